This design comes from an exercise in tuning for small area, a short achievable clock period and few clock cycles per item on the open sky130 flow, not from production work. At most, simulation tests tie the RTL to the original design; equivalence was not proved. Runs are listed by start time; runs that overlapped did not see each other's results, and the first one shown may already differ from the original design. Not every run is shown, and edits may drop behaviour that the tests do not exercise. No functional check of the RTL was part of runs 3 to 6 and 14 to 24. The clock port is modelled as an ideal driver; clocking choices that lean on that would not hold on a real chip. Power figures rest on the tool's default switching activity, not on a simulated workload.

--- design/flow/run.sh ---
#!/bin/bash
# synth_recipe.tcl (not shown) runs the flow's synth.tcl, then flattens the netlist and writes it again
# the make line also repeats each setting of config.mk as NAME=value (left out here)
make -C /OpenROAD-flow-scripts/flow DESIGN_CONFIG=/design/flow/config.mk WORK_HOME=/design/flow/orfs CLKGATE_MAP_FILE= SYNTH_SCRIPT=/design/flow/synth_recipe.tcl finish
--- design/flow/config.mk ---
export PLATFORM = sky130hd
export DESIGN_NAME = weight_loader
export DESIGN_NICKNAME = weight_loader
export VERILOG_FILES = /design/flow/design.v
export SDC_FILE = /design/flow/constraint.sdc
export NUM_CORES = 4
export LEC_CHECK = 0
export CAP_MARGIN = 20
export CORE_MARGIN = 2
export CORE_UTILIZATION = 40
export PLACE_DENSITY = 0.6
export SLEW_MARGIN = 20
--- design/flow/constraint.sdc ---
create_clock -name core_clock -period 8.0 [get_ports {clk}]
set_input_delay 1.6000 -clock core_clock [delete_from_list [all_inputs] [get_ports {clk}]]
set_output_delay 1.6000 -clock core_clock [all_outputs]
set_load 0.01 [all_outputs]
--- design/flow/design.v ---
`timescale 1ns/1ps
`default_nettype none
package wl_data_pkg;
    typedef logic [8-1:0] weight_t;
    typedef logic [4*8-1:0] weight_vec_t;
    typedef union packed {
        weight_vec_t                  by_ch;     
        weight_t [4-1:0]     by_col;    
    } rom_word_u;
    typedef logic [4*4*4*8-1:0] kernel_t;
endpackage
`default_nettype wire
`timescale 1ns/1ps
`default_nettype none
package wl_ctrl_pkg;
    typedef logic [14-1:0]   rom_addr_t;    
    typedef logic [7-1:0]  group_t;       
    typedef logic [6-1:0] out_ch_t;      
    typedef logic [$clog2(4)-1:0]            row_t;   
    typedef logic [$clog2(4*4)-1:0] pos_t;   
    typedef enum logic [1:0] {
        SEQ_IDLE,
        SEQ_RUN,
        SEQ_DONE
    } seq_state_t;
    typedef enum logic [2:0] {
        L_IDLE,
        L_SKEW,      
        L_BURST,     
        L_GAP,       
        L_DONE
    } lane_state_t;
endpackage
`default_nettype wire
`timescale 1ns/1ps
`default_nettype none
module kernel_fetcher (
    input  logic                   clk,
    input  logic                   reset,
    input  logic                   stall,
    input  logic                   single_ch,                 
    input  wl_ctrl_pkg::out_ch_t   out_ch,
    input  wl_ctrl_pkg::group_t    ch_groups,
    input  wl_ctrl_pkg::rom_addr_t base_addr,
    input  wl_data_pkg::weight_vec_t [4-1:0] rom_data,  
    output logic                   rom_rd_en,
    output wl_ctrl_pkg::rom_addr_t rom_addr,
    input  logic                   fetch_req,
    input  wl_ctrl_pkg::group_t    group,
    output logic                   tile_ready,                
    output wl_data_pkg::kernel_t   kernel                     
);
    logic      busy;             
    wl_ctrl_pkg::row_t      rd_row;           
    wl_ctrl_pkg::row_t      wr_row;           
    logic      rd_valid;         
    logic      rd_last;
    logic      wr_last;
    logic      tile_ready_q;
    wl_ctrl_pkg::rom_addr_t filt_base;        
    wl_data_pkg::kernel_t   sc_kernel;        
    assign filt_base = base_addr
                     + wl_ctrl_pkg::rom_addr_t'(out_ch) * wl_ctrl_pkg::rom_addr_t'(ch_groups) * wl_ctrl_pkg::rom_addr_t'(4);
    assign rom_addr = filt_base
                    + wl_ctrl_pkg::rom_addr_t'(group) * wl_ctrl_pkg::rom_addr_t'(4)
                    + wl_ctrl_pkg::rom_addr_t'(rd_row);
    assign rom_rd_en = busy && !stall;       
    assign rd_last   = single_ch || (rd_row == wl_ctrl_pkg::row_t'(4 - 1));
    assign wr_last   = rd_valid && (single_ch || (wr_row == wl_ctrl_pkg::row_t'(4 - 1)));
    always_ff @(posedge clk) begin
        if (reset) begin
            busy   <= 1'b0;
            rd_row <= '0;
        end else if (!stall) begin
            if (fetch_req) begin
                busy   <= 1'b1;              
                rd_row <= '0;
            end else if (rom_rd_en) begin
                rd_row <= rd_row + wl_ctrl_pkg::row_t'(1);
                if (rd_last) begin
                    busy <= 1'b0;
                end
            end
        end
    end
    always_ff @(posedge clk) begin
        if (reset) begin
            rd_valid     <= 1'b0;
            wr_row       <= '0;
            tile_ready_q <= 1'b0;
        end else begin
            rd_valid <= rom_rd_en;           
            if (fetch_req && !stall) begin
                wr_row <= '0;
            end else if (rd_valid) begin
                wr_row <= wr_row + wl_ctrl_pkg::row_t'(1);
            end
            if (wr_last) begin
                tile_ready_q <= 1'b1;        
            end else if (!stall) begin
                tile_ready_q <= 1'b0;        
            end
        end
    end
    assign tile_ready = tile_ready_q;
    always_comb begin
        sc_kernel = '0;
        for (int r = 0; r < 4; r++) begin
            for (int q = 0; q < 4; q++) begin
                sc_kernel[(r * 4 + q) * 32 +: 8] = rom_data[r][8 * q +: 8];
            end
        end
    end
    always_ff @(posedge clk) begin
        if (rd_valid) begin
            if (single_ch) begin
                kernel <= sc_kernel;    
            end else begin
                for (int k = 0; k < 4; k++) begin
                    kernel[(int'(wr_row) * 4 + k) * 32 +: 32] <= rom_data[k];
                end
            end
        end
    end
endmodule
`default_nettype wire
`timescale 1ns/1ps
`default_nettype none
module column_lane #(
    parameter int LANE_SKEW = 0                  
) (
    input  logic                     clk,
    input  logic                     reset,
    input  logic                     stall,
    input  logic                     fetch_req,
    input  logic                     tile_ready,
    input  wl_data_pkg::kernel_t     kernel,
    output wl_data_pkg::weight_vec_t weights,    
    output logic                     lane_done
);
    localparam int SKEW_BITS = (LANE_SKEW > 0) ? $clog2(LANE_SKEW + 1) : 1;
    wl_ctrl_pkg::lane_state_t          state;
    logic [SKEW_BITS-1:0] skew_cnt;      
    logic [2:0]           phase_cnt;     
    wl_ctrl_pkg::pos_t                 pos;           
    always_ff @(posedge clk) begin
        if (reset) begin
            state     <= wl_ctrl_pkg::L_IDLE;
            skew_cnt  <= '0;
            phase_cnt <= '0;
            pos       <= '0;
        end else if (!stall) begin
            case (state)
                wl_ctrl_pkg::L_IDLE: begin
                    if (tile_ready) begin
                        state    <= wl_ctrl_pkg::L_SKEW;
                        skew_cnt <= '0;
                    end
                end
                wl_ctrl_pkg::L_SKEW: begin
                    if (skew_cnt == SKEW_BITS'(LANE_SKEW)) begin
                        state     <= wl_ctrl_pkg::L_BURST;
                        phase_cnt <= '0;
                        pos       <= '0;
                    end else begin
                        skew_cnt <= skew_cnt + 1'b1;
                    end
                end
                wl_ctrl_pkg::L_BURST: begin
                    pos <= pos + wl_ctrl_pkg::pos_t'(1);      
                    if (phase_cnt == 3'(4 - 1)) begin
                        state     <= wl_ctrl_pkg::L_GAP;
                        phase_cnt <= '0;
                    end else begin
                        phase_cnt <= phase_cnt + 3'd1;
                    end
                end
                wl_ctrl_pkg::L_GAP: begin
                    if (phase_cnt == 3'(3 - 1)) begin
                        phase_cnt <= '0;
                        state <= (pos == '0) ? wl_ctrl_pkg::L_DONE : wl_ctrl_pkg::L_BURST;
                    end else begin
                        phase_cnt <= phase_cnt + 3'd1;
                    end
                end
                wl_ctrl_pkg::L_DONE: begin
                    if (fetch_req) begin
                        state <= wl_ctrl_pkg::L_IDLE;         
                    end
                end
                default: state <= wl_ctrl_pkg::L_IDLE;
            endcase
        end
    end
    assign weights   = (state == wl_ctrl_pkg::L_BURST) ? kernel[int'(pos) * 32 +: 32] : '0;
    assign lane_done = (state == wl_ctrl_pkg::L_DONE);    
endmodule
`default_nettype wire
`timescale 1ns/1ps
`default_nettype none
module group_sequencer (
    input  logic                  clk,
    input  logic                  reset,
    input  logic                  stall,
    input  logic                  start,
    input  wl_ctrl_pkg::group_t   ch_groups,      
    input  logic [4-1:0] lane_done,      
    output logic                  fetch_req,      
    output wl_ctrl_pkg::group_t   group,          
    output logic                  idle,
    output logic                  done
);
    wl_ctrl_pkg::seq_state_t state;
    wl_ctrl_pkg::group_t     group_q;         
    logic       fetch_q;         
    logic       last_group;
    logic       all_done;
    assign last_group = (group_q == ch_groups - wl_ctrl_pkg::group_t'(1));
    assign all_done = (&lane_done) && !fetch_q;
    always_ff @(posedge clk) begin
        if (reset) begin
            state   <= wl_ctrl_pkg::SEQ_IDLE;
            group_q <= '0;
            fetch_q <= 1'b0;
        end else if (!stall) begin
            fetch_q <= 1'b0;                     
            case (state)
                wl_ctrl_pkg::SEQ_IDLE, wl_ctrl_pkg::SEQ_DONE: begin
                    if (start) begin
                        state   <= wl_ctrl_pkg::SEQ_RUN;
                        group_q <= '0;
                        fetch_q <= 1'b1;         
                    end
                end
                wl_ctrl_pkg::SEQ_RUN: begin
                    if (all_done) begin
                        if (last_group) begin
                            state <= wl_ctrl_pkg::SEQ_DONE;
                        end else begin
                            group_q <= group_q + wl_ctrl_pkg::group_t'(1);
                            fetch_q <= 1'b1;     
                        end
                    end
                end
                default: state <= wl_ctrl_pkg::SEQ_IDLE;
            endcase
        end
    end
    assign fetch_req = fetch_q;
    assign group     = group_q;
    assign idle = (state != wl_ctrl_pkg::SEQ_RUN);
    assign done = (state == wl_ctrl_pkg::SEQ_DONE);
endmodule
`default_nettype wire
`timescale 1ns/1ps
`default_nettype none
module weight_loader (
    input  logic                     clk,
    input  logic                     reset,
    input  logic                     start,
    input  logic                     stall,          
    input  logic                     single_ch,      
    input  logic [6:0]               ch_groups,
    input  logic [5:0]               out_ch,
    input  logic [13:0]              base_addr,
    input  logic [31:0]              rom_data_0,
    input  logic [31:0]              rom_data_1,
    input  logic [31:0]              rom_data_2,
    input  logic [31:0]              rom_data_3,
    output logic                     rom_rd_en,
    output logic [13:0]              rom_addr,
    output logic [127:0]             col_weights,    
    output logic                     idle,
    output logic                     done
);
    wl_data_pkg::weight_vec_t [4-1:0] rom_words;         
    logic [4-1:0] lane_done;
    wl_data_pkg::weight_vec_t [4-1:0] lane_weights;
    logic                  fetch_req;                
    wl_ctrl_pkg::group_t                group;                    
    logic                  tile_ready;               
    wl_data_pkg::kernel_t               kernel;                   
    assign rom_words[0] = rom_data_0;
    assign rom_words[1] = rom_data_1;
    assign rom_words[2] = rom_data_2;
    assign rom_words[3] = rom_data_3;
    kernel_fetcher i_kernel_fetcher (
        .clk        (clk),
        .reset      (reset),
        .stall      (stall),
        .single_ch  (single_ch),
        .out_ch     (out_ch),
        .ch_groups  (ch_groups),
        .base_addr  (base_addr),
        .rom_data   (rom_words),
        .rom_rd_en  (rom_rd_en),
        .rom_addr   (rom_addr),
        .fetch_req  (fetch_req),
        .group      (group),
        .tile_ready (tile_ready),
        .kernel     (kernel)
    );
    for (genvar i = 0; i < 4; i++) begin : g_lane
        column_lane #(
            .LANE_SKEW (i)
        ) i_column_lane (
            .clk        (clk),
            .reset      (reset),
            .stall      (stall),
            .fetch_req  (fetch_req),
            .tile_ready (tile_ready),
            .kernel     (kernel),
            .weights    (lane_weights[i]),
            .lane_done  (lane_done[i])
        );
        assign col_weights[32*i +: 32] = lane_weights[i];
    end
    group_sequencer i_group_sequencer (
        .clk        (clk),
        .reset      (reset),
        .stall      (stall),
        .start      (start),
        .ch_groups  (ch_groups),
        .lane_done  (lane_done),
        .fetch_req  (fetch_req),
        .group      (group),
        .idle       (idle),
        .done       (done)
    );
endmodule
`default_nettype wire
==> summary.txt, run 1 <==
Run status
  • Outcome: complete, no violations

Yosys
  • Synth warnings: 6
  • Asr flop ratio synth: 0
  • Synth unique cells: 67
  • Share of the yosys chip area belonging to registers: 0.372
  • Synth area leaders: edfxtp_1 34%, mux4_2 32%, nor2b_1 5.4%, a21oi_1 3.7%, a22o_1 3.4%
  • Syn nets: 3794
  • EDFF count, synth: around 510
  • Top_reg_cell synth: edfxtp_1
  • Mean Syn Cell Area: 12.7 um2
  • Commonest cells post-synth: 640 x mux4_2, 512 x edfxtp_1, 386 x nor2b_1
  • Post-Syn Area: 44700 um2
  • Most common cell in the synthesized netlist: mux4_2
  • Mapped Cells: 3531
  • Top-area cell type share of the netlist area: 0.344
  • #FFs+latches synth: 574
  • Biggest area consumer among synthesized cells: edfxtp_1

Power
  • Peak VDD IR: 0.000126 V
  • Static leakage: 16.5 nW
  • Cell Pwr Density: 155 nW/um2

Die
  • Num rows: 122
  • Chip Width: approximately 340 um
  • Die area: 114000 um2
  • Initial Utilization: 0.403
  • IO Pins: 305
  • Core area: 111000 um2
  • Die Y: 338 um

STA
  • Worst Skew: 0.0248 ns
  • Final min period: slightly below 8 ns
  • Final period utilization: 0.967
  • Final setup vio count: 0
  • Setup TNS: 0 ns
  • Fin. Hold Viols: 0
  • Final count of pins violating max slew: 0
  • Least-Margin Pin Slew: about 1.2 ns
  • Peak Freq: between 100 and 150 MHz
  • Max-slew headroom: 0.214
  • Hold_ws: 0.484 ns

Final layout
  • Register area: 16700 um2
  • Area taken by multi-input logic gates: between 20000 and 30000 um2
  • Core Util, Final: 0.467
  • Fill cells: 9921
  • Fin nets: between 3000 and 4000
  • Final non-filler cell total: approximately 5200
  • P&R area growth vs syn: 15.8%
  • Fraction of layout cells with a size suffix above 1: 0.248

Clocking
  • Longest Clk Path Bufs: 3
  • Clk Latency, worst-skew pair: between 0.6 and 0.7 ns
  • TritonCTS Buffers: 71
  • CTS Sinks: 574
  • Clk slew on worst S/H paths: approximately 0.060 ns
  • CTS tree: done
  • CTS root buf: clkbuf_16
  • H-tree levels: 3
  • Hold_buf cts: 0

Routing
  • Routed len/inst: about 32 um
  • DRT Wirelength: 165 mm
  • DRC: 0
  • DR iter-0 viols: 4868
  • Routed vias/inst: 6.67
  • Via count: 34800
  • Drt first pass iters: 8
  • Routed Antenna Nets: 0

Global route
  • First-pass GRT wire length: 241 mm
  • Largest net degree at the start of global routing: 164
  • Number of global-route vias before repair: ~33000
  • Antenna violations before repair: 13
  • Grt total ovfl: 0
  • Total GRT Usage: 0.283

Worst setup path
  • CP Class: in -> out
  • Required @ worst endpoint: 6.40 ns
  • Critical Path Start Type: input pin
  • Crit path DAT: just over 6 ns
  • Critical Path End Type: output port
  • Crit path max fanout: 7
  • R2R Setup Slk: approximately 4.3 ns

Min path
  • HP Class: reg -> reg

Placed design
  • HPWL after DPL: 102 mm
  • # port buffers: 304
  • Routability Congestion: between 0.8 and 0.9
  • Dpl cells: about 5100

Flow run
  • Max Cap Viol: 0
==> path summary, 6_finish.rpt <==
check | from | endpoint | depth (start not counted)
setup / recovery | out_ch[4] | rom_addr[13] | 20
hold / removal | g_lane[3].i_column_lane.skew_cnt[1] | g_lane[3].i_column_lane.skew_cnt[1] | 2
setup reg to reg | i_kernel_fetcher.wr_row[0] | i_kernel_fetcher.kernel[3] | 6
hold reg to reg | g_lane[3].i_column_lane.skew_cnt[1] | g_lane[3].i_column_lane.skew_cnt[1] | 2
==> where the power goes <==
| part | leakage [nW] | internal [mW] | switching, mW | total, mW |
|---|---|---|---|---|
| clock | 1.16 | 2.03 | 1.39 | 3.42 |
| combinational | 10.2 | 0.649 | 0.667 | 1.32 |
| sequential | 5.18 | 3.28 | 0.0254 | 3.30 |
==> critical path, cell delays in order <==
cell	delay, ns
dlygate4sd2_1	0.35
and2_1	0.20
fa_1	0.43
fa_1	0.49
inv_1	0.05
fa_1	0.47
inv_1	0.07
ha_4	0.27
inv_1	0.06
xnor2_2	0.14
fa_1	0.50
inv_1	0.04
ha_1	0.18
or3_4	0.39
o211ai_1	0.21
buf_4	0.15
nand2_1	0.04
a31oi_1	0.19
xnor2_1	0.13
buf_2	0.15
==> registers in the layout (all words and copies together) (netlist names) <==
signal                          cells
g_lane.i_column_lane.phase_cnt     12
g_lane.i_column_lane.pos           16
g_lane.i_column_lane.skew_cnt       5
g_lane.i_column_lane.state         12
i_group_sequencer.fetch_q           1
i_group_sequencer.group_q           7
i_group_sequencer.state             2
i_kernel_fetcher.busy               1
i_kernel_fetcher.kernel           512
i_kernel_fetcher.rd_row             2
i_kernel_fetcher.rd_valid           1
i_kernel_fetcher.tile_ready_q       1
i_kernel_fetcher.wr_row             2
==> logic make-up after synthesis <==
group           share of synthesized area
flops                               0.372
xor+xnor                          0.00842
simple gates                        0.115
mux                                 0.327
fa+ha+maj                          0.0335
compound gates                      0.103
buf+inv                            0.0417
==> what timing repair did <==
item                                    CTS  global route
setup buffers                             2             0
resized for setup                        29            32
pin swaps                                 3             9
endpoints found under the hold margin     0             0
endpoints found under the setup margin    7             7
==> through the flow <==
stage / power (mW) / cell area, um2 / setup WS, ns
after floorplan: 4.03 / 44700 / 0.639
after global placement: 4.62 / 49200 / -0.500
after detailed placement: 4.63 / 49200 / -0.495
after CTS: 8.01 / 51600 / -0.00141
after global routing: 8.28 / 51700 / -0.00170
final: 8.04 / 51800 / 0.268
==> cells in the final DEF (no fill, tap or decap), types with 9 or more instances in the layout <==
cell / synthesis / layout
mux4_2: 640 / 640
edfxtp_1: 512 / 512
nor2b_1: 386 / 385
a21oi_1: 327 / 324
nor2_1: 307 / 303
clkdlybuf4s50_1: 0 / 284
a22o_1: 176 / 176
inv_1: 124 / 123
nand2_1: 105 / 103
buf_4: 4 / 90
o21ai_0: 92 / 89
clkbuf_16: 0 / 75
ha_1: 75 / 68
and2_1: 65 / 64
dfxtp_1: 62 / 45
a222oi_1: 32 / 32
xnor2_1: 29 / 28
fa_1: 28 / 28
nor3b_1: 30 / 27
a221o_1: 24 / 24
nor3_1: 22 / 19
clkinv_1: 0 / 17
clkbuf_1: 264 / 15
xor2_1: 14 / 14
mux2i_1: 14 / 14
dfxtp_4: 0 / 13
or3_1: 12 / 11
nand3_1: 10 / 10
bufinv_16: 0 / 10
buf_12: 0 / 10
diode_2: 0 / 9
==> area by class of cell <==
cell class / count / area share
inverter: 124 / 0.00899
clock inverter: 40 / 0.00863
sequential: 574 / 0.322
multi-input combinational: 2485 / 0.511
clock buffer: 90 / 0.0374
tap: 1488 / 0.0360
antenna: 9 / 0.000435
timing repair buffer: 406 / 0.0756
==> metal layers <==
layer	track usage	vias up	part of all wire
li1	-	14200	-
met1	0.390	17700	0.38
met2	0.428	2389	0.45
met3	0.0593	397	0.11
met4	0.136	10	0.054
met5	0	-	0.00040
Testbench counts, summed over its fixed seeds: cycles 20,014, groups 499.
==> inputs of run 2 (changes only) <==
==> design/flow/design.v (replaced) <==
`timescale 1ns/1ps
`default_nettype none
package wl_data_pkg;
    typedef logic [8-1:0] weight_t;
    typedef logic [4*8-1:0] weight_vec_t;
    typedef union packed {
        weight_vec_t                  by_ch;     
        weight_t [4-1:0]     by_col;    
    } rom_word_u;
    typedef logic [4*4*4*8-1:0] kernel_t;
endpackage
`default_nettype wire
`timescale 1ns/1ps
`default_nettype none
package wl_ctrl_pkg;
    typedef logic [14-1:0]   rom_addr_t;    
    typedef logic [7-1:0]  group_t;       
    typedef logic [6-1:0] out_ch_t;      
    typedef logic [$clog2(4)-1:0]            row_t;   
    typedef logic [$clog2(4*4)-1:0] pos_t;   
    typedef enum logic [1:0] {
        SEQ_IDLE,
        SEQ_RUN,
        SEQ_DONE
    } seq_state_t;
    typedef enum logic [2:0] {
        L_IDLE,
        L_SKEW,      
        L_BURST,     
        L_GAP,       
        L_DONE
    } lane_state_t;
endpackage
`default_nettype wire
`timescale 1ns/1ps
`default_nettype none
module weight_loader (
    input  logic                     clk,
    input  logic                     reset,
    input  logic                     start,
    input  logic                     stall,          
    input  logic                     single_ch,      
    input  logic [6:0]               ch_groups,
    input  logic [5:0]               out_ch,
    input  logic [13:0]              base_addr,
    input  logic [31:0]              rom_data_0,
    input  logic [31:0]              rom_data_1,
    input  logic [31:0]              rom_data_2,
    input  logic [31:0]              rom_data_3,
    output logic                     rom_rd_en,
    output logic [13:0]              rom_addr,
    output logic [127:0]             col_weights,    
    output logic                     idle,
    output logic                     done
);
    logic        run_q;          
    logic        done_q;         
    logic [2:0]  ph_q;           
    logic [1:0]  row_q;          
    logic [6:0]  grp_q;          
    logic        rd_q;           
    logic        rdv_q;          
    logic [13:0] addr_q;         
    logic [3:0]  v_q;            
    logic [3:0]  vh_q;           
    logic        step;
    logic        go;
    logic        last;
    logic        ph6;
    logic        row3;
    logic        fin;
    logic        v0_n;
    logic [13:0] filt;
    assign step = !stall;
    assign go   = start && !run_q;
    assign last = (grp_q == ch_groups);
    assign ph6  = (ph_q == 3'd6);
    assign row3 = (row_q == 2'd3);
    assign fin  = ph6 && row3 && last;
    assign v0_n = run_q && (ph6 ? !(row3 && last) : (ph_q < 3'd3));
    assign filt = base_addr + {14'(out_ch) * 14'(ch_groups), 2'b00};
    always_ff @(posedge clk) begin
        if (reset) begin
            run_q  <= 1'b0;
            done_q <= 1'b0;
            rd_q   <= 1'b0;
            v_q    <= '0;
            vh_q   <= '0;
        end else if (step) begin
            v_q  <= {v_q[2:0], v0_n};
            vh_q <= {vh_q[2:0], v0_n && !single_ch};
            if (go) begin
                run_q  <= 1'b1;
                done_q <= 1'b0;
                rd_q   <= 1'b1;                  
            end else if (run_q) begin
                if (fin) begin
                    run_q  <= 1'b0;
                    done_q <= 1'b1;
                end
                rd_q <= (ph_q == 3'd4) &&
                        (single_ch ? (row3 && !last) : (!row3 || !last));
            end
        end
    end
    always_ff @(posedge clk) begin
        if (step) begin
            if (go) begin
                ph_q  <= 3'd5;                   
                row_q <= 2'd3;
                grp_q <= '0;
            end else begin
                ph_q <= ph6 ? 3'd0 : ph_q + 3'd1;
                if (ph6) begin
                    row_q <= row_q + 2'd1;
                    if (row3) grp_q <= grp_q + 7'd1;
                end
            end
        end
    end
    assign rom_rd_en = rd_q && !stall;
    assign rom_addr  = addr_q;
    always_ff @(posedge clk) begin
        rdv_q <= rom_rd_en;
        if (step && go) begin
            addr_q <= filt;
        end else if (rom_rd_en) begin
            addr_q <= addr_q + (single_ch ? 14'd4 : 14'd1);
        end
    end
    assign idle = !run_q;
    assign done = done_q;
    logic [31:0] r_q [4];        
    logic [31:0] c_q [1:3];      
    always_ff @(posedge clk) begin
        if (rdv_q) begin
            c_q[1] <= rom_data_1;
            c_q[2] <= rom_data_2;
            c_q[3] <= rom_data_3;
        end
    end
    always_ff @(posedge clk) begin
        if (rdv_q) begin
            r_q[0] <= rom_data_0;
        end else if (step && run_q) begin
            if (!single_ch) begin
                case (ph_q)
                    3'd0: r_q[0] <= c_q[1];
                    3'd1: r_q[0] <= c_q[2];
                    3'd2: r_q[0] <= c_q[3];
                    default: ;
                endcase
            end else if (ph_q < 3'd3) begin
                r_q[0][23:0] <= r_q[0][31:8];
            end else if (ph6 && !row3) begin
                r_q[0] <= c_q[row_q + 2'd1];
            end
        end
    end
    always_ff @(posedge clk) begin
        if (step) begin
            r_q[1] <= r_q[0];
            r_q[2] <= r_q[1];
            r_q[3] <= r_q[2];
        end
    end
    for (genvar i = 0; i < 4; i++) begin : g_col
        assign col_weights[32*i +: 8]      = r_q[i][7:0]  & {8{v_q[i]}};
        assign col_weights[32*i + 8 +: 24] = r_q[i][31:8] & {24{vh_q[i]}};
    end
endmodule
`default_nettype wire
==> run 2 against run 1 <==
Critical path depth down 3. Sequential cell count down 312. Die area down 70%. Count of clock-buffer cells in the layout down 51. Register-to-register slack better by 0.58 ns. Setup slack better by 1.8 ns. Global-route usage down 7.6 points. Critical path type is now in -> reg. Sequential share of layout area up 12 points. Clock skew down 0.0059 ns. Still clean on timing, DRC and antenna.
==> summary.txt, run 2 <==
Die
  • Initial Utilization: 0.407 (+0.00321)
  • Die Y: 186 um (-45%)
  • Core area: 32500 um2 (-71%)
  • Chip Width: 186 um (-45%)
  • Die area: 34500 um2 (-70%)
  • Num rows: 66 (-46%)
  • IO Pins: 305 (unchanged)

Clocking
  • Cts repair resizes: 0 (-100%)
  • Clk Latency, worst-skew pair: 0.56 ns (-0.09 ns)
  • Clk slew on worst S/H paths: 0.06 ns (about the same)
  • Longest Clk Path Bufs: 3 (unchanged)
  • Setup Buffers After CTS: 0 (-2)
  • CTS tree: done
  • TritonCTS Buffers: 29 (-59%)
  • CTS root buf: clkbuf_16
  • Hold_buf cts: 0 (unchanged)
  • H-tree levels: 1 (-2)
  • CTS Sinks: 262 (-54%)

Yosys
  • Top_reg_cell synth: edfxtp_1
  • Asr flop ratio synth: 0 (unchanged)
  • Top-area cell type share of the netlist area: 0.567 (+0.224)
  • Syn nets: 1375 (-64%)
  • Biggest area consumer among synthesized cells: edfxtp_1
  • Mapped Cells: 1151 (-67%)
  • #FFs+latches synth: 262 (-54%)
  • Post-Syn Area: 13200 um2 (-70%)
  • EDFF count, synth: 250 (-51%)
  • Synth warnings: 35 (+29)
  • Commonest cells post-synth: 250 x edfxtp_1, 158 x and2_1, 152 x nand2_1
  • Synth area leaders: edfxtp_1 57%, and2_1 7.5%, nand2_1 4.3%, ha_1 4.1%, a22oi_1 3.6%
  • Most common cell in the synthesized netlist: edfxtp_1
  • Share of the yosys chip area belonging to registers: 0.586 (+0.214)
  • Synth unique cells: 51 (-24%)
  • Mean Syn Cell Area: 11.5 um2 (-9.2%)

Placed design
  • Routability Congestion: 0.816 (-6.2%)
  • # port buffers: 304 (unchanged)
  • HPWL after DPL: 26.4 mm (-74%)
  • Worst slack, placed: 1.55 ns (+2.05 ns)
  • Dpl cells: 1849 (-64%)
  • Placed cell area: 16700 um2 (-66%)

Final layout
  • Fraction of layout cells with a size suffix above 1: 0.0486 (-0.199)
  • Core Util, Final: 0.543 (+0.0761)
  • Most frequent cells in the layout: 304 x clkdlybuf4s50_1, 250 x edfxtp_1, 158 x and2_1
  • Final non-filler cell total: 1911 (-63%)
  • Largest register by flop count: r_q
  • Commonest non-fill, non-tap cell in the layout: clkdlybuf4s50_1
  • Fin nets: 1662 (-58%)
  • Biggest registers after layout: r_q: 128 flops, c_q: 96 flops, addr_q: 14 flops
  • Design Area, Final: 17700 um2 (-66%)
  • P&R area growth vs syn: 33.6%
  • Max FFs per register: 128 (-75%)

Routing
  • Routed len/inst: 19.2 um (-39%)
  • DRC: 0 (unchanged)
  • Routed vias/inst: 5.09 (-24%)
  • Via count: 9729 (-72%)
  • Drt first pass iters: 5 (-3)
  • DRT Wirelength: 36.7 mm (-78%)
  • DR iter-0 viols: 705 (-86%)
  • Routed Antenna Nets: 0 (unchanged)

Worst setup path
  • Crit path DAT: 6.21 ns (+0.08 ns)
  • CP cell instances: clkdlybuf4s50_1, and2_1, fa_1, inv_1, fa_1, fa_1, inv_1, ha_1, a21oi_1, xnor2_1, ha_1, a2111oi_4, o21ai_2, a41oi_2, a21oi_2, nor4_1, a211oi_1
  • Largest stage delay, worst path: 0.54 ns (+0.04 ns)
  • Crit-path most repeated cell: fa_1
  • Critical Path Start Type: input pin
  • Worst path slowest cell: clkdlybuf4s50_1
  • CP Class: in -> reg
  • Critical Path End Type: flop
  • Crit path max fanout: 7 (unchanged)
  • Required @ worst endpoint: 8.26 ns (+1.86 ns)

STA
  • Setup TNS: 0 ns (unchanged)
  • Final setup vio count: 0 (unchanged)
  • Final min period: 5.95 ns (-1.78 ns)
  • Final worst slack: 2.05 ns (+1.78 ns)
  • Least-Margin Pin Slew: 1.11 ns (-0.0736 ns)
  • Max-slew headroom: 0.261 (+0.0475)
  • Hold_ws: 0.439 ns (-0.0448 ns)
  • Peak Freq: 168 MHz (+30%)
  • Final period utilization: 0.743 (-0.223)
  • RSZ-0062 raised after global routing: false
  • Final count of pins violating max slew: 0 (unchanged)
  • Fin. Hold Viols: 0 (unchanged)
  • Worst Skew: 0.0189 ns (-0.00592 ns)

Global route
  • Met2 Use GR: 0.332 (-0.0965)
  • GR Util met3: 0.0368 (-0.0225)
  • Number of global-route vias before repair: 9424 (-72%)
  • First-pass GRT wire length: 54.5 mm (-77%)
  • Largest net degree at the start of global routing: 98 (-40%)
  • Grt total ovfl: 0 (unchanged)
  • Total GRT Usage: 0.207 (-0.0761)
  • Antenna violations before repair: 10 (-3)
  • Met1 Use GR: 0.285 (-0.105)
  • Grt peak-use layer: met2

Power
  • Static leakage: 6.39 nW (-61%)
  • Peak VDD IR: 0.000161 V (+28%)
  • Total power: 3.71 mW (-54%)
  • Cell Pwr Density: 210 nW/um2 (+35%)

Min path
  • HP Class: reg -> reg

Run status
  • Outcome: complete, no violations

Flow run
  • Max Cap Viol: 0 (unchanged)
run 2: layer usage:
| layer | part of all wire | vias up |
|---|---|---|
| met1 | 0.44 | 4641 |
| met5 | 0 | - |
| met4 | 0.030 | 0 |
| li1 | - | 4694 |
| met2 | 0.46 | 333 |
| met3 | 0.069 | 61 |
run 2: area by class of cell:
class	count	area, um2
Timing Repair Buffer	314	3120
Clock buffer	39	793
Multi-Input combinational cell	788	5120
Antenna cell	8	20.0
Fill cell	2883	14900
Sequential cell	262	7750
Tap cell	442	553
Inverter	43	164
Clock inverter	15	146
run 2: final timing paths:
path,cells past startpoint,end,from,slack [ns]
worst max register to register,8,r_q[0][3],ph_q[0],4.84
worst max-delay path,17,addr_q[13],out_ch[2],2.05
worst min register to register,0,r_q[3][23],r_q[2][23],0.44
worst min-delay path,0,r_q[3][23],r_q[2][23],0.44
run 2: worst max-delay path, delay by kind of cell:
kind	cells	cell delay, ns
AOI/OAI and AO/OA	6	1.17
xor gates and xnor gates	1	0.17
adders and majority gates	5	2.19
buffers and inverters	3	0.63
and+or+nand+nor	2	0.44
run 2: kinds of logic after synthesis:
kind of cell | Yosys count | synth area share
and+or+nand+nor | 424 | 0.158
DFF | 262 | 0.586
AOI/OAI and AO/OA | 254 | 0.123
buffers and inverters | 101 | 0.0298
adders and majority gates | 64 | 0.0724
xor gates and xnor gates | 38 | 0.0252
muxes | 8 | 0.00605
run 2: power by group:
group / total [mW] / internal, mW / switching (mW)
registers: 1.65 / 1.60 / 0.0517
logic: 0.755 / 0.348 / 0.407
clock network: 1.31 / 0.763 / 0.547
Testbench counts for the RTL of run 2, summed over its fixed seeds: cycles 14,172, groups 499.
==> inputs of run 3 (changes only) <==
--- a/design/flow/design.v
+++ b/design/flow/design.v
@@ -65,20 +65,48 @@
     logic [3:0]  vh_q;           
     logic        step;
     logic        go;
+    logic        pre;
     logic        last;
     logic        ph6;
     logic        row3;
     logic        fin;
     logic        v0_n;
-    logic [13:0] filt;
+    logic        horner;
+    logic        base_st;
+    logic        hbit;
+    logic [13:0] add_a;
+    logic [13:0] add_b;
+    logic [13:0] sum;
     assign step = !stall;
     assign go   = start && !run_q;
+    assign pre  = (grp_q == 7'd0);            
     assign last = (grp_q == ch_groups);
     assign ph6  = (ph_q == 3'd6);
     assign row3 = (row_q == 2'd3);
     assign fin  = ph6 && row3 && last;
-    assign v0_n = run_q && (ph6 ? !(row3 && last) : (ph_q < 3'd3));
-    assign filt = base_addr + {14'(out_ch) * 14'(ch_groups), 2'b00};
+    assign v0_n = run_q && (ph6 ? (row3 ? !last : !pre) : (ph_q < 3'd3 && !pre));
+    assign horner  = pre && !(row3 && ph_q[2]);
+    assign base_st = pre && row3 && (ph_q == 3'd4);
+    always_comb begin
+        case ({row_q[0], ph_q})
+            4'b0_101: hbit = ch_groups[5];
+            4'b0_110: hbit = ch_groups[4];
+            4'b1_000: hbit = ch_groups[3];
+            4'b1_001: hbit = ch_groups[2];
+            4'b1_010: hbit = ch_groups[1];
+            default:  hbit = ch_groups[0];
+        endcase
+        if (go)          hbit = ch_groups[6];
+    end
+    always_comb begin
+        if (go)          add_a = '0;
+        else if (horner) add_a = {addr_q[12:0], 1'b0};
+        else             add_a = addr_q;
+        if (go || horner) add_b = hbit ? {6'd0, out_ch, 2'b00} : 14'd0;
+        else if (base_st) add_b = base_addr;
+        else              add_b = single_ch ? 14'd4 : 14'd1;
+    end
+    assign sum = add_a + add_b;
     always_ff @(posedge clk) begin
         if (reset) begin
             run_q  <= 1'b0;
@@ -92,7 +120,7 @@
             if (go) begin
                 run_q  <= 1'b1;
                 done_q <= 1'b0;
-                rd_q   <= 1'b1;                  
+                rd_q   <= 1'b0;
             end else if (run_q) begin
                 if (fin) begin
                     run_q  <= 1'b0;
@@ -106,8 +134,8 @@
     always_ff @(posedge clk) begin
         if (step) begin
             if (go) begin
-                ph_q  <= 3'd5;                   
-                row_q <= 2'd3;
+                ph_q  <= 3'd5;
+                row_q <= 2'd2;
                 grp_q <= '0;
             end else begin
                 ph_q <= ph6 ? 3'd0 : ph_q + 3'd1;
@@ -122,10 +150,8 @@
     assign rom_addr  = addr_q;
     always_ff @(posedge clk) begin
         rdv_q <= rom_rd_en;
-        if (step && go) begin
-            addr_q <= filt;
-        end else if (rom_rd_en) begin
-            addr_q <= addr_q + (single_ch ? 14'd4 : 14'd1);
+        if ((step && (go || (run_q && (horner || base_st)))) || rom_rd_en) begin
+            addr_q <= sum;
         end
     end
     assign idle = !run_q;
--- a/design/flow/config.mk
+++ b/design/flow/config.mk
@@ -9,4 +9,5 @@
 export CORE_MARGIN = 2
 export CORE_UTILIZATION = 40
 export PLACE_DENSITY = 0.6
+export SETUP_SLACK_MARGIN = 4.0
 export SLEW_MARGIN = 20
==> run 3 against run 2 <==
Still clean. Clock power fell by 5%. Non-clock buffer count rose by 7. Core utilization rose by 1.4 points. Final area fell by 6.5%. Sequential power fell by 4%. Largest power group unchanged.
==> summary.txt, run 3 <==
Worst setup path
  • Critical Path End Type: flop
  • Critical Path Start Type: input pin
  • Crit path max fanout: 6 (-1)
  • Required @ worst endpoint: 8.29 ns (+0.03 ns)
  • Crit path DAT: 4.22 ns (-1.99 ns)
  • CP Class: in -> reg

Routing
  • Via count: 8890 (-8.6%)
  • DRC: 0 (unchanged)
  • Drt first pass iters: 7 (+2)
  • Routed vias/inst: 5.21 (+2.4%)
  • Routed Antenna Nets: 0 (unchanged)
  • Routed len/inst: 20.4 um (+6.6%)
  • DRT Wirelength: 34.9 mm (-4.9%)
  • DR iter-0 viols: 834 (+18%)

Global route
  • Total GRT Usage: 0.212 (+0.00537)
  • First-pass GRT wire length: 50.7 mm (-7.0%)
  • Met1 Use GR: 0.310 (+0.0249)
  • Grt peak-use layer: met2
  • Antenna violations before repair: 3 (-7)
  • GR Util met3: 0.0353 (-0.00144)
  • Largest net degree at the start of global routing: 85 (-13%)
  • Grt total ovfl: 0 (unchanged)
  • Met2 Use GR: 0.328 (-0.00342)
  • Number of global-route vias before repair: 8489 (-9.9%)

Clocking
  • H-tree levels: 1 (unchanged)
  • Clk Latency, worst-skew pair: 0.55 ns (about the same)
  • TritonCTS Buffers: 29 (unchanged)
  • Clk slew on worst S/H paths: 0.06 ns (about the same)
  • CTS tree: done
  • Hold_buf cts: 0 (unchanged)
  • CTS root buf: clkbuf_16
  • CTS Sinks: 262 (unchanged)
  • Longest Clk Path Bufs: 3 (unchanged)

STA
  • Final count of pins violating max slew: 0 (unchanged)
  • Final worst slack: 4.07 ns (+2.02 ns)
  • Max-slew headroom: 0.323 (+0.0615)
  • Fin. Hold Viols: 0 (unchanged)
  • Peak Freq: 254 MHz (+51%)
  • Setup TNS: 0 ns (unchanged)
  • Worst Skew: 0.0128 ns (-0.00614 ns)
  • RSZ-0062 raised after global routing: true
  • Final period utilization: 0.491 (-0.252)
  • Final setup vio count: 0 (unchanged)
  • Final min period: 3.93 ns (-2.02 ns)
  • Least-Margin Pin Slew: 1.01 ns (-0.0936 ns)

Yosys
  • Mean Syn Cell Area: 12.1 um2 (+5.2%)
  • Biggest area consumer among synthesized cells: edfxtp_1
  • Commonest cells post-synth: 250 x edfxtp_1, 134 x and2_1, 118 x nand2_1
  • Post-Syn Area: 12100 um2 (-8.8%)
  • Synth unique cells: 46 (-9.8%)
  • Asr flop ratio synth: 0 (unchanged)
  • Synth warnings: 35 (unchanged)
  • Top-area cell type share of the netlist area: 0.622 (+0.0550)
  • Most common cell in the synthesized netlist: edfxtp_1
  • Mapped Cells: 997 (-13%)
  • Synth area leaders: edfxtp_1 62%, and2_1 7.0%, nand2_1 3.7%, a22oi_1 3.4%, o21ai_0 2.9%
  • #FFs+latches synth: 262 (unchanged)
  • Share of the yosys chip area belonging to registers: 0.642 (+0.0567)
  • Syn nets: 1180 (-14%)
  • EDFF count, synth: 250 (unchanged)
  • Top_reg_cell synth: edfxtp_1

Run status
  • Outcome: complete, no violations

Power
  • Static leakage: 5.80 nW (-9.2%)
  • Cell Pwr Density: 190 nW/um2 (-9.4%)
  • Peak VDD IR: 0.000154 V (-4.1%)
  • Total power: 3.15 mW (-15%)

Die
  • Die area: 31600 um2 (-8.6%)
  • Core area: 29600 um2 (-8.9%)
  • IO Pins: 305 (unchanged)
  • Die Y: 178 um (-4.4%)
  • Num rows: 63 (-4.5%)
  • Chip Width: 178 um (-4.4%)
  • Initial Utilization: 0.407 (about the same)

Final layout
  • Fraction of layout cells with a size suffix above 1: 0.0655 (+0.0170)
  • P&R area growth vs syn: 37.0%
  • Max FFs per register: 128 (unchanged)
  • Fin nets: 1475 (-11%)
  • Core Util, Final: 0.558 (+0.0145)
  • Commonest non-fill, non-tap cell in the layout: clkdlybuf4s50_1
  • Biggest registers after layout: r_q: 128 flops, c_q: 96 flops, addr_q: 14 flops
  • Most frequent cells in the layout: 294 x clkdlybuf4s50_1, 250 x edfxtp_1, 133 x and2_1
  • Final non-filler cell total: 1705 (-11%)
  • Largest register by flop count: r_q

Placed design
  • # port buffers: 304 (unchanged)
  • Routability Congestion: 0.861 (+5.5%)
  • Dpl cells: 1646 (-11%)
  • Worst slack, placed: 2.91 ns (+1.36 ns)
  • HPWL after DPL: 25.3 mm (-4.4%)

Min path
  • HP Class: reg -> reg

Flow run
  • Max Cap Viol: 0 (unchanged)
[run 3: critical path, stage by stage]
cell	delay, ns
dlygate4sd2_1	0.25
a22o_1	0.24
a311oi_2	0.36
o31ai_4	0.17
a22o_1	0.28
ha_4	0.24
o21a_1	0.20
o31a_1	0.15
a221oi_4	0.30
o211ai_1	0.16
a21oi_2	0.17
xnor2_1	0.08
[run 3: what timing repair did]
item / CTS / global route
gates cloned: 0 / 1
resized for setup: 38 / 5
endpoints found under the hold margin: 0 / 0
setup endpoints to repair: 10 / 5
setup buffers: 3 / 1
pin swaps: 14 / 8
[run 3: path summary, 6_finish.rpt]
path / depth (start not counted) / slack, ns / endpoint / startpoint
min: 0 / 0.44 / r_q[2][17] / r_q[1][17]
max: 12 / 4.07 / addr_q[12] / ch_groups[4]
min reg2reg: 0 / 0.44 / r_q[2][17] / r_q[1][17]
max reg2reg: 14 / 4.24 / addr_q[12] / grp_q[0]
[run 3: layout make-up]
class / instances / area (um2)
Fill cell: 2551 / 13100
Sequential cell: 262 / 7750
Multi-Input combinational cell: 659 / 4120
Timing Repair Buffer: 321 / 3200
Clock buffer: 35 / 748
Tap cell: 390 / 488
Clock inverter: 16 / 129
Inverter: 19 / 87.6
Antenna cell: 3 / 7.51
[run 3: power by group]
group	switching [mW]	internal [mW]	total (mW)	leakage, nW
Clock	0.522	0.724	1.25	0.424
Sequential	0.0279	1.55	1.58	2.44
Combinational	0.166	0.155	0.321	2.94
Total	0.715	2.43	3.15	5.80
[run 3: logic make-up after synthesis]
logic type,after synthesis,synth area share
fa+ha+maj,23,0.0245
buf+inv,76,0.0244
xor+xnor,24,0.0174
compound gates,262,0.142
simple gates,342,0.143
flops,262,0.642
mux,8,0.00674
[run 3: layer usage]
layer  part of all wire  vias up
li1                   -     4278
met1               0.45     4190
met2               0.45      370
met3              0.072       52
met4              0.025        0
met5                  0        -
[run 3: stage by stage]
step           instance area, um2  hold slack (ns)
3_3_place_gp                15500            0.422
3_5_place_dp                15500            0.427
4_1_cts                     16500            0.440
6_report                    16500            0.440
2_1_floorplan               12100            0.418
5_1_grt                     16500            0.455
==> inputs of run 4 (changes only) <==
--- a/design/flow/config.mk
+++ b/design/flow/config.mk
@@ -9,5 +9,5 @@
 export CORE_MARGIN = 2
 export CORE_UTILIZATION = 40
 export PLACE_DENSITY = 0.6
-export SETUP_SLACK_MARGIN = 4.0
+export SETUP_SLACK_MARGIN = 4.5
 export SLEW_MARGIN = 20
==> run 4 against run 3 <==
Still clean on timing, DRC and antenna. First-iteration DRC count down 26%. Worst hold slack worse by 0.0044 ns. Register-to-register slack better by 0.08 ns. Wire length down 3.5%. Die area unchanged. Cell count up 0.82%. Synthesized cell count unchanged. Maximum frequency up 0.72%. Clock skew up 0.0053 ns. Combinational power up 3%. Clock power about the same. Core utilization up 0.99 points. Highest routed layer is now met5.
==> summary.txt, run 4 <==
STA
  • Least-Margin Pin Slew: 1.05 ns (+0.0415 ns)
  • RSZ-0062 raised after global routing: true
  • Final period utilization: 0.488 (-0.00351)
  • Fin. Hold Viols: 0 (unchanged)
  • Setup TNS: 0 ns (unchanged)
  • Final setup vio count: 0 (unchanged)
  • Worst Skew: 0.0181 ns (+0.00534 ns)
  • Max-slew headroom: 0.297 (-0.0252)
  • Final count of pins violating max slew: 0 (unchanged)
  • Final worst slack: 4.10 ns (+0.0281 ns)
  • Peak Freq: 256 MHz (+0.72%)
  • Final min period: 3.90 ns (-0.0281 ns)

Worst setup path
  • Required @ worst endpoint: 8.29 ns (about the same)
  • R2r startpoint: ph_q[0]
  • CP bufs+invs: 2 (+1)
  • Critical Path Source: ch_groups[1]
  • Critical Path Start Type: input pin
  • Largest stage delay, worst path: 0.32 ns (-0.04 ns)
  • Critical Path End Type: flop
  • Crit path max fanout: 4 (-2)
  • Worst path slowest cell: a311oi_2
  • CP Class: in -> reg
  • Worst-case reg-to-reg path depth: 15 (+1)
  • Crit path DAT: 4.19 ns (-0.03 ns)
  • Crit-path most repeated cell: buf_6
  • CP cell instances: buf_6, a222oi_1, nor3_1, a311oi_2, o31ai_4, buf_6, a22o_1, ha_4, o21a_1, o31a_1, a221oi_2, o211ai_1, a21oi_1, xnor2_1
  • Reg2reg end: addr_q[12]
  • R2R Setup Slk: 4.32 ns (+0.08 ns)
  • Crit path max-delay family: compound AO/OA/AOI/OAI gates

Placed design
  • Dpl cells: 1643 (-0.18%)
  • Placed cell area: 15600 um2 (+0.44%)
  • Worst slack, placed: 2.87 ns (-0.0438 ns)
  • # port buffers: 304 (unchanged)
  • Routability Congestion: 0.814 (-5.5%)
  • HPWL after DPL: 23.8 mm (-5.6%)

Power
  • Static leakage: 5.89 nW (+1.6%)
  • Peak VDD IR: 0.000185 V (+20%)
  • Cell Pwr Density: 188 nW/um2 (-1.0%)

Yosys
  • Syn nets: 1180 (unchanged)
  • Top-area cell type share of the netlist area: 0.622 (unchanged)
  • Post-Syn Area: 12100 um2 (unchanged)
  • Most common cell in the synthesized netlist: edfxtp_1
  • Synth area leaders: edfxtp_1 62%, and2_1 7.0%, nand2_1 3.7%, a22oi_1 3.4%, o21ai_0 2.9%
  • Asr flop ratio synth: 0 (unchanged)
  • Biggest area consumer among synthesized cells: edfxtp_1
  • Commonest cells post-synth: 250 x edfxtp_1, 134 x and2_1, 118 x nand2_1
  • EDFF count, synth: 250 (unchanged)
  • Top_reg_cell synth: edfxtp_1
  • Mapped Cells: 997 (unchanged)
  • Mean Syn Cell Area: 12.1 um2 (unchanged)
  • Synth unique cells: 46 (unchanged)
  • Synth warnings: 35 (unchanged)
  • Share of the yosys chip area belonging to registers: 0.642 (unchanged)
  • #FFs+latches synth: 262 (unchanged)

Final layout
  • Commonest non-fill, non-tap cell in the layout: clkdlybuf4s50_1
  • Max FFs per register: 128 (unchanged)
  • Biggest registers after layout: r_q: 128 flops, c_q: 96 flops, addr_q: 14 flops
  • Most frequent cells in the layout: 294 x clkdlybuf4s50_1, 250 x edfxtp_1, 133 x and2_1
  • Final non-filler cell total: 1719 (+0.82%)
  • Fin nets: 1486 (+0.75%)
  • Fraction of layout cells with a size suffix above 1: 0.0921 (+0.0265)
  • Core Util, Final: 0.567 (+0.00988)
  • Largest register by flop count: r_q
  • Fill cells: 2539 (-0.47%)
  • P&R area growth vs syn: 39.4%
  • Design Area, Final: 16800 um2 (+1.8%)

Global route
  • Grt total ovfl: 0 (unchanged)
  • Largest net degree at the start of global routing: 96 (+13%)
  • Antenna violations before repair: 6 (+3)
  • Total GRT Usage: 0.207 (-0.00556)
  • Number of global-route vias before repair: 8471 (-0.21%)
  • First-pass GRT wire length: 49.6 mm (-2.2%)

Clocking
  • CTS root buf: clkbuf_16
  • Clk Latency, worst-skew pair: 0.55 ns (about the same)
  • Longest Clk Path Bufs: 3 (unchanged)
  • CTS tree: done
  • H-tree levels: 1 (unchanged)
  • Hold_buf cts: 0 (unchanged)
  • CTS Sinks: 262 (unchanged)
  • Clk slew on worst S/H paths: 0.06 ns (about the same)
  • TritonCTS Buffers: 28 (-3.4%)

Routing
  • Routed Antenna Nets: 0 (unchanged)
  • DRC: 0 (unchanged)
  • Routed len/inst: 19.6 um (-4.3%)
  • Via count: 8876 (-0.16%)
  • Routed vias/inst: 5.16 (-0.97%)
  • DRT Wirelength: 33.6 mm (-3.5%)
  • Drt first pass iters: 7 (unchanged)
  • DR iter-0 viols: 614 (-26%)

Die
  • IO Pins: 305 (unchanged)
  • Die Y: 178 um (unchanged)
  • Core area: 29600 um2 (unchanged)
  • Chip Width: 178 um (unchanged)
  • Num rows: 63 (unchanged)
  • Initial Utilization: 0.407 (unchanged)
  • Die area: 31600 um2 (unchanged)

Min path
  • Worst-case hold path end point: r_q[3][20]
  • Min-Delay Path Depth: 0 (unchanged)
  • Worst hold start: r_q[2][20]
  • HP Class: reg -> reg

Flow run
  • Max Cap Viol: 0 (unchanged)

Run status
  • Outcome: complete, no violations
==> run 4: cell count changes in the layout (fill, tap and decap cells not counted), moves of 3 or more <==
cell,change
buf_6,+7
dfxtp_1,-4
clkinv_1,-6
a21oi_4,+3
clkbuf_1,+3
buf_4,+6
ha_4,+3
clkbuf_8,+3
ha_1,-4
dfxtp_4,+4
==> run 4: layout make-up <==
cell class	instances	area (um2)	share of cell area
Sequential cell	262	7770	0.462
Multi-Input combinational cell	659	4230	0.252
Timing Repair Buffer	333	3330	0.198
Clock buffer	40	776	0.0461
Tap cell	390	488	0.0290
Clock inverter	12	125	0.00744
Inverter	19	87.6	0.00521
Antenna cell	4	10.0	0.000595
==> run 4: worst max path at each step <==
| stage | slack [ns] | end | cells past startpoint |
|---|---|---|---|
| 5_1_grt | 4.00 | addr_q[12] | 14 |
| 2_1_floorplan | 3.91 | addr_q[12] | 13 |
| 3_5_place_dp | 2.87 | addr_q[12] | 14 |
| 4_1_cts | 4.09 | addr_q[12] | 14 |
| 3_3_place_gp | 2.96 | addr_q[12] | 14 |
| 6_report | 4.10 | addr_q[12] | 14 |
==> run 4: power breakdown <==
part           internal [mW]  total [mW]  switching (mW)
logic                  0.165       0.332           0.167
clock network          0.739        1.26           0.522
registers               1.55        1.58          0.0264
total                   2.45        3.17           0.715
==> run 4: routing by layer <==
metal / wire [um] / share of wire / GRT usage / vias up
li1: - / - / - / 4299
met1: 14100 / 0.42 / 0.283 / 4137
met2: 15900 / 0.47 / 0.336 / 386
met3: 2730 / 0.081 / 0.0407 / 50
met4: 828 / 0.025 / 0.0577 / 4
met5: 27 / 0.00080 / 0 / -
==> run 4: cells by family (layout without fill, tap and decap cells) <==
logic type,Yosys count,in the layout,share of synthesized area
XOR/XNOR,24,24,0.0174
flip-flops,262,262,0.642
other,0,4,0
buffers and inverters,76,404,0.0244
AND/OR/NAND/NOR,342,342,0.143
multiplexers,8,8,0.00674
adder cells (fa/ha/maj),23,23,0.0245
AO/OA/AOI/OAI,262,262,0.142
==> run 4: repair_timing <==
item,in CTS,in global routing
gates resized for setup,51,25
setup buffers,7,12
cloned,1,0
endpoints found under the setup margin,239,11
pin swaps,24,15
==> run 4: metrics by stage <==
step,power (mW),hold WS (ns)
2_1_floorplan,1.76,0.418
3_3_place_gp,1.92,0.422
3_5_place_dp,1.92,0.425
4_1_cts,3.19,0.438
5_1_grt,3.28,0.449
6_report,3.17,0.436
==> run 4: worst register-to-register path: stages, from the launching register on <==
cell and delay, ns:
edfxtp_1 0.45, inv_1 0.10, ha_1 0.32, a222oi_1 0.38, nor3_1 0.10, a311oi_2 0.32
o31ai_4 0.15, buf_6 0.15, a22o_1 0.25, ha_4 0.24, o21a_1 0.10, o31a_1 0.13
a221oi_2 0.31, o211ai_1 0.15, a21oi_1 0.20, xnor2_1 0.09
==> inputs of run 5 (changes only) <==
--- a/design/flow/design.v
+++ b/design/flow/design.v
@@ -72,11 +72,11 @@
     logic        fin;
     logic        v0_n;
     logic        horner;
-    logic        base_st;
-    logic        hbit;
-    logic [13:0] add_a;
+    logic        hb_n;
+    logic        hb_q;           
     logic [13:0] add_b;
     logic [13:0] sum;
+    logic [11:0] mcand;          
     assign step = !stall;
     assign go   = start && !run_q;
     assign pre  = (grp_q == 7'd0);            
@@ -85,28 +85,24 @@
     assign row3 = (row_q == 2'd3);
     assign fin  = ph6 && row3 && last;
     assign v0_n = run_q && (ph6 ? (row3 ? !last : !pre) : (ph_q < 3'd3 && !pre));
-    assign horner  = pre && !(row3 && ph_q[2]);
-    assign base_st = pre && row3 && (ph_q == 3'd4);
+    assign horner = pre && !(row3 && (ph_q == 3'd5 || ph_q == 3'd6));
+    assign mcand  = c_q[1][11:0];
     always_comb begin
         case ({row_q[0], ph_q})
-            4'b0_101: hbit = ch_groups[5];
-            4'b0_110: hbit = ch_groups[4];
-            4'b1_000: hbit = ch_groups[3];
-            4'b1_001: hbit = ch_groups[2];
-            4'b1_010: hbit = ch_groups[1];
-            default:  hbit = ch_groups[0];
+            4'b0_101: hb_n = ch_groups[1];
+            4'b0_110: hb_n = ch_groups[2];
+            4'b1_000: hb_n = ch_groups[3];
+            4'b1_001: hb_n = ch_groups[4];
+            4'b1_010: hb_n = ch_groups[5];
+            default:  hb_n = ch_groups[6];
         endcase
-        if (go)          hbit = ch_groups[6];
+        if (go)   hb_n = ch_groups[0];
     end
     always_comb begin
-        if (go)          add_a = '0;
-        else if (horner) add_a = {addr_q[12:0], 1'b0};
-        else             add_a = addr_q;
-        if (go || horner) add_b = hbit ? {6'd0, out_ch, 2'b00} : 14'd0;
-        else if (base_st) add_b = base_addr;
-        else              add_b = single_ch ? 14'd4 : 14'd1;
-    end
-    assign sum = add_a + add_b;
+        if (horner) add_b = hb_q ? {mcand, 2'b00} : 14'd0;
+        else        add_b = single_ch ? 14'd4 : 14'd1;
+    end
+    assign sum = addr_q + add_b;
     always_ff @(posedge clk) begin
         if (reset) begin
             run_q  <= 1'b0;
@@ -133,6 +129,7 @@
     end
     always_ff @(posedge clk) begin
         if (step) begin
+            hb_q <= hb_n;
             if (go) begin
                 ph_q  <= 3'd5;
                 row_q <= 2'd2;
@@ -149,8 +146,10 @@
     assign rom_rd_en = rd_q && !stall;
     assign rom_addr  = addr_q;
     always_ff @(posedge clk) begin
-        rdv_q <= rom_rd_en;
-        if ((step && (go || (run_q && (horner || base_st)))) || rom_rd_en) begin
+        rdv_q <= rom_rd_en && !reset;
+        if (step && go) begin
+            addr_q <= base_addr;
+        end else if ((step && run_q && horner) || rom_rd_en) begin
             addr_q <= sum;
         end
     end
@@ -163,6 +162,10 @@
             c_q[1] <= rom_data_1;
             c_q[2] <= rom_data_2;
             c_q[3] <= rom_data_3;
+        end else if (step && go) begin
+            c_q[1][11:0] <= 12'(out_ch);
+        end else if (step && run_q && horner) begin
+            c_q[1][11:0] <= {c_q[1][10:0], 1'b0};
         end
     end
     always_ff @(posedge clk) begin
--- a/design/flow/config.mk
+++ b/design/flow/config.mk
@@ -9,5 +9,5 @@
 export CORE_MARGIN = 2
 export CORE_UTILIZATION = 40
 export PLACE_DENSITY = 0.6
-export SETUP_SLACK_MARGIN = 4.5
+export SETUP_SLACK_MARGIN = 5
 export SLEW_MARGIN = 20
==> run 5 against run 4 <==
Sequential cell count grew 1. Core utilization grew 2.2 points. First-iteration DRC count grew 38%. Total power grew 6.2%. Clock skew shrank 0.0087 ns. Clock power grew 13%. Combinational power grew 9.0%. Non-clock buffer count grew 58. Sequential power is essentially flat. Setup slack gained 0.27 ns. Count of clock-buffer cells in the layout shrank 2. Critical path type is now in -> out.
==> summary.txt, run 5 <==
Die
  • Die area: 31900 um2 (+0.97%)
  • Core area: 29800 um2 (+0.53%)
  • Die Y: 179 um (+0.48%)
  • Num rows: 63 (unchanged)
  • Chip Width: 179 um (+0.48%)
  • IO Pins: 305 (unchanged)
  • Initial Utilization: 0.409 (+0.00188)

Power
  • Comb pwr share: 0.108 (+0.003)
  • Cell Pwr Density: 192 nW/um2 (+1.7%)
  • Seq pwr share: 0.470 (-0.027)
  • Static leakage: 6.70 nW (+14%)
  • Sw Share: 0.229 (+0.00308)
  • Internal power: 2.59 mW (+5.8%)
  • Switching Power: 769 uW (+7.6%)
  • Peak VDD IR: 0.000160 V (-14%)
  • Clock share of power: 0.422 (+0.024)

Yosys
  • Synth area leaders: edfxtp_1 62%, and2_1 7.3%, a22oi_1 5.5%, nand2_1 3.8%, o21ai_0 3.2%
  • Syn nets: 1203 (+1.9%)
  • Asr flop ratio synth: 0 (unchanged)
  • Biggest area consumer among synthesized cells: edfxtp_1
  • #FFs+latches synth: 263 (+0.38%)
  • EDFF count, synth: 251 (+0.40%)
  • Synth unique cells: 45 (-2.2%)
  • Commonest cells post-synth: 251 x edfxtp_1, 143 x and2_1, 123 x nand2_1
  • Top-area cell type share of the netlist area: 0.619 (-0.00367)
  • Mapped Cells: 1021 (+2.4%)
  • Top_reg_cell synth: edfxtp_1
  • Mean Syn Cell Area: 11.9 um2 (-1.4%)
  • Synth warnings: 35 (unchanged)
  • Most common cell in the synthesized netlist: edfxtp_1
  • Share of the yosys chip area belonging to registers: 0.638 (-0.00387)
  • Post-Syn Area: 12200 um2 (+1.0%)

STA
  • Final setup vio count: 0 (unchanged)
  • Final worst slack: 4.36 ns (+0.265 ns)
  • Setup TNS: 0 ns (unchanged)
  • Max-slew headroom: 0.248 (-0.0490)
  • Least-Margin Pin Slew: 1.12 ns (+0.0616 ns)
  • Final min period: 3.64 ns (-0.265 ns)
  • Final count of pins violating max slew: 0 (unchanged)
  • Final period utilization: 0.455 (-0.0331)
  • Worst Skew: 0.00938 ns (-0.00873 ns)
  • RSZ-0062 raised after global routing: true
  • Fin. Hold Viols: 0 (unchanged)
  • Peak Freq: 275 MHz (+7.3%)

Final layout
  • Commonest non-fill, non-tap cell in the layout: edfxtp_1
  • Largest register by flop count: r_q
  • Fin nets: 1563 (+5.2%)
  • Fraction of layout cells with a size suffix above 1: 0.244 (+0.152)
  • Max FFs per register: 128 (unchanged)
  • Biggest registers after layout: r_q: 128 flops, c_q: 96 flops, addr_q: 14 flops
  • Final non-filler cell total: 1797 (+4.5%)
  • Most frequent cells in the layout: 251 x edfxtp_1, 157 x clkdlybuf4s50_1, 117 x nand2_1
  • Core Util, Final: 0.589 (+0.0218)
  • P&R area growth vs syn: 44.1%

Clocking
  • Clk slew on worst S/H paths: 0.06 ns (about the same)
  • Longest Clk Path Bufs: 3 (unchanged)
  • CTS Sinks: 263 (+0.38%)
  • Clk Latency, worst-skew pair: 0.56 ns (about the same)
  • TritonCTS Buffers: 30 (+7.1%)
  • CTS tree: done
  • H-tree levels: 1 (unchanged)
  • CTS root buf: clkbuf_16

Global route
  • Grt total ovfl: 0 (unchanged)
  • Total GRT Usage: 0.244 (+0.0375)
  • Largest net degree at the start of global routing: 101 (+5.2%)
  • Number of global-route vias before repair: 9667 (+14%)
  • Antenna violations before repair: 7 (+1)
  • First-pass GRT wire length: 58.0 mm (+17%)

Worst setup path
  • Largest stage delay, worst path: 0.12 ns (-0.20 ns)
  • CP Class: in -> out
  • Crit path max-delay family: buffers and inverters
  • CP bufs+invs: 3 (+1)
  • Crit path DAT: 2.04 ns (-2.15 ns)
  • Critical Path End Type: output port
  • Crit path max fanout: 3 (-1)
  • Required @ worst endpoint: 6.40 ns (-1.89 ns)
  • Worst path slowest cell: nor2b_4
  • Critical Path Start Type: input pin
  • Crit-path most repeated cell: buf_6
  • CP cell instances: buf_6, buf_12, nor2b_4, buf_6

Placed design
  • HPWL after DPL: 25.1 mm (+5.5%)
  • Worst slack, placed: 3.29 ns (+0.419 ns)
  • Routability Congestion: 0.879 (+8.0%)
  • # port buffers: 304 (unchanged)
  • Dpl cells: 1656 (+0.79%)

Min path
  • HP Class: reg -> reg

Routing
  • DRT Wirelength: 40.6 mm (+21%)
  • DR iter-0 viols: 846 (+38%)
  • Routed len/inst: 22.6 um (+15%)
  • Routed Antenna Nets: 0 (unchanged)
  • DRC: 0 (unchanged)
  • Via count: 9825 (+11%)
  • Routed vias/inst: 5.47 (+5.9%)
  • Drt first pass iters: 5 (-2)

Run status
  • Outcome: complete, no violations

Flow run
  • Max Cap Viol: 0 (unchanged)
[run 5: cell count changes in the layout (fill, tap and decap cells not counted), sizes merged, moves of 18 or more]
cell,before,now
buf,33,186
clkdlybuf4s50,294,157
a22oi,55,90
o221ai,0,26
a22o,20,0
dlygate4sd2,4,22
[run 5: final cells by class]
cell class                 instances  area [um2]
clock buffer                      38         801
sequential                       263        7810
fill                            2511       12200
timing repair inverter             1        6.26
clock inverter                    17         220
multi-input combinational        683        4560
timing repair buffer             391        3610
antenna                            3        7.51
inverter                          11        52.6
tap                              390         488
[run 5: kinds of logic after synthesis]
family | share of synthesized area
DFF | 0.638
buffers and inverters | 0.0238
xor gates and xnor gates | 0.0180
muxes | 0.00904
and+or+nand+nor | 0.144
adders and majority gates | 0.0226
AOI/OAI and AO/OA | 0.144
[run 5: path summary, 6_finish.rpt]
kind | start | endpoint | slack (ns) | cells after the start
setup / recovery | stall | rom_rd_en | 4.36 | 4
hold / removal | r_q[1][29] | r_q[2][29] | 0.44 | 0
setup reg to reg | grp_q[0] | addr_q[11] | 4.71 | 14
hold reg to reg | r_q[1][29] | r_q[2][29] | 0.44 | 0
[run 5: worst reg2reg max path, stage by stage, from the launching register on]
cell and delay (ns):
edfxtp_1 0.38, inv_1 0.07, ha_1 0.13, or4b_4 0.49, and4bb_4 0.37, buf_12 0.12
and2_4 0.15, ha_4 0.20, buf_4 0.15, nand2_1 0.16, nand2_1 0.12, a21o_1 0.20
a31oi_2 0.20, xor2_1 0.19, a21oi_1 0.09
[run 5: through the flow]
| step | hold slack, ns | power [mW] | instance area, um2 |
|---|---|---|---|
| floorplan | 0.418 | 1.77 | 12300 |
| global placement | 0.421 | 1.92 | 15600 |
| detailed placement | 0.426 | 1.93 | 15600 |
| CTS | 0.439 | 3.38 | 17000 |
| global route | 0.446 | 3.47 | 17600 |
| finish | 0.436 | 3.36 | 17600 |
[run 5: what timing repair did]
item,CTS,global route
setup buffers,58,16
hold buffers,0,0
pin swaps,36,18
endpoints found under the setup margin,342,114
gates cloned,3,5
gates resized for setup,551,77
[run 5: routing by layer]
layer | track usage | vias to the layer above | routed length, um | share of wire
met5 | 0 | - | 41 | 0.0010
met4 | 0.0901 | 6 | 1410 | 0.035
met3 | 0.0586 | 76 | 3300 | 0.081
met2 | 0.399 | 450 | 19500 | 0.48
met1 | 0.316 | 4778 | 16300 | 0.40
li1 | - | 4515 | - | -
[run 5: power by group through the flow]
| stage | Sequential [mW] | Clock (mW) | Combinational [mW] |
|---|---|---|---|
| global placement | 1.61 | 0 | 0.310 |
| detailed placement | 1.61 | 0 | 0.314 |
| finish | 1.58 | 1.42 | 0.362 |
| floorplan | 1.60 | 0 | 0.166 |
| CTS | 1.58 | 1.45 | 0.349 |
| global route | 1.59 | 1.49 | 0.390 |
==> inputs of run 6 (changes only) <==
--- a/design/flow/config.mk
+++ b/design/flow/config.mk
@@ -9,5 +9,5 @@
 export CORE_MARGIN = 2
 export CORE_UTILIZATION = 40
 export PLACE_DENSITY = 0.6
-export SETUP_SLACK_MARGIN = 5
+export SETUP_SLACK_MARGIN = 4.5
 export SLEW_MARGIN = 20
==> run 6 against run 5 <==
Die area unchanged. Still clean. Sequential cell count unchanged. Critical path depth down 1. Global-route usage down 2.6 points.
==> summary.txt, run 6 <==
Routing
  • DR iter-0 viols: 783 (-7.4%)
  • DRT Wirelength: 36.2 mm (-11%)
  • Drt first pass iters: 5 (unchanged)
  • Routed vias/inst: 5.40 (-1.3%)
  • Routed len/inst: 20.9 um (-7.3%)
  • DRC: 0 (unchanged)
  • Routed Antenna Nets: 0 (unchanged)
  • Via count: 9336 (-5.0%)

Worst setup path
  • Worst-case reg-to-reg path depth: 12 (-2)
  • Critical Path End Type: output port
  • Worst path slowest cell: nor2b_4
  • Crit path max-delay family: buffers and inverters
  • Crit path DAT: 1.94 ns (-0.10 ns)
  • Reg2reg end: addr_q[11]
  • R2r startpoint: grp_q[0]
  • CP bufs+invs: 2 (-1)
  • R2R Setup Slk: 4.66 ns (-0.05 ns)
  • Critical Path Start Type: input pin
  • CP Class: in -> out
  • Required @ worst endpoint: 6.40 ns (about the same)
  • CP cell instances: buf_16, nor2b_4, buf_6
  • Largest stage delay, worst path: 0.12 ns (about the same)
  • Crit path max fanout: 4 (+1)

Global route
  • First-pass GRT wire length: 52.6 mm (-9.3%)
  • Largest net degree at the start of global routing: 96 (-5.0%)
  • Total GRT Usage: 0.218 (-0.0258)
  • Grt total ovfl: 0 (unchanged)
  • Antenna violations before repair: 0 (-7)
  • Number of global-route vias before repair: 8933 (-7.6%)

Clocking
  • CTS Sinks: 263 (unchanged)
  • Clk slew on worst S/H paths: 0.06 ns (about the same)
  • CTS tree: done
  • CTS root buf: clkbuf_16
  • H-tree levels: 1 (unchanged)
  • TritonCTS Buffers: 29 (-3.3%)
  • Longest Clk Path Bufs: 3 (unchanged)
  • Hold_buf cts: 0 (unchanged)
  • Clk Latency, worst-skew pair: 0.54 ns (-0.02 ns)

Yosys
  • Most common cell in the synthesized netlist: edfxtp_1
  • Top-area cell type share of the netlist area: 0.619 (unchanged)
  • Synth unique cells: 45 (unchanged)
  • Share of the yosys chip area belonging to registers: 0.638 (unchanged)
  • Post-Syn Area: 12200 um2 (unchanged)
  • Top_reg_cell synth: edfxtp_1
  • Synth warnings: 35 (unchanged)
  • Asr flop ratio synth: 0 (unchanged)
  • Syn nets: 1203 (unchanged)
  • Commonest cells post-synth: 251 x edfxtp_1, 143 x and2_1, 123 x nand2_1
  • Mean Syn Cell Area: 11.9 um2 (unchanged)
  • Biggest area consumer among synthesized cells: edfxtp_1
  • #FFs+latches synth: 263 (unchanged)
  • Synth area leaders: edfxtp_1 62%, and2_1 7.3%, a22oi_1 5.5%, nand2_1 3.8%, o21ai_0 3.2%
  • Mapped Cells: 1021 (unchanged)
  • EDFF count, synth: 251 (unchanged)

Die
  • Initial Utilization: 0.409 (unchanged)
  • Die Y: 179 um (unchanged)
  • IO Pins: 305 (unchanged)
  • Chip Width: 179 um (unchanged)
  • Num rows: 63 (unchanged)
  • Core area: 29800 um2 (unchanged)
  • Die area: 31900 um2 (unchanged)

Final layout
  • Fraction of layout cells with a size suffix above 1: 0.0761 (-0.167)
  • Fin nets: 1499 (-4.1%)
  • Biggest registers after layout: r_q: 128 flops, c_q: 96 flops, addr_q: 14 flops
  • Commonest non-fill, non-tap cell in the layout: clkdlybuf4s50_1
  • Most frequent cells in the layout: 301 x clkdlybuf4s50_1, 251 x edfxtp_1, 143 x and2_1
  • Diodes inserted: 0 (-3)
  • Final non-filler cell total: 1730 (-3.7%)
  • Fill cells: 2524 (+0.52%)
  • P&R area growth vs syn: 37.9%
  • Max FFs per register: 128 (unchanged)
  • Largest register by flop count: r_q

Placed design
  • Dpl cells: 1655 (-0.060%)
  • HPWL after DPL: 24.9 mm (-1.1%)
  • # port buffers: 304 (unchanged)
  • Routability Congestion: 0.884 (+0.63%)

STA
  • Final period utilization: 0.443 (-0.0121)
  • Final count of pins violating max slew: 0 (unchanged)
  • Max-slew headroom: 0.320 (+0.0717)
  • Worst Skew: 0.0133 ns (+0.00388 ns)
  • Peak Freq: 282 MHz (+2.7%)
  • Final setup vio count: 0 (unchanged)
  • Final min period: 3.54 ns (-0.0967 ns)
  • Fin. Hold Viols: 0 (unchanged)
  • Least-Margin Pin Slew: 1.02 ns (-0.0996 ns)
  • Setup TNS: 0 ns (unchanged)
  • Hold_ws: 0.441 ns (+0.00510 ns)
  • RSZ-0062 raised after global routing: true

Flow run
  • Max Cap Viol: 0 (unchanged)

Power
  • Peak VDD IR: 0.000131 V (-18%)
  • Static leakage: 5.84 nW (-13%)
  • Cell Pwr Density: 186 nW/um2 (-2.7%)
  • Total power: 3.13 mW (-6.9%)

Min path
  • Worst hold start: r_q[2][2]
  • Min-Delay Path Depth: 0 (unchanged)
  • Worst-case hold path end point: r_q[3][2]
  • HP Class: reg -> reg

Run status
  • Outcome: complete, no violations
## run 6: metrics by stage
stage,util,instance area (um2),worst slack [ns]
finish,0.564,16800,4.46
global route,0.564,16800,4.44
CTS,0.556,16600,4.27
detailed placement,0.523,15600,2.91
global placement,0.523,15600,2.96
floorplan,-,12300,3.99
## run 6: layer usage
metal,global-route usage,vias to the layer above,wire length (um),part of all wire
met5,0,-,0,0
met2,0.368,376,17600,0.48
met4,0.0579,0,997,0.028
met1,0.293,4524,15200,0.42
li1,-,4384,-,-
met3,0.0354,52,2480,0.069
## run 6: worst reg2reg max path, delay by kind of cell, from the launching register on
family          cells  cell delay [ns]
compound gates      4             0.80
xor+xnor            1             0.17
fa+ha+maj           2             0.34
buf+inv             1             0.09
flops               1             0.44
simple gates        4             1.24
## run 6: report_power, final
part           total, mW  internal [mW]  switching, mW
Combinational      0.334          0.162          0.172
Sequential          1.59           1.56         0.0282
Clock               1.21          0.688          0.526
Total               3.13           2.41          0.726
## run 6: what timing repair did
| item | in CTS | in global routing |
|---|---|---|
| setup buffers | 5 | 14 |
| pin swaps | 0 | 6 |
| gates resized for setup | 29 | 18 |
| endpoints found under the setup margin | 223 | 34 |
| cloned | 0 | 1 |
## run 6: logic make-up (layout without fill, tap and decap cells)
family,after synthesis,in the layout,share of synthesized area
AND/OR/NAND/NOR,353,354,0.144
AO/OA/AOI/OAI,271,271,0.144
flip-flops,263,263,0.638
buffers and inverters,76,394,0.0238
XOR/XNOR,25,25,0.0180
adder cells (fa/ha/maj),22,22,0.0226
multiplexers,11,11,0.00904
## run 6: area by class of cell
class | instances | area [um2] | share of cell area
clock buffers | 43 | 798 | 0.0475
clock inverters | 11 | 57.6 | 0.00343
inverters | 11 | 57.6 | 0.00343
multi-input cells | 683 | 4290 | 0.255
flip-flops and latches | 263 | 7800 | 0.464
well taps | 390 | 488 | 0.0290
repair buffers | 329 | 3320 | 0.197
## run 6: how the worst max path moves through the flow
| stage | start | depth (start not counted) | to |
|---|---|---|---|
| 3_5_place_dp | stall | 3 | rom_rd_en |
| 3_3_place_gp | stall | 3 | rom_rd_en |
| 6_report | stall | 3 | rom_rd_en |
| 4_1_cts | stall | 3 | rom_rd_en |
| 5_1_grt | stall | 3 | rom_rd_en |
| 2_1_floorplan | stall | 5 | addr_q[6] |
==> inputs of run 7 (changes only) <==
--- a/design/flow/design.v
+++ b/design/flow/design.v
@@ -61,8 +61,8 @@
     logic        rd_q;           
     logic        rdv_q;          
     logic [13:0] addr_q;         
-    logic [3:0]  v_q;            
-    logic [3:0]  vh_q;           
+    logic [3:0]  vn_q;           
+    logic [3:0]  vhn_q;          
     logic        step;
     logic        go;
     logic        pre;
@@ -108,11 +108,11 @@
             run_q  <= 1'b0;
             done_q <= 1'b0;
             rd_q   <= 1'b0;
-            v_q    <= '0;
-            vh_q   <= '0;
+            vn_q   <= '1;
+            vhn_q  <= '1;
         end else if (step) begin
-            v_q  <= {v_q[2:0], v0_n};
-            vh_q <= {vh_q[2:0], v0_n && !single_ch};
+            vn_q  <= {vn_q[2:0], !v0_n};
+            vhn_q <= {vhn_q[2:0], !(v0_n && !single_ch)};
             if (go) begin
                 run_q  <= 1'b1;
                 done_q <= 1'b0;
@@ -155,7 +155,7 @@
     end
     assign idle = !run_q;
     assign done = done_q;
-    logic [31:0] r_q [4];        
+    logic [31:0] rn_q [4];       
     logic [31:0] c_q [1:3];      
     always_ff @(posedge clk) begin
         if (rdv_q) begin
@@ -170,32 +170,32 @@
     end
     always_ff @(posedge clk) begin
         if (rdv_q) begin
-            r_q[0] <= rom_data_0;
+            rn_q[0] <= ~rom_data_0;
         end else if (step && run_q) begin
             if (!single_ch) begin
                 case (ph_q)
-                    3'd0: r_q[0] <= c_q[1];
-                    3'd1: r_q[0] <= c_q[2];
-                    3'd2: r_q[0] <= c_q[3];
+                    3'd0: rn_q[0] <= ~c_q[1];
+                    3'd1: rn_q[0] <= ~c_q[2];
+                    3'd2: rn_q[0] <= ~c_q[3];
                     default: ;
                 endcase
             end else if (ph_q < 3'd3) begin
-                r_q[0][23:0] <= r_q[0][31:8];
+                rn_q[0][23:0] <= rn_q[0][31:8];
             end else if (ph6 && !row3) begin
-                r_q[0] <= c_q[row_q + 2'd1];
+                rn_q[0] <= ~c_q[row_q + 2'd1];
             end
         end
     end
     always_ff @(posedge clk) begin
         if (step) begin
-            r_q[1] <= r_q[0];
-            r_q[2] <= r_q[1];
-            r_q[3] <= r_q[2];
+            rn_q[1] <= rn_q[0];
+            rn_q[2] <= rn_q[1];
+            rn_q[3] <= rn_q[2];
         end
     end
     for (genvar i = 0; i < 4; i++) begin : g_col
-        assign col_weights[32*i +: 8]      = r_q[i][7:0]  & {8{v_q[i]}};
-        assign col_weights[32*i + 8 +: 24] = r_q[i][31:8] & {24{vh_q[i]}};
+        assign col_weights[32*i +: 8]      = ~(rn_q[i][7:0]  | {8{vn_q[i]}});
+        assign col_weights[32*i + 8 +: 24] = ~(rn_q[i][31:8] | {24{vhn_q[i]}});
     end
 endmodule
 `default_nettype wire
==> run 7 against run 6 <==
Still clean. Register-to-register slack better by 0.11 ns. Non-clock buffer count is 6 lower. Count of clock-buffer cells in the layout is 9 lower. Maximum frequency hardly changed. Critical path depth stayed put. First-iteration DRC count is 33% higher. Clock power is 11% higher. Setup slack better by 0.0034 ns. Largest cell class unchanged.
==> summary.txt, run 7 <==
Worst setup path
  • Required @ worst endpoint: 6.40 ns (about the same)
  • Critical Path End Type: output port
  • Worst-case reg-to-reg path depth: 12 (unchanged)
  • Crit path DAT: 1.94 ns (about the same)
  • Crit path max fanout: 20 (+16)
  • Critical Path Start Type: input pin
  • R2R Setup Slk: 4.77 ns (+0.11 ns)
  • Reg2reg end: addr_q[11]
  • R2r startpoint: ph_q[0]
  • CP Class: in -> out

STA
  • RSZ-0062 raised after global routing: true
  • Peak Freq: 283 MHz (about the same)
  • Worst Skew: 0.00964 ns (-0.00362 ns)
  • Final setup vio count: 0 (unchanged)
  • Hold_ws: 0.444 ns (+0.00270 ns)
  • Max-slew headroom: 0.346 (+0.0262)
  • Setup TNS: 0 ns (unchanged)
  • Final period utilization: 0.442 (about the same)
  • Final count of pins violating max slew: 0 (unchanged)
  • Final min period: 3.54 ns (-0.00342 ns)
  • Least-Margin Pin Slew: 0.981 ns (-0.0354 ns)
  • Fin. Hold Viols: 0 (unchanged)

Clocking
  • Hold_buf cts: 0 (unchanged)
  • CTS Sinks: 263 (unchanged)
  • Clk slew on worst S/H paths: 0.06 ns (about the same)
  • CTS tree: done
  • H-tree levels: 1 (unchanged)
  • CTS root buf: clkbuf_16
  • Clk Latency, worst-skew pair: 0.55 ns (about the same)
  • Longest Clk Path Bufs: 3 (unchanged)
  • TritonCTS Buffers: 29 (unchanged)

Die
  • Die area: 30800 um2 (-3.4%)
  • Initial Utilization: 0.408 (-0.00127)
  • Chip Width: 175 um (-1.7%)
  • Core area: 28900 um2 (-3.1%)
  • IO Pins: 305 (unchanged)
  • Num rows: 62 (-1.6%)
  • Die Y: 175 um (-1.7%)

Yosys
  • Synth unique cells: 49 (+8.9%)
  • #FFs+latches synth: 263 (unchanged)
  • Most common cell in the synthesized netlist: edfxtp_1
  • Synth warnings: 35 (unchanged)
  • EDFF count, synth: 251 (unchanged)
  • Asr flop ratio synth: 0 (unchanged)
  • Synth area leaders: edfxtp_1 64%, nor2_1 7.1%, a21oi_1 3.7%, a22oi_1 3.6%, ha_1 2.3%
  • Post-Syn Area: 11800 um2 (-3.5%)
  • Syn nets: 1176 (-2.2%)
  • Commonest cells post-synth: 251 x edfxtp_1, 222 x nor2_1, 86 x a21oi_1
  • Top_reg_cell synth: edfxtp_1
  • Share of the yosys chip area belonging to registers: 0.661 (+0.0228)
  • Top-area cell type share of the netlist area: 0.641 (+0.0221)
  • Biggest area consumer among synthesized cells: edfxtp_1
  • Mean Syn Cell Area: 11.8 um2 (-0.83%)
  • Mapped Cells: 994 (-2.6%)

Final layout
  • Largest register by flop count: rn_q
  • Max FFs per register: 128 (unchanged)
  • Commonest non-fill, non-tap cell in the layout: clkdlybuf4s50_1
  • Biggest registers after layout: rn_q: 128 flops, c_q: 96 flops, addr_q: 14 flops
  • Fin nets: 1465 (-2.3%)
  • Most frequent cells in the layout: 301 x clkdlybuf4s50_1, 251 x edfxtp_1, 218 x nor2_1
  • P&R area growth vs syn: 38.4%
  • Fraction of layout cells with a size suffix above 1: 0.0773 (+0.00122)

Min path
  • HP Class: reg -> reg
  • Worst hold start: rn_q[1][20]
  • Min-Delay Path Depth: 0 (unchanged)
  • Worst-case hold path end point: rn_q[2][20]

Placed design
  • HPWL after DPL: 25.2 mm (+1.3%)
  • Routability Congestion: 0.891 (+0.81%)
  • # port buffers: 304 (unchanged)

Power
  • Total power: 3.30 mW (+5.4%)
  • Static leakage: 5.62 nW (-3.7%)
  • Peak VDD IR: 0.000192 V (+47%)
  • Cell Pwr Density: 203 nW/um2 (+8.8%)

Routing
  • DRT Wirelength: 35.4 mm (-2.2%)
  • Via count: 9044 (-3.1%)
  • Drt first pass iters: 6 (+1)
  • Routed Antenna Nets: 0 (unchanged)
  • DRC: 0 (unchanged)
  • DR iter-0 viols: 1039 (+33%)
  • Routed vias/inst: 5.35 (-0.95%)
  • Routed len/inst: 20.9 um (about the same)

Run status
  • Outcome: complete, no violations

Global route
  • Number of global-route vias before repair: 8470 (-5.2%)
  • First-pass GRT wire length: 51.2 mm (-2.6%)
  • Largest net degree at the start of global routing: 97 (+1.0%)
  • Grt total ovfl: 0 (unchanged)
  • Total GRT Usage: 0.219 (+0.000223)
  • Antenna violations before repair: 2 (+2)

Flow run
  • Max Cap Viol: 0 (unchanged)
[run 7: changes by cell type after synthesis, moves of 32 or more]
cell / delta
a22oi_1: -33
a21oi_1: +36
nand2_1: -69
nor2_1: +160
o21ai_0: -56
o22ai_1: +32
and2_1: -128
[run 7: where the power goes]
group	switching [mW]	total [mW]	internal, mW
clock network	0.552	1.34	0.787
registers	0.0363	1.60	1.56
logic	0.189	0.367	0.179
[run 7: through the flow]
| stage | util | setup slack [ns] | cells | cell area (um2) |
|---|---|---|---|---|
| after floorplan | - | 3.75 | 994 | 11800 |
| after global placement | 0.525 | 3.12 | 1629 | 15100 |
| after detailed placement | 0.525 | 3.11 | 1629 | 15100 |
| after CTS | 0.560 | 4.21 | 1686 | 16200 |
| after global routing | 0.564 | 4.44 | 1692 | 16300 |
| final | 0.564 | 4.46 | 1692 | 16300 |
[run 7: cells by family (layout without fill, tap and decap cells)]
| kind of cell | Yosys count | in the layout | share of synthesized area |
|---|---|---|---|
| other cells | 0 | 2 | 0 |
| flops | 263 | 263 | 0.661 |
| simple gates | 318 | 318 | 0.111 |
| mux | 8 | 8 | 0.00681 |
| xor+xnor | 25 | 25 | 0.0186 |
| compound gates | 274 | 275 | 0.151 |
| buf+inv | 84 | 395 | 0.0278 |
| fa+ha+maj | 22 | 22 | 0.0234 |
[run 7: worst max-delay path: stages]
cell and delay [ns]:
buf_8 0.15, nor2_4 0.09, buf_6 0.10
[run 7: repair_timing]
action	4_1_cts	5_1_grt
cloned	0	1
pin swaps	0	11
gates resized for setup	18	21
setup endpoints to repair	233	43
setup buffers	3	3
[run 7: metal layers]
metal | track usage | up-vias | part of all wire
li1 | - | 4291 | -
met1 | 0.308 | 4250 | 0.43
met2 | 0.344 | 444 | 0.46
met3 | 0.0403 | 59 | 0.085
met4 | 0.0689 | 0 | 0.028
met5 | 0 | - | 0
[run 7: area by class of cell]
class                           count  area (um2)
Inverter                           18        75.1
Sequential cell                   263        7790
Multi-Input combinational cell    648        3760
Antenna cell                        2        5.00
Clock inverter                     20         188
Timing Repair Buffer              323        3200
Fill cell                        2475       12600
Clock buffer                       34         774
Tap cell                          384         480
[run 7: how the worst max path moves through the flow]
| stage | from | end | slack [ns] | cells past startpoint |
|---|---|---|---|---|
| after floorplan | stall | addr_q[13] | 3.75 | 5 |
| after global placement | stall | rom_rd_en | 3.12 | 3 |
| after detailed placement | stall | rom_rd_en | 3.11 | 3 |
| after CTS | stall | rom_rd_en | 4.21 | 3 |
| after global routing | stall | rom_rd_en | 4.44 | 3 |
| final | stall | rom_rd_en | 4.46 | 3 |
Testbench counts for the RTL of run 7, summed over its fixed seeds: cycles 14,620, groups 499.
==> inputs of run 8 (changes only) <==
==> design/flow/flow/run.sh (new file) <==
#!/bin/bash
# The standard layout, with the port buffers made of the smallest buffer cell
# instead of the default choice. Each tool's output goes to ORFS's own logs
# under orfs/logs/; make's output goes to standard.log.
set -euo pipefail
export BUFFER_PORTS_ARGS="-buffer_cell sky130_fd_sc_hd__buf_1"
bash standard.sh > standard.log 2>&1
==> design/flow/standard.sh (new file) <==
#!/bin/bash
# synth_recipe.tcl (not shown) runs the flow's synth.tcl, then flattens the netlist and writes it again
# the make line also repeats each setting of config.mk as NAME=value (left out here)
make -C /OpenROAD-flow-scripts/flow DESIGN_CONFIG=/design/flow/config.mk WORK_HOME=/design/flow/orfs CLKGATE_MAP_FILE= SYNTH_SCRIPT=/design/flow/synth_recipe.tcl "${@:-finish}"
removed: design/flow/run.sh
==> run 8 against run 7 <==
Cell count decreased by 0.47%. Register-to-register slack about the same. First-iteration DRC count decreased by 6.4%. Critical path type unchanged. Final area decreased by 12%. Sequential power about the same. Synthesized cell count unchanged. Largest cell class unchanged. Maximum frequency decreased by 1.3%. Wire length decreased by 1.4%. Core utilization decreased by 6.8 points. Area after synthesis unchanged. Combinational power decreased by 19%.
==> summary.txt, run 8 <==
Routing
  • DRT Wirelength: 34.9 mm (-1.4%)
  • DRC: 0 (unchanged)
  • Drt first pass iters: 5 (-1)
  • Routed Antenna Nets: 0 (unchanged)
  • Routed len/inst: 20.7 um (-0.91%)
  • Routed vias/inst: 5.38 (+0.60%)
  • DR iter-0 viols: 973 (-6.4%)
  • Via count: 9055 (+0.12%)

Final layout
  • Register area: 7790 um2 (about the same)
  • Most frequent cells in the layout: 301 x buf_1, 251 x edfxtp_1, 220 x nor2_1
  • Final non-filler cell total: 1684 (-0.47%)
  • Biggest registers after layout: rn_q: 128 flops, c_q: 96 flops, addr_q: 14 flops
  • Fraction of layout cells with a size suffix above 1: 0.0677 (-0.00959)
  • Fin nets: 1462 (-0.20%)
  • Commonest non-fill, non-tap cell in the layout: buf_1
  • Fill cells: 2685 (+8.5%)
  • Core Util, Final: 0.497 (-0.0676)
  • Design Area, Final: 14300 um2 (-12%)
  • Area taken by multi-input logic gates: 3700 um2 (-1.8%)
  • Largest register by flop count: rn_q
  • Max FFs per register: 128 (unchanged)
  • P&R area growth vs syn: 21.9%

Min path
  • HP Class: reg -> reg
  • Min-Delay Path Depth: 0 (unchanged)
  • Worst hold start: rn_q[2][31]
  • Worst-case hold path end point: rn_q[3][31]

STA
  • Worst Skew: 0.00787 ns (-0.00177 ns)
  • Final min period: 3.59 ns (+0.0484 ns)
  • RSZ-0062 raised after global routing: true
  • Final worst slack: 4.41 ns (-0.0484 ns)
  • Final period utilization: 0.448 (+0.00605)
  • Final count of pins violating max slew: 0 (unchanged)
  • Peak Freq: 279 MHz (-1.3%)
  • Max-slew headroom: 0.374 (+0.0282)
  • Fin. Hold Viols: 0 (unchanged)
  • Final setup vio count: 0 (unchanged)
  • Hold_ws: 0.447 ns (+0.00246 ns)
  • Least-Margin Pin Slew: 0.938 ns (-0.0424 ns)
  • Setup TNS: 0 ns (unchanged)

Yosys
  • Asr flop ratio synth: 0 (unchanged)
  • Synth unique cells: 49 (unchanged)
  • Top_reg_cell synth: edfxtp_1
  • Mean Syn Cell Area: 11.8 um2 (unchanged)
  • Biggest area consumer among synthesized cells: edfxtp_1
  • Post-synthesis xor/xnor area fraction: 0.0186 (unchanged)
  • Mux contribution to synthesized area: 0.00681 (unchanged)
  • Share of the yosys chip area belonging to registers: 0.661 (unchanged)
  • Synth warnings: 35 (unchanged)
  • Syn nets: 1176 (unchanged)
  • Top-area cell type share of the netlist area: 0.641 (unchanged)
  • Simple-Gate Fraction of Synth Area: 0.111 (unchanged)
  • #FFs+latches synth: 263 (unchanged)
  • Main combinational cell family by area after synthesis: compound AO/OA/AOI/OAI gates
  • EDFF count, synth: 251 (unchanged)
  • Synth area leaders: edfxtp_1 64%, nor2_1 7.1%, a21oi_1 3.7%, a22oi_1 3.6%, ha_1 2.3%
  • Compound-Gate Fraction of Synth Area: 0.151 (unchanged)
  • Post-Syn Area: 11800 um2 (unchanged)
  • Most common cell in the synthesized netlist: edfxtp_1
  • Adder-cell share of the synthesized area: 0.0234 (unchanged)
  • Mapped Cells: 994 (unchanged)
  • Commonest cells post-synth: 251 x edfxtp_1, 222 x nor2_1, 86 x a21oi_1

Flow run
  • Max Cap Viol: 0 (unchanged)

Placed design
  • Routability Congestion: 0.854 (-4.2%)
  • Worst slack, placed: 3.32 ns (+0.213 ns)
  • Placed cell area: 13200 um2 (-13%)
  • HPWL after DPL: 24.9 mm (-1.2%)
  • Dpl cells: 1629 (unchanged)
  • # port buffers: 304 (unchanged)

Run status
  • Outcome: complete, no violations

Worst setup path
  • Crit path max fanout: 2 (-90%)
  • Critical Path Source: stall
  • Worst-case reg-to-reg path depth: 12 (unchanged)
  • R2R Setup Slk: 4.77 ns (about the same)
  • Required @ worst endpoint: 6.40 ns (about the same)
  • R2r startpoint: ph_q[0]
  • Crit path DAT: 1.99 ns (+0.05 ns)
  • Reg2reg end: addr_q[11]
  • CP Class: in -> out
  • Critical Path End Type: output port
  • Critical Path Start Type: input pin

Global route
  • Largest net degree at the start of global routing: 66 (-32%)
  • Number of global-route vias before repair: 8596 (+1.5%)
  • Total GRT Usage: 0.216 (-0.00264)
  • Grt total ovfl: 0 (unchanged)
  • First-pass GRT wire length: 50.7 mm (-0.88%)
  • Antenna violations before repair: 0 (-2)
  • Met1 Use GR: 0.307 (-0.00153)
  • GR Util met3: 0.0331 (-0.00714)
  • Met2 Use GR: 0.351 (+0.00640)
  • Grt peak-use layer: met2

Clocking
  • CTS Sinks: 263 (unchanged)
  • CTS tree: done
  • CTS root buf: clkbuf_16
  • TritonCTS Buffers: 29 (unchanged)
  • Clk Latency, worst-skew pair: 0.55 ns (about the same)
  • H-tree levels: 1 (unchanged)
  • Longest Clk Path Bufs: 3 (unchanged)
  • Hold_buf cts: 0 (unchanged)
  • Clk slew on worst S/H paths: 0.06 ns (about the same)

Die
  • Chip Width: 175 um (unchanged)
  • Die area: 30800 um2 (unchanged)
  • Core area: 28900 um2 (unchanged)
  • IO Pins: 305 (unchanged)
  • Die Y: 175 um (unchanged)
  • Num rows: 62 (unchanged)
  • Initial Utilization: 0.408 (unchanged)

Power
  • Peak VDD IR: 0.000153 V (-21%)
  • Cell Pwr Density: 227 nW/um2 (+12%)
  • Static leakage: 4.85 nW (-14%)
  • Total power: 3.25 mW (-1.5%)
run 8: worst max path at each step:
stage | endpoint | slack, ns | cells past startpoint
5_1_grt | rom_rd_en | 4.39 | 4
3_3_place_gp | addr_q[11] | 3.45 | 10
4_1_cts | rom_rd_en | 4.41 | 4
6_report | rom_rd_en | 4.41 | 4
3_5_place_dp | addr_q[11] | 3.32 | 10
2_1_floorplan | addr_q[13] | 3.75 | 5
run 8: final cells by class:
cell class	instances	area share
antenna	1	0.000175
clock buffer	32	0.0514
clock inverter	18	0.0155
inverter	18	0.00524
multi-input combinational	647	0.258
sequential	263	0.543
tap	384	0.0335
timing repair buffer	321	0.0927
run 8: routing by layer:
metal	vias up	part of all wire	routed length (um)
met1	4294	0.44	15400
met2	434	0.46	16100
met3	45	0.076	2650
met4	0	0.022	764
li1	4282	-	-
met5	-	0	0
run 8: power by group:
part	leakage, nW	internal, mW	total (mW)	switching [mW]
combinational	1.93	0.107	0.296	0.189
sequential	2.45	1.56	1.60	0.0352
clock	0.468	0.820	1.36	0.540
total	4.85	2.49	3.25	0.765
run 8: logic make-up (layout without fill, tap and decap cells):
group	count (synthesis)	after routing
simple gates	318	318
xor+xnor	25	25
mux	8	8
other cells	0	1
compound gates	274	274
buf+inv	84	389
flops	263	263
fa+ha+maj	22	22
run 8: critical path: stages:
cell and delay (ns):
buf_8 0.10, buf_12 0.12, nor2_4 0.07, buf_6 0.10
run 8: repair_timing:
| item | in CTS | in global routing |
|---|---|---|
| resized for setup | 13 | 7 |
| setup endpoints to repair | 26 | 7 |
| pin swaps | 0 | 1 |
| cloned | 1 | 0 |
| setup buffers | 2 | 1 |
==> inputs of run 9 (changes only) <==
--- a/design/flow/config.mk
+++ b/design/flow/config.mk
@@ -7,7 +7,7 @@
 export LEC_CHECK = 0
 export CAP_MARGIN = 20
 export CORE_MARGIN = 2
-export CORE_UTILIZATION = 40
-export PLACE_DENSITY = 0.6
+export CORE_UTILIZATION = 65
+export PLACE_DENSITY = 0.75
 export SETUP_SLACK_MARGIN = 4.5
 export SLEW_MARGIN = 20
==> run 9 against run 8 <==
Still clean on timing, DRC and antenna. Clock skew up 0.011 ns. Setup slack lost 0.0040 ns. Cell count decreased by 9.2%. Critical endpoint unchanged. Wire length is 7.4% lower. Total power is 2.8% lower. Core utilization up 29 points. Sequential cell count is the same.
==> summary.txt, run 9 <==
STA
  • Max-slew headroom: 0.282 (-0.0924)
  • Setup TNS: 0 ns (unchanged)
  • Final min period: 3.59 ns (+0.00403 ns)
  • Final count of pins violating max slew: 0 (unchanged)
  • RSZ-0062 raised after global routing: true
  • Final period utilization: 0.449 (+0.000504)
  • Fin. Hold Viols: 0 (unchanged)
  • Final setup vio count: 0 (unchanged)
  • Worst Skew: 0.0193 ns (+0.0114 ns)
  • Least-Margin Pin Slew: 1.07 ns (+0.132 ns)
  • Peak Freq: 279 MHz (-0.11%)

Clocking
  • H-tree levels: 1 (unchanged)
  • CTS root buf: clkbuf_16
  • CTS Sinks: 263 (unchanged)
  • Longest Clk Path Bufs: 3 (unchanged)
  • CTS tree: done
  • Clk Latency, worst-skew pair: 0.54 ns (about the same)
  • Clk slew on worst S/H paths: 0.06 ns (about the same)
  • TritonCTS Buffers: 26 (-10%)

Routing
  • DRT Wirelength: 32.3 mm (-7.4%)
  • Routed vias/inst: 6.09 (+13%)
  • DR iter-0 viols: 974 (+0.10%)
  • Drt first pass iters: 6 (+1)
  • DRC: 0 (unchanged)
  • Routed len/inst: 21.1 um (+2.0%)
  • Routed Antenna Nets: 0 (unchanged)
  • Via count: 9314 (+2.9%)

Yosys
  • Post-Syn Area: 11800 um2 (unchanged)
  • Share of the yosys chip area belonging to registers: 0.661 (unchanged)
  • Synth warnings: 35 (unchanged)
  • Mapped Cells: 994 (unchanged)
  • #FFs+latches synth: 263 (unchanged)
  • Top_reg_cell synth: edfxtp_1
  • Syn nets: 1176 (unchanged)
  • Compound-Gate Fraction of Synth Area: 0.151 (unchanged)
  • Asr flop ratio synth: 0 (unchanged)
  • Post-synthesis xor/xnor area fraction: 0.0186 (unchanged)
  • Mean Syn Cell Area: 11.8 um2 (unchanged)
  • Adder-cell share of the synthesized area: 0.0234 (unchanged)
  • Mux contribution to synthesized area: 0.00681 (unchanged)
  • Synth area leaders: edfxtp_1 64%, nor2_1 7.1%, a21oi_1 3.7%, a22oi_1 3.6%, ha_1 2.3%
  • EDFF count, synth: 251 (unchanged)
  • Synth unique cells: 49 (unchanged)
  • Main combinational cell family by area after synthesis: compound AO/OA/AOI/OAI gates
  • Top-area cell type share of the netlist area: 0.641 (unchanged)
  • Commonest cells post-synth: 251 x edfxtp_1, 222 x nor2_1, 86 x a21oi_1
  • Simple-Gate Fraction of Synth Area: 0.111 (unchanged)
  • Biggest area consumer among synthesized cells: edfxtp_1
  • Most common cell in the synthesized netlist: edfxtp_1

Final layout
  • Fraction of layout cells with a size suffix above 1: 0.0655 (-0.00221)
  • Design Area, Final: 14100 um2 (-1.8%)
  • Fill cells: 1180 (-56%)
  • Most frequent cells in the layout: 301 x buf_1, 251 x edfxtp_1, 220 x nor2_1
  • Area taken by multi-input logic gates: 3690 um2 (-0.17%)
  • Register area: 7780 um2 (about the same)
  • Max FFs per register: 128 (unchanged)
  • Largest register by flop count: rn_q
  • Biggest registers after layout: rn_q: 128 flops, c_q: 96 flops, addr_q: 14 flops
  • Fin nets: 1459 (-0.21%)
  • Commonest non-fill, non-tap cell in the layout: buf_1
  • P&R area growth vs syn: 19.7%

Placed design
  • # port buffers: 304 (unchanged)
  • HPWL after DPL: 22.8 mm (-8.4%)
  • Placed cell area: 13000 um2 (-1.6%)
  • Routability Congestion: 0.939 (+10%)

Worst setup path
  • Critical Path End Type: output port
  • Critical Path Start Type: input pin
  • Required @ worst endpoint: 6.40 ns (about the same)
  • Crit-path most repeated cell: buf_8
  • CP Class: in -> out
  • Largest stage delay, worst path: 0.12 ns (about the same)
  • CP cell instances: buf_8, buf_8, nor2_4, buf_6
  • Crit path max fanout: 2 (unchanged)
  • Worst path slowest cell: buf_8
  • Crit path DAT: 1.99 ns (about the same)

Power
  • Sw Share: 0.235 (-0.000374)
  • Seq pwr share: 0.504 (+0.014)
  • Static leakage: 4.79 nW (-1.2%)
  • Clock share of power: 0.402 (-0.016)
  • Cell Pwr Density: 225 nW/um2 (-1.1%)
  • Peak VDD IR: 0.000199 V (+31%)
  • Comb pwr share: 0.093 (+0.002)
  • Internal power: 2.42 mW (-2.8%)
  • Switching Power: 742 uW (-3.0%)

Die
  • Num rows: 49 (-21%)
  • IO Pins: 305 (unchanged)
  • Initial Utilization: 0.659 (+0.252)
  • Die Y: 139 um (-21%)
  • Chip Width: 139 um (-21%)
  • Die area: 19200 um2 (-38%)
  • Core area: 17800 um2 (-38%)

Global route
  • Largest net degree at the start of global routing: 87 (+32%)
  • Number of global-route vias before repair: 8636 (+0.47%)
  • First-pass GRT wire length: 48.8 mm (-3.8%)
  • Grt total ovfl: 0 (unchanged)
  • Antenna violations before repair: 1 (+1)
  • Total GRT Usage: 0.327 (+0.111)

Run status
  • Outcome: complete, no violations

Min path
  • HP Class: reg -> reg

Flow run
  • Max Cap Viol: 0 (unchanged)
-- run 9: cell counts after synthesis --
No cell type changed its count.
-- run 9: path summary, 6_finish.rpt --
path         startpoint          to  slack [ns]  cells past startpoint
min          rn_q[1][9]  rn_q[2][9]        0.45                      0
max               stall   rom_rd_en        4.41                      4
max reg2reg    grp_q[0]  addr_q[12]        4.71                     12
min reg2reg  rn_q[1][9]  rn_q[2][9]        0.45                      0
-- run 9: timing repair --
item | CTS | global route
resized for setup | 11 | 4
cloned | 1 | 0
hold endpoints to repair | 0 | 0
endpoints found under the setup margin | 8 | 7
pin swaps | 1 | 2
setup buffers | 3 | 3
hold buffers | 0 | 0
-- run 9: metrics by stage --
stage	setup WS, ns	power (mW)	cells	utilization	hold slack (ns)
floorplan	3.75	1.79	994	-	0.427
global route	4.41	3.25	1527	0.789	0.461
finish	4.41	3.16	1529	0.789	0.447
global placement	3.61	1.89	1471	0.730	0.430
CTS	4.40	3.16	1523	0.786	0.449
detailed placement	3.55	1.90	1471	0.730	0.434
-- run 9: layer usage --
| layer | part of all wire | global-route usage | vias up |
|---|---|---|---|
| li1 | - | - | 4265 |
| met1 | 0.38 | 0.462 | 4372 |
| met2 | 0.48 | 0.528 | 619 |
| met3 | 0.11 | 0.0620 | 58 |
| met4 | 0.026 | 0.0924 | 0 |
| met5 | 0 | 0 | - |
-- run 9: power groups by stage --
stage                     clock (mW)  sequential, mW  combinational (mW)
after floorplan                    0            1.61               0.186
after global placement             0            1.62               0.273
after detailed placement           0            1.62               0.277
after CTS                       1.28            1.59               0.285
after global routing            1.33            1.60               0.321
final                           1.27            1.59               0.294
-- run 9: worst max-delay path: cells and delay by family --
kind | cells | cell delay (ns)
and+or+nand+nor | 1 | 0.07
buffers and inverters | 3 | 0.32
-- run 9: kinds of logic after synthesis --
kind of cell,count (synthesis)
simple gates,318
compound gates,274
flops,263
buf+inv,84
xor+xnor,25
fa+ha+maj,22
mux,8
-- run 9: final cells by class --
cell class,instances,area share
tap,229,0.0204
sequential,263,0.553
timing repair buffer,321,0.0939
clock inverter,16,0.0152
inverter,18,0.00533
clock buffer,32,0.0493
multi-input combinational,647,0.262
antenna,3,0.000533
==> inputs of run 10 (changes only) <==
--- a/design/flow/config.mk
+++ b/design/flow/config.mk
@@ -7,7 +7,9 @@
 export LEC_CHECK = 0
 export CAP_MARGIN = 20
 export CORE_MARGIN = 2
-export CORE_UTILIZATION = 65
-export PLACE_DENSITY = 0.75
+export CORE_UTILIZATION = 40
+export CTS_CLUSTER_DIAMETER = 60
+export CTS_CLUSTER_SIZE = 30
+export PLACE_DENSITY = 0.6
 export SETUP_SLACK_MARGIN = 4.5
 export SLEW_MARGIN = 20
==> run 10 against run 9 <==
Still clean on timing, DRC and antenna. Combinational power barely moved. Critical path depth did not move. Via count fell by 3.0%. Area after synthesis did not move. Register-to-register slack improved by 0.05 ns. Sequential power barely moved. Count of clock-buffer cells in the layout fell by 7. Wire length rose by 7.7%. Largest cell class unchanged.
==> summary.txt, run 10 <==
Run status
  • Outcome: complete, no violations

STA
  • Final period utilization: 0.448 (-0.000812)
  • Max-slew headroom: 0.382 (+0.100)
  • Final min period: 3.58 ns (-0.00650 ns)
  • Final setup vio count: 0 (unchanged)
  • Setup TNS: 0 ns (unchanged)
  • Peak Freq: 279 MHz (+0.18%)
  • Fin. Hold Viols: 0 (unchanged)
  • Final worst slack: 4.42 ns (+0.00650 ns)
  • Worst Skew: 0.0258 ns (+0.00651 ns)
  • Final count of pins violating max slew: 0 (unchanged)
  • RSZ-0062 raised after global routing: true
  • Hold_ws: 0.446 ns (-0.000789 ns)
  • Least-Margin Pin Slew: 0.924 ns (-0.146 ns)

Final layout
  • Fraction of layout cells with a size suffix above 1: 0.0696 (+0.00407)
  • Max FFs per register: 128 (unchanged)
  • Most frequent cells in the layout: 301 x buf_1, 251 x edfxtp_1, 220 x nor2_1
  • Biggest registers after layout: rn_q: 128 flops, c_q: 96 flops, addr_q: 14 flops
  • Largest register by flop count: rn_q
  • Fin nets: 1458 (-0.069%)
  • Commonest non-fill, non-tap cell in the layout: buf_1
  • P&R area growth vs syn: 21.7%
  • Design Area, Final: 14300 um2 (+1.7%)

Power
  • Comb pwr share: 0.093 (about the same)
  • Peak VDD IR: 0.000143 V (-28%)
  • Internal power: 2.34 mW (-3.4%)
  • Cell Pwr Density: 224 nW/um2 (about the same)
  • Switching Power: 874 uW (+18%)
  • Seq pwr share: 0.496 (-0.008)
  • Static leakage: 4.83 nW (+0.87%)
  • Sw Share: 0.272 (+0.0374)
  • Clock share of power: 0.411 (+0.009)

Global route
  • Grt total ovfl: 0 (unchanged)
  • Total GRT Usage: 0.216 (-0.111)
  • Largest net degree at the start of global routing: 66 (-24%)
  • Number of global-route vias before repair: 8472 (-1.9%)
  • First-pass GRT wire length: 50.7 mm (+3.9%)
  • Antenna violations before repair: 1 (unchanged)

Yosys
  • Share of the yosys chip area belonging to registers: 0.661 (unchanged)
  • Most common cell in the synthesized netlist: edfxtp_1
  • EDFF count, synth: 251 (unchanged)
  • #FFs+latches synth: 263 (unchanged)
  • Synth area leaders: edfxtp_1 64%, nor2_1 7.1%, a21oi_1 3.7%, a22oi_1 3.6%, ha_1 2.3%
  • Top_reg_cell synth: edfxtp_1
  • Top-area cell type share of the netlist area: 0.641 (unchanged)
  • Biggest area consumer among synthesized cells: edfxtp_1
  • Mapped Cells: 994 (unchanged)
  • Post-Syn Area: 11800 um2 (unchanged)
  • Commonest cells post-synth: 251 x edfxtp_1, 222 x nor2_1, 86 x a21oi_1
  • Asr flop ratio synth: 0 (unchanged)
  • Mean Syn Cell Area: 11.8 um2 (unchanged)
  • Synth unique cells: 49 (unchanged)
  • Syn nets: 1176 (unchanged)
  • Synth warnings: 35 (unchanged)

Clocking
  • H-tree levels: 1 (unchanged)
  • Clk Latency, worst-skew pair: 0.54 ns (about the same)
  • Clk slew on worst S/H paths: 0.09 ns (+0.03 ns)
  • TritonCTS Buffers: 24 (-7.7%)
  • Longest Clk Path Bufs: 3 (unchanged)
  • Hold_buf cts: 0 (unchanged)
  • CTS tree: done
  • CTS root buf: clkbuf_16
  • CTS Sinks: 263 (unchanged)

Placed design
  • # port buffers: 304 (unchanged)
  • HPWL after DPL: 24.9 mm (+9.2%)
  • Worst slack, placed: 3.32 ns (-0.228 ns)
  • Routability Congestion: 0.854 (-9.1%)
  • Placed cell area: 13200 um2 (+1.7%)

Routing
  • Routed vias/inst: 5.38 (-12%)
  • DRC: 0 (unchanged)
  • DR iter-0 viols: 886 (-9.0%)
  • Via count: 9034 (-3.0%)
  • Drt first pass iters: 5 (-1)
  • Routed len/inst: 20.7 um (-2.0%)
  • Routed Antenna Nets: 0 (unchanged)
  • DRT Wirelength: 34.8 mm (+7.7%)

Die
  • Initial Utilization: 0.408 (-0.252)
  • Chip Width: 175 um (+27%)
  • IO Pins: 305 (unchanged)
  • Core area: 28900 um2 (+62%)
  • Die area: 30800 um2 (+60%)
  • Die Y: 175 um (+27%)
  • Num rows: 62 (+27%)

Flow run
  • Max Cap Viol: 0 (unchanged)

Worst setup path
  • Critical Path Start Type: input pin
  • Critical Path End Type: output port
  • Required @ worst endpoint: 6.40 ns (about the same)
  • Crit path DAT: 1.98 ns (about the same)
  • CP Class: in -> out
  • Crit path max fanout: 2 (unchanged)

Min path
  • HP Class: reg -> reg
[run 10: changes by cell type in the layout (fill, tap and decap cells not counted), sizes merged]
cell	before	now
bufinv	4	1
clkbuf	32	26
clkinvlp	10	3
inv	14	26
[run 10: critical path, cell delays in order]
cell and delay (ns):
buf_8 0.10, buf_12 0.11, nor2_4 0.07, buf_6 0.10
[run 10: cells by family (layout without fill, tap and decap cells)]
| kind of cell | Yosys count | after routing | share of synthesized area |
|---|---|---|---|
| DFF | 263 | 263 | 0.661 |
| other | 0 | 3 | 0 |
| and+or+nand+nor | 318 | 318 | 0.111 |
| AOI/OAI and AO/OA | 274 | 274 | 0.151 |
| buffers and inverters | 84 | 383 | 0.0278 |
| adders and majority gates | 22 | 22 | 0.0234 |
| xor gates and xnor gates | 25 | 25 | 0.0186 |
| muxes | 8 | 8 | 0.00681 |
[run 10: power by group through the flow]
stage | sequential (mW) | clock (mW) | combinational, mW
after floorplan | 1.61 | 0 | 0.186
after global placement | 1.62 | 0 | 0.283
after detailed placement | 1.62 | 0 | 0.287
after CTS | 1.59 | 1.34 | 0.292
after global routing | 1.60 | 1.40 | 0.324
final | 1.59 | 1.32 | 0.297
[run 10: path summary, 6_finish.rpt]
| kind | startpoint | end | slack (ns) | depth (start not counted) |
|---|---|---|---|---|
| setup / recovery | stall | rom_rd_en | 4.42 | 4 |
| hold / removal | rn_q[1][5] | rn_q[2][5] | 0.45 | 0 |
| setup reg to reg | ph_q[0] | addr_q[11] | 4.76 | 12 |
| hold reg to reg | rn_q[1][5] | rn_q[2][5] | 0.45 | 0 |
[run 10: final cells by class]
type | instances | area (um2)
clock buffer | 25 | 626
sequential | 263 | 7790
timing repair buffer | 322 | 1340
inverter | 18 | 75.1
clock inverter | 18 | 303
antenna | 3 | 7.51
fill | 2672 | 14500
multi-input combinational | 647 | 3700
tap | 384 | 480
[run 10: through the flow]
step	instances	util	power, mW
3_5_place_dp	1629	0.459	1.91
5_1_grt	1678	0.496	3.32
2_1_floorplan	994	-	1.79
6_report	1680	0.496	3.21
4_1_cts	1675	0.494	3.23
3_3_place_gp	1629	0.459	1.91
[run 10: routing by layer]
metal / global-route usage / wire [um]
met1: 0.312 / 15300
met2: 0.348 / 16300
met3: 0.0331 / 2770
met4: 0.0437 / 414
met5: 0 / 0
[run 10: timing repair]
item,4_1_cts,5_1_grt
endpoints found under the setup margin,30,8
hold endpoints to repair,0,0
gates cloned,1,0
setup buffers,2,2
gates resized for setup,13,7
==> inputs of run 11 (changes only) <==
--- a/design/flow/config.mk
+++ b/design/flow/config.mk
@@ -8,7 +8,7 @@
 export CAP_MARGIN = 20
 export CORE_MARGIN = 2
 export CORE_UTILIZATION = 40
-export CTS_CLUSTER_DIAMETER = 60
+export CTS_BUF_LIST = sky130_fd_sc_hd__clkbuf_8
 export CTS_CLUSTER_SIZE = 30
 export PLACE_DENSITY = 0.6
 export SETUP_SLACK_MARGIN = 4.5
==> run 11 against run 10 <==
Largest cell class unchanged. Register-to-register slack better by 0.04 ns. Final area fell by 0.58%. Global-route usage up 0.25 points. Total power down 4.4%. Die area stayed put. Via count increased by 1.1%. Combinational power is essentially flat. Clock skew shrank 0.0036 ns. Critical endpoint unchanged. Still clean. Clock power fell by 11%. Wire length grew 0.59%. Maximum frequency barely moved.
==> summary.txt, run 11 <==
Routing
  • Via count: 9137 (+1.1%)
  • Routed vias/inst: 5.33 (-0.81%)
  • Drt first pass iters: 5 (unchanged)
  • DRC: 0 (unchanged)
  • Routed Antenna Nets: 0 (unchanged)
  • DRT Wirelength: 35.0 mm (+0.59%)
  • Routed len/inst: 20.4 um (-1.3%)
  • DR iter-0 viols: 792 (-11%)

Placed design
  • Dpl cells: 1629 (unchanged)
  • # port buffers: 304 (unchanged)
  • HPWL after DPL: 24.9 mm (unchanged)
  • Routability Congestion: 0.854 (unchanged)
  • Worst slack, placed: 3.32 ns (unchanged)

Worst setup path
  • CP cell instances: buf_8, buf_12, nor2_4, buf_6
  • Required @ worst endpoint: 6.40 ns (about the same)
  • Crit path max-delay family: buffers and inverters
  • R2R Setup Slk: 4.80 ns (+0.04 ns)
  • Crit path DAT: 1.98 ns (about the same)
  • Reg2reg end: addr_q[11]
  • Worst-case reg-to-reg path depth: 12 (unchanged)
  • Largest stage delay, worst path: 0.12 ns (about the same)
  • CP bufs+invs: 3 (unchanged)
  • Crit path max fanout: 2 (unchanged)
  • Critical Path End Type: output port
  • R2r startpoint: ph_q[0]
  • Worst path slowest cell: buf_12
  • Critical Path Start Type: input pin
  • CP Class: in -> out

Global route
  • Antenna violations before repair: 1 (unchanged)
  • Grt total ovfl: 0 (unchanged)
  • Total GRT Usage: 0.219 (+0.00250)
  • First-pass GRT wire length: 50.9 mm (+0.49%)
  • Largest net degree at the start of global routing: 66 (unchanged)
  • Number of global-route vias before repair: 8700 (+2.7%)

Yosys
  • Top-area cell type share of the netlist area: 0.641 (unchanged)
  • Post-Syn Area: 11800 um2 (unchanged)
  • Mapped Cells: 994 (unchanged)
  • Syn nets: 1176 (unchanged)
  • Biggest area consumer among synthesized cells: edfxtp_1
  • Top_reg_cell synth: edfxtp_1
  • Synth warnings: 35 (unchanged)
  • Commonest cells post-synth: 251 x edfxtp_1, 222 x nor2_1, 86 x a21oi_1
  • Share of the yosys chip area belonging to registers: 0.661 (unchanged)
  • Asr flop ratio synth: 0 (unchanged)
  • #FFs+latches synth: 263 (unchanged)
  • Synth unique cells: 49 (unchanged)
  • Most common cell in the synthesized netlist: edfxtp_1
  • Synth area leaders: edfxtp_1 64%, nor2_1 7.1%, a21oi_1 3.7%, a22oi_1 3.6%, ha_1 2.3%
  • Mean Syn Cell Area: 11.8 um2 (unchanged)
  • EDFF count, synth: 251 (unchanged)

Clocking
  • CTS tree: done
  • CTS root buf: clkbuf_8
  • Clk Latency, worst-skew pair: 0.56 ns (+0.02 ns)
  • H-tree levels: 2 (+1)
  • CTS Sinks: 263 (unchanged)
  • Hold_buf cts: 0 (unchanged)
  • TritonCTS Buffers: 46 (+92%)
  • Longest Clk Path Bufs: 3 (unchanged)
  • Clk slew on worst S/H paths: 0.06 ns (-0.03 ns)

STA
  • Worst Skew: 0.0222 ns (-0.00361 ns)
  • RSZ-0062 raised after global routing: true
  • Peak Freq: 279 MHz (about the same)
  • Final min period: 3.58 ns (+0.000570 ns)
  • Max-slew headroom: 0.369 (-0.0135)
  • Final count of pins violating max slew: 0 (unchanged)
  • Final worst slack: 4.42 ns (-0.000570 ns)
  • Hold_ws: 0.444 ns (-0.00286 ns)
  • Least-Margin Pin Slew: 0.947 ns (+0.0221 ns)
  • Final period utilization: 0.448 (about the same)
  • Fin. Hold Viols: 0 (unchanged)
  • Setup TNS: 0 ns (unchanged)
  • Final setup vio count: 0 (unchanged)

Flow run
  • Max Cap Viol: 0 (unchanged)

Power
  • Cell Pwr Density: 216 nW/um2 (-3.8%)
  • Total power: 3.07 mW (-4.4%)
  • Static leakage: 4.85 nW (+0.38%)
  • Peak VDD IR: 0.000138 V (-3.4%)

Final layout
  • Largest register by flop count: rn_q
  • Commonest non-fill, non-tap cell in the layout: buf_1
  • P&R area growth vs syn: 21.0%
  • Fraction of layout cells with a size suffix above 1: 0.0806 (+0.0110)
  • Max FFs per register: 128 (unchanged)
  • Fin nets: 1479 (+1.4%)
  • Final non-filler cell total: 1713 (+2.0%)
  • Most frequent cells in the layout: 301 x buf_1, 251 x edfxtp_1, 220 x nor2_1
  • Biggest registers after layout: rn_q: 128 flops, c_q: 96 flops, addr_q: 14 flops

Min path
  • Worst-case hold path end point: rn_q[2][13]
  • Min-Delay Path Depth: 0 (unchanged)
  • HP Class: reg -> reg
  • Worst hold start: rn_q[1][13]

Die
  • IO Pins: 305 (unchanged)
  • Die Y: 175 um (unchanged)
  • Core area: 28900 um2 (unchanged)
  • Chip Width: 175 um (unchanged)
  • Num rows: 62 (unchanged)
  • Initial Utilization: 0.408 (unchanged)
  • Die area: 30800 um2 (unchanged)

Run status
  • Outcome: complete, no violations
==> run 11: kinds of logic (layout without fill, tap and decap cells) <==
kind of cell,count (synthesis),in the layout,synth area share
other,0,2,0
adder cells (fa/ha/maj),22,22,0.0234
AND/OR/NAND/NOR,318,318,0.111
XOR/XNOR,25,25,0.0186
multiplexers,8,8,0.00681
buffers and inverters,84,417,0.0278
AO/OA/AOI/OAI,274,274,0.151
flip-flops,263,263,0.661
==> run 11: area by class of cell <==
type,instances,area (um2)
diodes,2,5.00
clock inverters,32,223
well taps,384,480
flip-flops and latches,263,7790
multi-input cells,647,3700
fillers,2711,14600
repair buffers,321,1330
inverters,18,75.1
clock buffers,46,633
==> run 11: repair_timing <==
item,CTS,global route
gates cloned,1,0
setup endpoints to repair,29,8
setup buffers,2,1
gates resized for setup,13,7
pin swaps,0,1
==> run 11: where the power goes <==
| part | internal, mW | switching (mW) |
|---|---|---|
| sequential | 1.56 | 0.0354 |
| combinational | 0.107 | 0.188 |
| clock | 0.633 | 0.546 |
==> run 11: through the flow <==
step           area, um2  utilization
2_1_floorplan      11800            -
3_3_place_gp       13200        0.459
3_5_place_dp       13200        0.459
4_1_cts            14200        0.492
5_1_grt            14200        0.493
6_report           14200        0.493
==> run 11: how the worst max path moves through the flow <==
stage | startpoint | to | slack [ns] | cells past startpoint
6_report | stall | rom_rd_en | 4.42 | 4
2_1_floorplan | stall | addr_q[13] | 3.75 | 5
5_1_grt | stall | rom_rd_en | 4.39 | 4
4_1_cts | stall | rom_rd_en | 4.41 | 4
3_5_place_dp | single_ch | addr_q[11] | 3.32 | 10
3_3_place_gp | single_ch | addr_q[11] | 3.45 | 10
==> run 11: metal layers <==
metal | vias to the layer above | global-route usage | routed length (um)
li1 | 4322 | - | -
met1 | 4288 | 0.306 | 15200
met2 | 469 | 0.347 | 15900
met3 | 58 | 0.0416 | 2980
met4 | 0 | 0.0675 | 898
met5 | - | 0 | 0
==> inputs of run 12 (changes only) <==
--- a/design/flow/design.v
+++ b/design/flow/design.v
@@ -168,23 +168,36 @@
             c_q[1][11:0] <= {c_q[1][10:0], 1'b0};
         end
     end
-    always_ff @(posedge clk) begin
-        if (rdv_q) begin
-            rn_q[0] <= ~rom_data_0;
-        end else if (step && run_q) begin
+    logic        s_rom;          
+    logic [3:1]  s_c;            
+    logic        s_sh;           
+    logic        s_any;
+    logic [31:0] r0_n;
+    always_comb begin
+        s_rom = rdv_q;
+        s_c   = '0;
+        s_sh  = 1'b0;
+        if (!rdv_q && step && run_q) begin
             if (!single_ch) begin
-                case (ph_q)
-                    3'd0: rn_q[0] <= ~c_q[1];
-                    3'd1: rn_q[0] <= ~c_q[2];
-                    3'd2: rn_q[0] <= ~c_q[3];
-                    default: ;
-                endcase
-            end else if (ph_q < 3'd3) begin
-                rn_q[0][23:0] <= rn_q[0][31:8];
-            end else if (ph6 && !row3) begin
-                rn_q[0] <= ~c_q[row_q + 2'd1];
+                s_c[1] = (ph_q == 3'd0);
+                s_c[2] = (ph_q == 3'd1);
+                s_c[3] = (ph_q == 3'd2);
+            end else begin
+                s_sh   = (ph_q < 3'd3);
+                s_c[1] = ph6 && (row_q == 2'd0);
+                s_c[2] = ph6 && (row_q == 2'd1);
+                s_c[3] = ph6 && (row_q == 2'd2);
             end
         end
+        s_any = s_rom || (|s_c) || s_sh;
+        r0_n = ({32{s_rom}}  & ~rom_data_0)
+             | ({32{s_c[1]}} & ~c_q[1])
+             | ({32{s_c[2]}} & ~c_q[2])
+             | ({32{s_c[3]}} & ~c_q[3])
+             | ({32{s_sh}}   & {8'hff, rn_q[0][31:8]});
+    end
+    always_ff @(posedge clk) begin
+        if (s_any) rn_q[0] <= r0_n;
     end
     always_ff @(posedge clk) begin
         if (step) begin
==> run 12 against run 11 <==
Total power shrank 5.0%. Setup slack worse by 0.034 ns. Synthesized cell count is 15% lower. Critical path depth is the same.
==> summary.txt, run 12 <==
Routing
  • Routed Antenna Nets: 0 (unchanged)
  • Routed len/inst: 20.0 um (-1.9%)
  • DRT Wirelength: 30.9 mm (-12%)
  • Drt first pass iters: 5 (unchanged)
  • Via count: 8011 (-12%)
  • Routed vias/inst: 5.19 (-2.7%)
  • DR iter-0 viols: 779 (-1.6%)
  • DRC: 0 (unchanged)

Clocking
  • Clk Latency, worst-skew pair: 0.55 ns (about the same)
  • CTS root buf: clkbuf_8
  • CTS tree: done
  • CTS Sinks: 263 (unchanged)
  • Hold_buf cts: 0 (unchanged)
  • H-tree levels: 2 (unchanged)
  • Longest Clk Path Bufs: 3 (unchanged)
  • TritonCTS Buffers: 45 (-2.2%)
  • Clk slew on worst S/H paths: 0.06 ns (about the same)

Yosys
  • Synth warnings: 3 (-91%)
  • Share of the yosys chip area belonging to registers: 0.706 (+0.0445)
  • Top_reg_cell synth: edfxtp_1
  • Mean Syn Cell Area: 13.1 um2 (+11%)
  • Synth area leaders: edfxtp_1 68%, nor2_1 6.1%, o221ai_1 2.7%, ha_1 2.6%, dfxtp_1 2.2%
  • #FFs+latches synth: 263 (unchanged)
  • Syn nets: 1023 (-13%)
  • Mapped Cells: 840 (-15%)
  • Synth unique cells: 49 (unchanged)
  • Post-Syn Area: 11000 um2 (-6.3%)
  • Asr flop ratio synth: 0 (unchanged)
  • Top-area cell type share of the netlist area: 0.684 (+0.0432)
  • Most common cell in the synthesized netlist: edfxtp_1
  • EDFF count, synth: 251 (unchanged)
  • Biggest area consumer among synthesized cells: edfxtp_1
  • Commonest cells post-synth: 251 x edfxtp_1, 180 x nor2_1, 47 x nand2_1

Global route
  • Antenna violations before repair: 3 (+2)
  • Number of global-route vias before repair: 7729 (-11%)
  • Total GRT Usage: 0.208 (-0.0109)
  • First-pass GRT wire length: 45.0 mm (-12%)
  • Largest net degree at the start of global routing: 85 (+29%)
  • Grt total ovfl: 0 (unchanged)

Worst setup path
  • CP cell instances: buf_1, buf_6, nor2_4, buf_6
  • Worst-case reg-to-reg path depth: 12 (unchanged)
  • Critical Path End Type: output port
  • Crit path DAT: 2.02 ns (+0.04 ns)
  • Required @ worst endpoint: 6.40 ns (about the same)
  • Crit-path most repeated cell: buf_6
  • Worst path slowest cell: buf_6
  • CP Class: in -> out
  • Crit path max fanout: 4 (+2)
  • Largest stage delay, worst path: 0.14 ns (+0.02 ns)
  • Critical Path Start Type: input pin

Final layout
  • Largest register by flop count: rn_q
  • Core Util, Final: 0.503 (+0.00953)
  • Max FFs per register: 128 (unchanged)
  • Design Area, Final: 13600 um2 (-4.5%)
  • Fraction of layout cells with a size suffix above 1: 0.0893 (+0.00868)
  • Commonest non-fill, non-tap cell in the layout: buf_1
  • P&R area growth vs syn: 23.3%
  • Biggest registers after layout: rn_q: 128 flops, c_q: 96 flops, addr_q: 14 flops
  • Most frequent cells in the layout: 302 x buf_1, 251 x edfxtp_1, 177 x nor2_1
  • Fin nets: 1349 (-8.8%)

Run status
  • Outcome: complete, no violations

Placed design
  • Routability Congestion: 0.904 (+5.8%)
  • # port buffers: 304 (unchanged)
  • Placed cell area: 12600 um2 (-5.2%)
  • HPWL after DPL: 22.3 mm (-10%)

Power
  • Static leakage: 4.64 nW (-4.4%)
  • Total power: 2.92 mW (-5.0%)
  • Internal power: 2.22 mW (-3.5%)
  • Comb pwr share: 0.069 (-0.027)
  • Seq pwr share: 0.545 (+0.025)
  • Switching Power: 695 uW (-9.7%)
  • Clock share of power: 0.386 (+0.002)
  • Peak VDD IR: 0.000117 V (-15%)
  • Cell Pwr Density: 215 nW/um2 (-0.53%)
  • Sw Share: 0.238 (-0.0124)

Flow run
  • Max Cap Viol: 0 (unchanged)

Min path
  • Min-Delay Path Depth: 0 (unchanged)
  • HP Class: reg -> reg

STA
  • Final period utilization: 0.452 (+0.00429)
  • Worst Skew: 0.0243 ns (+0.00216 ns)
  • Peak Freq: 276 MHz (-0.95%)
  • Setup TNS: 0 ns (unchanged)
  • Fin. Hold Viols: 0 (unchanged)
  • Hold_ws: 0.439 ns (-0.00465 ns)
  • Least-Margin Pin Slew: 1.02 ns (+0.0750 ns)
  • Final count of pins violating max slew: 0 (unchanged)
  • Final min period: 3.62 ns (+0.0343 ns)
  • Final setup vio count: 0 (unchanged)
  • Max-slew headroom: 0.319 (-0.0500)
  • RSZ-0062 raised after global routing: true

Die
  • Chip Width: 170 um (-3.1%)
  • Die area: 28900 um2 (-6.2%)
  • Initial Utilization: 0.408 (about the same)
  • Die Y: 170 um (-3.1%)
  • Num rows: 60 (-3.2%)
  • Core area: 27000 um2 (-6.3%)
  • IO Pins: 305 (unchanged)
[run 12: per-layer routing]
metal	wire, um	vias to the layer above	global-route usage
li1	-	3786	-
met1	13600	3813	0.285
met2	14000	349	0.321
met3	2340	63	0.0467
met4	961	0	0.0840
met5	0	-	0
[run 12: final timing paths]
path	slack [ns]	endpoint	startpoint
max reg2reg	4.72	addr_q[12]	grp_q[5]
max	4.38	rom_rd_en	stall
min	0.44	rn_q[2][16]	rn_q[1][16]
min reg2reg	0.44	rn_q[2][16]	rn_q[1][16]
[run 12: cells by family after synthesis]
group,Yosys count,share of synthesized area
AOI/OAI and AO/OA,185,0.114
and+or+nand+nor,277,0.107
DFF,263,0.706
adders and majority gates,23,0.0261
buffers and inverters,62,0.0217
xor gates and xnor gates,25,0.0206
muxes,5,0.00454
[run 12: final cells by class]
class	count	area [um2]
multi-input cells	515	3120
well taps	341	427
flip-flops and latches	263	7790
clock buffers	45	619
clock inverters	34	200
inverters	15	72.6
diodes	4	10.0
fillers	2493	13400
repair buffers	326	1350
[run 12: metrics by stage]
step | setup WS [ns] | cells
after CTS | 4.38 | 1533
after detailed placement | 3.63 | 1448
after global routing | 4.36 | 1541
final | 4.38 | 1543
after floorplan | 3.84 | 840
after global placement | 3.65 | 1447
[run 12: power by group through the flow]
| stage | clock network [mW] | logic, mW | registers (mW) |
|---|---|---|---|
| after floorplan | 0 | 0.116 | 1.60 |
| after global placement | 0 | 0.188 | 1.62 |
| after detailed placement | 0 | 0.192 | 1.62 |
| after CTS | 1.16 | 0.196 | 1.59 |
| after global routing | 1.22 | 0.223 | 1.59 |
| final | 1.13 | 0.201 | 1.59 |
[run 12: what timing repair did]
item	in CTS	in global routing
setup buffers	6	6
resized for setup	12	13
setup endpoints to repair	66	104
[run 12: critical path: cells and delay by family]
kind                   cells  cell delay, ns
buffers and inverters      3            0.33
AND/OR/NAND/NOR            1            0.09
Testbench counts for the RTL of run 12, summed over its fixed seeds: cycles 14,620, groups 499.
==> inputs of run 13 (changes only) <==
--- a/design/flow/design.v
+++ b/design/flow/design.v
@@ -86,7 +86,7 @@
     assign fin  = ph6 && row3 && last;
     assign v0_n = run_q && (ph6 ? (row3 ? !last : !pre) : (ph_q < 3'd3 && !pre));
     assign horner = pre && !(row3 && (ph_q == 3'd5 || ph_q == 3'd6));
-    assign mcand  = c_q[1][11:0];
+    assign mcand  = c3_q[11:0];
     always_comb begin
         case ({row_q[0], ph_q})
             4'b0_101: hb_n = ch_groups[1];
@@ -156,55 +156,93 @@
     assign idle = !run_q;
     assign done = done_q;
     logic [31:0] rn_q [4];       
-    logic [31:0] c_q [1:3];      
+    logic [31:0] c3_q;           
+    logic        dstep;          
+    logic        reg_m;
+    logic        sgl_m;
+    logic        ph0, ph1, ph2, ph012;
+    logic        row0, row1, row2;
+    assign dstep = step && run_q;
+    assign reg_m = dstep && !single_ch;
+    assign sgl_m = dstep && single_ch;
+    assign ph0   = (ph_q == 3'd0);
+    assign ph1   = (ph_q == 3'd1);
+    assign ph2   = (ph_q == 3'd2);
+    assign ph012 = (ph_q < 3'd3);
+    assign row0  = (row_q == 2'd0);
+    assign row1  = (row_q == 2'd1);
+    assign row2  = (row_q == 2'd2);
     always_ff @(posedge clk) begin
         if (rdv_q) begin
-            c_q[1] <= rom_data_1;
-            c_q[2] <= rom_data_2;
-            c_q[3] <= rom_data_3;
+            c3_q <= rom_data_3;
         end else if (step && go) begin
-            c_q[1][11:0] <= 12'(out_ch);
+            c3_q[11:0] <= 12'(out_ch);
         end else if (step && run_q && horner) begin
-            c_q[1][11:0] <= {c_q[1][10:0], 1'b0};
-        end
-    end
-    logic        s_rom;          
-    logic [3:1]  s_c;            
-    logic        s_sh;           
-    logic        s_any;
+            c3_q[11:0] <= {c3_q[10:0], 1'b0};
+        end
+    end
+    logic        s_r1, s_r2, s_c3, s_sh;     
+    logic        t_r1, t_r2, t_c3;           
+    logic        t_f1, t_f2;                 
+    logic        s0_sh;                      
+    logic        s0_r1, s0_r2;               
+    logic        r0_en;
     logic [31:0] r0_n;
     always_comb begin
-        s_rom = rdv_q;
-        s_c   = '0;
-        s_sh  = 1'b0;
-        if (!rdv_q && step && run_q) begin
-            if (!single_ch) begin
-                s_c[1] = (ph_q == 3'd0);
-                s_c[2] = (ph_q == 3'd1);
-                s_c[3] = (ph_q == 3'd2);
-            end else begin
-                s_sh   = (ph_q < 3'd3);
-                s_c[1] = ph6 && (row_q == 2'd0);
-                s_c[2] = ph6 && (row_q == 2'd1);
-                s_c[3] = ph6 && (row_q == 2'd2);
-            end
-        end
-        s_any = s_rom || (|s_c) || s_sh;
-        r0_n = ({32{s_rom}}  & ~rom_data_0)
-             | ({32{s_c[1]}} & ~c_q[1])
-             | ({32{s_c[2]}} & ~c_q[2])
-             | ({32{s_c[3]}} & ~c_q[3])
-             | ({32{s_sh}}   & {8'hff, rn_q[0][31:8]});
-    end
-    always_ff @(posedge clk) begin
-        if (s_any) rn_q[0] <= r0_n;
-    end
-    always_ff @(posedge clk) begin
-        if (step) begin
-            rn_q[1] <= rn_q[0];
-            rn_q[2] <= rn_q[1];
-            rn_q[3] <= rn_q[2];
-        end
+        s0_r1 = reg_m && ph0;
+        s0_r2 = reg_m && ph1;
+        s_c3  = (reg_m && ph2) || (sgl_m && ph6 && row2);
+        s_r1  = s0_r1 || (sgl_m && ph6 && row0);
+        s_r2  = s0_r2 || (sgl_m && ph6 && row1);
+        s_sh  = sgl_m && ph012;
+        s0_sh = s_sh || (sgl_m && ph6 && (row0 || row1));
+        t_r1  = s_r1 || (sgl_m && ph0 && row1);
+        t_r2  = s_r2;
+        t_c3  = s_c3;
+        t_f1  = sgl_m && ph0 && !row1;
+        t_f2  = sgl_m && !ph0 && ph012;
+        r0_en = rdv_q || s0_r1 || s0_r2 || s_c3 || s_r1 || s_r2 || s_sh || s0_sh;
+        r0_n[7:0]   = ({8{rdv_q}} & ~rom_data_0[7:0])
+                    | ({8{s0_r1}} & rn_q[1][7:0])
+                    | ({8{s0_r2}} & rn_q[2][7:0])
+                    | ({8{s_c3}}  & ~c3_q[7:0])
+                    | ({8{s0_sh}} & rn_q[0][15:8]);
+        r0_n[23:8]  = ({16{rdv_q}} & ~rom_data_0[23:8])
+                    | ({16{s_r1}}  & rn_q[1][23:8])
+                    | ({16{s_r2}}  & rn_q[2][23:8])
+                    | ({16{s_c3}}  & ~c3_q[23:8])
+                    | ({16{s_sh}}  & rn_q[0][31:16]);
+        r0_n[31:24] = ({8{rdv_q}} & ~rom_data_0[31:24])
+                    | ({8{t_r1}}  & rn_q[1][31:24])
+                    | ({8{t_r2}}  & rn_q[2][31:24])
+                    | ({8{t_c3}}  & ~c3_q[31:24])
+                    | ({8{t_f1}}  & rn_q[1][7:0])
+                    | ({8{t_f2}}  & rn_q[2][7:0]);
+    end
+    always_ff @(posedge clk) begin
+        if (r0_en) rn_q[0] <= r0_n;
+    end
+    logic        c1_lo_en, c1_mid_en, c1_hi_en, c1_park;
+    assign c1_lo_en  = rdv_q || (step && !ph6);
+    assign c1_mid_en = rdv_q || (step && !ph6 && !single_ch);
+    assign c1_park   = sgl_m && ph6 && row0;
+    assign c1_hi_en  = c1_mid_en || c1_park;
+    always_ff @(posedge clk) begin
+        if (c1_lo_en)  rn_q[1][7:0]  <= rdv_q ? ~rom_data_1[7:0] : rn_q[0][7:0];
+        if (c1_mid_en) rn_q[1][23:8] <= rdv_q ? ~rom_data_1[23:8] : rn_q[0][23:8];
+        if (c1_hi_en)  rn_q[1][31:24] <= ({8{rdv_q}} & ~rom_data_1[31:24])
+                                       | ({8{!rdv_q && !c1_park}} & rn_q[0][31:24])
+                                       | ({8{!rdv_q && c1_park}} & rn_q[0][23:16]);
+    end
+    logic        c2_lo_en, c2_hi_en;
+    assign c2_lo_en = rdv_q || (step && !ph6 && !ph0);
+    assign c2_hi_en = rdv_q || (step && !ph6 && !ph0 && !single_ch);
+    always_ff @(posedge clk) begin
+        if (c2_lo_en) rn_q[2][7:0]  <= rdv_q ? ~rom_data_2[7:0] : rn_q[1][7:0];
+        if (c2_hi_en) rn_q[2][31:8] <= rdv_q ? ~rom_data_2[31:8] : rn_q[1][31:8];
+    end
+    always_ff @(posedge clk) begin
+        if (step) rn_q[3] <= rn_q[2];
     end
     for (genvar i = 0; i < 4; i++) begin : g_col
         assign col_weights[32*i +: 8]      = ~(rn_q[i][7:0]  | {8{vn_q[i]}});
==> run 13 against run 12 <==
Still clean on timing, DRC and antenna. Total power decreased by 28%. Final area decreased by 12%. Clock skew decreased by 0.0065 ns. Critical path depth increased by 3. Combinational power increased by 5%. Clock power decreased by 42%. Sequential power decreased by 22%. Wire length increased by 12%. Worst hold slack improved by 0.046 ns. Register-to-register slack improved by 0.05 ns. Via count increased by 9.4%. Cell count increased by 3.2%. Critical endpoint unchanged. Highest routed layer unchanged.
==> summary.txt, run 13 <==
STA
  • Setup TNS: 0 ns (unchanged)
  • Final worst slack: 4.19 ns (-0.196 ns)
  • Least-Margin Pin Slew: 1.18 ns (+0.157 ns)
  • Final setup vio count: 0 (unchanged)
  • RSZ-0062 raised after global routing: true
  • Max-slew headroom: 0.208 (-0.111)
  • Peak Freq: 262 MHz (-5.1%)
  • Fin. Hold Viols: 0 (unchanged)
  • Hold_ws: 0.485 ns (+0.0461 ns)
  • Final count of pins violating max slew: 0 (unchanged)
  • Final min period: 3.81 ns (+0.196 ns)
  • Worst Skew: 0.0178 ns (-0.00654 ns)
  • Final period utilization: 0.477 (+0.0245)

Power
  • Cell Pwr Density: 175 nW/um2 (-18%)
  • Peak VDD IR: 0.0000846 V (-28%)
  • Static leakage: 4.27 nW (-8.0%)

Routing
  • Via count: 8763 (+9.4%)
  • Routed Antenna Nets: 0 (unchanged)
  • DRT Wirelength: 34.6 mm (+12%)
  • DR iter-0 viols: 926 (+19%)
  • Routed len/inst: 21.8 um (+8.5%)
  • DRC: 0 (unchanged)
  • Drt first pass iters: 11 (+6)
  • Routed vias/inst: 5.50 (+6.0%)

Placed design
  • Dpl cells: 1546 (+6.8%)
  • HPWL after DPL: 25.0 mm (+12%)
  • Worst slack, placed: 3.58 ns (-0.0499 ns)
  • # port buffers: 304 (unchanged)
  • Routability Congestion: 0.884 (-2.2%)

Flow run
  • Max Cap Viol: 0 (unchanged)

Worst setup path
  • Critical Path Start Type: input pin
  • CP Class: in -> out
  • Critical Path End Type: output port
  • Crit path DAT: 2.21 ns (+0.19 ns)
  • Worst path slowest cell: buf_12
  • CP cell instances: buf_8, buf_6, clkinvlp_4, buf_12, nand2_4, inv_2, buf_6
  • Crit path max fanout: 2 (-2)
  • R2R Setup Slk: 4.77 ns (+0.05 ns)
  • Largest stage delay, worst path: 0.14 ns (about the same)
  • Worst-case reg-to-reg path depth: 12 (unchanged)
  • R2r startpoint: ph_q[0]
  • Crit-path most repeated cell: buf_6
  • Required @ worst endpoint: 6.40 ns (about the same)
  • Reg2reg end: addr_q[12]

Min path
  • HP Class: reg -> reg
  • Worst-case hold path end point: done_q
  • Min-Delay Path Depth: 1 (+1)
  • Worst hold start: done_q

Die
  • Die Y: 162 um (-4.8%)
  • Chip Width: 162 um (-4.8%)
  • Core area: 24400 um2 (-9.7%)
  • Initial Utilization: 0.409 (+0.00111)
  • Die area: 26200 um2 (-9.3%)
  • Num rows: 57 (-5.0%)
  • IO Pins: 305 (unchanged)

Global route
  • Antenna violations before repair: 2 (-1)
  • Grt total ovfl: 0 (unchanged)
  • Number of global-route vias before repair: 8384 (+8.5%)
  • First-pass GRT wire length: 50.2 mm (+12%)
  • Largest net degree at the start of global routing: 92 (+8.2%)
  • Total GRT Usage: 0.259 (+0.0510)

Yosys
  • Mean Syn Cell Area: 10.3 um2 (-21%)
  • Synth area leaders: edfxtp_1 56%, nor2_1 8.5%, a21oi_1 4.8%, a222oi_1 3.3%, ha_1 2.9%
  • Most common cell in the synthesized netlist: nor2_1
  • Asr flop ratio synth: 0 (unchanged)
  • Mapped Cells: 966 (+15%)
  • Top_reg_cell synth: edfxtp_1
  • Synth unique cells: 52 (+6.1%)
  • Biggest area consumer among synthesized cells: edfxtp_1
  • Share of the yosys chip area belonging to registers: 0.587 (-0.119)
  • #FFs+latches synth: 199 (-24%)
  • Commonest cells post-synth: 227 x nor2_1, 187 x edfxtp_1, 95 x a21oi_1
  • Post-Syn Area: 9970 um2 (-9.5%)
  • EDFF count, synth: 187 (-25%)
  • Syn nets: 1149 (+12%)
  • Synth warnings: 2 (-1)
  • Top-area cell type share of the netlist area: 0.563 (-0.121)

Run status
  • Outcome: complete, no violations

Clocking
  • Clk slew on worst S/H paths: 0.11 ns (+0.05 ns)
  • TritonCTS Buffers: 17 (-62%)
  • Longest Clk Path Bufs: 2 (-1)
  • Clk Latency, worst-skew pair: 0.48 ns (-0.07 ns)
  • CTS root buf: clkbuf_8
  • CTS tree: done
  • H-tree levels: 4 (+2)
  • CTS Sinks: 199 (-24%)

Final layout
  • Fraction of layout cells with a size suffix above 1: 0.0632 (-0.0261)
  • Commonest non-fill, non-tap cell in the layout: buf_1
  • Area taken by multi-input logic gates: 3760 um2 (+21%)
  • Biggest registers after layout: rn_q: 128 flops, c3_q: 32 flops, addr_q: 14 flops
  • Most frequent cells in the layout: 301 x buf_1, 226 x nor2_1, 187 x edfxtp_1
  • Register area: 5860 um2 (-25%)
  • Fin nets: 1436 (+6.4%)
  • Fill cells: 2450 (-1.7%)
  • P&R area growth vs syn: 20.4%
  • Largest register by flop count: rn_q
  • Final non-filler cell total: 1592 (+3.2%)
  • Core Util, Final: 0.492 (-0.0103)
  • Max FFs per register: 128 (unchanged)
==> run 13: metrics by stage <==
step           total power, mW  area (um2)
2_1_floorplan             1.35        9980
3_3_place_gp              1.46       11400
3_5_place_dp              1.46       11400
4_1_cts                   2.11       12000
5_1_grt                   2.17       12000
6_report                  2.10       12000
==> run 13: final cells by class <==
type | count | share of cell area
repair buffers | 325 | 0.116
well taps | 324 | 0.0338
flip-flops and latches | 199 | 0.488
clock buffers | 17 | 0.0195
multi-input cells | 664 | 0.314
diodes | 2 | 0.000417
inverters | 46 | 0.0147
clock inverters | 15 | 0.0137
==> run 13: power by group <==
part           leakage (nW)  internal (mW)  switching [mW]  total, mW
clock network         0.193          0.235           0.419      0.654
logic                  2.21         0.0813           0.130      0.211
registers              1.86           1.19          0.0509       1.24
==> run 13: worst max-delay path by stage <==
stage | start | end | slack [ns] | depth (start not counted)
after floorplan | stall | rom_rd_en | 4.00 | 3
after global placement | stall | rom_rd_en | 3.58 | 7
after detailed placement | stall | rom_rd_en | 3.58 | 7
after CTS | stall | rom_rd_en | 4.20 | 7
after global routing | stall | rom_rd_en | 4.17 | 7
final | stall | rom_rd_en | 4.19 | 7
==> run 13: cells by family after synthesis <==
| kind of cell | after synthesis | synth area share |
|---|---|---|
| muxes | 5 | 0.00502 |
| DFF | 199 | 0.587 |
| buffers and inverters | 104 | 0.0403 |
| xor gates and xnor gates | 20 | 0.0176 |
| adders and majority gates | 23 | 0.0289 |
| and+or+nand+nor | 379 | 0.165 |
| AOI/OAI and AO/OA | 236 | 0.156 |
==> run 13: worst max-delay path, delay by kind of cell <==
kind	cells	cell delay, ns
buf+inv	6	0.55
simple gates	1	0.05
==> run 13: timing repair <==
action / CTS / global route
pin swaps: 1 / 1
setup buffers: 8 / 0
setup endpoints to repair: 46 / 37
resized for setup: 17 / 7
gates cloned: 4 / 0
hold buffers: 0 / 0
==> run 13: metal layers <==
layer	vias up	global-route usage	routed length, um	part of all wire
li1	4096	-	-	-
met1	4156	0.352	14500	0.42
met2	457	0.420	16300	0.47
met3	54	0.0475	2860	0.083
met4	0	0.0853	896	0.026
met5	-	0	0	0
Testbench counts for the RTL of run 13, summed over its fixed seeds: cycles 14,620, groups 499.
==> inputs of run 14 (changes only) <==
--- a/design/flow/design.v
+++ b/design/flow/design.v
@@ -58,7 +58,7 @@
     logic [2:0]  ph_q;           
     logic [1:0]  row_q;          
     logic [6:0]  grp_q;          
-    logic        rd_q;           
+    logic        rdn_q;          
     logic        rdv_q;          
     logic [13:0] addr_q;         
     logic [3:0]  vn_q;           
@@ -107,7 +107,7 @@
         if (reset) begin
             run_q  <= 1'b0;
             done_q <= 1'b0;
-            rd_q   <= 1'b0;
+            rdn_q  <= 1'b1;
             vn_q   <= '1;
             vhn_q  <= '1;
         end else if (step) begin
@@ -116,14 +116,14 @@
             if (go) begin
                 run_q  <= 1'b1;
                 done_q <= 1'b0;
-                rd_q   <= 1'b0;
+                rdn_q  <= 1'b1;
             end else if (run_q) begin
                 if (fin) begin
                     run_q  <= 1'b0;
                     done_q <= 1'b1;
                 end
-                rd_q <= (ph_q == 3'd4) &&
-                        (single_ch ? (row3 && !last) : (!row3 || !last));
+                rdn_q <= !((ph_q == 3'd4) &&
+                          (single_ch ? (row3 && !last) : (!row3 || !last)));
             end
         end
     end
@@ -143,7 +143,7 @@
             end
         end
     end
-    assign rom_rd_en = rd_q && !stall;
+    assign rom_rd_en = !(rdn_q || stall);
     assign rom_addr  = addr_q;
     always_ff @(posedge clk) begin
         rdv_q <= rom_rd_en && !reset;
--- a/design/flow/config.mk
+++ b/design/flow/config.mk
@@ -8,8 +8,6 @@
 export CAP_MARGIN = 20
 export CORE_MARGIN = 2
 export CORE_UTILIZATION = 40
-export CTS_BUF_LIST = sky130_fd_sc_hd__clkbuf_8
-export CTS_CLUSTER_SIZE = 30
 export PLACE_DENSITY = 0.6
 export SETUP_SLACK_MARGIN = 4.5
 export SLEW_MARGIN = 20
==> run 14 against run 13 <==
Still clean on timing, DRC and antenna. Cell count decreased by 0.31%. Register-to-register slack got worse by 0.05 ns. Count of clock-buffer cells in the layout increased by 1. Non-clock buffer count decreased by 2. Worst hold slack got worse by 0.011 ns. Critical path depth decreased by 3. Global-route usage decreased by 0.34 points. Sequential power about the same. Setup slack improved by 0.23 ns. Sequential cell count unchanged. Critical path type unchanged. Largest cell class unchanged. Highest routed layer unchanged.
==> summary.txt, run 14 <==
Run status
  • Outcome: complete, no violations

STA
  • Final period utilization: 0.448 (-0.0289)
  • Final worst slack: 4.42 ns (+0.231 ns)
  • Final min period: 3.58 ns (-0.231 ns)
  • Final setup vio count: 0 (unchanged)
  • Worst Skew: 0.0159 ns (-0.00187 ns)
  • Max-slew headroom: 0.294 (+0.0860)
  • Hold_ws: 0.474 ns (-0.0111 ns)
  • Fin. Hold Viols: 0 (unchanged)
  • Peak Freq: 279 MHz (+6.4%)
  • RSZ-0062 raised after global routing: true
  • Least-Margin Pin Slew: 1.05 ns (-0.124 ns)
  • Setup TNS: 0 ns (unchanged)
  • Final count of pins violating max slew: 0 (unchanged)

Final layout
  • Diodes inserted: 0 (-2)
  • Area taken by multi-input logic gates: 3800 um2 (+0.90%)
  • Final non-filler cell total: 1587 (-0.31%)
  • Max FFs per register: 128 (unchanged)
  • Fin nets: 1433 (-0.21%)
  • P&R area growth vs syn: 22.0%
  • Register area: 5860 um2 (unchanged)
  • Fraction of layout cells with a size suffix above 1: 0.0649 (+0.00173)
  • Commonest non-fill, non-tap cell in the layout: buf_1
  • Most frequent cells in the layout: 301 x buf_1, 224 x nor2_1, 187 x edfxtp_1
  • Largest register by flop count: rn_q
  • Fill cells: 2358 (-3.8%)
  • Biggest registers after layout: rn_q: 128 flops, c3_q: 32 flops, addr_q: 14 flops

Routing
  • Routed vias/inst: 5.52 (+0.34%)
  • Via count: 8765 (+0.023%)
  • DRT Wirelength: 34.2 mm (-1.2%)
  • Metal2 WL: 16.2 mm (-0.72%)
  • Drt first pass iters: 13 (+2)
  • WL met3: 2.51 mm (-12%)
  • M1 wire length: 14.6 mm (+0.14%)
  • DR iter-0 viols: 1101 (+19%)
  • DRC: 0 (unchanged)
  • Uppermost layer routed: met4
  • Routed len/inst: 21.6 um (-0.91%)
  • Routed Antenna Nets: 0 (unchanged)

Clocking
  • Clk Latency, worst-skew pair: 0.45 ns (-0.03 ns)
  • Longest Clk Path Bufs: 2 (unchanged)
  • CTS Sinks: 199 (unchanged)
  • CTS tree: done
  • TritonCTS Buffers: 17 (unchanged)
  • CTS root buf: clkbuf_16
  • Clk slew on worst S/H paths: 0.07 ns (-0.04 ns)
  • H-tree levels: 4 (unchanged)

Worst setup path
  • CP cell instances: buf_8, buf_6, nor2_2, buf_2
  • Critical Path Start Type: input pin
  • Required @ worst endpoint: 6.40 ns (about the same)
  • Crit path max fanout: 2 (unchanged)
  • Worst path slowest cell: buf_2
  • CP bufs+invs: 3 (-3)
  • Largest stage delay, worst path: 0.13 ns (about the same)
  • Crit path DAT: 1.98 ns (-0.23 ns)
  • CP Class: in -> out
  • Crit path max-delay family: buffers and inverters
  • Critical Path End Type: output port

Die
  • Initial Utilization: 0.409 (about the same)
  • Die area: 26200 um2 (about the same)
  • IO Pins: 305 (unchanged)
  • Num rows: 57 (unchanged)
  • Core area: 24400 um2 (unchanged)
  • Die Y: 162 um (about the same)
  • Chip Width: 162 um (about the same)

Placed design
  • HPWL after DPL: 24.9 mm (-0.43%)
  • # port buffers: 304 (unchanged)
  • Worst slack, placed: 3.65 ns (+0.0685 ns)
  • Dpl cells: 1544 (-0.13%)
  • Routability Congestion: 0.895 (+1.3%)

Global route
  • Grt total ovfl: 0 (unchanged)
  • Number of global-route vias before repair: 8263 (-1.4%)
  • Antenna violations before repair: 0 (-2)
  • Total GRT Usage: 0.255 (-0.00342)
  • First-pass GRT wire length: 49.6 mm (-1.2%)
  • Largest net degree at the start of global routing: 119 (+29%)

Yosys
  • Synth unique cells: 53 (+1.9%)
  • Biggest area consumer among synthesized cells: edfxtp_1
  • Top-area cell type share of the netlist area: 0.563 (about the same)
  • Post-Syn Area: 9980 um2 (about the same)
  • EDFF count, synth: 187 (unchanged)
  • Mean Syn Cell Area: 10.3 um2 (+0.15%)
  • #FFs+latches synth: 199 (unchanged)
  • Synth warnings: 2 (unchanged)
  • Syn nets: 1148 (-0.087%)
  • Most common cell in the synthesized netlist: nor2_1
  • Asr flop ratio synth: 0 (unchanged)
  • Commonest cells post-synth: 226 x nor2_1, 187 x edfxtp_1, 94 x a21oi_1
  • Top_reg_cell synth: edfxtp_1
  • Synth area leaders: edfxtp_1 56%, nor2_1 8.5%, a21oi_1 4.7%, a222oi_1 3.3%, ha_1 2.9%
  • Share of the yosys chip area belonging to registers: 0.587 (about the same)
  • Mapped Cells: 965 (-0.10%)

Flow run
  • Max Cap Viol: 0 (unchanged)

Power
  • Seq pwr share: 0.529 (-0.060)
  • Peak VDD IR: 0.000114 V (+35%)
  • Switching Power: 625 uW (+4.3%)
  • Comb pwr share: 0.089 (-0.011)
  • Cell Pwr Density: 193 nW/um2 (+9.9%)
  • Sw Share: 0.267 (-0.0182)
  • Static leakage: 4.33 nW (+1.5%)
  • Clock share of power: 0.382 (+0.071)
  • Internal power: 1.72 mW (+14%)
  • Total power: 2.34 mW (+11%)

Min path
  • HP Class: reg -> reg
run 14: kinds of logic (layout without fill, tap and decap cells):
kind of cell | count (synthesis) | after routing | synth area share
AND/OR/NAND/NOR | 378 | 379 | 0.164
AO/OA/AOI/OAI | 237 | 237 | 0.158
flip-flops | 199 | 199 | 0.587
buffers and inverters | 103 | 400 | 0.0400
adder cells (fa/ha/maj) | 23 | 23 | 0.0288
XOR/XNOR | 20 | 20 | 0.0176
multiplexers | 5 | 5 | 0.00502
run 14: power by group through the flow:
stage | Sequential [mW] | Clock, mW | Combinational, mW
4_1_cts | 1.24 | 0.903 | 0.206
3_3_place_gp | 1.26 | 0 | 0.198
3_5_place_dp | 1.26 | 0 | 0.200
6_report | 1.24 | 0.896 | 0.209
2_1_floorplan | 1.23 | 0 | 0.121
5_1_grt | 1.24 | 0.945 | 0.231
run 14: layout make-up:
class / count / area share
clock buffers: 18 / 0.0352
multi-input cells: 664 / 0.312
clock inverters: 14 / 0.0151
flip-flops and latches: 199 / 0.482
inverters: 45 / 0.0141
well taps: 324 / 0.0333
repair buffers: 323 / 0.109
run 14: final timing paths:
check / from / to / slack, ns / depth (start not counted)
max: stall / rom_rd_en / 4.42 / 4
min: done_q / done_q / 0.47 / 1
max reg2reg: ph_q[0] / addr_q[11] / 4.72 / 12
min reg2reg: done_q / done_q / 0.47 / 1
run 14: layer usage:
metal,track usage,vias to the layer above
met3,0.0393,59
met4,0.0825,0
met5,0,-
met2,0.417,450
li1,-,4096
met1,0.350,4160
run 14: repair_timing:
action | 4_1_cts | 5_1_grt
pin swaps | 2 | 2
gates cloned | 2 | 0
setup endpoints to repair | 43 | 58
setup buffers | 7 | 1
hold buffers | 0 | 0
gates resized for setup | 11 | 14
run 14: stage by stage:
step | utilization | area, um2
final | 0.499 | 12200
after global placement | 0.466 | 11400
after global routing | 0.499 | 12200
after floorplan | - | 9980
after CTS | 0.496 | 12100
after detailed placement | 0.466 | 11400
==> inputs of run 15 (changes only) <==
--- a/design/flow/config.mk
+++ b/design/flow/config.mk
@@ -8,6 +8,8 @@
 export CAP_MARGIN = 20
 export CORE_MARGIN = 2
 export CORE_UTILIZATION = 40
+export CTS_BUF_LIST = sky130_fd_sc_hd__clkbuf_8
+export CTS_CLUSTER_SIZE = 30
 export PLACE_DENSITY = 0.6
 export SETUP_SLACK_MARGIN = 4.5
 export SLEW_MARGIN = 20
==> run 15 against run 14 <==
Still clean on timing, DRC and antenna. Wire length down 0.62%. Combinational power about the same. Sequential cell count unchanged. Register-to-register slack better by 0.04 ns. Sequential power about the same. Via count about the same. Total power down 9.1%. Synthesized cell count unchanged. Cell count down 0.13%. First-iteration DRC count up 0.73%. Global-route usage up 0.061 points. Critical path type unchanged.
==> summary.txt, run 15 <==
STA
  • Final setup vio count: 0 (unchanged)
  • RSZ-0062 raised after global routing: true
  • Final min period: 3.58 ns (-0.00252 ns)
  • Fin. Hold Viols: 0 (unchanged)
  • Worst Skew: 0.0220 ns (+0.00606 ns)
  • Max-slew headroom: 0.297 (+0.00304)
  • Setup TNS: 0 ns (unchanged)
  • Final worst slack: 4.42 ns (+0.00252 ns)
  • Least-Margin Pin Slew: 1.05 ns (-0.00872 ns)
  • Peak Freq: 279 MHz (about the same)
  • Final period utilization: 0.448 (about the same)
  • Final count of pins violating max slew: 0 (unchanged)

Yosys
  • Share of the yosys chip area belonging to registers: 0.587 (unchanged)
  • Synth area leaders: edfxtp_1 56%, nor2_1 8.5%, a21oi_1 4.7%, a222oi_1 3.3%, ha_1 2.9%
  • Commonest cells post-synth: 226 x nor2_1, 187 x edfxtp_1, 94 x a21oi_1
  • EDFF count, synth: 187 (unchanged)
  • Top-area cell type share of the netlist area: 0.563 (unchanged)
  • #FFs+latches synth: 199 (unchanged)
  • Post-Syn Area: 9980 um2 (unchanged)
  • Asr flop ratio synth: 0 (unchanged)
  • Mapped Cells: 965 (unchanged)
  • Synth warnings: 2 (unchanged)
  • Most common cell in the synthesized netlist: nor2_1
  • Top_reg_cell synth: edfxtp_1
  • Syn nets: 1148 (unchanged)
  • Biggest area consumer among synthesized cells: edfxtp_1
  • Synth unique cells: 53 (unchanged)
  • Mean Syn Cell Area: 10.3 um2 (unchanged)

Power
  • Static leakage: 4.23 nW (-2.4%)
  • Peak VDD IR: 0.000129 V (+13%)
  • Cell Pwr Density: 178 nW/um2 (-7.3%)

Clocking
  • Clk Latency, worst-skew pair: 0.51 ns (+0.06 ns)
  • CTS root buf: clkbuf_8
  • H-tree levels: 4 (unchanged)
  • Hold_buf cts: 0 (unchanged)
  • TritonCTS Buffers: 17 (unchanged)
  • CTS tree: done
  • Longest Clk Path Bufs: 2 (unchanged)
  • CTS Sinks: 199 (unchanged)
  • Clk slew on worst S/H paths: 0.10 ns (+0.03 ns)

Placed design
  • Dpl cells: 1544 (unchanged)
  • Worst slack, placed: 3.65 ns (unchanged)
  • # port buffers: 304 (unchanged)
  • HPWL after DPL: 24.9 mm (unchanged)
  • Routability Congestion: 0.895 (unchanged)

Routing
  • Routed vias/inst: 5.53 (about the same)
  • DRT Wirelength: 34.0 mm (-0.62%)
  • Via count: 8762 (-0.034%)
  • DR iter-0 viols: 1109 (+0.73%)
  • Routed Antenna Nets: 0 (unchanged)
  • DRC: 0 (unchanged)
  • Routed len/inst: 21.5 um (-0.49%)
  • Drt first pass iters: 7 (-6)

Worst setup path
  • CP bufs+invs: 3 (unchanged)
  • CP Class: in -> out
  • Largest stage delay, worst path: 0.13 ns (about the same)
  • Critical Path End Type: output port
  • Crit path max fanout: 2 (unchanged)
  • Critical Path Start Type: input pin
  • Crit path DAT: 1.98 ns (about the same)
  • CP cell instances: buf_8, buf_6, nor2_2, buf_2
  • Crit path max-delay family: buffers and inverters
  • Worst path slowest cell: buf_2
  • Required @ worst endpoint: 6.40 ns (about the same)

Die
  • Core area: 24400 um2 (unchanged)
  • IO Pins: 305 (unchanged)
  • Die area: 26200 um2 (unchanged)
  • Num rows: 57 (unchanged)
  • Chip Width: 162 um (unchanged)
  • Initial Utilization: 0.409 (unchanged)
  • Die Y: 162 um (unchanged)

Global route
  • First-pass GRT wire length: 49.5 mm (about the same)
  • Grt total ovfl: 0 (unchanged)
  • Largest net degree at the start of global routing: 119 (unchanged)
  • Number of global-route vias before repair: 8235 (-0.34%)
  • Total GRT Usage: 0.256 (+0.000607)
  • Antenna violations before repair: 0 (unchanged)

Final layout
  • P&R area growth vs syn: 19.7%
  • Commonest non-fill, non-tap cell in the layout: buf_1
  • Biggest registers after layout: rn_q: 128 flops, c3_q: 32 flops, addr_q: 14 flops
  • Core Util, Final: 0.489 (-0.00970)
  • Fill cells: 2389 (+1.3%)
  • Fraction of layout cells with a size suffix above 1: 0.0626 (-0.00228)
  • Most frequent cells in the layout: 301 x buf_1, 224 x nor2_1, 187 x edfxtp_1
  • Max FFs per register: 128 (unchanged)
  • Final non-filler cell total: 1585 (-0.13%)
  • Fin nets: 1431 (-0.14%)
  • Diodes inserted: 0 (unchanged)
  • Largest register by flop count: rn_q

Min path
  • HP Class: reg -> reg

Run status
  • Outcome: complete, no violations

Flow run
  • Max Cap Viol: 0 (unchanged)
-- run 15: path summary, 6_finish.rpt --
path	startpoint	endpoint	slack, ns	depth (start not counted)
worst min register to register	done_q	done_q	0.48	1
worst max register to register	ph_q[0]	addr_q[11]	4.76	12
worst min-delay path	done_q	done_q	0.48	1
worst max-delay path	stall	rom_rd_en	4.42	4
-- run 15: power by group --
group	internal, mW	total, mW	switching, mW	leakage [nW]
combinational	0.0770	0.206	0.129	2.15
clock	0.266	0.686	0.419	0.214
sequential	1.19	1.24	0.0511	1.87
-- run 15: cells by family (layout without fill, tap and decap cells) --
group	Yosys count	count (layout)	share of synthesized area
flip-flops	199	199	0.587
adder cells (fa/ha/maj)	23	23	0.0288
XOR/XNOR	20	20	0.0176
multiplexers	5	5	0.00502
AND/OR/NAND/NOR	378	379	0.164
AO/OA/AOI/OAI	237	237	0.158
buffers and inverters	103	398	0.0400
-- run 15: final cells by class --
type                    instances  area (um2)  area share
flip-flops and latches        199        5860       0.491
multi-input cells             664        3780       0.317
repair buffers                321        1300       0.109
well taps                     324         405      0.0340
clock buffers                  17         234      0.0196
clock inverters                15         188      0.0157
inverters                      45         169      0.0141
-- run 15: routing by layer --
metal,track usage,part of all wire,routed length (um)
met4,0.0829,0.025,860
met3,0.0424,0.080,2710
met1,0.350,0.42,14300
met5,0,0,0
met2,0.417,0.48,16200
-- run 15: what timing repair did --
item                                    CTS  global route
gates cloned                              2             0
resized for setup                        11            10
endpoints found under the setup margin   71            43
setup buffers                             5             0
pin swaps                                 3             1
-- run 15: per-stage QoR --
step | total power [mW] | instance area (um2) | hold slack (ns)
finish | 2.13 | 11900 | 0.481
global route | 2.21 | 11900 | 0.505
CTS | 2.14 | 11900 | 0.487
detailed placement | 1.46 | 11400 | 0.460
global placement | 1.46 | 11400 | 0.458
floorplan | 1.35 | 9980 | 0.438
-- run 15: worst register-to-register path, stage by stage, from the launching register on --
cell	delay, ns
edfxtp_1	0.48
inv_1	0.13
ha_2	0.31
o211ai_1	0.18
nor3b_4	0.21
buf_4	0.18
and3_1	0.18
ha_1	0.23
or3_1	0.43
o221a_2	0.29
o21ai_0	0.17
a21oi_1	0.06
o31ai_1	0.23
==> inputs of run 16 (changes only) <==
--- a/design/flow/config.mk
+++ b/design/flow/config.mk
@@ -9,7 +9,8 @@
 export CORE_MARGIN = 2
 export CORE_UTILIZATION = 40
 export CTS_BUF_LIST = sky130_fd_sc_hd__clkbuf_8
-export CTS_CLUSTER_SIZE = 30
+export CTS_CLUSTER_DIAMETER = 50
+export CTS_CLUSTER_SIZE = 20
 export PLACE_DENSITY = 0.6
 export SETUP_SLACK_MARGIN = 4.5
 export SLEW_MARGIN = 20
==> run 16 against run 15 <==
Critical path depth unchanged. Clock power about the same. Sequential cell count did not move. Cell count unchanged. Maximum frequency unchanged. Wire length stayed put. Sequential power barely moved. Setup slack did not move. Combinational power about the same. Die area unchanged. Non-clock buffer count unchanged.
==> summary.txt, run 16 <==
Run status
  • Outcome: complete, no violations

Die
  • Core area: 24400 um2 (unchanged)
  • Chip Width: 162 um (unchanged)
  • Die area: 26200 um2 (unchanged)
  • Initial Utilization: 0.409 (unchanged)
  • Num rows: 57 (unchanged)
  • Die Y: 162 um (unchanged)
  • IO Pins: 305 (unchanged)

Clocking
  • CTS Sinks: 199 (unchanged)
  • Clk slew on worst S/H paths: 0.10 ns (about the same)
  • TritonCTS Buffers: 17 (unchanged)
  • CTS tree: done
  • Longest Clk Path Bufs: 2 (unchanged)
  • Clk Latency, worst-skew pair: 0.51 ns (about the same)
  • H-tree levels: 4 (unchanged)
  • CTS root buf: clkbuf_8

Worst setup path
  • Required @ worst endpoint: 6.40 ns (about the same)
  • Crit path DAT: 1.98 ns (about the same)
  • Critical Path End Type: output port
  • Critical Path Start Type: input pin
  • R2r startpoint: ph_q[0]
  • Critical Path Source: stall
  • Crit path max fanout: 2 (unchanged)
  • Worst-case reg-to-reg path depth: 12 (unchanged)
  • CP Class: in -> out

STA
  • Least-Margin Pin Slew: 1.05 ns (unchanged)
  • Max-slew headroom: 0.297 (unchanged)
  • RSZ-0062 raised after global routing: true
  • Final min period: 3.58 ns (unchanged)
  • Hold_ws: 0.481 ns (unchanged)
  • Setup TNS: 0 ns (unchanged)
  • Final count of pins violating max slew: 0 (unchanged)
  • Final setup vio count: 0 (unchanged)
  • Fin. Hold Viols: 0 (unchanged)
  • Peak Freq: 279 MHz (unchanged)
  • Final worst slack: 4.42 ns (unchanged)
  • Worst Skew: 0.0220 ns (unchanged)
  • Final period utilization: 0.448 (unchanged)

Final layout
  • Area taken by multi-input logic gates: 3780 um2 (unchanged)
  • Fin nets: 1431 (unchanged)
  • Commonest non-fill, non-tap cell in the layout: buf_1
  • Register area: 5860 um2 (unchanged)
  • Max FFs per register: 128 (unchanged)
  • Most frequent cells in the layout: 301 x buf_1, 224 x nor2_1, 187 x edfxtp_1
  • Final non-filler cell total: 1585 (unchanged)
  • P&R area growth vs syn: 19.7% (unchanged)
  • Largest register by flop count: rn_q
  • Biggest registers after layout: rn_q: 128 flops, c3_q: 32 flops, addr_q: 14 flops
  • Core Util, Final: 0.489 (unchanged)
  • Fraction of layout cells with a size suffix above 1: 0.0626 (unchanged)
  • Fill cells: 2389 (unchanged)
  • Design Area, Final: 11900 um2 (unchanged)
  • Diodes inserted: 0 (unchanged)

Placed design
  • # port buffers: 304 (unchanged)
  • Worst slack, placed: 3.65 ns (unchanged)
  • Routability Congestion: 0.895 (unchanged)
  • Dpl cells: 1544 (unchanged)
  • HPWL after DPL: 24.9 mm (unchanged)
  • Placed cell area: 11400 um2 (unchanged)

Global route
  • Largest net degree at the start of global routing: 119 (unchanged)
  • Antenna violations before repair: 0 (unchanged)
  • Number of global-route vias before repair: 8235 (unchanged)
  • Total GRT Usage: 0.256 (unchanged)
  • First-pass GRT wire length: 49.5 mm (unchanged)
  • Grt total ovfl: 0 (unchanged)

Yosys
  • #FFs+latches synth: 199 (unchanged)
  • Synth unique cells: 53 (unchanged)
  • Synth warnings: 2 (unchanged)
  • Synth area leaders: edfxtp_1 56%, nor2_1 8.5%, a21oi_1 4.7%, a222oi_1 3.3%, ha_1 2.9%
  • Most common cell in the synthesized netlist: nor2_1
  • EDFF count, synth: 187 (unchanged)
  • Syn nets: 1148 (unchanged)
  • Commonest cells post-synth: 226 x nor2_1, 187 x edfxtp_1, 94 x a21oi_1
  • Mean Syn Cell Area: 10.3 um2 (unchanged)
  • Post-Syn Area: 9980 um2 (unchanged)
  • Mapped Cells: 965 (unchanged)
  • Share of the yosys chip area belonging to registers: 0.587 (unchanged)
  • Top_reg_cell synth: edfxtp_1
  • Asr flop ratio synth: 0 (unchanged)
  • Biggest area consumer among synthesized cells: edfxtp_1
  • Top-area cell type share of the netlist area: 0.563 (unchanged)

Routing
  • DRT Wirelength: 34.0 mm (unchanged)
  • Drt first pass iters: 7 (unchanged)
  • Via count: 8762 (unchanged)
  • Routed vias/inst: 5.53 (unchanged)
  • DR iter-0 viols: 1109 (unchanged)
  • Routed len/inst: 21.5 um (unchanged)
  • Routed Antenna Nets: 0 (unchanged)
  • DRC: 0 (unchanged)

Power
  • Peak VDD IR: 0.000129 V (unchanged)
  • Cell Pwr Density: 178 nW/um2 (unchanged)
  • Total power: 2.13 mW (unchanged)
  • Static leakage: 4.23 nW (unchanged)

Min path
  • Min-Delay Path Depth: 1 (unchanged)
  • Worst hold start: done_q
  • HP Class: reg -> reg

Flow run
  • Max Cap Viol: 0 (unchanged)
[run 16: cell counts after synthesis]
No cell type changed its count.
[run 16: path summary, 6_finish.rpt]
| path | to | slack [ns] |
|---|---|---|
| worst max-delay path | rom_rd_en | 4.42 |
| worst min-delay path | done_q | 0.48 |
| worst max register to register | addr_q[11] | 4.76 |
| worst min register to register | done_q | 0.48 |
[run 16: what timing repair did]
| item | CTS | global route |
|---|---|---|
| gates cloned | 2 | 0 |
| pin swaps | 3 | 1 |
| setup buffers | 5 | 0 |
| endpoints found under the hold margin | 0 | 0 |
| hold buffers | 0 | 0 |
| resized for setup | 11 | 10 |
| endpoints found under the setup margin | 71 | 43 |
[run 16: where the power goes]
| part | internal (mW) | total [mW] | switching [mW] |
|---|---|---|---|
| registers | 1.19 | 1.24 | 0.0511 |
| logic | 0.0770 | 0.206 | 0.129 |
| clock network | 0.266 | 0.686 | 0.419 |
[run 16: cells by family (layout without fill, tap and decap cells)]
family / after synthesis / in the layout / share of synthesized area
flops: 199 / 199 / 0.587
mux: 5 / 5 / 0.00502
fa+ha+maj: 23 / 23 / 0.0288
buf+inv: 103 / 398 / 0.0400
simple gates: 378 / 379 / 0.164
compound gates: 237 / 237 / 0.158
xor+xnor: 20 / 20 / 0.0176
[run 16: layer usage]
metal  track usage  part of all wire  vias up
li1              -                 -     4095
met1         0.350              0.42     4138
met2         0.417              0.48      473
met3        0.0424             0.080       56
met4        0.0829             0.025        0
met5             0                 0        -
[run 16: worst max-delay path, stage by stage]
cell	delay, ns
buf_8	0.09
buf_6	0.10
nor2_2	0.06
buf_2	0.13
[run 16: cell type report]
type	instances	share of cell area
sequential	199	0.491
clock inverter	15	0.0157
inverter	45	0.0141
clock buffer	17	0.0196
tap	324	0.0340
multi-input combinational	664	0.317
timing repair buffer	321	0.109
==> inputs of run 17 (changes only) <==
--- a/design/flow/config.mk
+++ b/design/flow/config.mk
@@ -8,9 +8,8 @@
 export CAP_MARGIN = 20
 export CORE_MARGIN = 2
 export CORE_UTILIZATION = 40
-export CTS_BUF_LIST = sky130_fd_sc_hd__clkbuf_8
-export CTS_CLUSTER_DIAMETER = 50
-export CTS_CLUSTER_SIZE = 20
+export CTS_BUF_LIST = sky130_fd_sc_hd__clkbuf_8 sky130_fd_sc_hd__clkbuf_16
+export CTS_CLUSTER_SIZE = 30
 export PLACE_DENSITY = 0.6
 export SETUP_SLACK_MARGIN = 4.5
 export SLEW_MARGIN = 20
==> run 17 against run 16 <==
Die area stayed put. Sequential cell count unchanged. First-iteration DRC count up 0.18%. Global-route usage is 0.061 points lower. Sequential power barely moved. Core utilization grew 0.97 points. Still clean. Critical path depth unchanged. Critical path type unchanged. Final area up 2.0%. Worst hold slack lost 0.0070 ns. Count of clock-buffer cells in the layout did not move.
==> summary.txt, run 17 <==
Run status
  • Outcome: complete, no violations

Power
  • Peak VDD IR: 0.000114 V (-11%)
  • Sw Share: 0.267 (-0.0146)
  • Static leakage: 4.34 nW (+2.6%)
  • Seq pwr share: 0.529 (-0.053)
  • Internal power: 1.72 mW (+12%)
  • Comb pwr share: 0.089 (-0.008)
  • Clock share of power: 0.382 (+0.060)
  • Switching Power: 625 uW (+4.2%)
  • Cell Pwr Density: 192 nW/um2 (+7.8%)

Die
  • Die area: 26200 um2 (unchanged)
  • IO Pins: 305 (unchanged)
  • Initial Utilization: 0.409 (unchanged)
  • Die Y: 162 um (unchanged)
  • Chip Width: 162 um (unchanged)
  • Num rows: 57 (unchanged)
  • Core area: 24400 um2 (unchanged)

Yosys
  • Synth warnings: 2 (unchanged)
  • Share of the yosys chip area belonging to registers: 0.587 (unchanged)
  • Mapped Cells: 965 (unchanged)
  • Synth unique cells: 53 (unchanged)
  • Mean Syn Cell Area: 10.3 um2 (unchanged)
  • Biggest area consumer among synthesized cells: edfxtp_1
  • Most common cell in the synthesized netlist: nor2_1
  • Synth area leaders: edfxtp_1 56%, nor2_1 8.5%, a21oi_1 4.7%, a222oi_1 3.3%, ha_1 2.9%
  • Post-Syn Area: 9980 um2 (unchanged)
  • Top-area cell type share of the netlist area: 0.563 (unchanged)
  • Commonest cells post-synth: 226 x nor2_1, 187 x edfxtp_1, 94 x a21oi_1
  • Asr flop ratio synth: 0 (unchanged)
  • Top_reg_cell synth: edfxtp_1
  • Syn nets: 1148 (unchanged)
  • #FFs+latches synth: 199 (unchanged)
  • EDFF count, synth: 187 (unchanged)

Routing
  • Routed Antenna Nets: 0 (unchanged)
  • DRC: 0 (unchanged)
  • Routed vias/inst: 5.52 (-0.21%)
  • Drt first pass iters: 13 (+6)
  • DR iter-0 viols: 1111 (+0.18%)
  • Via count: 8755 (-0.080%)
  • DRT Wirelength: 34.2 mm (+0.44%)
  • Routed len/inst: 21.5 um (+0.32%)

STA
  • Max-slew headroom: 0.293 (-0.00376)
  • Fin. Hold Viols: 0 (unchanged)
  • Least-Margin Pin Slew: 1.06 ns (+0.00979 ns)
  • Final period utilization: 0.448 (about the same)
  • Worst Skew: 0.0162 ns (-0.00579 ns)
  • Peak Freq: 279 MHz (about the same)
  • Final count of pins violating max slew: 0 (unchanged)
  • Final setup vio count: 0 (unchanged)
  • Final min period: 3.58 ns (+0.00271 ns)
  • Hold_ws: 0.474 ns (-0.00699 ns)
  • Setup TNS: 0 ns (unchanged)
  • RSZ-0062 raised after global routing: true

Clocking
  • Clk Latency, worst-skew pair: 0.45 ns (-0.06 ns)
  • H-tree levels: 4 (unchanged)
  • CTS root buf: clkbuf_16
  • CTS tree: done
  • CTS Sinks: 199 (unchanged)
  • Longest Clk Path Bufs: 2 (unchanged)
  • Hold_buf cts: 0 (unchanged)
  • Clk slew on worst S/H paths: 0.07 ns (-0.03 ns)
  • TritonCTS Buffers: 17 (unchanged)

Final layout
  • Diodes inserted: 0 (unchanged)
  • Biggest registers after layout: rn_q: 128 flops, c3_q: 32 flops, addr_q: 14 flops
  • Max FFs per register: 128 (unchanged)
  • Fraction of layout cells with a size suffix above 1: 0.0649 (+0.00228)
  • Core Util, Final: 0.499 (+0.00970)
  • P&R area growth vs syn: 22.0%
  • Design Area, Final: 12200 um2 (+2.0%)
  • Commonest non-fill, non-tap cell in the layout: buf_1
  • Largest register by flop count: rn_q
  • Fin nets: 1433 (+0.14%)
  • Most frequent cells in the layout: 301 x buf_1, 224 x nor2_1, 187 x edfxtp_1

Worst setup path
  • Crit path DAT: 1.98 ns (about the same)
  • Required @ worst endpoint: 6.40 ns (about the same)
  • CP Class: in -> out
  • Critical Path End Type: output port
  • Crit path max fanout: 2 (unchanged)
  • Critical Path Start Type: input pin

Global route
  • First-pass GRT wire length: 49.6 mm (about the same)
  • Total GRT Usage: 0.255 (-0.000607)
  • Number of global-route vias before repair: 8263 (+0.34%)
  • Largest net degree at the start of global routing: 119 (unchanged)
  • Grt total ovfl: 0 (unchanged)
  • Antenna violations before repair: 0 (unchanged)

Placed design
  • # port buffers: 304 (unchanged)
  • Routability Congestion: 0.895 (unchanged)
  • Placed cell area: 11400 um2 (unchanged)
  • HPWL after DPL: 24.9 mm (unchanged)

Flow run
  • Max Cap Viol: 0 (unchanged)

Min path
  • HP Class: reg -> reg
[run 17: cell counts after synthesis]
Identical to the previous run, type by type.
[run 17: cell type report]
class | count | area (um2)
fill | 2358 | 12200
clock buffer | 17 | 425
tap | 324 | 405
multi-input combinational | 664 | 3800
sequential | 199 | 5860
clock inverter | 15 | 188
inverter | 45 | 171
timing repair buffer | 323 | 1320
[run 17: kinds of logic after synthesis]
group / Yosys count / share of synthesized area
compound gates: 237 / 0.158
xor+xnor: 20 / 0.0176
fa+ha+maj: 23 / 0.0288
buf+inv: 103 / 0.0400
flops: 199 / 0.587
mux: 5 / 0.00502
simple gates: 378 / 0.164
[run 17: final timing paths]
path,start,cells after the start,slack (ns),to
max reg2reg,ph_q[0],12,4.75,addr_q[11]
min,done_q,1,0.47,done_q
min reg2reg,done_q,1,0.47,done_q
max,stall,4,4.42,rom_rd_en
[run 17: critical path: stages]
cell    delay, ns
buf_8        0.10
buf_6        0.11
nor2_2       0.06
buf_2        0.13
[run 17: metal layers]
layer | GRT usage | wire (um) | vias to the layer above
met5 | 0 | 0 | -
met4 | 0.0825 | 839 | 0
met3 | 0.0393 | 2500 | 54
met2 | 0.417 | 16300 | 453
met1 | 0.350 | 14500 | 4146
li1 | - | - | 4102
[run 17: timing repair]
action                     in CTS  in global routing
pin swaps                       2                  2
cloned                          2                  0
setup endpoints to repair      43                 58
setup buffers                   7                  1
gates resized for setup        11                 14
[run 17: power groups by stage]
stage,clock network (mW),logic (mW),registers (mW)
2_1_floorplan,0,0.121,1.23
3_3_place_gp,0,0.198,1.26
3_5_place_dp,0,0.200,1.26
4_1_cts,0.903,0.206,1.24
5_1_grt,0.944,0.231,1.24
6_report,0.894,0.209,1.24
[run 17: metrics by stage]
stage	worst slack, ns	instances	power [mW]
final	4.42	1587	2.34
after floorplan	4.26	965	1.35
after global placement	3.71	1544	1.46
after global routing	4.40	1587	2.42
after detailed placement	3.65	1544	1.46
after CTS	4.39	1585	2.35
==> inputs of run 18 (changes only) <==
==> design/flow/flow/run.sh (replaced) <==
#!/bin/bash
# The standard layout, with the port buffers made of the smallest buffer cell
# instead of the default choice, and after clock tree synthesis the stall
# input buffer wired straight to the rom_rd_en gate (flow/post_cts.tcl).
# Each tool's output goes to ORFS's own logs under orfs/logs/; make's output
# goes to standard.log.
set -euo pipefail
export BUFFER_PORTS_ARGS="-buffer_cell sky130_fd_sc_hd__buf_1"
export POST_CTS_TCL="$PWD/flow/post_cts.tcl"
bash standard.sh > standard.log 2>&1
==> design/flow/flow/post_cts.tcl (new file) <==
# Shorten the stall -> rom_rd_en feed-through: drive the gate that makes
# rom_rd_en straight from the stall input buffer (the buffer tree that
# repair inserted keeps the other loads), and give that buffer more drive.
proc wl_out_driver {net} {
  foreach it [$net getITerms] {
    if {[$it isOutputSignal]} { return $it }
  }
  return ""
}
proc wl_fix_stall_path {} {
  set db [ord::get_db]
  set block [ord::get_db_block]
  set snet [$block findNet stall]
  set ibuf ""
  foreach it [$snet getITerms] {
    if {[$it isInputSignal]} { set ibuf [$it getInst] }
  }
  if {$ibuf eq ""} { puts "wl: no stall input buffer"; return }
  set ibo [[wl_out_driver_pin $ibuf] getNet]
  set rnet [$block findNet rom_rd_en]
  set obuf [[wl_out_driver $rnet] getInst]
  set gate_it [wl_out_driver [[$obuf findITerm A] getNet]]
  set gate [$gate_it getInst]
  puts "wl: input buffer [$ibuf getName] ([[$ibuf getMaster] getName]), gate [$gate getName] ([[$gate getMaster] getName]), output buffer [$obuf getName]"
  # Find the gate input fed (through buffers only) from the input buffer
  foreach it [$gate getITerms] {
    if {![$it isInputSignal]} { continue }
    set n [$it getNet]
    if {$n eq "NULL"} { continue }
    set hops 0
    set cur $n
    while {$hops < 6} {
      if {[$cur getName] eq [$ibo getName]} { break }
      set d [wl_out_driver $cur]
      if {$d eq ""} { set cur ""; break }
      set di [$d getInst]
      set m [[$di getMaster] getName]
      if {![string match "*__buf_*" $m] && ![string match "*__clkbuf_*" $m]} { set cur ""; break }
      set cur [[$di findITerm A] getNet]
      incr hops
    }
    if {$cur ne "" && $hops > 0} {
      puts "wl: reconnect [$gate getName]/[[$it getMTerm] getName] from [$n getName] to [$ibo getName] ($hops buffers skipped)"
      $it disconnect
      $it connect $ibo
    }
  }
  set m8 [$db findMaster sky130_fd_sc_hd__buf_8]
  $ibuf swapMaster $m8
}
proc wl_out_driver_pin {inst} {
  foreach it [$inst getITerms] {
    if {[$it isOutputSignal]} { return $it }
  }
}
wl_fix_stall_path
estimate_parasitics -placement
repair_timing_helper
detailed_placement
check_placement -verbose
report_checks -through [get_ports rom_rd_en]
--- a/design/flow/config.mk
+++ b/design/flow/config.mk
@@ -8,8 +8,6 @@
 export CAP_MARGIN = 20
 export CORE_MARGIN = 2
 export CORE_UTILIZATION = 40
-export CTS_BUF_LIST = sky130_fd_sc_hd__clkbuf_8 sky130_fd_sc_hd__clkbuf_16
-export CTS_CLUSTER_SIZE = 30
 export PLACE_DENSITY = 0.6
 export SETUP_SLACK_MARGIN = 4.5
 export SLEW_MARGIN = 20
==> run 18 against run 17 <==
Still clean on timing, DRC and antenna. Count of clock-buffer cells in the layout is 1 higher. Combinational power hardly changed. Cell count hardly changed. Final area is 0.10% lower. Critical endpoint is now rn_q[0][27]. Largest cell class unchanged. Largest power group unchanged. Highest routed layer unchanged.
==> summary.txt, run 18 <==
Final layout
  • Diodes inserted: 0 (unchanged)
  • Core Util, Final: 0.499 (-0.000513)
  • Most frequent cells in the layout: 301 x buf_1, 224 x nor2_1, 187 x edfxtp_1
  • Largest register by flop count: rn_q
  • Max FFs per register: 128 (unchanged)
  • Fill cells: 2359 (+0.042%)
  • Commonest non-fill, non-tap cell in the layout: buf_1
  • Biggest registers after layout: rn_q: 128 flops, c3_q: 32 flops, addr_q: 14 flops
  • Fin nets: 1432 (-0.070%)
  • Fraction of layout cells with a size suffix above 1: 0.0634 (-0.00153)
  • P&R area growth vs syn: 21.9%

Worst setup path
  • Worst path slowest cell: nor3_1
  • R2r startpoint: ph_q[0]
  • Critical Path Start Type: input pin
  • Critical Path Source: stall
  • CP bufs+invs: 4 (+1)
  • Crit path max fanout: 8 (+6)
  • Crit path max-delay family: simple AND/OR/NAND/NOR gates
  • CP cell instances: buf_8, buf_6, buf_4, buf_12, nor2b_2, nand2_1, nor3_1, a222oi_1, o211ai_1
  • Required @ worst endpoint: 8.25 ns (+1.85 ns)
  • Crit path DAT: 3.74 ns (+1.76 ns)
  • Largest stage delay, worst path: 0.88 ns (+0.75 ns)
  • Critical Path End Type: flop
  • CP Class: in -> reg

Power
  • Total power: 2.34 mW (about the same)
  • Internal power: 1.72 mW (about the same)
  • Sw Share: 0.267 (about the same)
  • Comb pwr share: 0.089 (about the same)
  • Cell Pwr Density: 193 nW/um2 (+0.14%)
  • Clock share of power: 0.382 (about the same)
  • Static leakage: 4.33 nW (-0.21%)
  • Switching Power: 625 uW (about the same)
  • Peak VDD IR: 0.000115 V (+0.41%)
  • Seq pwr share: 0.529 (about the same)

Routing
  • Drt first pass iters: 9 (-4)
  • DRT Wirelength: 34.2 mm (about the same)
  • Routed Antenna Nets: 0 (unchanged)
  • DR iter-0 viols: 1016 (-8.6%)
  • DRC: 0 (unchanged)
  • Routed len/inst: 21.5 um (+0.11%)
  • Via count: 8766 (+0.13%)
  • Routed vias/inst: 5.53 (+0.19%)

STA
  • Final setup vio count: 0 (unchanged)
  • Final period utilization: 0.437 (-0.0110)
  • Max-slew headroom: 0.284 (-0.00919)
  • Final count of pins violating max slew: 0 (unchanged)
  • RSZ-0062 raised after global routing: true
  • Hold_ws: 0.474 ns (-0.000403 ns)
  • Worst Skew: 0.0160 ns (-0.000212 ns)
  • Fin. Hold Viols: 0 (unchanged)
  • Final min period: 3.50 ns (-0.0884 ns)
  • Least-Margin Pin Slew: 1.07 ns (+0.00949 ns)
  • Setup TNS: 0 ns (unchanged)
  • Peak Freq: 286 MHz (+2.5%)

Global route
  • Antenna violations before repair: 0 (unchanged)
  • Grt total ovfl: 0 (unchanged)
  • Grt peak-use layer: met2
  • Largest net degree at the start of global routing: 119 (unchanged)
  • Met1 Use GR: 0.349 (-0.00166)
  • Total GRT Usage: 0.255 (about the same)
  • GR Util met3: 0.0416 (+0.00230)
  • Met2 Use GR: 0.417 (about the same)
  • Number of global-route vias before repair: 8268 (+0.061%)
  • First-pass GRT wire length: 49.6 mm (about the same)

Yosys
  • Main combinational cell family by area after synthesis: simple AND/OR/NAND/NOR gates
  • Synth area leaders: edfxtp_1 56%, nor2_1 8.5%, a21oi_1 4.7%, a222oi_1 3.3%, ha_1 2.9%
  • Syn nets: 1148 (unchanged)
  • Adder-cell share of the synthesized area: 0.0288 (unchanged)
  • Share of the yosys chip area belonging to registers: 0.587 (unchanged)
  • Biggest area consumer among synthesized cells: edfxtp_1
  • Post-Syn Area: 9980 um2 (unchanged)
  • Most common cell in the synthesized netlist: nor2_1
  • Simple-Gate Fraction of Synth Area: 0.164 (unchanged)
  • Mean Syn Cell Area: 10.3 um2 (unchanged)
  • #FFs+latches synth: 199 (unchanged)
  • Top_reg_cell synth: edfxtp_1
  • Compound-Gate Fraction of Synth Area: 0.158 (unchanged)
  • Post-synthesis xor/xnor area fraction: 0.0176 (unchanged)
  • Synth warnings: 2 (unchanged)
  • Commonest cells post-synth: 226 x nor2_1, 187 x edfxtp_1, 94 x a21oi_1
  • Mux contribution to synthesized area: 0.00502 (unchanged)
  • Mapped Cells: 965 (unchanged)
  • EDFF count, synth: 187 (unchanged)
  • Top-area cell type share of the netlist area: 0.563 (unchanged)
  • Synth unique cells: 53 (unchanged)
  • Asr flop ratio synth: 0 (unchanged)

Min path
  • Worst hold start: done_q
  • HP Class: reg -> reg

Die
  • IO Pins: 305 (unchanged)
  • Core area: 24400 um2 (unchanged)
  • Die area: 26200 um2 (unchanged)
  • Die Y: 162 um (unchanged)
  • Chip Width: 162 um (unchanged)
  • Num rows: 57 (unchanged)
  • Initial Utilization: 0.409 (unchanged)

Clocking
  • Clk Latency, worst-skew pair: 0.44 ns (about the same)
  • CTS Sinks: 199 (unchanged)
  • Clk slew on worst S/H paths: 0.09 ns (+0.02 ns)
  • CTS tree: done

Placed design
  • Routability Congestion: 0.895 (unchanged)
  • HPWL after DPL: 24.9 mm (unchanged)
  • # port buffers: 304 (unchanged)

Flow run
  • Max Cap Viol: 0 (unchanged)

Run status
  • Outcome: complete, no violations
-- run 18: cell counts after synthesis --
Identical to the previous run, type by type.
-- run 18: worst register-to-register path, cell delays in order (launching register included) --
cell      delay (ns)
edfxtp_1        0.43
inv_1           0.10
ha_2            0.27
o211ai_1        0.31
nor3b_4         0.32
buf_4           0.21
and3_1          0.17
ha_1            0.28
o21a_1          0.23
o221a_2         0.31
o21ai_0         0.17
a21oi_1         0.06
o31ai_1         0.22
-- run 18: per-layer routing --
metal / wire length (um) / vias up
li1: - / 4098
met1: 14300 / 4149
met4: 884 / 0
met5: 0 / -
met3: 2730 / 53
met2: 16300 / 466
-- run 18: power by group through the flow --
stage / Clock (mW) / Sequential [mW] / Combinational (mW)
after floorplan: 0 / 1.23 / 0.121
after global routing: 0.945 / 1.24 / 0.230
final: 0.895 / 1.24 / 0.208
after global placement: 0 / 1.26 / 0.198
after detailed placement: 0 / 1.26 / 0.200
-- run 18: cell families after synthesis --
family,after synthesis
DFF,199
adders and majority gates,23
xor gates and xnor gates,20
AOI/OAI and AO/OA,237
buffers and inverters,103
and+or+nand+nor,378
muxes,5
-- run 18: layout make-up --
type                    count  area [um2]  area share
flip-flops and latches    199        5860       0.482
inverters                  45         171      0.0141
clock buffers              18         429      0.0353
well taps                 324         405      0.0333
repair buffers            322        1320       0.108
multi-input cells         664        3790       0.312
clock inverters            14         184      0.0151
-- run 18: stage by stage --
stage,setup slack (ns),instances,cell area (um2)
after global routing,4.50,1586,12200
after global placement,3.71,1544,11400
after detailed placement,3.65,1544,11400
after floorplan,4.26,965,9980
final,4.50,1586,12200
-- run 18: final timing paths --
path                               endpoint  slack (ns)  cells after the start
worst min register to register       done_q        0.47                      1
worst min-delay path                 done_q        0.47                      1
worst max-delay path            rn_q[0][27]        4.50                      9
worst max register to register   addr_q[11]        4.76                     12
==> inputs of run 19 (changes only) <==
--- a/design/flow/config.mk
+++ b/design/flow/config.mk
@@ -9,5 +9,5 @@
 export CORE_MARGIN = 2
 export CORE_UTILIZATION = 40
 export PLACE_DENSITY = 0.6
-export SETUP_SLACK_MARGIN = 4.5
+export SETUP_SLACK_MARGIN = 4.65
 export SLEW_MARGIN = 20
==> run 19 against run 18 <==
Register-to-register slack gained 0.05 ns. Final area rose by 0.84%. Still clean. Total power decreased by 1.1%. Combinational power grew 4%. Setup slack improved by 0.015 ns. Non-clock buffer count is 7 higher.
==> summary.txt, run 19 <==
Final layout
  • Max FFs per register: 128 (unchanged)
  • Largest register by flop count: rn_q
  • P&R area growth vs syn: 22.9%
  • Fin nets: 1441 (+0.63%)
  • Diodes inserted: 0 (unchanged)
  • Final non-filler cell total: 1595 (+0.57%)
  • Commonest non-fill, non-tap cell in the layout: buf_1
  • Fraction of layout cells with a size suffix above 1: 0.0740 (+0.0106)
  • Biggest registers after layout: rn_q: 128 flops, c3_q: 32 flops, addr_q: 14 flops
  • Most frequent cells in the layout: 301 x buf_1, 224 x nor2_1, 187 x edfxtp_1
  • Design Area, Final: 12300 um2 (+0.84%)

Yosys
  • Commonest cells post-synth: 226 x nor2_1, 187 x edfxtp_1, 94 x a21oi_1
  • Mean Syn Cell Area: 10.3 um2 (unchanged)
  • Synth unique cells: 53 (unchanged)
  • Mux contribution to synthesized area: 0.00502 (unchanged)
  • Syn nets: 1148 (unchanged)
  • Post-Syn Area: 9980 um2 (unchanged)
  • Most common cell in the synthesized netlist: nor2_1
  • Biggest area consumer among synthesized cells: edfxtp_1
  • Share of the yosys chip area belonging to registers: 0.587 (unchanged)
  • Post-synthesis xor/xnor area fraction: 0.0176 (unchanged)
  • Mapped Cells: 965 (unchanged)
  • Adder-cell share of the synthesized area: 0.0288 (unchanged)
  • Compound-Gate Fraction of Synth Area: 0.158 (unchanged)
  • Synth area leaders: edfxtp_1 56%, nor2_1 8.5%, a21oi_1 4.7%, a222oi_1 3.3%, ha_1 2.9%
  • Top-area cell type share of the netlist area: 0.563 (unchanged)
  • Simple-Gate Fraction of Synth Area: 0.164 (unchanged)
  • Asr flop ratio synth: 0 (unchanged)
  • Main combinational cell family by area after synthesis: simple AND/OR/NAND/NOR gates
  • Top_reg_cell synth: edfxtp_1
  • Synth warnings: 2 (unchanged)
  • #FFs+latches synth: 199 (unchanged)
  • EDFF count, synth: 187 (unchanged)

Routing
  • Drt first pass iters: 8 (-1)
  • Routed Antenna Nets: 0 (unchanged)
  • DRC: 0 (unchanged)
  • Via count: 8769 (+0.034%)
  • DR iter-0 viols: 961 (-5.4%)
  • Routed len/inst: 21.6 um (+0.12%)
  • Routed vias/inst: 5.50 (-0.53%)
  • DRT Wirelength: 34.4 mm (+0.69%)

STA
  • Final setup vio count: 0 (unchanged)
  • Least-Margin Pin Slew: 1.16 ns (+0.0963 ns)
  • RSZ-0062 raised after global routing: true
  • Peak Freq: 287 MHz (+0.42%)
  • Final period utilization: 0.435 (-0.00184)
  • Final count of pins violating max slew: 0 (unchanged)
  • Setup TNS: 0 ns (unchanged)
  • Fin. Hold Viols: 0 (unchanged)
  • Max-slew headroom: 0.223 (-0.0616)
  • Final min period: 3.48 ns (-0.0147 ns)
  • Worst Skew: 0.0162 ns (+0.000190 ns)

Global route
  • Total GRT Usage: 0.254 (-0.00166)
  • First-pass GRT wire length: 49.2 mm (-0.90%)
  • Grt total ovfl: 0 (unchanged)
  • Number of global-route vias before repair: 8202 (-0.80%)
  • Antenna violations before repair: 0 (unchanged)
  • Largest net degree at the start of global routing: 94 (-21%)

Placed design
  • HPWL after DPL: 25.0 mm (+0.46%)
  • Dpl cells: 1545 (+0.065%)
  • # port buffers: 304 (unchanged)
  • Placed cell area: 11400 um2 (+0.15%)
  • Routability Congestion: 0.872 (-2.6%)

Worst setup path
  • Reg2reg end: addr_q[10]
  • Critical Path Start Type: input pin
  • Worst-case reg-to-reg path depth: 10 (-2)
  • R2R Setup Slk: 4.81 ns (+0.05 ns)
  • R2r startpoint: grp_q[2]
  • Required @ worst endpoint: 6.40 ns (-1.85 ns)
  • CP Class: in -> out
  • Crit path max fanout: 3 (-5)
  • Crit path DAT: 1.88 ns (-1.86 ns)
  • Critical Path End Type: output port

Min path
  • Worst hold start: done_q
  • HP Class: reg -> reg
  • Worst-case hold path end point: done_q
  • Min-Delay Path Depth: 1 (unchanged)

Die
  • Num rows: 57 (unchanged)
  • IO Pins: 305 (unchanged)
  • Chip Width: 162 um (unchanged)
  • Die area: 26200 um2 (unchanged)
  • Core area: 24400 um2 (unchanged)
  • Die Y: 162 um (unchanged)
  • Initial Utilization: 0.409 (unchanged)

Power
  • Static leakage: 4.37 nW (+0.89%)
  • Cell Pwr Density: 189 nW/um2 (-1.9%)
  • Total power: 2.32 mW (-1.1%)
  • Peak VDD IR: 0.000123 V (+7.1%)

Flow run
  • Max Cap Viol: 0 (unchanged)

Clocking
  • Clk Latency, worst-skew pair: 0.45 ns (about the same)
  • CTS Sinks: 199 (unchanged)
  • CTS tree: done
  • Clk slew on worst S/H paths: 0.07 ns (-0.02 ns)

Run status
  • Outcome: complete, no violations
## run 19: worst max-delay path: stages
cell,delay (ns)
buf_8,0.11
nor2_4,0.07
buf_6,0.10
## run 19: per-layer routing
metal,wire length [um],GRT usage,vias up
li1,-,-,4112
met1,14700,0.340,4208
met2,16300,0.413,395
met3,2580,0.0478,54
met4,909,0.0909,0
met5,0,0,-
## run 19: through the flow
step	utilization	setup WS, ns	hold WS [ns]
after floorplan	-	4.45	0.452
after global placement	0.467	3.78	0.457
after detailed placement	0.467	3.68	0.458
after global routing	0.503	4.51	0.493
final	0.503	4.52	0.474
## run 19: final cells by class
class / instances / area (um2)
Clock buffer: 17 / 425
Fill cell: 2358 / 12100
Timing Repair Buffer: 329 / 1390
Sequential cell: 199 / 5860
Clock inverter: 15 / 163
Tap cell: 324 / 405
Timing Repair inverter: 2 / 12.5
Multi-Input combinational cell: 664 / 3830
Inverter: 45 / 173
## run 19: cell families (layout without fill, tap and decap cells)
| family | count (synthesis) | in the layout |
|---|---|---|
| AND/OR/NAND/NOR | 378 | 379 |
| XOR/XNOR | 20 | 20 |
| AO/OA/AOI/OAI | 237 | 237 |
| adder cells (fa/ha/maj) | 23 | 23 |
| flip-flops | 199 | 199 |
| buffers and inverters | 103 | 408 |
| multiplexers | 5 | 5 |
## run 19: where the power goes
part	internal [mW]	switching, mW	total, mW
clock	0.419	0.443	0.862
combinational	0.0833	0.133	0.217
sequential	1.19	0.0506	1.24
## run 19: worst max-delay path by stage
stage           from          end  slack, ns
2_1_floorplan  stall    rom_rd_en       4.45
3_3_place_gp   stall  rn_q[0][13]       3.78
3_5_place_dp   stall  rn_q[0][13]       3.68
5_1_grt        stall    rom_rd_en       4.51
6_report       stall    rom_rd_en       4.52
==> inputs of run 20 (changes only) <==
--- a/design/flow/design.v
+++ b/design/flow/design.v
@@ -157,14 +157,14 @@
     assign done = done_q;
     logic [31:0] rn_q [4];       
     logic [31:0] c3_q;           
-    logic        dstep;          
+    logic        dsel;           
     logic        reg_m;
     logic        sgl_m;
     logic        ph0, ph1, ph2, ph012;
     logic        row0, row1, row2;
-    assign dstep = step && run_q;
-    assign reg_m = dstep && !single_ch;
-    assign sgl_m = dstep && single_ch;
+    assign dsel  = run_q && !rdv_q;
+    assign reg_m = dsel && !single_ch;
+    assign sgl_m = dsel && single_ch;
     assign ph0   = (ph_q == 3'd0);
     assign ph1   = (ph_q == 3'd1);
     assign ph2   = (ph_q == 3'd2);
@@ -201,7 +201,7 @@
         t_c3  = s_c3;
         t_f1  = sgl_m && ph0 && !row1;
         t_f2  = sgl_m && !ph0 && ph012;
-        r0_en = rdv_q || s0_r1 || s0_r2 || s_c3 || s_r1 || s_r2 || s_sh || s0_sh;
+        r0_en = rdv_q || (step && (s0_r1 || s0_r2 || s_c3 || s_r1 || s_r2 || s_sh || s0_sh));
         r0_n[7:0]   = ({8{rdv_q}} & ~rom_data_0[7:0])
                     | ({8{s0_r1}} & rn_q[1][7:0])
                     | ({8{s0_r2}} & rn_q[2][7:0])
@@ -226,7 +226,7 @@
     assign c1_lo_en  = rdv_q || (step && !ph6);
     assign c1_mid_en = rdv_q || (step && !ph6 && !single_ch);
     assign c1_park   = sgl_m && ph6 && row0;
-    assign c1_hi_en  = c1_mid_en || c1_park;
+    assign c1_hi_en  = c1_mid_en || (step && c1_park);
     always_ff @(posedge clk) begin
         if (c1_lo_en)  rn_q[1][7:0]  <= rdv_q ? ~rom_data_1[7:0] : rn_q[0][7:0];
         if (c1_mid_en) rn_q[1][23:8] <= rdv_q ? ~rom_data_1[23:8] : rn_q[0][23:8];
--- a/design/flow/config.mk
+++ b/design/flow/config.mk
@@ -9,5 +9,5 @@
 export CORE_MARGIN = 2
 export CORE_UTILIZATION = 40
 export PLACE_DENSITY = 0.6
-export SETUP_SLACK_MARGIN = 4.65
+export SETUP_SLACK_MARGIN = 4.5
 export SLEW_MARGIN = 20
==> run 20 against run 19 <==
Area after synthesis up 0.76%. Worst hold slack better by 0.022 ns. Clock skew down 0.0021 ns. Count of clock-buffer cells in the layout unchanged. Die area up 0.75%. Critical path type unchanged. Largest cell class unchanged.
==> summary.txt, run 20 <==
Run status
  • Outcome: complete, no violations

Final layout
  • Most frequent cells in the layout: 301 x buf_1, 221 x nor2_1, 187 x edfxtp_1
  • Core Util, Final: 0.492 (-0.0112)
  • P&R area growth vs syn: 21.7%
  • Design Area, Final: 12200 um2 (-0.22%)
  • Max FFs per register: 128 (unchanged)
  • Fraction of layout cells with a size suffix above 1: 0.0628 (-0.0112)
  • Largest register by flop count: rn_q
  • Fill cells: 2420 (+2.6%)
  • Fin nets: 1413 (-1.9%)
  • Biggest registers after layout: rn_q: 128 flops, c3_q: 32 flops, addr_q: 14 flops
  • Commonest non-fill, non-tap cell in the layout: buf_1

Yosys
  • Biggest area consumer among synthesized cells: edfxtp_1
  • Top-area cell type share of the netlist area: 0.559 (-0.00427)
  • EDFF count, synth: 187 (unchanged)
  • Top_reg_cell synth: edfxtp_1
  • Synth unique cells: 64 (+21%)
  • Post-Syn Area: 10100 um2 (+0.76%)
  • Share of the yosys chip area belonging to registers: 0.582 (-0.00446)
  • Commonest cells post-synth: 223 x nor2_1, 187 x edfxtp_1, 85 x a21oi_1
  • Mean Syn Cell Area: 10.5 um2 (+1.8%)
  • Asr flop ratio synth: 0 (unchanged)
  • Syn nets: 1138 (-0.87%)
  • #FFs+latches synth: 199 (unchanged)
  • Mapped Cells: 955 (-1.0%)
  • Compound-Gate Fraction of Synth Area: 0.162 (+0.00440)
  • Synth area leaders: edfxtp_1 56%, nor2_1 8.3%, a21oi_1 4.2%, a222oi_1 3.3%, ha_1 2.9%
  • Post-synthesis xor/xnor area fraction: 0.0192 (+0.00161)
  • Synth warnings: 2 (unchanged)
  • Most common cell in the synthesized netlist: nor2_1
  • Mux contribution to synthesized area: 0.00498 (-0.0000381)
  • Main combinational cell family by area after synthesis: compound AO/OA/AOI/OAI gates
  • Simple-Gate Fraction of Synth Area: 0.157 (-0.00722)
  • Adder-cell share of the synthesized area: 0.0286 (-0.000219)

Die
  • Num rows: 58 (+1.8%)
  • Initial Utilization: 0.404 (-0.00516)
  • Core area: 24900 um2 (+2.1%)
  • Chip Width: 163 um (+0.37%)
  • Die area: 26400 um2 (+0.75%)
  • Die Y: 163 um (+0.37%)
  • IO Pins: 305 (unchanged)

Global route
  • Number of global-route vias before repair: 7861 (-4.2%)
  • Total GRT Usage: 0.246 (-0.00776)
  • Grt total ovfl: 0 (unchanged)
  • Antenna violations before repair: 6 (+6)
  • Largest net degree at the start of global routing: 109 (+16%)
  • First-pass GRT wire length: 47.9 mm (-2.7%)

STA
  • Final period utilization: 0.438 (+0.00267)
  • Final setup vio count: 0 (unchanged)
  • Peak Freq: 286 MHz (-0.61%)
  • Worst Skew: 0.0141 ns (-0.00209 ns)
  • Least-Margin Pin Slew: 1.10 ns (-0.0578 ns)
  • Max-slew headroom: 0.258 (+0.0357)
  • Final count of pins violating max slew: 0 (unchanged)
  • RSZ-0062 raised after global routing: true
  • Fin. Hold Viols: 0 (unchanged)
  • Setup TNS: 0 ns (unchanged)
  • Final min period: 3.50 ns (+0.0213 ns)

Clocking
  • Clk Latency, worst-skew pair: 0.44 ns (about the same)
  • CTS Sinks: 199 (unchanged)
  • Clk slew on worst S/H paths: 0.08 ns (about the same)
  • CTS tree: done

Worst setup path
  • CP Class: in -> out
  • Critical Path Source: stall
  • Crit path DAT: 1.90 ns (+0.02 ns)
  • Critical Path End Type: output port
  • Critical Path Start Type: input pin
  • R2r startpoint: ph_q[0]
  • Largest stage delay, worst path: 0.11 ns (about the same)
  • Crit path max fanout: 3 (unchanged)
  • CP cell instances: buf_12, nor2_4, buf_6
  • Worst path slowest cell: buf_12
  • Required @ worst endpoint: 6.40 ns (about the same)

Min path
  • Worst hold start: rn_q[2][15]
  • HP Class: reg -> reg

Power
  • Peak VDD IR: 0.000134 V (+8.8%)
  • Static leakage: 4.35 nW (-0.33%)
  • Cell Pwr Density: 194 nW/um2 (+2.9%)

Placed design
  • HPWL after DPL: 23.9 mm (-4.3%)
  • # port buffers: 304 (unchanged)
  • Routability Congestion: 0.870 (-0.17%)
  • Placed cell area: 11400 um2 (+0.12%)

Flow run
  • Max Cap Viol: 0 (unchanged)

Routing
  • Via count: 8559 (-2.4%)
  • DRT Wirelength: 33.1 mm (-3.7%)
  • Routed len/inst: 21.0 um (-2.7%)
  • Routed Antenna Nets: 0 (unchanged)
  • DR iter-0 viols: 960 (-0.10%)
  • Routed vias/inst: 5.42 (-1.4%)
  • Drt first pass iters: 9 (+1)
  • DRC: 0 (unchanged)
-- run 20: path summary, 6_finish.rpt --
| path | cells past startpoint | slack [ns] | end |
|---|---|---|---|
| max | 3 | 4.50 | rom_rd_en |
| min | 0 | 0.50 | rn_q[3][15] |
| max reg2reg | 12 | 4.72 | addr_q[11] |
| min reg2reg | 0 | 0.50 | rn_q[3][15] |
-- run 20: final cells by class --
class	instances	area [um2]	area share
Clock inverter	15	200	0.0164
Multi-Input combinational cell	647	3800	0.311
Sequential cell	199	5860	0.479
Timing Repair Buffer	319	1340	0.110
Inverter	46	178	0.0145
Antenna cell	6	15.0	0.00123
Tap cell	330	413	0.0337
Clock buffer	17	425	0.0348
-- run 20: kinds of logic (layout without fill, tap and decap cells) --
family / Yosys count / in the layout
AND/OR/NAND/NOR: 362 / 362
AO/OA/AOI/OAI: 234 / 235
flip-flops: 199 / 199
buffers and inverters: 110 / 397
adder cells (fa/ha/maj): 23 / 23
XOR/XNOR: 22 / 22
multiplexers: 5 / 5
other: 0 / 6
-- run 20: routing by layer --
layer	up-vias	share of wire	global-route usage
li1	4031	-	-
met5	-	0.00051	0
met3	66	0.073	0.0379
met1	4030	0.42	0.340
met2	430	0.47	0.383
met4	2	0.039	0.112
-- run 20: power breakdown --
group	internal, mW	switching, mW
Sequential	1.19	0.0517
Clock	0.457	0.458
Combinational	0.0859	0.138
Total	1.73	0.648
-- run 20: stage by stage --
stage / hold WS [ns] / total power, mW / cells / setup WS [ns]
2_1_floorplan: 0.452 / 1.37 / 955 / 4.42
6_report: 0.496 / 2.38 / 1579 / 4.50
3_3_place_gp: 0.462 / 1.47 / 1533 / 3.16
3_5_place_dp: 0.476 / 1.48 / 1533 / 3.07
5_1_grt: 0.514 / 2.45 / 1577 / 4.43
-- run 20: critical path, delay by kind of cell --
kind	cells	cell delay, ns
buffers and inverters	2	0.21
and+or+nand+nor	1	0.08
==> inputs of run 21 (changes only) <==
--- a/design/flow/config.mk
+++ b/design/flow/config.mk
@@ -9,5 +9,5 @@
 export CORE_MARGIN = 2
 export CORE_UTILIZATION = 40
 export PLACE_DENSITY = 0.6
-export SETUP_SLACK_MARGIN = 4.5
+export SETUP_SLACK_MARGIN = 4.65
 export SLEW_MARGIN = 20
==> run 21 against run 20 <==
First-iteration DRC count fell by 1.8%. Total power fell by 1.3%. Combinational power rose by 2%. Global-route usage rose by 0.20 points. Critical path type unchanged. Largest power group unchanged.
==> summary.txt, run 21 <==
Global route
  • First-pass GRT wire length: 48.2 mm (+0.74%)
  • Antenna violations before repair: 4 (-2)
  • Grt total ovfl: 0 (unchanged)
  • Number of global-route vias before repair: 7958 (+1.2%)
  • Largest net degree at the start of global routing: 110 (+0.92%)
  • Total GRT Usage: 0.248 (+0.00200)

Final layout
  • Most frequent cells in the layout: 301 x buf_1, 221 x nor2_1, 187 x edfxtp_1
  • Fraction of layout cells with a size suffix above 1: 0.0704 (+0.00765)
  • P&R area growth vs syn: 22.6%
  • Fin nets: 1420 (+0.50%)
  • Core Util, Final: 0.495 (+0.00352)
  • Biggest registers after layout: rn_q: 128 flops, c3_q: 32 flops, addr_q: 14 flops
  • Commonest non-fill, non-tap cell in the layout: buf_1
  • Max FFs per register: 128 (unchanged)
  • Largest register by flop count: rn_q

Yosys
  • Biggest area consumer among synthesized cells: edfxtp_1
  • Asr flop ratio synth: 0 (unchanged)
  • Synth unique cells: 64 (unchanged)
  • Share of the yosys chip area belonging to registers: 0.582 (unchanged)
  • Mean Syn Cell Area: 10.5 um2 (unchanged)
  • Commonest cells post-synth: 223 x nor2_1, 187 x edfxtp_1, 85 x a21oi_1
  • Syn nets: 1138 (unchanged)
  • Post-Syn Area: 10100 um2 (unchanged)
  • EDFF count, synth: 187 (unchanged)
  • Mapped Cells: 955 (unchanged)
  • Top-area cell type share of the netlist area: 0.559 (unchanged)
  • Most common cell in the synthesized netlist: nor2_1
  • Synth warnings: 2 (unchanged)
  • #FFs+latches synth: 199 (unchanged)
  • Synth area leaders: edfxtp_1 56%, nor2_1 8.3%, a21oi_1 4.2%, a222oi_1 3.3%, ha_1 2.9%
  • Top_reg_cell synth: edfxtp_1

Die
  • Die area: 26400 um2 (unchanged)
  • Die Y: 163 um (unchanged)
  • Chip Width: 163 um (unchanged)
  • Num rows: 58 (unchanged)
  • IO Pins: 305 (unchanged)
  • Initial Utilization: 0.404 (unchanged)
  • Core area: 24900 um2 (unchanged)

STA
  • Worst Skew: 0.0167 ns (+0.00263 ns)
  • Least-Margin Pin Slew: 1.13 ns (+0.0268 ns)
  • Fin. Hold Viols: 0 (unchanged)
  • Setup TNS: 0 ns (unchanged)
  • Final count of pins violating max slew: 0 (unchanged)
  • Final setup vio count: 0 (unchanged)
  • Final min period: 3.51 ns (+0.00986 ns)
  • Max-slew headroom: 0.240 (-0.0180)
  • Final period utilization: 0.439 (+0.00123)
  • RSZ-0062 raised after global routing: true
  • Peak Freq: 285 MHz (-0.28%)

Worst setup path
  • R2r startpoint: ph_q[1]
  • Worst path slowest cell: buf_12
  • Worst-case reg-to-reg path depth: 12 (unchanged)
  • CP Class: in -> out
  • Critical Path Start Type: input pin
  • Crit path to: rom_rd_en
  • Required @ worst endpoint: 6.40 ns (about the same)
  • Worst path depth: 3 (unchanged)
  • R2R Setup Slk: 4.82 ns (+0.10 ns)
  • Largest stage delay, worst path: 0.11 ns (about the same)
  • Crit path max fanout: 2 (-1)
  • Reg2reg end: addr_q[11]
  • CP cell instances: buf_12, nor2_4, buf_6
  • CP bufs+invs: 2 (unchanged)
  • Critical Path Source: stall
  • Crit path max-delay family: buffers and inverters
  • Crit path DAT: 1.91 ns (about the same)
  • Critical Path End Type: output port

Routing
  • Drt first pass iters: 10 (+1)
  • Via count: 8618 (+0.69%)
  • DRC: 0 (unchanged)
  • Routed Antenna Nets: 0 (unchanged)
  • DR iter-0 viols: 943 (-1.8%)
  • DRT Wirelength: 33.3 mm (+0.41%)
  • Routed vias/inst: 5.44 (+0.43%)
  • Routed len/inst: 21.0 um (+0.16%)

Clocking
  • CTS Sinks: 199 (unchanged)
  • Clk slew on worst S/H paths: 0.07 ns (about the same)
  • CTS tree: done
  • Clk Latency, worst-skew pair: 0.45 ns (about the same)

Flow run
  • Max Cap Viol: 0 (unchanged)

Power
  • Cell Pwr Density: 191 nW/um2 (-2.0%)
  • Static leakage: 4.39 nW (+0.89%)
  • Peak VDD IR: 0.000145 V (+8.0%)

Placed design
  • # port buffers: 304 (unchanged)
  • HPWL after DPL: 23.8 mm (-0.30%)
  • Routability Congestion: 0.862 (-1.0%)

Run status
  • Outcome: complete, no violations

Min path
  • HP Class: reg -> reg
-- run 21: worst reg2reg max path, cell delays in order (launching register included) --
cell      delay [ns]
edfxtp_1        0.47
inv_1           0.17
ha_4            0.17
nor2_1          0.07
o2111a_2        0.34
and2_1          0.19
ha_1            0.24
or3_1           0.45
o221ai_4        0.22
nand4b_1        0.13
a31oi_1         0.21
xor2_1          0.17
o21ai_1         0.07
-- run 21: kinds of logic after synthesis --
group	Yosys count	share of synthesized area
muxes	5	0.00498
AOI/OAI and AO/OA	234	0.162
buffers and inverters	110	0.0459
DFF	199	0.582
and+or+nand+nor	362	0.157
xor gates and xnor gates	22	0.0192
adders and majority gates	23	0.0286
-- run 21: area by class of cell --
| class | count | area [um2] |
|---|---|---|
| Timing Repair Buffer | 326 | 1430 |
| Clock buffer | 17 | 425 |
| Fill cell | 2383 | 12600 |
| Clock inverter | 15 | 176 |
| Tap cell | 330 | 413 |
| Inverter | 46 | 180 |
| Multi-Input combinational cell | 647 | 3830 |
| Antenna cell | 3 | 7.51 |
| Sequential cell | 199 | 5860 |
-- run 21: worst min path at each step --
| stage | start | slack (ns) | to | cells past startpoint |
|---|---|---|---|---|
| finish | rn_q[2][15] | 0.49 | rn_q[3][15] | 0 |
| global route | rn_q[2][11] | 0.51 | rn_q[3][11] | 0 |
| detailed placement | rn_q[2][9] | 0.47 | rn_q[3][9] | 0 |
| global placement | rn_q[2][9] | 0.47 | rn_q[3][9] | 0 |
| floorplan | rn_q[2][24] | 0.45 | rn_q[3][24] | 0 |
-- run 21: report_power, final --
group	internal [mW]	total [mW]	switching, mW
Clock	0.423	0.879	0.456
Combinational	0.0889	0.228	0.139
Sequential	1.19	1.24	0.0520
Total	1.70	2.35	0.647
-- run 21: routing by layer --
metal,global-route usage,up-vias,wire (um)
met2,0.399,403,15900
li1,-,4038,-
met4,0.0998,4,969
met1,0.337,4120,13700
met5,0,-,25
met3,0.0387,53,2720
-- run 21: per-stage QoR --
stage / hold WS (ns) / instances / area [um2] / setup WS [ns] / power [mW]
finish: 0.492 / 1583 / 12300 / 4.49 / 2.35
global placement: 0.466 / 1532 / 11400 / 3.12 / 1.47
global route: 0.515 / 1582 / 12300 / 4.49 / 2.42
floorplan: 0.452 / 955 / 10100 / 4.42 / 1.37
detailed placement: 0.472 / 1532 / 11400 / 3.01 / 1.48
==> inputs of run 22 (changes only) <==
--- a/design/flow/config.mk
+++ b/design/flow/config.mk
@@ -9,5 +9,5 @@
 export CORE_MARGIN = 2
 export CORE_UTILIZATION = 40
 export PLACE_DENSITY = 0.6
-export SETUP_SLACK_MARGIN = 4.65
+export SETUP_SLACK_MARGIN = 4.8
 export SLEW_MARGIN = 20
==> run 22 against run 21 <==
Synthesized cell count stayed put. Via count is 1.5% higher. Sequential power hardly changed. Wire length is 1.2% higher. Largest power group unchanged. Highest routed layer is now met4.
==> summary.txt, run 22 <==
Worst setup path
  • R2R Setup Slk: 4.88 ns (+0.06 ns)
  • Required @ worst endpoint: 6.40 ns (about the same)
  • Crit path DAT: 1.89 ns (-0.02 ns)
  • Worst-case reg-to-reg path depth: 12 (unchanged)
  • Critical Path Start Type: input pin
  • Critical Path End Type: output port
  • CP Class: in -> out
  • Crit path max fanout: 2 (unchanged)

Routing
  • Routed vias/inst: 5.51 (+1.1%)
  • DRC: 0 (unchanged)
  • Drt first pass iters: 10 (unchanged)
  • DRT Wirelength: 33.7 mm (+1.2%)
  • Routed len/inst: 21.2 um (+0.85%)
  • Routed Antenna Nets: 0 (unchanged)
  • Via count: 8749 (+1.5%)
  • DR iter-0 viols: 928 (-1.6%)

STA
  • Fin. Hold Viols: 0 (unchanged)
  • Final period utilization: 0.437 (-0.00224)
  • Hold_ws: 0.495 ns (+0.00322 ns)
  • Final count of pins violating max slew: 0 (unchanged)
  • Max-slew headroom: 0.305 (+0.0647)
  • RSZ-0062 raised after global routing: true
  • Least-Margin Pin Slew: 1.03 ns (-0.0963 ns)
  • Final min period: 3.49 ns (-0.0179 ns)
  • Peak Freq: 286 MHz (+0.51%)
  • Setup TNS: 0 ns (unchanged)
  • Final setup vio count: 0 (unchanged)
  • Worst Skew: 0.0147 ns (-0.00199 ns)

Yosys
  • Mux contribution to synthesized area: 0.00498 (unchanged)
  • Synth unique cells: 64 (unchanged)
  • EDFF count, synth: 187 (unchanged)
  • Asr flop ratio synth: 0 (unchanged)
  • Compound-Gate Fraction of Synth Area: 0.162 (unchanged)
  • Top-area cell type share of the netlist area: 0.559 (unchanged)
  • Adder-cell share of the synthesized area: 0.0286 (unchanged)
  • Main combinational cell family by area after synthesis: compound AO/OA/AOI/OAI gates
  • Mapped Cells: 955 (unchanged)
  • Commonest cells post-synth: 223 x nor2_1, 187 x edfxtp_1, 85 x a21oi_1
  • Share of the yosys chip area belonging to registers: 0.582 (unchanged)
  • Synth area leaders: edfxtp_1 56%, nor2_1 8.3%, a21oi_1 4.2%, a222oi_1 3.3%, ha_1 2.9%
  • Post-synthesis xor/xnor area fraction: 0.0192 (unchanged)
  • Biggest area consumer among synthesized cells: edfxtp_1
  • #FFs+latches synth: 199 (unchanged)
  • Mean Syn Cell Area: 10.5 um2 (unchanged)
  • Synth warnings: 2 (unchanged)
  • Most common cell in the synthesized netlist: nor2_1
  • Post-Syn Area: 10100 um2 (unchanged)
  • Top_reg_cell synth: edfxtp_1
  • Simple-Gate Fraction of Synth Area: 0.157 (unchanged)
  • Syn nets: 1138 (unchanged)

Final layout
  • Design Area, Final: 12500 um2 (+1.2%)
  • Fill cells: 2354 (-1.2%)
  • Max FFs per register: 128 (unchanged)
  • Fin nets: 1427 (+0.49%)
  • Fraction of layout cells with a size suffix above 1: 0.0843 (+0.0139)
  • P&R area growth vs syn: 24.0%
  • Final non-filler cell total: 1589 (+0.38%)
  • Biggest registers after layout: rn_q: 128 flops, c3_q: 32 flops, addr_q: 14 flops
  • Commonest non-fill, non-tap cell in the layout: buf_1
  • Largest register by flop count: rn_q
  • Most frequent cells in the layout: 301 x buf_1, 220 x nor2_1, 187 x edfxtp_1

Run status
  • Outcome: complete, no violations

Min path
  • HP Class: reg -> reg
  • Min-Delay Path Depth: 0 (unchanged)

Power
  • Cell Pwr Density: 191 nW/um2 (+0.26%)
  • Peak VDD IR: 0.000120 V (-17%)
  • Static leakage: 4.44 nW (+1.2%)
  • Total power: 2.38 mW (+1.4%)

Die
  • Initial Utilization: 0.404 (unchanged)
  • Num rows: 58 (unchanged)
  • Core area: 24900 um2 (unchanged)
  • Chip Width: 163 um (unchanged)
  • Die Y: 163 um (unchanged)
  • Die area: 26400 um2 (unchanged)
  • IO Pins: 305 (unchanged)

Clocking
  • CTS Sinks: 199 (unchanged)
  • Clk Latency, worst-skew pair: 0.45 ns (about the same)
  • CTS tree: done
  • Clk slew on worst S/H paths: 0.08 ns (about the same)

Global route
  • Number of global-route vias before repair: 7955 (-0.038%)
  • Antenna violations before repair: 2 (-2)
  • Largest net degree at the start of global routing: 92 (-16%)
  • Grt total ovfl: 0 (unchanged)
  • Total GRT Usage: 0.246 (-0.00167)
  • First-pass GRT wire length: 47.5 mm (-1.5%)

Placed design
  • Placed cell area: 11500 um2 (+0.48%)
  • Routability Congestion: 0.845 (-1.9%)
  • HPWL after DPL: 24.0 mm (+0.54%)
  • Dpl cells: 1533 (+0.065%)
  • # port buffers: 304 (unchanged)

Flow run
  • Max Cap Viol: 0 (unchanged)
run 22: area by class of cell:
cell class | count | area, um2 | area share
antenna | 2 | 5.00 | 0.000401
clock buffer | 17 | 425 | 0.0341
clock inverter | 15 | 198 | 0.0159
inverter | 46 | 196 | 0.0158
multi-input combinational | 648 | 3900 | 0.312
sequential | 199 | 5870 | 0.471
tap | 330 | 413 | 0.0331
timing repair buffer | 332 | 1470 | 0.118
run 22: per-layer routing:
layer | part of all wire | up-vias | global-route usage
met3 | 0.079 | 57 | 0.0385
met5 | 0 | - | 0
li1 | - | 4052 | -
met2 | 0.47 | 476 | 0.393
met4 | 0.036 | 0 | 0.108
met1 | 0.41 | 4164 | 0.334
run 22: where the power goes:
| part | switching [mW] | internal (mW) |
|---|---|---|
| sequential | 0.0518 | 1.19 |
| clock | 0.471 | 0.431 |
| combinational | 0.145 | 0.0931 |
run 22: final timing paths:
kind | startpoint | endpoint
setup / recovery | stall | rom_rd_en
hold / removal | rn_q[2][15] | rn_q[3][15]
hold reg to reg | rn_q[2][15] | rn_q[3][15]
setup reg to reg | grp_q[5] | addr_q[11]
run 22: cells by family (layout without fill, tap and decap cells):
logic type / after synthesis / count (layout)
mux: 5 / 5
simple gates: 362 / 362
flops: 199 / 199
fa+ha+maj: 23 / 23
xor+xnor: 22 / 22
buf+inv: 110 / 410
other cells: 0 / 2
compound gates: 234 / 236
run 22: per-stage QoR:
stage          setup slack (ns)  utilization
2_1_floorplan              4.42            -
3_3_place_gp               3.06        0.460
3_5_place_dp               2.97        0.460
5_1_grt                    4.50        0.501
6_report                   4.51        0.501
run 22: critical path, cell delays in order:
cell    delay [ns]
buf_12        0.11
nor2_4        0.08
buf_6         0.10
==> inputs of run 23 (changes only) <==
--- a/design/flow/flow/post_cts.tcl
+++ b/design/flow/flow/post_cts.tcl
@@ -53,7 +53,28 @@
     if {[$it isOutputSignal]} { return $it }
   }
 }
+proc wl_size_clock_tree {} {
+  set db [ord::get_db]
+  set block [ord::get_db_block]
+  set m16 [$db findMaster sky130_fd_sc_hd__clkbuf_16]
+  foreach inst [$block getInsts] {
+    set m [[$inst getMaster] getName]
+    if {![string match "sky130_fd_sc_hd__clkbuf_*" $m] || $m eq "sky130_fd_sc_hd__clkbuf_16"} { continue }
+    if {![string match "clkbuf_*" [$inst getName]]} { continue }
+    set out [wl_out_driver_pin $inst]
+    set n [$out getNet]
+    set loads 0
+    foreach it [$n getITerms] { if {[$it isInputSignal]} { incr loads } }
+    set root [string match "clkbuf_0_*" [$inst getName]]
+    if {$root || $loads >= $::wl_leaf_max} {
+      puts "wl: [$inst getName] $m with $loads loads -> clkbuf_16"
+      $inst swapMaster $m16
+    }
+  }
+}
+set ::wl_leaf_max 15
 wl_fix_stall_path
+wl_size_clock_tree
 estimate_parasitics -placement
 repair_timing_helper
 detailed_placement
--- a/design/flow/config.mk
+++ b/design/flow/config.mk
@@ -8,6 +8,7 @@
 export CAP_MARGIN = 20
 export CORE_MARGIN = 2
 export CORE_UTILIZATION = 40
+export CTS_BUF_LIST = sky130_fd_sc_hd__clkbuf_8
 export PLACE_DENSITY = 0.6
-export SETUP_SLACK_MARGIN = 4.8
+export SETUP_SLACK_MARGIN = 4.65
 export SLEW_MARGIN = 20
==> run 23 against run 22 <==
Total power fell by 7.1%. Synthesized cell count did not move. Sequential share of layout area rose by 1.0 points. Global-route usage rose by 0.14 points. Count of clock-buffer cells in the layout did not move. Critical endpoint unchanged. Setup slack got worse by 0.018 ns. Still clean. Combinational power fell by 4%. Clock skew rose by 0.013 ns. Largest power group unchanged. Non-clock buffer count fell by 5. Register-to-register slack got worse by 0.03 ns. Wire length fell by 1.4%.
==> summary.txt, run 23 <==
Run status
  • Outcome: complete, no violations

Worst setup path
  • Required @ worst endpoint: 6.40 ns (about the same)
  • Crit path DAT: 1.91 ns (+0.02 ns)
  • Critical Path Start Type: input pin
  • Critical Path End Type: output port
  • Crit path max fanout: 3 (+1)
  • CP cell instances: buf_12, nor2_4, buf_6
  • Largest stage delay, worst path: 0.11 ns (about the same)
  • Worst path slowest cell: buf_12
  • CP Class: in -> out

Die
  • Core area: 24900 um2 (unchanged)
  • Die Y: 163 um (unchanged)
  • IO Pins: 305 (unchanged)
  • Die area: 26400 um2 (unchanged)
  • Chip Width: 163 um (unchanged)
  • Num rows: 58 (unchanged)
  • Initial Utilization: 0.404 (unchanged)

Global route
  • First-pass GRT wire length: 48.1 mm (+1.3%)
  • Total GRT Usage: 0.248 (+0.00139)
  • Antenna violations before repair: 4 (+2)
  • Largest net degree at the start of global routing: 110 (+20%)
  • Number of global-route vias before repair: 8002 (+0.59%)
  • Grt total ovfl: 0 (unchanged)

Clocking
  • Clk slew on worst S/H paths: 0.11 ns (+0.03 ns)
  • CTS tree: done
  • CTS Sinks: 199 (unchanged)
  • Clk Latency, worst-skew pair: 0.42 ns (-0.03 ns)

Routing
  • Routed len/inst: 21.0 um (-1.0%)
  • Drt first pass iters: 9 (-1)
  • Routed Antenna Nets: 0 (unchanged)
  • Via count: 8622 (-1.5%)
  • Routed vias/inst: 5.45 (-1.1%)
  • DRC: 0 (unchanged)
  • DRT Wirelength: 33.2 mm (-1.4%)
  • DR iter-0 viols: 984 (+6.0%)

Yosys
  • Post-Syn Area: 10100 um2 (unchanged)
  • Share of the yosys chip area belonging to registers: 0.582 (unchanged)
  • Synth warnings: 2 (unchanged)
  • Most common cell in the synthesized netlist: nor2_1
  • Mean Syn Cell Area: 10.5 um2 (unchanged)
  • Commonest cells post-synth: 223 x nor2_1, 187 x edfxtp_1, 85 x a21oi_1
  • #FFs+latches synth: 199 (unchanged)
  • Mapped Cells: 955 (unchanged)
  • Synth unique cells: 64 (unchanged)
  • EDFF count, synth: 187 (unchanged)
  • Syn nets: 1138 (unchanged)
  • Synth area leaders: edfxtp_1 56%, nor2_1 8.3%, a21oi_1 4.2%, a222oi_1 3.3%, ha_1 2.9%
  • Top_reg_cell synth: edfxtp_1
  • Biggest area consumer among synthesized cells: edfxtp_1
  • Top-area cell type share of the netlist area: 0.559 (unchanged)
  • Asr flop ratio synth: 0 (unchanged)

Placed design
  • Routability Congestion: 0.862 (+2.0%)
  • Dpl cells: 1532 (-0.065%)
  • Placed cell area: 11400 um2 (-0.48%)
  • # port buffers: 304 (unchanged)
  • HPWL after DPL: 23.8 mm (-0.54%)

STA
  • Peak Freq: 285 MHz (-0.52%)
  • Final period utilization: 0.439 (+0.00227)
  • Final count of pins violating max slew: 0 (unchanged)
  • Fin. Hold Viols: 0 (unchanged)
  • Final min period: 3.51 ns (+0.0181 ns)
  • Max-slew headroom: 0.258 (-0.0471)
  • RSZ-0062 raised after global routing: true
  • Least-Margin Pin Slew: 1.10 ns (+0.0701 ns)
  • Setup TNS: 0 ns (unchanged)
  • Worst Skew: 0.0276 ns (+0.0129 ns)
  • Final setup vio count: 0 (unchanged)

Min path
  • HP Class: reg -> reg

Power
  • Static leakage: 4.33 nW (-2.4%)
  • Sw Share: 0.284 (+0.00343)
  • Switching Power: 629 uW (-5.9%)
  • Comb pwr share: 0.103 (+0.003)
  • Internal power: 1.58 mW (-7.5%)
  • Seq pwr share: 0.561 (+0.040)
  • Clock share of power: 0.336 (-0.043)
  • Peak VDD IR: 0.000113 V (-5.3%)
  • Cell Pwr Density: 181 nW/um2 (-5.0%)

Final layout
  • Largest register by flop count: rn_q
  • Commonest non-fill, non-tap cell in the layout: buf_1
  • Design Area, Final: 12200 um2 (-2.2%)
  • P&R area growth vs syn: 21.3%
  • Fin nets: 1421 (-0.42%)
  • Final non-filler cell total: 1583 (-0.38%)
  • Most frequent cells in the layout: 301 x buf_1, 221 x nor2_1, 187 x edfxtp_1
  • Biggest registers after layout: rn_q: 128 flops, c3_q: 32 flops, addr_q: 14 flops
  • Fraction of layout cells with a size suffix above 1: 0.0735 (-0.0108)
  • Max FFs per register: 128 (unchanged)

Flow run
  • Max Cap Viol: 0 (unchanged)
[run 23: cell counts after synthesis]
No cell type changed its count.
[run 23: stage by stage]
step | utilization | hold slack, ns | setup slack (ns) | total power, mW
final | 0.490 | 0.502 | 4.49 | 2.21
after global routing | 0.490 | 0.525 | 4.49 | 2.29
after detailed placement | 0.458 | 0.472 | 3.01 | 1.48
after global placement | 0.458 | 0.466 | 3.12 | 1.47
after floorplan | - | 0.452 | 4.42 | 1.37
[run 23: cell type report]
| type | count | area [um2] |
|---|---|---|
| inverters | 46 | 180 |
| clock buffers | 17 | 302 |
| repair buffers | 327 | 1430 |
| multi-input cells | 647 | 3830 |
| flip-flops and latches | 199 | 5860 |
| well taps | 330 | 413 |
| diodes | 2 | 5.00 |
| fillers | 2394 | 12700 |
| clock inverters | 15 | 176 |
[run 23: path summary, 6_finish.rpt]
path	start	to	slack [ns]	depth (start not counted)
worst max-delay path	stall	rom_rd_en	4.49	3
worst min-delay path	rn_q[2][9]	rn_q[3][9]	0.50	0
worst max register to register	ph_q[1]	addr_q[11]	4.85	12
worst min register to register	rn_q[2][9]	rn_q[3][9]	0.50	0
[run 23: cells by family (layout without fill, tap and decap cells)]
kind of cell / count (synthesis) / after routing / synth area share
flip-flops: 199 / 199 / 0.582
multiplexers: 5 / 5 / 0.00498
other: 0 / 2 / 0
XOR/XNOR: 22 / 22 / 0.0192
AO/OA/AOI/OAI: 234 / 235 / 0.162
buffers and inverters: 110 / 405 / 0.0459
AND/OR/NAND/NOR: 362 / 362 / 0.157
adder cells (fa/ha/maj): 23 / 23 / 0.0286
[run 23: metal layers]
| metal | track usage | share of wire |
|---|---|---|
| met3 | 0.0474 | 0.083 |
| met4 | 0.0945 | 0.031 |
| met2 | 0.398 | 0.47 |
| met5 | 0 | 0.00087 |
| met1 | 0.334 | 0.41 |
[run 23: power groups by stage]
stage / logic (mW) / registers [mW] / clock network [mW]
after floorplan: 0.136 / 1.24 / 0
after global placement: 0.208 / 1.27 / 0
after detailed placement: 0.212 / 1.27 / 0
after global routing: 0.251 / 1.25 / 0.787
final: 0.228 / 1.24 / 0.744
[run 23: worst max-delay path, delay by kind of cell]
family,cells,cell delay (ns)
buffers and inverters,2,0.22
AND/OR/NAND/NOR,1,0.09
==> inputs of run 24 (changes only) <==
--- a/design/flow/flow/post_cts.tcl
+++ b/design/flow/flow/post_cts.tcl
@@ -72,7 +72,7 @@
     }
   }
 }
-set ::wl_leaf_max 15
+set ::wl_leaf_max 18
 wl_fix_stall_path
 wl_size_clock_tree
 estimate_parasitics -placement
==> run 24 against run 23 <==
Final area down 0.36%. Worst hold slack worse by 0.0037 ns. Maximum frequency about the same. Global-route usage about the same.
==> summary.txt, run 24 <==
Routing
  • Via count: 8621 (-0.012%)
  • DR iter-0 viols: 962 (-2.2%)
  • DRT Wirelength: 33.2 mm (about the same)
  • DRC: 0 (unchanged)
  • Routed Antenna Nets: 0 (unchanged)
  • Routed vias/inst: 5.45 (about the same)
  • Drt first pass iters: 7 (-2)
  • Routed len/inst: 21.0 um (+0.11%)

Yosys
  • Mapped Cells: 955 (unchanged)
  • Adder-cell share of the synthesized area: 0.0286 (unchanged)
  • #FFs+latches synth: 199 (unchanged)
  • Synth area leaders: edfxtp_1 56%, nor2_1 8.3%, a21oi_1 4.2%, a222oi_1 3.3%, ha_1 2.9%
  • Post-Syn Area: 10100 um2 (unchanged)
  • Commonest cells post-synth: 223 x nor2_1, 187 x edfxtp_1, 85 x a21oi_1
  • Mux contribution to synthesized area: 0.00498 (unchanged)
  • EDFF count, synth: 187 (unchanged)
  • Simple-Gate Fraction of Synth Area: 0.157 (unchanged)
  • Post-synthesis xor/xnor area fraction: 0.0192 (unchanged)
  • Top-area cell type share of the netlist area: 0.559 (unchanged)
  • Synth warnings: 2 (unchanged)
  • Share of the yosys chip area belonging to registers: 0.582 (unchanged)
  • Top_reg_cell synth: edfxtp_1
  • Mean Syn Cell Area: 10.5 um2 (unchanged)
  • Syn nets: 1138 (unchanged)
  • Asr flop ratio synth: 0 (unchanged)
  • Main combinational cell family by area after synthesis: compound AO/OA/AOI/OAI gates
  • Compound-Gate Fraction of Synth Area: 0.162 (unchanged)
  • Most common cell in the synthesized netlist: nor2_1
  • Synth unique cells: 64 (unchanged)
  • Biggest area consumer among synthesized cells: edfxtp_1

Final layout
  • P&R area growth vs syn: 20.9%
  • Commonest non-fill, non-tap cell in the layout: buf_1
  • Fraction of layout cells with a size suffix above 1: 0.0704 (-0.00314)
  • Max FFs per register: 128 (unchanged)
  • Biggest registers after layout: rn_q: 128 flops, c3_q: 32 flops, addr_q: 14 flops
  • Fin nets: 1420 (-0.070%)
  • Most frequent cells in the layout: 301 x buf_1, 221 x nor2_1, 187 x edfxtp_1
  • Largest register by flop count: rn_q

Power
  • Static leakage: 4.32 nW (-0.40%)
  • Peak VDD IR: 0.000113 V (+0.16%)
  • Cell Pwr Density: 179 nW/um2 (-1.5%)
  • Total power: 2.17 mW (-1.8%)

STA
  • Final worst slack: 4.49 ns (+0.000590 ns)
  • Worst Skew: 0.0242 ns (-0.00345 ns)
  • Peak Freq: 285 MHz (about the same)
  • Final setup vio count: 0 (unchanged)
  • RSZ-0062 raised after global routing: true
  • Least-Margin Pin Slew: 1.12 ns (+0.0170 ns)
  • Setup TNS: 0 ns (unchanged)
  • Final period utilization: 0.439 (about the same)
  • Final min period: 3.51 ns (-0.000590 ns)
  • Final count of pins violating max slew: 0 (unchanged)
  • Max-slew headroom: 0.247 (-0.0114)
  • Fin. Hold Viols: 0 (unchanged)

Die
  • Core area: 24900 um2 (unchanged)
  • IO Pins: 305 (unchanged)
  • Chip Width: 163 um (unchanged)
  • Die Y: 163 um (unchanged)
  • Initial Utilization: 0.404 (unchanged)
  • Num rows: 58 (unchanged)
  • Die area: 26400 um2 (unchanged)

Placed design
  • Worst slack, placed: 3.01 ns (unchanged)
  • # port buffers: 304 (unchanged)
  • HPWL after DPL: 23.8 mm (unchanged)
  • Routability Congestion: 0.862 (unchanged)

Global route
  • Total GRT Usage: 0.248 (about the same)
  • Grt total ovfl: 0 (unchanged)
  • Antenna violations before repair: 4 (unchanged)
  • First-pass GRT wire length: 48.2 mm (about the same)
  • Number of global-route vias before repair: 8018 (+0.20%)
  • Largest net degree at the start of global routing: 110 (unchanged)

Worst setup path
  • CP Class: in -> out
  • Crit path max fanout: 3 (unchanged)
  • Crit path DAT: 1.91 ns (about the same)
  • Required @ worst endpoint: 6.40 ns (about the same)
  • Critical Path Start Type: input pin
  • Critical Path End Type: output port

Clocking
  • Clk slew on worst S/H paths: 0.11 ns (about the same)
  • CTS tree: done
  • CTS Sinks: 199 (unchanged)
  • Clk Latency, worst-skew pair: 0.41 ns (about the same)

Min path
  • HP Class: reg -> reg

Flow run
  • Max Cap Viol: 0 (unchanged)

Run status
  • Outcome: complete, no violations
## run 24: cell counts after synthesis
Identical to the previous run, type by type.
## run 24: worst paths after layout
path	start	endpoint	slack, ns	depth (start not counted)
setup reg to reg	ph_q[1]	addr_q[11]	4.82	12
setup / recovery	stall	rom_rd_en	4.49	3
hold reg to reg	rn_q[2][17]	rn_q[3][17]	0.50	0
hold / removal	rn_q[2][17]	rn_q[3][17]	0.50	0
## run 24: per-stage QoR
| stage | utilization | instance area, um2 | hold slack (ns) | std cells |
|---|---|---|---|---|
| finish | 0.488 | 12200 | 0.498 | 1582 |
| detailed placement | 0.458 | 11400 | 0.472 | 1532 |
| global route | 0.488 | 12200 | 0.525 | 1582 |
| floorplan | - | 10100 | 0.452 | 955 |
| global placement | 0.458 | 11400 | 0.466 | 1532 |
## run 24: kinds of logic after synthesis
group           count (synthesis)
mux                             5
buf+inv                       110
xor+xnor                       22
flops                         199
fa+ha+maj                      23
compound gates                234
simple gates                  362
## run 24: cell type report
type / instances / area [um2]
Timing Repair Buffer: 326 / 1420
Tap cell: 330 / 413
Clock inverter: 15 / 176
Clock buffer: 17 / 268
Inverter: 46 / 180
Antenna cell: 2 / 5.00
Fill cell: 2400 / 12700
Sequential cell: 199 / 5860
Multi-Input combinational cell: 647 / 3830
## run 24: worst max-delay path, stage by stage
cell and delay [ns]:
buf_12 0.11, nor2_4 0.09, buf_6 0.11
## run 24: power breakdown
group	internal (mW)	leakage (nW)	total, mW	switching, mW
Clock	0.275	0.219	0.705	0.430
Sequential	1.19	1.86	1.24	0.0521
Combinational	0.0887	2.24	0.227	0.139
Total	1.55	4.32	2.17	0.621
## run 24: routing by layer
metal	wire length, um	share of wire	vias to the layer above	track usage
li1	-	-	4030	-
met5	23	0.00069	-	0
met2	15900	0.48	384	0.399
met4	957	0.029	4	0.0901
met3	2630	0.079	55	0.0479
met1	13700	0.41	4148	0.334
==> inputs of run 25 (changes only) <==
--- a/design/flow/design.v
+++ b/design/flow/design.v
@@ -74,6 +74,8 @@
     logic        horner;
     logic        hb_n;
     logic        hb_q;           
+    logic        hz_n;
+    logic        hz_q;           
     logic [13:0] add_b;
     logic [13:0] sum;
     logic [11:0] mcand;          
@@ -97,6 +99,15 @@
             default:  hb_n = ch_groups[6];
         endcase
         if (go)   hb_n = ch_groups[0];
+        case ({row_q[0], ph_q})
+            4'b0_101: hz_n = (ch_groups[6:2] == 5'd0);
+            4'b0_110: hz_n = (ch_groups[6:3] == 4'd0);
+            4'b1_000: hz_n = (ch_groups[6:4] == 3'd0);
+            4'b1_001: hz_n = (ch_groups[6:5] == 2'd0);
+            4'b1_010: hz_n = !ch_groups[6];
+            default:  hz_n = 1'b1;
+        endcase
+        if (go)   hz_n = (ch_groups[6:1] == 6'd0);
     end
     always_comb begin
         if (horner) add_b = hb_q ? {mcand, 2'b00} : 14'd0;
@@ -122,18 +133,23 @@
                     run_q  <= 1'b0;
                     done_q <= 1'b1;
                 end
-                rdn_q <= !((ph_q == 3'd4) &&
-                          (single_ch ? (row3 && !last) : (!row3 || !last)));
+                rdn_q <= !(((ph_q == 3'd4) &&
+                           (single_ch ? (row3 && !last) : (!row3 || !last))) ||
+                           (horner && hz_q));
             end
         end
     end
     always_ff @(posedge clk) begin
         if (step) begin
             hb_q <= hb_n;
+            hz_q <= hz_n;
             if (go) begin
                 ph_q  <= 3'd5;
                 row_q <= 2'd2;
                 grp_q <= '0;
+            end else if (horner && hz_q) begin
+                ph_q  <= 3'd5;                   
+                row_q <= 2'd3;
             end else begin
                 ph_q <= ph6 ? 3'd0 : ph_q + 3'd1;
                 if (ph6) begin
--- a/design/flow/flow/post_cts.tcl
+++ b/design/flow/flow/post_cts.tcl
@@ -53,28 +53,7 @@
     if {[$it isOutputSignal]} { return $it }
   }
 }
-proc wl_size_clock_tree {} {
-  set db [ord::get_db]
-  set block [ord::get_db_block]
-  set m16 [$db findMaster sky130_fd_sc_hd__clkbuf_16]
-  foreach inst [$block getInsts] {
-    set m [[$inst getMaster] getName]
-    if {![string match "sky130_fd_sc_hd__clkbuf_*" $m] || $m eq "sky130_fd_sc_hd__clkbuf_16"} { continue }
-    if {![string match "clkbuf_*" [$inst getName]]} { continue }
-    set out [wl_out_driver_pin $inst]
-    set n [$out getNet]
-    set loads 0
-    foreach it [$n getITerms] { if {[$it isInputSignal]} { incr loads } }
-    set root [string match "clkbuf_0_*" [$inst getName]]
-    if {$root || $loads >= $::wl_leaf_max} {
-      puts "wl: [$inst getName] $m with $loads loads -> clkbuf_16"
-      $inst swapMaster $m16
-    }
-  }
-}
-set ::wl_leaf_max 18
 wl_fix_stall_path
-wl_size_clock_tree
 estimate_parasitics -placement
 repair_timing_helper
 detailed_placement
--- a/design/flow/config.mk
+++ b/design/flow/config.mk
@@ -8,7 +8,6 @@
 export CAP_MARGIN = 20
 export CORE_MARGIN = 2
 export CORE_UTILIZATION = 40
-export CTS_BUF_LIST = sky130_fd_sc_hd__clkbuf_8
 export PLACE_DENSITY = 0.6
-export SETUP_SLACK_MARGIN = 4.65
+export SETUP_SLACK_MARGIN = 4.5
 export SLEW_MARGIN = 20
==> run 25 against run 24 <==
Sequential power is essentially flat. Global-route usage grew 0.87 points. Sequential cell count grew 1. Largest cell class unchanged. Wire length grew 4.9%. Synthesized cell count grew 2.1%.
==> summary.txt, run 25 <==
Routing
  • DRT Wirelength: 34.8 mm (+4.9%)
  • Via count: 8948 (+3.8%)
  • Drt first pass iters: 9 (+2)
  • DR iter-0 viols: 1013 (+5.3%)
  • DRC: 0 (unchanged)
  • Routed len/inst: 21.7 um (+3.3%)
  • Routed vias/inst: 5.57 (+2.2%)
  • Routed Antenna Nets: 0 (unchanged)

Min path
  • HP Class: reg -> reg
  • Worst-case hold path end point: rn_q[3][22]
  • Worst hold start: rn_q[2][22]
  • Min-Delay Path Depth: 0 (unchanged)

Final layout
  • Commonest non-fill, non-tap cell in the layout: buf_1
  • Most frequent cells in the layout: 301 x buf_1, 221 x nor2_1, 188 x edfxtp_1
  • Final non-filler cell total: 1606 (+1.5%)
  • Biggest registers after layout: rn_q: 128 flops, c3_q: 32 flops, addr_q: 14 flops
  • P&R area growth vs syn: 23.5%
  • Largest register by flop count: rn_q
  • Fraction of layout cells with a size suffix above 1: 0.0707 (+0.000299)
  • Fin nets: 1443 (+1.6%)
  • Max FFs per register: 128 (unchanged)
  • Fill cells: 2427 (+1.1%)
  • Core Util, Final: 0.498 (+0.00966)

Power
  • Comb pwr share: 0.095 (-0.010)
  • Internal power: 1.72 mW (+11%)
  • Static leakage: 4.41 nW (+2.1%)
  • Peak VDD IR: 0.000134 V (+19%)
  • Seq pwr share: 0.527 (-0.044)
  • Sw Share: 0.278 (-0.00797)
  • Clock share of power: 0.378 (+0.054)
  • Cell Pwr Density: 191 nW/um2 (+6.9%)
  • Total power: 2.38 mW (+9.3%)
  • Switching Power: 660 uW (+6.3%)

Yosys
  • Mapped Cells: 975 (+2.1%)
  • Synth unique cells: 54 (-16%)
  • Mean Syn Cell Area: 10.3 um2 (-2.0%)
  • Top-area cell type share of the netlist area: 0.561 (+0.00243)
  • Post-Syn Area: 10100 um2 (about the same)
  • Synth area leaders: edfxtp_1 56%, nor2_1 8.3%, a21oi_1 4.2%, a222oi_1 3.3%, nand2_1 3.1%
  • EDFF count, synth: 188 (+0.53%)
  • Commonest cells post-synth: 222 x nor2_1, 188 x edfxtp_1, 84 x a21oi_1
  • Top_reg_cell synth: edfxtp_1
  • Most common cell in the synthesized netlist: nor2_1
  • Biggest area consumer among synthesized cells: edfxtp_1
  • Share of the yosys chip area belonging to registers: 0.585 (+0.00240)
  • Asr flop ratio synth: 0 (unchanged)
  • Syn nets: 1158 (+1.8%)
  • #FFs+latches synth: 200 (+0.50%)
  • Synth warnings: 2 (unchanged)

Placed design
  • Dpl cells: 1555 (+1.5%)
  • Routability Congestion: 0.871 (+1.1%)
  • # port buffers: 304 (unchanged)
  • Worst slack, placed: 3.06 ns (+0.0490 ns)
  • HPWL after DPL: 25.3 mm (+6.3%)

Worst setup path
  • Critical Path Start Type: input pin
  • CP cell instances: buf_8, nor2_4, buf_6
  • Crit path DAT: 1.90 ns (about the same)
  • Crit path max-delay family: buffers and inverters
  • Critical Path End Type: output port
  • Worst-case reg-to-reg path depth: 11 (-1)
  • CP Class: in -> out
  • CP bufs+invs: 2 (unchanged)
  • Reg2reg end: addr_q[13]
  • Crit path max fanout: 3 (unchanged)
  • Required @ worst endpoint: 6.40 ns (about the same)
  • Largest stage delay, worst path: 0.11 ns (about the same)
  • Worst path slowest cell: buf_8
  • R2r startpoint: grp_q[2]
  • R2R Setup Slk: 4.60 ns (-0.22 ns)

Die
  • Num rows: 58 (unchanged)
  • Chip Width: 163 um (about the same)
  • Die Y: 163 um (about the same)
  • Core area: 25000 um2 (+0.29%)
  • IO Pins: 305 (unchanged)
  • Die area: 26400 um2 (about the same)
  • Initial Utilization: 0.403 (-0.000773)

STA
  • Peak Freq: 286 MHz (+0.33%)
  • Final setup vio count: 0 (unchanged)
  • Setup TNS: 0 ns (unchanged)
  • Least-Margin Pin Slew: 1.13 ns (+0.00967 ns)
  • Final worst slack: 4.50 ns (+0.0114 ns)
  • Worst Skew: 0.0168 ns (-0.00737 ns)
  • Final min period: 3.50 ns (-0.0114 ns)
  • Final count of pins violating max slew: 0 (unchanged)
  • Max-slew headroom: 0.246 (-0.000695)
  • Fin. Hold Viols: 0 (unchanged)
  • Final period utilization: 0.438 (-0.00143)
  • RSZ-0062 raised after global routing: true

Clocking
  • Clk Latency, worst-skew pair: 0.44 ns (+0.03 ns)
  • Clk slew on worst S/H paths: 0.09 ns (-0.02 ns)
  • CTS Sinks: 200 (+0.50%)
  • CTS tree: done

Global route
  • First-pass GRT wire length: 50.0 mm (+3.9%)
  • Total GRT Usage: 0.256 (+0.00871)
  • Antenna violations before repair: 1 (-3)
  • Number of global-route vias before repair: 8286 (+3.3%)
  • Largest net degree at the start of global routing: 118 (+7.3%)
  • Grt total ovfl: 0 (unchanged)

Flow run
  • Max Cap Viol: 0 (unchanged)

Run status
  • Outcome: complete, no violations
[run 25: kinds of logic (layout without fill, tap and decap cells)]
logic type,count (synthesis),after routing,share of synthesized area
buffers and inverters,112,409,0.0423
AO/OA/AOI/OAI,237,238,0.160
XOR/XNOR,21,21,0.0183
adder cells (fa/ha/maj),23,23,0.0286
flip-flops,200,200,0.585
other,0,3,0
multiplexers,5,5,0.00497
AND/OR/NAND/NOR,377,377,0.162
[run 25: worst max-delay path by stage]
| stage | slack [ns] | from | endpoint | cells after the start |
|---|---|---|---|---|
| after floorplan | 4.42 | stall | rom_rd_en | 3 |
| after global placement | 3.20 | single_ch | rn_q[0][21] | 6 |
| after detailed placement | 3.06 | single_ch | rn_q[0][13] | 6 |
| after global routing | 4.46 | single_ch | addr_q[13] | 9 |
| final | 4.50 | stall | rom_rd_en | 3 |
[run 25: through the flow]
step,hold slack (ns),instance area [um2]
after detailed placement,0.488,11500
final,0.505,12400
after global placement,0.482,11500
after global routing,0.523,12400
after floorplan,0.451,10200
[run 25: area by class of cell]
class                           count  area (um2)  share of cell area
Sequential cell                   200        5890               0.474
Multi-Input combinational cell    664        3890               0.313
Antenna cell                        3        7.51            0.000604
Inverter                           48         185              0.0149
Clock buffer                       17         425              0.0342
Clock inverter                     15         196              0.0158
Timing Repair Buffer              329        1410               0.114
Tap cell                          330         413              0.0332
[run 25: layer usage]
layer  GRT usage  up-vias  wire length (um)
met5           0        -                 0
met4       0.100        0              1190
met3      0.0456       65              3280
met2       0.399      516             15700
met1       0.358     4233             14600
li1            -     4134                 -
[run 25: power groups by stage]
stage               clock [mW]  sequential, mW  combinational (mW)
floorplan                    0            1.24               0.133
global placement             0            1.27               0.210
detailed placement           0            1.27               0.212
global route             0.946            1.26               0.250
finish                   0.898            1.25               0.227
Testbench counts for the RTL of run 25, summed over its fixed seeds: cycles 14,372, groups 499.
==> inputs of run 26 (changes only) <==
--- a/design/flow/config.mk
+++ b/design/flow/config.mk
@@ -7,7 +7,7 @@
 export LEC_CHECK = 0
 export CAP_MARGIN = 20
 export CORE_MARGIN = 2
-export CORE_UTILIZATION = 40
-export PLACE_DENSITY = 0.6
+export CORE_UTILIZATION = 60
+export PLACE_DENSITY = 0.72
 export SETUP_SLACK_MARGIN = 4.5
 export SLEW_MARGIN = 20
==> run 26 against run 25 <==
Still clean. Non-clock buffer count is 8 higher. Sequential power hardly changed. Critical endpoint unchanged. Via count is 2.9% higher. Largest cell class unchanged.
==> summary.txt, run 26 <==
STA
  • Worst Skew: 0.0141 ns (-0.00267 ns)
  • Final period utilization: 0.436 (-0.00132)
  • Final min period: 3.49 ns (-0.0106 ns)
  • Final worst slack: 4.51 ns (+0.0106 ns)
  • Final setup vio count: 0 (unchanged)
  • Setup TNS: 0 ns (unchanged)
  • Peak Freq: 287 MHz (+0.30%)
  • Hold_ws: 0.492 ns (-0.0133 ns)
  • Max-slew headroom: 0.251 (+0.00493)
  • Fin. Hold Viols: 0 (unchanged)
  • Least-Margin Pin Slew: 1.12 ns (-0.00740 ns)
  • RSZ-0062 raised after global routing: true
  • Final count of pins violating max slew: 0 (unchanged)

Yosys
  • EDFF count, synth: 188 (unchanged)
  • Commonest cells post-synth: 222 x nor2_1, 188 x edfxtp_1, 84 x a21oi_1
  • Syn nets: 1158 (unchanged)
  • #FFs+latches synth: 200 (unchanged)
  • Most common cell in the synthesized netlist: nor2_1
  • Post-Syn Area: 10100 um2 (unchanged)
  • Biggest area consumer among synthesized cells: edfxtp_1
  • Asr flop ratio synth: 0 (unchanged)
  • Synth unique cells: 54 (unchanged)
  • Mean Syn Cell Area: 10.3 um2 (unchanged)
  • Mapped Cells: 975 (unchanged)
  • Synth warnings: 2 (unchanged)
  • Share of the yosys chip area belonging to registers: 0.585 (unchanged)
  • Top_reg_cell synth: edfxtp_1
  • Synth area leaders: edfxtp_1 56%, nor2_1 8.3%, a21oi_1 4.2%, a222oi_1 3.3%, nand2_1 3.1%
  • Top-area cell type share of the netlist area: 0.561 (unchanged)

Placed design
  • Routability Congestion: 0.925 (+6.3%)
  • HPWL after DPL: 22.4 mm (-11%)
  • Worst slack, placed: 3.11 ns (+0.0542 ns)
  • # port buffers: 304 (unchanged)
  • Dpl cells: 1441 (-7.3%)

Die
  • Num rows: 47 (-19%)
  • Chip Width: 134 um (-18%)
  • Initial Utilization: 0.611 (+0.208)
  • Core area: 16500 um2 (-34%)
  • Die area: 17800 um2 (-33%)
  • IO Pins: 305 (unchanged)
  • Die Y: 134 um (-18%)

Final layout
  • Biggest registers after layout: rn_q: 128 flops, c3_q: 32 flops, addr_q: 14 flops
  • Diodes inserted: 0 (-3)
  • Most frequent cells in the layout: 301 x buf_1, 221 x nor2_1, 188 x edfxtp_1
  • P&R area growth vs syn: 23.3%
  • Core Util, Final: 0.753 (+0.256)
  • Max FFs per register: 128 (unchanged)
  • Commonest non-fill, non-tap cell in the layout: buf_1
  • Largest register by flop count: rn_q
  • Fraction of layout cells with a size suffix above 1: 0.0781 (+0.00736)
  • Final non-filler cell total: 1501 (-6.5%)
  • Fin nets: 1452 (+0.62%)

Power
  • Static leakage: 4.44 nW (+0.65%)
  • Peak VDD IR: 0.000160 V (+19%)
  • Cell Pwr Density: 192 nW/um2 (+0.49%)

Routing
  • Routed vias/inst: 6.14 (+10%)
  • Routed len/inst: 21.7 um (-0.19%)
  • Drt first pass iters: 13 (+4)
  • DRC: 0 (unchanged)
  • Routed Antenna Nets: 0 (unchanged)
  • DRT Wirelength: 32.5 mm (-6.7%)
  • DR iter-0 viols: 1347 (+33%)
  • Via count: 9211 (+2.9%)

Global route
  • Antenna violations before repair: 0 (-1)
  • First-pass GRT wire length: 48.0 mm (-4.1%)
  • Grt total ovfl: 0 (unchanged)
  • Number of global-route vias before repair: 8360 (+0.89%)
  • Largest net degree at the start of global routing: 104 (-12%)
  • Total GRT Usage: 0.361 (+0.104)

Worst setup path
  • Required @ worst endpoint: 6.40 ns (about the same)
  • CP Class: in -> out
  • Critical Path Start Type: input pin
  • Critical Path End Type: output port
  • Crit path max fanout: 3 (unchanged)
  • Crit path DAT: 1.89 ns (about the same)

Run status
  • Outcome: complete, no violations

Flow run
  • Max Cap Viol: 0 (unchanged)

Clocking
  • Clk Latency, worst-skew pair: 0.44 ns (about the same)
  • CTS tree: done
  • CTS Sinks: 200 (unchanged)
  • Clk slew on worst S/H paths: 0.07 ns (-0.02 ns)

Min path
  • HP Class: reg -> reg
run 26: cell counts after synthesis:
No cell type changed its count.
run 26: worst paths after layout:
path	start	to	slack (ns)	depth (start not counted)
worst max-delay path	stall	rom_rd_en	4.51	3
worst min-delay path	done_q	done_q	0.49	2
worst max register to register	ph_q[0]	addr_q[13]	4.59	14
worst min register to register	done_q	done_q	0.49	2
run 26: per-stage QoR:
step | area (um2) | power (mW)
3_5_place_dp | 11300 | 1.48
6_report | 12400 | 2.38
2_1_floorplan | 10200 | 1.38
5_1_grt | 12400 | 2.45
3_3_place_gp | 11300 | 1.48
run 26: logic make-up (layout without fill, tap and decap cells):
kind of cell / count (synthesis) / count (layout) / share of synthesized area
and+or+nand+nor: 377 / 377 / 0.162
adders and majority gates: 23 / 23 / 0.0286
muxes: 5 / 5 / 0.00497
DFF: 200 / 200 / 0.585
xor gates and xnor gates: 21 / 21 / 0.0183
buffers and inverters: 112 / 417 / 0.0423
AOI/OAI and AO/OA: 237 / 238 / 0.160
run 26: final cells by class:
type	count	area [um2]
clock buffers	17	425
repair inverters	1	5.00
repair buffers	337	1510
clock inverters	14	183
multi-input cells	664	3930
inverters	48	184
fillers	1210	4060
flip-flops and latches	200	5890
well taps	220	275
run 26: critical path, cell delays in order:
cell    delay [ns]
buf_8         0.11
nor2_4        0.08
buf_6         0.10
run 26: layer usage:
metal / GRT usage / wire length (um) / vias to the layer above
met3: 0.0586 / 4020 / 77
met1: 0.517 / 12400 / 4275
li1: - / - / 4150
met5: 0 / 0 / -
met2: 0.568 / 15100 / 709
met4: 0.119 / 1020 / 0
run 26: where the power goes:
part / internal, mW / switching (mW)
combinational: 0.0925 / 0.144
clock: 0.475 / 0.421
sequential: 1.20 / 0.0538
==> inputs of run 27 (changes only) <==
--- a/design/flow/config.mk
+++ b/design/flow/config.mk
@@ -7,7 +7,7 @@
 export LEC_CHECK = 0
 export CAP_MARGIN = 20
 export CORE_MARGIN = 2
-export CORE_UTILIZATION = 60
-export PLACE_DENSITY = 0.72
-export SETUP_SLACK_MARGIN = 4.5
+export CORE_UTILIZATION = 40
+export PLACE_DENSITY = 0.6
+export SETUP_SLACK_MARGIN = 4.3
 export SLEW_MARGIN = 20
==> run 27 against run 26 <==
Combinational power is 6% lower. Final area is 0.68% lower. Area after synthesis stayed put. Synthesized cell count stayed put. Register-to-register slack worse by 0.18 ns. Setup slack worse by 0.096 ns. Global-route usage is 11 points lower. Total power is 1.0% lower. Via count is 5.0% lower. Clock power is 0.9% lower.
==> summary.txt, run 27 <==
Run status
  • Outcome: complete, no violations

Clocking
  • Clk slew on worst S/H paths: 0.08 ns (about the same)
  • CTS Sinks: 200 (unchanged)
  • CTS tree: done
  • Clk Latency, worst-skew pair: 0.45 ns (about the same)

Placed design
  • # port buffers: 304 (unchanged)
  • Dpl cells: 1554 (+7.8%)
  • Placed cell area: 11500 um2 (+1.3%)
  • Routability Congestion: 0.873 (-5.7%)
  • HPWL after DPL: 24.4 mm (+8.7%)
  • Worst slack, placed: 2.95 ns (-0.160 ns)

Yosys
  • Mean Syn Cell Area: 10.3 um2 (unchanged)
  • Post-synthesis xor/xnor area fraction: 0.0183 (unchanged)
  • Adder-cell share of the synthesized area: 0.0286 (unchanged)
  • Compound-Gate Fraction of Synth Area: 0.160 (unchanged)
  • Top_reg_cell synth: edfxtp_1
  • Share of the yosys chip area belonging to registers: 0.585 (unchanged)
  • Mux contribution to synthesized area: 0.00497 (unchanged)
  • Synth unique cells: 54 (unchanged)
  • Simple-Gate Fraction of Synth Area: 0.162 (unchanged)
  • Asr flop ratio synth: 0 (unchanged)
  • #FFs+latches synth: 200 (unchanged)
  • Biggest area consumer among synthesized cells: edfxtp_1
  • Syn nets: 1158 (unchanged)
  • Post-Syn Area: 10100 um2 (unchanged)
  • Most common cell in the synthesized netlist: nor2_1
  • Synth area leaders: edfxtp_1 56%, nor2_1 8.3%, a21oi_1 4.2%, a222oi_1 3.3%, nand2_1 3.1%
  • Top-area cell type share of the netlist area: 0.561 (unchanged)
  • Commonest cells post-synth: 222 x nor2_1, 188 x edfxtp_1, 84 x a21oi_1
  • Synth warnings: 2 (unchanged)
  • Mapped Cells: 975 (unchanged)
  • EDFF count, synth: 188 (unchanged)
  • Main combinational cell family by area after synthesis: simple AND/OR/NAND/NOR gates

Final layout
  • Largest register by flop count: rn_q
  • P&R area growth vs syn: 22.4%
  • Core Util, Final: 0.494 (-0.260)
  • Max FFs per register: 128 (unchanged)
  • Most frequent cells in the layout: 301 x buf_1, 221 x nor2_1, 188 x edfxtp_1
  • Fin nets: 1434 (-1.2%)
  • Design Area, Final: 12300 um2 (-0.68%)
  • Final non-filler cell total: 1595 (+6.3%)
  • Biggest registers after layout: rn_q: 128 flops, c3_q: 32 flops, addr_q: 14 flops
  • Fraction of layout cells with a size suffix above 1: 0.0585 (-0.0195)
  • Commonest non-fill, non-tap cell in the layout: buf_1
  • Fill cells: 2420 (+100%)

Worst setup path
  • Critical Path End Type: flop
  • CP Class: reg -> reg
  • Crit path max fanout: 12 (+9)
  • Worst-case reg-to-reg path depth: 10 (-4)
  • R2R Setup Slk: 4.41 ns (-0.18 ns)
  • Critical Path Start Type: flop
  • R2r startpoint: grp_q[2]
  • Reg2reg end: addr_q[13]
  • Crit path DAT: 3.88 ns (+1.99 ns)
  • Required @ worst endpoint: 8.29 ns (+1.89 ns)

STA
  • Fin. Hold Viols: 0 (unchanged)
  • Final setup vio count: 0 (unchanged)
  • Final count of pins violating max slew: 0 (unchanged)
  • Max-slew headroom: 0.251 (about the same)
  • Setup TNS: 0 ns (unchanged)
  • Least-Margin Pin Slew: 1.12 ns (-0.00173 ns)
  • Worst Skew: 0.0195 ns (+0.00541 ns)
  • Peak Freq: 279 MHz (-2.7%)
  • RSZ-0062 raised after global routing: false
  • Final min period: 3.59 ns (+0.0957 ns)
  • Final period utilization: 0.448 (+0.0120)
  • Final worst slack: 4.41 ns (-0.0957 ns)

Routing
  • Routed len/inst: 20.9 um (-3.3%)
  • Routed vias/inst: 5.49 (-11%)
  • Via count: 8755 (-5.0%)
  • Drt first pass iters: 10 (-3)
  • DRT Wirelength: 33.4 mm (+2.8%)
  • Routed Antenna Nets: 0 (unchanged)
  • DR iter-0 viols: 1182 (-12%)
  • DRC: 0 (unchanged)

Min path
  • Worst-case hold path end point: rn_q[3][8]
  • Worst hold start: rn_q[2][8]
  • HP Class: reg -> reg
  • Min-Delay Path Depth: 0 (-2)

Die
  • Initial Utilization: 0.403 (-0.208)
  • Chip Width: 163 um (+22%)
  • Core area: 25000 um2 (+52%)
  • Num rows: 58 (+23%)
  • Die area: 26400 um2 (+48%)
  • Die Y: 163 um (+22%)
  • IO Pins: 305 (unchanged)

Power
  • Static leakage: 4.37 nW (-1.5%)
  • Cell Pwr Density: 191 nW/um2 (-0.35%)
  • Peak VDD IR: 0.000115 V (-28%)

Global route
  • Grt total ovfl: 0 (unchanged)
  • Antenna violations before repair: 1 (+1)
  • Total GRT Usage: 0.248 (-0.112)
  • First-pass GRT wire length: 48.2 mm (+0.45%)
  • Number of global-route vias before repair: 7989 (-4.4%)
  • Largest net degree at the start of global routing: 117 (+13%)

Flow run
  • Max Cap Viol: 0 (unchanged)
[run 27: cell counts after synthesis]
No cell type changed its count.
[run 27: worst max path at each step]
stage / to / from / slack [ns] / depth (start not counted)
2_1_floorplan: rom_rd_en / stall / 4.31 / 3
3_3_place_gp: rn_q[0][17] / single_ch / 3.05 / 6
3_5_place_dp: rn_q[0][18] / single_ch / 2.95 / 6
5_1_grt: addr_q[13] / grp_q[0] / 4.30 / 13
6_report: addr_q[13] / grp_q[2] / 4.41 / 10
[run 27: through the flow]
step | power [mW] | hold WS [ns]
finish | 2.36 | 0.507
global route | 2.44 | 0.519
detailed placement | 1.48 | 0.476
global placement | 1.48 | 0.478
floorplan | 1.37 | 0.451
[run 27: final cells by class]
class,count,area [um2],area share
Antenna cell,1,2.50,0.000203
Clock buffer,17,425,0.0345
Clock inverter,15,190,0.0154
Inverter,48,180,0.0146
Multi-Input combinational cell,664,3870,0.314
Sequential cell,200,5890,0.478
Tap cell,330,413,0.0335
Timing Repair Buffer,320,1350,0.110
[run 27: critical path, cell delays in order, from the launching register on]
cell and delay, ns:
edfxtp_1 0.47, or4_4 0.62, nor3_4 0.30, buf_4 0.23, and3_1 0.19, ha_1 0.29
a21oi_2 0.24, nor2_1 0.09, o31a_2 0.34, or4_1 0.50, a31oi_1 0.17
[run 27: kinds of logic after synthesis]
logic type                 after synthesis
and+or+nand+nor                        377
AOI/OAI and AO/OA                      237
DFF                                    200
buffers and inverters                  112
adders and majority gates               23
xor gates and xnor gates                21
muxes                                    5
[run 27: report_power, final]
part           leakage [nW]  total (mW)  switching [mW]  internal (mW)
Sequential             1.87        1.25          0.0509           1.20
Combinational          2.20       0.223           0.138         0.0854
Clock                 0.300       0.888           0.458          0.430
Total                  4.37        2.36           0.647           1.71
[run 27: layer usage]
layer	vias up	wire, um	track usage
li1	4120	-	-
met1	4135	14100	0.342
met2	443	15500	0.396
met3	55	2850	0.0458
met4	2	891	0.0861
met5	-	13	0
==> inputs of run 28 (changes only) <==
--- a/design/flow/config.mk
+++ b/design/flow/config.mk
@@ -9,5 +9,5 @@
 export CORE_MARGIN = 2
 export CORE_UTILIZATION = 40
 export PLACE_DENSITY = 0.6
-export SETUP_SLACK_MARGIN = 4.3
+export SETUP_SLACK_MARGIN = 4.4
 export SLEW_MARGIN = 20
==> run 28 against run 27 <==
Via count rose by 1.1%. Sequential power about the same. Register-to-register slack gained 0.17 ns. Total power is 0.30% higher. Non-clock buffer count is 1 higher. Synthesized cell count is the same. Sequential share of layout area grew 0.13 points. Area after synthesis did not move. Critical path depth decreased by 7. Clock skew grew 0.0013 ns. Sequential cell count did not move. Die area is the same.
==> summary.txt, run 28 <==
Yosys
  • EDFF count, synth: 188 (unchanged)
  • Most common cell in the synthesized netlist: nor2_1
  • Commonest cells post-synth: 222 x nor2_1, 188 x edfxtp_1, 84 x a21oi_1
  • #FFs+latches synth: 200 (unchanged)
  • Post-Syn Area: 10100 um2 (unchanged)
  • Syn nets: 1158 (unchanged)
  • Mean Syn Cell Area: 10.3 um2 (unchanged)
  • Biggest area consumer among synthesized cells: edfxtp_1
  • Synth unique cells: 54 (unchanged)
  • Share of the yosys chip area belonging to registers: 0.585 (unchanged)
  • Asr flop ratio synth: 0 (unchanged)
  • Synth warnings: 2 (unchanged)
  • Synth area leaders: edfxtp_1 56%, nor2_1 8.3%, a21oi_1 4.2%, a222oi_1 3.3%, nand2_1 3.1%
  • Top-area cell type share of the netlist area: 0.561 (unchanged)
  • Top_reg_cell synth: edfxtp_1
  • Mapped Cells: 975 (unchanged)

Final layout
  • Most frequent cells in the layout: 301 x buf_1, 221 x nor2_1, 188 x edfxtp_1
  • Biggest registers after layout: rn_q: 128 flops, c3_q: 32 flops, addr_q: 14 flops
  • Core Util, Final: 0.493 (-0.00100)
  • Max FFs per register: 128 (unchanged)
  • P&R area growth vs syn: 22.2%
  • Fin nets: 1435 (+0.070%)
  • Final non-filler cell total: 1598 (+0.19%)
  • Largest register by flop count: rn_q
  • Fraction of layout cells with a size suffix above 1: 0.0609 (+0.00233)
  • Commonest non-fill, non-tap cell in the layout: buf_1

STA
  • Least-Margin Pin Slew: 1.15 ns (+0.0285 ns)
  • RSZ-0062 raised after global routing: false
  • Fin. Hold Viols: 0 (unchanged)
  • Final worst slack: 4.45 ns (+0.0333 ns)
  • Setup TNS: 0 ns (unchanged)
  • Max-slew headroom: 0.225 (-0.0261)
  • Final setup vio count: 0 (unchanged)
  • Final count of pins violating max slew: 0 (unchanged)
  • Worst Skew: 0.0208 ns (+0.00130 ns)
  • Final min period: 3.55 ns (-0.0333 ns)
  • Final period utilization: 0.444 (-0.00416)
  • Peak Freq: 282 MHz (+0.94%)

Global route
  • Largest net degree at the start of global routing: 107 (-8.5%)
  • Total GRT Usage: 0.252 (+0.00329)
  • Antenna violations before repair: 3 (+2)
  • First-pass GRT wire length: 49.2 mm (+2.0%)
  • Number of global-route vias before repair: 8073 (+1.1%)
  • Grt total ovfl: 0 (unchanged)

Clocking
  • CTS Sinks: 200 (unchanged)
  • Clk slew on worst S/H paths: 0.08 ns (about the same)
  • CTS tree: done
  • Clk Latency, worst-skew pair: 0.45 ns (about the same)

Min path
  • Worst-case hold path end point: rn_q[3][17]
  • Worst hold start: rn_q[2][17]
  • Min-Delay Path Depth: 0 (unchanged)
  • HP Class: reg -> reg

Routing
  • Routed vias/inst: 5.54 (+0.90%)
  • DRC: 0 (unchanged)
  • DRT Wirelength: 34.0 mm (+1.7%)
  • DR iter-0 viols: 1144 (-3.2%)
  • Routed Antenna Nets: 0 (unchanged)
  • Via count: 8850 (+1.1%)
  • Routed len/inst: 21.3 um (+1.5%)
  • Drt first pass iters: 9 (-1)

Run status
  • Outcome: complete, no violations

Worst setup path
  • Crit path max fanout: 17 (+5)
  • R2R Setup Slk: 4.58 ns (+0.17 ns)
  • CP Class: in -> out
  • Critical Path End Type: output port
  • R2r startpoint: grp_q[3]
  • CP cell instances: buf_8, nor2_4, buf_2
  • Required @ worst endpoint: 6.40 ns (-1.89 ns)
  • Largest stage delay, worst path: 0.18 ns (-0.44 ns)
  • Worst-case reg-to-reg path depth: 11 (+1)
  • Worst path slowest cell: buf_8
  • Crit path max-delay family: buffers and inverters
  • Reg2reg end: addr_q[13]
  • Critical Path Start Type: input pin
  • CP bufs+invs: 2 (+1)
  • Crit path DAT: 1.95 ns (-1.93 ns)

Placed design
  • # port buffers: 304 (unchanged)
  • Worst slack, placed: 2.90 ns (-0.0542 ns)
  • HPWL after DPL: 24.8 mm (+1.7%)
  • Routability Congestion: 0.872 (about the same)
  • Dpl cells: 1551 (-0.19%)

Flow run
  • Max Cap Viol: 0 (unchanged)

Die
  • IO Pins: 305 (unchanged)
  • Initial Utilization: 0.403 (unchanged)
  • Chip Width: 163 um (unchanged)
  • Core area: 25000 um2 (unchanged)
  • Num rows: 58 (unchanged)
  • Die Y: 163 um (unchanged)
  • Die area: 26400 um2 (unchanged)

Power
  • Cell Pwr Density: 192 nW/um2 (+0.50%)
  • Static leakage: 4.36 nW (-0.29%)
  • Peak VDD IR: 0.000141 V (+23%)
  • Total power: 2.37 mW (+0.30%)
## run 28: changes by cell type in the layout (fill, tap and decap cells not counted), moves of 2 or more
cell | previous run | this run
diode_2 | 1 | 3
buf_12 | 4 | 0
dfxtp_2 | 1 | 4
buf_4 | 11 | 16
dfxtp_1 | 10 | 7
## run 28: worst max path at each step
stage,startpoint,end,slack [ns],cells past startpoint
6_report,stall,rom_rd_en,4.45,3
2_1_floorplan,stall,rom_rd_en,4.41,3
3_5_place_dp,single_ch,rn_q[0][28],2.90,6
5_1_grt,grp_q[3],addr_q[13],4.38,11
3_3_place_gp,single_ch,rn_q[0][17],3.03,6
## run 28: power by group
| part | internal, mW | switching, mW | total, mW |
|---|---|---|---|
| Clock | 0.432 | 0.463 | 0.895 |
| Sequential | 1.20 | 0.0533 | 1.25 |
| Combinational | 0.0844 | 0.136 | 0.221 |
| Total | 1.71 | 0.653 | 2.37 |
## run 28: layout make-up
cell class | count | area [um2]
Antenna cell | 3 | 7.51
Timing Repair Buffer | 321 | 1310
Fill cell | 2372 | 12700
Clock inverter | 15 | 199
Multi-Input combinational cell | 664 | 3870
Inverter | 48 | 180
Sequential cell | 200 | 5890
Clock buffer | 17 | 425
Tap cell | 330 | 413
## run 28: stage by stage
| step | cell area [um2] | hold slack [ns] |
|---|---|---|
| detailed placement | 11500 | 0.466 |
| global placement | 11500 | 0.469 |
| global route | 12300 | 0.500 |
| finish | 12300 | 0.485 |
| floorplan | 10100 | 0.451 |
## run 28: kinds of logic (layout without fill, tap and decap cells)
logic type / Yosys count / count (layout) / share of synthesized area
AOI/OAI and AO/OA: 237 / 238 / 0.160
xor gates and xnor gates: 21 / 21 / 0.0183
adders and majority gates: 23 / 23 / 0.0286
buffers and inverters: 112 / 401 / 0.0423
DFF: 200 / 200 / 0.585
muxes: 5 / 5 / 0.00497
other: 0 / 3 / 0
and+or+nand+nor: 377 / 377 / 0.162
## run 28: layer usage
layer | wire length (um) | global-route usage
met1 | 14400 | 0.349
met2 | 16100 | 0.409
met3 | 2640 | 0.0430
met4 | 779 | 0.0696
met5 | 0 | 0
==> inputs of run 29 (changes only) <==
--- a/design/flow/config.mk
+++ b/design/flow/config.mk
@@ -7,7 +7,7 @@
 export LEC_CHECK = 0
 export CAP_MARGIN = 20
 export CORE_MARGIN = 2
-export CORE_UTILIZATION = 40
-export PLACE_DENSITY = 0.6
-export SETUP_SLACK_MARGIN = 4.4
+export CORE_UTILIZATION = 50
+export PLACE_DENSITY = 0.65
+export SETUP_SLACK_MARGIN = 4.5
 export SLEW_MARGIN = 20
==> run 29 against run 28 <==
First-iteration DRC count decreased by 7.6%. Via count up 2.0%. Sequential power about the same. Maximum frequency increased by 2.0%. Critical path type unchanged. Critical endpoint unchanged. Highest routed layer unchanged.
==> summary.txt, run 29 <==
Routing
  • Routed vias/inst: 5.84 (+5.4%)
  • Routed len/inst: 21.3 um (+0.10%)
  • DRT Wirelength: 32.9 mm (-3.1%)
  • Routed Antenna Nets: 0 (unchanged)
  • Drt first pass iters: 9 (unchanged)
  • DRC: 0 (unchanged)
  • DR iter-0 viols: 1057 (-7.6%)
  • Via count: 9031 (+2.0%)

Power
  • Cell Pwr Density: 190 nW/um2 (-1.4%)
  • Static leakage: 4.43 nW (+1.7%)
  • Peak VDD IR: 0.000146 V (+3.4%)

Run status
  • Outcome: complete, no violations

STA
  • Final count of pins violating max slew: 0 (unchanged)
  • Final setup vio count: 0 (unchanged)
  • Peak Freq: 287 MHz (+2.0%)
  • RSZ-0062 raised after global routing: false
  • Worst Skew: 0.0107 ns (-0.0102 ns)
  • Final period utilization: 0.435 (-0.00876)
  • Max-slew headroom: 0.268 (+0.0427)
  • Final min period: 3.48 ns (-0.0701 ns)
  • Least-Margin Pin Slew: 1.09 ns (-0.0603 ns)
  • Setup TNS: 0 ns (unchanged)
  • Fin. Hold Viols: 0 (unchanged)

Die
  • Chip Width: 146 um (-10%)
  • IO Pins: 305 (unchanged)
  • Initial Utilization: 0.514 (+0.111)
  • Num rows: 51 (-12%)
  • Die Y: 146 um (-10%)
  • Core area: 19600 um2 (-22%)
  • Die area: 21300 um2 (-20%)

Worst setup path
  • Required @ worst endpoint: 6.40 ns (about the same)
  • Critical Path Start Type: input pin
  • Crit path max fanout: 3 (-14)
  • Critical Path End Type: output port
  • Largest stage delay, worst path: 0.11 ns (-0.07 ns)
  • Crit path DAT: 1.88 ns (-0.07 ns)
  • CP Class: in -> out
  • CP cell instances: buf_8, nor2_4, buf_6
  • Worst path slowest cell: buf_8

Global route
  • Antenna violations before repair: 0 (-3)
  • Total GRT Usage: 0.303 (+0.0514)
  • First-pass GRT wire length: 48.9 mm (-0.56%)
  • Grt total ovfl: 0 (unchanged)
  • Met1 Use GR: 0.421 (+0.0727)
  • GR Util met3: 0.0448 (+0.00179)
  • Largest net degree at the start of global routing: 119 (+11%)
  • Met2 Use GR: 0.495 (+0.0853)
  • Grt peak-use layer: met2
  • Number of global-route vias before repair: 8569 (+6.1%)

Placed design
  • # port buffers: 304 (unchanged)
  • Placed cell area: 11400 um2 (-0.69%)
  • Routability Congestion: 0.871 (-0.11%)
  • HPWL after DPL: 23.3 mm (-6.1%)

Yosys
  • Top_reg_cell synth: edfxtp_1
  • Synth warnings: 2 (unchanged)
  • Synth area leaders: edfxtp_1 56%, nor2_1 8.3%, a21oi_1 4.2%, a222oi_1 3.3%, nand2_1 3.1%
  • Most common cell in the synthesized netlist: nor2_1
  • Biggest area consumer among synthesized cells: edfxtp_1
  • #FFs+latches synth: 200 (unchanged)
  • Top-area cell type share of the netlist area: 0.561 (unchanged)
  • Share of the yosys chip area belonging to registers: 0.585 (unchanged)
  • Post-Syn Area: 10100 um2 (unchanged)
  • Asr flop ratio synth: 0 (unchanged)
  • Mapped Cells: 975 (unchanged)
  • Commonest cells post-synth: 222 x nor2_1, 188 x edfxtp_1, 84 x a21oi_1
  • Synth unique cells: 54 (unchanged)
  • EDFF count, synth: 188 (unchanged)
  • Mean Syn Cell Area: 10.3 um2 (unchanged)
  • Syn nets: 1158 (unchanged)

Final layout
  • P&R area growth vs syn: 23.3%
  • Register area: 5890 um2 (unchanged)
  • Fraction of layout cells with a size suffix above 1: 0.0780 (+0.0171)
  • Most frequent cells in the layout: 301 x buf_1, 221 x nor2_1, 188 x edfxtp_1
  • Area taken by multi-input logic gates: 3900 um2 (+0.97%)
  • Design Area, Final: 12400 um2 (+0.91%)
  • Core Util, Final: 0.633 (+0.141)
  • Commonest non-fill, non-tap cell in the layout: buf_1
  • Diodes inserted: 0 (-3)
  • Max FFs per register: 128 (unchanged)
  • Fin nets: 1452 (+1.2%)
  • Fill cells: 1644 (-31%)
  • Biggest registers after layout: rn_q: 128 flops, c3_q: 32 flops, addr_q: 14 flops
  • Largest register by flop count: rn_q

Clocking
  • CTS Sinks: 200 (unchanged)
  • Clk Latency, worst-skew pair: 0.44 ns (about the same)
  • Clk slew on worst S/H paths: 0.08 ns (about the same)
  • CTS tree: done

Min path
  • HP Class: reg -> reg

Flow run
  • Max Cap Viol: 0 (unchanged)
==> run 29: cell count changes in the layout (fill, tap and decap cells not counted), moves of 3 or more <==
cell	before	now
diode_2	3	0
buf_12	0	5
clkinvlp_4	0	3
buf_4	16	28
clkinv_8	6	1
==> run 29: kinds of logic (layout without fill, tap and decap cells) <==
| family | Yosys count | in the layout | synth area share |
|---|---|---|---|
| compound gates | 237 | 238 | 0.160 |
| flops | 200 | 200 | 0.585 |
| buf+inv | 112 | 418 | 0.0423 |
| xor+xnor | 21 | 21 | 0.0183 |
| simple gates | 377 | 377 | 0.162 |
| fa+ha+maj | 23 | 23 | 0.0286 |
| mux | 5 | 5 | 0.00497 |
==> run 29: path summary, 6_finish.rpt <==
path                            slack, ns  depth (start not counted)          to  startpoint
worst max-delay path                 4.52                          3   rom_rd_en       stall
worst min-delay path                 0.49                          2      done_q      done_q
worst max register to register       4.66                         11  addr_q[13]    row_q[0]
worst min register to register       0.49                          2      done_q      done_q
==> run 29: per-layer routing <==
metal,up-vias,part of all wire
li1,4158,-
met5,-,0
met4,0,0.020
met2,546,0.47
met1,4278,0.41
met3,49,0.099
==> run 29: where the power goes <==
part | internal, mW | switching, mW
clock network | 0.446 | 0.423
logic | 0.0923 | 0.142
registers | 1.20 | 0.0525
total | 1.74 | 0.618
==> run 29: cell type report <==
class,instances,share of cell area
inverters,48,0.0148
flip-flops and latches,200,0.475
repair inverters,1,0.000605
clock inverters,14,0.0128
clock buffers,18,0.0346
well taps,265,0.0267
multi-input cells,664,0.315
repair buffers,337,0.121
==> run 29: worst max-delay path: cells and delay by family <==
kind / cells / cell delay (ns)
buffers and inverters: 2 / 0.21
AND/OR/NAND/NOR: 1 / 0.07
==> run 29: through the flow <==
| step | power, mW | instances | hold slack [ns] | setup slack [ns] |
|---|---|---|---|---|
| after global routing | 2.42 | 1547 | 0.515 | 4.51 |
| after detailed placement | 1.48 | 1486 | 0.479 | 3.13 |
| after floorplan | 1.38 | 975 | 0.451 | 4.42 |
| after global placement | 1.48 | 1486 | 0.476 | 3.14 |
| final | 2.35 | 1547 | 0.490 | 4.52 |
==> inputs of run 30 (changes only) <==
--- a/design/flow/config.mk
+++ b/design/flow/config.mk
@@ -7,7 +7,8 @@
 export LEC_CHECK = 0
 export CAP_MARGIN = 20
 export CORE_MARGIN = 2
-export CORE_UTILIZATION = 50
-export PLACE_DENSITY = 0.65
+export CORE_UTILIZATION = 40
+export GPL_TIMING_DRIVEN = 0
+export PLACE_DENSITY = 0.6
 export SETUP_SLACK_MARGIN = 4.5
 export SLEW_MARGIN = 20
==> run 30 against run 29 <==
Clock power rose by 8.5%. Count of clock-buffer cells in the layout down 1. Clock skew up 0.0077 ns. Cell count up 7.7%. Critical path depth stayed put. Still clean. Final area grew 2.3%. Register-to-register slack worse by 0.13 ns. Global-route usage down 2.7 points. Highest routed layer unchanged. Via count increased by 3.9%. Sequential power about the same. Combinational power is 8% higher. Largest power group unchanged.
==> summary.txt, run 30 <==
Run status
  • Outcome: complete, no violations

Yosys
  • Top_reg_cell synth: edfxtp_1
  • Synth unique cells: 54 (unchanged)
  • Synth warnings: 2 (unchanged)
  • Share of the yosys chip area belonging to registers: 0.585 (unchanged)
  • Asr flop ratio synth: 0 (unchanged)
  • Post-Syn Area: 10100 um2 (unchanged)
  • Biggest area consumer among synthesized cells: edfxtp_1
  • Mean Syn Cell Area: 10.3 um2 (unchanged)
  • #FFs+latches synth: 200 (unchanged)
  • Most common cell in the synthesized netlist: nor2_1
  • Mapped Cells: 975 (unchanged)
  • Synth area leaders: edfxtp_1 56%, nor2_1 8.3%, a21oi_1 4.2%, a222oi_1 3.3%, nand2_1 3.1%
  • Top-area cell type share of the netlist area: 0.561 (unchanged)
  • Syn nets: 1158 (unchanged)
  • EDFF count, synth: 188 (unchanged)
  • Commonest cells post-synth: 222 x nor2_1, 188 x edfxtp_1, 84 x a21oi_1

STA
  • Peak Freq: 285 MHz (-0.63%)
  • Final min period: 3.50 ns (+0.0222 ns)
  • Final setup vio count: 0 (unchanged)
  • Worst Skew: 0.0183 ns (+0.00768 ns)
  • Max-slew headroom: 0.391 (+0.124)
  • Final count of pins violating max slew: 0 (unchanged)
  • Least-Margin Pin Slew: 0.908 ns (-0.183 ns)
  • Fin. Hold Viols: 0 (unchanged)
  • Setup TNS: 0 ns (unchanged)
  • RSZ-0062 raised after global routing: true
  • Final period utilization: 0.438 (+0.00278)

Clocking
  • CTS Sinks: 200 (unchanged)
  • CTS tree: done
  • Clk Latency, worst-skew pair: 0.44 ns (about the same)
  • Clk slew on worst S/H paths: 0.08 ns (about the same)

Placed design
  • Placed cell area: 11800 um2 (+3.2%)
  • Routability Congestion: 0.885 (+1.6%)
  • Dpl cells: 1613 (+8.5%)
  • # port buffers: 304 (unchanged)
  • HPWL after DPL: 28.5 mm (+22%)

Routing
  • Via count: 9382 (+3.9%)
  • DRC: 0 (unchanged)
  • Routed vias/inst: 5.63 (-3.5%)
  • Routed Antenna Nets: 0 (unchanged)
  • Metal2 WL: 17.6 mm (+13%)
  • M1 wire length: 15.5 mm (+15%)
  • DR iter-0 viols: 1208 (+14%)
  • Uppermost layer routed: met4
  • WL met3: 3.82 mm (+17%)
  • Routed len/inst: 22.6 um (+6.1%)
  • DRT Wirelength: 37.6 mm (+14%)
  • Drt first pass iters: 10 (+1)

Global route
  • Grt total ovfl: 0 (unchanged)
  • First-pass GRT wire length: 53.5 mm (+9.4%)
  • Total GRT Usage: 0.276 (-0.0271)
  • Antenna violations before repair: 0 (unchanged)
  • Number of global-route vias before repair: 8822 (+3.0%)
  • Largest net degree at the start of global routing: 24 (-80%)

Power
  • Static leakage: 4.52 nW (+1.9%)
  • Peak VDD IR: 0.000134 V (-8.0%)
  • Cell Pwr Density: 192 nW/um2 (+1.1%)

Flow run
  • Max Cap Viol: 0 (unchanged)

Final layout
  • P&R area growth vs syn: 26.1%
  • Largest register by flop count: rn_q
  • Design Area, Final: 12700 um2 (+2.3%)
  • Area taken by multi-input logic gates: 3890 um2 (-0.42%)
  • Most frequent cells in the layout: 311 x buf_1, 221 x nor2_1, 188 x edfxtp_1
  • Commonest non-fill, non-tap cell in the layout: buf_1
  • Fin nets: 1504 (+3.6%)
  • Fill cells: 2406 (+46%)
  • Max FFs per register: 128 (unchanged)
  • Final non-filler cell total: 1666 (+7.7%)
  • Fraction of layout cells with a size suffix above 1: 0.0697 (-0.00829)
  • Register area: 5890 um2 (about the same)
  • Biggest registers after layout: rn_q: 128 flops, c3_q: 32 flops, addr_q: 14 flops

Min path
  • HP Class: reg -> reg

Die
  • Initial Utilization: 0.403 (-0.111)
  • Die Y: 163 um (+11%)
  • Chip Width: 163 um (+11%)
  • Die area: 26400 um2 (+24%)
  • Core area: 25000 um2 (+27%)
  • Num rows: 58 (+14%)
  • IO Pins: 305 (unchanged)

Worst setup path
  • Required @ worst endpoint: 6.40 ns (about the same)
  • Crit path DAT: 1.90 ns (+0.02 ns)
  • Crit path max fanout: 2 (-1)
  • Critical Path Start Type: input pin
  • Critical Path End Type: output port
  • CP Class: in -> out
-- run 30: cell counts after synthesis --
Identical to the previous run, type by type.
-- run 30: through the flow --
stage	hold slack [ns]	setup slack (ns)	utilization	total power [mW]
global route	0.512	4.41	0.508	2.50
global placement	0.471	3.51	0.469	1.49
floorplan	0.451	4.42	-	1.38
finish	0.495	4.50	0.508	2.43
detailed placement	0.473	3.45	0.472	1.49
-- run 30: final timing paths --
kind	startpoint	endpoint	slack (ns)	cells past startpoint
worst min-delay path	rn_q[2][27]	rn_q[3][27]	0.50	0
worst min register to register	rn_q[2][27]	rn_q[3][27]	0.50	0
worst max register to register	ph_q[0]	addr_q[13]	4.53	13
worst max-delay path	stall	rom_rd_en	4.50	3
-- run 30: cells by family (layout without fill, tap and decap cells) --
family	Yosys count	after routing	share of synthesized area
flops	200	200	0.585
xor+xnor	21	21	0.0183
other cells	0	2	0
buf+inv	112	470	0.0423
mux	5	5	0.00497
compound gates	237	238	0.160
fa+ha+maj	23	23	0.0286
simple gates	377	377	0.162
-- run 30: cell type report --
cell class	count	share of cell area
buffer	64	0.0239
clock buffer	17	0.0335
multi-input combinational	664	0.306
inverter	48	0.0145
timing repair inverter	2	0.000986
sequential	200	0.464
antenna	2	0.000394
timing repair buffer	324	0.106
tap	330	0.0325
clock inverter	15	0.0178
-- run 30: per-layer routing --
| metal | up-vias | GRT usage |
|---|---|---|
| li1 | 4261 | - |
| met1 | 4471 | 0.380 |
| met2 | 599 | 0.455 |
| met3 | 51 | 0.0456 |
| met4 | 0 | 0.0720 |
| met5 | - | 0 |
-- run 30: power breakdown --
| part | internal [mW] | switching (mW) | leakage, nW | total, mW |
|---|---|---|---|---|
| clock network | 0.489 | 0.454 | 0.315 | 0.943 |
| registers | 1.20 | 0.0396 | 1.87 | 1.24 |
| logic | 0.0928 | 0.160 | 2.33 | 0.253 |
| total | 1.78 | 0.654 | 4.52 | 2.43 |
-- run 30: worst max-delay path, cell delays in order --
cell and delay [ns]:
buf_12 0.10, nor2_4 0.09, buf_6 0.11
==> inputs of run 31 (changes only) <==
--- a/design/flow/design.v
+++ b/design/flow/design.v
@@ -58,6 +58,7 @@
     logic [2:0]  ph_q;           
     logic [1:0]  row_q;          
     logic [6:0]  grp_q;          
+    logic        lead_q;         
     logic        rdn_q;          
     logic        rdv_q;          
     logic [13:0] addr_q;         
@@ -72,16 +73,14 @@
     logic        fin;
     logic        v0_n;
     logic        horner;
-    logic        hb_n;
-    logic        hb_q;           
-    logic        hz_n;
-    logic        hz_q;           
+    logic        hb;             
+    logic        hz;             
     logic [13:0] add_b;
     logic [13:0] sum;
     logic [11:0] mcand;          
     assign step = !stall;
     assign go   = start && !run_q;
-    assign pre  = (grp_q == 7'd0);            
+    assign pre  = lead_q;
     assign last = (grp_q == ch_groups);
     assign ph6  = (ph_q == 3'd6);
     assign row3 = (row_q == 2'd3);
@@ -89,28 +88,10 @@
     assign v0_n = run_q && (ph6 ? (row3 ? !last : !pre) : (ph_q < 3'd3 && !pre));
     assign horner = pre && !(row3 && (ph_q == 3'd5 || ph_q == 3'd6));
     assign mcand  = c3_q[11:0];
+    assign hb     = grp_q[0];
+    assign hz     = (grp_q[6:1] == 6'd0);
     always_comb begin
-        case ({row_q[0], ph_q})
-            4'b0_101: hb_n = ch_groups[1];
-            4'b0_110: hb_n = ch_groups[2];
-            4'b1_000: hb_n = ch_groups[3];
-            4'b1_001: hb_n = ch_groups[4];
-            4'b1_010: hb_n = ch_groups[5];
-            default:  hb_n = ch_groups[6];
-        endcase
-        if (go)   hb_n = ch_groups[0];
-        case ({row_q[0], ph_q})
-            4'b0_101: hz_n = (ch_groups[6:2] == 5'd0);
-            4'b0_110: hz_n = (ch_groups[6:3] == 4'd0);
-            4'b1_000: hz_n = (ch_groups[6:4] == 3'd0);
-            4'b1_001: hz_n = (ch_groups[6:5] == 2'd0);
-            4'b1_010: hz_n = !ch_groups[6];
-            default:  hz_n = 1'b1;
-        endcase
-        if (go)   hz_n = (ch_groups[6:1] == 6'd0);
-    end
-    always_comb begin
-        if (horner) add_b = hb_q ? {mcand, 2'b00} : 14'd0;
+        if (horner) add_b = hb ? {mcand, 2'b00} : 14'd0;
         else        add_b = single_ch ? 14'd4 : 14'd1;
     end
     assign sum = addr_q + add_b;
@@ -135,27 +116,30 @@
                 end
                 rdn_q <= !(((ph_q == 3'd4) &&
                            (single_ch ? (row3 && !last) : (!row3 || !last))) ||
-                           (horner && hz_q));
+                           (horner && hz));
             end
         end
     end
     always_ff @(posedge clk) begin
         if (step) begin
-            hb_q <= hb_n;
-            hz_q <= hz_n;
             if (go) begin
-                ph_q  <= 3'd5;
-                row_q <= 2'd2;
-                grp_q <= '0;
-            end else if (horner && hz_q) begin
-                ph_q  <= 3'd5;                   
-                row_q <= 2'd3;
+                ph_q   <= 3'd5;
+                row_q  <= 2'd2;
+                grp_q  <= ch_groups;
+                lead_q <= 1'b1;
+            end else if (run_q && horner && hz) begin
+                ph_q   <= 3'd5;                  
+                row_q  <= 2'd3;
+                grp_q  <= '0;
             end else begin
                 ph_q <= ph6 ? 3'd0 : ph_q + 3'd1;
-                if (ph6) begin
-                    row_q <= row_q + 2'd1;
-                    if (row3) grp_q <= grp_q + 7'd1;
+                if (horner) begin
+                    grp_q <= grp_q >> 1;
+                end else if (ph6 && row3) begin
+                    grp_q  <= grp_q + 7'd1;
+                    lead_q <= 1'b0;
                 end
+                if (ph6) row_q <= row_q + 2'd1;
             end
         end
     end
--- a/design/flow/config.mk
+++ b/design/flow/config.mk
@@ -8,7 +8,6 @@
 export CAP_MARGIN = 20
 export CORE_MARGIN = 2
 export CORE_UTILIZATION = 40
-export GPL_TIMING_DRIVEN = 0
 export PLACE_DENSITY = 0.6
 export SETUP_SLACK_MARGIN = 4.5
 export SLEW_MARGIN = 20
==> run 31 against run 30 <==
Final area fell by 4.1%. Wire length fell by 12%. Total power rose by 2.4%. Cell count fell by 6.7%. First-iteration DRC count fell by 35%. Critical path depth did not move. Area after synthesis fell by 0.85%. Clock skew fell by 0.0030 ns. Non-clock buffer count fell by 67. Count of clock-buffer cells in the layout did not move. Global-route usage fell by 2.8 points. Clock power fell by 5.7%. Largest cell class unchanged.
==> summary.txt, run 31 <==
Clocking
  • CTS tree: done
  • CTS Sinks: 199 (-0.50%)
  • Clk slew on worst S/H paths: 0.08 ns (about the same)
  • Clk Latency, worst-skew pair: 0.45 ns (about the same)

Flow run
  • Max Cap Viol: 0 (unchanged)

Worst setup path
  • Worst path slowest cell: buf_12
  • Critical Path End Type: output port
  • CP cell instances: buf_12, nor2_4, buf_6
  • Required @ worst endpoint: 6.40 ns (about the same)
  • Critical Path Start Type: input pin
  • CP Class: in -> out
  • CP bufs+invs: 2 (unchanged)
  • Crit path max fanout: 3 (+1)
  • Crit path DAT: 1.93 ns (+0.03 ns)
  • Largest stage delay, worst path: 0.11 ns (about the same)
  • Crit path max-delay family: buffers and inverters

Run status
  • Outcome: complete, no violations

Yosys
  • Synth unique cells: 59 (+9.3%)
  • Mapped Cells: 939 (-3.7%)
  • Syn nets: 1121 (-3.2%)
  • Asr flop ratio synth: 0 (unchanged)
  • Synth warnings: 2 (unchanged)
  • Share of the yosys chip area belonging to registers: 0.587 (+0.00198)
  • Most common cell in the synthesized netlist: nor2_1
  • Synth area leaders: edfxtp_1 56%, nor2_1 8.4%, a21oi_1 4.1%, nand2_1 3.1%, ha_1 2.8%
  • Top-area cell type share of the netlist area: 0.563 (+0.00177)
  • Mean Syn Cell Area: 10.6 um2 (+3.0%)
  • Biggest area consumer among synthesized cells: edfxtp_1
  • Commonest cells post-synth: 224 x nor2_1, 187 x edfxtp_1, 82 x nand2_1
  • Top_reg_cell synth: edfxtp_1
  • #FFs+latches synth: 199 (-0.50%)
  • Post-Syn Area: 9980 um2 (-0.85%)
  • EDFF count, synth: 187 (-0.53%)

STA
  • RSZ-0062 raised after global routing: true
  • Fin. Hold Viols: 0 (unchanged)
  • Final setup vio count: 0 (unchanged)
  • Hold_ws: 0.505 ns (+0.0102 ns)
  • Final period utilization: 0.441 (+0.00336)
  • Final count of pins violating max slew: 0 (unchanged)
  • Max-slew headroom: 0.348 (-0.0429)
  • Final min period: 3.53 ns (+0.0269 ns)
  • Worst Skew: 0.0154 ns (-0.00298 ns)
  • Setup TNS: 0 ns (unchanged)
  • Least-Margin Pin Slew: 0.977 ns (+0.0699 ns)
  • Peak Freq: 283 MHz (-0.76%)

Power
  • Cell Pwr Density: 205 nW/um2 (+6.8%)
  • Switching Power: 694 uW (+6.2%)
  • Peak VDD IR: 0.000109 V (-19%)
  • Total power: 2.49 mW (+2.4%)
  • Internal power: 1.80 mW (+0.99%)
  • Sw Share: 0.279 (+0.00995)
  • Seq pwr share: 0.518 (+0.010)
  • Comb pwr share: 0.125 (+0.021)
  • Clock share of power: 0.357 (-0.031)
  • Static leakage: 4.33 nW (-4.1%)

Die
  • Initial Utilization: 0.409 (+0.00598)
  • IO Pins: 305 (unchanged)
  • Die Y: 162 um (-0.42%)
  • Core area: 24400 um2 (-2.3%)
  • Chip Width: 162 um (-0.42%)
  • Num rows: 57 (-1.7%)
  • Die area: 26200 um2 (-0.83%)

Routing
  • Routed len/inst: 21.4 um (-5.2%)
  • Routed vias/inst: 5.49 (-2.4%)
  • Routed Antenna Nets: 0 (unchanged)
  • DRT Wirelength: 33.3 mm (-12%)
  • Via count: 8539 (-9.0%)
  • DR iter-0 viols: 791 (-35%)
  • DRC: 0 (unchanged)
  • Drt first pass iters: 7 (-3)

Final layout
  • Largest register by flop count: rn_q
  • Fill cells: 2303 (-4.3%)
  • Biggest registers after layout: rn_q: 128 flops, c3_q: 32 flops, addr_q: 14 flops
  • Core Util, Final: 0.499 (-0.00960)
  • Fraction of layout cells with a size suffix above 1: 0.0685 (-0.00126)
  • Fin nets: 1397 (-7.1%)
  • P&R area growth vs syn: 21.9%
  • Commonest non-fill, non-tap cell in the layout: buf_1
  • Most frequent cells in the layout: 301 x buf_1, 222 x nor2_1, 187 x edfxtp_1
  • Max FFs per register: 128 (unchanged)

Global route
  • Grt total ovfl: 0 (unchanged)
  • Largest net degree at the start of global routing: 98 (+310%)
  • Total GRT Usage: 0.247 (-0.0284)
  • Number of global-route vias before repair: 8176 (-7.3%)
  • Antenna violations before repair: 2 (+2)
  • First-pass GRT wire length: 48.4 mm (-9.4%)

Placed design
  • HPWL after DPL: 23.9 mm (-16%)
  • # port buffers: 304 (unchanged)
  • Routability Congestion: 0.878 (-0.79%)

Min path
  • HP Class: reg -> reg
-- run 31: changes by cell type in the layout (fill, tap and decap cells not counted), sizes merged, moves of 8 or more --
cell     delta
clkbuf     -51
inv        -40
a222oi     -33
o211ai     -25
buf        -17
a221o      +16
o221ai     +16
a22oi      +14
a211o       +9
xor2        +9
a2bb2oi     +8
-- run 31: power groups by stage --
stage | registers (mW) | clock network (mW) | logic [mW]
floorplan | 1.28 | 0 | 0.201
global placement | 1.31 | 0 | 0.291
detailed placement | 1.31 | 0 | 0.294
global route | 1.30 | 0.934 | 0.344
finish | 1.29 | 0.889 | 0.310
-- run 31: cells by family after synthesis --
family / Yosys count / synth area share
muxes: 11 / 0.0115
and+or+nand+nor: 367 / 0.154
xor gates and xnor gates: 24 / 0.0211
buffers and inverters: 77 / 0.0341
AOI/OAI and AO/OA: 239 / 0.165
adders and majority gates: 22 / 0.0276
DFF: 199 / 0.587
-- run 31: layout make-up --
| cell class | instances | area [um2] | share of cell area |
|---|---|---|---|
| Antenna cell | 3 | 7.51 | 0.000617 |
| Clock buffer | 17 | 425 | 0.0350 |
| Clock inverter | 14 | 185 | 0.0152 |
| Inverter | 11 | 42.5 | 0.00350 |
| Multi-Input combinational cell | 665 | 3870 | 0.318 |
| Sequential cell | 199 | 5860 | 0.482 |
| Tap cell | 324 | 405 | 0.0333 |
| Timing Repair Buffer | 321 | 1370 | 0.112 |
-- run 31: path summary, 6_finish.rpt --
path	startpoint	to	slack, ns	depth (start not counted)
min	rn_q[2][16]	rn_q[3][16]	0.51	0
min reg2reg	rn_q[2][16]	rn_q[3][16]	0.51	0
max	stall	rom_rd_en	4.47	3
max reg2reg	ph_q[0]	addr_q[10]	4.63	13
-- run 31: per-stage QoR --
step | std cells | setup slack (ns) | area (um2)
after floorplan | 939 | 4.46 | 10000
after global placement | 1508 | 3.49 | 11300
after detailed placement | 1508 | 3.30 | 11300
after global routing | 1553 | 4.44 | 12200
final | 1554 | 4.47 | 12200
-- run 31: routing by layer --
metal	routed length, um	GRT usage	vias up
met1	14200	0.337	4076
li1	-	-	4000
met3	2440	0.0483	47
met4	745	0.0845	0
met5	0	0	-
met2	15900	0.398	416
-- run 31: worst reg2reg max path, stage by stage (launching register included) --
cell and delay [ns]:
edfxtp_1 0.44, inv_1 0.10, ha_1 0.31, o211ai_1 0.28, and2_4 0.27, nor2_1 0.06, ha_1 0.23, ha_1 0.24
a211o_1 0.34, a211oi_2 0.18, nor2_1 0.13, a311oi_2 0.29, xor2_1 0.18, a21oi_1 0.08
Testbench counts for the RTL of run 31, summed over its fixed seeds: cycles 14,372, groups 499.
==> inputs of run 32 (changes only) <==
--- a/design/flow/config.mk
+++ b/design/flow/config.mk
@@ -9,5 +9,5 @@
 export CORE_MARGIN = 2
 export CORE_UTILIZATION = 40
 export PLACE_DENSITY = 0.6
-export SETUP_SLACK_MARGIN = 4.5
+export SETUP_SLACK_MARGIN = 4.45
 export SLEW_MARGIN = 20
==> run 32 against run 31 <==
Still clean on timing, DRC and antenna. Sequential power is essentially flat. Setup slack lost 0.013 ns. Sequential cell count unchanged. First-iteration DRC count shrank 4.2%. Combinational power about the same. Register-to-register slack lost 0.04 ns. Die area is the same. Synthesized cell count did not move. Maximum frequency fell by 0.36%. Clock skew fell by 0.0017 ns. Clock power down 1%. Core utilization is 0.077 points lower. Largest cell class unchanged. Highest routed layer unchanged.
==> summary.txt, run 32 <==
Routing
  • Drt first pass iters: 5 (-2)
  • Uppermost layer routed: met4
  • Via count: 8483 (-0.66%)
  • DRT Wirelength: 33.4 mm (+0.40%)
  • WL met3: 2.34 mm (-4.1%)
  • Metal2 WL: 15.7 mm (-1.2%)
  • DRC: 0 (unchanged)
  • M1 wire length: 14.5 mm (+2.8%)
  • Routed len/inst: 21.5 um (+0.40%)
  • DR iter-0 viols: 758 (-4.2%)
  • Routed vias/inst: 5.46 (-0.66%)
  • Routed Antenna Nets: 0 (unchanged)

STA
  • Hold_ws: 0.499 ns (-0.00588 ns)
  • Least-Margin Pin Slew: 0.906 ns (-0.0710 ns)
  • Setup TNS: 0 ns (unchanged)
  • RSZ-0062 raised after global routing: true
  • Final period utilization: 0.443 (+0.00161)
  • Max-slew headroom: 0.391 (+0.0423)
  • Peak Freq: 282 MHz (-0.36%)
  • Final setup vio count: 0 (unchanged)
  • Final worst slack: 4.46 ns (-0.0129 ns)
  • Fin. Hold Viols: 0 (unchanged)
  • Final min period: 3.54 ns (+0.0129 ns)
  • Final count of pins violating max slew: 0 (unchanged)
  • Worst Skew: 0.0136 ns (-0.00175 ns)

Die
  • Die Y: 162 um (unchanged)
  • IO Pins: 305 (unchanged)
  • Core area: 24400 um2 (unchanged)
  • Num rows: 57 (unchanged)
  • Initial Utilization: 0.409 (unchanged)
  • Die area: 26200 um2 (unchanged)
  • Chip Width: 162 um (unchanged)

Worst setup path
  • Critical Path Start Type: input pin
  • Crit path max fanout: 9 (+6)
  • Crit path DAT: 3.70 ns (+1.77 ns)
  • R2R Setup Slk: 4.59 ns (-0.04 ns)
  • Worst-case reg-to-reg path depth: 13 (unchanged)
  • R2r startpoint: ph_q[0]
  • Reg2reg end: addr_q[10]
  • Critical Path End Type: flop
  • CP Class: in -> reg
  • Required @ worst endpoint: 8.16 ns (+1.76 ns)

Yosys
  • Top_reg_cell synth: edfxtp_1
  • Top-area cell type share of the netlist area: 0.563 (unchanged)
  • Mean Syn Cell Area: 10.6 um2 (unchanged)
  • Share of the yosys chip area belonging to registers: 0.587 (unchanged)
  • EDFF count, synth: 187 (unchanged)
  • Synth warnings: 2 (unchanged)
  • Synth unique cells: 59 (unchanged)
  • Commonest cells post-synth: 224 x nor2_1, 187 x edfxtp_1, 82 x nand2_1
  • Syn nets: 1121 (unchanged)
  • Most common cell in the synthesized netlist: nor2_1
  • Biggest area consumer among synthesized cells: edfxtp_1
  • Synth area leaders: edfxtp_1 56%, nor2_1 8.4%, a21oi_1 4.1%, nand2_1 3.1%, ha_1 2.8%
  • Post-Syn Area: 9980 um2 (unchanged)
  • Asr flop ratio synth: 0 (unchanged)
  • Mapped Cells: 939 (unchanged)
  • #FFs+latches synth: 199 (unchanged)

Power
  • Peak VDD IR: 0.000118 V (+8.5%)
  • Cell Pwr Density: 204 nW/um2 (-0.37%)
  • Static leakage: 4.32 nW (-0.29%)
  • Total power: 2.48 mW (-0.53%)

Placed design
  • Dpl cells: 1509 (+0.066%)
  • Placed cell area: 11300 um2 (about the same)
  • Worst slack, placed: 3.31 ns (+0.0164 ns)
  • # port buffers: 304 (unchanged)
  • Routability Congestion: 0.850 (-3.2%)
  • HPWL after DPL: 24.2 mm (+1.0%)

Global route
  • Total GRT Usage: 0.248 (+0.000264)
  • First-pass GRT wire length: 48.2 mm (-0.46%)
  • Grt total ovfl: 0 (unchanged)
  • Largest net degree at the start of global routing: 95 (-3.1%)
  • Antenna violations before repair: 2 (unchanged)
  • Number of global-route vias before repair: 8161 (-0.18%)

Min path
  • Min-Delay Path Depth: 1 (+1)
  • Worst-case hold path end point: done_q
  • HP Class: reg -> reg
  • Worst hold start: done_q

Clocking
  • Clk slew on worst S/H paths: 0.08 ns (about the same)
  • Clk Latency, worst-skew pair: 0.44 ns (about the same)
  • CTS tree: done
  • CTS Sinks: 199 (unchanged)

Final layout
  • Most frequent cells in the layout: 301 x buf_1, 222 x nor2_1, 187 x edfxtp_1
  • Final non-filler cell total: 1554 (unchanged)
  • Fraction of layout cells with a size suffix above 1: 0.0651 (-0.00331)
  • Fill cells: 2337 (+1.5%)
  • Design Area, Final: 12100 um2 (-0.15%)
  • Commonest non-fill, non-tap cell in the layout: buf_1
  • Largest register by flop count: rn_q
  • P&R area growth vs syn: 21.8%
  • Core Util, Final: 0.498 (-0.000769)
  • Fin nets: 1397 (unchanged)
  • Max FFs per register: 128 (unchanged)
  • Biggest registers after layout: rn_q: 128 flops, c3_q: 32 flops, addr_q: 14 flops

Flow run
  • Max Cap Viol: 0 (unchanged)

Run status
  • Outcome: complete, no violations
==> run 32: area by class of cell <==
cell class	count	area (um2)	share of cell area
diodes	2	5.00	0.000412
clock buffers	17	425	0.0350
clock inverters	15	185	0.0152
inverters	11	42.5	0.00350
multi-input cells	665	3860	0.318
flip-flops and latches	199	5860	0.482
well taps	324	405	0.0334
repair buffers	321	1360	0.112
==> run 32: per-layer routing <==
layer | global-route usage | vias to the layer above
met5 | 0 | -
met4 | 0.0861 | 0
met3 | 0.0373 | 41
met2 | 0.400 | 360
met1 | 0.343 | 4070
li1 | - | 4012
==> run 32: how the worst max path moves through the flow <==
stage	start	end	slack, ns	depth (start not counted)
floorplan	single_ch	addr_q[10]	4.46	10
global placement	single_ch	rn_q[0][13]	3.39	6
detailed placement	single_ch	rn_q[0][12]	3.31	6
global route	single_ch	addr_q[10]	4.43	10
finish	single_ch	addr_q[10]	4.46	10
==> run 32: cell families after synthesis <==
family | share of synthesized area
and+or+nand+nor | 0.154
xor gates and xnor gates | 0.0211
buffers and inverters | 0.0341
muxes | 0.0115
DFF | 0.587
AOI/OAI and AO/OA | 0.165
adders and majority gates | 0.0276
==> run 32: where the power goes <==
group / internal [mW] / total, mW / switching, mW
clock: 0.425 / 0.877 / 0.452
sequential: 1.22 / 1.29 / 0.0676
combinational: 0.125 / 0.312 / 0.187
==> run 32: critical path: stages <==
cell      delay [ns]
buf_2           0.21
inv_1           0.17
o21ai_1         0.23
ha_1            0.32
a211o_1         0.31
a211oi_2        0.18
nor2_1          0.13
a311oi_2        0.28
xor2_1          0.17
a21oi_1         0.09
==> inputs of run 33 (changes only) <==
--- a/design/flow/config.mk
+++ b/design/flow/config.mk
@@ -9,5 +9,5 @@
 export CORE_MARGIN = 2
 export CORE_UTILIZATION = 40
 export PLACE_DENSITY = 0.6
-export SETUP_SLACK_MARGIN = 4.45
+export SETUP_SLACK_MARGIN = 4.55
 export SLEW_MARGIN = 20
==> run 33 against run 32 <==
Via count grew 0.25%. Area after synthesis unchanged. Maximum frequency rose by 0.72%. Non-clock buffer count rose by 2. Sequential share of layout area barely moved. Core utilization is essentially flat. Final area barely moved. Worst hold slack better by 0.0013 ns. Global-route usage rose by 0.093 points. Combinational power rose by 1%. Largest power group unchanged.
==> summary.txt, run 33 <==
Run status
  • Outcome: complete, no violations

Final layout
  • P&R area growth vs syn: 21.9% (about the same)
  • Fill cells: 2375 (+1.6%)
  • Commonest non-fill, non-tap cell in the layout: buf_1
  • Most frequent cells in the layout: 301 x buf_1, 222 x nor2_1, 187 x edfxtp_1
  • Fin nets: 1399 (+0.14%)
  • Fraction of layout cells with a size suffix above 1: 0.0699 (+0.00477)
  • Biggest registers after layout: rn_q: 128 flops, c3_q: 32 flops, addr_q: 14 flops
  • Design Area, Final: 12200 um2 (about the same)
  • Max FFs per register: 128 (unchanged)
  • Largest register by flop count: rn_q

Clocking
  • CTS tree: done
  • Clk slew on worst S/H paths: 0.08 ns (about the same)
  • CTS Sinks: 199 (unchanged)
  • Clk Latency, worst-skew pair: 0.44 ns (about the same)

Power
  • Cell Pwr Density: 203 nW/um2 (-0.59%)
  • Static leakage: 4.31 nW (about the same)
  • Peak VDD IR: 0.000102 V (-14%)

Global route
  • Largest net degree at the start of global routing: 108 (+14%)
  • Grt total ovfl: 0 (unchanged)
  • First-pass GRT wire length: 48.6 mm (+0.90%)
  • Total GRT Usage: 0.249 (+0.000925)
  • Antenna violations before repair: 1 (-1)
  • Number of global-route vias before repair: 8264 (+1.3%)

Yosys
  • Asr flop ratio synth: 0 (unchanged)
  • Commonest cells post-synth: 224 x nor2_1, 187 x edfxtp_1, 82 x nand2_1
  • Synth area leaders: edfxtp_1 56%, nor2_1 8.4%, a21oi_1 4.1%, nand2_1 3.1%, ha_1 2.8%
  • Syn nets: 1121 (unchanged)
  • EDFF count, synth: 187 (unchanged)
  • Synth unique cells: 59 (unchanged)
  • Simple-Gate Fraction of Synth Area: 0.154 (unchanged)
  • #FFs+latches synth: 199 (unchanged)
  • Adder-cell share of the synthesized area: 0.0276 (unchanged)
  • Mux contribution to synthesized area: 0.0115 (unchanged)
  • Post-Syn Area: 9980 um2 (unchanged)
  • Compound-Gate Fraction of Synth Area: 0.165 (unchanged)
  • Top_reg_cell synth: edfxtp_1
  • Most common cell in the synthesized netlist: nor2_1
  • Main combinational cell family by area after synthesis: compound AO/OA/AOI/OAI gates
  • Mapped Cells: 939 (unchanged)
  • Synth warnings: 2 (unchanged)
  • Top-area cell type share of the netlist area: 0.563 (unchanged)
  • Share of the yosys chip area belonging to registers: 0.587 (unchanged)
  • Post-synthesis xor/xnor area fraction: 0.0211 (unchanged)
  • Mean Syn Cell Area: 10.6 um2 (unchanged)
  • Biggest area consumer among synthesized cells: edfxtp_1

Routing
  • Drt first pass iters: 5 (unchanged)
  • DRC: 0 (unchanged)
  • Routed vias/inst: 5.46 (about the same)
  • DRT Wirelength: 33.3 mm (-0.39%)
  • Routed Antenna Nets: 0 (unchanged)
  • DR iter-0 viols: 814 (+7.4%)
  • Routed len/inst: 21.4 um (-0.58%)
  • Via count: 8504 (+0.25%)

Worst setup path
  • Crit path max fanout: 3 (-6)
  • Required @ worst endpoint: 6.40 ns (-1.76 ns)
  • CP bufs+invs: 2 (unchanged)
  • Largest stage delay, worst path: 0.12 ns (-0.20 ns)
  • Critical Path Start Type: input pin
  • Crit path DAT: 1.92 ns (-1.78 ns)
  • Critical Path End Type: output port
  • CP cell instances: buf_8, nor2_4, buf_6
  • CP Class: in -> out
  • Worst path slowest cell: buf_8
  • Crit path max-delay family: buffers and inverters

Die
  • Initial Utilization: 0.409 (unchanged)
  • Num rows: 57 (unchanged)
  • Die area: 26200 um2 (unchanged)
  • Die Y: 162 um (unchanged)
  • Chip Width: 162 um (unchanged)
  • IO Pins: 305 (unchanged)
  • Core area: 24400 um2 (unchanged)

STA
  • Final min period: 3.52 ns (-0.0254 ns)
  • Final setup vio count: 0 (unchanged)
  • Final worst slack: 4.48 ns (+0.0254 ns)
  • Final count of pins violating max slew: 0 (unchanged)
  • Setup TNS: 0 ns (unchanged)
  • Worst Skew: 0.0180 ns (+0.00437 ns)
  • Final period utilization: 0.440 (-0.00317)
  • RSZ-0062 raised after global routing: true
  • Max-slew headroom: 0.427 (+0.0359)
  • Fin. Hold Viols: 0 (unchanged)
  • Hold_ws: 0.501 ns (+0.00133 ns)
  • Peak Freq: 284 MHz (+0.72%)
  • Least-Margin Pin Slew: 0.853 ns (-0.0534 ns)

Placed design
  • Placed cell area: 11300 um2 (about the same)
  • Worst slack, placed: 3.34 ns (+0.0264 ns)
  • HPWL after DPL: 24.3 mm (+0.56%)
  • # port buffers: 304 (unchanged)
  • Routability Congestion: 0.882 (+3.8%)

Flow run
  • Max Cap Viol: 0 (unchanged)

Min path
  • HP Class: reg -> reg
==> run 33: cell counts after synthesis <==
Identical to the previous run, type by type.
==> run 33: path summary, 6_finish.rpt <==
kind                     from           to  slack, ns  depth (start not counted)
hold / removal    rn_q[2][26]  rn_q[3][26]       0.50                          0
hold reg to reg   rn_q[2][26]  rn_q[3][26]       0.50                          0
setup / recovery        stall    rom_rd_en       4.48                          3
setup reg to reg      ph_q[0]   addr_q[10]       4.76                         13
==> run 33: area by class of cell <==
cell class	instances	area, um2	area share
diodes	3	7.51	0.000617
flip-flops and latches	199	5860	0.482
well taps	324	405	0.0333
inverters	11	43.8	0.00360
clock buffers	18	429	0.0353
repair buffers	323	1370	0.113
clock inverters	14	159	0.0131
multi-input cells	665	3880	0.319
==> run 33: worst register-to-register path, delay by kind of cell, from the launching register on <==
family	cells	cell delay (ns)
flops	1	0.45
buf+inv	1	0.10
simple gates	3	0.44
xor+xnor	1	0.18
fa+ha+maj	3	0.74
compound gates	5	1.09
==> run 33: layer usage <==
layer,up-vias,wire length (um),GRT usage
met1,4072,14400,0.345
met3,44,2310,0.0360
met4,0,835,0.0805
met2,376,15700,0.403
met5,-,0,0
li1,4012,-,-
==> run 33: report_power, final <==
group / internal, mW / total, mW / switching (mW) / leakage [nW]
Combinational: 0.126 / 0.316 / 0.190 / 2.17
Sequential: 1.22 / 1.29 / 0.0664 / 1.87
Clock: 0.420 / 0.861 / 0.442 / 0.276
Total: 1.77 / 2.46 / 0.698 / 4.31
==> run 33: kinds of logic after synthesis <==
family | after synthesis
and+or+nand+nor | 367
AOI/OAI and AO/OA | 239
DFF | 199
buffers and inverters | 77
xor gates and xnor gates | 24
adders and majority gates | 22
muxes | 11
==> run 33: metrics by stage <==
step,cells,power [mW],util
after detailed placement,1509,1.61,0.465
final,1557,2.46,0.499
after global placement,1509,1.60,0.465
after global routing,1555,2.55,0.498
after floorplan,939,1.48,-

[re-timing with driven ports]
The results above use ideal ports. As a check the final layouts listed here were re-extracted and re-timed, cells and wires unchanged.
Step 1 (the two cells are an assumption about what drives the block):
set clk [get_ports {clk}]
set_driving_cell -lib_cell sky130_fd_sc_hd__clkbuf_16 $clk
set_driving_cell -lib_cell sky130_fd_sc_hd__buf_2 [delete_from_list [all_inputs] $clk]
Step 2 also shifts input and output timing later by t, the mid clock arrival at the registers, as if the neighbouring blocks saw the same clock.
a / b / c = no drivers / after step 1 / after step 2; a / b = the first two.
run | t (ns) | slack for setup (ns) | worst hold slack (ns) | worst setup path at the end | worst slew at a driven data input, ns
run 1 | 0.708 | 0.268 / 0.222 / 0.222 | 0.484 / 0.484 / 0.484 | input to output | 0.22
run 2 | 0.597 | 2.052 / 2.074 / 1.477 | 0.439 / 0.439 / 0.439 | input to register | 0.11
run 3 | 0.590 | 4.069 / 4.103 / 3.513 | 0.440 / 0.440 / 0.440 | input to register | 0.10
run 4 | 0.593 | 4.097 / 4.116 / 3.524 | 0.436 / 0.436 / 0.436 | input to register | 0.10
run 5 | 0.599 | 4.362 / 4.332 / 4.250 | 0.436 / 0.436 / 0.436 | input to register | 0.12
run 6 | 0.586 | 4.459 / 4.400 / 4.146 | 0.441 / 0.441 / 0.441 | input to register | 0.08
run 7 | 0.595 | 4.462 / 4.423 / 4.145 | 0.444 / 0.444 / 0.444 | input to register | 0.11
run 8 | 0.597 | 4.414 / 4.377 / 4.143 | 0.447 / 0.447 / 0.447 | input to register | 0.10
run 9 | 0.571 | 4.410 / 4.369 / 4.102 | 0.447 / 0.447 / 0.447 | input to register | 0.10
run 10 | 0.581 | 4.416 / 4.379 / 4.140 | 0.446 / 0.446 / 0.446 | input to register | 0.10
run 11 | 0.600 | 4.416 / 4.378 / 4.149 | 0.444 / 0.444 / 0.444 | input to register | 0.09
run 12 | 0.585 | 4.382 / 4.360 / 4.146 | 0.439 / 0.439 / 0.439 | input to register | 0.14
run 13 | 0.512 | 4.185 / 4.119 / 4.026 | 0.485 / 0.485 / 0.485 | input to register | 0.09
run 14 | 0.484 | 4.416 / 4.376 / 4.110 | 0.474 / 0.474 / 0.474 | input to register | 0.08
run 15 | 0.538 | 4.419 / 4.376 / 4.065 | 0.481 / 0.481 / 0.481 | input to register | 0.08
run 16 | 0.538 | 4.419 / 4.376 / 4.065 | 0.481 / 0.481 / 0.481 | input to register | 0.08
run 17 | 0.483 | 4.416 / 4.377 / 4.087 | 0.474 / 0.474 / 0.474 | input to register | 0.08
run 18 | 0.483 | 4.505 / 4.477 / 4.029 | 0.474 / 0.474 / 0.474 | input to register | 0.08
run 19 | 0.487 | 4.519 / 4.466 / 4.190 | 0.474 / 0.474 / 0.474 | input to register | 0.07
run 20 | 0.477 | 4.498 / 4.446 / 4.131 | 0.496 / 0.496 / 0.496 | input to register | 0.09
run 21 | 0.484 | 4.488 / 4.438 / 4.289 | 0.492 / 0.492 / 0.492 | input to register | 0.09
run 22 | 0.493 | 4.506 / 4.454 / 4.363 | 0.495 / 0.495 / 0.495 | input to register | 0.08
run 23 | 0.458 | 4.488 / 4.437 / 4.312 | 0.502 / 0.502 / 0.502 | input to register | 0.08
run 24 | 0.449 | 4.488 / 4.438 / 4.315 | 0.498 / 0.498 / 0.498 | input to register | 0.08
run 25 | 0.481 | 4.500 / 4.460 / 4.126 | 0.505 / 0.505 / 0.505 | input to register | 0.08
run 26 | 0.479 | 4.510 / 4.470 / 4.128 | 0.492 / 0.492 / 0.492 | input to register | 0.05
run 27 | 0.490 | 4.415 / 4.415 / 4.036 | 0.507 / 0.507 / 0.507 | input to register | 0.08
run 28 | 0.484 | 4.448 / 4.337 / 4.081 | 0.485 / 0.485 / 0.485 | input to register | 0.11
run 29 | 0.474 | 4.518 / 4.473 / 4.141 | 0.490 / 0.490 / 0.490 | input to register | 0.06
run 30 | 0.480 | 4.496 / 4.441 / 4.057 | 0.495 / 0.495 / 0.495 | input to register | 0.09
run 31 | 0.481 | 4.469 / 4.421 / 4.101 | 0.505 / 0.505 / 0.505 | input to register | 0.10
run 32 | 0.479 | 4.456 / 4.442 / 3.991 | 0.499 / 0.499 / 0.499 | input to register | 0.08
run 33 | 0.480 | 4.481 / 4.442 / 4.112 | 0.501 / 0.501 / 0.501 | input to register | 0.09
After both steps every run listed still meets setup and hold. The setup slack of run 2, which loses most, moves by +0.022 ns with the drivers and by -0.575 ns with both steps.
